From an optimization exercise on the open Yosys and OpenROAD flow, aimed at small area; shortcuts taken in it are not production practice.
Where RTL was checked, it was by simulation tests only, not by an equivalence proof against the original.
Runs are listed by start time; runs that overlapped did not see each other's results, and the first one shown may already differ from the original design.
Some runs may be left out. An edit can pass the tests and still lose a function that they never use.
For runs 5 to 8, only the layout was checked, not whether the RTL still works.
No activity file was given, so power comes from the tool's default toggle rates. The clock port is modelled as an ideal driver; clocking choices that lean on that would not hold on a real chip.

File: flow/design.v
`default_nettype none
package rhd_pkg;
    typedef logic [16-1:0] sample_t;
    typedef logic [16-1:0] cmd_word_t;
    typedef logic [5:0] channel_t;    
    typedef logic [$clog2(2 * 4 * 32)-1:0] sample_index_t;
    typedef struct packed {
        sample_t b;    
        sample_t a;    
    } line_reply_t;
    typedef logic [4*2*16-1:0] frame_row_t;
    typedef struct packed {
        logic       en;
        channel_t   addr;
        frame_row_t row;
    } row_write_t;
    typedef enum logic [2:0] {
        READY,
        LOAD,
        TX,
        RX,
        STREAM
    } seq_state_t;
endpackage
`default_nettype wire
`timescale 1ns/1ns
`default_nettype none
module rhd_sequencer (
    input  wire                  clk,
    input  wire                  rstn,
    input  wire                  record_start,
    input  wire                  xfer_busy,
    input  wire                  xfer_done,
    input  wire                  stream_done,
    input  wire rhd_pkg::frame_row_t reply,
    output logic                 xfer_start,
    output rhd_pkg::cmd_word_t   xfer_cmd,
    output rhd_pkg::row_write_t  store_wr,
    output logic                 stream_start,
    output rhd_pkg::channel_t    channel,
    output logic                 busy,
    output logic                 done
);
    localparam rhd_pkg::channel_t CONVERT_DELAY = rhd_pkg::channel_t'(2);
    localparam rhd_pkg::channel_t ADC_CHANNELS  = rhd_pkg::channel_t'(32);
    localparam rhd_pkg::channel_t LAST_XFER     = rhd_pkg::channel_t'(40 - 1);
    localparam rhd_pkg::channel_t CHIP_ID_REG   = rhd_pkg::channel_t'(63);
    rhd_pkg::seq_state_t state;
    rhd_pkg::cmd_word_t  convert_cmd;
    rhd_pkg::cmd_word_t  read_cmd;
    rhd_pkg::channel_t   row_addr;
    logic       in_window;
    logic       last_xfer;
    assign convert_cmd = {2'b00, channel, 7'd0, 1'b1};    
    assign read_cmd    = {2'b11, CHIP_ID_REG, 8'd0};
    assign row_addr  = channel - CONVERT_DELAY;
    assign in_window = (channel >= CONVERT_DELAY) && (channel < ADC_CHANNELS + CONVERT_DELAY);
    assign last_xfer = (channel == LAST_XFER);
    assign busy = (state != rhd_pkg::READY);
    assign done = (state == rhd_pkg::STREAM) && stream_done;    
    always_ff @(posedge clk) begin
        if (!rstn) begin
            state        <= rhd_pkg::READY;
            channel      <= '0;
            xfer_start   <= 1'b0;
            stream_start <= 1'b0;
            store_wr     <= '0;
        end else begin
            xfer_start   <= 1'b0;
            stream_start <= 1'b0;
            store_wr.en  <= 1'b0;
            case (state)
                rhd_pkg::READY: begin
                    if (record_start) begin
                        channel <= '0;
                        state   <= rhd_pkg::LOAD;
                    end
                end
                rhd_pkg::LOAD: begin
                    if (!xfer_busy) begin
                        xfer_start <= 1'b1;
                        state      <= rhd_pkg::TX;
                    end
                end
                rhd_pkg::TX: begin
                    state <= rhd_pkg::RX;
                end
                rhd_pkg::RX: begin
                    if (xfer_done) begin
                        store_wr.en   <= in_window;
                        store_wr.addr <= row_addr;
                        store_wr.row  <= reply;
                        if (last_xfer) begin
                            stream_start <= 1'b1;
                            state        <= rhd_pkg::STREAM;
                        end else begin
                            channel <= channel + 1'b1;
                            state   <= rhd_pkg::LOAD;
                        end
                    end
                end
                rhd_pkg::STREAM: begin
                    if (stream_done) begin
                        state <= rhd_pkg::READY;
                    end
                end
                default: begin
                    state <= rhd_pkg::READY;
                end
            endcase
        end
    end
    always_ff @(posedge clk) begin
        if (state == rhd_pkg::LOAD && !xfer_busy) begin
            xfer_cmd <= (channel < ADC_CHANNELS) ? convert_cmd : read_cmd;
        end
    end
endmodule
`default_nettype wire
`timescale 1ns/1ns
`default_nettype none
module rhd_spi_engine (
    input  wire                           clk,
    input  wire                           rstn,
    input  wire                           xfer_start,
    input  wire rhd_pkg::cmd_word_t       xfer_cmd,
    input  wire [4-1:0]     miso,
    output logic                          cs,
    output logic                          sclk,
    output logic                          mosi,
    output logic                          xfer_busy,
    output logic                          xfer_done,
    output rhd_pkg::frame_row_t           reply
);
    localparam int         MSB       = 16 - 1;
    localparam logic [3:0] LAST_HALF = 4'(2 - 1);
    localparam logic [3:0] LAST_GAP  = 4'(3 - 1);
    localparam logic [3:0] LAST_BIT  = 4'(16 - 1);
    logic       in_gap;
    logic [3:0] half_cnt;
    logic [3:0] bit_cnt;
    logic [3:0] gap_cnt;
    logic       half_end;
    logic       gap_end;
    rhd_pkg::cmd_word_t                      tx_shift;
    rhd_pkg::sample_t [4-1:0]  a_shift;
    rhd_pkg::sample_t [4-1:0]  b_shift;
    assign half_end = xfer_busy && !in_gap && (half_cnt == LAST_HALF);
    assign gap_end  = xfer_busy && in_gap && (gap_cnt == LAST_GAP);
    always_ff @(posedge clk) begin
        if (!rstn) begin
            xfer_busy <= 1'b0;
            xfer_done <= 1'b0;
            in_gap    <= 1'b0;
            cs        <= 1'b1;
            sclk      <= 1'b0;
            mosi      <= 1'b0;
            half_cnt  <= '0;
            bit_cnt   <= '0;
            gap_cnt   <= '0;
        end else begin
            xfer_done <= 1'b0;
            if (!xfer_busy) begin
                if (xfer_start) begin
                    xfer_busy <= 1'b1;
                    cs        <= 1'b0;
                    mosi      <= xfer_cmd[MSB];    
                    half_cnt  <= '0;
                    bit_cnt   <= '0;
                end
            end else if (in_gap) begin
                gap_cnt <= gap_cnt + 1'b1;
                if (gap_end) begin
                    in_gap    <= 1'b0;
                    xfer_busy <= 1'b0;
                    xfer_done <= 1'b1;
                end
            end else if (half_end) begin
                half_cnt <= '0;
                sclk     <= !sclk;
                if (sclk) begin    
                    if (bit_cnt == LAST_BIT) begin
                        cs      <= 1'b1;
                        in_gap  <= 1'b1;
                        gap_cnt <= '0;
                    end else begin
                        bit_cnt <= bit_cnt + 1'b1;
                        mosi    <= tx_shift[MSB];
                    end
                end
            end else begin
                half_cnt <= half_cnt + 1'b1;
            end
        end
    end
    always_ff @(posedge clk) begin
        if (xfer_start && !xfer_busy) begin
            tx_shift <= xfer_cmd << 1;
        end else if (half_end && sclk) begin
            tx_shift <= tx_shift << 1;
        end
        for (int l = 0; l < 4; l++) begin
            if (half_end && sclk) begin
                a_shift[l] <= {a_shift[l][MSB-1:0], miso[l]};    
            end
            if (half_end && !sclk) begin
                b_shift[l] <= {b_shift[l][MSB-1:0], miso[l]};    
            end
            if (gap_end) begin
                reply[32*l +: 16]      <= a_shift[l];    
                reply[32*l + 16 +: 16] <= b_shift[l];    
            end
        end
    end
endmodule
`default_nettype wire
`timescale 1ns/1ns
`default_nettype none
module rhd_frame_store (
    input  wire                      clk,
    input  wire rhd_pkg::row_write_t wr,
    input  wire rhd_pkg::channel_t   rd_addr,
    output rhd_pkg::frame_row_t      rd_row
);
    localparam int ADDR_W = $clog2(32);
    rhd_pkg::frame_row_t mem [32];
    always_ff @(posedge clk) begin
        if (wr.en) begin
            mem[wr.addr[ADDR_W-1:0]] <= wr.row;
        end
        rd_row <= mem[rd_addr[ADDR_W-1:0]];    
    end
endmodule
`default_nettype wire
`timescale 1ns/1ns
`default_nettype none
module rhd_frame_streamer (
    input  wire                      clk,
    input  wire                      rstn,
    input  wire                      stream_start,
    input  wire rhd_pkg::frame_row_t rd_row,
    output rhd_pkg::channel_t        rd_addr,
    output logic                     sample_valid,
    output rhd_pkg::sample_index_t   sample_index,
    output rhd_pkg::sample_t         sample_data,
    output logic                     stream_done
);
    localparam int               COLS       = 2 * 4;
    localparam int               COL_W      = $clog2(COLS);
    localparam rhd_pkg::channel_t         LAST_CH    = rhd_pkg::channel_t'(32 - 1);
    localparam logic [COL_W-1:0] LAST_COL   = COL_W'(COLS - 1);
    localparam rhd_pkg::sample_index_t    LAST_INDEX = rhd_pkg::sample_index_t'(COLS * 32 - 1);
    logic             running;
    logic [COL_W-1:0] col;      
    logic [COL_W-1:0] col_q;
    rhd_pkg::channel_t         ch;
    rhd_pkg::sample_index_t    idx;
    assign rd_addr = ch;
    assign sample_data = rd_row[{col_q, 4'd0} +: 16];
    always_ff @(posedge clk) begin
        if (!rstn) begin
            running      <= 1'b0;
            col          <= '0;
            ch           <= '0;
            idx          <= '0;
            sample_valid <= 1'b0;
            stream_done  <= 1'b0;
        end else begin
            sample_valid <= running;    
            stream_done  <= sample_valid && (sample_index == LAST_INDEX);
            if (stream_start && !running) begin
                running <= 1'b1;
                col     <= '0;
                ch      <= '0;
                idx     <= '0;
            end else if (running) begin
                idx <= idx + 1'b1;
                if (ch == LAST_CH) begin
                    ch <= '0;
                    if (col == LAST_COL) begin
                        running <= 1'b0;
                    end else begin
                        col <= col + 1'b1;
                    end
                end else begin
                    ch <= ch + 1'b1;
                end
            end
        end
    end
    always_ff @(posedge clk) begin
        sample_index <= idx;
        col_q        <= col;
    end
endmodule
`default_nettype wire
`timescale 1ns/1ns
`default_nettype none
module rhd_recorder (
    input  wire                        clk,
    input  wire                        rstn,
    input  wire                        record_start,
    input  wire [4-1:0]  miso,
    output logic                       busy,
    output logic                       done,
    output logic                       cs,
    output logic                       sclk,
    output logic                       mosi,
    output rhd_pkg::channel_t          channel,
    output logic                       sample_valid,
    output rhd_pkg::sample_index_t     sample_index,
    output rhd_pkg::sample_t           sample_data
);
    logic       xfer_start;
    logic       xfer_busy;
    logic       xfer_done;
    rhd_pkg::cmd_word_t  xfer_cmd;
    rhd_pkg::frame_row_t reply;
    rhd_pkg::row_write_t store_wr;
    logic       stream_start;
    logic       stream_done;
    rhd_pkg::channel_t   rd_addr;
    rhd_pkg::frame_row_t rd_row;
    rhd_sequencer rhd_sequencer_i (
        .clk          (clk),
        .rstn         (rstn),
        .record_start (record_start),
        .xfer_busy    (xfer_busy),
        .xfer_done    (xfer_done),
        .stream_done  (stream_done),
        .reply        (reply),
        .xfer_start   (xfer_start),
        .xfer_cmd     (xfer_cmd),
        .store_wr     (store_wr),
        .stream_start (stream_start),
        .channel      (channel),
        .busy         (busy),
        .done         (done)
    );
    rhd_spi_engine rhd_spi_engine_i (
        .clk        (clk),
        .rstn       (rstn),
        .xfer_start (xfer_start),
        .xfer_cmd   (xfer_cmd),
        .miso       (miso),
        .cs         (cs),
        .sclk       (sclk),
        .mosi       (mosi),
        .xfer_busy  (xfer_busy),
        .xfer_done  (xfer_done),
        .reply      (reply)
    );
    rhd_frame_store rhd_frame_store_i (
        .clk     (clk),
        .wr      (store_wr),
        .rd_addr (rd_addr),
        .rd_row  (rd_row)
    );
    rhd_frame_streamer rhd_frame_streamer_i (
        .clk          (clk),
        .rstn         (rstn),
        .stream_start (stream_start),
        .rd_row       (rd_row),
        .rd_addr      (rd_addr),
        .sample_valid (sample_valid),
        .sample_index (sample_index),
        .sample_data  (sample_data),
        .stream_done  (stream_done)
    );
endmodule
`default_nettype wire
File: flow/run.sh
#!/bin/bash
# synth_recipe.tcl (not shown) runs the flow's synth.tcl, then flattens the netlist and writes it again
# the make line also repeats each setting of config.mk as NAME=value (left out here)
make -C /OpenROAD-flow-scripts/flow DESIGN_CONFIG=/design/flow/config.mk WORK_HOME=/design/flow/orfs CLKGATE_MAP_FILE= SYNTH_SCRIPT=/design/flow/synth_recipe.tcl finish
File: flow/config.mk
export PLATFORM = sky130hd
export DESIGN_NAME = rhd_recorder
export DESIGN_NICKNAME = rhd_recorder
export VERILOG_FILES = /design/flow/design.v
export SDC_FILE = /design/flow/constraint.sdc
export NUM_CORES = 4
export LEC_CHECK = 0
export CAP_MARGIN = 20
export CORE_MARGIN = 2
export CORE_UTILIZATION = 40
export SLEW_MARGIN = 20
File: flow/constraint.sdc
create_clock -name core_clock -period 10.0 [get_ports {clk}]
set_input_delay 2.0000 -clock core_clock [delete_from_list [all_inputs] [get_ports {clk}]]
set_output_delay 2.0000 -clock core_clock [all_outputs]
set_load 0.01 [all_outputs]
==> impl_metrics.env, run 1 <==
export IMPL_grt_pass1_wl_mm=650
export IMPL_grt_setup_unrepaired="no"
export IMPL_synth_cell_area_um2=173000
export IMPL_fin_setup_tns_ns=0
export IMPL_relSlewSlack_pct=21.0
export IMPL_synth_seq_cells=4697
export IMPL_post_cts_resized=0
export IMPL_yosysSeqAreaShare_pct=79.7
export IMPL_syn_area_per_cell_um2=21.9
export IMPL_die_width_um=662
export IMPL_syn_instance_count=7913
export IMPL_synthesis_warnings=4
export IMPL_port_buffer_count=42
export IMPL_core_region_area_um2=431000
export IMPL_areaGrowthSynthToFinish_pct=13.3
export IMPL_first_pass_iters=5
export IMPL_finalClockSkew_ns=0.0751
export IMPL_maxClockFrequency_mhz=167
export IMPL_synth_flop_cell="edfxtp_1"
export IMPL_finalWeightedCongestion=0.767
export IMPL_critPathKind="flip-flop to primary output"
export IMPL_portion_of_the_clock_cycle_consumed_by_the_worst_path_in_the_final_layout_pct=60.0
export IMPL_antenna_violations_before_repair=21
export IMPL_detail_route_vias_per_cell=5.93
export IMPL_max_cap_viol_count=0
export IMPL_first_global_vias=84800
export IMPL_synth_edff_count=4375
export IMPL_cts_setup_buffers=0
export IMPL_layout_core_utilization_pct=45.5
export IMPL_tritoncts_clock_tree="built"
export IMPL_setup_violations=0
export IMPL_worst_slew_pin_slew_ns=1.18
export IMPL_critPathCaptureType="primary output"
export IMPL_finalMaxSlewViolations=0
export IMPL_netlist_top_cells_area="edfxtp_1 (76%), mux4_2 (11%), dfxtp_1 (3.7%), mux2i_1 (2.1%), o22ai_1 (1.0%)"
export IMPL_clk_latency_ns=1.01
export IMPL_layout_cells_most_common="edfxtp_1"
export IMPL_critical_path_max_fanout=18
export IMPL_first_iter_violations=11700
export IMPL_clk_pin_slew_worst_paths_ns=0.06
export IMPL_post_drt_wl_per_cell_um=32.7
export IMPL_period_needed_ns=6.00
export IMPL_synthArstFlopShare_pct=0
export IMPL_clock_tree_root_cell="clkbuf_16"
export IMPL_area_of_the_die_um2=438000
export IMPL_die_height_um=662
export IMPL_most_common_layout_cells="edfxtp_1 (4375), mux4_2 (878), clkbuf_16 (466)"
export IMPL_initial_core_util_pct=40.2
export IMPL_cts_sink_count=4697
export IMPL_crit_path_start_kind="flip-flop"
export IMPL_timing_critical_path_arrival_ns=4.00
export IMPL_netlist_area_leader_share_pct=76.0
export IMPL_worst_hold_path_type="flip-flop to flip-flop"
export IMPL_cts_made_buffers=458
export IMPL_clock_path_buffers=4
export IMPL_syn_num_nets=7933
export IMPL_postRouteAntennaNets=0
export IMPL_wl_mm=466
export IMPL_cp_data_required_time_ns=8.00
export IMPL_largest_net_degree_at_the_start_of_global_routing=134
export IMPL_detailroute_via_count=84600
export IMPL_core_rowCount=241
export IMPL_dp_hpwl_mm=226
export IMPL_layout_nets=8166
export IMPL_synth_lib_cells_used_distinct=63
export IMPL_layout_drive_gt1_share_pct=22.5
export IMPL_boundaryPins=43
export IMPL_status="complete, no violations"
export IMPL_grt_total_usage_pct=20.9
export IMPL_final_hold_viol_count=0
export IMPL_netlist_top_cell_by_area="edfxtp_1"
export IMPL_drcViolationCount=0
export IMPL_ctsHoldBuffers=0
export IMPL_grt_overflow=0
export IMPL_htreeDepth=5
[kinds of logic (layout without fill, tap and decap cells)]
logic type,count (synthesis),count (layout),share of synthesized area (%)
adder cells (fa/ha/maj),13,13,0.0940
buffers and inverters,469,1104,1.38
multiplexers,1266,1266,13.7
other,0,5,0
AO/OA/AOI/OAI,996,996,3.93
XOR/XNOR,16,16,0.0810
AND/OR/NAND/NOR,456,456,1.14
flip-flops,4697,4697,79.7
[registers in the layout, indices dropped and copies added (netlist names), 6 cells and up]
register and count:
rhd_frame_store_i.mem 4096, rhd_sequencer_i.store_wr 134, rhd_frame_store_i.rd_row 128, rhd_spi_engine_i.reply 128
rhd_spi_engine_i.a_shift 64, rhd_spi_engine_i.b_shift 64, rhd_spi_engine_i.tx_shift 15, rhd_frame_streamer_i.idx 8
rhd_frame_streamer_i.sample_index 8, rhd_sequencer_i.xfer_cmd 8, rhd_frame_streamer_i.ch 6, rhd_sequencer_i.channel 6
[final timing paths]
kind                                       from                            end  slack (ns)  cells after the start
setup / recovery  rhd_frame_streamer_i.col_q[0]                 sample_data[8]        4.00                      4
hold / removal      rhd_frame_streamer_i.col[1]  rhd_frame_streamer_i.col_q[1]        0.37                      0
setup reg to reg     rhd_frame_streamer_i.ch[1]   rhd_frame_store_i.rd_row[96]        5.45                      7
hold reg to reg     rhd_frame_streamer_i.col[1]  rhd_frame_streamer_i.col_q[1]        0.37                      0
[per-layer routing]
layer	routed length [um]	track usage, %
met4	12900	5.71
met2	226000	34.4
met3	38600	2.98
met5	40	0
met1	188000	29.3
[stage by stage]
step / cell area [um^2] / hold WS [ns] / setup slack [ns] / cells
2_1_floorplan: 173000 / 0.339 / 1.75 / 7913
3_3_place_gp: 180000 / 0.350 / 4.97 / 13400
3_5_place_dp: 180000 / 0.356 / 4.95 / 13400
4_1_cts: 196000 / 0.367 / 3.87 / 14300
5_1_grt: 196000 / 0.381 / 3.90 / 14300
6_report: 196000 / 0.368 / 4.00 / 14300
[Yosys cell counts, drive strengths merged (24+ instances only)]
cell	n
a211oi	166
a21oi	235
a22oi	161
buf	273
clkbuf	183
dfxtp	322
edfxtp	4375
mux2	24
mux2i	364
mux4	878
nand2	289
nor2	74
o221ai	80
o22ai	288
[final cells by class]
cell class | instances | area, um^2
inverter | 13 | 53.8
tap | 5710 | 7140
clock buffer | 639 | 12900
sequential | 4697 | 138000
fill | 35600 | 235000
multi-input combinational | 2747 | 33100
clock inverter | 223 | 2520
antenna | 5 | 12.5
timing repair buffer | 229 | 2320
[critical path, stage by stage, from the launching register on]
cell,delay (ns)
dfxtp_4,0.69
buf_4,0.71
mux4_2,0.65
mux2_2,0.40
clkdlybuf4s50_1,0.52
Power of run 1 is not shown: the default activity estimate is doubtful for this run.
==> run 2: changes to the inputs <==
==> flow/design.v (replaced) <==
`default_nettype none
package rhd_pkg;
    typedef logic [16-1:0] sample_t;
    typedef logic [16-1:0] cmd_word_t;
    typedef logic [5:0] channel_t;    
    typedef logic [$clog2(2 * 4 * 32)-1:0] sample_index_t;
    typedef struct packed {
        sample_t b;    
        sample_t a;    
    } line_reply_t;
    typedef logic [4*2*16-1:0] frame_row_t;
    typedef struct packed {
        logic       en;
        channel_t   addr;
        frame_row_t row;
    } row_write_t;
    typedef enum logic [2:0] {
        READY,
        LOAD,
        TX,
        RX,
        STREAM
    } seq_state_t;
endpackage
`default_nettype wire
`timescale 1ns/1ns
`default_nettype none
module rhd_recorder (
    input  wire                        clk,
    input  wire                        rstn,
    input  wire                        record_start,
    input  wire [4-1:0]  miso,
    output logic                       busy,
    output logic                       done,
    output logic                       cs,
    output logic                       sclk,
    output logic                       mosi,
    output rhd_pkg::channel_t          channel,
    output logic                       sample_valid,
    output rhd_pkg::sample_index_t     sample_index,
    output rhd_pkg::sample_t           sample_data
);
    localparam int XFER  = 2 * 2 * 16 + 3 + 3;    
    localparam int RING  = XFER - 1;                                                    
    localparam int FIRST = 2;                                          
    localparam int LAST  = 2 + 32 - 1;                  
    logic       strm;      
    logic [6:0] u;         
    logic       act;       
    logic       xfer;      
    assign xfer = busy && !strm;
    assign act  = xfer && (channel >= 6'(FIRST)) && (channel <= 6'(LAST));
    always_ff @(posedge clk) begin
        if (!rstn) begin
            busy         <= 1'b0;
            strm         <= 1'b0;
            channel      <= '0;
            u            <= '0;
            sample_valid <= 1'b0;
            done         <= 1'b0;
        end else begin
            done <= sample_valid && (sample_index == 8'd255);
            if (!busy) begin
                if (record_start) begin
                    busy    <= 1'b1;
                    channel <= '0;
                    u       <= '0;
                end
            end else if (!strm) begin
                if (u == 7'(XFER - 1)) begin
                    u <= '0;
                    if (channel == 6'(40 - 1)) begin
                        strm <= 1'b1;
                    end else begin
                        channel <= channel + 1'b1;
                    end
                end else begin
                    u <= u + 1'b1;
                end
            end else begin
                if (u != 7'd2) begin
                    u <= u + 1'b1;
                end
                if (u == 7'd1) begin
                    sample_valid <= 1'b1;
                end else if (sample_index == 8'd255) begin
                    sample_valid <= 1'b0;
                end
                if (done) begin
                    busy <= 1'b0;
                    strm <= 1'b0;
                end
            end
        end
    end
    always_ff @(posedge clk) begin
        sample_index <= sample_valid ? sample_index + 1'b1 : 8'd0;
    end
    logic       in_word;
    logic [3:0] bit_pos;    
    logic       cmd_bit;
    logic       last_bit;   
    assign in_word = (u >= 7'd2) && (u <= 7'd65);
    assign bit_pos = 4'd15 - 4'((u - 7'd2) >> 2);
    assign cs      = !(xfer && in_word);
    assign sclk    = xfer && (u >= 7'd4) && (u <= 7'd65) && !u[1];
    always_comb begin
        if (channel < 6'(32)) begin
            cmd_bit = (bit_pos >= 4'd8 && bit_pos <= 4'd13) ? channel[bit_pos[2:0] - 3'd0] : (bit_pos == 4'd0);
        end else begin
            cmd_bit = (bit_pos >= 4'd8);
        end
        if (u >= 7'd66) begin
            last_bit = (channel < 6'(32));
        end else begin
            last_bit = (channel >= 6'd1) && (channel <= 6'(32));
        end
        mosi = xfer && (in_word ? cmd_bit : last_bit);
    end
    logic [4-1:0][16-1:0] tap;
    for (genvar l = 0; l < 4; l++) begin : g_line
        for (genvar i = 0; i < 16; i++) begin : g_bit    
            localparam int PA = (RING * 10 - (34 + 64 * l - 4 * i)) % RING;
            localparam int PB = (PA + RING - 34) % RING;
            logic [RING-1:0] ring;
            logic [RING-1:0] nxt;
            logic ins_a, ins_b;
            assign ins_a = act && (u == 7'(5 + 4 * i));
            assign ins_b = act && (u == 7'(3 + 4 * i));
            always_comb begin
                nxt = {ring[RING-2:0], ring[RING-1]};
                if (ins_a) nxt[PA] = miso[l];
                if (ins_b) nxt[PB] = miso[l];
            end
            always_ff @(posedge clk) begin
                ring <= nxt;
            end
            assign tap[l][16-1-i] = ring[0];
        end
    end
    assign sample_data = tap[sample_index[7:6]];
endmodule
`default_nettype wire
==> run 2 against run 1 <==
  * Still clean
  * Cell count fell by 40%
  * Worst setup slack got worse by 0.073 ns
  * Clock skew rose by 0.0027 ns
  * Sequential share of layout area rose by 11 points
  * Largest cell class unchanged
  * Sequential cell count fell by 256
==> impl_metrics.env, run 2 <==
export IMPL_status="complete, no violations"
export IMPL_drcViolationCount=0
export IMPL_crit_path_start_kind="flip-flop"
export IMPL_core_rowCount=176
export IMPL_first_global_vias=32700
export IMPL_critPathCaptureType="primary output"
export IMPL_clock_path_buffers=4
export IMPL_grt_pass1_wl_mm=177
export IMPL_first_pass_iters=5
export IMPL_cts_sink_count=4441
export IMPL_max_cap_viol_count=0
export IMPL_postRouteAntennaNets=0
export IMPL_critical_path_startpoint="u[2]"
export IMPL_fin_setup_tns_ns=0
export IMPL_largest_net_degree_at_the_start_of_global_routing=33
export IMPL_regToRegStartpoint="busy"
export IMPL_boundaryPins=43
export IMPL_grt_setup_unrepaired="no"
export IMPL_netlist_area_leader_share_pct=96.5
export IMPL_die_height_um=484
export IMPL_synthMostInstantiatedCell="dfxtp_1"
export IMPL_detailroute_via_count=32000
export IMPL_timing_critical_path_arrival_ns=4.07
export IMPL_worst_hold_path_type="flip-flop to flip-flop"
export IMPL_antenna_violations_before_repair=2
export IMPL_synth_flop_cell="dfxtp_1"
export IMPL_yosysSeqAreaShare_pct=96.5
export IMPL_min_from="g_line[1].g_bit[10].ring[30]"
export IMPL_max_reg_flops=4416
export IMPL_tritoncts_clock_tree="built"
export IMPL_detail_route_vias_per_cell=3.73
export IMPL_worst_hold_slack_ns=0.265
export IMPL_final_fill_count=18800
export IMPL_syn_area_per_cell_um2=19.1
export IMPL_cts_setup_buffers=0
export IMPL_synth_seq_cells=4441
export IMPL_synthArstFlopShare_pct=0
export IMPL_htreeDepth=5
export IMPL_syn_instance_count=4818
export IMPL_critical_path_max_fanout=13
export IMPL_wl_mm=111
export IMPL_dp_hpwl_mm=56.3
export IMPL_critPathKind="flip-flop to primary output"
export IMPL_layout_nets=5261
export IMPL_clock_tree_root_cell="clkbuf_16"
export IMPL_setup_violations=0
export IMPL_grt_overflow=0
export IMPL_grt_total_usage_pct=9.53
export IMPL_synth_cell_area_um2=92200
export IMPL_layout_drive_gt1_share_pct=14.7
export IMPL_netlist_top_cell_by_area="dfxtp_1"
export IMPL_ctsHoldBuffers=0
export IMPL_port_buffer_count=42
export IMPL_cts_made_buffers=400
export IMPL_finalWeightedCongestion=0.758
export IMPL_die_width_um=484
export IMPL_post_cts_resized=0
export IMPL_post_drt_wl_per_cell_um=12.9
export IMPL_multi_input_area_um2=3140
export IMPL_cp_data_required_time_ns=8.00
export IMPL_netlist_top_cells_area="dfxtp_1 (96%), mux2_2 (1.5%), mux4_2 (0.42%), nand2_1 (0.19%), ha_1 (0.18%)"
export IMPL_synth_edff_count=0
export IMPL_portion_of_the_clock_cycle_consumed_by_the_worst_path_in_the_final_layout_pct=60.7
export IMPL_layout_cells_most_common="dfxtp_1"
export IMPL_clk_pin_slew_worst_paths_ns=0.06
export IMPL_areaGrowthSynthToFinish_pct=19.3
export IMPL_core_region_area_um2=229000
export IMPL_synth_lib_cells_used_distinct=47
export IMPL_synthesis_warnings=1
export IMPL_maxClockFrequency_mhz=165
export IMPL_most_common_layout_cells="dfxtp_1 (4439), clkbuf_16 (405), mux2_2 (126)"
export IMPL_syn_num_nets=4838
export IMPL_area_of_the_die_um2=234000
export IMPL_synthTopCellsByCount="dfxtp_1 (4441), mux2_2 (126), nand2_1 (46)"
export IMPL_clk_latency_ns=0.95
export IMPL_sequential_cell_area_um2=88900
export IMPL_finalClockSkew_ns=0.0778
export IMPL_final_hold_viol_count=0
export IMPL_worst_slew_pin_slew_ns=0.983
export IMPL_relSlewSlack_pct=34.2
export IMPL_finalMaxSlewViolations=0
export IMPL_period_needed_ns=6.07
export IMPL_initial_core_util_pct=40.2
export IMPL_first_iter_violations=1284
## run 2: worst max-delay path: stages, from the launching register on
cell and delay, ns:
dfxtp_1 0.61, inv_1 0.31, ha_1 0.36, xnor2_1 0.29, mux4_2 0.25, nand2_1 0.05
a31o_2 0.23, a32oi_1 0.40, clkdlybuf4s50_1 0.63
## run 2: final cells by class
| cell class | instances | area share (%) |
|---|---|---|
| antenna | 9 | 0.0205 |
| timing repair buffer | 50 | 0.419 |
| multi-input combinational | 342 | 2.86 |
| sequential | 4441 | 80.9 |
| clock buffer | 568 | 10.7 |
| tap | 3026 | 3.44 |
| inverter | 6 | 0.0205 |
| clock inverter | 145 | 1.69 |
## run 2: layer usage
metal	part of all wire (%)	GRT usage [%]	wire [um]	vias up
li1	-	-	-	16000
met1	52	13.5	56900	15200
met2	41	13.6	45300	548
met3	4.7	2.77	5140	279
met4	2.9	4.12	3180	0
met5	0	0	0	-
## run 2: kinds of logic after synthesis
logic type | count (synthesis) | share of synthesized area (%)
flops | 4441 | 96.5
mux | 146 | 1.99
simple gates | 131 | 0.805
compound gates | 41 | 0.307
buf+inv | 35 | 0.144
fa+ha+maj | 13 | 0.177
xor+xnor | 11 | 0.105
## run 2: stage by stage
| step | util [%] | std cells | setup WS [ns] | area, um^2 |
|---|---|---|---|---|
| 6_report | 47.9 | 8587 | 3.93 | 110000 |
| 5_1_grt | 47.9 | 8578 | 3.78 | 110000 |
| 4_1_cts | 47.9 | 8578 | 3.85 | 110000 |
| 3_5_place_dp | 42.0 | 7865 | 4.90 | 96300 |
| 3_3_place_gp | 42.0 | 7865 | 4.77 | 96300 |
| 2_1_floorplan | - | 4818 | 6.01 | 92200 |
## run 2: final timing paths
path | cells after the start | end | slack [ns]
worst max-delay path | 8 | mosi | 3.93
worst min-delay path | 0 | g_line[1].g_bit[10].ring[31] | 0.27
worst max register to register | 5 | g_line[2].g_bit[4].ring[61] | 6.94
worst min register to register | 0 | g_line[1].g_bit[10].ring[31] | 0.27
Power of run 2 is not shown: the default activity estimate is doubtful for this run.
==> run 3: changes to the inputs <==
--- a/flow/design.v
+++ b/flow/design.v
@@ -107,5 +107,5 @@
     always_comb begin
         if (channel < 6'(32)) begin
-            cmd_bit = (bit_pos >= 4'd8 && bit_pos <= 4'd13) ? channel[bit_pos[2:0] - 3'd0] : (bit_pos == 4'd0);
+            cmd_bit = (bit_pos >= 4'd8 && bit_pos <= 4'd13) ? channel[bit_pos[2:0]] : (bit_pos == 4'd0);
         end else begin
             cmd_bit = (bit_pos >= 4'd8);
@@ -118,26 +118,455 @@
         mosi = xfer && (in_word ? cmd_bit : last_bit);
     end
-    logic [4-1:0][16-1:0] tap;
-    for (genvar l = 0; l < 4; l++) begin : g_line
-        for (genvar i = 0; i < 16; i++) begin : g_bit    
-            localparam int PA = (RING * 10 - (34 + 64 * l - 4 * i)) % RING;
-            localparam int PB = (PA + RING - 34) % RING;
-            logic [RING-1:0] ring;
-            logic [RING-1:0] nxt;
-            logic ins_a, ins_b;
-            assign ins_a = act && (u == 7'(5 + 4 * i));
-            assign ins_b = act && (u == 7'(3 + 4 * i));
-            always_comb begin
-                nxt = {ring[RING-2:0], ring[RING-1]};
-                if (ins_a) nxt[PA] = miso[l];
-                if (ins_b) nxt[PB] = miso[l];
-            end
-            always_ff @(posedge clk) begin
-                ring <= nxt;
-            end
-            assign tap[l][16-1-i] = ring[0];
-        end
+    logic [16-1:0] ins_a, ins_b;
+    logic [32-1:0] ch_ge;
+    for (genvar i = 0; i < 16; i++) begin : g_ins
+        assign ins_a[i] = act && (u == 7'(5 + 4 * i));
+        assign ins_b[i] = act && (u == 7'(3 + 4 * i));
+    end
+    for (genvar k = 0; k < 32; k++) begin : g_ch
+        assign ch_ge[k] = (channel >= 6'(FIRST + k));
+    end
+    logic [RING-1:0] ring_0;
+    always_ff @(posedge clk) begin
+        ring_0 <= {ring_0[RING-2:0], ring_0[RING-1]};
+        if (ins_a[15]) ring_0[26] <= miso[0];
+        if (ins_b[15]) ring_0[61] <= miso[0];
+        if (ins_a[15] && !ch_ge[5]) ring_0[31] <= miso[1];
+    end
+    logic [RING-1:0] ring_1;
+    always_ff @(posedge clk) begin
+        ring_1 <= {ring_1[RING-2:0], ring_1[RING-1]};
+        if (ins_a[15] && ch_ge[5]) ring_1[31] <= miso[1];
+        if (ins_b[15]) ring_1[66] <= miso[1];
+        if (ins_a[15] && !ch_ge[10]) ring_1[36] <= miso[2];
+    end
+    logic [RING-1:0] ring_2;
+    always_ff @(posedge clk) begin
+        ring_2 <= {ring_2[RING-2:0], ring_2[RING-1]};
+        if (ins_a[15] && ch_ge[10]) ring_2[36] <= miso[2];
+        if (ins_b[15]) ring_2[2] <= miso[2];
+        if (ins_a[15] && !ch_ge[15]) ring_2[41] <= miso[3];
+    end
+    logic [RING-1:0] ring_3;
+    always_ff @(posedge clk) begin
+        ring_3 <= {ring_3[RING-2:0], ring_3[RING-1]};
+        if (ins_a[15] && ch_ge[15]) ring_3[41] <= miso[3];
+        if (ins_b[15]) ring_3[7] <= miso[3];
+        if (ins_a[14] && !ch_ge[20]) ring_3[42] <= miso[0];
+    end
+    logic [RING-1:0] ring_4;
+    always_ff @(posedge clk) begin
+        ring_4 <= {ring_4[RING-2:0], ring_4[RING-1]};
+        if (ins_a[14] && ch_ge[20]) ring_4[42] <= miso[0];
+        if (ins_b[14]) ring_4[8] <= miso[0];
+        if (ins_a[14] && !ch_ge[25]) ring_4[47] <= miso[1];
+    end
+    logic [RING-1:0] ring_5;
+    always_ff @(posedge clk) begin
+        ring_5 <= {ring_5[RING-2:0], ring_5[RING-1]};
+        if (ins_a[14] && ch_ge[25]) ring_5[47] <= miso[1];
+        if (ins_b[14]) ring_5[13] <= miso[1];
+        if (ins_a[14] && !ch_ge[30]) ring_5[52] <= miso[2];
+    end
+    logic [RING-1:0] ring_6;
+    always_ff @(posedge clk) begin
+        ring_6 <= {ring_6[RING-2:0], ring_6[RING-1]};
+        if (ins_a[14] && ch_ge[30]) ring_6[52] <= miso[2];
+        if (ins_b[14]) ring_6[18] <= miso[2];
+        if (ins_a[14]) ring_6[57] <= miso[3];
+        if (ins_b[14] && !ch_ge[3]) ring_6[23] <= miso[3];
+    end
+    logic [RING-1:0] ring_7;
+    always_ff @(posedge clk) begin
+        ring_7 <= {ring_7[RING-2:0], ring_7[RING-1]};
+        if (ins_b[14] && ch_ge[3]) ring_7[23] <= miso[3];
+        if (ins_a[13]) ring_7[58] <= miso[0];
+        if (ins_b[13] && !ch_ge[8]) ring_7[24] <= miso[0];
+    end
+    logic [RING-1:0] ring_8;
+    always_ff @(posedge clk) begin
+        ring_8 <= {ring_8[RING-2:0], ring_8[RING-1]};
+        if (ins_b[13] && ch_ge[8]) ring_8[24] <= miso[0];
+        if (ins_a[13]) ring_8[63] <= miso[1];
+        if (ins_b[13] && !ch_ge[13]) ring_8[29] <= miso[1];
+    end
+    logic [RING-1:0] ring_9;
+    always_ff @(posedge clk) begin
+        ring_9 <= {ring_9[RING-2:0], ring_9[RING-1]};
+        if (ins_b[13] && ch_ge[13]) ring_9[29] <= miso[1];
+        if (ins_a[13]) ring_9[68] <= miso[2];
+        if (ins_b[13] && !ch_ge[18]) ring_9[34] <= miso[2];
+    end
+    logic [RING-1:0] ring_10;
+    always_ff @(posedge clk) begin
+        ring_10 <= {ring_10[RING-2:0], ring_10[RING-1]};
+        if (ins_b[13] && ch_ge[18]) ring_10[34] <= miso[2];
+        if (ins_a[13]) ring_10[4] <= miso[3];
+        if (ins_b[13] && !ch_ge[23]) ring_10[39] <= miso[3];
+    end
+    logic [RING-1:0] ring_11;
+    always_ff @(posedge clk) begin
+        ring_11 <= {ring_11[RING-2:0], ring_11[RING-1]};
+        if (ins_b[13] && ch_ge[23]) ring_11[39] <= miso[3];
+        if (ins_a[12]) ring_11[5] <= miso[0];
+        if (ins_b[12] && !ch_ge[28]) ring_11[40] <= miso[0];
+    end
+    logic [RING-1:0] ring_12;
+    always_ff @(posedge clk) begin
+        ring_12 <= {ring_12[RING-2:0], ring_12[RING-1]};
+        if (ins_b[12] && ch_ge[28]) ring_12[40] <= miso[0];
+        if (ins_a[12]) ring_12[10] <= miso[1];
+        if (ins_b[12]) ring_12[45] <= miso[1];
+        if (ins_a[12] && !ch_ge[1]) ring_12[15] <= miso[2];
+    end
+    logic [RING-1:0] ring_13;
+    always_ff @(posedge clk) begin
+        ring_13 <= {ring_13[RING-2:0], ring_13[RING-1]};
+        if (ins_a[12] && ch_ge[1]) ring_13[15] <= miso[2];
+        if (ins_b[12]) ring_13[50] <= miso[2];
+        if (ins_a[12] && !ch_ge[6]) ring_13[20] <= miso[3];
+    end
+    logic [RING-1:0] ring_14;
+    always_ff @(posedge clk) begin
+        ring_14 <= {ring_14[RING-2:0], ring_14[RING-1]};
+        if (ins_a[12] && ch_ge[6]) ring_14[20] <= miso[3];
+        if (ins_b[12]) ring_14[55] <= miso[3];
+    end
+    logic [RING-1:0] ring_15;
+    always_ff @(posedge clk) begin
+        ring_15 <= {ring_15[RING-2:0], ring_15[RING-1]};
+        if (ins_a[11]) ring_15[10] <= miso[0];
+        if (ins_b[11]) ring_15[45] <= miso[0];
+        if (ins_a[11] && !ch_ge[5]) ring_15[15] <= miso[1];
+    end
+    logic [RING-1:0] ring_16;
+    always_ff @(posedge clk) begin
+        ring_16 <= {ring_16[RING-2:0], ring_16[RING-1]};
+        if (ins_a[11] && ch_ge[5]) ring_16[15] <= miso[1];
+        if (ins_b[11]) ring_16[50] <= miso[1];
+        if (ins_a[11] && !ch_ge[10]) ring_16[20] <= miso[2];
+    end
+    logic [RING-1:0] ring_17;
+    always_ff @(posedge clk) begin
+        ring_17 <= {ring_17[RING-2:0], ring_17[RING-1]};
+        if (ins_a[11] && ch_ge[10]) ring_17[20] <= miso[2];
+        if (ins_b[11]) ring_17[55] <= miso[2];
+        if (ins_a[11] && !ch_ge[15]) ring_17[25] <= miso[3];
+    end
+    logic [RING-1:0] ring_18;
+    always_ff @(posedge clk) begin
+        ring_18 <= {ring_18[RING-2:0], ring_18[RING-1]};
+        if (ins_a[11] && ch_ge[15]) ring_18[25] <= miso[3];
+        if (ins_b[11]) ring_18[60] <= miso[3];
+        if (ins_a[10] && !ch_ge[20]) ring_18[26] <= miso[0];
+    end
+    logic [RING-1:0] ring_19;
+    always_ff @(posedge clk) begin
+        ring_19 <= {ring_19[RING-2:0], ring_19[RING-1]};
+        if (ins_a[10] && ch_ge[20]) ring_19[26] <= miso[0];
+        if (ins_b[10]) ring_19[61] <= miso[0];
+        if (ins_a[10] && !ch_ge[25]) ring_19[31] <= miso[1];
+    end
+    logic [RING-1:0] ring_20;
+    always_ff @(posedge clk) begin
+        ring_20 <= {ring_20[RING-2:0], ring_20[RING-1]};
+        if (ins_a[10] && ch_ge[25]) ring_20[31] <= miso[1];
+        if (ins_b[10]) ring_20[66] <= miso[1];
+        if (ins_a[10] && !ch_ge[30]) ring_20[36] <= miso[2];
+    end
+    logic [RING-1:0] ring_21;
+    always_ff @(posedge clk) begin
+        ring_21 <= {ring_21[RING-2:0], ring_21[RING-1]};
+        if (ins_a[10] && ch_ge[30]) ring_21[36] <= miso[2];
+        if (ins_b[10]) ring_21[2] <= miso[2];
+        if (ins_a[10]) ring_21[41] <= miso[3];
+        if (ins_b[10] && !ch_ge[3]) ring_21[7] <= miso[3];
+    end
+    logic [RING-1:0] ring_22;
+    always_ff @(posedge clk) begin
+        ring_22 <= {ring_22[RING-2:0], ring_22[RING-1]};
+        if (ins_b[10] && ch_ge[3]) ring_22[7] <= miso[3];
+        if (ins_a[9]) ring_22[42] <= miso[0];
+        if (ins_b[9] && !ch_ge[8]) ring_22[8] <= miso[0];
+    end
+    logic [RING-1:0] ring_23;
+    always_ff @(posedge clk) begin
+        ring_23 <= {ring_23[RING-2:0], ring_23[RING-1]};
+        if (ins_b[9] && ch_ge[8]) ring_23[8] <= miso[0];
+        if (ins_a[9]) ring_23[47] <= miso[1];
+        if (ins_b[9] && !ch_ge[13]) ring_23[13] <= miso[1];
+    end
+    logic [RING-1:0] ring_24;
+    always_ff @(posedge clk) begin
+        ring_24 <= {ring_24[RING-2:0], ring_24[RING-1]};
+        if (ins_b[9] && ch_ge[13]) ring_24[13] <= miso[1];
+        if (ins_a[9]) ring_24[52] <= miso[2];
+        if (ins_b[9] && !ch_ge[18]) ring_24[18] <= miso[2];
+    end
+    logic [RING-1:0] ring_25;
+    always_ff @(posedge clk) begin
+        ring_25 <= {ring_25[RING-2:0], ring_25[RING-1]};
+        if (ins_b[9] && ch_ge[18]) ring_25[18] <= miso[2];
+        if (ins_a[9]) ring_25[57] <= miso[3];
+        if (ins_b[9] && !ch_ge[23]) ring_25[23] <= miso[3];
+    end
+    logic [RING-1:0] ring_26;
+    always_ff @(posedge clk) begin
+        ring_26 <= {ring_26[RING-2:0], ring_26[RING-1]};
+        if (ins_b[9] && ch_ge[23]) ring_26[23] <= miso[3];
+        if (ins_a[8]) ring_26[58] <= miso[0];
+        if (ins_b[8] && !ch_ge[28]) ring_26[24] <= miso[0];
+    end
+    logic [RING-1:0] ring_27;
+    always_ff @(posedge clk) begin
+        ring_27 <= {ring_27[RING-2:0], ring_27[RING-1]};
+        if (ins_b[8] && ch_ge[28]) ring_27[24] <= miso[0];
+        if (ins_a[8]) ring_27[63] <= miso[1];
+        if (ins_b[8]) ring_27[29] <= miso[1];
+        if (ins_a[8] && !ch_ge[1]) ring_27[68] <= miso[2];
+    end
+    logic [RING-1:0] ring_28;
+    always_ff @(posedge clk) begin
+        ring_28 <= {ring_28[RING-2:0], ring_28[RING-1]};
+        if (ins_a[8] && ch_ge[1]) ring_28[68] <= miso[2];
+        if (ins_b[8]) ring_28[34] <= miso[2];
+        if (ins_a[8] && !ch_ge[6]) ring_28[4] <= miso[3];
+    end
+    logic [RING-1:0] ring_29;
+    always_ff @(posedge clk) begin
+        ring_29 <= {ring_29[RING-2:0], ring_29[RING-1]};
+        if (ins_a[8] && ch_ge[6]) ring_29[4] <= miso[3];
+        if (ins_b[8]) ring_29[39] <= miso[3];
+    end
+    logic [RING-1:0] ring_30;
+    always_ff @(posedge clk) begin
+        ring_30 <= {ring_30[RING-2:0], ring_30[RING-1]};
+        if (ins_a[7]) ring_30[63] <= miso[0];
+        if (ins_b[7]) ring_30[29] <= miso[0];
+        if (ins_a[7] && !ch_ge[5]) ring_30[68] <= miso[1];
+    end
+    logic [RING-1:0] ring_31;
+    always_ff @(posedge clk) begin
+        ring_31 <= {ring_31[RING-2:0], ring_31[RING-1]};
+        if (ins_a[7] && ch_ge[5]) ring_31[68] <= miso[1];
+        if (ins_b[7]) ring_31[34] <= miso[1];
+        if (ins_a[7] && !ch_ge[10]) ring_31[4] <= miso[2];
+    end
+    logic [RING-1:0] ring_32;
+    always_ff @(posedge clk) begin
+        ring_32 <= {ring_32[RING-2:0], ring_32[RING-1]};
+        if (ins_a[7] && ch_ge[10]) ring_32[4] <= miso[2];
+        if (ins_b[7]) ring_32[39] <= miso[2];
+        if (ins_a[7] && !ch_ge[15]) ring_32[9] <= miso[3];
+    end
+    logic [RING-1:0] ring_33;
+    always_ff @(posedge clk) begin
+        ring_33 <= {ring_33[RING-2:0], ring_33[RING-1]};
+        if (ins_a[7] && ch_ge[15]) ring_33[9] <= miso[3];
+        if (ins_b[7]) ring_33[44] <= miso[3];
+        if (ins_a[6] && !ch_ge[20]) ring_33[10] <= miso[0];
+    end
+    logic [RING-1:0] ring_34;
+    always_ff @(posedge clk) begin
+        ring_34 <= {ring_34[RING-2:0], ring_34[RING-1]};
+        if (ins_a[6] && ch_ge[20]) ring_34[10] <= miso[0];
+        if (ins_b[6]) ring_34[45] <= miso[0];
+        if (ins_a[6] && !ch_ge[25]) ring_34[15] <= miso[1];
+    end
+    logic [RING-1:0] ring_35;
+    always_ff @(posedge clk) begin
+        ring_35 <= {ring_35[RING-2:0], ring_35[RING-1]};
+        if (ins_a[6] && ch_ge[25]) ring_35[15] <= miso[1];
+        if (ins_b[6]) ring_35[50] <= miso[1];
+        if (ins_a[6] && !ch_ge[30]) ring_35[20] <= miso[2];
+    end
+    logic [RING-1:0] ring_36;
+    always_ff @(posedge clk) begin
+        ring_36 <= {ring_36[RING-2:0], ring_36[RING-1]};
+        if (ins_a[6] && ch_ge[30]) ring_36[20] <= miso[2];
+        if (ins_b[6]) ring_36[55] <= miso[2];
+        if (ins_a[6]) ring_36[25] <= miso[3];
+        if (ins_b[6] && !ch_ge[3]) ring_36[60] <= miso[3];
+    end
+    logic [RING-1:0] ring_37;
+    always_ff @(posedge clk) begin
+        ring_37 <= {ring_37[RING-2:0], ring_37[RING-1]};
+        if (ins_b[6] && ch_ge[3]) ring_37[60] <= miso[3];
+        if (ins_a[5]) ring_37[26] <= miso[0];
+        if (ins_b[5] && !ch_ge[8]) ring_37[61] <= miso[0];
+    end
+    logic [RING-1:0] ring_38;
+    always_ff @(posedge clk) begin
+        ring_38 <= {ring_38[RING-2:0], ring_38[RING-1]};
+        if (ins_b[5] && ch_ge[8]) ring_38[61] <= miso[0];
+        if (ins_a[5]) ring_38[31] <= miso[1];
+        if (ins_b[5] && !ch_ge[13]) ring_38[66] <= miso[1];
+    end
+    logic [RING-1:0] ring_39;
+    always_ff @(posedge clk) begin
+        ring_39 <= {ring_39[RING-2:0], ring_39[RING-1]};
+        if (ins_b[5] && ch_ge[13]) ring_39[66] <= miso[1];
+        if (ins_a[5]) ring_39[36] <= miso[2];
+        if (ins_b[5] && !ch_ge[18]) ring_39[2] <= miso[2];
+    end
+    logic [RING-1:0] ring_40;
+    always_ff @(posedge clk) begin
+        ring_40 <= {ring_40[RING-2:0], ring_40[RING-1]};
+        if (ins_b[5] && ch_ge[18]) ring_40[2] <= miso[2];
+        if (ins_a[5]) ring_40[41] <= miso[3];
+        if (ins_b[5] && !ch_ge[23]) ring_40[7] <= miso[3];
+    end
+    logic [RING-1:0] ring_41;
+    always_ff @(posedge clk) begin
+        ring_41 <= {ring_41[RING-2:0], ring_41[RING-1]};
+        if (ins_b[5] && ch_ge[23]) ring_41[7] <= miso[3];
+        if (ins_a[4]) ring_41[42] <= miso[0];
+        if (ins_b[4] && !ch_ge[28]) ring_41[8] <= miso[0];
+    end
+    logic [RING-1:0] ring_42;
+    always_ff @(posedge clk) begin
+        ring_42 <= {ring_42[RING-2:0], ring_42[RING-1]};
+        if (ins_b[4] && ch_ge[28]) ring_42[8] <= miso[0];
+        if (ins_a[4]) ring_42[47] <= miso[1];
+        if (ins_b[4]) ring_42[13] <= miso[1];
+        if (ins_a[4] && !ch_ge[1]) ring_42[52] <= miso[2];
+    end
+    logic [RING-1:0] ring_43;
+    always_ff @(posedge clk) begin
+        ring_43 <= {ring_43[RING-2:0], ring_43[RING-1]};
+        if (ins_a[4] && ch_ge[1]) ring_43[52] <= miso[2];
+        if (ins_b[4]) ring_43[18] <= miso[2];
+        if (ins_a[4] && !ch_ge[6]) ring_43[57] <= miso[3];
+    end
+    logic [RING-1:0] ring_44;
+    always_ff @(posedge clk) begin
+        ring_44 <= {ring_44[RING-2:0], ring_44[RING-1]};
+        if (ins_a[4] && ch_ge[6]) ring_44[57] <= miso[3];
+        if (ins_b[4]) ring_44[23] <= miso[3];
+    end
+    logic [RING-1:0] ring_45;
+    always_ff @(posedge clk) begin
+        ring_45 <= {ring_45[RING-2:0], ring_45[RING-1]};
+        if (ins_a[3]) ring_45[47] <= miso[0];
+        if (ins_b[3]) ring_45[13] <= miso[0];
+        if (ins_a[3] && !ch_ge[5]) ring_45[52] <= miso[1];
+    end
+    logic [RING-1:0] ring_46;
+    always_ff @(posedge clk) begin
+        ring_46 <= {ring_46[RING-2:0], ring_46[RING-1]};
+        if (ins_a[3] && ch_ge[5]) ring_46[52] <= miso[1];
+        if (ins_b[3]) ring_46[18] <= miso[1];
+        if (ins_a[3] && !ch_ge[10]) ring_46[57] <= miso[2];
+    end
+    logic [RING-1:0] ring_47;
+    always_ff @(posedge clk) begin
+        ring_47 <= {ring_47[RING-2:0], ring_47[RING-1]};
+        if (ins_a[3] && ch_ge[10]) ring_47[57] <= miso[2];
+        if (ins_b[3]) ring_47[23] <= miso[2];
+        if (ins_a[3] && !ch_ge[15]) ring_47[62] <= miso[3];
+    end
+    logic [RING-1:0] ring_48;
+    always_ff @(posedge clk) begin
+        ring_48 <= {ring_48[RING-2:0], ring_48[RING-1]};
+        if (ins_a[3] && ch_ge[15]) ring_48[62] <= miso[3];
+        if (ins_b[3]) ring_48[28] <= miso[3];
+        if (ins_a[2] && !ch_ge[20]) ring_48[63] <= miso[0];
+    end
+    logic [RING-1:0] ring_49;
+    always_ff @(posedge clk) begin
+        ring_49 <= {ring_49[RING-2:0], ring_49[RING-1]};
+        if (ins_a[2] && ch_ge[20]) ring_49[63] <= miso[0];
+        if (ins_b[2]) ring_49[29] <= miso[0];
+        if (ins_a[2] && !ch_ge[25]) ring_49[68] <= miso[1];
+    end
+    logic [RING-1:0] ring_50;
+    always_ff @(posedge clk) begin
+        ring_50 <= {ring_50[RING-2:0], ring_50[RING-1]};
+        if (ins_a[2] && ch_ge[25]) ring_50[68] <= miso[1];
+        if (ins_b[2]) ring_50[34] <= miso[1];
+        if (ins_a[2] && !ch_ge[30]) ring_50[4] <= miso[2];
+    end
+    logic [RING-1:0] ring_51;
+    always_ff @(posedge clk) begin
+        ring_51 <= {ring_51[RING-2:0], ring_51[RING-1]};
+        if (ins_a[2] && ch_ge[30]) ring_51[4] <= miso[2];
+        if (ins_b[2]) ring_51[39] <= miso[2];
+        if (ins_a[2]) ring_51[9] <= miso[3];
+        if (ins_b[2] && !ch_ge[3]) ring_51[44] <= miso[3];
+    end
+    logic [RING-1:0] ring_52;
+    always_ff @(posedge clk) begin
+        ring_52 <= {ring_52[RING-2:0], ring_52[RING-1]};
+        if (ins_b[2] && ch_ge[3]) ring_52[44] <= miso[3];
+        if (ins_a[1]) ring_52[10] <= miso[0];
+        if (ins_b[1] && !ch_ge[8]) ring_52[45] <= miso[0];
+    end
+    logic [RING-1:0] ring_53;
+    always_ff @(posedge clk) begin
+        ring_53 <= {ring_53[RING-2:0], ring_53[RING-1]};
+        if (ins_b[1] && ch_ge[8]) ring_53[45] <= miso[0];
+        if (ins_a[1]) ring_53[15] <= miso[1];
+        if (ins_b[1] && !ch_ge[13]) ring_53[50] <= miso[1];
+    end
+    logic [RING-1:0] ring_54;
+    always_ff @(posedge clk) begin
+        ring_54 <= {ring_54[RING-2:0], ring_54[RING-1]};
+        if (ins_b[1] && ch_ge[13]) ring_54[50] <= miso[1];
+        if (ins_a[1]) ring_54[20] <= miso[2];
+        if (ins_b[1] && !ch_ge[18]) ring_54[55] <= miso[2];
+    end
+    logic [RING-1:0] ring_55;
+    always_ff @(posedge clk) begin
+        ring_55 <= {ring_55[RING-2:0], ring_55[RING-1]};
+        if (ins_b[1] && ch_ge[18]) ring_55[55] <= miso[2];
+        if (ins_a[1]) ring_55[25] <= miso[3];
+        if (ins_b[1] && !ch_ge[23]) ring_55[60] <= miso[3];
+    end
+    logic [RING-1:0] ring_56;
+    always_ff @(posedge clk) begin
+        ring_56 <= {ring_56[RING-2:0], ring_56[RING-1]};
+        if (ins_b[1] && ch_ge[23]) ring_56[60] <= miso[3];
+        if (ins_a[0]) ring_56[26] <= miso[0];
+        if (ins_b[0] && !ch_ge[28]) ring_56[61] <= miso[0];
+    end
+    logic [RING-1:0] ring_57;
+    always_ff @(posedge clk) begin
+        ring_57 <= {ring_57[RING-2:0], ring_57[RING-1]};
+        if (ins_b[0] && ch_ge[28]) ring_57[61] <= miso[0];
+        if (ins_a[0]) ring_57[31] <= miso[1];
+        if (ins_b[0]) ring_57[66] <= miso[1];
+        if (ins_a[0] && !ch_ge[1]) ring_57[36] <= miso[2];
+    end
+    logic [RING-1:0] ring_58;
+    always_ff @(posedge clk) begin
+        ring_58 <= {ring_58[RING-2:0], ring_58[RING-1]};
+        if (ins_a[0] && ch_ge[1]) ring_58[36] <= miso[2];
+        if (ins_b[0]) ring_58[2] <= miso[2];
+        if (ins_a[0] && !ch_ge[6]) ring_58[41] <= miso[3];
+    end
+    logic [RING-1:0] ring_59;
+    always_ff @(posedge clk) begin
+        ring_59 <= {ring_59[RING-2:0], ring_59[RING-1]};
+        if (ins_a[0] && ch_ge[6]) ring_59[41] <= miso[3];
+        if (ins_b[0]) ring_59[7] <= miso[3];
+    end
+    always_comb begin
+        sample_data[0] = (sample_index <= 8'd68) ? ring_0[0] : ((sample_index <= 8'd137) ? ring_1[0] : ((sample_index <= 8'd206) ? ring_2[0] : (ring_3[0])));
+        sample_data[1] = (sample_index <= 8'd19) ? ring_3[20] : ((sample_index <= 8'd88) ? ring_4[20] : ((sample_index <= 8'd157) ? ring_5[20] : ((sample_index <= 8'd226) ? ring_6[20] : (ring_7[20]))));
+        sample_data[2] = (sample_index <= 8'd39) ? ring_7[40] : ((sample_index <= 8'd108) ? ring_8[40] : ((sample_index <= 8'd177) ? ring_9[40] : ((sample_index <= 8'd246) ? ring_10[40] : (ring_11[40]))));
+        sample_data[3] = (sample_index <= 8'd59) ? ring_11[60] : ((sample_index <= 8'd128) ? ring_12[60] : ((sample_index <= 8'd197) ? ring_13[60] : (ring_14[60])));
+        sample_data[4] = (sample_index <= 8'd68) ? ring_15[0] : ((sample_index <= 8'd137) ? ring_16[0] : ((sample_index <= 8'd206) ? ring_17[0] : (ring_18[0])));
+        sample_data[5] = (sample_index <= 8'd19) ? ring_18[20] : ((sample_index <= 8'd88) ? ring_19[20] : ((sample_index <= 8'd157) ? ring_20[20] : ((sample_index <= 8'd226) ? ring_21[20] : (ring_22[20]))));
+        sample_data[6] = (sample_index <= 8'd39) ? ring_22[40] : ((sample_index <= 8'd108) ? ring_23[40] : ((sample_index <= 8'd177) ? ring_24[40] : ((sample_index <= 8'd246) ? ring_25[40] : (ring_26[40]))));
+        sample_data[7] = (sample_index <= 8'd59) ? ring_26[60] : ((sample_index <= 8'd128) ? ring_27[60] : ((sample_index <= 8'd197) ? ring_28[60] : (ring_29[60])));
+        sample_data[8] = (sample_index <= 8'd68) ? ring_30[0] : ((sample_index <= 8'd137) ? ring_31[0] : ((sample_index <= 8'd206) ? ring_32[0] : (ring_33[0])));
+        sample_data[9] = (sample_index <= 8'd19) ? ring_33[20] : ((sample_index <= 8'd88) ? ring_34[20] : ((sample_index <= 8'd157) ? ring_35[20] : ((sample_index <= 8'd226) ? ring_36[20] : (ring_37[20]))));
+        sample_data[10] = (sample_index <= 8'd39) ? ring_37[40] : ((sample_index <= 8'd108) ? ring_38[40] : ((sample_index <= 8'd177) ? ring_39[40] : ((sample_index <= 8'd246) ? ring_40[40] : (ring_41[40]))));
+        sample_data[11] = (sample_index <= 8'd59) ? ring_41[60] : ((sample_index <= 8'd128) ? ring_42[60] : ((sample_index <= 8'd197) ? ring_43[60] : (ring_44[60])));
+        sample_data[12] = (sample_index <= 8'd68) ? ring_45[0] : ((sample_index <= 8'd137) ? ring_46[0] : ((sample_index <= 8'd206) ? ring_47[0] : (ring_48[0])));
+        sample_data[13] = (sample_index <= 8'd19) ? ring_48[20] : ((sample_index <= 8'd88) ? ring_49[20] : ((sample_index <= 8'd157) ? ring_50[20] : ((sample_index <= 8'd226) ? ring_51[20] : (ring_52[20]))));
+        sample_data[14] = (sample_index <= 8'd39) ? ring_52[40] : ((sample_index <= 8'd108) ? ring_53[40] : ((sample_index <= 8'd177) ? ring_54[40] : ((sample_index <= 8'd246) ? ring_55[40] : (ring_56[40]))));
+        sample_data[15] = (sample_index <= 8'd59) ? ring_56[60] : ((sample_index <= 8'd128) ? ring_57[60] : ((sample_index <= 8'd197) ? ring_58[60] : (ring_59[60])));
     end
-    assign sample_data = tap[sample_index[7:6]];
 endmodule
 `default_nettype wire
--- a/flow/config.mk
+++ b/flow/config.mk
@@ -9,3 +9,6 @@
 export CORE_MARGIN = 2
 export CORE_UTILIZATION = 40
+export CTS_BUF_LIST = sky130_fd_sc_hd__clkbuf_8
+export CTS_CLUSTER_DIAMETER = 50
+export CTS_CLUSTER_SIZE = 20
 export SLEW_MARGIN = 20
==> run 3 against run 2 <==
  * Still clean
  * Utilization is 3.6 points lower
  * Highest routed layer unchanged
  * Non-clock buffer count rose by 5
  * Via count fell by 1.2%
==> impl_metrics.env, run 3 <==
export IMPL_clk_pin_slew_worst_paths_ns=0.11
export IMPL_critical_path_startpoint="sample_index[0]"
export IMPL_ctsHoldBuffers=0
export IMPL_synthesis_warnings=1
export IMPL_cts_setup_buffers=0
export IMPL_cell_area_after_layout_um2=97400
export IMPL_most_common_layout_cells="dfxtp_1 (4165), clkbuf_8 (299), mux2_2 (169)"
export IMPL_die_height_um=475
export IMPL_first_global_vias=31100
export IMPL_portion_of_the_clock_cycle_consumed_by_the_worst_path_in_the_final_layout_pct=65.5
export IMPL_synthArstFlopShare_pct=0
export IMPL_critPathKind="flip-flop to primary output"
export IMPL_areaGrowthSynthToFinish_pct=10.0
export IMPL_regToRegStartpoint="channel[1]"
export IMPL_syn_area_per_cell_um2=18.2
export IMPL_maxClockFrequency_mhz=153
export IMPL_syn_instance_count=4874
export IMPL_antenna_violations_before_repair=12
export IMPL_syn_num_nets=4896
export IMPL_final_hold_viol_count=0
export IMPL_cts_sink_count=4165
export IMPL_port_buffer_count=42
export IMPL_max_cap_viol_count=0
export IMPL_synth_flop_cell="dfxtp_1"
export IMPL_largest_net_degree_at_the_start_of_global_routing=49
export IMPL_cp_data_required_time_ns=8.00
export IMPL_netlist_area_leader_share_pct=94.2
export IMPL_dp_hpwl_mm=64.7
export IMPL_fin_setup_tns_ns=0
export IMPL_netlist_top_cell_by_area="dfxtp_1"
export IMPL_place_inst=7836
export IMPL_layout_cells_most_common="dfxtp_1"
export IMPL_area_of_the_die_um2=225000
export IMPL_postRouteAntennaNets=0
export IMPL_powerDensity_nw_per_um2=251
export IMPL_final_fill_count=19100
export IMPL_first_pass_iters=5
export IMPL_total_leakage_power_nw=38.5
export IMPL_wl_mm=113
export IMPL_cts_made_buffers=279
export IMPL_timing_critical_path_arrival_ns=4.55
export IMPL_synth_edff_count=0
export IMPL_crit_path_start_kind="flip-flop"
export IMPL_finalClockSkew_ns=0.0767
export IMPL_grt_setup_unrepaired="no"
export IMPL_first_iter_violations=1682
export IMPL_synth_seq_cells=4165
export IMPL_worst_hold_path_type="flip-flop to flip-flop"
export IMPL_layout_core_utilization_pct=44.3
export IMPL_tritoncts_clock_tree="built"
export IMPL_critPathCaptureType="primary output"
export IMPL_detail_route_vias_per_cell=3.85
export IMPL_post_drt_wl_per_cell_um=13.8
export IMPL_layout_drive_gt1_share_pct=11.0
export IMPL_total_power_w=0.0244
export IMPL_finalWeightedCongestion=0.813
export IMPL_vdd_ir_drop_worst_mv=0.159
export IMPL_layout_nets=5181
export IMPL_critical_path_max_fanout=9
export IMPL_min_from="ring_58[47]"
export IMPL_setup_violations=0
export IMPL_clk_latency_ns=1.02
export IMPL_synthTopCellsByCount="dfxtp_1 (4165), mux2_2 (169), nand2_1 (168)"
export IMPL_core_region_area_um2=220000
export IMPL_drcViolationCount=0
export IMPL_detailroute_via_count=31600
export IMPL_placement_cell_area_um2=92500
export IMPL_netlist_top_cells_area="dfxtp_1 (94%), mux2_2 (2.1%), nand2_1 (0.71%), mux2_1 (0.24%), mux2_4 (0.24%)"
export IMPL_status="complete, no violations"
export IMPL_finalMaxSlewViolations=0
export IMPL_initial_core_util_pct=40.3
export IMPL_synthMostInstantiatedCell="dfxtp_1"
export IMPL_synth_cell_area_um2=88600
export IMPL_clock_path_buffers=4
export IMPL_grt_total_usage_pct=10.1
export IMPL_post_cts_resized=0
export IMPL_die_width_um=475
export IMPL_boundaryPins=43
export IMPL_period_needed_ns=6.55
export IMPL_clock_tree_root_cell="clkbuf_8"
export IMPL_final_instance_count_excl_fill=8221
export IMPL_htreeDepth=5
export IMPL_relSlewSlack_pct=19.2
export IMPL_worst_slew_pin_slew_ns=1.20
export IMPL_core_rowCount=172
export IMPL_yosysSeqAreaShare_pct=94.2
export IMPL_grt_pass1_wl_mm=176
export IMPL_grt_overflow=0
export IMPL_synth_lib_cells_used_distinct=61
-- run 3: logic make-up (layout without fill, tap and decap cells) --
group / count (synthesis) / after routing / synth area share (%)
multiplexers: 217 / 217 / 2.80
AO/OA/AOI/OAI: 90 / 90 / 0.674
buffers and inverters: 62 / 442 / 0.343
adder cells (fa/ha/maj): 15 / 15 / 0.212
AND/OR/NAND/NOR: 312 / 312 / 1.69
other: 0 / 9 / 0
XOR/XNOR: 13 / 13 / 0.129
flip-flops: 4165 / 4165 / 94.2
-- run 3: layout make-up --
type	count	area (um^2)	area share, %
repair buffers	55	508	0.521
diodes	9	22.5	0.0231
clock buffers	299	4120	4.22
inverters	11	41.3	0.0424
multi-input cells	647	4890	5.01
well taps	2958	3700	3.80
clock inverters	77	787	0.808
flip-flops and latches	4165	83400	85.6
-- run 3: path summary, 6_finish.rpt --
path	to	slack, ns	cells after the start
max reg2reg	ring_17[55]	6.85	8
min reg2reg	ring_58[48]	0.27	0
min	ring_58[48]	0.27	0
max	sample_data[3]	3.45	8
-- run 3: power breakdown --
group	leakage [nW]	internal [W]	switching [W]
sequential	33.7	0.0166	0.0000120
combinational	2.28	0.0000127	0.0000406
clock	2.55	0.00300	0.00476
-- run 3: worst max-delay path, stage by stage (launching register included) --
cell	delay [ns]
dfxtp_1	0.51
inv_1	0.11
ha_1	0.29
or3b_2	0.46
a21oi_1	0.76
mux2i_1	0.18
a211oi_1	0.29
a21o_1	0.33
clkdlybuf4s50_1	0.62
-- run 3: through the flow --
step | setup slack [ns] | hold WS [ns]
after global placement | 4.48 | 0.310
after CTS | 3.20 | 0.260
final | 3.45 | 0.270
after detailed placement | 4.37 | 0.312
after global routing | 3.14 | 0.268
after floorplan | 5.88 | 0.310
-- run 3: layer usage --
layer / GRT usage (%) / up-vias / wire length [um]
met2: 14.1 / 527 / 45200
met3: 2.25 / 344 / 4630
met5: 0 / - / 0
met4: 6.02 / 0 / 6580
li1: - / 15800 / -
met1: 14.3 / 15000 / 57000
==> run 4: changes to the inputs <==
--- a/flow/config.mk
+++ b/flow/config.mk
@@ -9,6 +9,6 @@
 export CORE_MARGIN = 2
 export CORE_UTILIZATION = 40
-export CTS_BUF_LIST = sky130_fd_sc_hd__clkbuf_8
-export CTS_CLUSTER_DIAMETER = 50
-export CTS_CLUSTER_SIZE = 20
+export CTS_BUF_LIST = sky130_fd_sc_hd__clkbuf_16
+export CTS_CLUSTER_DIAMETER = 70
+export CTS_CLUSTER_SIZE = 32
 export SLEW_MARGIN = 20
==> run 4 against run 3 <==
  * Clock skew fell by 0.039 ns
  * Worst setup slack improved by 0.092 ns
  * Routed wire length decreased by 1.8%
  * Clock power decreased by 0.5%
  * Critical path depth stayed put
  * Still clean
  * Sequential power is essentially flat
  * First-iteration DRC count decreased by 3.7%
  * Highest routed layer unchanged
  * Cell area fell by 0.26%
  * Via count is 2.7% lower
  * Largest power group unchanged
  * Utilization decreased by 0.11 points
  * Largest cell class unchanged
  * Total power shrank 0.13%
  * Count of clock-buffer cells in the layout is 141 lower
==> impl_metrics.env, run 4 <==
export IMPL_final_hold_viol_count=0
export IMPL_core_rowCount=172
export IMPL_critPathKind="flip-flop to primary output"
export IMPL_tritoncts_clock_tree="built"
export IMPL_cts_setup_buffers=0
export IMPL_final_fill_count=19000
export IMPL_critical_path_max_fanout=9
export IMPL_p_sw_share_pct=19.5
export IMPL_layout_nets=5059
export IMPL_htreeDepth=4
export IMPL_pwr_share_clk_pct=31.7
export IMPL_ctsHoldBuffers=0
export IMPL_areaGrowthSynthToFinish_pct=9.74
export IMPL_syn_instance_count=4874
export IMPL_postRouteAntennaNets=0
export IMPL_area_of_the_die_um2=225000
export IMPL_maxClockFrequency_mhz=155
export IMPL_synthMostInstantiatedCell="dfxtp_1"
export IMPL_antenna_violations_before_repair=12
export IMPL_vdd_ir_drop_worst_mv=0.174
export IMPL_finalMaxSlewViolations=0
export IMPL_post_cts_resized=0
export IMPL_clock_tree_root_cell="clkbuf_16"
export IMPL_grt_pass1_wl_mm=172
export IMPL_first_global_vias=30000
export IMPL_total_leakage_power_nw=38.2
export IMPL_layout_cells_most_common="dfxtp_1"
export IMPL_drcViolationCount=0
export IMPL_detail_route_vias_per_cell=3.82
export IMPL_synth_lib_cells_used_distinct=61
export IMPL_cts_made_buffers=157
export IMPL_synth_edff_count=0
export IMPL_finalWeightedCongestion=0.813
export IMPL_period_needed_ns=6.46
export IMPL_first_pass_iters=6
export IMPL_largest_net_degree_at_the_start_of_global_routing=49
export IMPL_first_iter_violations=1619
export IMPL_die_height_um=475
export IMPL_post_drt_wl_per_cell_um=13.8
export IMPL_cts_sink_count=4165
export IMPL_yosysSeqAreaShare_pct=94.2
export IMPL_clock_path_buffers=3
export IMPL_wl_mm=111
export IMPL_netlist_top_cell_by_area="dfxtp_1"
export IMPL_timing_critical_path_arrival_ns=4.46
export IMPL_cp_data_required_time_ns=8.00
export IMPL_clk_latency_ns=0.82
export IMPL_placement_cell_area_um2=92500
export IMPL_layout_core_utilization_pct=44.2
export IMPL_clk_pin_slew_worst_paths_ns=0.11
export IMPL_grt_setup_unrepaired="no"
export IMPL_grt_overflow=0
export IMPL_cell_area_after_layout_um2=97200
export IMPL_crit_path_start_kind="flip-flop"
export IMPL_portion_of_the_clock_cycle_consumed_by_the_worst_path_in_the_final_layout_pct=64.6
export IMPL_netlist_top_cells_area="dfxtp_1 (94%), mux2_2 (2.1%), nand2_1 (0.71%), mux2_1 (0.24%), mux2_4 (0.24%)"
export IMPL_relSlewSlack_pct=22.4
export IMPL_layout_drive_gt1_share_pct=8.20
export IMPL_synth_flop_cell="dfxtp_1"
export IMPL_port_buffer_count=42
export IMPL_worst_slew_pin_slew_ns=1.16
export IMPL_synth_cell_area_um2=88600
export IMPL_synthesis_warnings=1
export IMPL_max_cap_viol_count=0
export IMPL_netlist_area_leader_share_pct=94.2
export IMPL_boundaryPins=43
export IMPL_grt_total_usage_pct=9.90
export IMPL_critPathCaptureType="primary output"
export IMPL_detailroute_via_count=30800
export IMPL_synthArstFlopShare_pct=0
export IMPL_dp_hpwl_mm=64.7
export IMPL_fin_setup_tns_ns=0
export IMPL_core_region_area_um2=220000
export IMPL_finalClockSkew_ns=0.0378
export IMPL_comb_power_share_pct=0.2
export IMPL_worst_hold_path_type="flip-flop to flip-flop"
export IMPL_syn_area_per_cell_um2=18.2
export IMPL_die_width_um=475
export IMPL_seqPwrFrac_pct=68.1
export IMPL_synthTopCellsByCount="dfxtp_1 (4165), mux2_2 (169), nand2_1 (168)"
export IMPL_powerDensity_nw_per_um2=251
export IMPL_worst_hold_slack_ns=0.288
export IMPL_syn_num_nets=4896
export IMPL_most_common_layout_cells="dfxtp_1 (4165), mux2_2 (169), nand2_1 (168)"
export IMPL_initial_core_util_pct=40.3
export IMPL_power_report_internal_total_w=0.0197
export IMPL_synth_seq_cells=4165
export IMPL_power_switching_w=0.00476
export IMPL_status="complete, no violations"
export IMPL_setup_violations=0
==> run 4: cell types whose count changed in the layout (fill, tap and decap cells not counted), sizes merged <==
cell,delta
bufinv,-6
inv,-18
diode,-1
clkinv,+9
clkbuf,-141
clkinvlp,-11
==> run 4: power groups by stage <==
stage	Clock [W]	Sequential [W]	Combinational (W)
finish	0.00773	0.0166	0.0000529
global route	0.00861	0.0166	0.0000568
floorplan	0	0.0170	0.0000255
global placement	0	0.0170	0.0000538
CTS	0.00802	0.0166	0.0000543
detailed placement	0	0.0170	0.0000542
==> run 4: worst paths after layout <==
path	end	slack [ns]	startpoint	cells after the start
hold reg to reg	ring_38[2]	0.29	ring_38[1]	0
hold / removal	ring_38[2]	0.29	ring_38[1]	0
setup reg to reg	ring_15[45]	6.82	channel[1]	8
setup / recovery	sample_data[3]	3.54	sample_index[0]	8
==> run 4: metal layers <==
| metal | global-route usage [%] | vias up | share of wire [%] |
|---|---|---|---|
| li1 | - | 15500 | - |
| met1 | 14.3 | 14700 | 52 |
| met2 | 14.1 | 400 | 40 |
| met3 | 1.96 | 210 | 3.5 |
| met4 | 5.02 | 0 | 4.7 |
| met5 | 0 | - | 0 |
==> run 4: through the flow <==
step | worst slack [ns] | std cells | total power [W]
2_1_floorplan | 5.88 | 4874 | 0.0170
3_3_place_gp | 4.48 | 7836 | 0.0171
3_5_place_dp | 4.37 | 7836 | 0.0171
4_1_cts | 3.43 | 8045 | 0.0247
5_1_grt | 3.35 | 8048 | 0.0253
6_report | 3.54 | 8053 | 0.0244
==> run 4: cell type report <==
class                           count  area [um^2]  share of cell area (%)
Sequential cell                  4165        83400                    85.8
Multi-Input combinational cell    647         4890                    5.03
Clock buffer                      158         3950                    4.07
Tap cell                         2958         3700                    3.81
Clock inverter                     51          698                   0.718
Timing Repair Buffer               55          508                   0.523
Inverter                           11         41.3                  0.0425
Antenna cell                        8         20.0                  0.0206
==> run 4: logic make-up after synthesis <==
group | Yosys count | synth area share [%]
DFF | 4165 | 94.2
muxes | 217 | 2.80
AOI/OAI and AO/OA | 90 | 0.674
xor gates and xnor gates | 13 | 0.129
buffers and inverters | 62 | 0.343
adders and majority gates | 15 | 0.212
and+or+nand+nor | 312 | 1.69
==> run 4: critical path, cell delays in order (launching register included) <==
cell and delay, ns:
dfxtp_1 0.51, inv_1 0.10, ha_1 0.29, or3b_2 0.46
a21oi_1 0.82, mux2i_1 0.18, a211oi_1 0.29, a21o_1 0.34
clkdlybuf4s50_1 0.62
==> run 5: changes to the inputs <==
--- a/flow/design.v
+++ b/flow/design.v
@@ -49,6 +49,8 @@
     logic       act;       
     logic       xfer;      
+    assign u    = sample_index[6:0];
     assign xfer = busy && !strm;
-    assign act  = xfer && (channel >= 6'(FIRST)) && (channel <= 6'(LAST));
+    assign act  = !strm && (channel <= 6'(LAST));    
+    assign done = strm && !sample_valid && (sample_index == 8'd0);
     always_ff @(posedge clk) begin
         if (!rstn) begin
@@ -56,34 +58,27 @@
             strm         <= 1'b0;
             channel      <= '0;
-            u            <= '0;
+            sample_index <= '0;
             sample_valid <= 1'b0;
-            done         <= 1'b0;
         end else begin
-            done <= sample_valid && (sample_index == 8'd255);
+            sample_index <= sample_index + 1'b1;
             if (!busy) begin
+                sample_index <= '0;
                 if (record_start) begin
                     busy    <= 1'b1;
                     channel <= '0;
-                    u       <= '0;
                 end
             end else if (!strm) begin
                 if (u == 7'(XFER - 1)) begin
-                    u <= '0;
+                    sample_index <= '0;
                     if (channel == 6'(40 - 1)) begin
-                        strm <= 1'b1;
+                        strm         <= 1'b1;
+                        sample_index <= 8'd254;    
                     end else begin
                         channel <= channel + 1'b1;
                     end
-                end else begin
-                    u <= u + 1'b1;
                 end
             end else begin
-                if (u != 7'd2) begin
-                    u <= u + 1'b1;
-                end
-                if (u == 7'd1) begin
-                    sample_valid <= 1'b1;
-                end else if (sample_index == 8'd255) begin
-                    sample_valid <= 1'b0;
+                if (sample_index == 8'd255) begin
+                    sample_valid <= !sample_valid;
                 end
                 if (done) begin
@@ -94,7 +89,4 @@
         end
     end
-    always_ff @(posedge clk) begin
-        sample_index <= sample_valid ? sample_index + 1'b1 : 8'd0;
-    end
     logic       in_word;
     logic [3:0] bit_pos;    
@@ -137,5 +129,5 @@
     always_ff @(posedge clk) begin
         ring_1 <= {ring_1[RING-2:0], ring_1[RING-1]};
-        if (ins_a[15] && ch_ge[5]) ring_1[31] <= miso[1];
+        if (ins_a[15]) ring_1[31] <= miso[1];
         if (ins_b[15]) ring_1[66] <= miso[1];
         if (ins_a[15] && !ch_ge[10]) ring_1[36] <= miso[2];
@@ -144,5 +136,5 @@
     always_ff @(posedge clk) begin
         ring_2 <= {ring_2[RING-2:0], ring_2[RING-1]};
-        if (ins_a[15] && ch_ge[10]) ring_2[36] <= miso[2];
+        if (ins_a[15]) ring_2[36] <= miso[2];
         if (ins_b[15]) ring_2[2] <= miso[2];
         if (ins_a[15] && !ch_ge[15]) ring_2[41] <= miso[3];
@@ -151,5 +143,5 @@
     always_ff @(posedge clk) begin
         ring_3 <= {ring_3[RING-2:0], ring_3[RING-1]};
-        if (ins_a[15] && ch_ge[15]) ring_3[41] <= miso[3];
+        if (ins_a[15]) ring_3[41] <= miso[3];
         if (ins_b[15]) ring_3[7] <= miso[3];
         if (ins_a[14] && !ch_ge[20]) ring_3[42] <= miso[0];
@@ -158,5 +150,5 @@
     always_ff @(posedge clk) begin
         ring_4 <= {ring_4[RING-2:0], ring_4[RING-1]};
-        if (ins_a[14] && ch_ge[20]) ring_4[42] <= miso[0];
+        if (ins_a[14]) ring_4[42] <= miso[0];
         if (ins_b[14]) ring_4[8] <= miso[0];
         if (ins_a[14] && !ch_ge[25]) ring_4[47] <= miso[1];
@@ -165,5 +157,5 @@
     always_ff @(posedge clk) begin
         ring_5 <= {ring_5[RING-2:0], ring_5[RING-1]};
-        if (ins_a[14] && ch_ge[25]) ring_5[47] <= miso[1];
+        if (ins_a[14]) ring_5[47] <= miso[1];
         if (ins_b[14]) ring_5[13] <= miso[1];
         if (ins_a[14] && !ch_ge[30]) ring_5[52] <= miso[2];
@@ -180,5 +172,5 @@
     always_ff @(posedge clk) begin
         ring_7 <= {ring_7[RING-2:0], ring_7[RING-1]};
-        if (ins_b[14] && ch_ge[3]) ring_7[23] <= miso[3];
+        if (ins_b[14]) ring_7[23] <= miso[3];
         if (ins_a[13]) ring_7[58] <= miso[0];
         if (ins_b[13] && !ch_ge[8]) ring_7[24] <= miso[0];
@@ -187,5 +179,5 @@
     always_ff @(posedge clk) begin
         ring_8 <= {ring_8[RING-2:0], ring_8[RING-1]};
-        if (ins_b[13] && ch_ge[8]) ring_8[24] <= miso[0];
+        if (ins_b[13]) ring_8[24] <= miso[0];
         if (ins_a[13]) ring_8[63] <= miso[1];
         if (ins_b[13] && !ch_ge[13]) ring_8[29] <= miso[1];
@@ -194,5 +186,5 @@
     always_ff @(posedge clk) begin
         ring_9 <= {ring_9[RING-2:0], ring_9[RING-1]};
-        if (ins_b[13] && ch_ge[13]) ring_9[29] <= miso[1];
+        if (ins_b[13]) ring_9[29] <= miso[1];
         if (ins_a[13]) ring_9[68] <= miso[2];
         if (ins_b[13] && !ch_ge[18]) ring_9[34] <= miso[2];
@@ -201,5 +193,5 @@
     always_ff @(posedge clk) begin
         ring_10 <= {ring_10[RING-2:0], ring_10[RING-1]};
-        if (ins_b[13] && ch_ge[18]) ring_10[34] <= miso[2];
+        if (ins_b[13]) ring_10[34] <= miso[2];
         if (ins_a[13]) ring_10[4] <= miso[3];
         if (ins_b[13] && !ch_ge[23]) ring_10[39] <= miso[3];
@@ -208,5 +200,5 @@
     always_ff @(posedge clk) begin
         ring_11 <= {ring_11[RING-2:0], ring_11[RING-1]};
-        if (ins_b[13] && ch_ge[23]) ring_11[39] <= miso[3];
+        if (ins_b[13]) ring_11[39] <= miso[3];
         if (ins_a[12]) ring_11[5] <= miso[0];
         if (ins_b[12] && !ch_ge[28]) ring_11[40] <= miso[0];
@@ -223,5 +215,5 @@
     always_ff @(posedge clk) begin
         ring_13 <= {ring_13[RING-2:0], ring_13[RING-1]};
-        if (ins_a[12] && ch_ge[1]) ring_13[15] <= miso[2];
+        if (ins_a[12]) ring_13[15] <= miso[2];
         if (ins_b[12]) ring_13[50] <= miso[2];
         if (ins_a[12] && !ch_ge[6]) ring_13[20] <= miso[3];
@@ -230,5 +222,5 @@
     always_ff @(posedge clk) begin
         ring_14 <= {ring_14[RING-2:0], ring_14[RING-1]};
-        if (ins_a[12] && ch_ge[6]) ring_14[20] <= miso[3];
+        if (ins_a[12]) ring_14[20] <= miso[3];
         if (ins_b[12]) ring_14[55] <= miso[3];
     end
@@ -243,5 +235,5 @@
     always_ff @(posedge clk) begin
         ring_16 <= {ring_16[RING-2:0], ring_16[RING-1]};
-        if (ins_a[11] && ch_ge[5]) ring_16[15] <= miso[1];
+        if (ins_a[11]) ring_16[15] <= miso[1];
         if (ins_b[11]) ring_16[50] <= miso[1];
         if (ins_a[11] && !ch_ge[10]) ring_16[20] <= miso[2];
@@ -250,5 +242,5 @@
     always_ff @(posedge clk) begin
         ring_17 <= {ring_17[RING-2:0], ring_17[RING-1]};
-        if (ins_a[11] && ch_ge[10]) ring_17[20] <= miso[2];
+        if (ins_a[11]) ring_17[20] <= miso[2];
         if (ins_b[11]) ring_17[55] <= miso[2];
         if (ins_a[11] && !ch_ge[15]) ring_17[25] <= miso[3];
@@ -257,5 +249,5 @@
     always_ff @(posedge clk) begin
         ring_18 <= {ring_18[RING-2:0], ring_18[RING-1]};
-        if (ins_a[11] && ch_ge[15]) ring_18[25] <= miso[3];
+        if (ins_a[11]) ring_18[25] <= miso[3];
         if (ins_b[11]) ring_18[60] <= miso[3];
         if (ins_a[10] && !ch_ge[20]) ring_18[26] <= miso[0];
@@ -264,5 +256,5 @@
     always_ff @(posedge clk) begin
         ring_19 <= {ring_19[RING-2:0], ring_19[RING-1]};
-        if (ins_a[10] && ch_ge[20]) ring_19[26] <= miso[0];
+        if (ins_a[10]) ring_19[26] <= miso[0];
         if (ins_b[10]) ring_19[61] <= miso[0];
         if (ins_a[10] && !ch_ge[25]) ring_19[31] <= miso[1];
@@ -271,5 +263,5 @@
     always_ff @(posedge clk) begin
         ring_20 <= {ring_20[RING-2:0], ring_20[RING-1]};
-        if (ins_a[10] && ch_ge[25]) ring_20[31] <= miso[1];
+        if (ins_a[10]) ring_20[31] <= miso[1];
         if (ins_b[10]) ring_20[66] <= miso[1];
         if (ins_a[10] && !ch_ge[30]) ring_20[36] <= miso[2];
@@ -286,5 +278,5 @@
     always_ff @(posedge clk) begin
         ring_22 <= {ring_22[RING-2:0], ring_22[RING-1]};
-        if (ins_b[10] && ch_ge[3]) ring_22[7] <= miso[3];
+        if (ins_b[10]) ring_22[7] <= miso[3];
         if (ins_a[9]) ring_22[42] <= miso[0];
         if (ins_b[9] && !ch_ge[8]) ring_22[8] <= miso[0];
@@ -293,5 +285,5 @@
     always_ff @(posedge clk) begin
         ring_23 <= {ring_23[RING-2:0], ring_23[RING-1]};
-        if (ins_b[9] && ch_ge[8]) ring_23[8] <= miso[0];
+        if (ins_b[9]) ring_23[8] <= miso[0];
         if (ins_a[9]) ring_23[47] <= miso[1];
         if (ins_b[9] && !ch_ge[13]) ring_23[13] <= miso[1];
@@ -300,5 +292,5 @@
     always_ff @(posedge clk) begin
         ring_24 <= {ring_24[RING-2:0], ring_24[RING-1]};
-        if (ins_b[9] && ch_ge[13]) ring_24[13] <= miso[1];
+        if (ins_b[9]) ring_24[13] <= miso[1];
         if (ins_a[9]) ring_24[52] <= miso[2];
         if (ins_b[9] && !ch_ge[18]) ring_24[18] <= miso[2];
@@ -307,5 +299,5 @@
     always_ff @(posedge clk) begin
         ring_25 <= {ring_25[RING-2:0], ring_25[RING-1]};
-        if (ins_b[9] && ch_ge[18]) ring_25[18] <= miso[2];
+        if (ins_b[9]) ring_25[18] <= miso[2];
         if (ins_a[9]) ring_25[57] <= miso[3];
         if (ins_b[9] && !ch_ge[23]) ring_25[23] <= miso[3];
@@ -314,5 +306,5 @@
     always_ff @(posedge clk) begin
         ring_26 <= {ring_26[RING-2:0], ring_26[RING-1]};
-        if (ins_b[9] && ch_ge[23]) ring_26[23] <= miso[3];
+        if (ins_b[9]) ring_26[23] <= miso[3];
         if (ins_a[8]) ring_26[58] <= miso[0];
         if (ins_b[8] && !ch_ge[28]) ring_26[24] <= miso[0];
@@ -329,5 +321,5 @@
     always_ff @(posedge clk) begin
         ring_28 <= {ring_28[RING-2:0], ring_28[RING-1]};
-        if (ins_a[8] && ch_ge[1]) ring_28[68] <= miso[2];
+        if (ins_a[8]) ring_28[68] <= miso[2];
         if (ins_b[8]) ring_28[34] <= miso[2];
         if (ins_a[8] && !ch_ge[6]) ring_28[4] <= miso[3];
@@ -336,5 +328,5 @@
     always_ff @(posedge clk) begin
         ring_29 <= {ring_29[RING-2:0], ring_29[RING-1]};
-        if (ins_a[8] && ch_ge[6]) ring_29[4] <= miso[3];
+        if (ins_a[8]) ring_29[4] <= miso[3];
         if (ins_b[8]) ring_29[39] <= miso[3];
     end
@@ -349,5 +341,5 @@
     always_ff @(posedge clk) begin
         ring_31 <= {ring_31[RING-2:0], ring_31[RING-1]};
-        if (ins_a[7] && ch_ge[5]) ring_31[68] <= miso[1];
+        if (ins_a[7]) ring_31[68] <= miso[1];
         if (ins_b[7]) ring_31[34] <= miso[1];
         if (ins_a[7] && !ch_ge[10]) ring_31[4] <= miso[2];
@@ -356,5 +348,5 @@
     always_ff @(posedge clk) begin
         ring_32 <= {ring_32[RING-2:0], ring_32[RING-1]};
-        if (ins_a[7] && ch_ge[10]) ring_32[4] <= miso[2];
+        if (ins_a[7]) ring_32[4] <= miso[2];
         if (ins_b[7]) ring_32[39] <= miso[2];
         if (ins_a[7] && !ch_ge[15]) ring_32[9] <= miso[3];
@@ -363,5 +355,5 @@
     always_ff @(posedge clk) begin
         ring_33 <= {ring_33[RING-2:0], ring_33[RING-1]};
-        if (ins_a[7] && ch_ge[15]) ring_33[9] <= miso[3];
+        if (ins_a[7]) ring_33[9] <= miso[3];
         if (ins_b[7]) ring_33[44] <= miso[3];
         if (ins_a[6] && !ch_ge[20]) ring_33[10] <= miso[0];
@@ -370,5 +362,5 @@
     always_ff @(posedge clk) begin
         ring_34 <= {ring_34[RING-2:0], ring_34[RING-1]};
-        if (ins_a[6] && ch_ge[20]) ring_34[10] <= miso[0];
+        if (ins_a[6]) ring_34[10] <= miso[0];
         if (ins_b[6]) ring_34[45] <= miso[0];
         if (ins_a[6] && !ch_ge[25]) ring_34[15] <= miso[1];
@@ -377,5 +369,5 @@
     always_ff @(posedge clk) begin
         ring_35 <= {ring_35[RING-2:0], ring_35[RING-1]};
-        if (ins_a[6] && ch_ge[25]) ring_35[15] <= miso[1];
+        if (ins_a[6]) ring_35[15] <= miso[1];
         if (ins_b[6]) ring_35[50] <= miso[1];
         if (ins_a[6] && !ch_ge[30]) ring_35[20] <= miso[2];
@@ -392,5 +384,5 @@
     always_ff @(posedge clk) begin
         ring_37 <= {ring_37[RING-2:0], ring_37[RING-1]};
-        if (ins_b[6] && ch_ge[3]) ring_37[60] <= miso[3];
+        if (ins_b[6]) ring_37[60] <= miso[3];
         if (ins_a[5]) ring_37[26] <= miso[0];
         if (ins_b[5] && !ch_ge[8]) ring_37[61] <= miso[0];
@@ -399,5 +391,5 @@
     always_ff @(posedge clk) begin
         ring_38 <= {ring_38[RING-2:0], ring_38[RING-1]};
-        if (ins_b[5] && ch_ge[8]) ring_38[61] <= miso[0];
+        if (ins_b[5]) ring_38[61] <= miso[0];
         if (ins_a[5]) ring_38[31] <= miso[1];
         if (ins_b[5] && !ch_ge[13]) ring_38[66] <= miso[1];
@@ -406,5 +398,5 @@
     always_ff @(posedge clk) begin
         ring_39 <= {ring_39[RING-2:0], ring_39[RING-1]};
-        if (ins_b[5] && ch_ge[13]) ring_39[66] <= miso[1];
+        if (ins_b[5]) ring_39[66] <= miso[1];
         if (ins_a[5]) ring_39[36] <= miso[2];
         if (ins_b[5] && !ch_ge[18]) ring_39[2] <= miso[2];
@@ -413,5 +405,5 @@
     always_ff @(posedge clk) begin
         ring_40 <= {ring_40[RING-2:0], ring_40[RING-1]};
-        if (ins_b[5] && ch_ge[18]) ring_40[2] <= miso[2];
+        if (ins_b[5]) ring_40[2] <= miso[2];
         if (ins_a[5]) ring_40[41] <= miso[3];
         if (ins_b[5] && !ch_ge[23]) ring_40[7] <= miso[3];
@@ -420,5 +412,5 @@
     always_ff @(posedge clk) begin
         ring_41 <= {ring_41[RING-2:0], ring_41[RING-1]};
-        if (ins_b[5] && ch_ge[23]) ring_41[7] <= miso[3];
+        if (ins_b[5]) ring_41[7] <= miso[3];
         if (ins_a[4]) ring_41[42] <= miso[0];
         if (ins_b[4] && !ch_ge[28]) ring_41[8] <= miso[0];
@@ -435,5 +427,5 @@
     always_ff @(posedge clk) begin
         ring_43 <= {ring_43[RING-2:0], ring_43[RING-1]};
-        if (ins_a[4] && ch_ge[1]) ring_43[52] <= miso[2];
+        if (ins_a[4]) ring_43[52] <= miso[2];
         if (ins_b[4]) ring_43[18] <= miso[2];
         if (ins_a[4] && !ch_ge[6]) ring_43[57] <= miso[3];
@@ -442,5 +434,5 @@
     always_ff @(posedge clk) begin
         ring_44 <= {ring_44[RING-2:0], ring_44[RING-1]};
-        if (ins_a[4] && ch_ge[6]) ring_44[57] <= miso[3];
+        if (ins_a[4]) ring_44[57] <= miso[3];
         if (ins_b[4]) ring_44[23] <= miso[3];
     end
@@ -455,5 +447,5 @@
     always_ff @(posedge clk) begin
         ring_46 <= {ring_46[RING-2:0], ring_46[RING-1]};
-        if (ins_a[3] && ch_ge[5]) ring_46[52] <= miso[1];
+        if (ins_a[3]) ring_46[52] <= miso[1];
         if (ins_b[3]) ring_46[18] <= miso[1];
         if (ins_a[3] && !ch_ge[10]) ring_46[57] <= miso[2];
@@ -462,5 +454,5 @@
     always_ff @(posedge clk) begin
         ring_47 <= {ring_47[RING-2:0], ring_47[RING-1]};
-        if (ins_a[3] && ch_ge[10]) ring_47[57] <= miso[2];
+        if (ins_a[3]) ring_47[57] <= miso[2];
         if (ins_b[3]) ring_47[23] <= miso[2];
         if (ins_a[3] && !ch_ge[15]) ring_47[62] <= miso[3];
@@ -469,5 +461,5 @@
     always_ff @(posedge clk) begin
         ring_48 <= {ring_48[RING-2:0], ring_48[RING-1]};
-        if (ins_a[3] && ch_ge[15]) ring_48[62] <= miso[3];
+        if (ins_a[3]) ring_48[62] <= miso[3];
         if (ins_b[3]) ring_48[28] <= miso[3];
         if (ins_a[2] && !ch_ge[20]) ring_48[63] <= miso[0];
@@ -476,5 +468,5 @@
     always_ff @(posedge clk) begin
         ring_49 <= {ring_49[RING-2:0], ring_49[RING-1]};
-        if (ins_a[2] && ch_ge[20]) ring_49[63] <= miso[0];
+        if (ins_a[2]) ring_49[63] <= miso[0];
         if (ins_b[2]) ring_49[29] <= miso[0];
         if (ins_a[2] && !ch_ge[25]) ring_49[68] <= miso[1];
@@ -483,5 +475,5 @@
     always_ff @(posedge clk) begin
         ring_50 <= {ring_50[RING-2:0], ring_50[RING-1]};
-        if (ins_a[2] && ch_ge[25]) ring_50[68] <= miso[1];
+        if (ins_a[2]) ring_50[68] <= miso[1];
         if (ins_b[2]) ring_50[34] <= miso[1];
         if (ins_a[2] && !ch_ge[30]) ring_50[4] <= miso[2];
@@ -498,5 +490,5 @@
     always_ff @(posedge clk) begin
         ring_52 <= {ring_52[RING-2:0], ring_52[RING-1]};
-        if (ins_b[2] && ch_ge[3]) ring_52[44] <= miso[3];
+        if (ins_b[2]) ring_52[44] <= miso[3];
         if (ins_a[1]) ring_52[10] <= miso[0];
         if (ins_b[1] && !ch_ge[8]) ring_52[45] <= miso[0];
@@ -505,5 +497,5 @@
     always_ff @(posedge clk) begin
         ring_53 <= {ring_53[RING-2:0], ring_53[RING-1]};
-        if (ins_b[1] && ch_ge[8]) ring_53[45] <= miso[0];
+        if (ins_b[1]) ring_53[45] <= miso[0];
         if (ins_a[1]) ring_53[15] <= miso[1];
         if (ins_b[1] && !ch_ge[13]) ring_53[50] <= miso[1];
@@ -512,5 +504,5 @@
     always_ff @(posedge clk) begin
         ring_54 <= {ring_54[RING-2:0], ring_54[RING-1]};
-        if (ins_b[1] && ch_ge[13]) ring_54[50] <= miso[1];
+        if (ins_b[1]) ring_54[50] <= miso[1];
         if (ins_a[1]) ring_54[20] <= miso[2];
         if (ins_b[1] && !ch_ge[18]) ring_54[55] <= miso[2];
@@ -519,5 +511,5 @@
     always_ff @(posedge clk) begin
         ring_55 <= {ring_55[RING-2:0], ring_55[RING-1]};
-        if (ins_b[1] && ch_ge[18]) ring_55[55] <= miso[2];
+        if (ins_b[1]) ring_55[55] <= miso[2];
         if (ins_a[1]) ring_55[25] <= miso[3];
         if (ins_b[1] && !ch_ge[23]) ring_55[60] <= miso[3];
@@ -526,5 +518,5 @@
     always_ff @(posedge clk) begin
         ring_56 <= {ring_56[RING-2:0], ring_56[RING-1]};
-        if (ins_b[1] && ch_ge[23]) ring_56[60] <= miso[3];
+        if (ins_b[1]) ring_56[60] <= miso[3];
         if (ins_a[0]) ring_56[26] <= miso[0];
         if (ins_b[0] && !ch_ge[28]) ring_56[61] <= miso[0];
@@ -541,5 +533,5 @@
     always_ff @(posedge clk) begin
         ring_58 <= {ring_58[RING-2:0], ring_58[RING-1]};
-        if (ins_a[0] && ch_ge[1]) ring_58[36] <= miso[2];
+        if (ins_a[0]) ring_58[36] <= miso[2];
         if (ins_b[0]) ring_58[2] <= miso[2];
         if (ins_a[0] && !ch_ge[6]) ring_58[41] <= miso[3];
@@ -548,5 +540,5 @@
     always_ff @(posedge clk) begin
         ring_59 <= {ring_59[RING-2:0], ring_59[RING-1]};
-        if (ins_a[0] && ch_ge[6]) ring_59[41] <= miso[3];
+        if (ins_a[0]) ring_59[41] <= miso[3];
         if (ins_b[0]) ring_59[7] <= miso[3];
     end
--- a/flow/config.mk
+++ b/flow/config.mk
@@ -8,7 +8,8 @@
 export CAP_MARGIN = 20
 export CORE_MARGIN = 2
-export CORE_UTILIZATION = 40
+export CORE_UTILIZATION = 60
 export CTS_BUF_LIST = sky130_fd_sc_hd__clkbuf_16
-export CTS_CLUSTER_DIAMETER = 70
-export CTS_CLUSTER_SIZE = 32
+export CTS_CLUSTER_DIAMETER = 50
+export CTS_CLUSTER_SIZE = 36
+export PLACE_DENSITY = 0.7
 export SLEW_MARGIN = 20
==> run 5 against run 4 <==
  * Die area fell by 34%
  * Via count fell by 0.69%
  * Non-clock buffer count fell by 5
  * Register-to-register slack got worse by 0.29 ns
  * Hold slack improved by 0.0083 ns
  * Sequential cell count fell by 8
  * Worst setup slack got worse by 0.34 ns
  * Cell count fell by 12%
  * Global-route usage rose by 5.4 points
  * Critical path depth fell by 3
==> impl_metrics.env, run 5 <==
export IMPL_grt_setup_unrepaired="no"
export IMPL_layout_nets=5018
export IMPL_antenna_violations_before_repair=12
export IMPL_die_height_um=387
export IMPL_timing_critical_path_arrival_ns=4.79
export IMPL_portion_of_the_clock_cycle_consumed_by_the_worst_path_in_the_final_layout_pct=67.9
export IMPL_netlist_top_cells_area="dfxtp_1 (95%), mux2_2 (2.2%), nand2_1 (0.43%), nor2_1 (0.30%), nand3_1 (0.24%)"
export IMPL_die_width_um=387
export IMPL_synth_edff_count=0
export IMPL_tritoncts_clock_tree="built"
export IMPL_crit_slowest_cell="dfxtp_1"
export IMPL_critPathCaptureType="primary output"
export IMPL_synthArstFlopShare_pct=0
export IMPL_clk_latency_ns=0.80
export IMPL_grt_overflow=0
export IMPL_yosys_area_share_adder_pct=0.171
export IMPL_largest_family_of_logic_cells_by_synthesized_area="multiplexers"
export IMPL_boundaryPins=43
export IMPL_port_buffer_count=42
export IMPL_ff2ff_path_depth=5
export IMPL_finalMaxSlewViolations=0
export IMPL_clock_path_buffers=3
export IMPL_layout_cells_most_common="dfxtp_1"
export IMPL_cts_setup_buffers=0
export IMPL_netlist_area_leader_share_pct=94.7
export IMPL_relSlewSlack_pct=17.5
export IMPL_syn_num_nets=4839
export IMPL_first_pass_iters=4
export IMPL_synth_lib_cells_used_distinct=60
export IMPL_critical_path_max_fanout=22
export IMPL_final_hold_viol_count=0
export IMPL_grt_total_usage_pct=15.3
export IMPL_drcViolationCount=0
export IMPL_timing_critical_path_max_delay_family="simple AND/OR/NAND/NOR gates"
export IMPL_status="complete, no violations"
export IMPL_cts_made_buffers=178
export IMPL_cp_depth=5
export IMPL_finalWeightedCongestion=0.826
export IMPL_final_instance_count_excl_fill=7068
export IMPL_clk_pin_slew_worst_paths_ns=0.10
export IMPL_post_cts_resized=0
export IMPL_dp_hpwl_mm=63.7
export IMPL_critical_path_buf_inv_count=1
export IMPL_max_stage_delay_ns=0.94
export IMPL_detailroute_via_count=30600
export IMPL_crit_path_start_kind="flip-flop"
export IMPL_synth_flop_cell="dfxtp_1"
export IMPL_synth_compound_area_share_pct=0.793
export IMPL_detail_route_vias_per_cell=4.32
export IMPL_synthesis_warnings=1
export IMPL_ctsHoldBuffers=0
export IMPL_place_inst=6736
export IMPL_period_needed_ns=6.79
export IMPL_synth_simple_area_share_pct=1.56
export IMPL_post_drt_wl_per_cell_um=16.1
export IMPL_syn_instance_count=4820
export IMPL_synthMostInstantiatedCell="dfxtp_1"
export IMPL_postRouteAntennaNets=0
export IMPL_synth_seq_cells=4157
export IMPL_critPathKind="flip-flop to primary output"
export IMPL_cts_sink_count=4157
export IMPL_finalClockSkew_ns=0.0316
export IMPL_yosysSeqAreaShare_pct=94.7
export IMPL_netlist_top_cell_by_area="dfxtp_1"
export IMPL_synthTopCellsByCount="dfxtp_1 (4157), mux2_2 (169), nand2_1 (100)"
export IMPL_setup_violations=0
export IMPL_xor_and_xnor_fraction_of_the_mapped_netlist_area_pct=0.139
export IMPL_core_rowCount=140
export IMPL_grt_pass1_wl_mm=175
export IMPL_wl_mm=114
export IMPL_max_cap_viol_count=0
export IMPL_maxClockFrequency_mhz=147
export IMPL_most_common_layout_cells="dfxtp_1 (4157), clkbuf_16 (182), mux2_2 (169)"
export IMPL_post_synth_mux_area_share_pct=2.35
export IMPL_areaGrowthSynthToFinish_pct=10.6
export IMPL_cp_data_required_time_ns=8.00
export IMPL_worst_slew_pin_slew_ns=1.21
export IMPL_syn_area_per_cell_um2=18.2
export IMPL_layout_drive_gt1_share_pct=10.2
export IMPL_cp_cell_sequence="nand2_1, nor3_1, mux2i_1, a221oi_1, clkdlybuf4s50_1"
export IMPL_core_region_area_um2=146000
export IMPL_synth_cell_area_um2=87900
export IMPL_worst_hold_path_type="flip-flop to flip-flop"
export IMPL_whs_path_depth=0
export IMPL_initial_core_util_pct=60.4
export IMPL_area_of_the_die_um2=150000
export IMPL_first_iter_violations=1349
export IMPL_clock_tree_root_cell="clkbuf_16"
export IMPL_fin_setup_tns_ns=0
export IMPL_largest_net_degree_at_the_start_of_global_routing=49
export IMPL_first_global_vias=30500
export IMPL_htreeDepth=4
## run 5: changes by cell type in the layout (fill, tap and decap cells not counted), sizes merged, moves of 24 or more
cell    change
clkbuf     +24
nand3      +26
nor2       +37
clkinv     +40
inv        +54
mux2       -29
nand2      -69
## run 5: worst reg2reg max path, stage by stage, from the launching register on
cell and delay, ns:
dfxtp_1 1.06, nand2b_1 0.30, nor2_1 0.59, nand3_1 0.58, nor2_1 0.47, mux2_2 0.38
## run 5: routing by layer
layer  share of wire (%)  track usage, %  vias to the layer above  wire length, um
met1                  52            23.2                    14500            59700
met4                 2.3            4.66                        6             2600
met5               0.032               0                        -               36
met3                 4.7            3.70                      203             5340
met2                  40            21.8                      384            46000
li1                    -               -                    15500                -
## run 5: kinds of logic after synthesis
| logic type | after synthesis |
|---|---|
| xor gates and xnor gates | 14 |
| adders and majority gates | 12 |
| buffers and inverters | 67 |
| DFF | 4157 |
| AOI/OAI and AO/OA | 100 |
| and+or+nand+nor | 288 |
| muxes | 182 |
## run 5: final cells by class
type / instances / area, um^2
well taps: 1917 / 2400
clock buffers: 182 / 4550
clock inverters: 144 / 2080
inverters: 16 / 60.1
repair buffers: 50 / 468
fillers: 9345 / 48300
diodes: 6 / 15.0
multi-input cells: 596 / 4420
flip-flops and latches: 4157 / 83200
## run 5: path summary, 6_finish.rpt
| check | startpoint | to | slack [ns] |
|---|---|---|---|
| max | sample_index[5] | sample_data[2] | 3.21 |
| min reg2reg | ring_58[20] | ring_58[21] | 0.30 |
| min | ring_58[20] | ring_58[21] | 0.30 |
| max reg2reg | sample_index[3] | ring_48[63] | 6.53 |
## run 5: metrics by stage
| step | instance area, um^2 | hold WS [ns] | utilization (%) | setup WS (ns) |
|---|---|---|---|---|
| floorplan | 87900 | 0.310 | - | 5.59 |
| global placement | 90600 | 0.310 | 62.2 | 3.93 |
| detailed placement | 90600 | 0.312 | 62.2 | 3.79 |
| CTS | 97200 | 0.299 | 66.8 | 2.84 |
| global route | 97200 | 0.296 | 66.8 | 2.99 |
| finish | 97200 | 0.297 | 66.8 | 3.21 |
Power of run 5 is not shown: the default activity estimate is doubtful for this run.
==> run 6: changes to the inputs <==
--- a/flow/config.mk
+++ b/flow/config.mk
@@ -9,7 +9,7 @@
 export CORE_MARGIN = 2
 export CORE_UTILIZATION = 60
-export CTS_BUF_LIST = sky130_fd_sc_hd__clkbuf_16
-export CTS_CLUSTER_DIAMETER = 50
-export CTS_CLUSTER_SIZE = 36
+export CTS_BUF_LIST = sky130_fd_sc_hd__clkbuf_8
+export CTS_CLUSTER_DIAMETER = 40
+export CTS_CLUSTER_SIZE = 22
 export PLACE_DENSITY = 0.7
 export SLEW_MARGIN = 20
==> run 6 against run 5 <==
  * Still clean on timing, DRC and antenna
  * First-iteration DRC count shrank 11%
  * Sequential share of layout area shrank 0.14 points
  * Cell area grew 0.17%
  * Hold slack lost 0.021 ns
  * Maximum frequency shrank 1.3%
  * Synthesized cell count is the same
  * Synthesized area is the same
==> impl_metrics.env, run 6 <==
export IMPL_synth_cell_area_um2=87900
export IMPL_post_cts_resized=0
export IMPL_clock_tree_root_cell="clkbuf_8"
export IMPL_detailroute_via_count=31200
export IMPL_status="complete, no violations"
export IMPL_period_needed_ns=6.88
export IMPL_areaGrowthSynthToFinish_pct=10.8
export IMPL_routed_top_layer="met5"
export IMPL_first_global_vias=31200
export IMPL_final_hold_viol_count=0
export IMPL_boundaryPins=43
export IMPL_layout_core_utilization_pct=66.9
export IMPL_whs_path_depth=0
export IMPL_die_height_um=387
export IMPL_largest_family_of_logic_cells_by_synthesized_area="multiplexers"
export IMPL_cell_area_after_layout_um2=97400
export IMPL_finalMaxSlewViolations=0
export IMPL_finalWeightedCongestion=0.826
export IMPL_synth_simple_area_share_pct=1.56
export IMPL_synthArstFlopShare_pct=0
export IMPL_clk_pin_slew_worst_paths_ns=0.11
export IMPL_detail_route_vias_per_cell=4.30
export IMPL_grt_total_usage_pct=15.2
export IMPL_layout_cells_most_common="dfxtp_1"
export IMPL_timing_critical_path_arrival_ns=4.88
export IMPL_synthesis_warnings=1
export IMPL_multi_input_area_um2=4420
export IMPL_xor_and_xnor_fraction_of_the_mapped_netlist_area_pct=0.139
export IMPL_sequential_cell_area_um2=83200
export IMPL_synth_seq_cells=4157
export IMPL_grt_pass1_wl_mm=175
export IMPL_route_met3_wl_mm=6.05
export IMPL_cts_setup_buffers=0
export IMPL_final_fill_count=9328
export IMPL_grt_setup_unrepaired="no"
export IMPL_fin_setup_tns_ns=0
export IMPL_netlist_area_leader_share_pct=94.7
export IMPL_htreeDepth=5
export IMPL_area_of_the_die_um2=150000
export IMPL_layout_nets=5144
export IMPL_syn_area_per_cell_um2=18.2
export IMPL_relSlewSlack_pct=19.8
export IMPL_core_region_area_um2=146000
export IMPL_yosysSeqAreaShare_pct=94.7
export IMPL_tritoncts_clock_tree="built"
export IMPL_layout_drive_gt1_share_pct=13.1
export IMPL_largest_net_degree_at_the_start_of_global_routing=49
export IMPL_detail_route_wirelength_met1_mm=59.1
export IMPL_cts_sink_count=4157
export IMPL_ctsHoldBuffers=0
export IMPL_placement_cell_area_um2=90600
export IMPL_finalClockSkew_ns=0.0727
export IMPL_die_width_um=387
export IMPL_worst_hold_path_type="flip-flop to flip-flop"
export IMPL_critPathKind="flip-flop to primary output"
export IMPL_synthTopCellsByCount="dfxtp_1 (4157), mux2_2 (169), nand2_1 (100)"
export IMPL_post_synth_mux_area_share_pct=2.35
export IMPL_syn_instance_count=4820
export IMPL_setup_violations=0
export IMPL_synth_edff_count=0
export IMPL_critical_path_max_fanout=23
export IMPL_syn_num_nets=4839
export IMPL_first_iter_violations=1203
export IMPL_most_common_layout_cells="dfxtp_1 (4157), clkbuf_8 (328), mux2_2 (169)"
export IMPL_core_rowCount=140
export IMPL_synth_flop_cell="dfxtp_1"
export IMPL_grt_overflow=0
export IMPL_first_pass_iters=5
export IMPL_synthMostInstantiatedCell="dfxtp_1"
export IMPL_port_buffer_count=42
export IMPL_max_cap_viol_count=0
export IMPL_dp_hpwl_mm=63.7
export IMPL_postRouteAntennaNets=0
export IMPL_yosys_area_share_adder_pct=0.171
export IMPL_antenna_violations_before_repair=9
export IMPL_post_drt_wl_per_cell_um=15.6
export IMPL_crit_path_start_kind="flip-flop"
export IMPL_worst_slew_pin_slew_ns=1.17
export IMPL_netlist_top_cell_by_area="dfxtp_1"
export IMPL_cp_data_required_time_ns=8.00
export IMPL_maxClockFrequency_mhz=145
export IMPL_synth_compound_area_share_pct=0.793
export IMPL_synth_lib_cells_used_distinct=60
export IMPL_ff2ff_path_depth=5
export IMPL_cts_made_buffers=304
export IMPL_initial_core_util_pct=60.4
export IMPL_clk_latency_ns=1.02
export IMPL_clock_path_buffers=4
export IMPL_wl_mm=113
export IMPL_drcViolationCount=0
export IMPL_critPathCaptureType="primary output"
export IMPL_wl_met2_mm=44.6
export IMPL_portion_of_the_clock_cycle_consumed_by_the_worst_path_in_the_final_layout_pct=68.8
export IMPL_netlist_top_cells_area="dfxtp_1 (95%), mux2_2 (2.2%), nand2_1 (0.43%), nor2_1 (0.30%), nand3_1 (0.24%)"
## run 6: worst max-delay path: stages, from the launching register on
cell	delay (ns)
dfxtp_1	0.91
inv_1	0.19
ha_1	0.29
xor2_1	0.28
or3b_2	0.47
o311a_1	0.31
a211oi_2	0.68
buf_4	0.23
clkdlybuf4s50_1	0.54
## run 6: through the flow
stage | hold WS (ns) | std cells | setup slack (ns)
5_1_grt | 0.279 | 7258 | 2.85
3_5_place_dp | 0.312 | 6736 | 3.79
4_1_cts | 0.255 | 7256 | 2.63
3_3_place_gp | 0.310 | 6736 | 3.93
6_report | 0.276 | 7262 | 3.12
2_1_floorplan | 0.310 | 4820 | 5.59
## run 6: final cells by class
type	count	area share [%]
multi-input cells	596	4.54
inverters	16	0.0617
repair buffers	50	0.481
clock buffers	328	4.64
clock inverters	192	2.35
well taps	1917	2.46
diodes	6	0.0154
flip-flops and latches	4157	85.5
## run 6: final timing paths
check	endpoint	from	slack [ns]
max reg2reg	ring_48[63]	sample_index[3]	6.51
min	ring_20[62]	ring_20[61]	0.28
min reg2reg	ring_20[62]	ring_20[61]	0.28
max	mosi	sample_index[2]	3.12
## run 6: kinds of logic after synthesis
family                     count (synthesis)
AOI/OAI and AO/OA                        100
buffers and inverters                     67
xor gates and xnor gates                  14
and+or+nand+nor                          288
DFF                                     4157
adders and majority gates                 12
muxes                                    182
## run 6: metal layers
layer,up-vias,global-route usage (%)
li1,15800,-
met1,14600,23.0
met2,518,20.8
met3,278,4.26
met4,4,6.09
met5,-,0
Power of run 6 is not shown: the default activity estimate is doubtful for this run.
==> run 7: changes to the inputs <==
==> flow/config.mk (replaced) <==
export PLATFORM = sky130hd
export DESIGN_NAME = rhd_recorder
export DESIGN_NICKNAME = rhd_recorder
export VERILOG_FILES = /design/flow/design.v
export SDC_FILE = /design/flow/constraint.sdc
export NUM_CORES = 4
export LEC_CHECK = 0
export CAP_MARGIN = 20
export CORE_MARGIN = 2
export CORE_UTILIZATION = 40
export CTS_BUF_LIST = sky130_fd_sc_hd__clkbuf_16
export CTS_CLUSTER_DIAMETER = 70
export CTS_CLUSTER_SIZE = 32
export SLEW_MARGIN = 20
==> run 7 against run 6 <==
  * Cell count is 8.9% higher
  * Synthesized cell count stayed put
  * Largest cell class unchanged
  * Clock skew is 0.035 ns lower
  * Non-clock buffer count is 4 higher
  * Critical endpoint is now sample_data[12]
==> impl_metrics.env, run 7 <==
export IMPL_netlist_top_cells_area="dfxtp_1 (95%), mux2_2 (2.2%), nand2_1 (0.43%), nor2_1 (0.30%), nand3_1 (0.24%)"
export IMPL_grt_setup_unrepaired="no"
export IMPL_cts_sink_count=4157
export IMPL_period_needed_ns=6.61
export IMPL_final_instance_count_excl_fill=7908
export IMPL_synth_simple_area_share_pct=1.56
export IMPL_netlist_top_cell_by_area="dfxtp_1"
export IMPL_dp_hpwl_mm=65.3
export IMPL_grt_overflow=0
export IMPL_post_drt_wl_per_cell_um=14.2
export IMPL_max_cap_viol_count=0
export IMPL_post_cts_resized=0
export IMPL_worst_slew_pin_slew_ns=1.12
export IMPL_critical_path_startpoint="sample_index[2]"
export IMPL_netlist_area_leader_share_pct=94.7
export IMPL_finalWeightedCongestion=0.836
export IMPL_port_buffer_count=42
export IMPL_synth_flop_cell="dfxtp_1"
export IMPL_setup_violations=0
export IMPL_synth_seq_cells=4157
export IMPL_area_of_the_die_um2=224000
export IMPL_synth_compound_area_share_pct=0.793
export IMPL_htreeDepth=4
export IMPL_synthMostInstantiatedCell="dfxtp_1"
export IMPL_critPathCaptureType="primary output"
export IMPL_first_iter_violations=1675
export IMPL_boundaryPins=43
export IMPL_die_height_um=473
export IMPL_relSlewSlack_pct=25.0
export IMPL_detailroute_via_count=30400
export IMPL_grt_pass1_wl_mm=172
export IMPL_finalMaxSlewViolations=0
export IMPL_largest_family_of_logic_cells_by_synthesized_area="multiplexers"
export IMPL_layout_drive_gt1_share_pct=8.09
export IMPL_die_width_um=473
export IMPL_synthArstFlopShare_pct=0
export IMPL_ctsHoldBuffers=0
export IMPL_first_pass_iters=6
export IMPL_synthesis_warnings=1
export IMPL_timing_critical_path_arrival_ns=4.61
export IMPL_syn_instance_count=4820
export IMPL_core_region_area_um2=219000
export IMPL_clock_path_buffers=3
export IMPL_finalClockSkew_ns=0.0380
export IMPL_tritoncts_clock_tree="built"
export IMPL_cell_area_after_layout_um2=96600
export IMPL_critPathKind="flip-flop to primary output"
export IMPL_maxClockFrequency_mhz=151
export IMPL_synthTopCellsByCount="dfxtp_1 (4157), mux2_2 (169), nand2_1 (100)"
export IMPL_layout_nets=5001
export IMPL_portion_of_the_clock_cycle_consumed_by_the_worst_path_in_the_final_layout_pct=66.1
export IMPL_largest_net_degree_at_the_start_of_global_routing=45
export IMPL_areaGrowthSynthToFinish_pct=9.84
export IMPL_clock_tree_root_cell="clkbuf_16"
export IMPL_first_global_vias=29400
export IMPL_clk_latency_ns=0.83
export IMPL_most_common_layout_cells="dfxtp_1 (4157), mux2_2 (169), clkbuf_16 (157)"
export IMPL_regToRegStartpoint="channel[2]"
export IMPL_layout_core_utilization_pct=44.1
export IMPL_synth_edff_count=0
export IMPL_cp_data_required_time_ns=8.00
export IMPL_postRouteAntennaNets=0
export IMPL_clk_pin_slew_worst_paths_ns=0.11
export IMPL_yosysSeqAreaShare_pct=94.7
export IMPL_antenna_violations_before_repair=9
export IMPL_placement_cell_area_um2=91800
export IMPL_place_inst=7694
export IMPL_status="complete, no violations"
export IMPL_syn_area_per_cell_um2=18.2
export IMPL_cts_made_buffers=157
export IMPL_yosys_area_share_adder_pct=0.171
export IMPL_final_fill_count=18700
export IMPL_critical_path_max_fanout=23
export IMPL_core_rowCount=172
export IMPL_initial_core_util_pct=40.1
export IMPL_wl_mm=112
export IMPL_post_synth_mux_area_share_pct=2.35
export IMPL_xor_and_xnor_fraction_of_the_mapped_netlist_area_pct=0.139
export IMPL_grt_total_usage_pct=9.99
export IMPL_synth_cell_area_um2=87900
export IMPL_drcViolationCount=0
export IMPL_synth_lib_cells_used_distinct=60
export IMPL_syn_num_nets=4839
export IMPL_worst_hold_path_type="flip-flop to flip-flop"
export IMPL_detail_route_vias_per_cell=3.84
export IMPL_crit_path_start_kind="flip-flop"
export IMPL_cts_setup_buffers=0
export IMPL_final_hold_viol_count=0
export IMPL_min_from="ring_55[14]"
export IMPL_fin_setup_tns_ns=0
export IMPL_layout_cells_most_common="dfxtp_1"
-- run 7: cell count changes in the layout (fill, tap and decap cells not counted), sizes merged --
cell	previous run	this run
buf	12	16
bufinv	17	6
clkinvlp	21	1
inv	103	35
diode	6	8
clkbuf	328	157
clkinv	67	23
-- run 7: routing by layer --
| layer | vias up | wire length (um) | global-route usage [%] |
|---|---|---|---|
| met2 | 359 | 47100 | 14.8 |
| met5 | - | 0 | 0 |
| li1 | 15400 | - | - |
| met1 | 14500 | 57800 | 14.4 |
| met4 | 0 | 2890 | 3.40 |
| met3 | 188 | 4110 | 2.15 |
-- run 7: cell families after synthesis --
group,after synthesis
DFF,4157
and+or+nand+nor,288
muxes,182
AOI/OAI and AO/OA,100
buffers and inverters,67
xor gates and xnor gates,14
adders and majority gates,12
-- run 7: worst paths after layout --
path,cells past startpoint,endpoint,slack [ns]
setup / recovery,8,sample_data[12],3.39
hold / removal,0,ring_55[15],0.30
hold reg to reg,0,ring_55[15],0.30
setup reg to reg,6,ring_48[63],6.66
-- run 7: cell type report --
class | count | area (um^2) | area share [%]
multi-input combinational | 596 | 4410 | 4.57
antenna | 8 | 20.0 | 0.0207
timing repair buffer | 54 | 500 | 0.518
inverter | 16 | 60.1 | 0.0622
tap | 2871 | 3590 | 3.72
clock buffer | 157 | 3930 | 4.07
sequential | 4157 | 83200 | 86.2
clock inverter | 49 | 821 | 0.850
-- run 7: per-stage QoR --
stage               setup slack, ns  hold slack (ns)
floorplan                      5.59            0.310
global placement               4.13            0.310
detailed placement             4.10            0.312
CTS                            3.11            0.297
global route                   3.13            0.300
finish                         3.39            0.296
-- run 7: worst max-delay path, cell delays in order, from the launching register on --
cell,delay (ns)
dfxtp_1,0.85
ha_1,0.33
nand2b_1,0.10
a311oi_1,0.65
buf_4,0.25
nand2b_1,0.17
a211oi_1,0.10
o31ai_1,0.65
clkdlybuf4s50_1,0.67
Power of run 7 is not shown: the default activity estimate is doubtful for this run.
==> run 8: changes to the inputs <==
==> flow/flow/run.sh (new file) <==
#!/bin/bash
# Standard layout with two CTS/port-buffer changes: no dummy loads in the
# clock tree, and the smallest buffer on the ports.
set -euo pipefail
cd "$(dirname "$0")/.."
bash standard.sh \
  "CTS_ARGS=-sink_clustering_enable -repair_clock_nets -sink_clustering_size 32 -sink_clustering_max_diameter 70 -buf_list sky130_fd_sc_hd__clkbuf_16 -dont_use_dummy_load" \
  "BUFFER_PORTS_ARGS=-buffer_cell sky130_fd_sc_hd__buf_1" \
  finish > flow_make.log 2>&1
==> flow/standard.sh (new file) <==
#!/bin/bash
# synth_recipe.tcl (not shown) runs the flow's synth.tcl, then flattens the netlist and writes it again
# the make line also repeats each setting of config.mk as NAME=value (left out here)
make -C /OpenROAD-flow-scripts/flow DESIGN_CONFIG=/design/flow/config.mk WORK_HOME=/design/flow/orfs CLKGATE_MAP_FILE= SYNTH_SCRIPT=/design/flow/synth_recipe.tcl "${@:-finish}"
removed: flow/run.sh
==> run 8 against run 7 <==
  * Still clean
  * First-iteration DRC count up 14%
  * Maximum frequency is 8.0% higher
  * Critical path depth shrank 3
  * Non-clock buffer count shrank 2
  * Clock skew rose by 0.066 ns
  * Count of clock-buffer cells in the layout decreased by 1
  * Register-to-register slack lost 0.14 ns
  * Die area is the same
==> impl_metrics.env, run 8 <==
export IMPL_cts_setup_buffers=0
export IMPL_dp_hpwl_mm=66.0
export IMPL_initial_core_util_pct=40.1
export IMPL_boundaryPins=43
export IMPL_netlist_area_leader_share_pct=94.7
export IMPL_clk_latency_ns=0.83
export IMPL_area_of_the_die_um2=224000
export IMPL_clock_tree_root_cell="clkbuf_16"
export IMPL_netlist_top_cells_area="dfxtp_1 (95%), mux2_2 (2.2%), nand2_1 (0.43%), nor2_1 (0.30%), nand3_1 (0.24%)"
export IMPL_synthArstFlopShare_pct=0
export IMPL_layout_drive_gt1_share_pct=7.25
export IMPL_final_fill_count=18900
export IMPL_fin_setup_tns_ns=0
export IMPL_crit_path_start_kind="flip-flop"
export IMPL_maxClockFrequency_mhz=164
export IMPL_final_hold_viol_count=0
export IMPL_period_needed_ns=6.11
export IMPL_grt_total_usage_pct=10.0
export IMPL_areaGrowthSynthToFinish_pct=8.60
export IMPL_die_height_um=473
export IMPL_cp_data_required_time_ns=8.00
export IMPL_timing_critical_path_arrival_ns=4.11
export IMPL_finalClockSkew_ns=0.104
export IMPL_wl_mm=112
export IMPL_synthTopCellsByCount="dfxtp_1 (4157), mux2_2 (169), nand2_1 (100)"
export IMPL_detailroute_via_count=30500
export IMPL_synthMostInstantiatedCell="dfxtp_1"
export IMPL_netlist_top_cell_by_area="dfxtp_1"
export IMPL_synth_edff_count=0
export IMPL_setup_violations=0
export IMPL_critical_path_max_fanout=29
export IMPL_first_pass_iters=5
export IMPL_core_rowCount=172
export IMPL_portion_of_the_clock_cycle_consumed_by_the_worst_path_in_the_final_layout_pct=61.1
export IMPL_synth_seq_cells=4157
export IMPL_cts_made_buffers=156
export IMPL_yosysSeqAreaShare_pct=94.7
export IMPL_critPathKind="flip-flop to primary output"
export IMPL_post_cts_resized=0
export IMPL_synth_cell_area_um2=87900
export IMPL_htreeDepth=4
export IMPL_syn_area_per_cell_um2=18.2
export IMPL_postRouteAntennaNets=0
export IMPL_most_common_layout_cells="dfxtp_1 (4157), mux2_2 (169), clkbuf_16 (156)"
export IMPL_post_drt_wl_per_cell_um=14.3
export IMPL_first_global_vias=29400
export IMPL_grt_pass1_wl_mm=172
export IMPL_cts_sink_count=4157
export IMPL_relSlewSlack_pct=23.5
export IMPL_core_region_area_um2=219000
export IMPL_port_buffer_count=42
export IMPL_finalMaxSlewViolations=0
export IMPL_worst_slew_pin_slew_ns=1.14
export IMPL_die_width_um=473
export IMPL_largest_net_degree_at_the_start_of_global_routing=45
export IMPL_tritoncts_clock_tree="built"
export IMPL_detail_route_vias_per_cell=3.88
export IMPL_syn_num_nets=4839
export IMPL_grt_overflow=0
export IMPL_clock_path_buffers=3
export IMPL_finalWeightedCongestion=0.829
export IMPL_ctsHoldBuffers=0
export IMPL_antenna_violations_before_repair=7
export IMPL_synth_flop_cell="dfxtp_1"
export IMPL_first_iter_violations=1916
export IMPL_layout_cells_most_common="dfxtp_1"
export IMPL_syn_instance_count=4820
export IMPL_max_cap_viol_count=0
export IMPL_synthesis_warnings=1
export IMPL_critPathCaptureType="primary output"
export IMPL_layout_nets=4998
export IMPL_synth_lib_cells_used_distinct=60
export IMPL_grt_setup_unrepaired="no"
export IMPL_clk_pin_slew_worst_paths_ns=0.11
export IMPL_worst_hold_path_type="flip-flop to flip-flop"
export IMPL_drcViolationCount=0
export IMPL_status="complete, no violations"
## run 8: final cells by class
| cell class | count | area (um^2) | share of cell area (%) |
|---|---|---|---|
| Clock buffer | 156 | 3900 | 4.09 |
| Tap cell | 2871 | 3590 | 3.76 |
| Inverter | 16 | 60.1 | 0.0629 |
| Sequential cell | 4157 | 83200 | 87.2 |
| Antenna cell | 7 | 17.5 | 0.0183 |
| Multi-Input combinational cell | 596 | 4430 | 4.64 |
| Timing Repair Buffer | 52 | 243 | 0.254 |
## run 8: path summary, 6_finish.rpt
path                                       from               to  slack, ns  depth (start not counted)
worst max-delay path            sample_index[6]  sample_data[11]       3.89                          5
worst max register to register  sample_index[3]      ring_48[63]       6.52                          5
worst min-delay path                ring_34[63]      ring_34[64]       0.24                          0
worst min register to register      ring_34[63]      ring_34[64]       0.24                          0
## run 8: metrics by stage
stage	worst slack [ns]	utilization, %	hold WS [ns]	cell area (um^2)	cells
after global routing	3.69	43.6	0.245	95500	7849
after detailed placement	4.68	41.8	0.312	91500	7692
final	3.89	43.6	0.241	95500	7855
after global placement	4.32	41.8	0.310	91500	7691
after CTS	3.78	43.6	0.240	95400	7848
after floorplan	5.59	-	0.310	87900	4820
## run 8: worst max-delay path, stage by stage, from the launching register on
cell and delay [ns]:
dfxtp_1 1.08, and2_0 0.63, nand3_1 0.60, mux2i_1 0.25, o211ai_1 0.53, buf_1 0.21
## run 8: cells by family (layout without fill, tap and decap cells)
family                   Yosys count  after routing  synth area share, %
other                              0              7                    0
AND/OR/NAND/NOR                  288            288                 1.56
buffers and inverters             67            224                0.315
multiplexers                     182            182                 2.35
adder cells (fa/ha/maj)           12             12                0.171
AO/OA/AOI/OAI                    100            100                0.793
XOR/XNOR                          14             14                0.139
flip-flops                      4157           4157                 94.7
## run 8: metal layers
metal,vias to the layer above,global-route usage (%),share of wire [%]
li1,15300,-,-
met1,14600,14.2,51
met2,390,14.9,42
met3,213,2.10,3.6
met4,0,4.13,3.9
met5,-,0,0
Power of run 8 is not shown: the default activity estimate is doubtful for this run.
==> run 9: changes to the inputs <==
--- a/flow/design.v
+++ b/flow/design.v
@@ -543,21 +543,39 @@
         if (ins_b[0]) ring_59[7] <= miso[3];
     end
+    wire seg_0_19 = (sample_index <= 8'd19);
+    wire seg_0_39 = (sample_index <= 8'd39);
+    wire seg_0_59 = (sample_index <= 8'd59);
+    wire seg_0_68 = (sample_index <= 8'd68);
+    wire seg_20_88 = (sample_index >= 8'd20) && (sample_index <= 8'd88);
+    wire seg_40_108 = (sample_index >= 8'd40) && (sample_index <= 8'd108);
+    wire seg_60_128 = (sample_index >= 8'd60) && (sample_index <= 8'd128);
+    wire seg_69_137 = (sample_index >= 8'd69) && (sample_index <= 8'd137);
+    wire seg_89_157 = (sample_index >= 8'd89) && (sample_index <= 8'd157);
+    wire seg_109_177 = (sample_index >= 8'd109) && (sample_index <= 8'd177);
+    wire seg_129_197 = (sample_index >= 8'd129) && (sample_index <= 8'd197);
+    wire seg_138_206 = (sample_index >= 8'd138) && (sample_index <= 8'd206);
+    wire seg_158_226 = (sample_index >= 8'd158) && (sample_index <= 8'd226);
+    wire seg_178_246 = (sample_index >= 8'd178) && (sample_index <= 8'd246);
+    wire seg_198_255 = (sample_index >= 8'd198);
+    wire seg_207_255 = (sample_index >= 8'd207);
+    wire seg_227_255 = (sample_index >= 8'd227);
+    wire seg_247_255 = (sample_index >= 8'd247);
     always_comb begin
-        sample_data[0] = (sample_index <= 8'd68) ? ring_0[0] : ((sample_index <= 8'd137) ? ring_1[0] : ((sample_index <= 8'd206) ? ring_2[0] : (ring_3[0])));
-        sample_data[1] = (sample_index <= 8'd19) ? ring_3[20] : ((sample_index <= 8'd88) ? ring_4[20] : ((sample_index <= 8'd157) ? ring_5[20] : ((sample_index <= 8'd226) ? ring_6[20] : (ring_7[20]))));
-        sample_data[2] = (sample_index <= 8'd39) ? ring_7[40] : ((sample_index <= 8'd108) ? ring_8[40] : ((sample_index <= 8'd177) ? ring_9[40] : ((sample_index <= 8'd246) ? ring_10[40] : (ring_11[40]))));
-        sample_data[3] = (sample_index <= 8'd59) ? ring_11[60] : ((sample_index <= 8'd128) ? ring_12[60] : ((sample_index <= 8'd197) ? ring_13[60] : (ring_14[60])));
-        sample_data[4] = (sample_index <= 8'd68) ? ring_15[0] : ((sample_index <= 8'd137) ? ring_16[0] : ((sample_index <= 8'd206) ? ring_17[0] : (ring_18[0])));
-        sample_data[5] = (sample_index <= 8'd19) ? ring_18[20] : ((sample_index <= 8'd88) ? ring_19[20] : ((sample_index <= 8'd157) ? ring_20[20] : ((sample_index <= 8'd226) ? ring_21[20] : (ring_22[20]))));
-        sample_data[6] = (sample_index <= 8'd39) ? ring_22[40] : ((sample_index <= 8'd108) ? ring_23[40] : ((sample_index <= 8'd177) ? ring_24[40] : ((sample_index <= 8'd246) ? ring_25[40] : (ring_26[40]))));
-        sample_data[7] = (sample_index <= 8'd59) ? ring_26[60] : ((sample_index <= 8'd128) ? ring_27[60] : ((sample_index <= 8'd197) ? ring_28[60] : (ring_29[60])));
-        sample_data[8] = (sample_index <= 8'd68) ? ring_30[0] : ((sample_index <= 8'd137) ? ring_31[0] : ((sample_index <= 8'd206) ? ring_32[0] : (ring_33[0])));
-        sample_data[9] = (sample_index <= 8'd19) ? ring_33[20] : ((sample_index <= 8'd88) ? ring_34[20] : ((sample_index <= 8'd157) ? ring_35[20] : ((sample_index <= 8'd226) ? ring_36[20] : (ring_37[20]))));
-        sample_data[10] = (sample_index <= 8'd39) ? ring_37[40] : ((sample_index <= 8'd108) ? ring_38[40] : ((sample_index <= 8'd177) ? ring_39[40] : ((sample_index <= 8'd246) ? ring_40[40] : (ring_41[40]))));
-        sample_data[11] = (sample_index <= 8'd59) ? ring_41[60] : ((sample_index <= 8'd128) ? ring_42[60] : ((sample_index <= 8'd197) ? ring_43[60] : (ring_44[60])));
-        sample_data[12] = (sample_index <= 8'd68) ? ring_45[0] : ((sample_index <= 8'd137) ? ring_46[0] : ((sample_index <= 8'd206) ? ring_47[0] : (ring_48[0])));
-        sample_data[13] = (sample_index <= 8'd19) ? ring_48[20] : ((sample_index <= 8'd88) ? ring_49[20] : ((sample_index <= 8'd157) ? ring_50[20] : ((sample_index <= 8'd226) ? ring_51[20] : (ring_52[20]))));
-        sample_data[14] = (sample_index <= 8'd39) ? ring_52[40] : ((sample_index <= 8'd108) ? ring_53[40] : ((sample_index <= 8'd177) ? ring_54[40] : ((sample_index <= 8'd246) ? ring_55[40] : (ring_56[40]))));
-        sample_data[15] = (sample_index <= 8'd59) ? ring_56[60] : ((sample_index <= 8'd128) ? ring_57[60] : ((sample_index <= 8'd197) ? ring_58[60] : (ring_59[60])));
+        sample_data[0] = (seg_0_68 && ring_0[0]) || (seg_69_137 && ring_1[0]) || (seg_138_206 && ring_2[0]) || (seg_207_255 && ring_3[0]);
+        sample_data[1] = (seg_0_19 && ring_3[20]) || (seg_20_88 && ring_4[20]) || (seg_89_157 && ring_5[20]) || (seg_158_226 && ring_6[20]) || (seg_227_255 && ring_7[20]);
+        sample_data[2] = (seg_0_39 && ring_7[40]) || (seg_40_108 && ring_8[40]) || (seg_109_177 && ring_9[40]) || (seg_178_246 && ring_10[40]) || (seg_247_255 && ring_11[40]);
+        sample_data[3] = (seg_0_59 && ring_11[60]) || (seg_60_128 && ring_12[60]) || (seg_129_197 && ring_13[60]) || (seg_198_255 && ring_14[60]);
+        sample_data[4] = (seg_0_68 && ring_15[0]) || (seg_69_137 && ring_16[0]) || (seg_138_206 && ring_17[0]) || (seg_207_255 && ring_18[0]);
+        sample_data[5] = (seg_0_19 && ring_18[20]) || (seg_20_88 && ring_19[20]) || (seg_89_157 && ring_20[20]) || (seg_158_226 && ring_21[20]) || (seg_227_255 && ring_22[20]);
+        sample_data[6] = (seg_0_39 && ring_22[40]) || (seg_40_108 && ring_23[40]) || (seg_109_177 && ring_24[40]) || (seg_178_246 && ring_25[40]) || (seg_247_255 && ring_26[40]);
+        sample_data[7] = (seg_0_59 && ring_26[60]) || (seg_60_128 && ring_27[60]) || (seg_129_197 && ring_28[60]) || (seg_198_255 && ring_29[60]);
+        sample_data[8] = (seg_0_68 && ring_30[0]) || (seg_69_137 && ring_31[0]) || (seg_138_206 && ring_32[0]) || (seg_207_255 && ring_33[0]);
+        sample_data[9] = (seg_0_19 && ring_33[20]) || (seg_20_88 && ring_34[20]) || (seg_89_157 && ring_35[20]) || (seg_158_226 && ring_36[20]) || (seg_227_255 && ring_37[20]);
+        sample_data[10] = (seg_0_39 && ring_37[40]) || (seg_40_108 && ring_38[40]) || (seg_109_177 && ring_39[40]) || (seg_178_246 && ring_40[40]) || (seg_247_255 && ring_41[40]);
+        sample_data[11] = (seg_0_59 && ring_41[60]) || (seg_60_128 && ring_42[60]) || (seg_129_197 && ring_43[60]) || (seg_198_255 && ring_44[60]);
+        sample_data[12] = (seg_0_68 && ring_45[0]) || (seg_69_137 && ring_46[0]) || (seg_138_206 && ring_47[0]) || (seg_207_255 && ring_48[0]);
+        sample_data[13] = (seg_0_19 && ring_48[20]) || (seg_20_88 && ring_49[20]) || (seg_89_157 && ring_50[20]) || (seg_158_226 && ring_51[20]) || (seg_227_255 && ring_52[20]);
+        sample_data[14] = (seg_0_39 && ring_52[40]) || (seg_40_108 && ring_53[40]) || (seg_109_177 && ring_54[40]) || (seg_178_246 && ring_55[40]) || (seg_247_255 && ring_56[40]);
+        sample_data[15] = (seg_0_59 && ring_56[60]) || (seg_60_128 && ring_57[60]) || (seg_129_197 && ring_58[60]) || (seg_198_255 && ring_59[60]);
     end
 endmodule
==> flow/run.sh (new file) <==
#!/bin/bash
# synth_recipe.tcl (not shown) runs the flow's synth.tcl, then flattens the netlist and writes it again
# the make line also repeats each setting of config.mk as NAME=value (left out here)
make -C /OpenROAD-flow-scripts/flow DESIGN_CONFIG=/design/flow/config.mk WORK_HOME=/design/flow/orfs CLKGATE_MAP_FILE= SYNTH_SCRIPT=/design/flow/synth_recipe.tcl finish
removed: flow/flow/run.sh
removed: flow/standard.sh
==> run 9 against run 8 <==
  * Critical path depth increased by 2
  * Via count decreased by 1.1%
  * Still clean
  * Worst setup slack got worse by 0.49 ns
==> impl_metrics.env, run 9 <==
export IMPL_areaGrowthSynthToFinish_pct=9.57
export IMPL_final_instance_count_excl_fill=7845
export IMPL_synth_lib_cells_used_distinct=69
export IMPL_critPathKind="flip-flop to primary output"
export IMPL_clk_latency_ns=0.83
export IMPL_detailroute_via_count=30100
export IMPL_setup_violations=0
export IMPL_wl_mm=115
export IMPL_first_iter_violations=1687
export IMPL_crit_path_start_kind="flip-flop"
export IMPL_final_fill_count=18800
export IMPL_netlist_area_leader_share_pct=94.7
export IMPL_xor_and_xnor_fraction_of_the_mapped_netlist_area_pct=0.0997
export IMPL_grt_pass1_wl_mm=175
export IMPL_worst_slew_pin_slew_ns=1.03
export IMPL_tritoncts_clock_tree="built"
export IMPL_status="complete, no violations"
export IMPL_post_cts_resized=0
export IMPL_finalMaxSlewViolations=0
export IMPL_core_rowCount=172
export IMPL_syn_area_per_cell_um2=18.4
export IMPL_ctsHoldBuffers=0
export IMPL_synthArstFlopShare_pct=0
export IMPL_post_drt_wl_per_cell_um=14.6
export IMPL_first_pass_iters=4
export IMPL_clock_path_buffers=3
export IMPL_post_synth_mux_area_share_pct=2.40
export IMPL_largest_net_degree_at_the_start_of_global_routing=49
export IMPL_synth_simple_area_share_pct=1.33
export IMPL_largest_family_of_logic_cells_by_synthesized_area="multiplexers"
export IMPL_netlist_top_cell_by_area="dfxtp_1"
export IMPL_cts_made_buffers=154
export IMPL_clk_pin_slew_worst_paths_ns=0.11
export IMPL_finalClockSkew_ns=0.0447
export IMPL_die_width_um=473
export IMPL_die_height_um=473
export IMPL_syn_num_nets=4787
export IMPL_initial_core_util_pct=40.1
export IMPL_detail_route_vias_per_cell=3.84
export IMPL_grt_setup_unrepaired="no"
export IMPL_final_hold_viol_count=0
export IMPL_boundaryPins=43
export IMPL_critical_path_max_fanout=26
export IMPL_synthTopCellsByCount="dfxtp_1 (4157), mux2_2 (184), nor2_1 (57)"
export IMPL_layout_drive_gt1_share_pct=8.34
export IMPL_port_buffer_count=42
export IMPL_postRouteAntennaNets=0
export IMPL_yosys_area_share_adder_pct=0.199
export IMPL_area_of_the_die_um2=223000
export IMPL_portion_of_the_clock_cycle_consumed_by_the_worst_path_in_the_final_layout_pct=66.0
export IMPL_cp_data_required_time_ns=8.00
export IMPL_synth_cell_area_um2=87800
export IMPL_regToRegSetupSlack_ns=6.41
export IMPL_finalWeightedCongestion=0.769
export IMPL_dp_hpwl_mm=66.1
export IMPL_grt_total_usage_pct=10.2
export IMPL_critPathCaptureType="primary output"
export IMPL_maxClockFrequency_mhz=151
export IMPL_place_inst=7644
export IMPL_max_cap_viol_count=0
export IMPL_cts_setup_buffers=0
export IMPL_relSlewSlack_pct=31.6
export IMPL_layout_nets=4950
export IMPL_most_common_layout_cells="dfxtp_1 (4157), mux2_2 (184), clkbuf_16 (156)"
export IMPL_worst_hold_path_type="flip-flop to flip-flop"
export IMPL_synth_seq_cells=4157
export IMPL_synth_flop_cell="dfxtp_1"
export IMPL_synthMostInstantiatedCell="dfxtp_1"
export IMPL_syn_instance_count=4766
export IMPL_netlist_top_cells_area="dfxtp_1 (95%), mux2_2 (2.4%), nand3_1 (0.28%), nor2_1 (0.24%), nand2_1 (0.23%)"
export IMPL_first_global_vias=29400
export IMPL_fin_setup_tns_ns=0
export IMPL_synth_edff_count=0
export IMPL_yosysSeqAreaShare_pct=94.7
export IMPL_htreeDepth=4
export IMPL_drcViolationCount=0
export IMPL_layout_cells_most_common="dfxtp_1"
export IMPL_synth_compound_area_share_pct=0.953
export IMPL_antenna_violations_before_repair=6
export IMPL_grt_overflow=0
export IMPL_timing_critical_path_arrival_ns=4.60
export IMPL_cts_sink_count=4157
export IMPL_period_needed_ns=6.60
export IMPL_clock_tree_root_cell="clkbuf_16"
export IMPL_synthesis_warnings=1
export IMPL_core_region_area_um2=219000
## run 9: changes by cell type in the layout (fill, tap and decap cells not counted), sizes merged, moves of 7 or more
cell / delta
a221o: +12
a22o: +12
buf: -33
clkdlybuf4s50: +38
clkinv: +10
inv: +22
mux2: +11
mux2i: -7
nand2: -46
nand3: +10
nor2: -11
nor3: -7
o21ai: -12
## run 9: kinds of logic after synthesis
family          Yosys count
compound gates          109
simple gates            228
fa+ha+maj                14
flops                  4157
xor+xnor                 10
mux                     186
buf+inv                  62
## run 9: final timing paths
kind	from	endpoint	cells past startpoint
worst min-delay path	ring_15[45]	ring_15[46]	0
worst max-delay path	sample_index[2]	sample_data[14]	7
worst min register to register	ring_15[45]	ring_15[46]	0
worst max register to register	channel[2]	ring_33[44]	5
## run 9: through the flow
| step | setup slack, ns | hold slack (ns) | area, um^2 | utilization, % |
|---|---|---|---|---|
| final | 3.40 | 0.297 | 96300 | 43.9 |
| after global routing | 3.24 | 0.296 | 96200 | 43.9 |
| after CTS | 3.38 | 0.290 | 96200 | 43.9 |
| after detailed placement | 4.31 | 0.312 | 91800 | 41.9 |
| after global placement | 4.28 | 0.310 | 91800 | 41.9 |
| after floorplan | 5.99 | 0.310 | 87800 | - |
## run 9: layout make-up
| class | instances | area (um^2) | share of cell area, % |
|---|---|---|---|
| clock buffers | 156 | 3900 | 4.06 |
| diodes | 7 | 17.5 | 0.0182 |
| multi-input cells | 547 | 4390 | 4.56 |
| inverters | 14 | 52.6 | 0.0546 |
| repair buffers | 55 | 505 | 0.525 |
| clock inverters | 38 | 574 | 0.597 |
| well taps | 2871 | 3590 | 3.73 |
| flip-flops and latches | 4157 | 83200 | 86.5 |
## run 9: critical path: stages (launching register included)
cell and delay [ns]:
dfxtp_1 1.02, inv_1 0.35, ha_1 0.29, nor2b_1 0.15
o311ai_0 0.39, a21boi_0 0.39, a221o_1 0.59, clkdlybuf4s50_1 0.58
## run 9: per-layer routing
metal | share of wire (%) | global-route usage [%] | vias up
li1 | - | - | 15200
met1 | 52 | 14.9 | 14400
met2 | 41 | 15.1 | 327
met3 | 3.3 | 2.05 | 201
met4 | 2.9 | 3.50 | 0
met5 | 0 | 0 | -
Power of run 9 is not shown: the default activity estimate is doubtful for this run.
==> run 10: changes to the inputs <==
==> flow/design.v (replaced) <==
`default_nettype none
package rhd_pkg;
    typedef logic [16-1:0] sample_t;
    typedef logic [16-1:0] cmd_word_t;
    typedef logic [5:0] channel_t;    
    typedef logic [$clog2(2 * 4 * 32)-1:0] sample_index_t;
    typedef struct packed {
        sample_t b;    
        sample_t a;    
    } line_reply_t;
    typedef logic [4*2*16-1:0] frame_row_t;
    typedef struct packed {
        logic       en;
        channel_t   addr;
        frame_row_t row;
    } row_write_t;
    typedef enum logic [2:0] {
        READY,
        LOAD,
        TX,
        RX,
        STREAM
    } seq_state_t;
endpackage
`default_nettype wire
`timescale 1ns/1ns
`default_nettype none
module rhd_recorder (
    input  wire                        clk,
    input  wire                        rstn,
    input  wire                        record_start,
    input  wire [4-1:0]  miso,
    output logic                       busy,
    output logic                       done,
    output logic                       cs,
    output logic                       sclk,
    output logic                       mosi,
    output rhd_pkg::channel_t          channel,
    output logic                       sample_valid,
    output rhd_pkg::sample_index_t     sample_index,
    output rhd_pkg::sample_t           sample_data
);
    localparam int XFER  = 2 * 2 * 16 + 3 + 3;    
    localparam int RING  = XFER - 1;                                                    
    localparam int FIRST = 2;                                          
    localparam int LAST  = 2 + 32 - 1;                  
    logic       strm;      
    logic [6:0] u;         
    logic       act;       
    logic       xfer;      
    assign u    = sample_index[6:0];
    assign xfer = busy && !strm;
    assign act  = !strm && (channel <= 6'(LAST));    
    assign done = strm && !sample_valid && (sample_index == 8'd0);
    always_ff @(posedge clk) begin
        if (!rstn) begin
            busy         <= 1'b0;
            strm         <= 1'b0;
            channel      <= '0;
            sample_index <= '0;
            sample_valid <= 1'b0;
        end else begin
            sample_index <= sample_index + 1'b1;
            if (!busy) begin
                sample_index <= '0;
                if (record_start) begin
                    busy    <= 1'b1;
                    channel <= '0;
                end
            end else if (!strm) begin
                if (u == 7'(XFER - 1)) begin
                    sample_index <= '0;
                    if (channel == 6'(40 - 1)) begin
                        strm         <= 1'b1;
                        sample_index <= 8'd254;    
                    end else begin
                        channel <= channel + 1'b1;
                    end
                end
            end else begin
                if (sample_index == 8'd255) begin
                    sample_valid <= !sample_valid;
                end
                if (done) begin
                    busy <= 1'b0;
                    strm <= 1'b0;
                end
            end
        end
    end
    logic       in_word;
    logic [3:0] bit_pos;    
    logic       cmd_bit;
    logic       last_bit;   
    assign in_word = (u >= 7'd2) && (u <= 7'd65);
    assign bit_pos = 4'd15 - 4'((u - 7'd2) >> 2);
    assign cs      = !(xfer && in_word);
    assign sclk    = xfer && (u >= 7'd4) && (u <= 7'd65) && !u[1];
    always_comb begin
        if (channel < 6'(32)) begin
            cmd_bit = (bit_pos >= 4'd8 && bit_pos <= 4'd13) ? channel[bit_pos[2:0]] : (bit_pos == 4'd0);
        end else begin
            cmd_bit = (bit_pos >= 4'd8);
        end
        if (u >= 7'd66) begin
            last_bit = (channel < 6'(32));
        end else begin
            last_bit = (channel >= 6'd1) && (channel <= 6'(32));
        end
        mosi = xfer && (in_word ? cmd_bit : last_bit);
    end
    logic [16-1:0] ins_a, ins_b;
    logic [32-1:0] ch_ge;
    for (genvar i = 0; i < 16; i++) begin : g_ins
        assign ins_a[i] = act && (u == 7'(5 + 4 * i));
        assign ins_b[i] = act && (u == 7'(3 + 4 * i));
    end
    for (genvar k = 0; k < 32; k++) begin : g_ch
        assign ch_ge[k] = (channel >= 6'(FIRST + k));
    end
    logic [68:0] ring_0;
    always_ff @(posedge clk) begin
        ring_0 <= {ring_0[67:0], ring_0[68]};
        if (ins_a[15]) ring_0[26] <= miso[0];
        if (ins_b[15]) ring_0[61] <= miso[0];
        if (ins_a[15] && !ch_ge[5]) ring_0[31] <= miso[1];
    end
    logic [68:0] ring_1;
    always_ff @(posedge clk) begin
        ring_1 <= {ring_1[67:0], ring_1[68]};
        if (ins_a[15]) ring_1[31] <= miso[1];
        if (ins_b[15]) ring_1[66] <= miso[1];
        if (ins_a[15] && !ch_ge[10]) ring_1[36] <= miso[2];
    end
    logic [68:0] ring_2;
    always_ff @(posedge clk) begin
        ring_2 <= {ring_2[67:0], ring_2[68]};
        if (ins_a[15]) ring_2[36] <= miso[2];
        if (ins_b[15]) ring_2[2] <= miso[2];
        if (ins_a[15] && !ch_ge[15]) ring_2[41] <= miso[3];
    end
    logic [22:0] ring_3;
    always_ff @(posedge clk) begin
        ring_3 <= {ring_3[21:0], ring_3[22]};
        if (ins_a[15] && ch_ge[15]) ring_3[18] <= miso[3];
        if (ins_b[15] && !ch_ge[6]) ring_3[7] <= miso[3];
    end
    logic [22:0] ring_4;
    always_ff @(posedge clk) begin
        ring_4 <= {ring_4[21:0], ring_4[22]};
        if (ins_b[15] && !ch_ge[29]) ring_4[7] <= miso[3];
    end
    logic [2:0] ring_5;
    always_ff @(posedge clk) begin
        ring_5 <= {ring_5[1:0], ring_5[2]};
        if (ins_b[15]) ring_5[2] <= miso[3];
    end
    logic [68:0] ring_6;
    always_ff @(posedge clk) begin
        ring_6 <= {ring_6[67:0], ring_6[68]};
        if (ins_a[14]) ring_6[22] <= miso[0];
        if (ins_b[14]) ring_6[57] <= miso[0];
        if (ins_a[14] && !ch_ge[5]) ring_6[27] <= miso[1];
    end
    logic [68:0] ring_7;
    always_ff @(posedge clk) begin
        ring_7 <= {ring_7[67:0], ring_7[68]};
        if (ins_a[14]) ring_7[27] <= miso[1];
        if (ins_b[14]) ring_7[62] <= miso[1];
        if (ins_a[14] && !ch_ge[10]) ring_7[32] <= miso[2];
    end
    logic [68:0] ring_8;
    always_ff @(posedge clk) begin
        ring_8 <= {ring_8[67:0], ring_8[68]};
        if (ins_a[14]) ring_8[32] <= miso[2];
        if (ins_b[14]) ring_8[67] <= miso[2];
        if (ins_a[14] && !ch_ge[15]) ring_8[37] <= miso[3];
    end
    logic [22:0] ring_9;
    always_ff @(posedge clk) begin
        ring_9 <= {ring_9[21:0], ring_9[22]};
        if (ins_a[14] && ch_ge[15]) ring_9[14] <= miso[3];
        if (ins_b[14] && !ch_ge[6]) ring_9[3] <= miso[3];
    end
    logic [22:0] ring_10;
    always_ff @(posedge clk) begin
        ring_10 <= {ring_10[21:0], ring_10[22]};
        if (ins_b[14] && !ch_ge[29]) ring_10[3] <= miso[3];
    end
    logic [2:0] ring_11;
    always_ff @(posedge clk) begin
        ring_11 <= {ring_11[1:0], ring_11[2]};
        if (ins_b[14]) ring_11[1] <= miso[3];
    end
    logic [68:0] ring_12;
    always_ff @(posedge clk) begin
        ring_12 <= {ring_12[67:0], ring_12[68]};
        if (ins_a[13]) ring_12[18] <= miso[0];
        if (ins_b[13]) ring_12[53] <= miso[0];
        if (ins_a[13] && !ch_ge[5]) ring_12[23] <= miso[1];
    end
    logic [68:0] ring_13;
    always_ff @(posedge clk) begin
        ring_13 <= {ring_13[67:0], ring_13[68]};
        if (ins_a[13]) ring_13[23] <= miso[1];
        if (ins_b[13]) ring_13[58] <= miso[1];
        if (ins_a[13] && !ch_ge[10]) ring_13[28] <= miso[2];
    end
    logic [68:0] ring_14;
    always_ff @(posedge clk) begin
        ring_14 <= {ring_14[67:0], ring_14[68]};
        if (ins_a[13]) ring_14[28] <= miso[2];
        if (ins_b[13]) ring_14[63] <= miso[2];
        if (ins_a[13] && !ch_ge[15]) ring_14[33] <= miso[3];
    end
    logic [22:0] ring_15;
    always_ff @(posedge clk) begin
        ring_15 <= {ring_15[21:0], ring_15[22]};
        if (ins_a[13] && ch_ge[15]) ring_15[10] <= miso[3];
        if (ins_b[13] && !ch_ge[6]) ring_15[22] <= miso[3];
    end
    logic [22:0] ring_16;
    always_ff @(posedge clk) begin
        ring_16 <= {ring_16[21:0], ring_16[22]};
        if (ins_b[13] && !ch_ge[29]) ring_16[22] <= miso[3];
    end
    logic [2:0] ring_17;
    always_ff @(posedge clk) begin
        ring_17 <= {ring_17[1:0], ring_17[2]};
        if (ins_b[13]) ring_17[0] <= miso[3];
    end
    logic [68:0] ring_18;
    always_ff @(posedge clk) begin
        ring_18 <= {ring_18[67:0], ring_18[68]};
        if (ins_a[12]) ring_18[14] <= miso[0];
        if (ins_b[12]) ring_18[49] <= miso[0];
        if (ins_a[12] && !ch_ge[5]) ring_18[19] <= miso[1];
    end
    logic [68:0] ring_19;
    always_ff @(posedge clk) begin
        ring_19 <= {ring_19[67:0], ring_19[68]};
        if (ins_a[12]) ring_19[19] <= miso[1];
        if (ins_b[12]) ring_19[54] <= miso[1];
        if (ins_a[12] && !ch_ge[10]) ring_19[24] <= miso[2];
    end
    logic [68:0] ring_20;
    always_ff @(posedge clk) begin
        ring_20 <= {ring_20[67:0], ring_20[68]};
        if (ins_a[12]) ring_20[24] <= miso[2];
        if (ins_b[12]) ring_20[59] <= miso[2];
        if (ins_a[12] && !ch_ge[15]) ring_20[29] <= miso[3];
    end
    logic [22:0] ring_21;
    always_ff @(posedge clk) begin
        ring_21 <= {ring_21[21:0], ring_21[22]};
        if (ins_a[12] && ch_ge[15]) ring_21[6] <= miso[3];
        if (ins_b[12] && !ch_ge[6]) ring_21[18] <= miso[3];
    end
    logic [22:0] ring_22;
    always_ff @(posedge clk) begin
        ring_22 <= {ring_22[21:0], ring_22[22]};
        if (ins_b[12] && !ch_ge[29]) ring_22[18] <= miso[3];
    end
    logic [2:0] ring_23;
    always_ff @(posedge clk) begin
        ring_23 <= {ring_23[1:0], ring_23[2]};
        if (ins_b[12]) ring_23[2] <= miso[3];
    end
    logic [68:0] ring_24;
    always_ff @(posedge clk) begin
        ring_24 <= {ring_24[67:0], ring_24[68]};
        if (ins_a[11]) ring_24[10] <= miso[0];
        if (ins_b[11]) ring_24[45] <= miso[0];
        if (ins_a[11] && !ch_ge[5]) ring_24[15] <= miso[1];
    end
    logic [68:0] ring_25;
    always_ff @(posedge clk) begin
        ring_25 <= {ring_25[67:0], ring_25[68]};
        if (ins_a[11]) ring_25[15] <= miso[1];
        if (ins_b[11]) ring_25[50] <= miso[1];
        if (ins_a[11] && !ch_ge[10]) ring_25[20] <= miso[2];
    end
    logic [68:0] ring_26;
    always_ff @(posedge clk) begin
        ring_26 <= {ring_26[67:0], ring_26[68]};
        if (ins_a[11]) ring_26[20] <= miso[2];
        if (ins_b[11]) ring_26[55] <= miso[2];
        if (ins_a[11] && !ch_ge[15]) ring_26[25] <= miso[3];
    end
    logic [22:0] ring_27;
    always_ff @(posedge clk) begin
        ring_27 <= {ring_27[21:0], ring_27[22]};
        if (ins_a[11] && ch_ge[15]) ring_27[2] <= miso[3];
        if (ins_b[11] && !ch_ge[6]) ring_27[14] <= miso[3];
    end
    logic [22:0] ring_28;
    always_ff @(posedge clk) begin
        ring_28 <= {ring_28[21:0], ring_28[22]};
        if (ins_b[11] && !ch_ge[29]) ring_28[14] <= miso[3];
    end
    logic [2:0] ring_29;
    always_ff @(posedge clk) begin
        ring_29 <= {ring_29[1:0], ring_29[2]};
        if (ins_b[11]) ring_29[1] <= miso[3];
    end
    logic [68:0] ring_30;
    always_ff @(posedge clk) begin
        ring_30 <= {ring_30[67:0], ring_30[68]};
        if (ins_a[10]) ring_30[6] <= miso[0];
        if (ins_b[10]) ring_30[41] <= miso[0];
        if (ins_a[10] && !ch_ge[5]) ring_30[11] <= miso[1];
    end
    logic [68:0] ring_31;
    always_ff @(posedge clk) begin
        ring_31 <= {ring_31[67:0], ring_31[68]};
        if (ins_a[10]) ring_31[11] <= miso[1];
        if (ins_b[10]) ring_31[46] <= miso[1];
        if (ins_a[10] && !ch_ge[10]) ring_31[16] <= miso[2];
    end
    logic [68:0] ring_32;
    always_ff @(posedge clk) begin
        ring_32 <= {ring_32[67:0], ring_32[68]};
        if (ins_a[10]) ring_32[16] <= miso[2];
        if (ins_b[10]) ring_32[51] <= miso[2];
        if (ins_a[10] && !ch_ge[15]) ring_32[21] <= miso[3];
    end
    logic [22:0] ring_33;
    always_ff @(posedge clk) begin
        ring_33 <= {ring_33[21:0], ring_33[22]};
        if (ins_a[10] && ch_ge[15]) ring_33[21] <= miso[3];
        if (ins_b[10] && !ch_ge[6]) ring_33[10] <= miso[3];
    end
    logic [22:0] ring_34;
    always_ff @(posedge clk) begin
        ring_34 <= {ring_34[21:0], ring_34[22]};
        if (ins_b[10] && !ch_ge[29]) ring_34[10] <= miso[3];
    end
    logic [2:0] ring_35;
    always_ff @(posedge clk) begin
        ring_35 <= {ring_35[1:0], ring_35[2]};
        if (ins_b[10]) ring_35[0] <= miso[3];
    end
    logic [68:0] ring_36;
    always_ff @(posedge clk) begin
        ring_36 <= {ring_36[67:0], ring_36[68]};
        if (ins_a[9]) ring_36[2] <= miso[0];
        if (ins_b[9]) ring_36[37] <= miso[0];
        if (ins_a[9] && !ch_ge[5]) ring_36[7] <= miso[1];
    end
    logic [68:0] ring_37;
    always_ff @(posedge clk) begin
        ring_37 <= {ring_37[67:0], ring_37[68]};
        if (ins_a[9]) ring_37[7] <= miso[1];
        if (ins_b[9]) ring_37[42] <= miso[1];
        if (ins_a[9] && !ch_ge[10]) ring_37[12] <= miso[2];
    end
    logic [68:0] ring_38;
    always_ff @(posedge clk) begin
        ring_38 <= {ring_38[67:0], ring_38[68]};
        if (ins_a[9]) ring_38[12] <= miso[2];
        if (ins_b[9]) ring_38[47] <= miso[2];
        if (ins_a[9] && !ch_ge[15]) ring_38[17] <= miso[3];
    end
    logic [22:0] ring_39;
    always_ff @(posedge clk) begin
        ring_39 <= {ring_39[21:0], ring_39[22]};
        if (ins_a[9] && ch_ge[15]) ring_39[17] <= miso[3];
        if (ins_b[9] && !ch_ge[6]) ring_39[6] <= miso[3];
    end
    logic [22:0] ring_40;
    always_ff @(posedge clk) begin
        ring_40 <= {ring_40[21:0], ring_40[22]};
        if (ins_b[9] && !ch_ge[29]) ring_40[6] <= miso[3];
    end
    logic [2:0] ring_41;
    always_ff @(posedge clk) begin
        ring_41 <= {ring_41[1:0], ring_41[2]};
        if (ins_b[9]) ring_41[2] <= miso[3];
    end
    logic [68:0] ring_42;
    always_ff @(posedge clk) begin
        ring_42 <= {ring_42[67:0], ring_42[68]};
        if (ins_a[8]) ring_42[67] <= miso[0];
        if (ins_b[8]) ring_42[33] <= miso[0];
        if (ins_a[8] && !ch_ge[5]) ring_42[3] <= miso[1];
    end
    logic [68:0] ring_43;
    always_ff @(posedge clk) begin
        ring_43 <= {ring_43[67:0], ring_43[68]};
        if (ins_a[8]) ring_43[3] <= miso[1];
        if (ins_b[8]) ring_43[38] <= miso[1];
        if (ins_a[8] && !ch_ge[10]) ring_43[8] <= miso[2];
    end
    logic [68:0] ring_44;
    always_ff @(posedge clk) begin
        ring_44 <= {ring_44[67:0], ring_44[68]};
        if (ins_a[8]) ring_44[8] <= miso[2];
        if (ins_b[8]) ring_44[43] <= miso[2];
        if (ins_a[8] && !ch_ge[15]) ring_44[13] <= miso[3];
    end
    logic [22:0] ring_45;
    always_ff @(posedge clk) begin
        ring_45 <= {ring_45[21:0], ring_45[22]};
        if (ins_a[8] && ch_ge[15]) ring_45[13] <= miso[3];
        if (ins_b[8] && !ch_ge[6]) ring_45[2] <= miso[3];
    end
    logic [22:0] ring_46;
    always_ff @(posedge clk) begin
        ring_46 <= {ring_46[21:0], ring_46[22]};
        if (ins_b[8] && !ch_ge[29]) ring_46[2] <= miso[3];
    end
    logic [2:0] ring_47;
    always_ff @(posedge clk) begin
        ring_47 <= {ring_47[1:0], ring_47[2]};
        if (ins_b[8]) ring_47[1] <= miso[3];
    end
    logic [68:0] ring_48;
    always_ff @(posedge clk) begin
        ring_48 <= {ring_48[67:0], ring_48[68]};
        if (ins_a[7]) ring_48[63] <= miso[0];
        if (ins_b[7]) ring_48[29] <= miso[0];
        if (ins_a[7] && !ch_ge[5]) ring_48[68] <= miso[1];
    end
    logic [68:0] ring_49;
    always_ff @(posedge clk) begin
        ring_49 <= {ring_49[67:0], ring_49[68]};
        if (ins_a[7]) ring_49[68] <= miso[1];
        if (ins_b[7]) ring_49[34] <= miso[1];
        if (ins_a[7] && !ch_ge[10]) ring_49[4] <= miso[2];
    end
    logic [68:0] ring_50;
    always_ff @(posedge clk) begin
        ring_50 <= {ring_50[67:0], ring_50[68]};
        if (ins_a[7]) ring_50[4] <= miso[2];
        if (ins_b[7]) ring_50[39] <= miso[2];
        if (ins_a[7] && !ch_ge[15]) ring_50[9] <= miso[3];
    end
    logic [22:0] ring_51;
    always_ff @(posedge clk) begin
        ring_51 <= {ring_51[21:0], ring_51[22]};
        if (ins_a[7] && ch_ge[15]) ring_51[9] <= miso[3];
        if (ins_b[7] && !ch_ge[6]) ring_51[21] <= miso[3];
    end
    logic [22:0] ring_52;
    always_ff @(posedge clk) begin
        ring_52 <= {ring_52[21:0], ring_52[22]};
        if (ins_b[7] && !ch_ge[29]) ring_52[21] <= miso[3];
    end
    logic [2:0] ring_53;
    always_ff @(posedge clk) begin
        ring_53 <= {ring_53[1:0], ring_53[2]};
        if (ins_b[7]) ring_53[0] <= miso[3];
    end
    logic [68:0] ring_54;
    always_ff @(posedge clk) begin
        ring_54 <= {ring_54[67:0], ring_54[68]};
        if (ins_a[6]) ring_54[59] <= miso[0];
        if (ins_b[6]) ring_54[25] <= miso[0];
        if (ins_a[6] && !ch_ge[5]) ring_54[64] <= miso[1];
    end
    logic [68:0] ring_55;
    always_ff @(posedge clk) begin
        ring_55 <= {ring_55[67:0], ring_55[68]};
        if (ins_a[6]) ring_55[64] <= miso[1];
        if (ins_b[6]) ring_55[30] <= miso[1];
        if (ins_a[6] && !ch_ge[10]) ring_55[0] <= miso[2];
    end
    logic [68:0] ring_56;
    always_ff @(posedge clk) begin
        ring_56 <= {ring_56[67:0], ring_56[68]};
        if (ins_a[6]) ring_56[0] <= miso[2];
        if (ins_b[6]) ring_56[35] <= miso[2];
        if (ins_a[6] && !ch_ge[15]) ring_56[5] <= miso[3];
    end
    logic [22:0] ring_57;
    always_ff @(posedge clk) begin
        ring_57 <= {ring_57[21:0], ring_57[22]};
        if (ins_a[6] && ch_ge[15]) ring_57[5] <= miso[3];
        if (ins_b[6] && !ch_ge[6]) ring_57[17] <= miso[3];
    end
    logic [22:0] ring_58;
    always_ff @(posedge clk) begin
        ring_58 <= {ring_58[21:0], ring_58[22]};
        if (ins_b[6] && !ch_ge[29]) ring_58[17] <= miso[3];
    end
    logic [2:0] ring_59;
    always_ff @(posedge clk) begin
        ring_59 <= {ring_59[1:0], ring_59[2]};
        if (ins_b[6]) ring_59[2] <= miso[3];
    end
    logic [68:0] ring_60;
    always_ff @(posedge clk) begin
        ring_60 <= {ring_60[67:0], ring_60[68]};
        if (ins_a[5]) ring_60[55] <= miso[0];
        if (ins_b[5]) ring_60[21] <= miso[0];
        if (ins_a[5] && !ch_ge[5]) ring_60[60] <= miso[1];
    end
    logic [68:0] ring_61;
    always_ff @(posedge clk) begin
        ring_61 <= {ring_61[67:0], ring_61[68]};
        if (ins_a[5]) ring_61[60] <= miso[1];
        if (ins_b[5]) ring_61[26] <= miso[1];
        if (ins_a[5] && !ch_ge[10]) ring_61[65] <= miso[2];
    end
    logic [68:0] ring_62;
    always_ff @(posedge clk) begin
        ring_62 <= {ring_62[67:0], ring_62[68]};
        if (ins_a[5]) ring_62[65] <= miso[2];
        if (ins_b[5]) ring_62[31] <= miso[2];
        if (ins_a[5] && !ch_ge[15]) ring_62[1] <= miso[3];
    end
    logic [22:0] ring_63;
    always_ff @(posedge clk) begin
        ring_63 <= {ring_63[21:0], ring_63[22]};
        if (ins_a[5] && ch_ge[15]) ring_63[1] <= miso[3];
        if (ins_b[5] && !ch_ge[6]) ring_63[13] <= miso[3];
    end
    logic [22:0] ring_64;
    always_ff @(posedge clk) begin
        ring_64 <= {ring_64[21:0], ring_64[22]};
        if (ins_b[5] && !ch_ge[29]) ring_64[13] <= miso[3];
    end
    logic [2:0] ring_65;
    always_ff @(posedge clk) begin
        ring_65 <= {ring_65[1:0], ring_65[2]};
        if (ins_b[5]) ring_65[1] <= miso[3];
    end
    logic [68:0] ring_66;
    always_ff @(posedge clk) begin
        ring_66 <= {ring_66[67:0], ring_66[68]};
        if (ins_a[4]) ring_66[51] <= miso[0];
        if (ins_b[4]) ring_66[17] <= miso[0];
        if (ins_a[4] && !ch_ge[5]) ring_66[56] <= miso[1];
    end
    logic [68:0] ring_67;
    always_ff @(posedge clk) begin
        ring_67 <= {ring_67[67:0], ring_67[68]};
        if (ins_a[4]) ring_67[56] <= miso[1];
        if (ins_b[4]) ring_67[22] <= miso[1];
        if (ins_a[4] && !ch_ge[10]) ring_67[61] <= miso[2];
    end
    logic [68:0] ring_68;
    always_ff @(posedge clk) begin
        ring_68 <= {ring_68[67:0], ring_68[68]};
        if (ins_a[4]) ring_68[61] <= miso[2];
        if (ins_b[4]) ring_68[27] <= miso[2];
        if (ins_a[4] && !ch_ge[15]) ring_68[66] <= miso[3];
    end
    logic [22:0] ring_69;
    always_ff @(posedge clk) begin
        ring_69 <= {ring_69[21:0], ring_69[22]};
        if (ins_a[4] && ch_ge[15]) ring_69[20] <= miso[3];
        if (ins_b[4] && !ch_ge[6]) ring_69[9] <= miso[3];
    end
    logic [22:0] ring_70;
    always_ff @(posedge clk) begin
        ring_70 <= {ring_70[21:0], ring_70[22]};
        if (ins_b[4] && !ch_ge[29]) ring_70[9] <= miso[3];
    end
    logic [2:0] ring_71;
    always_ff @(posedge clk) begin
        ring_71 <= {ring_71[1:0], ring_71[2]};
        if (ins_b[4]) ring_71[0] <= miso[3];
    end
    logic [68:0] ring_72;
    always_ff @(posedge clk) begin
        ring_72 <= {ring_72[67:0], ring_72[68]};
        if (ins_a[3]) ring_72[47] <= miso[0];
        if (ins_b[3]) ring_72[13] <= miso[0];
        if (ins_a[3] && !ch_ge[5]) ring_72[52] <= miso[1];
    end
    logic [68:0] ring_73;
    always_ff @(posedge clk) begin
        ring_73 <= {ring_73[67:0], ring_73[68]};
        if (ins_a[3]) ring_73[52] <= miso[1];
        if (ins_b[3]) ring_73[18] <= miso[1];
        if (ins_a[3] && !ch_ge[10]) ring_73[57] <= miso[2];
    end
    logic [68:0] ring_74;
    always_ff @(posedge clk) begin
        ring_74 <= {ring_74[67:0], ring_74[68]};
        if (ins_a[3]) ring_74[57] <= miso[2];
        if (ins_b[3]) ring_74[23] <= miso[2];
        if (ins_a[3] && !ch_ge[15]) ring_74[62] <= miso[3];
    end
    logic [22:0] ring_75;
    always_ff @(posedge clk) begin
        ring_75 <= {ring_75[21:0], ring_75[22]};
        if (ins_a[3] && ch_ge[15]) ring_75[16] <= miso[3];
        if (ins_b[3] && !ch_ge[6]) ring_75[5] <= miso[3];
    end
    logic [22:0] ring_76;
    always_ff @(posedge clk) begin
        ring_76 <= {ring_76[21:0], ring_76[22]};
        if (ins_b[3] && !ch_ge[29]) ring_76[5] <= miso[3];
    end
    logic [2:0] ring_77;
    always_ff @(posedge clk) begin
        ring_77 <= {ring_77[1:0], ring_77[2]};
        if (ins_b[3]) ring_77[2] <= miso[3];
    end
    logic [68:0] ring_78;
    always_ff @(posedge clk) begin
        ring_78 <= {ring_78[67:0], ring_78[68]};
        if (ins_a[2]) ring_78[43] <= miso[0];
        if (ins_b[2]) ring_78[9] <= miso[0];
        if (ins_a[2] && !ch_ge[5]) ring_78[48] <= miso[1];
    end
    logic [68:0] ring_79;
    always_ff @(posedge clk) begin
        ring_79 <= {ring_79[67:0], ring_79[68]};
        if (ins_a[2]) ring_79[48] <= miso[1];
        if (ins_b[2]) ring_79[14] <= miso[1];
        if (ins_a[2] && !ch_ge[10]) ring_79[53] <= miso[2];
    end
    logic [68:0] ring_80;
    always_ff @(posedge clk) begin
        ring_80 <= {ring_80[67:0], ring_80[68]};
        if (ins_a[2]) ring_80[53] <= miso[2];
        if (ins_b[2]) ring_80[19] <= miso[2];
        if (ins_a[2] && !ch_ge[15]) ring_80[58] <= miso[3];
    end
    logic [22:0] ring_81;
    always_ff @(posedge clk) begin
        ring_81 <= {ring_81[21:0], ring_81[22]};
        if (ins_a[2] && ch_ge[15]) ring_81[12] <= miso[3];
        if (ins_b[2] && !ch_ge[6]) ring_81[1] <= miso[3];
    end
    logic [22:0] ring_82;
    always_ff @(posedge clk) begin
        ring_82 <= {ring_82[21:0], ring_82[22]};
        if (ins_b[2] && !ch_ge[29]) ring_82[1] <= miso[3];
    end
    logic [2:0] ring_83;
    always_ff @(posedge clk) begin
        ring_83 <= {ring_83[1:0], ring_83[2]};
        if (ins_b[2]) ring_83[1] <= miso[3];
    end
    logic [68:0] ring_84;
    always_ff @(posedge clk) begin
        ring_84 <= {ring_84[67:0], ring_84[68]};
        if (ins_a[1]) ring_84[39] <= miso[0];
        if (ins_b[1]) ring_84[5] <= miso[0];
        if (ins_a[1] && !ch_ge[5]) ring_84[44] <= miso[1];
    end
    logic [68:0] ring_85;
    always_ff @(posedge clk) begin
        ring_85 <= {ring_85[67:0], ring_85[68]};
        if (ins_a[1]) ring_85[44] <= miso[1];
        if (ins_b[1]) ring_85[10] <= miso[1];
        if (ins_a[1] && !ch_ge[10]) ring_85[49] <= miso[2];
    end
    logic [68:0] ring_86;
    always_ff @(posedge clk) begin
        ring_86 <= {ring_86[67:0], ring_86[68]};
        if (ins_a[1]) ring_86[49] <= miso[2];
        if (ins_b[1]) ring_86[15] <= miso[2];
        if (ins_a[1] && !ch_ge[15]) ring_86[54] <= miso[3];
    end
    logic [22:0] ring_87;
    always_ff @(posedge clk) begin
        ring_87 <= {ring_87[21:0], ring_87[22]};
        if (ins_a[1] && ch_ge[15]) ring_87[8] <= miso[3];
        if (ins_b[1] && !ch_ge[6]) ring_87[20] <= miso[3];
    end
    logic [22:0] ring_88;
    always_ff @(posedge clk) begin
        ring_88 <= {ring_88[21:0], ring_88[22]};
        if (ins_b[1] && !ch_ge[29]) ring_88[20] <= miso[3];
    end
    logic [2:0] ring_89;
    always_ff @(posedge clk) begin
        ring_89 <= {ring_89[1:0], ring_89[2]};
        if (ins_b[1]) ring_89[0] <= miso[3];
    end
    logic [68:0] ring_90;
    always_ff @(posedge clk) begin
        ring_90 <= {ring_90[67:0], ring_90[68]};
        if (ins_a[0]) ring_90[35] <= miso[0];
        if (ins_b[0]) ring_90[1] <= miso[0];
        if (ins_a[0] && !ch_ge[5]) ring_90[40] <= miso[1];
    end
    logic [68:0] ring_91;
    always_ff @(posedge clk) begin
        ring_91 <= {ring_91[67:0], ring_91[68]};
        if (ins_a[0]) ring_91[40] <= miso[1];
        if (ins_b[0]) ring_91[6] <= miso[1];
        if (ins_a[0] && !ch_ge[10]) ring_91[45] <= miso[2];
    end
    logic [68:0] ring_92;
    always_ff @(posedge clk) begin
        ring_92 <= {ring_92[67:0], ring_92[68]};
        if (ins_a[0]) ring_92[45] <= miso[2];
        if (ins_b[0]) ring_92[11] <= miso[2];
        if (ins_a[0] && !ch_ge[15]) ring_92[50] <= miso[3];
    end
    logic [22:0] ring_93;
    always_ff @(posedge clk) begin
        ring_93 <= {ring_93[21:0], ring_93[22]};
        if (ins_a[0] && ch_ge[15]) ring_93[4] <= miso[3];
        if (ins_b[0] && !ch_ge[6]) ring_93[16] <= miso[3];
    end
    logic [22:0] ring_94;
    always_ff @(posedge clk) begin
        ring_94 <= {ring_94[21:0], ring_94[22]};
        if (ins_b[0] && !ch_ge[29]) ring_94[16] <= miso[3];
    end
    logic [2:0] ring_95;
    always_ff @(posedge clk) begin
        ring_95 <= {ring_95[1:0], ring_95[2]};
        if (ins_b[0]) ring_95[2] <= miso[3];
    end
    wire seg_0_68 = (sample_index <= 8'd68);
    wire seg_69_137 = (sample_index >= 8'd69) && (sample_index <= 8'd137);
    wire seg_138_206 = (sample_index >= 8'd138) && (sample_index <= 8'd206);
    wire seg_207_229 = (sample_index >= 8'd207) && (sample_index <= 8'd229);
    wire seg_230_252 = (sample_index >= 8'd230) && (sample_index <= 8'd252);
    wire seg_253_255 = (sample_index >= 8'd253);
    always_comb begin
        sample_data[0] = (seg_0_68 && ring_0[0]) || (seg_69_137 && ring_1[0]) || (seg_138_206 && ring_2[0]) || (seg_207_229 && ring_3[0]) || (seg_230_252 && ring_4[0]) || (seg_253_255 && ring_5[1]);
        sample_data[1] = (seg_0_68 && ring_6[0]) || (seg_69_137 && ring_7[0]) || (seg_138_206 && ring_8[0]) || (seg_207_229 && ring_9[0]) || (seg_230_252 && ring_10[0]) || (seg_253_255 && ring_11[1]);
        sample_data[2] = (seg_0_68 && ring_12[0]) || (seg_69_137 && ring_13[0]) || (seg_138_206 && ring_14[0]) || (seg_207_229 && ring_15[0]) || (seg_230_252 && ring_16[0]) || (seg_253_255 && ring_17[1]);
        sample_data[3] = (seg_0_68 && ring_18[0]) || (seg_69_137 && ring_19[0]) || (seg_138_206 && ring_20[0]) || (seg_207_229 && ring_21[0]) || (seg_230_252 && ring_22[0]) || (seg_253_255 && ring_23[1]);
        sample_data[4] = (seg_0_68 && ring_24[0]) || (seg_69_137 && ring_25[0]) || (seg_138_206 && ring_26[0]) || (seg_207_229 && ring_27[0]) || (seg_230_252 && ring_28[0]) || (seg_253_255 && ring_29[1]);
        sample_data[5] = (seg_0_68 && ring_30[0]) || (seg_69_137 && ring_31[0]) || (seg_138_206 && ring_32[0]) || (seg_207_229 && ring_33[0]) || (seg_230_252 && ring_34[0]) || (seg_253_255 && ring_35[1]);
        sample_data[6] = (seg_0_68 && ring_36[0]) || (seg_69_137 && ring_37[0]) || (seg_138_206 && ring_38[0]) || (seg_207_229 && ring_39[0]) || (seg_230_252 && ring_40[0]) || (seg_253_255 && ring_41[1]);
        sample_data[7] = (seg_0_68 && ring_42[0]) || (seg_69_137 && ring_43[0]) || (seg_138_206 && ring_44[0]) || (seg_207_229 && ring_45[0]) || (seg_230_252 && ring_46[0]) || (seg_253_255 && ring_47[1]);
        sample_data[8] = (seg_0_68 && ring_48[0]) || (seg_69_137 && ring_49[0]) || (seg_138_206 && ring_50[0]) || (seg_207_229 && ring_51[0]) || (seg_230_252 && ring_52[0]) || (seg_253_255 && ring_53[1]);
        sample_data[9] = (seg_0_68 && ring_54[0]) || (seg_69_137 && ring_55[0]) || (seg_138_206 && ring_56[0]) || (seg_207_229 && ring_57[0]) || (seg_230_252 && ring_58[0]) || (seg_253_255 && ring_59[1]);
        sample_data[10] = (seg_0_68 && ring_60[0]) || (seg_69_137 && ring_61[0]) || (seg_138_206 && ring_62[0]) || (seg_207_229 && ring_63[0]) || (seg_230_252 && ring_64[0]) || (seg_253_255 && ring_65[1]);
        sample_data[11] = (seg_0_68 && ring_66[0]) || (seg_69_137 && ring_67[0]) || (seg_138_206 && ring_68[0]) || (seg_207_229 && ring_69[0]) || (seg_230_252 && ring_70[0]) || (seg_253_255 && ring_71[1]);
        sample_data[12] = (seg_0_68 && ring_72[0]) || (seg_69_137 && ring_73[0]) || (seg_138_206 && ring_74[0]) || (seg_207_229 && ring_75[0]) || (seg_230_252 && ring_76[0]) || (seg_253_255 && ring_77[1]);
        sample_data[13] = (seg_0_68 && ring_78[0]) || (seg_69_137 && ring_79[0]) || (seg_138_206 && ring_80[0]) || (seg_207_229 && ring_81[0]) || (seg_230_252 && ring_82[0]) || (seg_253_255 && ring_83[1]);
        sample_data[14] = (seg_0_68 && ring_84[0]) || (seg_69_137 && ring_85[0]) || (seg_138_206 && ring_86[0]) || (seg_207_229 && ring_87[0]) || (seg_230_252 && ring_88[0]) || (seg_253_255 && ring_89[1]);
        sample_data[15] = (seg_0_68 && ring_90[0]) || (seg_69_137 && ring_91[0]) || (seg_138_206 && ring_92[0]) || (seg_207_229 && ring_93[0]) || (seg_230_252 && ring_94[0]) || (seg_253_255 && ring_95[1]);
    end
endmodule
`default_nettype wire
==> flow/flow/run.sh (new file) <==
#!/bin/bash
# Standard layout with two CTS/port-buffer changes: no dummy loads in the
# clock tree, and the smallest buffer on the ports.
set -euo pipefail
cd "$(dirname "$0")/.."
bash standard.sh \
  "CTS_ARGS=-sink_clustering_enable -repair_clock_nets -sink_clustering_size 32 -sink_clustering_max_diameter 70 -buf_list sky130_fd_sc_hd__clkbuf_16 -dont_use_dummy_load" \
  "BUFFER_PORTS_ARGS=-buffer_cell sky130_fd_sc_hd__buf_1" \
  finish > flow_make.log 2>&1
==> flow/standard.sh (new file) <==
#!/bin/bash
# synth_recipe.tcl (not shown) runs the flow's synth.tcl, then flattens the netlist and writes it again
# the make line also repeats each setting of config.mk as NAME=value (left out here)
make -C /OpenROAD-flow-scripts/flow DESIGN_CONFIG=/design/flow/config.mk WORK_HOME=/design/flow/orfs CLKGATE_MAP_FILE= SYNTH_SCRIPT=/design/flow/synth_recipe.tcl "${@:-finish}"
removed: flow/run.sh
==> run 10 against run 9 <==
  * Cell count down 0.45%
  * Critical path depth up 2
  * Sequential share of layout area up 0.42 points
  * First-iteration DRC count up 4.7%
  * Hold slack worse by 0.040 ns
  * Die area down 0.75%
  * Count of clock-buffer cells in the layout down 3
  * Cell area down 1.5%
  * Synthesized area down 0.76%
  * Maximum frequency up 7.9%
  * Critical path type unchanged
  * Highest routed layer unchanged
==> impl_metrics.env, run 10 <==
export IMPL_synth_lib_cells_used_distinct=54
export IMPL_synth_seq_cells=4113
export IMPL_globalRoute_busiestLayer="met1"
export IMPL_period_needed_ns=6.12
export IMPL_core_rowCount=171
export IMPL_boundaryPins=43
export IMPL_syn_num_nets=4810
export IMPL_maxClockFrequency_mhz=163
export IMPL_synthesis_warnings=1
export IMPL_largest_net_degree_at_the_start_of_global_routing=56
export IMPL_grt_overflow=0
export IMPL_setup_violations=0
export IMPL_synth_flop_cell="dfxtp_1"
export IMPL_portion_of_the_clock_cycle_consumed_by_the_worst_path_in_the_final_layout_pct=61.2
export IMPL_grt_total_usage_pct=10.0
export IMPL_first_pass_iters=5
export IMPL_met2_usage_pct=14.8
export IMPL_port_buffer_count=42
export IMPL_netlist_top_cells_area="dfxtp_1 (94%), mux2_2 (2.2%), nand2_1 (0.60%), a222oi_1 (0.37%), nor2_1 (0.28%)"
export IMPL_cts_sink_count=4113
export IMPL_antenna_violations_before_repair=7
export IMPL_critical_path_buf_inv_count=3
export IMPL_syn_area_per_cell_um2=18.2
export IMPL_tritoncts_clock_tree="built"
export IMPL_worst_hold_path_type="flip-flop to flip-flop"
export IMPL_crit_slowest_cell="a2111oi_0"
export IMPL_postRouteAntennaNets=0
export IMPL_timing_critical_path_max_delay_family="compound AO/OA/AOI/OAI gates"
export IMPL_max_stage_delay_ns=0.81
export IMPL_detailroute_via_count=30400
export IMPL_synthArstFlopShare_pct=0
export IMPL_finalMaxSlewViolations=0
export IMPL_regToRegSetupSlack_ns=6.96
export IMPL_core_region_area_um2=217000
export IMPL_cp_data_required_time_ns=8.00
export IMPL_finalClockSkew_ns=0.118
export IMPL_grt_setup_unrepaired="no"
export IMPL_layout_cells_most_common="dfxtp_1"
export IMPL_post_cts_resized=0
export IMPL_relSlewSlack_pct=25.0
export IMPL_yosysSeqAreaShare_pct=94.4
export IMPL_netlist_top_cell_by_area="dfxtp_1"
export IMPL_synthMostInstantiatedCell="dfxtp_1"
export IMPL_final_fill_count=18800
export IMPL_worst_slew_pin_slew_ns=1.11
export IMPL_die_width_um=471
export IMPL_synth_cell_area_um2=87200
export IMPL_ctsHoldBuffers=0
export IMPL_areaGrowthSynthToFinish_pct=8.71
export IMPL_cts_setup_buffers=0
export IMPL_netlist_area_leader_share_pct=94.4
export IMPL_max_cap_viol_count=0
export IMPL_synthTopCellsByCount="dfxtp_1 (4113), mux2_2 (171), nand2_1 (139)"
export IMPL_most_common_layout_cells="dfxtp_1 (4113), mux2_2 (171), clkbuf_16 (153)"
export IMPL_fin_setup_tns_ns=0
export IMPL_htreeDepth=4
export IMPL_critical_path_max_fanout=16
export IMPL_drcViolationCount=0
export IMPL_worst_hold_slack_ns=0.258
export IMPL_syn_instance_count=4790
export IMPL_layout_core_utilization_pct=43.7
export IMPL_first_iter_violations=1766
export IMPL_critPathCaptureType="primary output"
export IMPL_cp_cell_sequence="inv_1, ha_1, nand2b_1, a2111oi_0, o32ai_4, buf_4, a222oi_1, nand2_1, buf_1"
export IMPL_finalWeightedCongestion=0.779
export IMPL_synth_edff_count=0
export IMPL_detail_route_vias_per_cell=3.90
export IMPL_post_drt_wl_per_cell_um=14.3
export IMPL_clock_tree_root_cell="clkbuf_16"
export IMPL_clk_latency_ns=0.80
export IMPL_layout_nets=4975
export IMPL_status="complete, no violations"
export IMPL_timing_critical_path_arrival_ns=4.12
export IMPL_initial_core_util_pct=40.2
export IMPL_final_hold_viol_count=0
export IMPL_grt_pass1_wl_mm=173
export IMPL_critPathKind="flip-flop to primary output"
export IMPL_groute_layer_met1_usage_pct=14.8
export IMPL_cts_made_buffers=153
export IMPL_first_global_vias=29700
export IMPL_dp_hpwl_mm=62.2
export IMPL_die_height_um=471
export IMPL_wl_mm=111
export IMPL_layout_drive_gt1_share_pct=7.67
export IMPL_clk_pin_slew_worst_paths_ns=0.10
export IMPL_clock_path_buffers=3
export IMPL_area_of_the_die_um2=222000
export IMPL_crit_path_start_kind="flip-flop"
export IMPL_globalRouteMet3Util_pct=1.97
run 10: per-stage QoR:
step | instance area (um^2) | cells | setup WS, ns
6_report | 94800 | 7810 | 3.88
3_5_place_dp | 90900 | 7654 | 4.70
4_1_cts | 94800 | 7807 | 3.84
5_1_grt | 94800 | 7808 | 3.49
3_3_place_gp | 90900 | 7654 | 4.91
2_1_floorplan | 87200 | 4790 | 5.66
run 10: path summary, 6_finish.rpt:
kind                   start              to  cells after the start
min reg2reg      ring_54[36]     ring_54[37]                      0
min              ring_54[36]     ring_54[37]                      0
max          sample_index[1]  sample_data[3]                      9
max reg2reg  sample_index[1]      ring_37[7]                      6
run 10: cell type report:
class / count / area (um^2) / share of cell area, %
sequential: 4113 / 82300 / 86.9
multi-input combinational: 613 / 4650 / 4.91
clock buffer: 153 / 3830 / 4.04
tap: 2854 / 3570 / 3.77
timing repair buffer: 66 / 345 / 0.364
inverter: 8 / 30.0 / 0.0317
antenna: 3 / 7.51 / 0.00792
run 10: cell families after synthesis:
| kind of cell | after synthesis | synth area share, % |
|---|---|---|
| buf+inv | 64 | 0.309 |
| fa+ha+maj | 13 | 0.187 |
| flops | 4113 | 94.4 |
| compound gates | 96 | 0.848 |
| mux | 187 | 2.41 |
| simple gates | 304 | 1.67 |
| xor+xnor | 13 | 0.131 |
run 10: worst reg2reg max path, cell delays in order (launching register included):
cell	delay (ns)
dfxtp_1	0.43
inv_1	0.20
ha_1	0.29
nor2b_1	0.24
nand2_1	0.33
nor3_2	1.01
mux2_2	0.44
run 10: per-layer routing:
layer	up-vias	share of wire (%)
met3	199	3.3
met4	0	2.5
met5	-	0
met2	349	42
li1	15300	-
met1	14600	52
Power of run 10 is not shown: the default activity estimate is doubtful for this run.
==> run 11: changes to the inputs <==
==> flow/flow/run.sh (replaced) <==
#!/bin/bash
# Standard layout with two CTS/port-buffer changes: no dummy loads in the
# clock tree, and the smallest buffer on the ports.
set -euo pipefail
cd "$(dirname "$0")/.."
bash standard.sh \
  "CTS_ARGS=-sink_clustering_enable -repair_clock_nets -sink_clustering_size 35 -sink_clustering_max_diameter 70 -buf_list sky130_fd_sc_hd__clkbuf_16 -dont_use_dummy_load" \
  "BUFFER_PORTS_ARGS=-buffer_cell sky130_fd_sc_hd__buf_1" \
  finish > flow_make.log 2>&1
==> run 11 against run 10 <==
  * Global-route usage about the same
  * Cell count down 0.12%
  * Maximum frequency barely moved
  * Non-clock buffer count is the same
  * Worst setup slack hardly changed
  * Sequential cell count stayed put
  * Sequential share of layout area is 0.21 points higher
  * Highest routed layer unchanged
  * Still clean on timing, DRC and antenna
==> impl_metrics.env, run 11 <==
export IMPL_status="complete, no violations"
export IMPL_sequential_cell_area_um2=82300
export IMPL_post_drt_wl_per_cell_um=14.3
export IMPL_clock_path_buffers=3
export IMPL_whs_path_depth=0
export IMPL_final_hold_viol_count=0
export IMPL_rr_endpoint="ring_37[12]"
export IMPL_cts_sink_count=4113
export IMPL_cp_data_required_time_ns=8.00
export IMPL_final_fill_count=18800
export IMPL_htreeDepth=4
export IMPL_netlist_area_leader_share_pct=94.4
export IMPL_drcViolationCount=0
export IMPL_layout_nets=4966
export IMPL_post_cts_resized=0
export IMPL_port_buffer_count=42
export IMPL_maxClockFrequency_mhz=163
export IMPL_worst_hold_path_type="flip-flop to flip-flop"
export IMPL_first_pass_iters=5
export IMPL_timing_critical_path_arrival_ns=4.12
export IMPL_wl_mm=111
export IMPL_grt_total_usage_pct=10.0
export IMPL_first_iter_violations=1885
export IMPL_finalClockSkew_ns=0.0740
export IMPL_synthMostInstantiatedCell="dfxtp_1"
export IMPL_clock_tree_root_cell="clkbuf_16"
export IMPL_grt_setup_unrepaired="no"
export IMPL_syn_instance_count=4790
export IMPL_crit_slowest_cell="a2111oi_0"
export IMPL_critPathCaptureType="primary output"
export IMPL_detail_route_vias_per_cell=3.89
export IMPL_cts_setup_buffers=0
export IMPL_synth_cell_area_um2=87200
export IMPL_critical_path_max_fanout=16
export IMPL_finalMaxSlewViolations=0
export IMPL_setup_violations=0
export IMPL_cts_made_buffers=144
export IMPL_area_of_the_die_um2=222000
export IMPL_tritoncts_clock_tree="built"
export IMPL_regToRegSetupSlack_ns=7.00
export IMPL_multi_input_area_um2=4650
export IMPL_worst_slew_pin_slew_ns=1.08
export IMPL_most_common_layout_cells="dfxtp_1 (4113), mux2_2 (171), clkbuf_16 (144)"
export IMPL_grt_pass1_wl_mm=173
export IMPL_synth_seq_cells=4113
export IMPL_layout_drive_gt1_share_pct=7.50
export IMPL_grt_overflow=0
export IMPL_fin_setup_tns_ns=0
export IMPL_die_height_um=471
export IMPL_synth_lib_cells_used_distinct=54
export IMPL_portion_of_the_clock_cycle_consumed_by_the_worst_path_in_the_final_layout_pct=61.2
export IMPL_cp_cell_sequence="inv_1, ha_1, nand2b_1, a2111oi_0, o32ai_4, buf_4, a222oi_1, nand2_1, buf_1"
export IMPL_initial_core_util_pct=40.2
export IMPL_max_cap_viol_count=0
export IMPL_period_needed_ns=6.12
export IMPL_max_stage_delay_ns=0.81
export IMPL_areaGrowthSynthToFinish_pct=8.45
export IMPL_clk_latency_ns=0.79
export IMPL_detailroute_via_count=30300
export IMPL_core_rowCount=171
export IMPL_syn_area_per_cell_um2=18.2
export IMPL_netlist_top_cell_by_area="dfxtp_1"
export IMPL_dp_hpwl_mm=62.2
export IMPL_ff2ff_path_depth=7
export IMPL_relSlewSlack_pct=27.7
export IMPL_synth_edff_count=0
export IMPL_min_delay_worst_endpoint="ring_18[53]"
export IMPL_regToRegStartpoint="sample_index[1]"
export IMPL_synth_flop_cell="dfxtp_1"
export IMPL_synthesis_warnings=1
export IMPL_netlist_top_cells_area="dfxtp_1 (94%), mux2_2 (2.2%), nand2_1 (0.60%), a222oi_1 (0.37%), nor2_1 (0.28%)"
export IMPL_synthArstFlopShare_pct=0
export IMPL_boundaryPins=43
export IMPL_first_global_vias=29800
export IMPL_min_from="ring_18[52]"
export IMPL_antenna_violations_before_repair=4
export IMPL_layout_cells_most_common="dfxtp_1"
export IMPL_synthTopCellsByCount="dfxtp_1 (4113), mux2_2 (171), nand2_1 (139)"
export IMPL_yosysSeqAreaShare_pct=94.4
export IMPL_finalWeightedCongestion=0.779
export IMPL_ctsHoldBuffers=0
export IMPL_core_region_area_um2=217000
export IMPL_syn_num_nets=4810
export IMPL_clk_pin_slew_worst_paths_ns=0.11
export IMPL_crit_path_start_kind="flip-flop"
export IMPL_postRouteAntennaNets=0
export IMPL_die_width_um=471
export IMPL_critPathKind="flip-flop to primary output"
export IMPL_largest_net_degree_at_the_start_of_global_routing=56
-- run 11: cell type report --
cell class / count / share of cell area, %
multi-input cells: 613 / 4.92
repair buffers: 66 / 0.365
inverters: 8 / 0.0318
flip-flops and latches: 4113 / 87.1
clock buffers: 144 / 3.81
well taps: 2854 / 3.78
diodes: 3 / 0.00794
-- run 11: through the flow --
| step | instance area, um^2 | hold WS, ns | instances | util (%) | worst slack, ns |
|---|---|---|---|---|---|
| after floorplan | 87200 | 0.310 | 4790 | - | 5.66 |
| after global placement | 90900 | 0.310 | 7654 | 41.9 | 4.91 |
| after detailed placement | 90900 | 0.312 | 7654 | 41.9 | 4.70 |
| after CTS | 94500 | 0.242 | 7798 | 43.6 | 3.85 |
| after global routing | 94500 | 0.247 | 7799 | 43.6 | 3.51 |
| final | 94600 | 0.243 | 7801 | 43.6 | 3.88 |
-- run 11: worst max path at each step --
stage	start	to	slack (ns)	cells past startpoint
final	sample_index[1]	sample_data[8]	3.88	9
after global routing	sample_index[1]	sample_data[15]	3.51	9
after CTS	sample_index[1]	sample_data[7]	3.85	9
after detailed placement	sample_index[1]	sample_data[7]	4.70	9
after global placement	sample_index[1]	sample_data[11]	4.91	9
after floorplan	sample_index[1]	sample_data[0]	5.66	8
-- run 11: cell families after synthesis --
group           share of synthesized area [%]
xor+xnor                                0.131
mux                                      2.41
simple gates                             1.67
flops                                    94.4
buf+inv                                 0.309
fa+ha+maj                               0.187
compound gates                          0.848
-- run 11: worst max-delay path, delay by kind of cell (launching register included) --
family | cells | cell delay (ns)
AO/OA/AOI/OAI | 3 | 1.33
buffers and inverters | 3 | 0.68
flip-flops | 1 | 0.55
AND/OR/NAND/NOR | 2 | 0.47
adder cells (fa/ha/maj) | 1 | 0.29
-- run 11: layer usage --
metal,vias up,GRT usage [%],routed length (um)
met4,0,3.19,2780
met3,193,1.92,3640
met1,14600,14.9,58500
li1,15200,-,-
met2,326,14.7,46600
met5,-,0,0
Power of run 11 is not shown: the default activity estimate is doubtful for this run.
==> run 12: changes to the inputs <==
==> flow/flow/run.sh (replaced) <==
#!/bin/bash
# Standard layout with two CTS/port-buffer changes: no dummy loads in the
# clock tree, and the smallest buffer on the ports.
set -euo pipefail
cd "$(dirname "$0")/.."
bash standard.sh \
  "CTS_ARGS=-sink_clustering_enable -repair_clock_nets -sink_clustering_size 32 -sink_clustering_max_diameter 70 -buf_list {sky130_fd_sc_hd__clkbuf_8 sky130_fd_sc_hd__clkbuf_16} -sink_clustering_buffer sky130_fd_sc_hd__clkbuf_16 -dont_use_dummy_load" \
  "BUFFER_PORTS_ARGS=-buffer_cell sky130_fd_sc_hd__buf_1" \
  finish > flow_make.log 2>&1
==> run 12 against run 11 <==
  * First-iteration DRC count is 6.3% lower
  * Cell count up 0.12%
  * Count of clock-buffer cells in the layout up 9
  * Critical path depth did not move
  * Hold slack gained 0.015 ns
  * Sequential cell count unchanged
  * Die area is the same
  * Register-to-register slack lost 0.04 ns
  * Synthesized cell count is the same
  * Worst setup slack about the same
  * Via count increased by 0.38%
  * Critical endpoint is now sample_data[3]
==> impl_metrics.env, run 12 <==
export IMPL_synthMostInstantiatedCell="dfxtp_1"
export IMPL_relSlewSlack_pct=25.0
export IMPL_antenna_violations_before_repair=7
export IMPL_core_region_area_um2=217000
export IMPL_whs_path_depth=0
export IMPL_netlist_top_cell_by_area="dfxtp_1"
export IMPL_layout_drive_gt1_share_pct=7.67
export IMPL_cts_made_buffers=153
export IMPL_initial_core_util_pct=40.2
export IMPL_synth_seq_cells=4113
export IMPL_syn_area_per_cell_um2=18.2
export IMPL_grt_pass1_wl_mm=173
export IMPL_clk_pin_slew_worst_paths_ns=0.10
export IMPL_finalClockSkew_ns=0.118
export IMPL_synth_cell_area_um2=87200
export IMPL_die_width_um=471
export IMPL_fin_setup_tns_ns=0
export IMPL_synthesis_warnings=1
export IMPL_grt_total_usage_pct=10.0
export IMPL_netlist_area_leader_share_pct=94.4
export IMPL_worst_slew_pin_slew_ns=1.11
export IMPL_critPathCaptureType="primary output"
export IMPL_post_cts_resized=0
export IMPL_first_iter_violations=1766
export IMPL_clock_tree_root_cell="clkbuf_16"
export IMPL_grt_setup_unrepaired="no"
export IMPL_critical_path_max_fanout=16
export IMPL_port_buffer_count=42
export IMPL_yosysSeqAreaShare_pct=94.4
export IMPL_synthTopCellsByCount="dfxtp_1 (4113), mux2_2 (171), nand2_1 (139)"
export IMPL_timing_critical_path_arrival_ns=4.12
export IMPL_synth_lib_cells_used_distinct=54
export IMPL_core_rowCount=171
export IMPL_status="complete, no violations"
export IMPL_layout_cells_most_common="dfxtp_1"
export IMPL_portion_of_the_clock_cycle_consumed_by_the_worst_path_in_the_final_layout_pct=61.2
export IMPL_syn_instance_count=4790
export IMPL_cp_data_required_time_ns=8.00
export IMPL_synthArstFlopShare_pct=0
export IMPL_first_pass_iters=5
export IMPL_htreeDepth=4
export IMPL_postRouteAntennaNets=0
export IMPL_synth_edff_count=0
export IMPL_dp_hpwl_mm=62.2
export IMPL_syn_num_nets=4810
export IMPL_wl_mm=111
export IMPL_critPathKind="flip-flop to primary output"
export IMPL_detailroute_via_count=30400
export IMPL_worst_hold_path_type="flip-flop to flip-flop"
export IMPL_netlist_top_cells_area="dfxtp_1 (94%), mux2_2 (2.2%), nand2_1 (0.60%), a222oi_1 (0.37%), nor2_1 (0.28%)"
export IMPL_layout_nets=4975
export IMPL_tritoncts_clock_tree="built"
export IMPL_area_of_the_die_um2=222000
export IMPL_final_hold_viol_count=0
export IMPL_maxClockFrequency_mhz=163
export IMPL_ff2ff_path_depth=6
export IMPL_most_common_layout_cells="dfxtp_1 (4113), mux2_2 (171), clkbuf_16 (153)"
export IMPL_period_needed_ns=6.12
export IMPL_finalWeightedCongestion=0.779
export IMPL_finalMaxSlewViolations=0
export IMPL_drcViolationCount=0
export IMPL_synth_flop_cell="dfxtp_1"
export IMPL_largest_net_degree_at_the_start_of_global_routing=56
export IMPL_detail_route_vias_per_cell=3.90
export IMPL_areaGrowthSynthToFinish_pct=8.71
export IMPL_cts_sink_count=4113
export IMPL_die_height_um=471
export IMPL_max_cap_viol_count=0
export IMPL_grt_overflow=0
export IMPL_clock_path_buffers=3
export IMPL_first_global_vias=29700
export IMPL_setup_violations=0
export IMPL_post_drt_wl_per_cell_um=14.3
export IMPL_cts_setup_buffers=0
export IMPL_boundaryPins=43
export IMPL_ctsHoldBuffers=0
export IMPL_clk_latency_ns=0.80
export IMPL_crit_path_start_kind="flip-flop"
[run 12: cell counts after synthesis]
No cell type changed its count.
[run 12: cell type report]
| type | instances | area (um^2) |
|---|---|---|
| inverters | 8 | 30.0 |
| fillers | 18800 | 122000 |
| flip-flops and latches | 4113 | 82300 |
| repair buffers | 66 | 345 |
| clock buffers | 153 | 3830 |
| diodes | 3 | 7.51 |
| well taps | 2854 | 3570 |
| multi-input cells | 613 | 4650 |
[run 12: path summary, 6_finish.rpt]
check / slack [ns] / start / to
worst max register to register: 6.96 / sample_index[1] / ring_37[7]
worst max-delay path: 3.88 / sample_index[1] / sample_data[3]
worst min-delay path: 0.26 / ring_54[36] / ring_54[37]
worst min register to register: 0.26 / ring_54[36] / ring_54[37]
[run 12: critical path, stage by stage, from the launching register on]
cell and delay (ns):
dfxtp_1 0.56, inv_1 0.19, ha_1 0.30, nand2b_1 0.20, a2111oi_0 0.81, o32ai_4 0.14, buf_4 0.30, a222oi_1 0.41
nand2_1 0.26, buf_1 0.19
[run 12: cell families (layout without fill, tap and decap cells)]
kind of cell | Yosys count | in the layout | share of synthesized area [%]
mux | 187 | 187 | 2.41
buf+inv | 64 | 227 | 0.309
xor+xnor | 13 | 13 | 0.131
simple gates | 304 | 304 | 1.67
other cells | 0 | 3 | 0
flops | 4113 | 4113 | 94.4
compound gates | 96 | 96 | 0.848
fa+ha+maj | 13 | 13 | 0.187
[run 12: metrics by stage]
| stage | setup WS [ns] | hold WS (ns) | std cells | area, um^2 | utilization, % |
|---|---|---|---|---|---|
| 3_3_place_gp | 4.91 | 0.310 | 7654 | 90900 | 41.9 |
| 3_5_place_dp | 4.70 | 0.312 | 7654 | 90900 | 41.9 |
| 4_1_cts | 3.84 | 0.262 | 7807 | 94800 | 43.7 |
| 6_report | 3.88 | 0.258 | 7810 | 94800 | 43.7 |
| 5_1_grt | 3.49 | 0.254 | 7808 | 94800 | 43.7 |
| 2_1_floorplan | 5.66 | 0.310 | 4790 | 87200 | - |
[run 12: metal layers]
layer / share of wire, % / vias to the layer above / global-route usage, %
met5: 0 / - / 0
met3: 3.3 / 199 / 1.97
met2: 42 / 349 / 14.8
met4: 2.5 / 0 / 3.09
li1: - / 15300 / -
met1: 52 / 14600 / 14.8
Power of run 12 is not shown: the default activity estimate is doubtful for this run.
==> run 13: changes to the inputs <==
==> flow/flow/run.sh (replaced) <==
#!/bin/bash
# Standard layout with two CTS/port-buffer changes: no dummy loads in the
# clock tree, and the smallest buffer on the ports.
set -euo pipefail
cd "$(dirname "$0")/.."
bash standard.sh \
  "CTS_ARGS=-sink_clustering_enable -repair_clock_nets -sink_clustering_size 37 -sink_clustering_max_diameter 70 -buf_list sky130_fd_sc_hd__clkbuf_16 -dont_use_dummy_load" \
  "BUFFER_PORTS_ARGS=-buffer_cell sky130_fd_sc_hd__buf_1" \
  finish > flow_make.log 2>&1
==> run 13 against run 12 <==
  * Synthesized cell count unchanged
  * Still clean on timing, DRC and antenna
  * Largest cell class unchanged
  * Synthesized area unchanged
  * Count of clock-buffer cells in the layout down 15
  * Routed wire length about the same
  * Non-clock buffer count unchanged
  * Sequential cell count unchanged
  * Clock skew down 0.042 ns
  * Sequential share of layout area up 0.35 points
  * Cell area down 0.40%
  * Critical path depth unchanged
  * Die area unchanged
==> impl_metrics.env, run 13 <==
export IMPL_synth_flop_cell="dfxtp_1"
export IMPL_critical_path_max_fanout=16
export IMPL_finalMaxSlewViolations=0
export IMPL_htreeDepth=4
export IMPL_first_global_vias=29700
export IMPL_detailroute_via_count=30300
export IMPL_grt_setup_unrepaired="no"
export IMPL_ctsHoldBuffers=0
export IMPL_synth_simple_area_share_pct=1.67
export IMPL_grt_total_usage_pct=10.0
export IMPL_relSlewSlack_pct=30.9
export IMPL_netlist_top_cells_area="dfxtp_1 (94%), mux2_2 (2.2%), nand2_1 (0.60%), a222oi_1 (0.37%), nor2_1 (0.28%)"
export IMPL_postRouteAntennaNets=0
export IMPL_post_drt_wl_per_cell_um=14.3
export IMPL_netlist_area_leader_share_pct=94.4
export IMPL_drcViolationCount=0
export IMPL_boundaryPins=43
export IMPL_sequential_cell_area_um2=82300
export IMPL_cts_setup_buffers=0
export IMPL_largest_family_of_logic_cells_by_synthesized_area="multiplexers"
export IMPL_dp_hpwl_mm=62.2
export IMPL_initial_core_util_pct=40.2
export IMPL_layout_nets=4960
export IMPL_grt_pass1_wl_mm=173
export IMPL_final_hold_viol_count=0
export IMPL_critPathKind="flip-flop to primary output"
export IMPL_grt_overflow=0
export IMPL_clk_latency_ns=0.82
export IMPL_fin_setup_tns_ns=0
export IMPL_setup_violations=0
export IMPL_wl_mm=112
export IMPL_multi_input_area_um2=4650
export IMPL_core_rowCount=171
export IMPL_areaGrowthSynthToFinish_pct=8.28
export IMPL_syn_num_nets=4810
export IMPL_yosysSeqAreaShare_pct=94.4
export IMPL_clock_tree_root_cell="clkbuf_16"
export IMPL_final_fill_count=18800
export IMPL_port_buffer_count=42
export IMPL_first_pass_iters=7
export IMPL_syn_area_per_cell_um2=18.2
export IMPL_cts_made_buffers=138
export IMPL_largest_net_degree_at_the_start_of_global_routing=56
export IMPL_synth_lib_cells_used_distinct=54
export IMPL_timing_critical_path_arrival_ns=4.17
export IMPL_most_common_layout_cells="dfxtp_1 (4113), mux2_2 (171), nand2_1 (139)"
export IMPL_finalClockSkew_ns=0.0754
export IMPL_synthMostInstantiatedCell="dfxtp_1"
export IMPL_worst_slew_pin_slew_ns=1.03
export IMPL_synthesis_warnings=1
export IMPL_clock_path_buffers=3
export IMPL_clk_pin_slew_worst_paths_ns=0.12
export IMPL_period_needed_ns=6.17
export IMPL_cp_data_required_time_ns=8.00
export IMPL_post_synth_mux_area_share_pct=2.41
export IMPL_layout_cells_most_common="dfxtp_1"
export IMPL_crit_path_start_kind="flip-flop"
export IMPL_portion_of_the_clock_cycle_consumed_by_the_worst_path_in_the_final_layout_pct=61.7
export IMPL_worst_hold_slack_ns=0.263
export IMPL_worst_hold_path_type="flip-flop to flip-flop"
export IMPL_area_of_the_die_um2=222000
export IMPL_maxClockFrequency_mhz=162
export IMPL_synth_seq_cells=4113
export IMPL_synthTopCellsByCount="dfxtp_1 (4113), mux2_2 (171), nand2_1 (139)"
export IMPL_tritoncts_clock_tree="built"
export IMPL_synth_cell_area_um2=87200
export IMPL_first_iter_violations=1810
export IMPL_die_width_um=471
export IMPL_die_height_um=471
export IMPL_critPathCaptureType="primary output"
export IMPL_detail_route_vias_per_cell=3.89
export IMPL_layout_drive_gt1_share_pct=7.39
export IMPL_synth_compound_area_share_pct=0.848
export IMPL_synth_edff_count=0
export IMPL_netlist_top_cell_by_area="dfxtp_1"
export IMPL_post_cts_resized=0
export IMPL_status="complete, no violations"
export IMPL_syn_instance_count=4790
export IMPL_xor_and_xnor_fraction_of_the_mapped_netlist_area_pct=0.131
export IMPL_finalWeightedCongestion=0.779
export IMPL_antenna_violations_before_repair=5
export IMPL_synthArstFlopShare_pct=0
export IMPL_max_cap_viol_count=0
export IMPL_yosys_area_share_adder_pct=0.187
export IMPL_cts_sink_count=4113
export IMPL_core_region_area_um2=217000
==> run 13: cell counts after synthesis <==
Identical to the previous run, type by type.
==> run 13: layout make-up <==
cell class	count	area share (%)
Multi-Input combinational cell	613	4.93
Inverter	8	0.0318
Sequential cell	4113	87.2
Tap cell	2854	3.78
Clock buffer	138	3.66
Timing Repair Buffer	66	0.366
Antenna cell	2	0.00530
==> run 13: kinds of logic (layout without fill, tap and decap cells) <==
group,count (synthesis),count (layout)
simple gates,304,304
mux,187,187
flops,4113,4113
other cells,0,2
buf+inv,64,212
xor+xnor,13,13
fa+ha+maj,13,13
compound gates,96,96
==> run 13: critical path, stage by stage (launching register included) <==
cell and delay (ns):
dfxtp_1 0.55, inv_1 0.19, ha_1 0.29, nand2b_1 0.20
a2111oi_0 0.87, o32ai_4 0.13, buf_4 0.30, a222oi_1 0.41
nand2_1 0.26, buf_1 0.19
==> run 13: through the flow <==
step	std cells	util (%)	cell area, um^2	setup WS, ns
2_1_floorplan	4790	-	87200	5.66
3_3_place_gp	7654	41.9	90900	4.91
6_report	7794	43.5	94400	3.83
4_1_cts	7792	43.5	94400	3.85
5_1_grt	7793	43.5	94400	3.62
3_5_place_dp	7654	41.9	90900	4.70
==> run 13: worst paths after layout <==
kind	from	end	slack, ns	cells after the start
max	sample_index[1]	sample_data[3]	3.83	9
min	ring_6[2]	ring_6[3]	0.26	0
max reg2reg	channel[0]	ring_37[7]	7.02	7
min reg2reg	ring_6[2]	ring_6[3]	0.26	0
==> run 13: per-layer routing <==
layer | wire length, um | track usage (%) | vias up | share of wire [%]
li1 | - | - | 15200 | -
met1 | 58900 | 14.8 | 14600 | 53
met2 | 46400 | 14.8 | 353 | 42
met3 | 3600 | 1.97 | 176 | 3.2
met4 | 2610 | 3.09 | 0 | 2.3
met5 | 0 | 0 | - | 0
Power of run 13 is not shown: the default activity estimate is doubtful for this run.
==> run 14: changes to the inputs <==
==> flow/flow/run.sh (replaced) <==
#!/bin/bash
# Standard layout with two CTS/port-buffer changes: no dummy loads in the
# clock tree, and the smallest buffer on the ports.
set -euo pipefail
cd "$(dirname "$0")/.."
bash standard.sh \
  "CTS_ARGS=-sink_clustering_enable -repair_clock_nets -sink_clustering_size 35 -sink_clustering_max_diameter 130 -buf_list sky130_fd_sc_hd__clkbuf_16 -dont_use_dummy_load" \
  "BUFFER_PORTS_ARGS=-buffer_cell sky130_fd_sc_hd__buf_1" \
  finish > flow_make.log 2>&1
==> run 14 against run 13 <==
  * Still clean
  * Critical path depth is the same
  * Sequential share of layout area grew 0.062 points
  * Global-route usage is essentially flat
  * Cell area is essentially flat
  * Critical path type unchanged
  * Largest cell class unchanged
==> impl_metrics.env, run 14 <==
export IMPL_cts_setup_buffers=0
export IMPL_post_cts_resized=0
export IMPL_portion_of_the_clock_cycle_consumed_by_the_worst_path_in_the_final_layout_pct=63.1
export IMPL_grt_setup_unrepaired="no"
export IMPL_boundaryPins=43
export IMPL_max_cap_viol_count=0
export IMPL_maxClockFrequency_mhz=158
export IMPL_clock_tree_root_cell="clkbuf_16"
export IMPL_clock_path_buffers=3
export IMPL_synth_edff_count=0
export IMPL_postRouteAntennaNets=0
export IMPL_initial_core_util_pct=40.2
export IMPL_synth_cell_area_um2=87200
export IMPL_cp_data_required_time_ns=8.00
export IMPL_detailroute_via_count=30200
export IMPL_final_hold_viol_count=0
export IMPL_regToRegSetupSlack_ns=6.95
export IMPL_yosysSeqAreaShare_pct=94.4
export IMPL_first_global_vias=29600
export IMPL_first_pass_iters=5
export IMPL_detail_route_vias_per_cell=3.87
export IMPL_syn_area_per_cell_um2=18.2
export IMPL_worst_hold_path_type="flip-flop to flip-flop"
export IMPL_post_drt_wl_per_cell_um=14.3
export IMPL_netlist_top_cells_area="dfxtp_1 (94%), mux2_2 (2.2%), nand2_1 (0.60%), a222oi_1 (0.37%), nor2_1 (0.28%)"
export IMPL_setup_violations=0
export IMPL_fin_setup_tns_ns=0
export IMPL_most_common_layout_cells="dfxtp_1 (4113), mux2_2 (171), nand2_1 (139)"
export IMPL_clk_pin_slew_worst_paths_ns=0.12
export IMPL_syn_instance_count=4790
export IMPL_critPathKind="flip-flop to primary output"
export IMPL_antenna_violations_before_repair=6
export IMPL_grt_overflow=0
export IMPL_drcViolationCount=0
export IMPL_grt_total_usage_pct=10.0
export IMPL_critical_path_max_fanout=16
export IMPL_core_rowCount=171
export IMPL_timing_critical_path_arrival_ns=4.31
export IMPL_clk_latency_ns=0.79
export IMPL_regToRegStartpoint="sample_index[1]"
export IMPL_place_inst=7654
export IMPL_final_fill_count=18800
export IMPL_layout_nets=4957
export IMPL_final_instance_count_excl_fill=7794
export IMPL_cts_sink_count=4113
export IMPL_netlist_top_cell_by_area="dfxtp_1"
export IMPL_status="complete, no violations"
export IMPL_areaGrowthSynthToFinish_pct=8.20
export IMPL_finalMaxSlewViolations=0
export IMPL_synth_flop_cell="dfxtp_1"
export IMPL_min_from="ring_20[59]"
export IMPL_synthTopCellsByCount="dfxtp_1 (4113), mux2_2 (171), nand2_1 (139)"
export IMPL_relSlewSlack_pct=27.2
export IMPL_crit_path_start_kind="flip-flop"
export IMPL_period_needed_ns=6.31
export IMPL_synth_seq_cells=4113
export IMPL_worst_slew_pin_slew_ns=1.09
export IMPL_cts_made_buffers=135
export IMPL_ctsHoldBuffers=0
export IMPL_grt_pass1_wl_mm=173
export IMPL_synthArstFlopShare_pct=0
export IMPL_min_delay_worst_endpoint="ring_20[60]"
export IMPL_synth_lib_cells_used_distinct=54
export IMPL_finalClockSkew_ns=0.0584
export IMPL_ff2ff_path_depth=7
export IMPL_area_of_the_die_um2=222000
export IMPL_rr_endpoint="ring_37[12]"
export IMPL_wl_mm=111
export IMPL_netlist_area_leader_share_pct=94.4
export IMPL_first_iter_violations=1877
export IMPL_critPathCaptureType="primary output"
export IMPL_die_height_um=471
export IMPL_syn_num_nets=4810
export IMPL_port_buffer_count=42
export IMPL_htreeDepth=4
export IMPL_synthesis_warnings=1
export IMPL_die_width_um=471
export IMPL_core_region_area_um2=217000
export IMPL_dp_hpwl_mm=62.2
export IMPL_whs_path_depth=0
export IMPL_largest_net_degree_at_the_start_of_global_routing=56
export IMPL_finalWeightedCongestion=0.779
export IMPL_tritoncts_clock_tree="built"
export IMPL_layout_drive_gt1_share_pct=7.34
export IMPL_synthMostInstantiatedCell="dfxtp_1"
export IMPL_layout_cells_most_common="dfxtp_1"
-- run 14: through the flow --
step / cell area, um^2 / setup slack (ns) / hold WS [ns] / util (%)
2_1_floorplan: 87200 / 5.66 / 0.310 / -
3_3_place_gp: 90900 / 4.91 / 0.310 / 41.9
3_5_place_dp: 90900 / 4.70 / 0.312 / 41.9
4_1_cts: 94300 / 3.78 / 0.293 / 43.5
5_1_grt: 94300 / 3.44 / 0.298 / 43.5
6_report: 94300 / 3.69 / 0.292 / 43.5
-- run 14: worst max-delay path by stage --
| stage | from | to | slack (ns) | depth (start not counted) |
|---|---|---|---|---|
| after floorplan | sample_index[1] | sample_data[0] | 5.66 | 8 |
| after global placement | sample_index[1] | sample_data[11] | 4.91 | 9 |
| after detailed placement | sample_index[1] | sample_data[7] | 4.70 | 9 |
| after CTS | sample_index[1] | sample_data[7] | 3.78 | 9 |
| after global routing | sample_index[1] | sample_data[15] | 3.44 | 9 |
| final | sample_index[1] | sample_data[3] | 3.69 | 9 |
-- run 14: critical path, stage by stage (launching register included) --
cell and delay [ns]:
dfxtp_1 0.58, inv_1 0.19, ha_1 0.30, nand2b_1 0.20, a2111oi_0 0.91, o32ai_4 0.14
buf_4 0.30, a222oi_1 0.39, nand2_1 0.29, buf_1 0.20
-- run 14: logic make-up (layout without fill, tap and decap cells) --
group	count (synthesis)	after routing	share of synthesized area (%)
flip-flops	4113	4113	94.4
AND/OR/NAND/NOR	304	304	1.67
multiplexers	187	187	2.41
AO/OA/AOI/OAI	96	96	0.848
buffers and inverters	64	209	0.309
adder cells (fa/ha/maj)	13	13	0.187
XOR/XNOR	13	13	0.131
other	0	5	0
-- run 14: per-layer routing --
metal	track usage (%)	wire length, um
met2	14.8	46400
met5	0	0
met1	14.9	59000
met4	2.98	2580
met3	1.88	3430
-- run 14: cell type report --
cell class	instances	area [um^2]	share of cell area [%]
flip-flops and latches	4113	82300	87.3
repair buffers	66	345	0.366
well taps	2854	3570	3.79
clock buffers	135	3380	3.58
multi-input cells	613	4650	4.93
diodes	5	12.5	0.0133
inverters	8	30.0	0.0318
Power of run 14 is not shown: the default activity estimate is doubtful for this run.
==> run 15: changes to the inputs <==
==> flow/flow/run.sh (replaced) <==
#!/bin/bash
# Standard layout with two CTS/port-buffer changes: no dummy loads in the
# clock tree, and the smallest buffer on the ports.
set -euo pipefail
cd "$(dirname "$0")/.."
bash standard.sh \
  "CTS_ARGS=-sink_clustering_enable -repair_clock_nets -sink_clustering_size 35 -sink_clustering_max_diameter 90 -buf_list sky130_fd_sc_hd__clkbuf_16 -dont_use_dummy_load" \
  "BUFFER_PORTS_ARGS=-buffer_cell sky130_fd_sc_hd__buf_1" \
  finish > flow_make.log 2>&1
--- a/flow/config.mk
+++ b/flow/config.mk
@@ -6,5 +6,5 @@
 export NUM_CORES = 4
 export LEC_CHECK = 0
-export CAP_MARGIN = 20
+export CAP_MARGIN = 0
 export CORE_MARGIN = 2
 export CORE_UTILIZATION = 40
@@ -12,3 +12,3 @@
 export CTS_CLUSTER_DIAMETER = 70
 export CTS_CLUSTER_SIZE = 32
-export SLEW_MARGIN = 20
+export SLEW_MARGIN = 0
==> run 15 against run 14 <==
  * Sequential share of layout area about the same
  * Die area stayed put
  * Count of clock-buffer cells in the layout up 1
  * Synthesized area unchanged
  * Clock skew rose by 0.019 ns
  * Highest routed layer unchanged
  * Cell count barely moved
  * Sequential cell count did not move
  * Maximum frequency rose by 0.32%
  * Global-route usage about the same
  * Non-clock buffer count stayed put
  * Synthesized cell count is the same
==> impl_metrics.env, run 15 <==
export IMPL_synth_seq_cells=4113
export IMPL_postRouteAntennaNets=0
export IMPL_wl_mm=111
export IMPL_htreeDepth=4
export IMPL_yosysSeqAreaShare_pct=94.4
export IMPL_first_iter_violations=1937
export IMPL_layout_drive_gt1_share_pct=7.35
export IMPL_setup_violations=0
export IMPL_initial_core_util_pct=40.2
export IMPL_rr_endpoint="ring_37[12]"
export IMPL_synth_cell_area_um2=87200
export IMPL_netlist_area_leader_share_pct=94.4
export IMPL_relSlewSlack_pct=26.9
export IMPL_cp_data_required_time_ns=8.00
export IMPL_synth_lib_cells_used_distinct=54
export IMPL_detailroute_via_count=30200
export IMPL_clk_latency_ns=0.79
export IMPL_layout_cells_most_common="dfxtp_1"
export IMPL_syn_instance_count=4790
export IMPL_first_global_vias=29600
export IMPL_clock_tree_root_cell="clkbuf_16"
export IMPL_synthTopCellsByCount="dfxtp_1 (4113), mux2_2 (171), nand2_1 (139)"
export IMPL_grt_overflow=0
export IMPL_synthesis_warnings=1
export IMPL_fin_setup_tns_ns=0
export IMPL_boundaryPins=43
export IMPL_cts_made_buffers=136
export IMPL_final_hold_viol_count=0
export IMPL_max_stage_delay_ns=0.91
export IMPL_portion_of_the_clock_cycle_consumed_by_the_worst_path_in_the_final_layout_pct=62.9
export IMPL_maxClockFrequency_mhz=159
export IMPL_port_buffer_count=42
export IMPL_finalWeightedCongestion=0.779
export IMPL_synthMostInstantiatedCell="dfxtp_1"
export IMPL_synthArstFlopShare_pct=0
export IMPL_tritoncts_clock_tree="built"
export IMPL_critical_path_max_fanout=16
export IMPL_grt_pass1_wl_mm=173
export IMPL_detail_route_vias_per_cell=3.88
export IMPL_finalClockSkew_ns=0.0773
export IMPL_crit_slowest_cell="a2111oi_0"
export IMPL_cts_sink_count=4113
export IMPL_die_height_um=471
export IMPL_status="complete, no violations"
export IMPL_area_of_the_die_um2=222000
export IMPL_areaGrowthSynthToFinish_pct=8.22
export IMPL_regToRegStartpoint="sample_index[1]"
export IMPL_largest_net_degree_at_the_start_of_global_routing=56
export IMPL_max_cap_viol_count=0
export IMPL_whs_path_depth=0
export IMPL_min_delay_worst_endpoint="ring_92[36]"
export IMPL_regToRegSetupSlack_ns=6.92
export IMPL_most_common_layout_cells="dfxtp_1 (4113), mux2_2 (171), nand2_1 (139)"
export IMPL_die_width_um=471
export IMPL_crit_path_start_kind="flip-flop"
export IMPL_cp_cell_sequence="inv_1, ha_1, nand2b_1, a2111oi_0, o32ai_4, buf_4, a222oi_1, nand2_1, buf_1"
export IMPL_critPathCaptureType="primary output"
export IMPL_clock_path_buffers=3
export IMPL_syn_num_nets=4810
export IMPL_finalMaxSlewViolations=0
export IMPL_min_from="ring_92[35]"
export IMPL_syn_area_per_cell_um2=18.2
export IMPL_cts_setup_buffers=0
export IMPL_clk_pin_slew_worst_paths_ns=0.12
export IMPL_period_needed_ns=6.29
export IMPL_ff2ff_path_depth=7
export IMPL_core_region_area_um2=217000
export IMPL_timing_critical_path_arrival_ns=4.29
export IMPL_timing_critical_path_max_delay_family="compound AO/OA/AOI/OAI gates"
export IMPL_first_pass_iters=7
export IMPL_dp_hpwl_mm=62.2
export IMPL_worst_hold_path_type="flip-flop to flip-flop"
export IMPL_critical_path_buf_inv_count=3
export IMPL_synth_edff_count=0
export IMPL_netlist_top_cells_area="dfxtp_1 (94%), mux2_2 (2.2%), nand2_1 (0.60%), a222oi_1 (0.37%), nor2_1 (0.28%)"
export IMPL_antenna_violations_before_repair=8
export IMPL_ctsHoldBuffers=0
export IMPL_post_drt_wl_per_cell_um=14.3
export IMPL_layout_nets=4958
export IMPL_netlist_top_cell_by_area="dfxtp_1"
export IMPL_worst_slew_pin_slew_ns=1.08
export IMPL_post_cts_resized=0
export IMPL_drcViolationCount=0
export IMPL_core_rowCount=171
export IMPL_critPathKind="flip-flop to primary output"
export IMPL_grt_setup_unrepaired="no"
export IMPL_grt_total_usage_pct=9.99
export IMPL_synth_flop_cell="dfxtp_1"
-- run 15: cell counts after synthesis --
Identical to the previous run, type by type.
-- run 15: metrics by stage --
step                      utilization, %  setup slack [ns]  instances  cell area (um^2)  hold WS (ns)
final                               43.5              3.71       7793             94400         0.245
after global routing                43.5              3.44       7791             94300         0.241
after CTS                           43.5              3.79       7790             94300         0.253
after detailed placement            41.9              4.70       7654             90900         0.312
after global placement              41.9              4.91       7654             90900         0.310
after floorplan                        -              5.66       4790             87200         0.310
-- run 15: worst max-delay path by stage --
stage / from / endpoint / slack (ns) / cells past startpoint
floorplan: sample_index[1] / sample_data[0] / 5.66 / 8
global placement: sample_index[1] / sample_data[11] / 4.91 / 9
detailed placement: sample_index[1] / sample_data[7] / 4.70 / 9
CTS: sample_index[1] / sample_data[7] / 3.79 / 9
global route: sample_index[1] / sample_data[15] / 3.44 / 9
finish: sample_index[1] / sample_data[7] / 3.71 / 9
-- run 15: cell type report --
type	instances	area [um^2]
inverter	8	30.0
timing repair buffer	66	345
clock buffer	136	3400
tap	2854	3570
sequential	4113	82300
fill	18800	123000
multi-input combinational	613	4650
antenna	3	7.51
-- run 15: cells by family after synthesis --
family                   after synthesis  share of synthesized area [%]
flip-flops                          4113                           94.4
AND/OR/NAND/NOR                      304                           1.67
multiplexers                         187                           2.41
AO/OA/AOI/OAI                         96                          0.848
buffers and inverters                 64                          0.309
XOR/XNOR                              13                          0.131
adder cells (fa/ha/maj)               13                          0.187
-- run 15: routing by layer --
| metal | track usage, % | routed length, um | vias up |
|---|---|---|---|
| li1 | - | - | 15200 |
| met1 | 14.8 | 58800 | 14500 |
| met4 | 3.07 | 2670 | 0 |
| met5 | 0 | 0 | - |
| met2 | 14.7 | 46300 | 329 |
| met3 | 1.90 | 3630 | 186 |
Power of run 15 is not shown: the default activity estimate is doubtful for this run.
==> run 16: changes to the inputs <==
--- a/flow/config.mk
+++ b/flow/config.mk
@@ -6,9 +6,10 @@
 export NUM_CORES = 4
 export LEC_CHECK = 0
-export CAP_MARGIN = 0
+export CAP_MARGIN = 20
 export CORE_MARGIN = 2
-export CORE_UTILIZATION = 40
+export CORE_UTILIZATION = 55
 export CTS_BUF_LIST = sky130_fd_sc_hd__clkbuf_16
 export CTS_CLUSTER_DIAMETER = 70
 export CTS_CLUSTER_SIZE = 32
-export SLEW_MARGIN = 0
+export PLACE_DENSITY = 0.65
+export SLEW_MARGIN = 20
==> run 16 against run 15 <==
  * Via count up 0.21%
  * Register-to-register slack got worse by 0.54 ns
  * Synthesized area did not move
  * First-iteration DRC count is 7.5% higher
  * Sequential share of layout area increased by 0.95 points
  * Worst setup slack gained 0.032 ns
  * Count of clock-buffer cells in the layout unchanged
  * Die area fell by 27%
  * Largest cell class unchanged
==> impl_metrics.env, run 16 <==
export IMPL_die_height_um=402
export IMPL_critPathCaptureType="primary output"
export IMPL_worst_hold_path_type="flip-flop to flip-flop"
export IMPL_crit_slowest_cell="a2111oi_0"
export IMPL_postRouteAntennaNets=0
export IMPL_worst_slew_pin_slew_ns=1.10
export IMPL_timing_critical_path_max_delay_family="compound AO/OA/AOI/OAI gates"
export IMPL_min_delay_worst_endpoint="ring_25[56]"
export IMPL_largest_net_degree_at_the_start_of_global_routing=76
export IMPL_syn_instance_count=4790
export IMPL_synthMostInstantiatedCell="dfxtp_1"
export IMPL_grt_pass1_wl_mm=170
export IMPL_grt_overflow=0
export IMPL_grt_total_usage_pct=13.7
export IMPL_status="complete, no violations"
export IMPL_clock_tree_root_cell="clkbuf_16"
export IMPL_htreeDepth=4
export IMPL_synth_seq_cells=4113
export IMPL_relSlewSlack_pct=25.8
export IMPL_core_rowCount=146
export IMPL_cts_made_buffers=136
export IMPL_crit_path_start_kind="flip-flop"
export IMPL_clk_latency_ns=0.79
export IMPL_final_fill_count=11600
export IMPL_maxClockFrequency_mhz=160
export IMPL_wl_mm=110
export IMPL_clk_pin_slew_worst_paths_ns=0.11
export IMPL_post_cts_resized=0
export IMPL_cts_setup_buffers=0
export IMPL_port_buffer_count=42
export IMPL_layout_nets=4954
export IMPL_first_iter_violations=2082
export IMPL_timing_critical_path_arrival_ns=4.26
export IMPL_boundaryPins=43
export IMPL_drcViolationCount=0
export IMPL_netlist_top_cell_by_area="dfxtp_1"
export IMPL_core_region_area_um2=158000
export IMPL_fin_setup_tns_ns=0
export IMPL_netlist_top_cells_area="dfxtp_1 (94%), mux2_2 (2.2%), nand2_1 (0.60%), a222oi_1 (0.37%), nor2_1 (0.28%)"
export IMPL_cp_cell_sequence="inv_1, ha_1, nand2b_1, a2111oi_0, o32ai_4, buf_4, a222oi_1, nand2_1, buf_1"
export IMPL_finalWeightedCongestion=0.774
export IMPL_finalClockSkew_ns=0.0647
export IMPL_cp_data_required_time_ns=8.00
export IMPL_post_drt_wl_per_cell_um=15.7
export IMPL_antenna_violations_before_repair=3
export IMPL_syn_num_nets=4810
export IMPL_setup_violations=0
export IMPL_whs_path_depth=0
export IMPL_synthArstFlopShare_pct=0
export IMPL_synthesis_warnings=1
export IMPL_critical_path_max_fanout=11
export IMPL_min_from="ring_25[55]"
export IMPL_critical_path_buf_inv_count=3
export IMPL_ctsHoldBuffers=0
export IMPL_max_cap_viol_count=0
export IMPL_tritoncts_clock_tree="built"
export IMPL_clock_path_buffers=3
export IMPL_most_common_layout_cells="dfxtp_1 (4113), mux2_2 (171), nand2_1 (139)"
export IMPL_regToRegStartpoint="sample_index[1]"
export IMPL_yosysSeqAreaShare_pct=94.4
export IMPL_area_of_the_die_um2=162000
export IMPL_initial_core_util_pct=55.2
export IMPL_ff2ff_path_depth=7
export IMPL_first_pass_iters=9
export IMPL_critPathKind="flip-flop to primary output"
export IMPL_synth_edff_count=0
export IMPL_first_global_vias=29400
export IMPL_portion_of_the_clock_cycle_consumed_by_the_worst_path_in_the_final_layout_pct=62.6
export IMPL_layout_cells_most_common="dfxtp_1"
export IMPL_layout_drive_gt1_share_pct=7.26
export IMPL_regToRegSetupSlack_ns=6.38
export IMPL_sequential_cell_area_um2=82300
export IMPL_detail_route_vias_per_cell=4.32
export IMPL_cts_sink_count=4113
export IMPL_areaGrowthSynthToFinish_pct=7.06
export IMPL_synth_cell_area_um2=87200
export IMPL_die_width_um=402
export IMPL_multi_input_area_um2=4650
export IMPL_finalMaxSlewViolations=0
export IMPL_period_needed_ns=6.26
export IMPL_synth_lib_cells_used_distinct=54
export IMPL_syn_area_per_cell_um2=18.2
export IMPL_detailroute_via_count=30300
export IMPL_max_stage_delay_ns=0.71
export IMPL_synthTopCellsByCount="dfxtp_1 (4113), mux2_2 (171), nand2_1 (139)"
export IMPL_dp_hpwl_mm=61.0
export IMPL_final_hold_viol_count=0
export IMPL_netlist_area_leader_share_pct=94.4
export IMPL_grt_setup_unrepaired="no"
export IMPL_rr_endpoint="ring_1[36]"
export IMPL_synth_flop_cell="dfxtp_1"
==> run 16: cell counts after synthesis <==
Identical to the previous run, type by type.
==> run 16: through the flow <==
step	utilization [%]	instance area, um^2	setup slack (ns)	hold slack, ns	cells
2_1_floorplan	-	87200	5.66	0.310	4790
3_3_place_gp	57.0	89900	4.71	0.310	6868
3_5_place_dp	57.0	89900	4.56	0.312	6868
4_1_cts	59.1	93300	3.70	0.248	7004
5_1_grt	59.1	93300	3.48	0.247	7004
6_report	59.1	93300	3.74	0.257	7008
==> run 16: how the worst max path moves through the flow <==
| stage | end | slack [ns] | startpoint | cells after the start |
|---|---|---|---|---|
| after floorplan | sample_data[0] | 5.66 | sample_index[1] | 8 |
| after global placement | sample_data[13] | 4.71 | sample_index[1] | 9 |
| after detailed placement | sample_data[5] | 4.56 | sample_index[1] | 9 |
| after CTS | sample_data[7] | 3.70 | sample_index[1] | 9 |
| after global routing | sample_data[5] | 3.48 | sample_index[1] | 9 |
| final | sample_data[5] | 3.74 | sample_index[1] | 9 |
==> run 16: kinds of logic after synthesis <==
group	count (synthesis)	share of synthesized area [%]
DFF	4113	94.4
and+or+nand+nor	304	1.67
muxes	187	2.41
AOI/OAI and AO/OA	96	0.848
buffers and inverters	64	0.309
xor gates and xnor gates	13	0.131
adders and majority gates	13	0.187
==> run 16: worst reg2reg max path, stage by stage, from the launching register on <==
cell and delay [ns]:
dfxtp_1 0.46, inv_1 0.23, ha_1 0.30, nor2b_1 0.25, nor2b_1 0.89, nand3_1 0.65
nor4_1 0.37, mux2_2 0.37
==> run 16: area by class of cell <==
cell class                 instances  share of cell area, %
antenna                            4                 0.0107
clock buffer                     136                   3.65
timing repair buffer              62                  0.338
multi-input combinational        613                   4.98
inverter                           8                 0.0322
tap                             2072                   2.78
sequential                      4113                   88.2
==> run 16: metal layers <==
layer	wire, um	global-route usage (%)	part of all wire, %	vias up
li1	-	-	-	15200
met1	60100	21.7	54	14500
met2	43400	18.8	39	398
met3	4310	2.50	3.9	183
met4	2500	4.16	2.3	0
met5	0	0	0	-
Power of run 16 is not shown: the default activity estimate is doubtful for this run.
==> run 17: changes to the inputs <==
==> flow/flow/run.sh (replaced) <==
#!/bin/bash
# Standard layout with two CTS/port-buffer changes: no dummy loads in the
# clock tree, and the smallest buffer on the ports.
set -euo pipefail
cd "$(dirname "$0")/.."
bash standard.sh \
  "CTS_ARGS=-sink_clustering_enable -repair_clock_nets -sink_clustering_size 36 -sink_clustering_max_diameter 90 -buf_list sky130_fd_sc_hd__clkbuf_16 -dont_use_dummy_load" \
  "BUFFER_PORTS_ARGS=-buffer_cell sky130_fd_sc_hd__buf_1" \
  finish > flow_make.log 2>&1
==> run 17 against run 16 <==
  * Worst setup slack better by 0.0047 ns
  * Cell area hardly changed
  * Hold slack better by 0.0084 ns
  * Via count is 0.25% lower
  * Largest cell class unchanged
  * Die area stayed put
  * Still clean
  * Count of clock-buffer cells in the layout is 2 lower
  * Non-clock buffer count stayed put
==> impl_metrics.env, run 17 <==
export IMPL_status="complete, no violations"
export IMPL_layout_core_utilization_pct=59.1
export IMPL_cp_data_required_time_ns=8.00
export IMPL_crit_path_start_kind="flip-flop"
export IMPL_netlist_top_cells_area="dfxtp_1 (94%), mux2_2 (2.2%), nand2_1 (0.60%), a222oi_1 (0.37%), nor2_1 (0.28%)"
export IMPL_most_common_layout_cells="dfxtp_1 (4113), mux2_2 (171), nand2_1 (139)"
export IMPL_tritoncts_clock_tree="built"
export IMPL_critPathCaptureType="primary output"
export IMPL_synth_flop_cell="dfxtp_1"
export IMPL_multi_input_area_um2=4650
export IMPL_worst_hold_slack_ns=0.265
export IMPL_layout_nets=4952
export IMPL_syn_num_nets=4810
export IMPL_htreeDepth=4
export IMPL_synth_lib_cells_used_distinct=54
export IMPL_die_width_um=402
export IMPL_fin_setup_tns_ns=0
export IMPL_port_buffer_count=42
export IMPL_drcViolationCount=0
export IMPL_post_drt_wl_per_cell_um=15.8
export IMPL_layout_cells_most_common="dfxtp_1"
export IMPL_core_rowCount=146
export IMPL_cp_cell_sequence="inv_1, ha_1, nand2b_1, a2111oi_0, o32ai_4, buf_4, a222oi_1, nand2_1, buf_1"
export IMPL_clock_tree_root_cell="clkbuf_16"
export IMPL_critical_path_startpoint="sample_index[1]"
export IMPL_synthMostInstantiatedCell="dfxtp_1"
export IMPL_final_fill_count=11700
export IMPL_grt_total_usage_pct=13.6
export IMPL_die_height_um=402
export IMPL_synth_seq_cells=4113
export IMPL_final_hold_viol_count=0
export IMPL_critical_path_max_fanout=11
export IMPL_finalClockSkew_ns=0.0705
export IMPL_cts_made_buffers=134
export IMPL_first_iter_violations=1937
export IMPL_regToRegStartpoint="sample_index[1]"
export IMPL_largest_net_degree_at_the_start_of_global_routing=76
export IMPL_period_needed_ns=6.26
export IMPL_ctsHoldBuffers=0
export IMPL_critPathKind="flip-flop to primary output"
export IMPL_max_cap_viol_count=0
export IMPL_clk_latency_ns=0.76
export IMPL_netlist_area_leader_share_pct=94.4
export IMPL_initial_core_util_pct=55.2
export IMPL_min_from="ring_25[57]"
export IMPL_whs_path_depth=0
export IMPL_yosysSeqAreaShare_pct=94.4
export IMPL_cts_setup_buffers=0
export IMPL_syn_instance_count=4790
export IMPL_ff2ff_path_depth=7
export IMPL_first_pass_iters=8
export IMPL_grt_setup_unrepaired="no"
export IMPL_crit_slowest_cell="a2111oi_0"
export IMPL_portion_of_the_clock_cycle_consumed_by_the_worst_path_in_the_final_layout_pct=62.6
export IMPL_clk_pin_slew_worst_paths_ns=0.12
export IMPL_relSlewSlack_pct=22.9
export IMPL_layout_drive_gt1_share_pct=7.22
export IMPL_syn_area_per_cell_um2=18.2
export IMPL_synthArstFlopShare_pct=0
export IMPL_netlist_top_cell_by_area="dfxtp_1"
export IMPL_synth_cell_area_um2=87200
export IMPL_wl_mm=110
export IMPL_synth_edff_count=0
export IMPL_area_of_the_die_um2=162000
export IMPL_finalWeightedCongestion=0.774
export IMPL_timing_critical_path_arrival_ns=4.26
export IMPL_setup_violations=0
export IMPL_areaGrowthSynthToFinish_pct=7.00
export IMPL_clock_path_buffers=3
export IMPL_synthTopCellsByCount="dfxtp_1 (4113), mux2_2 (171), nand2_1 (139)"
export IMPL_sequential_cell_area_um2=82300
export IMPL_grt_overflow=0
export IMPL_first_global_vias=29300
export IMPL_finalMaxSlewViolations=0
export IMPL_synthesis_warnings=1
export IMPL_detail_route_vias_per_cell=4.31
export IMPL_post_cts_resized=0
export IMPL_postRouteAntennaNets=0
export IMPL_antenna_violations_before_repair=3
export IMPL_worst_slew_pin_slew_ns=1.15
export IMPL_maxClockFrequency_mhz=160
export IMPL_worst_hold_path_type="flip-flop to flip-flop"
export IMPL_core_region_area_um2=158000
export IMPL_max_stage_delay_ns=0.71
export IMPL_grt_pass1_wl_mm=170
export IMPL_dp_hpwl_mm=61.0
export IMPL_boundaryPins=43
export IMPL_detailroute_via_count=30200
export IMPL_cts_sink_count=4113
==> run 17: worst paths after layout <==
path                                        to  slack (ns)
worst min-delay path               ring_25[58]        0.27
worst min register to register     ring_25[58]        0.27
worst max register to register      ring_1[36]        6.33
worst max-delay path            sample_data[7]        3.74
==> run 17: kinds of logic (layout without fill, tap and decap cells) <==
logic type               after synthesis  after routing  synth area share, %
other                                  0              3                    0
flip-flops                          4113           4113                 94.4
AO/OA/AOI/OAI                         96             96                0.848
XOR/XNOR                              13             13                0.131
multiplexers                         187            187                 2.41
AND/OR/NAND/NOR                      304            304                 1.67
buffers and inverters                 64            204                0.309
adder cells (fa/ha/maj)               13             13                0.187
==> run 17: cell type report <==
class | instances | share of cell area (%)
repair buffers | 62 | 0.338
inverters | 8 | 0.0322
flip-flops and latches | 4113 | 88.3
clock buffers | 134 | 3.59
diodes | 3 | 0.00805
well taps | 2072 | 2.78
multi-input cells | 613 | 4.98
==> run 17: routing by layer <==
metal  vias up  GRT usage, %  part of all wire (%)
met5         -             0                     0
met4         0          4.10                   2.4
met3       193          2.62                   4.5
met2       391          18.9                    39
met1     14400          21.6                    54
li1      15200             -                     -
==> run 17: critical path, delay by kind of cell, from the launching register on <==
kind,cells,cell delay [ns]
buf+inv,3,0.71
simple gates,2,0.44
compound gates,3,1.42
fa+ha+maj,1,0.31
flops,1,0.59
==> run 17: through the flow <==
step	setup slack [ns]	instance area, um^2	cells
5_1_grt	3.49	93300	7002
2_1_floorplan	5.66	87200	4790
6_report	3.74	93300	7005
3_5_place_dp	4.56	89900	6868
3_3_place_gp	4.71	89900	6868
4_1_cts	3.70	93300	7002
Power of run 17 is not shown: the default activity estimate is doubtful for this run.
==> run 18: changes to the inputs <==
==> flow/flow/run.sh (replaced) <==
#!/bin/bash
# Standard layout with three changes:
#  - synthesis maps logic with an area-only ABC script (flow/abc_area_map.script);
#    everything else in synthesis is the standard script, so the registers are
#    the standard synthesis's;
#  - no dummy loads in the clock tree, larger leaf clusters;
#  - the smallest buffer on the ports.
set -euo pipefail
cd "$(dirname "$0")/.."
rm -rf synth_scripts
cp -r "$FLOW_HOME/scripts" synth_scripts
cp flow/abc_area_map.script synth_scripts/abc_speed.script
bash standard.sh "SCRIPTS_DIR=$PWD/synth_scripts" synth > flow_synth.log 2>&1
bash standard.sh \
  "CTS_ARGS=-sink_clustering_enable -repair_clock_nets -sink_clustering_size 36 -sink_clustering_max_diameter 90 -buf_list sky130_fd_sc_hd__clkbuf_16 -dont_use_dummy_load" \
  "BUFFER_PORTS_ARGS=-buffer_cell sky130_fd_sc_hd__buf_1" \
  finish > flow_make.log 2>&1
==> flow/flow/abc_area_map.script (new file) <==
strash
dch
map -a
topo
==> run 18 against run 17 <==
  * Still clean on timing, DRC and antenna
  * Synthesized cell count increased by 3.5%
  * Cell count rose by 3.0%
  * Clock skew fell by 0.027 ns
  * Count of clock-buffer cells in the layout shrank 1
  * Sequential share of layout area up 0.52 points
  * Global-route usage about the same
  * Die area down 0.86%
  * Largest cell class unchanged
==> impl_metrics.env, run 18 <==
export IMPL_syn_instance_count=4956
export IMPL_yosysSeqAreaShare_pct=95.3
export IMPL_synth_lib_cells_used_distinct=27
export IMPL_synth_edff_count=0
export IMPL_netlist_top_cell_by_area="dfxtp_1"
export IMPL_synth_seq_cells=4113
export IMPL_setup_violations=0
export IMPL_postRouteAntennaNets=0
export IMPL_areaGrowthSynthToFinish_pct=7.31
export IMPL_post_drt_wl_per_cell_um=15.2
export IMPL_initial_core_util_pct=55.3
export IMPL_synthesis_warnings=1
export IMPL_clk_pin_slew_worst_paths_ns=0.12
export IMPL_period_needed_ns=6.03
export IMPL_maxClockFrequency_mhz=166
export IMPL_cts_setup_buffers=0
export IMPL_layout_cells_most_common="dfxtp_1"
export IMPL_most_common_layout_cells="dfxtp_1 (4113), a21oi_1 (206), nor2_1 (160)"
export IMPL_finalWeightedCongestion=0.863
export IMPL_regToRegStartpoint="channel[5]"
export IMPL_cell_area_after_layout_um2=92700
export IMPL_detail_route_vias_per_cell=4.32
export IMPL_first_iter_violations=2276
export IMPL_clock_tree_root_cell="clkbuf_16"
export IMPL_cts_made_buffers=133
export IMPL_dp_hpwl_mm=61.2
export IMPL_whs_path_depth=0
export IMPL_min_from="ring_74[34]"
export IMPL_finalMaxSlewViolations=0
export IMPL_layout_nets=5179
export IMPL_port_buffer_count=42
export IMPL_rr_endpoint="ring_36[7]"
export IMPL_critPathKind="flip-flop to primary output"
export IMPL_cp_data_required_time_ns=8.00
export IMPL_core_region_area_um2=156000
export IMPL_antenna_violations_before_repair=1
export IMPL_critical_path_max_fanout=12
export IMPL_boundaryPins=43
export IMPL_synthMostInstantiatedCell="dfxtp_1"
export IMPL_max_cap_viol_count=0
export IMPL_largest_net_degree_at_the_start_of_global_routing=64
export IMPL_min_delay_worst_endpoint="ring_74[35]"
export IMPL_area_of_the_die_um2=160000
export IMPL_clk_latency_ns=0.80
export IMPL_htreeDepth=4
export IMPL_ff2ff_path_depth=10
export IMPL_worst_slew_pin_slew_ns=1.03
export IMPL_grt_setup_unrepaired="no"
export IMPL_regToRegSetupSlack_ns=6.41
export IMPL_cts_sink_count=4113
export IMPL_timing_critical_path_arrival_ns=4.03
export IMPL_placement_cell_area_um2=89400
export IMPL_wl_mm=110
export IMPL_first_pass_iters=12
export IMPL_worst_hold_path_type="flip-flop to flip-flop"
export IMPL_relSlewSlack_pct=31.5
export IMPL_die_height_um=400
export IMPL_clock_path_buffers=3
export IMPL_synthTopCellsByCount="dfxtp_1 (4113), a21oi_1 (206), nor2_1 (168)"
export IMPL_syn_area_per_cell_um2=17.4
export IMPL_critical_path_startpoint="sample_index[3]"
export IMPL_first_global_vias=29800
export IMPL_grt_total_usage_pct=13.6
export IMPL_grt_pass1_wl_mm=170
export IMPL_synth_cell_area_um2=86400
export IMPL_final_fill_count=11500
export IMPL_layout_drive_gt1_share_pct=3.43
export IMPL_netlist_top_cells_area="dfxtp_1 (95%), a21oi_1 (1.2%), nor2_1 (0.73%), a31oi_1 (0.61%), clkinv_1 (0.57%)"
export IMPL_synthArstFlopShare_pct=0
export IMPL_portion_of_the_clock_cycle_consumed_by_the_worst_path_in_the_final_layout_pct=60.3
export IMPL_die_width_um=400
export IMPL_final_hold_viol_count=0
export IMPL_fin_setup_tns_ns=0
export IMPL_tritoncts_clock_tree="built"
export IMPL_netlist_area_leader_share_pct=95.3
export IMPL_drcViolationCount=0
export IMPL_critPathCaptureType="primary output"
export IMPL_finalClockSkew_ns=0.0437
export IMPL_grt_overflow=0
export IMPL_core_rowCount=145
export IMPL_status="complete, no violations"
export IMPL_syn_num_nets=4976
export IMPL_synth_flop_cell="dfxtp_1"
export IMPL_post_cts_resized=0
export IMPL_detailroute_via_count=31200
export IMPL_crit_path_start_kind="flip-flop"
export IMPL_ctsHoldBuffers=0
[run 18: area by class of cell]
cell class | count | area (um^2) | area share (%)
Multi-Input combinational cell | 712 | 3650 | 3.93
Clock buffer | 133 | 3330 | 3.59
Antenna cell | 2 | 5.00 | 0.00540
Inverter | 131 | 494 | 0.533
Sequential cell | 4113 | 82300 | 88.8
Tap cell | 2058 | 2570 | 2.78
Timing Repair Buffer | 68 | 353 | 0.380
[run 18: worst max path at each step]
stage | end | slack (ns) | cells after the start
after floorplan | sample_data[0] | 4.94 | 9
after global placement | sample_data[6] | 5.15 | 12
after detailed placement | mosi | 4.94 | 9
after CTS | mosi | 4.06 | 9
after global routing | sample_data[3] | 3.79 | 10
final | sample_data[3] | 3.97 | 10
[run 18: routing by layer]
metal	routed length, um	global-route usage (%)	vias up
met4	2900	4.36	0
met5	0	0	-
met3	4170	2.89	222
met2	42300	18.6	443
met1	60400	21.6	14700
li1	-	-	15800
[run 18: cells by family after synthesis]
family / Yosys count / share of synthesized area, %
xor gates and xnor gates: 6 / 0.0608
DFF: 4113 / 95.3
AOI/OAI and AO/OA: 399 / 2.56
and+or+nand+nor: 294 / 1.35
buffers and inverters: 131 / 0.569
adders and majority gates: 13 / 0.188
[run 18: worst max-delay path: stages, from the launching register on]
cell and delay (ns):
dfxtp_1 0.61, clkinv_1 0.33, nor2_1 0.27, clkinv_1 0.19
nor2_1 0.42, o211ai_1 0.41, buf_4 0.35, o22ai_1 0.18
a21oi_1 0.05, nand2_1 0.25, buf_1 0.19
[run 18: stage by stage]
step / instances / hold slack (ns) / utilization [%] / worst slack, ns
global placement: 7081 / 0.310 / 57.2 / 5.15
global route: 7215 / 0.279 / 59.4 / 3.79
floorplan: 4956 / 0.310 / - / 4.94
CTS: 7214 / 0.281 / 59.4 / 4.06
finish: 7217 / 0.281 / 59.4 / 3.97
detailed placement: 7081 / 0.312 / 57.2 / 4.94
Power of run 18 is not shown: the default activity estimate is doubtful for this run.
==> run 19: changes to the inputs <==
--- a/flow/flow/run.sh
+++ b/flow/flow/run.sh
@@ -13,5 +13,5 @@
 bash standard.sh "SCRIPTS_DIR=$PWD/synth_scripts" synth > flow_synth.log 2>&1
 bash standard.sh \
-  "CTS_ARGS=-sink_clustering_enable -repair_clock_nets -sink_clustering_size 36 -sink_clustering_max_diameter 90 -buf_list sky130_fd_sc_hd__clkbuf_16 -dont_use_dummy_load" \
+  "CTS_ARGS=-sink_clustering_enable -repair_clock_nets -sink_clustering_size 35 -sink_clustering_max_diameter 90 -buf_list sky130_fd_sc_hd__clkbuf_16 -dont_use_dummy_load" \
   "BUFFER_PORTS_ARGS=-buffer_cell sky130_fd_sc_hd__buf_1" \
   finish > flow_make.log 2>&1
==> run 19 against run 18 <==
  * Sequential cell count stayed put
  * Critical endpoint unchanged
  * Critical path type unchanged
  * Hold slack better by 0.0067 ns
  * Highest routed layer unchanged
  * Sequential share of layout area is 0.067 points lower
  * Still clean on timing, DRC and antenna
==> impl_metrics.env, run 19 <==
export IMPL_synth_lib_cells_used_distinct=27
export IMPL_boundaryPins=43
export IMPL_netlist_area_leader_share_pct=95.3
export IMPL_first_global_vias=29700
export IMPL_areaGrowthSynthToFinish_pct=7.39
export IMPL_post_drt_wl_per_cell_um=15.3
export IMPL_finalClockSkew_ns=0.0569
export IMPL_relSlewSlack_pct=29.8
export IMPL_drcViolationCount=0
export IMPL_final_fill_count=11500
export IMPL_first_pass_iters=8
export IMPL_worst_hold_path_type="flip-flop to flip-flop"
export IMPL_final_hold_viol_count=0
export IMPL_max_cap_viol_count=0
export IMPL_layout_core_utilization_pct=59.4
export IMPL_worst_slew_pin_slew_ns=1.05
export IMPL_final_instance_count_excl_fill=7219
export IMPL_yosysSeqAreaShare_pct=95.3
export IMPL_cts_sink_count=4113
export IMPL_detailroute_via_count=31200
export IMPL_layout_drive_gt1_share_pct=3.47
export IMPL_largest_net_degree_at_the_start_of_global_routing=64
export IMPL_netlist_top_cell_by_area="dfxtp_1"
export IMPL_port_buffer_count=42
export IMPL_postRouteAntennaNets=0
export IMPL_area_of_the_die_um2=160000
export IMPL_layout_cells_most_common="dfxtp_1"
export IMPL_grt_overflow=0
export IMPL_critPathCaptureType="primary output"
export IMPL_wl_mm=110
export IMPL_regToRegSetupSlack_ns=6.40
export IMPL_finalMaxSlewViolations=0
export IMPL_die_width_um=400
export IMPL_synth_cell_area_um2=86400
export IMPL_critPathKind="flip-flop to primary output"
export IMPL_period_needed_ns=6.05
export IMPL_cp_data_required_time_ns=8.00
export IMPL_core_rowCount=145
export IMPL_fin_setup_tns_ns=0
export IMPL_multi_input_area_um2=3640
export IMPL_grt_setup_unrepaired="no"
export IMPL_tritoncts_clock_tree="built"
export IMPL_core_region_area_um2=156000
export IMPL_synth_seq_cells=4113
export IMPL_worst_hold_slack_ns=0.288
export IMPL_clk_latency_ns=0.80
export IMPL_post_cts_resized=0
export IMPL_most_common_layout_cells="dfxtp_1 (4113), a21oi_1 (206), nor2_1 (161)"
export IMPL_syn_num_nets=4976
export IMPL_layout_nets=5182
export IMPL_initial_core_util_pct=55.3
export IMPL_first_iter_violations=2258
export IMPL_setup_violations=0
export IMPL_grt_pass1_wl_mm=171
export IMPL_synth_flop_cell="dfxtp_1"
export IMPL_sequential_cell_area_um2=82300
export IMPL_detail_route_vias_per_cell=4.33
export IMPL_status="complete, no violations"
export IMPL_synthMostInstantiatedCell="dfxtp_1"
export IMPL_critical_path_max_fanout=12
export IMPL_ctsHoldBuffers=0
export IMPL_grt_total_usage_pct=13.7
export IMPL_clk_pin_slew_worst_paths_ns=0.12
export IMPL_cts_made_buffers=136
export IMPL_die_height_um=400
export IMPL_syn_instance_count=4956
export IMPL_maxClockFrequency_mhz=165
export IMPL_place_inst=7081
export IMPL_portion_of_the_clock_cycle_consumed_by_the_worst_path_in_the_final_layout_pct=60.5
export IMPL_synthArstFlopShare_pct=0
export IMPL_netlist_top_cells_area="dfxtp_1 (95%), a21oi_1 (1.2%), nor2_1 (0.73%), a31oi_1 (0.61%), clkinv_1 (0.57%)"
export IMPL_clock_tree_root_cell="clkbuf_16"
export IMPL_synthTopCellsByCount="dfxtp_1 (4113), a21oi_1 (206), nor2_1 (168)"
export IMPL_clock_path_buffers=3
export IMPL_timing_critical_path_arrival_ns=4.05
export IMPL_crit_path_start_kind="flip-flop"
export IMPL_syn_area_per_cell_um2=17.4
export IMPL_antenna_violations_before_repair=0
export IMPL_synthesis_warnings=1
export IMPL_synth_edff_count=0
export IMPL_dp_hpwl_mm=61.2
export IMPL_cts_setup_buffers=0
export IMPL_finalWeightedCongestion=0.863
export IMPL_htreeDepth=4
run 19: cell count changes in the layout (fill, tap and decap cells not counted), sizes merged:
| cell | delta |
|---|---|
| clkbuf | +3 |
| diode | -1 |
run 19: worst paths after layout:
check	cells past startpoint	startpoint	to
worst min-delay path	0	ring_56[52]	ring_56[53]
worst max-delay path	10	sample_index[3]	sample_data[3]
worst min register to register	0	ring_56[52]	ring_56[53]
worst max register to register	10	channel[5]	ring_38[17]
run 19: area by class of cell:
class	instances	share of cell area (%)
Timing Repair Buffer	68	0.380
Clock buffer	136	3.67
Multi-Input combinational cell	712	3.93
Inverter	131	0.533
Antenna cell	1	0.00270
Tap cell	2058	2.77
Sequential cell	4113	88.7
run 19: cells by family after synthesis:
group / Yosys count / synth area share (%)
buffers and inverters: 131 / 0.569
adders and majority gates: 13 / 0.188
AOI/OAI and AO/OA: 399 / 2.56
and+or+nand+nor: 294 / 1.35
xor gates and xnor gates: 6 / 0.0608
DFF: 4113 / 95.3
run 19: critical path, stage by stage, from the launching register on:
cell and delay, ns:
dfxtp_1 0.61, clkinv_1 0.32, nor2_1 0.27, clkinv_1 0.18
nor2_1 0.43, o211ai_1 0.41, buf_4 0.36, o22ai_1 0.18
a21oi_1 0.05, nand2_1 0.25, buf_1 0.19
run 19: layer usage:
| layer | up-vias | GRT usage, % | wire length [um] |
|---|---|---|---|
| li1 | 15900 | - | - |
| met1 | 14700 | 21.6 | 60500 |
| met2 | 431 | 18.7 | 42400 |
| met3 | 233 | 2.72 | 4260 |
| met4 | 0 | 4.53 | 2890 |
| met5 | - | 0 | 0 |
run 19: metrics by stage:
| step | setup slack [ns] | cell area, um^2 |
|---|---|---|
| final | 3.95 | 92800 |
| after global routing | 3.81 | 92800 |
| after CTS | 4.05 | 92800 |
| after detailed placement | 4.94 | 89400 |
| after global placement | 5.15 | 89400 |
| after floorplan | 4.94 | 86400 |
Power of run 19 is not shown: the default activity estimate is doubtful for this run.
==> run 20: changes to the inputs <==
--- a/flow/flow/run.sh
+++ b/flow/flow/run.sh
@@ -13,5 +13,5 @@
 bash standard.sh "SCRIPTS_DIR=$PWD/synth_scripts" synth > flow_synth.log 2>&1
 bash standard.sh \
-  "CTS_ARGS=-sink_clustering_enable -repair_clock_nets -sink_clustering_size 35 -sink_clustering_max_diameter 90 -buf_list sky130_fd_sc_hd__clkbuf_16 -dont_use_dummy_load" \
+  "CTS_ARGS=-sink_clustering_enable -repair_clock_nets -sink_clustering_size 36 -sink_clustering_max_diameter 90 -buf_list sky130_fd_sc_hd__clkbuf_16 -dont_use_dummy_load" \
   "BUFFER_PORTS_ARGS=-buffer_cell sky130_fd_sc_hd__buf_1" \
   finish > flow_make.log 2>&1
==> flow/flow/abc_area_map.script (replaced) <==
strash
dc2
dch -f
map -a
topo
==> run 20 against run 19 <==
  * Largest cell class unchanged
  * Non-clock buffer count is 5 lower
  * Critical path depth is 3 higher
  * Still clean on timing, DRC and antenna
  * Clock skew is 0.0049 ns higher
  * Die area is 0.19% lower
  * Register-to-register slack better by 0.17 ns
  * Worst setup slack worse by 0.54 ns
==> impl_metrics.env, run 20 <==
export IMPL_cts_made_buffers=133
export IMPL_cp_data_required_time_ns=8.00
export IMPL_ctsHoldBuffers=0
export IMPL_port_buffer_count=42
export IMPL_first_iter_violations=1847
export IMPL_postRouteAntennaNets=0
export IMPL_htreeDepth=4
export IMPL_detailroute_via_count=30800
export IMPL_setup_violations=0
export IMPL_boundaryPins=43
export IMPL_portion_of_the_clock_cycle_consumed_by_the_worst_path_in_the_final_layout_pct=66.0
export IMPL_layout_nets=5146
export IMPL_crit_path_frequent_cell="clkinv_1"
export IMPL_worst_hold_path_type="flip-flop to flip-flop"
export IMPL_die_height_um=400
export IMPL_synth_cell_area_um2=86300
export IMPL_finalWeightedCongestion=0.777
export IMPL_critPathKind="flip-flop to primary output"
export IMPL_regToRegStartpoint="channel[5]"
export IMPL_netlist_top_cell_by_area="dfxtp_1"
export IMPL_post_drt_wl_per_cell_um=15.2
export IMPL_crit_slowest_cell="clkinv_1"
export IMPL_cts_sink_count=4113
export IMPL_core_region_area_um2=156000
export IMPL_antenna_violations_before_repair=9
export IMPL_largest_net_degree_at_the_start_of_global_routing=37
export IMPL_dp_hpwl_mm=61.0
export IMPL_most_common_layout_cells="dfxtp_1 (4113), nand2_1 (177), o21ai_0 (139)"
export IMPL_synthesis_warnings=1
export IMPL_yosysSeqAreaShare_pct=95.5
export IMPL_fin_setup_tns_ns=0
export IMPL_max_cap_viol_count=0
export IMPL_grt_setup_unrepaired="no"
export IMPL_layout_drive_gt1_share_pct=3.22
export IMPL_post_cts_resized=0
export IMPL_first_global_vias=29400
export IMPL_area_of_the_die_um2=160000
export IMPL_grt_total_usage_pct=13.7
export IMPL_syn_area_per_cell_um2=17.5
export IMPL_place_inst=7048
export IMPL_regToRegSetupSlack_ns=6.57
export IMPL_initial_core_util_pct=55.3
export IMPL_period_needed_ns=6.60
export IMPL_syn_num_nets=4948
export IMPL_clock_path_buffers=3
export IMPL_die_width_um=400
export IMPL_worst_slew_pin_slew_ns=1.09
export IMPL_netlist_top_cells_area="dfxtp_1 (95%), o21ai_0 (0.81%), nand2_1 (0.77%), a21oi_1 (0.66%), nor2_1 (0.60%)"
export IMPL_areaGrowthSynthToFinish_pct=7.28
export IMPL_final_instance_count_excl_fill=7186
export IMPL_clk_pin_slew_worst_paths_ns=0.12
export IMPL_min_delay_worst_endpoint="ring_9[4]"
export IMPL_grt_pass1_wl_mm=167
export IMPL_synthMostInstantiatedCell="dfxtp_1"
export IMPL_clk_latency_ns=0.80
export IMPL_netlist_area_leader_share_pct=95.5
export IMPL_maxClockFrequency_mhz=152
export IMPL_synth_seq_cells=4113
export IMPL_synth_lib_cells_used_distinct=25
export IMPL_finalMaxSlewViolations=0
export IMPL_layout_setup_ws_ns=3.40
export IMPL_drcViolationCount=0
export IMPL_crit_path_start_kind="flip-flop"
export IMPL_synth_edff_count=0
export IMPL_whs_path_depth=0
export IMPL_ff2ff_path_depth=15
export IMPL_cts_setup_buffers=0
export IMPL_timing_critical_path_arrival_ns=4.60
export IMPL_finalClockSkew_ns=0.0618
export IMPL_final_hold_viol_count=0
export IMPL_layout_cells_most_common="dfxtp_1"
export IMPL_status="complete, no violations"
export IMPL_clock_tree_root_cell="clkbuf_16"
export IMPL_detail_route_vias_per_cell=4.29
export IMPL_cp_cell_sequence="clkinv_1, nor2_1, clkinv_1, nor2_1, clkinv_1, nor2_1, clkinv_1, o21a_1, nand2_1, clkinv_1, a22oi_1, o2111ai_1, buf_1"
export IMPL_rr_endpoint="ring_45[2]"
export IMPL_core_rowCount=145
export IMPL_synth_flop_cell="dfxtp_1"
export IMPL_critical_path_max_fanout=16
export IMPL_first_pass_iters=5
export IMPL_syn_instance_count=4928
export IMPL_critPathCaptureType="primary output"
export IMPL_relSlewSlack_pct=26.5
export IMPL_tritoncts_clock_tree="built"
export IMPL_synthTopCellsByCount="dfxtp_1 (4113), nand2_1 (177), o21ai_0 (140)"
export IMPL_min_from="ring_9[3]"
export IMPL_synthArstFlopShare_pct=0
export IMPL_max_stage_delay_ns=0.84
export IMPL_grt_overflow=0
export IMPL_placement_setup_worst_slack_ns=4.28
export IMPL_wl_mm=109
run 20: changes by cell type after synthesis, sizes merged, moves of 5 or more:
cell     delta
a21oi      -92
a22oi      +31
a31oi      -45
clkinv     -36
nand2      +92
nand4       +6
nor2       -31
nor3        -6
o2111ai     +5
o21ai      +86
o22ai      -32
run 20: routing by layer:
layer  GRT usage [%]  part of all wire (%)
met5               0                     0
met1            21.6                    55
met4            3.90                   2.2
met2            19.2                    39
met3            2.58                   3.6
run 20: how the worst max path moves through the flow:
stage / slack, ns / start / depth (start not counted) / endpoint
final: 3.40 / sample_index[4] / 13 / sample_data[3]
after detailed placement: 4.28 / sample_index[4] / 13 / sample_data[9]
after CTS: 3.38 / sample_index[4] / 13 / sample_data[9]
after global placement: 4.43 / sample_index[4] / 13 / sample_data[3]
after floorplan: 5.46 / channel[1] / 8 / ring_92[50]
after global routing: 3.11 / sample_index[4] / 13 / sample_data[3]
run 20: per-stage QoR:
step	utilization, %	hold WS (ns)	instance area, um^2
after floorplan	-	0.310	86300
after CTS	59.3	0.268	92500
after detailed placement	57.1	0.312	89200
final	59.3	0.259	92500
after global placement	57.1	0.310	89100
after global routing	59.3	0.266	92500
run 20: cell families after synthesis:
group | after synthesis | synth area share, %
AO/OA/AOI/OAI | 349 | 2.26
adder cells (fa/ha/maj) | 13 | 0.189
XOR/XNOR | 6 | 0.0609
buffers and inverters | 95 | 0.413
AND/OR/NAND/NOR | 352 | 1.61
flip-flops | 4113 | 95.5
run 20: final cells by class:
cell class	count	area, um^2
Sequential cell	4113	82300
Tap cell	2058	2570
Antenna cell	4	10.0
Timing Repair Buffer	63	355
Multi-Input combinational cell	720	3570
Inverter	95	357
Clock buffer	133	3330
Fill cell	11600	63500
run 20: critical path: cells and delay by family, from the launching register on:
kind | cells | cell delay, ns
buffers and inverters | 6 | 1.70
flip-flops | 1 | 0.45
AND/OR/NAND/NOR | 4 | 0.65
AO/OA/AOI/OAI | 3 | 1.01
Power of run 20 is not shown: the default activity estimate is doubtful for this run.
==> run 21: changes to the inputs <==
--- a/flow/flow/run.sh
+++ b/flow/flow/run.sh
@@ -13,5 +13,5 @@
 bash standard.sh "SCRIPTS_DIR=$PWD/synth_scripts" synth > flow_synth.log 2>&1
 bash standard.sh \
-  "CTS_ARGS=-sink_clustering_enable -repair_clock_nets -sink_clustering_size 36 -sink_clustering_max_diameter 90 -buf_list sky130_fd_sc_hd__clkbuf_16 -dont_use_dummy_load" \
+  "CTS_ARGS=-sink_clustering_enable -repair_clock_nets -sink_clustering_size 37 -sink_clustering_max_diameter 90 -buf_list sky130_fd_sc_hd__clkbuf_16 -dont_use_dummy_load" \
   "BUFFER_PORTS_ARGS=-buffer_cell sky130_fd_sc_hd__buf_1" \
   finish > flow_make.log 2>&1
==> run 21 against run 20 <==
  * Clock skew shrank 0.0037 ns
  * Routed wire length shrank 0.30%
  * Register-to-register slack worse by 0.03 ns
  * Via count shrank 0.42%
  * Cell count shrank 0.17%
  * Cell area fell by 0.33%
  * Synthesized area stayed put
  * Die area unchanged
  * Non-clock buffer count is the same
  * Critical path depth is the same
  * Hold slack gained 0.023 ns
  * Count of clock-buffer cells in the layout decreased by 12
==> impl_metrics.env, run 21 <==
export IMPL_largest_net_degree_at_the_start_of_global_routing=38
export IMPL_critPathCaptureType="primary output"
export IMPL_finalClockSkew_ns=0.0581
export IMPL_clk_latency_ns=0.80
export IMPL_die_width_um=400
export IMPL_xor_and_xnor_fraction_of_the_mapped_netlist_area_pct=0.0609
export IMPL_worst_slew_pin_slew_ns=1.18
export IMPL_post_drt_wl_per_cell_um=15.2
export IMPL_dp_hpwl_mm=61.0
export IMPL_worst_hold_path_type="flip-flop to flip-flop"
export IMPL_first_iter_violations=1867
export IMPL_yosysSeqAreaShare_pct=95.5
export IMPL_largest_family_of_logic_cells_by_synthesized_area="compound AO/OA/AOI/OAI gates"
export IMPL_netlist_area_leader_share_pct=95.5
export IMPL_synthesis_warnings=1
export IMPL_synthArstFlopShare_pct=0
export IMPL_critical_path_max_fanout=16
export IMPL_synth_cell_area_um2=86300
export IMPL_min_from="ring_72[64]"
export IMPL_port_buffer_count=42
export IMPL_grt_setup_unrepaired="no"
export IMPL_layout_core_utilization_pct=59.1
export IMPL_regToRegSetupSlack_ns=6.54
export IMPL_post_synth_mux_area_share_pct=0
export IMPL_netlist_top_cell_by_area="dfxtp_1"
export IMPL_final_instance_count_excl_fill=7174
export IMPL_initial_core_util_pct=55.3
export IMPL_grt_total_usage_pct=13.6
export IMPL_relSlewSlack_pct=20.7
export IMPL_finalWeightedCongestion=0.777
export IMPL_cts_setup_buffers=0
export IMPL_critPathKind="flip-flop to primary output"
export IMPL_htreeDepth=3
export IMPL_syn_area_per_cell_um2=17.5
export IMPL_portion_of_the_clock_cycle_consumed_by_the_worst_path_in_the_final_layout_pct=66.8
export IMPL_multi_input_area_um2=3570
export IMPL_ctsHoldBuffers=0
export IMPL_fin_setup_tns_ns=0
export IMPL_detail_route_vias_per_cell=4.28
export IMPL_drcViolationCount=0
export IMPL_syn_num_nets=4948
export IMPL_tritoncts_clock_tree="built"
export IMPL_max_stage_delay_ns=0.90
export IMPL_regToRegStartpoint="channel[5]"
export IMPL_whs_path_depth=0
export IMPL_die_height_um=400
export IMPL_grt_overflow=0
export IMPL_detailroute_via_count=30700
export IMPL_final_fill_count=11600
export IMPL_postRouteAntennaNets=0
export IMPL_layout_drive_gt1_share_pct=2.97
export IMPL_cell_area_after_layout_um2=92200
export IMPL_cp_cell_sequence="clkinv_1, nor2_1, clkinv_1, nor2_1, clkinv_1, nor2_1, clkinv_1, o21a_1, nand2_1, clkinv_1, a22oi_1, o2111ai_1, buf_1"
export IMPL_place_inst=7048
export IMPL_setup_violations=0
export IMPL_crit_slowest_cell="clkinv_1"
export IMPL_min_delay_worst_endpoint="ring_72[65]"
export IMPL_synth_flop_cell="dfxtp_1"
export IMPL_syn_instance_count=4928
export IMPL_synth_compound_area_share_pct=2.26
export IMPL_areaGrowthSynthToFinish_pct=6.93
export IMPL_core_region_area_um2=156000
export IMPL_status="complete, no violations"
export IMPL_core_rowCount=145
export IMPL_antenna_violations_before_repair=8
export IMPL_area_of_the_die_um2=160000
export IMPL_first_global_vias=29300
export IMPL_first_pass_iters=5
export IMPL_placement_cell_area_um2=89200
export IMPL_wl_mm=109
export IMPL_synth_seq_cells=4113
export IMPL_layout_nets=5134
export IMPL_clk_pin_slew_worst_paths_ns=0.12
export IMPL_period_needed_ns=6.68
export IMPL_cts_made_buffers=121
export IMPL_clock_path_buffers=3
export IMPL_synthTopCellsByCount="dfxtp_1 (4113), nand2_1 (177), o21ai_0 (140)"
export IMPL_maxClockFrequency_mhz=150
export IMPL_max_cap_viol_count=0
export IMPL_timing_critical_path_arrival_ns=4.68
export IMPL_synth_edff_count=0
export IMPL_finalMaxSlewViolations=0
export IMPL_synth_simple_area_share_pct=1.61
export IMPL_post_cts_resized=0
export IMPL_netlist_top_cells_area="dfxtp_1 (95%), o21ai_0 (0.81%), nand2_1 (0.77%), a21oi_1 (0.66%), nor2_1 (0.60%)"
export IMPL_synthMostInstantiatedCell="dfxtp_1"
export IMPL_boundaryPins=43
export IMPL_sequential_cell_area_um2=82300
export IMPL_clock_tree_root_cell="clkbuf_16"
export IMPL_synth_lib_cells_used_distinct=25
export IMPL_cts_sink_count=4113
export IMPL_cp_data_required_time_ns=8.00
export IMPL_final_hold_viol_count=0
export IMPL_rr_endpoint="ring_72[52]"
export IMPL_crit_path_start_kind="flip-flop"
export IMPL_yosys_area_share_adder_pct=0.189
export IMPL_most_common_layout_cells="dfxtp_1 (4113), nand2_1 (177), o21ai_0 (139)"
export IMPL_grt_pass1_wl_mm=167
export IMPL_layout_cells_most_common="dfxtp_1"
export IMPL_crit_path_frequent_cell="clkinv_1"
export IMPL_ff2ff_path_depth=15
[run 21: through the flow]
step | hold slack, ns | setup WS [ns]
final | 0.282 | 3.32
after global routing | 0.295 | 3.14
after CTS | 0.288 | 3.39
after detailed placement | 0.312 | 4.28
after global placement | 0.310 | 4.43
after floorplan | 0.310 | 5.46
[run 21: worst max path at each step]
stage / endpoint / slack (ns) / startpoint / cells after the start
global placement: sample_data[3] / 4.43 / sample_index[4] / 13
floorplan: ring_92[50] / 5.46 / channel[1] / 8
finish: sample_data[3] / 3.32 / sample_index[4] / 13
CTS: sample_data[9] / 3.39 / sample_index[4] / 13
detailed placement: sample_data[9] / 4.28 / sample_index[4] / 13
global route: sample_data[3] / 3.14 / sample_index[4] / 13
[run 21: area by class of cell]
cell class              count  area share (%)
multi-input cells         720            3.87
repair buffers             63           0.385
well taps                2058            2.79
flip-flops and latches   4113            89.3
inverters                  95           0.387
clock buffers             121            3.28
diodes                      4          0.0109
[run 21: routing by layer]
metal	track usage [%]	routed length, um	up-vias
met4	3.71	2600	0
met5	0	0	-
met3	2.50	4030	180
li1	-	-	15700
met2	19.1	42500	380
met1	21.5	60000	14500
[run 21: logic make-up (layout without fill, tap and decap cells)]
logic type	Yosys count	after routing
and+or+nand+nor	352	352
DFF	4113	4113
AOI/OAI and AO/OA	349	349
xor gates and xnor gates	6	6
adders and majority gates	13	13
other	0	4
buffers and inverters	95	279
[run 21: worst max-delay path: cells and delay by family, from the launching register on]
kind	cells	cell delay [ns]
buffers and inverters	6	1.75
AO/OA/AOI/OAI	3	1.03
AND/OR/NAND/NOR	4	0.65
flip-flops	1	0.45
Power of run 21 is not shown: the default activity estimate is doubtful for this run.
==> run 22: changes to the inputs <==
--- a/flow/flow/run.sh
+++ b/flow/flow/run.sh
@@ -13,5 +13,5 @@
 bash standard.sh "SCRIPTS_DIR=$PWD/synth_scripts" synth > flow_synth.log 2>&1
 bash standard.sh \
-  "CTS_ARGS=-sink_clustering_enable -repair_clock_nets -sink_clustering_size 37 -sink_clustering_max_diameter 90 -buf_list sky130_fd_sc_hd__clkbuf_16 -dont_use_dummy_load" \
+  "CTS_ARGS=-sink_clustering_enable -repair_clock_nets -sink_clustering_size 36 -sink_clustering_max_diameter 90 -buf_list sky130_fd_sc_hd__clkbuf_16 -dont_use_dummy_load" \
   "BUFFER_PORTS_ARGS=-buffer_cell sky130_fd_sc_hd__buf_1" \
   finish > flow_make.log 2>&1
--- a/flow/config.mk
+++ b/flow/config.mk
@@ -8,8 +8,8 @@
 export CAP_MARGIN = 20
 export CORE_MARGIN = 2
-export CORE_UTILIZATION = 55
+export CORE_UTILIZATION = 65
 export CTS_BUF_LIST = sky130_fd_sc_hd__clkbuf_16
 export CTS_CLUSTER_DIAMETER = 70
 export CTS_CLUSTER_SIZE = 32
-export PLACE_DENSITY = 0.65
+export PLACE_DENSITY = 0.75
 export SLEW_MARGIN = 20
==> run 22 against run 21 <==
  * Synthesized cell count is the same
  * Clock skew is 0.0093 ns higher
  * Synthesized area is the same
  * Count of clock-buffer cells in the layout is 12 higher
  * Largest cell class unchanged
  * Still clean on timing, DRC and antenna
  * Sequential cell count unchanged
  * Utilization is 11 points higher
  * Non-clock buffer count fell by 3
  * Cell count is 4.1% lower
  * Sequential share of layout area grew 0.14 points
  * Critical path depth unchanged
  * Hold slack worse by 0.029 ns
  * Routed wire length grew 8.1%
==> impl_metrics.env, run 22 <==
export IMPL_status="complete, no violations"
export IMPL_tritoncts_clock_tree="built"
export IMPL_finalClockSkew_ns=0.0674
export IMPL_cts_setup_buffers=0
export IMPL_ff2ff_path_depth=15
export IMPL_die_height_um=368
export IMPL_regToRegSetupSlack_ns=6.31
export IMPL_cts_sink_count=4113
export IMPL_layout_drive_gt1_share_pct=3.16
export IMPL_drcViolationCount=0
export IMPL_critPathCaptureType="primary output"
export IMPL_syn_instance_count=4928
export IMPL_port_buffer_count=42
export IMPL_groute_layer_met1_usage_pct=25.7
export IMPL_globalRoute_busiestLayer="met2"
export IMPL_multi_input_area_um2=3570
export IMPL_min_from="ring_26[38]"
export IMPL_crit_path_start_kind="flip-flop"
export IMPL_xor_and_xnor_fraction_of_the_mapped_netlist_area_pct=0.0609
export IMPL_worst_hold_path_type="flip-flop to flip-flop"
export IMPL_cts_made_buffers=133
export IMPL_syn_num_nets=4948
export IMPL_synth_cell_area_um2=86300
export IMPL_yosysSeqAreaShare_pct=95.5
export IMPL_areaGrowthSynthToFinish_pct=6.76
export IMPL_yosys_area_share_adder_pct=0.189
export IMPL_detailroute_via_count=31300
export IMPL_postRouteAntennaNets=0
export IMPL_core_region_area_um2=132000
export IMPL_largest_net_degree_at_the_start_of_global_routing=37
export IMPL_most_common_layout_cells="dfxtp_1 (4113), nand2_1 (177), o21ai_0 (139)"
export IMPL_met2_usage_pct=26.7
export IMPL_largest_family_of_logic_cells_by_synthesized_area="compound AO/OA/AOI/OAI gates"
export IMPL_grt_setup_unrepaired="no"
export IMPL_maxClockFrequency_mhz=152
export IMPL_die_width_um=368
export IMPL_post_synth_mux_area_share_pct=0
export IMPL_syn_area_per_cell_um2=17.5
export IMPL_finalMaxSlewViolations=0
export IMPL_synth_flop_cell="dfxtp_1"
export IMPL_netlist_top_cells_area="dfxtp_1 (95%), o21ai_0 (0.81%), nand2_1 (0.77%), a21oi_1 (0.66%), nor2_1 (0.60%)"
export IMPL_setup_violations=0
export IMPL_sequential_cell_area_um2=82300
export IMPL_whs_path_depth=0
export IMPL_portion_of_the_clock_cycle_consumed_by_the_worst_path_in_the_final_layout_pct=65.7
export IMPL_finalWeightedCongestion=0.823
export IMPL_max_cap_viol_count=0
export IMPL_boundaryPins=43
export IMPL_detail_route_vias_per_cell=4.55
export IMPL_clk_latency_ns=0.79
export IMPL_layout_nets=5143
export IMPL_relSlewSlack_pct=26.5
export IMPL_ctsHoldBuffers=0
export IMPL_first_global_vias=31700
export IMPL_clock_path_buffers=3
export IMPL_fin_setup_tns_ns=0
export IMPL_final_fill_count=7870
export IMPL_cell_area_after_layout_um2=92100
export IMPL_timing_critical_path_arrival_ns=4.57
export IMPL_globalRouteMet3Util_pct=3.36
export IMPL_synth_simple_area_share_pct=1.61
export IMPL_regToRegStartpoint="channel[5]"
export IMPL_clock_tree_root_cell="clkbuf_16"
export IMPL_critical_path_max_fanout=16
export IMPL_synth_lib_cells_used_distinct=25
export IMPL_min_delay_worst_endpoint="ring_26[39]"
export IMPL_critPathKind="flip-flop to primary output"
export IMPL_area_of_the_die_um2=136000
export IMPL_core_rowCount=133
export IMPL_netlist_top_cell_by_area="dfxtp_1"
export IMPL_htreeDepth=4
export IMPL_first_iter_violations=2088
export IMPL_synthArstFlopShare_pct=0
export IMPL_post_cts_resized=0
export IMPL_initial_core_util_pct=65.5
export IMPL_layout_core_utilization_pct=70.0
export IMPL_rr_endpoint="ring_48[68]"
export IMPL_clk_pin_slew_worst_paths_ns=0.12
export IMPL_antenna_violations_before_repair=3
export IMPL_final_hold_viol_count=0
export IMPL_wl_mm=118
export IMPL_synthMostInstantiatedCell="dfxtp_1"
export IMPL_grt_pass1_wl_mm=182
export IMPL_layout_cells_most_common="dfxtp_1"
export IMPL_synth_seq_cells=4113
export IMPL_cp_data_required_time_ns=8.00
export IMPL_worst_slew_pin_slew_ns=1.10
export IMPL_synthTopCellsByCount="dfxtp_1 (4113), nand2_1 (177), o21ai_0 (140)"
export IMPL_grt_total_usage_pct=17.6
export IMPL_period_needed_ns=6.57
export IMPL_synthesis_warnings=1
export IMPL_grt_overflow=0
export IMPL_synth_compound_area_share_pct=2.26
export IMPL_dp_hpwl_mm=64.4
export IMPL_post_drt_wl_per_cell_um=17.1
export IMPL_netlist_area_leader_share_pct=95.5
export IMPL_first_pass_iters=7
export IMPL_placement_cell_area_um2=88800
export IMPL_synth_edff_count=0
run 22: cell counts after synthesis:
Identical to the previous run, type by type.
run 22: area by class of cell:
cell class	instances	share of cell area [%]
diodes	2	0.00543
clock buffers	133	3.61
inverters	95	0.387
multi-input cells	720	3.88
flip-flops and latches	4113	89.4
well taps	1755	2.38
repair buffers	60	0.318
run 22: worst max path at each step:
stage	start	cells after the start	slack, ns	end
after floorplan	channel[1]	8	5.46	ring_92[50]
after global routing	sample_index[4]	13	3.22	sample_data[3]
after CTS	sample_index[4]	13	3.44	sample_data[3]
after detailed placement	sample_index[4]	13	4.46	sample_data[3]
final	sample_index[4]	13	3.43	sample_data[3]
after global placement	sample_index[4]	13	4.63	sample_data[3]
run 22: critical path, cell delays in order, from the launching register on:
cell       delay [ns]
dfxtp_1          0.44
clkinv_1         0.25
nor2_1           0.32
clkinv_1         0.18
nor2_1           0.14
clkinv_1         0.11
nor2_1           0.15
clkinv_1         0.11
o21a_1           0.18
nand2_1          0.06
clkinv_1         0.75
a22oi_1          0.45
o2111ai_1        0.41
buf_1            0.24
run 22: metal layers:
metal	wire, um	part of all wire, %	vias to the layer above
li1	-	-	15700
met1	58700	50	14900
met2	50900	43	512
met3	4860	4.1	213
met4	3420	2.9	0
met5	0	0	-
run 22: cell families (layout without fill, tap and decap cells):
logic type | after synthesis | in the layout
compound gates | 349 | 349
xor+xnor | 6 | 6
fa+ha+maj | 13 | 13
buf+inv | 95 | 288
flops | 4113 | 4113
other cells | 0 | 2
simple gates | 352 | 352
run 22: through the flow:
step,std cells,worst slack [ns],hold slack [ns]
after global placement,6743,4.63,0.309
after global routing,6877,3.22,0.251
after detailed placement,6743,4.46,0.312
after CTS,6876,3.44,0.255
after floorplan,4928,5.46,0.310
final,6878,3.43,0.253
Power of run 22 is not shown: the default activity estimate is doubtful for this run.
==> run 23: changes to the inputs <==
--- a/flow/flow/run.sh
+++ b/flow/flow/run.sh
@@ -13,5 +13,5 @@
 bash standard.sh "SCRIPTS_DIR=$PWD/synth_scripts" synth > flow_synth.log 2>&1
 bash standard.sh \
-  "CTS_ARGS=-sink_clustering_enable -repair_clock_nets -sink_clustering_size 36 -sink_clustering_max_diameter 90 -buf_list sky130_fd_sc_hd__clkbuf_16 -dont_use_dummy_load" \
+  "CTS_ARGS=-sink_clustering_enable -repair_clock_nets -sink_clustering_size 36 -sink_clustering_max_diameter 130 -buf_list sky130_fd_sc_hd__clkbuf_16 -dont_use_dummy_load" \
   "BUFFER_PORTS_ARGS=-buffer_cell sky130_fd_sc_hd__buf_1" \
   finish > flow_make.log 2>&1
--- a/flow/config.mk
+++ b/flow/config.mk
@@ -8,8 +8,8 @@
 export CAP_MARGIN = 20
 export CORE_MARGIN = 2
-export CORE_UTILIZATION = 65
+export CORE_UTILIZATION = 55
 export CTS_BUF_LIST = sky130_fd_sc_hd__clkbuf_16
 export CTS_CLUSTER_DIAMETER = 70
 export CTS_CLUSTER_SIZE = 32
-export PLACE_DENSITY = 0.75
+export PLACE_DENSITY = 0.65
 export SLEW_MARGIN = 20
==> run 23 against run 22 <==
  * Still clean on timing, DRC and antenna
  * Non-clock buffer count rose by 3
  * Die area rose by 18%
  * Synthesized area did not move
  * Clock skew fell by 0.017 ns
  * Utilization fell by 11 points
  * Cell area rose by 0.45%
  * Register-to-register slack improved by 0.27 ns
  * Via count fell by 1.4%
  * Critical path type unchanged
  * Critical endpoint unchanged
==> impl_metrics.env, run 23 <==
export IMPL_grt_total_usage_pct=13.7
export IMPL_first_global_vias=29500
export IMPL_critPathCaptureType="primary output"
export IMPL_cts_sink_count=4113
export IMPL_cell_area_after_layout_um2=92500
export IMPL_first_pass_iters=7
export IMPL_timing_critical_path_arrival_ns=4.62
export IMPL_area_of_the_die_um2=160000
export IMPL_post_cts_resized=0
export IMPL_clock_path_buffers=3
export IMPL_final_hold_viol_count=0
export IMPL_core_rowCount=145
export IMPL_final_instance_count_excl_fill=7183
export IMPL_status="complete, no violations"
export IMPL_synth_edff_count=0
export IMPL_cp_data_required_time_ns=8.00
export IMPL_post_drt_wl_per_cell_um=15.2
export IMPL_synthesis_warnings=1
export IMPL_htreeDepth=4
export IMPL_syn_num_nets=4948
export IMPL_multi_input_area_um2=3570
export IMPL_detailroute_via_count=30900
export IMPL_core_region_area_um2=156000
export IMPL_maxClockFrequency_mhz=151
export IMPL_placement_cell_area_um2=89200
export IMPL_grt_pass1_wl_mm=168
export IMPL_min_from="ring_12[3]"
export IMPL_worst_hold_path_type="flip-flop to flip-flop"
export IMPL_netlist_top_cell_by_area="dfxtp_1"
export IMPL_final_fill_count=11600
export IMPL_detail_route_vias_per_cell=4.30
export IMPL_synthMostInstantiatedCell="dfxtp_1"
export IMPL_cts_setup_buffers=0
export IMPL_ctsHoldBuffers=0
export IMPL_crit_path_start_kind="flip-flop"
export IMPL_min_delay_worst_endpoint="ring_12[4]"
export IMPL_netlist_top_cells_area="dfxtp_1 (95%), o21ai_0 (0.81%), nand2_1 (0.77%), a21oi_1 (0.66%), nor2_1 (0.60%)"
export IMPL_placement_setup_worst_slack_ns=4.28
export IMPL_ff2ff_path_depth=15
export IMPL_synthArstFlopShare_pct=0
export IMPL_most_common_layout_cells="dfxtp_1 (4113), nand2_1 (177), o21ai_0 (139)"
export IMPL_relSlewSlack_pct=24.8
export IMPL_largest_net_degree_at_the_start_of_global_routing=37
export IMPL_portion_of_the_clock_cycle_consumed_by_the_worst_path_in_the_final_layout_pct=66.2
export IMPL_synth_flop_cell="dfxtp_1"
export IMPL_clock_tree_root_cell="clkbuf_16"
export IMPL_period_needed_ns=6.62
export IMPL_synth_cell_area_um2=86300
export IMPL_initial_core_util_pct=55.3
export IMPL_layout_drive_gt1_share_pct=3.18
export IMPL_regToRegStartpoint="channel[5]"
export IMPL_synth_seq_cells=4113
export IMPL_finalClockSkew_ns=0.0500
export IMPL_wl_mm=109
export IMPL_synth_lib_cells_used_distinct=25
export IMPL_cts_made_buffers=132
export IMPL_clk_pin_slew_worst_paths_ns=0.12
export IMPL_grt_setup_unrepaired="no"
export IMPL_netlist_area_leader_share_pct=95.5
export IMPL_yosysSeqAreaShare_pct=95.5
export IMPL_dp_hpwl_mm=61.0
export IMPL_finalWeightedCongestion=0.777
export IMPL_layout_setup_ws_ns=3.38
export IMPL_tritoncts_clock_tree="built"
export IMPL_place_inst=7048
export IMPL_rr_endpoint="ring_72[52]"
export IMPL_areaGrowthSynthToFinish_pct=7.24
export IMPL_boundaryPins=43
export IMPL_worst_slew_pin_slew_ns=1.12
export IMPL_port_buffer_count=42
export IMPL_die_height_um=400
export IMPL_first_iter_violations=1804
export IMPL_setup_violations=0
export IMPL_die_width_um=400
export IMPL_syn_instance_count=4928
export IMPL_sequential_cell_area_um2=82300
export IMPL_synthTopCellsByCount="dfxtp_1 (4113), nand2_1 (177), o21ai_0 (140)"
export IMPL_whs_path_depth=0
export IMPL_clk_latency_ns=0.81
export IMPL_syn_area_per_cell_um2=17.5
export IMPL_critPathKind="flip-flop to primary output"
export IMPL_finalMaxSlewViolations=0
export IMPL_fin_setup_tns_ns=0
export IMPL_drcViolationCount=0
export IMPL_regToRegSetupSlack_ns=6.58
export IMPL_critical_path_max_fanout=16
export IMPL_grt_overflow=0
export IMPL_antenna_violations_before_repair=10
export IMPL_postRouteAntennaNets=0
export IMPL_layout_cells_most_common="dfxtp_1"
export IMPL_layout_nets=5145
export IMPL_max_cap_viol_count=0
run 23: cells by family after synthesis:
group	share of synthesized area, %
flip-flops	95.5
AND/OR/NAND/NOR	1.61
AO/OA/AOI/OAI	2.26
buffers and inverters	0.413
adder cells (fa/ha/maj)	0.189
XOR/XNOR	0.0609
run 23: worst max-delay path, stage by stage, from the launching register on:
cell and delay, ns:
dfxtp_1 0.45, clkinv_1 0.22, nor2_1 0.32, clkinv_1 0.15, nor2_1 0.13, clkinv_1 0.11
nor2_1 0.14, clkinv_1 0.13, o21a_1 0.19, nand2_1 0.07, clkinv_1 0.86, a22oi_1 0.43
o2111ai_1 0.39, buf_1 0.24
run 23: metrics by stage:
stage               util [%]  hold WS, ns
global route            59.3        0.298
floorplan                  -        0.310
finish                  59.3        0.293
global placement        57.1        0.310
CTS                     59.3        0.291
detailed placement      57.1        0.312
run 23: worst max path at each step:
stage	from	to	slack (ns)	cells past startpoint
detailed placement	sample_index[4]	sample_data[9]	4.28	13
floorplan	channel[1]	ring_92[50]	5.46	8
global route	sample_index[5]	sample_data[3]	3.11	13
finish	sample_index[4]	sample_data[3]	3.38	13
global placement	sample_index[4]	sample_data[3]	4.43	13
CTS	sample_index[4]	sample_data[9]	3.38	13
run 23: final cells by class:
class / count / area share [%]
clock buffer: 132 / 3.57
inverter: 95 / 0.386
tap: 2058 / 2.78
timing repair buffer: 63 / 0.384
sequential: 4113 / 89.0
antenna: 2 / 0.00541
multi-input combinational: 720 / 3.86
run 23: per-layer routing:
layer,global-route usage (%),up-vias,routed length [um]
met4,4.09,0,2560
met2,19.2,360,43100
met1,21.6,14600,59400
li1,-,15700,-
met3,2.57,189,4120
met5,0,-,0
Power of run 23 is not shown: the default activity estimate is doubtful for this run.

[port drivers added, routing unchanged]
Ports are ideal in the flow. The routed layouts listed here were re-timed in OpenROAD. Step 1 sets driving cells, clkbuf_16 on the clock port and buf_2 on the other inputs (assumed; they add their load-dependent delay and slew). Step 2, shift: input delay + t, output delay - t, t = (earliest + latest rising clock arrival at the registers) / 2. This alone moves slack from input paths to output paths. Three values: no drivers, after step 1, after step 2; two values: the first two.
run	t, ns	setup WS [ns]	hold WS [ns]	worst register clock-pin slew, ns	pins driven straight from the clock port
run 1	1.073	4.004 / 3.895 / 4.968	0.368 / 0.368 / 0.368	0.07 / 0.07	1
run 2	0.992	3.931 / 3.847 / 4.839	0.265 / 0.265 / 0.265	0.07 / 0.07	1
run 3	1.050	3.453 / 3.378 / 4.428	0.270 / 0.270 / 0.270	0.12 / 0.12	1
run 4	0.885	3.545 / 3.467 / 4.352	0.288 / 0.288 / 0.288	0.11 / 0.11	1
run 5	0.879	3.210 / 3.133 / 4.011	0.297 / 0.297 / 0.297	0.12 / 0.12	1
run 6	1.053	3.121 / 3.047 / 4.100	0.276 / 0.276 / 0.276	0.12 / 0.12	1
run 7	0.885	3.394 / 3.313 / 4.199	0.296 / 0.296 / 0.296	0.11 / 0.11	1
run 8	0.854	3.886 / 3.805 / 4.659	0.241 / 0.241 / 0.241	0.11 / 0.11	1
run 9	0.889	3.396 / 3.321 / 4.210	0.297 / 0.297 / 0.297	0.11 / 0.11	1
run 10	0.827	3.877 / 3.795 / 4.621	0.258 / 0.258 / 0.258	0.11 / 0.11	1
run 11	0.847	3.878 / 3.794 / 4.640	0.243 / 0.243 / 0.243	0.12 / 0.12	1
run 12	0.827	3.877 / 3.795 / 4.621	0.258 / 0.258 / 0.258	0.11 / 0.11	1
run 13	0.850	3.834 / 3.758 / 4.608	0.263 / 0.263 / 0.263	0.12 / 0.12	1
run 14	0.850	3.686 / 3.610 / 4.460	0.292 / 0.292 / 0.292	0.12 / 0.12	1
run 15	0.839	3.706 / 3.623 / 4.461	0.245 / 0.245 / 0.245	0.12 / 0.12	1
run 16	0.845	3.738 / 3.659 / 4.504	0.257 / 0.257 / 0.257	0.12 / 0.12	1
run 17	0.821	3.742 / 3.664 / 4.485	0.265 / 0.265 / 0.265	0.12 / 0.12	1
run 18	0.851	3.970 / 3.894 / 4.745	0.281 / 0.281 / 0.281	0.12 / 0.12	1
run 19	0.845	3.946 / 3.867 / 4.712	0.288 / 0.288 / 0.288	0.12 / 0.12	1
run 20	0.837	3.402 / 3.329 / 4.166	0.259 / 0.259 / 0.259	0.12 / 0.12	1
run 21	0.842	3.325 / 3.251 / 4.093	0.282 / 0.282 / 0.282	0.12 / 0.12	1
run 22	0.839	3.435 / 3.359 / 4.198	0.253 / 0.253 / 0.253	0.13 / 0.13	1
run 23	0.843	3.381 / 3.309 / 4.152	0.293 / 0.293 / 0.293	0.12 / 0.12	1
After both steps every run listed still meets setup and hold.
